This is an optimization exercise on Yosys and OpenROAD, whose aim is small area, a short achievable clock period and few clock cycles, not a production implementation.
Where RTL was checked, it was by simulation tests only, not by an equivalence proof against the original.
Runs are listed by start time; runs that overlapped did not see each other's results, and the first one shown may already differ from the original design.
Some runs may be left out. An edit can pass the tests and still lose a function that they never use.
Function not checked in runs 3, 4, 6 to 9, 12, 14, 19 to 22 and 25: the RTL went through the layout flow alone.

==> flow/design.v <==
`timescale 1ns/10ps
package ttt_pkg;
    typedef enum logic [2:0] {
        STAGE_INPUT  = 3'd0,
        STAGE_UPDATE = 3'd1,
        STAGE_SCAN   = 3'd2,
        STAGE_FANOUT = 3'd3
    } stage_e;
    typedef enum logic [2:0] {
        PROC_NOP          = 3'b000,
        PROC_SET_GOOD_THR = 3'b001,
        PROC_SET_BAD_THR  = 3'b010,
        PROC_ADD          = 3'b100,
        PROC_UPDATE       = 3'b101
    } proc_op_e;
    typedef enum logic [2:0] {
        NET_NOP         = 3'b000,
        NET_SET_FIRST   = 3'b001,
        NET_SET_TARGET  = 3'b010,
        NET_SET_WEIGHTS = 3'b011,
        NET_START       = 3'b110,
        NET_STEP        = 3'b111
    } net_op_e;
    typedef struct packed {
        logic signed [4-1:0] good;
        logic signed [4-1:0] bad;
    } token_pair_t;
    typedef union packed {
        token_pair_t                  weights;
        logic [8-1:0]    value;
    } prog_word_u;
endpackage
`timescale 1ns/10ps
module ttt_sequencer (
    input  logic                                clock_fast,
    input  logic                                reset,
    input  logic [4:0]                          instruction,
    input  logic [4-1:0]        processor_id_in,
    input  logic [6-1:0]        connection_id_in,
    input  logic [8-1:0]           prog_data,
    input  logic [4-1:0]     good_tokens_in,
    input  logic [4-1:0]     bad_tokens_in,
    output ttt_pkg::stage_e                              stage,
    output logic [4-1:0]        processor_id_out,
    output logic [1:0]                          token_startstop,
    output logic                                output_valid,
    output ttt_pkg::net_op_e                    net_op,
    output logic [4-1:0]        net_source_id,
    output logic [6-1:0]        net_connection_id,
    output ttt_pkg::prog_word_u                 net_prog,
    input  logic [4-1:0]        net_target_id,
    input  ttt_pkg::token_pair_t                net_weights,
    input  logic                                net_valid,
    input  logic                                net_done,
    output ttt_pkg::proc_op_e                   proc_op,
    output logic [4-1:0]        proc_processor_id,
    output ttt_pkg::token_pair_t                proc_tokens,
    output ttt_pkg::prog_word_u                 proc_prog,
    input  logic [1:0]                          proc_startstop
);
    localparam int NUM_PROC = 10;
    localparam int ID_BITS = 4;
    localparam logic [ID_BITS-1:0] NUM_ID = ID_BITS'(NUM_PROC);
    localparam logic [ID_BITS-1:0] DRAIN_ID = ID_BITS'(NUM_PROC + 1);
    logic [ID_BITS-1:0] scan_idx;
    logic [ID_BITS-1:0] prev_idx;
    logic [NUM_PROC-1:0] start_buf;
    logic [NUM_PROC-1:0] stop_buf;
    logic scan_start;
    logic scan_stop;
    logic prev_stop;
    always_comb begin
        scan_start = 1'b0;
        scan_stop = 1'b0;
        prev_stop = 1'b0;
        for (int i = 0; i < NUM_PROC; i++) begin
            if (scan_idx == ID_BITS'(i)) begin
                scan_start = start_buf[i];
                scan_stop = stop_buf[i];
            end
            if (prev_idx == ID_BITS'(i)) prev_stop = stop_buf[i];
        end
    end
    always_ff @(posedge clock_fast) begin
        if (reset) begin
            stage <= ttt_pkg::STAGE_INPUT;
            scan_idx <= '0;
            prev_idx <= '0;
            output_valid <= 1'b0;
            token_startstop <= 2'b00;
            processor_id_out <= '0;
            net_op <= ttt_pkg::NET_NOP;
            proc_op <= ttt_pkg::PROC_NOP;
        end else begin
            net_op <= ttt_pkg::NET_NOP;
            proc_op <= ttt_pkg::PROC_NOP;
            output_valid <= 1'b0;
            token_startstop <= 2'b00;
            case (stage)
                ttt_pkg::STAGE_INPUT: begin
                    case (instruction[4:3])
                        2'b11: begin
                            net_op <= ttt_pkg::net_op_e'(instruction[2:0]);
                            net_source_id <= processor_id_in;
                            net_connection_id <= connection_id_in;
                            net_prog <= prog_data;
                        end
                        2'b10: begin
                            proc_op <= ttt_pkg::proc_op_e'(instruction[2:0]);
                            proc_processor_id <= processor_id_in;
                            proc_prog <= prog_data;
                            proc_tokens <= prog_data;
                        end
                        default: begin
                            if (instruction[2:0] == 3'b001) begin
                                proc_op <= ttt_pkg::PROC_ADD;
                                proc_processor_id <= processor_id_in;
                                proc_tokens <= {good_tokens_in, bad_tokens_in};
                            end else if (instruction[2:0] == 3'b010) begin
                                stage <= ttt_pkg::STAGE_UPDATE;
                                proc_op <= ttt_pkg::PROC_UPDATE;
                                proc_processor_id <= '0;
                                scan_idx <= '0;
                                prev_idx <= '0;
                            end
                        end
                    endcase
                end
                ttt_pkg::STAGE_UPDATE: begin
                    if ((scan_idx != '0) && (prev_idx < NUM_ID)) begin
                        start_buf[prev_idx] <= proc_startstop[1];
                        stop_buf[prev_idx] <= proc_startstop[0];
                    end
                    if (scan_idx == DRAIN_ID) begin
                        stage <= ttt_pkg::STAGE_SCAN;
                        scan_idx <= '0;
                    end else begin
                        if (scan_idx + 1'b1 < NUM_ID) begin
                            proc_op <= ttt_pkg::PROC_UPDATE;
                            proc_processor_id <= scan_idx + 1'b1;
                        end
                        prev_idx <= scan_idx;
                        scan_idx <= scan_idx + 1'b1;
                    end
                end
                ttt_pkg::STAGE_SCAN: begin
                    if (output_valid) begin
                        net_op <= ttt_pkg::NET_START;
                        net_source_id <= prev_idx;
                        stage <= ttt_pkg::STAGE_FANOUT;
                    end else if (scan_idx == NUM_ID) begin
                        stage <= ttt_pkg::STAGE_INPUT;
                    end else begin
                        if (scan_start ^ scan_stop) begin
                            output_valid <= 1'b1;
                            processor_id_out <= scan_idx;
                            token_startstop <= {scan_start, scan_stop};
                        end
                        prev_idx <= scan_idx;
                        scan_idx <= scan_idx + 1'b1;
                    end
                end
                ttt_pkg::STAGE_FANOUT: begin
                    if (net_done) begin
                        stage <= ttt_pkg::STAGE_SCAN;
                    end else begin
                        net_op <= ttt_pkg::NET_STEP;
                    end
                    if (net_valid) begin
                        proc_op <= ttt_pkg::PROC_ADD;
                        proc_processor_id <= net_target_id;
                        if (prev_stop) begin
                            proc_tokens.good <= -net_weights.good;
                            proc_tokens.bad <= -net_weights.bad;
                        end else begin
                            proc_tokens <= net_weights;
                        end
                    end
                end
                default: begin
                    stage <= ttt_pkg::STAGE_INPUT;
                end
            endcase
        end
    end
endmodule
`timescale 1ns/10ps
module ttt_network (
    input  logic        clock_fast,
    input  logic        reset,
    input  ttt_pkg::net_op_e                    net_op,
    input  logic [4-1:0]        net_source_id,
    input  logic [6-1:0]        net_connection_id,
    input  ttt_pkg::prog_word_u                 net_prog,
    output logic [4-1:0]        net_target_id,
    output ttt_pkg::token_pair_t                net_weights,
    output logic                                net_valid,
    output logic                                net_done
);
    localparam int NUM_PROC = 10;
    localparam int NUM_CONN = 50;
    localparam int ID_BITS = 4;
    localparam int CONN_BITS = 6;
    logic [CONN_BITS-1:0] first_conn [NUM_PROC+1];
    logic [ID_BITS-1:0] target_mem [NUM_CONN];
    logic [8-1:0] weight_mem [NUM_CONN];
    logic [CONN_BITS-1:0] walk_idx;
    logic [CONN_BITS-1:0] walk_end;
    logic more_entries;
    logic [ID_BITS-1:0] next_id;
    logic [CONN_BITS-1:0] range_first;
    logic [CONN_BITS-1:0] range_end;
    logic [ID_BITS-1:0] walk_target;
    ttt_pkg::token_pair_t walk_weights;
    assign next_id = net_source_id + 1'b1;
    always_comb begin
        range_first = '0;
        range_end = '0;
        for (int i = 0; i <= NUM_PROC; i++) begin
            if (net_source_id == ID_BITS'(i)) range_first = first_conn[i];
            if (next_id == ID_BITS'(i)) range_end = first_conn[i];
        end
    end
    always_comb begin
        walk_target = '0;
        walk_weights = '0;
        for (int i = 0; i < NUM_CONN; i++) begin
            if (walk_idx == CONN_BITS'(i)) begin
                walk_target = target_mem[i];
                walk_weights = weight_mem[i];
            end
        end
    end
    assign more_entries = (walk_idx != walk_end);
    always_ff @(posedge clock_fast) begin
        if (reset) begin
            walk_idx <= '0;
            walk_end <= '0;
            net_valid <= 1'b0;
            net_done <= 1'b0;
            for (int i = 0; i <= NUM_PROC; i++) begin
                first_conn[i] <= '0;
            end
        end else begin
            net_valid <= 1'b0;
            net_done <= 1'b0;
            case (net_op)
                ttt_pkg::NET_SET_FIRST: begin
                    if (net_source_id <= ID_BITS'(NUM_PROC)) begin
                        first_conn[net_source_id] <= net_prog.value[CONN_BITS-1:0];
                    end
                end
                ttt_pkg::NET_START: begin
                    walk_idx <= range_first;
                    walk_end <= range_end;
                    net_done <= (range_first == range_end);
                end
                ttt_pkg::NET_STEP: begin
                    if (more_entries) begin
                        net_valid <= 1'b1;
                        walk_idx <= walk_idx + 1'b1;
                    end else begin
                        net_done <= 1'b1;
                    end
                end
                default: begin
                end
            endcase
        end
    end
    always_ff @(posedge clock_fast) begin
        if (net_op == ttt_pkg::NET_SET_TARGET && net_connection_id < CONN_BITS'(NUM_CONN)) begin
            target_mem[net_connection_id] <= net_prog.value[ID_BITS-1:0];
        end
        if (net_op == ttt_pkg::NET_SET_WEIGHTS && net_connection_id < CONN_BITS'(NUM_CONN)) begin
            weight_mem[net_connection_id] <= net_prog.weights;
        end
        if (net_op == ttt_pkg::NET_STEP && more_entries) begin
            net_target_id <= walk_target;
            net_weights <= walk_weights;
        end
    end
endmodule
`timescale 1ns/10ps
module ttt_processor_array (
    input  logic        clock_fast,
    input  logic        reset,
    input  ttt_pkg::proc_op_e                   proc_op,
    input  logic [4-1:0]        proc_processor_id,
    input  ttt_pkg::token_pair_t                proc_tokens,
    input  ttt_pkg::prog_word_u                 proc_prog,
    output logic [1:0]                          proc_startstop
);
    localparam int NUM_PROC = 10;
    localparam int TOK_BITS = 8;
    localparam int NEW_BITS = 4;
    localparam logic signed [TOK_BITS:0] CNT_MAX = (2 ** (TOK_BITS - 1)) - 1;
    localparam logic signed [TOK_BITS:0] CNT_MIN = -(2 ** (TOK_BITS - 1));
    logic signed [TOK_BITS-1:0] good_cnt [NUM_PROC];
    logic signed [TOK_BITS-1:0] bad_cnt [NUM_PROC];
    logic signed [TOK_BITS-1:0] good_thr [NUM_PROC];
    logic signed [TOK_BITS-1:0] bad_thr [NUM_PROC];
    logic [NUM_PROC-1:0] active_q;
    logic id_ok;
    logic sel_active;
    logic signed [TOK_BITS-1:0] sel_good;
    logic signed [TOK_BITS-1:0] sel_bad;
    logic signed [TOK_BITS-1:0] sel_gthr;
    logic signed [TOK_BITS-1:0] sel_bthr;
    logic sel_act_q;
    function automatic logic signed [TOK_BITS-1:0] sat_add(
        input logic signed [TOK_BITS-1:0] cnt,
        input logic signed [NEW_BITS-1:0] amount
    );
        logic signed [TOK_BITS:0] sum;
        sum = cnt + amount;
        if (sum > CNT_MAX) sat_add = CNT_MAX[TOK_BITS-1:0];
        else if (sum < CNT_MIN) sat_add = CNT_MIN[TOK_BITS-1:0];
        else sat_add = sum[TOK_BITS-1:0];
    endfunction
    assign id_ok = (proc_processor_id < 4'(NUM_PROC));
    always_comb begin
        sel_good = '0;
        sel_bad = '0;
        sel_gthr = '0;
        sel_bthr = '0;
        sel_act_q = 1'b0;
        for (int i = 0; i < NUM_PROC; i++) begin
            if (proc_processor_id == 4'(i)) begin
                sel_good = good_cnt[i];
                sel_bad = bad_cnt[i];
                sel_gthr = good_thr[i];
                sel_bthr = bad_thr[i];
                sel_act_q = active_q[i];
            end
        end
    end
    assign sel_active = (sel_good >= sel_gthr) && (sel_bad < sel_bthr);
    always_ff @(posedge clock_fast) begin
        if (reset) begin
            for (int i = 0; i < NUM_PROC; i++) begin
                good_cnt[i] <= '0;
                bad_cnt[i] <= '0;
                good_thr[i] <= TOK_BITS'(1);
                bad_thr[i] <= TOK_BITS'(1);
            end
            active_q <= '0;
            proc_startstop <= 2'b00;
        end else begin
            proc_startstop <= 2'b00;
            if (id_ok) begin
                case (proc_op)
                    ttt_pkg::PROC_SET_GOOD_THR: good_thr[proc_processor_id] <= $signed(proc_prog.value);
                    ttt_pkg::PROC_SET_BAD_THR:  bad_thr[proc_processor_id] <= $signed(proc_prog.value);
                    ttt_pkg::PROC_ADD: begin
                        good_cnt[proc_processor_id] <= sat_add(sel_good,
                                                              proc_tokens.good);
                        bad_cnt[proc_processor_id] <= sat_add(sel_bad,
                                                             proc_tokens.bad);
                    end
                    ttt_pkg::PROC_UPDATE: begin
                        proc_startstop <= {sel_active & ~sel_act_q,
                                          ~sel_active & sel_act_q};
                        active_q[proc_processor_id] <= sel_active;
                    end
                    default: begin
                    end
                endcase
            end
        end
    end
endmodule
`timescale 1ns/10ps
module ttt_main (
    input  logic                                reset,
    input  logic                                clock_fast,
    output logic [2:0]                          stage,
    input  logic [4-1:0]        processor_id_in,
    output logic [4-1:0]        processor_id_out,
    input  logic [4-1:0]     good_tokens_in,
    input  logic [4-1:0]     bad_tokens_in,
    output logic [1:0]                          token_startstop,
    output logic                                output_valid,
    input  logic [4:0]                          instruction,
    input  logic [6-1:0]        connection_id_in,
    input  logic [8-1:0]           prog_data
);
    ttt_pkg::net_op_e                net_op;
    logic [4-1:0]    net_source_id;
    logic [6-1:0]    net_connection_id;
    ttt_pkg::prog_word_u             net_prog;
    logic [4-1:0]    net_target_id;
    ttt_pkg::token_pair_t            net_weights;
    logic                            net_valid;
    logic                            net_done;
    ttt_pkg::proc_op_e               proc_op;
    logic [4-1:0]    proc_processor_id;
    ttt_pkg::token_pair_t            proc_tokens;
    ttt_pkg::prog_word_u             proc_prog;
    logic [1:0]                      proc_startstop;
    ttt_sequencer seq (
        .clock_fast       (clock_fast),
        .reset            (reset),
        .instruction      (instruction),
        .processor_id_in  (processor_id_in),
        .connection_id_in (connection_id_in),
        .prog_data        (prog_data),
        .good_tokens_in   (good_tokens_in),
        .bad_tokens_in    (bad_tokens_in),
        .stage            (stage),
        .processor_id_out (processor_id_out),
        .token_startstop  (token_startstop),
        .output_valid     (output_valid),
        .net_op            (net_op),
        .net_source_id     (net_source_id),
        .net_connection_id (net_connection_id),
        .net_prog          (net_prog),
        .net_target_id     (net_target_id),
        .net_weights       (net_weights),
        .net_valid         (net_valid),
        .net_done          (net_done),
        .proc_op           (proc_op),
        .proc_processor_id (proc_processor_id),
        .proc_tokens       (proc_tokens),
        .proc_prog         (proc_prog),
        .proc_startstop    (proc_startstop)
    );
    ttt_network net (
        .clock_fast (clock_fast),
        .reset      (reset),
        .net_op            (net_op),
        .net_source_id     (net_source_id),
        .net_connection_id (net_connection_id),
        .net_prog          (net_prog),
        .net_target_id     (net_target_id),
        .net_weights       (net_weights),
        .net_valid         (net_valid),
        .net_done          (net_done)
    );
    ttt_processor_array procs (
        .clock_fast (clock_fast),
        .reset      (reset),
        .proc_op           (proc_op),
        .proc_processor_id (proc_processor_id),
        .proc_tokens       (proc_tokens),
        .proc_prog         (proc_prog),
        .proc_startstop    (proc_startstop)
    );
endmodule
==> flow/run.sh <==
#!/bin/bash
# synth_recipe.tcl (not shown) runs the flow's synth.tcl, then flattens the netlist and writes it again
# the make line also repeats each setting of config.mk as NAME=value (left out here)
make -C /OpenROAD-flow-scripts/flow DESIGN_CONFIG=/design/flow/config.mk WORK_HOME=/design/flow/orfs CLKGATE_MAP_FILE= SYNTH_SCRIPT=/design/flow/synth_recipe.tcl finish
==> flow/config.mk <==
export PLATFORM = sky130hd
export DESIGN_NAME = ttt_main
export DESIGN_NICKNAME = ttt_main
export VERILOG_FILES = /design/flow/design.v
export SDC_FILE = /design/flow/constraint.sdc
export NUM_CORES = 4
export LEC_CHECK = 0
export CAP_MARGIN = 20
export CORE_MARGIN = 2
export CORE_UTILIZATION = 40
export SLEW_MARGIN = 20
==> flow/constraint.sdc <==
create_clock -name core_clock -period 6.5 [get_ports {clock_fast}]
set_input_delay 1.3000 -clock core_clock [delete_from_list [all_inputs] [get_ports {clock_fast}]]
set_output_delay 1.3000 -clock core_clock [all_outputs]
set_load 0.01 [all_outputs]
==> summary.md, run 1 <==
| Metric | Value |
|---|---|
| Postcts setup bufs | 0 |
| PortBufs | 41 |
| H-tree lvl count | 3 |
| Chip height | between 300 and 400 µm |
| GPL Wtd Cong | between 0.9 and 1 |
| Synth Flop Type | edfxtp_1 |
| FF+latch area | approximately 0.033 mm² |
| TNS Setup | 0 ns |
| CTS tree | built |
| CP arrival | 6.38 ns |
| Most frequent cells in the layout | edfxtp_1 (1050), nor2_1 (690), nand2_1 (301) |
| Synthesis-stage register bit count | about 1100 |
| Yosys cell types | around 100 |
| Hold-fix buffers, CTS | 0 |
| Post-DR wirelength/cell | between 20 and 30 µm |
| Starting density of the core | a little over 40% |
| Overflow left after global routing | 0 |
| Worst slew pin tran | approximately 1.2 ns |
| Multi-input logic area | around 0.016 mm² |
| Root Buffer | clkbuf_16 |
| CTS sink cnt | about 1100 |
| Grt met2 use | between 30% and 40% |
| GR Util met1 | a little over a third |
| Synthesis-to-layout area growth | 12.1% |
| Vias in the first global route | 34200 |
| Vias/cell | around 6 |
| Final hold vios | 0 |
| Num ports | 43 |
| Initial antenna violation count | 3 |
| Yosys synthesis warning count | 3 |
| Final worst path period need | approximately 5.9 ns |
| HP Class | reg2reg |
| Synth async-reset ratio | 0% |
| First-pass GRT wire length | approximately 230 mm |
| Num CTS Buffers | around 120 |
| Fillers | around 11000 |
| Number of flops mapped to enable cells by yosys | approximately 1100 |
| R2r setup slk | 0.56 ns |
| Clock slew at reported path FFs | 0.06 ns |
| Share of layout cells above drive strength 1 | between 8 and 9% |
| Pins Over Slew Limit | 0 |
| Num rows | approximately 130 |
| Rel. slew slack | 23.0% |
| Run status | timing/DRC/antenna clean |
| Post-synthesis cell area | ~0.05 mm² |
| Chip width | roughly 360 µm |
| Met3 global-route usage | between 4 and 5% |
| Crit share post-route | about nine tenths |
| Mapped Cells | just over 4000 |
| RSZ-0062 raised after global routing | no |
| Hold Slack | about 0.47 ns |
| DRC violations left | 0 |
| Sequential area share after synthesis | about 66% |
| Worst-path maximum fanout | 14 |
| Detailed-router iteration count before antenna repair | 7 |
| Setup crit start kind | flip-flop |
| Largest net degree at the start of global routing | 73 |
| Top Usage Layer GRT | met2 |
| Drt total wl | about 160 mm |
| Core region area | between 0.1 and 0.15 mm² |
| Routed Antenna Nets | 0 |
| Max Fclk | between 150 and 200 MHz |
| Setup violators final | 0 |
| Max Clock Skew | a little under 0.1 ns |
| Clk Latency, worst-skew pair | approximately 0.79 ns |
| Most common cell after layout, fill and taps aside | edfxtp_1 |
| Maxcap violations | 0 |
| Via count | 35900 |
| Final nets | between 4000 and 5000 |
| Area of the die | about 0.13 mm² |
| Post-DP HPWL | around 110 mm |
| Critical path capture point type | flip-flop |
| Mean Syn Cell Area | about 12 µm² |
| Clock Path Buffers | 3 |
| Req. time, crit path | between 6 and 7 ns |
| Critical path start-end classification | reg2reg |
| 1st-iter DRT viols | between 4000 and 5000 |
| GRT Total Usage | approximately 24% |
routing by layer:
layer	wire length (µm)	part of all wire, %
met5	13	0.0083
met4	5630	3.6
met3	15000	9.5
met2	69600	44
met1	67200	43
path summary, 6_finish.rpt:
| path | startpoint | endpoint | cells after the start |
|---|---|---|---|
| hold / removal | net.first_conn[10][0]$_SDFFE_PP0P_ | net.first_conn[10][0]$_SDFFE_PP0P_ | 2 |
| setup / recovery | seq.proc_processor_id[1]$_DFFE_PP_ | procs.bad_cnt[6][6]$_SDFFCE_PN0P_ | 17 |
| hold reg to reg | net.first_conn[10][0]$_SDFFE_PP0P_ | net.first_conn[10][0]$_SDFFE_PP0P_ | 2 |
| setup reg to reg | seq.proc_processor_id[1]$_DFFE_PP_ | procs.bad_cnt[6][6]$_SDFFCE_PN0P_ | 17 |
stage by stage:
step	setup slack (ns)	cells	instance area [µm²]	utilization (%)
floorplan	1.38	4054	49600	-
global placement	0.700	5609	51800	42.0
detailed placement	0.449	5609	51800	42.0
CTS	0.374	5823	55500	45.0
global route	0.120	5824	55600	45.1
finish	0.559	5825	55600	45.1
area by class of cell:
type / count / area share [%]
tap: 1637 / 3.69
inverter: 82 / 0.554
timing repair buffer: 142 / 2.11
sequential: 1105 / 58.7
clock inverter: 59 / 1.10
multi-input combinational: 2644 / 28.3
clock buffer: 155 / 5.52
antenna: 1 / 0.00450
critical path: stages (launching register included):
cell and delay, ns:
edfxtp_1 0.59, inv_1 0.21, ha_1 0.45, and2_1 0.51
nand2_2 0.31, buf_4 0.28, o22ai_1 0.14, nor2_1 0.08
ha_1 0.24, fa_1 0.41, a21o_1 0.19, a21oi_1 0.31
o21bai_1 0.10, a21o_1 0.23, a2111oi_4 0.50, nor4_2 0.19
nor2_1 0.73, nor2_1 0.13
sequential cells by signal, indices dropped and copies added (netlist names), 8 cells and up:
| register | count |
|---|---|
| procs.good_cnt | 80 |
| seq.proc_prog | 8 |
| seq.proc_tokens | 8 |
| procs.bad_thr | 80 |
| net.target_mem | 200 |
| net.first_conn | 66 |
| seq.start_buf | 10 |
| procs.active_q | 10 |
| seq.net_prog | 8 |
| seq.stop_buf | 10 |
| procs.good_thr | 80 |
| procs.bad_cnt | 80 |
| net.net_weights | 8 |
| net.weight_mem | 400 |
cells in the mapped netlist, drive strengths merged (19+ instances only):
library cell	n	area share, %
a211o	26	0.46
a211oi	44	0.67
a21o	23	0.35
a21oi	158	1.6
a221o	47	0.95
a221oi	53	0.95
a22oi	77	1.2
a31oi	31	0.39
and3	30	0.38
buf	88	0.98
clkbuf	135	1.0
dfxtp	55	2.2
edfxtp	1050	64
ha	60	1.5
inv	80	0.61
mux2i	22	0.44
nand2	315	2.5
nand2b	61	0.77
nand3	131	1.3
nand3b	19	0.30
nor2	708	5.5
nor2b	35	0.44
nor3	83	0.89
o211ai	73	1.1
o21ai	147	1.5
o221ai	36	0.64
o22ai	100	1.3
or3	24	0.30
logic make-up (layout without fill, tap and decap cells):
| kind of cell | count (synthesis) | count (layout) | synth area share [%] |
|---|---|---|---|
| AND/OR/NAND/NOR | 1517 | 1517 | 14.2 |
| flip-flops | 1105 | 1105 | 65.8 |
| AO/OA/AOI/OAI | 998 | 998 | 14.4 |
| buffers and inverters | 305 | 438 | 2.62 |
| adder cells (fa/ha/maj) | 62 | 62 | 1.59 |
| multiplexers | 35 | 35 | 0.785 |
| XOR/XNOR | 31 | 31 | 0.548 |
| other | 1 | 2 | 0.00756 |
timing repair:
item	CTS	global route
hold endpoints to repair	0	0
gates resized for setup	0	3
setup endpoints to repair	0	110
Testbench counts, summed over its fixed seeds: cycles 15,441.
Power of run 1 is not shown: the default activity estimate is doubtful for this run.
==> run 2, diff against run 1 <==
==> flow/design.v (replaced) <==
`timescale 1ns/10ps
`timescale 1ns/10ps
`timescale 1ns/10ps
`timescale 1ns/10ps
`timescale 1ns/10ps
module ttt_main (
    input  logic                                reset,
    input  logic                                clock_fast,
    output logic [2:0]                          stage,
    input  logic [4-1:0]        processor_id_in,
    output logic [4-1:0]        processor_id_out,
    input  logic [4-1:0]     good_tokens_in,
    input  logic [4-1:0]     bad_tokens_in,
    output logic [1:0]                          token_startstop,
    output logic                                output_valid,
    input  logic [4:0]                          instruction,
    input  logic [6-1:0]        connection_id_in,
    input  logic [8-1:0]           prog_data
);
    localparam int NP = 10;
    localparam int NC = 50;
    logic signed [7:0] g_cnt [NP];
    logic signed [7:0] b_cnt [NP];
    logic signed [7:0] g_thr [NP];
    logic signed [7:0] b_thr [NP];
    logic [NP-1:0]     act;
    logic [5:0]        first [NP+1];
    logic [3:0]        tgt_mem [NC];
    logic [7:0]        wt_mem [NC];
    logic       x_add;       
    logic       x_gthr;
    logic       x_bthr;
    logic       x_upd;
    logic       x_first;
    logic       x_tgt;
    logic       x_wt;
    logic [3:0] x_id;
    logic [5:0] x_cid;
    logic [7:0] x_data;
    logic          busy;        
    logic          r_first;     
    logic [NP-1:0] pend;        
    logic [5:0]    w_idx;       
    logic [5:0]    w_end;       
    logic          w_stop;      
    logic [NP-1:0] act_now;
    always_comb begin
        for (int i = 0; i < NP; i++)
            act_now[i] = (g_cnt[i] >= g_thr[i]) && (b_cnt[i] < b_thr[i]);
    end
    logic [NP-1:0] src_pend;
    logic [NP-1:0] src_one;      
    logic          have_src;
    logic          have_ent;
    logic          last_ent;
    logic          do_load;
    logic [5:0]    ld_first;
    logic [5:0]    ld_end;
    logic [3:0]    ld_id;
    logic          ld_start;
    logic [3:0]    rd_tgt;
    logic [7:0]    rd_wt;
    logic [3:0]    rd_g;
    logic [3:0]    rd_b;
    assign src_pend = r_first ? (act_now ^ act) : pend;
    assign have_src = |src_pend;
    assign have_ent = (w_idx != w_end);
    assign last_ent = (w_idx + 6'd1 == w_end);
    assign do_load  = have_src && (!have_ent || last_ent);
    always_comb begin
        logic [NP-1:0] seen;
        seen = '0;
        for (int i = 0; i < NP; i++) begin
            src_one[i] = src_pend[i] && !seen[i];
            if (i + 1 < NP) seen[i+1] = seen[i] | src_pend[i];
        end
        ld_first = '0;
        ld_end = '0;
        ld_id = '0;
        ld_start = 1'b0;
        for (int i = 0; i < NP; i++) begin
            if (src_one[i]) begin
                ld_first = ld_first | first[i];
                ld_end = ld_end | first[i+1];
                ld_id = ld_id | 4'(i);
                ld_start = ld_start | (r_first ? act_now[i] : act[i]);
            end
        end
    end
    always_comb begin
        rd_tgt = '0;
        rd_wt = '0;
        for (int i = 0; i < NC; i++) begin
            if (w_idx == 6'(i)) begin
                rd_tgt = tgt_mem[i];
                rd_wt = wt_mem[i];
            end
        end
        rd_g = w_stop ? (4'd0 - rd_wt[7:4]) : rd_wt[7:4];
        rd_b = w_stop ? (4'd0 - rd_wt[3:0]) : rd_wt[3:0];
    end
    logic signed [7:0] sel_g;
    logic signed [7:0] sel_b;
    logic signed [7:0] sum_g;
    logic signed [7:0] sum_b;
    function automatic logic signed [7:0] sat_add(input logic signed [7:0] c,
                                                  input logic signed [3:0] a);
        logic signed [8:0] s;
        s = 9'(c) + 9'(a);
        if (s[8] != s[7]) sat_add = s[8] ? 8'sh80 : 8'sh7f;
        else sat_add = s[7:0];
    endfunction
    always_comb begin
        sel_g = '0;
        sel_b = '0;
        for (int i = 0; i < NP; i++) begin
            if (x_id == 4'(i)) begin
                sel_g = g_cnt[i];
                sel_b = b_cnt[i];
            end
        end
        sum_g = sat_add(sel_g, x_data[7:4]);
        sum_b = sat_add(sel_b, x_data[3:0]);
    end
    logic take;
    logic is_adv;
    assign take = !busy;
    assign is_adv = !instruction[4] && (instruction[2:0] == 3'b010);
    always_ff @(posedge clock_fast) begin
        if (reset) begin
            busy <= 1'b0;
            r_first <= 1'b0;
            pend <= '0;
            w_idx <= '0;
            w_end <= '0;
            w_stop <= 1'b0;
            output_valid <= 1'b0;
            x_add <= 1'b0;
            x_gthr <= 1'b0;
            x_bthr <= 1'b0;
            x_upd <= 1'b0;
            x_first <= 1'b0;
            x_tgt <= 1'b0;
            x_wt <= 1'b0;
        end else begin
            output_valid <= 1'b0;
            x_add <= 1'b0;
            x_gthr <= 1'b0;
            x_bthr <= 1'b0;
            x_upd <= 1'b0;
            x_first <= 1'b0;
            x_tgt <= 1'b0;
            x_wt <= 1'b0;
            if (take) begin
                x_id <= processor_id_in;
                x_cid <= connection_id_in;
                x_data <= prog_data;
                case (instruction[4:3])
                    2'b11: begin
                        x_first <= (instruction[2:0] == 3'b001);
                        x_tgt <= (instruction[2:0] == 3'b010);
                        x_wt <= (instruction[2:0] == 3'b011);
                    end
                    2'b10: begin
                        x_gthr <= (instruction[2:0] == 3'b001);
                        x_bthr <= (instruction[2:0] == 3'b010);
                        x_add <= (instruction[2:0] == 3'b100);
                        x_upd <= (instruction[2:0] == 3'b101);
                    end
                    default: begin
                        if (instruction[2:0] == 3'b001) begin
                            x_add <= 1'b1;
                            x_data <= {good_tokens_in, bad_tokens_in};
                        end
                    end
                endcase
                if (is_adv) begin
                    busy <= 1'b1;
                    r_first <= 1'b1;
                end
            end else begin
                r_first <= 1'b0;
                if (have_ent) begin
                    x_add <= 1'b1;
                    x_id <= rd_tgt;
                    x_data <= {rd_g, rd_b};
                    w_idx <= w_idx + 6'd1;
                end
                if (do_load) begin
                    w_idx <= ld_first;
                    w_end <= ld_end;
                    w_stop <= !ld_start;
                    output_valid <= 1'b1;
                    processor_id_out <= ld_id;
                    token_startstop <= {ld_start, !ld_start};
                    pend <= src_pend & ~src_one;
                end else begin
                    pend <= src_pend;
                end
                if (!have_src && (!have_ent || last_ent)) busy <= 1'b0;
            end
        end
    end
    always_ff @(posedge clock_fast) begin
        if (reset) begin
            for (int i = 0; i < NP; i++) begin
                g_cnt[i] <= '0;
                b_cnt[i] <= '0;
                g_thr[i] <= 8'(1);
                b_thr[i] <= 8'(1);
            end
            act <= '0;
        end else begin
            for (int i = 0; i < NP; i++) begin
                if (x_id == 4'(i)) begin
                    if (x_add) begin
                        g_cnt[i] <= sum_g;
                        b_cnt[i] <= sum_b;
                    end
                    if (x_gthr) g_thr[i] <= x_data;
                    if (x_bthr) b_thr[i] <= x_data;
                    if (x_upd) act[i] <= act_now[i];
                end
            end
            if (r_first) act <= act_now;
        end
    end
    always_ff @(posedge clock_fast) begin
        if (reset) begin
            for (int i = 0; i <= NP; i++) first[i] <= '0;
        end else begin
            for (int i = 0; i <= NP; i++)
                if (x_first && x_id == 4'(i)) first[i] <= x_data[5:0];
        end
    end
    always_ff @(posedge clock_fast) begin
        for (int i = 0; i < NC; i++) begin
            if (x_tgt && x_cid == 6'(i)) tgt_mem[i] <= x_data[3:0];
            if (x_wt && x_cid == 6'(i)) wt_mem[i] <= x_data;
        end
    end
    assign stage = {2'b00, busy};
endmodule
==> run 2 against run 1 <==
  * Area after synthesis is 2.5% lower
  * Cell count is 10% higher
  * Cell area is 2.2% lower
  * First-iteration DRC count is 13% higher
  * Hold slack worse by 0.020 ns
  * Setup slack better by 0.12 ns
  * Still clean on timing, DRC and antenna
  * Sequential share of layout area is 8.4 points lower
  * Sequential cell count is 52 lower
  * Maximum frequency is 2.1% higher
  * Via count is 8.1% higher
  * Synthesized cell count is 17% higher
  * Die area is 2.5% lower
==> summary.md, run 2 <==
| Metric | Value |
|---|---|
| Placed Cells incl. Taps | 6218 (was 5609) |
| HP Class | reg2reg (unchanged) |
| H-tree lvl count | 3 (unchanged) |
| CTS tree | built (unchanged) |
| Number of flops mapped to enable cells by yosys | 624 (was 1050) |
| Synthesis-stage register bit count | 1053 (was 1105) |
| Met2 wire len | 73.0 mm (was 69.6 mm) |
| First-pass GRT wire length | 240 mm (was 231 mm) |
| Rel. slew slack | 16.2% (was 23.0%) |
| GPL Wtd Cong | 0.949 (was 0.932) |
| Drt total wl | 164 mm (was 157 mm) |
| Overflow left after global routing | 0 (unchanged) |
| Most common cell after layout, fill and taps aside | edfxtp_1 (unchanged) |
| Largest net degree at the start of global routing | 170 (was 73) |
| Max Fclk | 172 MHz (was 168 MHz) |
| Crit share post-route | 89.5% (was 91.4%) |
| Pins Over Slew Limit | 0 (unchanged) |
| Clock Path Buffers | 3 (unchanged) |
| Sequential area share after synthesis | 56.6% (was 65.8%) |
| Worst r2r path cells | 16 (was 17) |
| Reg with most FFs | wt_mem (was net.weight_mem) |
| Most frequent cells in the layout | edfxtp_1 (624), nand2_1 (602), nor2_1 (462) (was edfxtp_1 (1050), nor2_1 (690), nand2_1 (301)) |
| Routed Antenna Nets | 0 (unchanged) |
| Final cell count without fillers | 6427 (was 5825) |
| Num rows | 127 (was 129) |
| Chip height | 352 µm (was 356 µm) |
| Routed met1 length | 68.2 mm (was 67.2 mm) |
| Final hold vios | 0 (unchanged) |
| FF-to-FF End | x_data[5]$_DFFE_PP_ (was procs.bad_cnt[6][6]$_SDFFCE_PN0P_) |
| Initial antenna violation count | 7 (was 3) |
| Setup violators final | 0 (unchanged) |
| CP arrival | 6.26 ns (was 6.38 ns) |
| Critical path start-end classification | reg2reg (unchanged) |
| Worst setup startpoint | w_idx[0]$_SDFFE_PP0P_ (was seq.proc_processor_id[1]$_DFFE_PP_) |
| Final worst path period need | 5.82 ns (was 5.94 ns) |
| Vias in the first global route | 36300 (was 34200) |
| Root Buffer | clkbuf_16 (unchanged) |
| Mean Syn Cell Area | 10.2 µm² (was 12.2 µm²) |
| Share of layout cells above drive strength 1 | 7.35% (was 8.96%) |
| TNS Setup | 0 ns (unchanged) |
| CTS sink cnt | 1053 (was 1105) |
| Top post-synthesis cells by area | edfxtp_1 (39%), dfxtp_1 (18%), nand2_1 (4.7%) (was edfxtp_1 (64%), nor2_1 (5.2%), nand2_1 (2.3%)) |
| Post-DP HPWL | 110 mm (was 106 mm) |
| Clock slew at reported path FFs | 0.06 ns (about the same) |
| Postcts setup bufs | 0 (unchanged) |
| Yosys cell types | 98 (was 104) |
| Synth Flop Type | edfxtp_1 (unchanged) |
| Hold Slack | 0.454 ns (was 0.474 ns) |
| Post-synth top area cell | edfxtp_1 (unchanged) |
| Reg-to-reg startpoint | w_idx[0]$_SDFFE_PP0P_ (was seq.proc_processor_id[1]$_DFFE_PP_) |
| DRC violations left | 0 (unchanged) |
| Run status | timing/DRC/antenna clean (unchanged) |
| Vias/cell | 6.04 (was 6.16) |
| Post-synthesis cell area | 0.0483 mm² (was 0.0496 mm²) |
| PortBufs | 40 (was 41) |
| Num CTS Buffers | 112 (was 115) |
| Final Util | 45.3% (was 45.1%) |
| RSZ-0062 raised after global routing | no (unchanged) |
| 1st-iter DRT viols | 5370 (was 4765) |
| Post-cts resize count | 0 (unchanged) |
| Setup crit start kind | flip-flop (unchanged) |
| Critical path endpoint | x_data[5]$_DFFE_PP_ (was procs.bad_cnt[6][6]$_SDFFCE_PN0P_) |
| GRT Total Usage | 25.9% (was 24.4%) |
| Max Clock Skew | 0.0254 ns (was 0.0986 ns) |
| Post-DR wirelength/cell | 25.5 µm (was 27.0 µm) |
| Worst slew pin tran | 1.25 ns (was 1.15 ns) |
| Yosys synthesis warning count | 8 (was 3) |
| Req. time, crit path | 6.94 ns (about the same) |
| Num ports | 43 (unchanged) |
| Synth async-reset ratio | 0% (unchanged) |
| Core region area | 0.120 mm² (was 0.123 mm²) |
| R2r setup slk | 0.68 ns (was 0.56 ns) |
| Worst-path maximum fanout | 15 (was 14) |
| Most instantiated library cell after synthesis | edfxtp_1 (unchanged) |
| Mapped Cells | 4759 (was 4054) |
| Starting density of the core | 40.3% (was 40.2%) |
| Final nets | 4927 (was 4185) |
| Top-area cell type share of the netlist area | 38.8% (was 63.6%) |
| Max reg flops | 400 (unchanged) |
| Via count | 38800 (was 35900) |
| Detailed-router iteration count before antenna repair | 10 (was 7) |
| Hold-fix buffers, CTS | 0 (unchanged) |
| Met3 WL post-DR | 16.0 mm (was 15.0 mm) |
| Chip width | 352 µm (was 356 µm) |
| Top cell types by occurrence after synthesis | edfxtp_1 (624), nand2_1 (602), nor2_1 (468), dfxtp_1 (429), a21oi_1 (424) (was edfxtp_1 (1050), nor2_1 (693), nand2_1 (302), a21oi_1 (158), o21ai_0 (138)) |
| Synthesis-to-layout area growth | 12.4% (was 12.1%) |
| Clk Latency, worst-skew pair | 0.72 ns (was 0.79 ns) |
| Largest regs | wt_mem (400), tgt_mem (200) (was net.weight_mem (400), net.target_mem (200)) |
| Top routing layer in use | met5 (unchanged) |
| Area of the die | 0.124 mm² (was 0.127 mm²) |
| Critical path capture point type | flip-flop (unchanged) |
| Maxcap violations | 0 (unchanged) |
-- run 2: cell count changes in the layout (fill, tap and decap cells not counted), moves of 26 or more --
cell / change
ha_1: +114
a221o_1: -26
a21oi_1: +265
nand2_1: +301
a211oi_1: +34
mux2i_1: +29
o211ai_1: -44
nor3_1: +32
nand3_1: +130
edfxtp_1: -426
inv_1: +117
dfxtp_1: +370
nor2_1: -228
-- run 2: layer usage --
layer	global-route usage (%)	up-vias
met5	0	-
met1	35.9	18900
met4	10.0	6
li1	-	17500
met2	40.1	2053
met3	5.15	376
-- run 2: critical path, cell delays in order, from the launching register on --
cell	delay [ns]
dfxtp_1	0.38
inv_1	0.11
ha_1	0.64
buf_4	0.30
and3b_1	0.24
and3_1	0.59
nor4_2	0.18
o21ai_0	0.20
a31oi_1	0.10
nor4_1	0.87
nand4_1	0.42
o21ai_0	0.80
ha_1	0.37
nand2_1	0.07
o21ai_0	0.08
nand2_1	0.11
o21ai_0	0.07
-- run 2: cells by family after synthesis --
group	count (synthesis)	share of synthesized area [%]
and+or+nand+nor	1715	16.3
AOI/OAI and AO/OA	1221	16.6
DFF	1053	56.6
buffers and inverters	502	4.00
adders and majority gates	174	4.54
muxes	64	1.50
xor gates and xnor gates	29	0.526
other	1	0.00776
-- run 2: worst min-delay path by stage --
stage          slack, ns  cells past startpoint                  endpoint                      from
2_1_floorplan       0.43                      1  b_thr[1][0]$_SDFFE_PP1P_  b_thr[1][0]$_SDFFE_PP1P_
5_1_grt             0.47                      2  b_thr[5][2]$_SDFFE_PP0P_  b_thr[5][2]$_SDFFE_PP0P_
6_report            0.45                      2  g_thr[2][3]$_SDFFE_PP0P_  g_thr[2][3]$_SDFFE_PP0P_
3_5_place_dp        0.45                      2  g_thr[9][1]$_SDFFE_PP0P_  g_thr[9][1]$_SDFFE_PP0P_
3_3_place_gp        0.44                      1  b_thr[5][0]$_SDFFE_PP1P_  b_thr[5][0]$_SDFFE_PP1P_
4_1_cts             0.45                      2  b_thr[0][1]$_SDFFE_PP0P_  b_thr[0][1]$_SDFFE_PP0P_
-- run 2: layout make-up --
class / instances / area [µm²]
timing repair buffer: 150 / 1290
clock inverter: 66 / 778
sequential: 1053 / 27300
fill: 11200 / 65500
tap: 1612 / 2020
antenna: 1 / 2.50
multi-input combinational: 3205 / 19100
clock buffer: 142 / 3020
inverter: 198 / 743
-- run 2: metrics by stage --
step / cell area [µm²] / worst slack (ns)
after global routing: 54300 / 0.639
after floorplan: 48300 / 2.24
final: 54300 / 0.680
after detailed placement: 50500 / 0.983
after global placement: 50500 / 0.947
after CTS: 54300 / 1.00
Testbench counts for the RTL of run 2, summed over its fixed seeds: cycles 4,855.
Power of run 2 is not shown: the default activity estimate is doubtful for this run.
==> run 3, diff against run 2 <==
--- a/flow/design.v
+++ b/flow/design.v
@@ -20,4 +20,5 @@
     localparam int NP = 10;
     localparam int NC = 50;
+    localparam int NG = (NC + 3) / 4;    
     logic signed [7:0] g_cnt [NP];
     logic signed [7:0] b_cnt [NP];
@@ -28,24 +29,37 @@
     logic [3:0]        tgt_mem [NC];
     logic [7:0]        wt_mem [NC];
-    logic       x_add;       
-    logic       x_gthr;
-    logic       x_bthr;
-    logic       x_upd;
-    logic       x_first;
-    logic       x_tgt;
-    logic       x_wt;
-    logic [3:0] x_id;
-    logic [5:0] x_cid;
-    logic [7:0] x_data;
+    logic        x_add;       
+    logic        x_gthr;
+    logic        x_bthr;
+    logic        x_upd;
+    logic        x_first;
+    logic        x_tgt;
+    logic        x_wt;
+    logic [NP:0] x_hit;       
+    logic [5:0]  x_cid;
+    logic [7:0]  x_data;
+    logic        x_neg;       
     logic          busy;        
     logic          r_first;     
     logic [NP-1:0] pend;        
     logic [5:0]    w_idx;       
+    logic [3:0]    w_lo;        
+    logic [NG-1:0] w_hi;        
     logic [5:0]    w_end;       
     logic          w_stop;      
+    function automatic logic ge8(input logic [7:0] a, input logic [7:0] b);
+        logic [7:0] ua;
+        logic [7:0] ub;
+        logic r;
+        ua = {~a[7], a[6:0]};
+        ub = {~b[7], b[6:0]};
+        r = 1'b1;
+        for (int i = 0; i < 8; i++) r = (ua[i] & ~ub[i]) | ((ua[i] | ~ub[i]) & r);
+        ge8 = r;
+    endfunction
     logic [NP-1:0] act_now;
     always_comb begin
         for (int i = 0; i < NP; i++)
-            act_now[i] = (g_cnt[i] >= g_thr[i]) && (b_cnt[i] < b_thr[i]);
+            act_now[i] = ge8(g_cnt[i], g_thr[i]) && !ge8(b_cnt[i], b_thr[i]);
     end
     logic [NP-1:0] src_pend;
@@ -61,6 +75,5 @@
     logic [3:0]    rd_tgt;
     logic [7:0]    rd_wt;
-    logic [3:0]    rd_g;
-    logic [3:0]    rd_b;
+    logic [NP-1:0] rd_hit;
     assign src_pend = r_first ? (act_now ^ act) : pend;
     assign have_src = |src_pend;
@@ -89,14 +102,17 @@
     end
     always_comb begin
-        rd_tgt = '0;
-        rd_wt = '0;
-        for (int i = 0; i < NC; i++) begin
-            if (w_idx == 6'(i)) begin
-                rd_tgt = tgt_mem[i];
-                rd_wt = wt_mem[i];
-            end
-        end
-        rd_g = w_stop ? (4'd0 - rd_wt[7:4]) : rd_wt[7:4];
-        rd_b = w_stop ? (4'd0 - rd_wt[3:0]) : rd_wt[3:0];
+        logic [11:0] grp [NG];
+        logic [11:0] rd;
+        rd = '0;
+        for (int j = 0; j < NG; j++) begin
+            grp[j] = '0;
+            for (int k = 0; k < 4; k++)
+                if (j * 4 + k < NC)
+                    grp[j] = grp[j] | ({12{w_lo[k]}} & {tgt_mem[j*4+k], wt_mem[j*4+k]});
+            rd = rd | ({12{w_hi[j]}} & grp[j]);
+        end
+        rd_tgt = rd[11:8];
+        rd_wt = rd[7:0];
+        for (int i = 0; i < NP; i++) rd_hit[i] = (rd_tgt == 4'(i));
     end
     logic signed [7:0] sel_g;
@@ -115,16 +131,16 @@
         sel_b = '0;
         for (int i = 0; i < NP; i++) begin
-            if (x_id == 4'(i)) begin
-                sel_g = g_cnt[i];
-                sel_b = b_cnt[i];
-            end
-        end
-        sum_g = sat_add(sel_g, x_data[7:4]);
-        sum_b = sat_add(sel_b, x_data[3:0]);
-    end
-    logic take;
+            sel_g = sel_g | ({8{x_hit[i]}} & g_cnt[i]);
+            sel_b = sel_b | ({8{x_hit[i]}} & b_cnt[i]);
+        end
+        sum_g = sat_add(sel_g, x_neg ? (4'd0 - x_data[7:4]) : x_data[7:4]);
+        sum_b = sat_add(sel_b, x_neg ? (4'd0 - x_data[3:0]) : x_data[3:0]);
+    end
     logic is_adv;
-    assign take = !busy;
+    logic [NP:0] in_hit;
     assign is_adv = !instruction[4] && (instruction[2:0] == 3'b010);
+    always_comb begin
+        for (int i = 0; i <= NP; i++) in_hit[i] = (processor_id_in == 4'(i));
+    end
     always_ff @(posedge clock_fast) begin
         if (reset) begin
@@ -152,8 +168,9 @@
             x_tgt <= 1'b0;
             x_wt <= 1'b0;
-            if (take) begin
-                x_id <= processor_id_in;
+            if (!busy) begin
+                x_hit <= in_hit;
                 x_cid <= connection_id_in;
                 x_data <= prog_data;
+                x_neg <= 1'b0;
                 case (instruction[4:3])
                     2'b11: begin
@@ -183,6 +200,7 @@
                 if (have_ent) begin
                     x_add <= 1'b1;
-                    x_id <= rd_tgt;
-                    x_data <= {rd_g, rd_b};
+                    x_hit <= {1'b0, rd_hit};
+                    x_data <= rd_wt;
+                    x_neg <= w_stop;
                     w_idx <= w_idx + 6'd1;
                 end
@@ -204,33 +222,34 @@
     always_ff @(posedge clock_fast) begin
         if (reset) begin
-            for (int i = 0; i < NP; i++) begin
-                g_cnt[i] <= '0;
-                b_cnt[i] <= '0;
-                g_thr[i] <= 8'(1);
-                b_thr[i] <= 8'(1);
+            w_lo <= 4'b0001;
+            w_hi <= NG'(1);
+        end else if (busy && do_load) begin
+            for (int k = 0; k < 4; k++) w_lo[k] <= (ld_first[1:0] == 2'(k));
+            for (int j = 0; j < NG; j++) w_hi[j] <= (ld_first[5:2] == 4'(j));
+        end else if (busy && have_ent) begin
+            w_lo <= {w_lo[2:0], w_lo[3]};
+            if (w_lo[3]) w_hi <= {w_hi[NG-2:0], 1'b0};
+        end
+    end
+    logic [7:0]  wd_g;
+    logic [7:0]  wd_b;
+    logic [7:0]  wd_thr;
+    logic [5:0]  wd_first;
+    assign wd_g = reset ? 8'd0 : sum_g;
+    assign wd_b = reset ? 8'd0 : sum_b;
+    assign wd_thr = reset ? 8'(1) : x_data;
+    assign wd_first = reset ? 6'd0 : x_data[5:0];
+    always_ff @(posedge clock_fast) begin
+        for (int i = 0; i < NP; i++) begin
+            if (reset || (x_add && x_hit[i])) begin
+                g_cnt[i] <= wd_g;
+                b_cnt[i] <= wd_b;
             end
-            act <= '0;
-        end else begin
-            for (int i = 0; i < NP; i++) begin
-                if (x_id == 4'(i)) begin
-                    if (x_add) begin
-                        g_cnt[i] <= sum_g;
-                        b_cnt[i] <= sum_b;
-                    end
-                    if (x_gthr) g_thr[i] <= x_data;
-                    if (x_bthr) b_thr[i] <= x_data;
-                    if (x_upd) act[i] <= act_now[i];
-                end
-            end
-            if (r_first) act <= act_now;
-        end
-    end
-    always_ff @(posedge clock_fast) begin
-        if (reset) begin
-            for (int i = 0; i <= NP; i++) first[i] <= '0;
-        end else begin
-            for (int i = 0; i <= NP; i++)
-                if (x_first && x_id == 4'(i)) first[i] <= x_data[5:0];
-        end
+            if (reset || (x_gthr && x_hit[i])) g_thr[i] <= wd_thr;
+            if (reset || (x_bthr && x_hit[i])) b_thr[i] <= wd_thr;
+            if (reset || r_first || (x_upd && x_hit[i])) act[i] <= !reset && act_now[i];
+        end
+        for (int i = 0; i <= NP; i++)
+            if (reset || (x_first && x_hit[i])) first[i] <= wd_first;
     end
     always_ff @(posedge clock_fast) begin
--- a/flow/config.mk
+++ b/flow/config.mk
@@ -6,6 +6,8 @@
 export NUM_CORES = 4
 export LEC_CHECK = 0
+export ABC_CLOCK_PERIOD_IN_PS = 3000
 export CAP_MARGIN = 20
 export CORE_MARGIN = 2
 export CORE_UTILIZATION = 40
+export SETUP_SLACK_MARGIN = 3.0
 export SLEW_MARGIN = 20
==> run 3 against run 2 <==
  * Cell area down 3.0%
  * Via count down 26%
  * Cell count down 25%
  * Maximum frequency up 42%
  * Synthesized cell count down 34%
  * Setup slack better by 1.7 ns
  * First-iteration DRC count down 32%
  * Area after synthesis down 8.8%
  * Die area down 8.8%
  * Critical path depth up 2
==> summary.md, run 3 <==
| Metric | Value |
|---|---|
| Most common cell after layout, fill and taps aside | edfxtp_1 (unchanged) |
| Fillers | 9224 (was 11200) |
| Clock slew at reported path FFs | 0.07 ns (was 0.06 ns) |
| Run status | timing/DRC/antenna clean (unchanged) |
| Clock Path Buffers | 3 (unchanged) |
| Drt total wl | 128 mm (was 164 mm) |
| H-tree lvl count | 3 (unchanged) |
| Worst setup startpoint | x_hit[6]$_DFFE_PP_ (was w_idx[0]$_SDFFE_PP0P_) |
| Yosys cell types | 91 (was 98) |
| 1st-iter DRT viols | 3634 (was 5370) |
| Maxcap violations | 0 (unchanged) |
| Overflow left after global routing | 0 (unchanged) |
| GRT Total Usage | 22.2% (was 25.9%) |
| Chip height | 336 µm (was 352 µm) |
| Final nets | 3391 (was 4927) |
| Crit share post-route | 63.0% (was 89.5%) |
| Post-DR wirelength/cell | 26.5 µm (was 25.5 µm) |
| Largest regs | wt_mem (400), tgt_mem (200) (unchanged) |
| Final worst path period need | 4.09 ns (was 5.82 ns) |
| Max reg flops | 400 (unchanged) |
| Num ports | 43 (unchanged) |
| Via count | 28900 (was 38800) |
| Grt met2 use | 34.5% (was 40.1%) |
| Num CTS Buffers | 104 (was 112) |
| HP Class | reg2reg (unchanged) |
| Pins Over Slew Limit | 0 (unchanged) |
| Mapped Cells | 3126 (was 4759) |
| Rel. slew slack | 26.0% (was 16.2%) |
| Yosys synthesis warning count | 9 (was 8) |
| Max Clock Skew | 0.0197 ns (was 0.0254 ns) |
| Top-area cell type share of the netlist area | 70.1% (was 38.8%) |
| Largest net degree at the start of global routing | 148 (was 170) |
| Clk Latency, worst-skew pair | 0.69 ns (was 0.72 ns) |
| CTS sink cnt | 1078 (was 1053) |
| Core region area | 0.109 mm² (was 0.120 mm²) |
| Setup violators final | 0 (unchanged) |
| Mean Syn Cell Area | 14.1 µm² (was 10.2 µm²) |
| Detailed-router iteration count before antenna repair | 6 (was 10) |
| Synth Flop Type | edfxtp_1 (unchanged) |
| Worst r2r path cells | 18 (was 16) |
| Initial antenna violation count | 5 (was 7) |
| Most frequent cells in the layout | edfxtp_1 (1028), a22oi_1 (400), nand2_1 (315) (was edfxtp_1 (624), nand2_1 (602), nor2_1 (462)) |
| Share of layout cells above drive strength 1 | 17.8% (was 7.35%) |
| Slowest stage delay, CP | 0.52 ns (was 0.87 ns) |
| GPL Wtd Cong | 0.842 (was 0.949) |
| Hold Path End | pend[6]$_SDFFE_PP0P_ (was g_thr[2][3]$_SDFFE_PP0P_) |
| Vias in the first global route | 27800 (was 36300) |
| Post-DP HPWL | 76.5 mm (was 110 mm) |
| Starting density of the core | 40.4% (was 40.3%) |
| Top Usage Layer GRT | met2 (unchanged) |
| Area of the die | 0.113 mm² (was 0.124 mm²) |
| Post-synthesis cell area | 0.0440 mm² (was 0.0483 mm²) |
| Most instantiated library cell after synthesis | edfxtp_1 (unchanged) |
| FF-to-FF End | g_cnt[0][4]$_DFFE_PP_ (was x_data[5]$_DFFE_PP_) |
| Vias/cell | 5.97 (was 6.04) |
| Reg-to-reg startpoint | x_hit[6]$_DFFE_PP_ (was w_idx[0]$_SDFFE_PP0P_) |
| Root Buffer | clkbuf_16 (unchanged) |
| TNS Setup | 0 ns (unchanged) |
| Top cell types by occurrence after synthesis | edfxtp_1 (1028), a22oi_1 (402), nand2_1 (320), nor2_1 (179), inv_1 (147) (was edfxtp_1 (624), nand2_1 (602), nor2_1 (468), dfxtp_1 (429), a21oi_1 (424)) |
| CTS tree | built (unchanged) |
| Worst slew pin tran | 1.11 ns (was 1.25 ns) |
| Chip width | 336 µm (was 352 µm) |
| Number of flops mapped to enable cells by yosys | 1028 (was 624) |
| Routed Antenna Nets | 0 (unchanged) |
| Crit path cell chain | buf_6 > buf_4 > a22o_1 > a221oi_2 > nand4_1 > ha_1 > a21oi_2 > buf_4 > buf_4 > buf_4 > buf_4 > buf_4 > buf_4 > buf_4 > buf_4 > buf_4 > xnor2_2 > o21a_4 (was inv_1 > ha_1 > buf_4 > and3b_1 > and3_1 > nor4_2 > o21ai_0 > a31oi_1 > nor4_1 > nand4_1 > o21ai_0 > ha_1 > nand2_1 > o21ai_0 > nand2_1 > o21ai_0) |
| Most frequent CP cell | buf_4 (was o21ai_0) |
| Req. time, crit path | 6.92 ns (was 6.94 ns) |
| Synthesis-stage register bit count | 1078 (was 1053) |
| CP arrival | 4.52 ns (was 6.26 ns) |
| Top post-synthesis cells by area | edfxtp_1 (70%), a22oi_1 (6.9%), nand2_1 (2.7%) (was edfxtp_1 (39%), dfxtp_1 (18%), nand2_1 (4.7%)) |
| Post-synth top area cell | edfxtp_1 (unchanged) |
| Crit-path slowest cell | edfxtp_1 (was nor4_1) |
| Setup crit start kind | flip-flop (unchanged) |
| Sequential area share after synthesis | 72.4% (was 56.6%) |
| Final hold vios | 0 (unchanged) |
| Met3 global-route usage | 4.16% (was 5.15%) |
| R2r setup slk | 2.41 ns (was 0.68 ns) |
| RSZ-0062 raised after global routing | yes (was no) |
| Critical path start-end classification | reg2reg (unchanged) |
| Synthesis-to-layout area growth | 19.6% (was 12.4%) |
| Max Fclk | 244 MHz (was 172 MHz) |
| PortBufs | 40 (unchanged) |
| GR Util met1 | 31.8% (was 35.9%) |
| Reg with most FFs | wt_mem (unchanged) |
| Hold_sp | pend[6]$_SDFFE_PP0P_ (was g_thr[2][3]$_SDFFE_PP0P_) |
| Critical path capture point type | flip-flop (unchanged) |
| Num rows | 121 (was 127) |
| Hold Path Cell Cnt | 2 (unchanged) |
| Synth async-reset ratio | 0% (unchanged) |
| First-pass GRT wire length | 185 mm (was 240 mm) |
| Worst-path maximum fanout | 5 (was 15) |
| DRC violations left | 0 (unchanged) |
==> run 3: cell count changes in the layout (fill, tap and decap cells not counted), sizes merged, moves of 88 or more <==
cell and change:
ha -153, nor3 -88, nand2 -283, a22oi +323, a21oi -326, o21ai -96, edfxtp +404, dfxtp -379
nor2 -289, nand3 -223, buf +94
==> run 3: kinds of logic (layout without fill, tap and decap cells) <==
kind of cell / Yosys count / in the layout / share of synthesized area [%]
AOI/OAI and AO/OA: 847 / 862 / 14.2
xor gates and xnor gates: 26 / 26 / 0.517
adders and majority gates: 61 / 61 / 1.55
buffers and inverters: 309 / 590 / 2.70
DFF: 1078 / 1078 / 72.4
muxes: 9 / 9 / 0.213
other: 1 / 4 / 0.00851
and+or+nand+nor: 795 / 796 / 8.49
==> run 3: stage by stage <==
step / instances / instance area, µm² / utilization, % / hold WS, ns / setup slack, ns
2_1_floorplan: 3127 / 44200 / - / 0.446 / 2.05
3_3_place_gp: 4475 / 46200 / 42.4 / 0.462 / 1.44
3_5_place_dp: 4475 / 46200 / 42.4 / 0.464 / 1.45
4_1_cts: 4793 / 51800 / 47.5 / 0.475 / 2.48
5_1_grt: 4838 / 52700 / 48.3 / 0.502 / 2.39
6_report: 4840 / 52700 / 48.3 / 0.484 / 2.41
==> run 3: how the worst max path moves through the flow <==
stage                            end  depth (start not counted)
6_report       g_cnt[0][4]$_DFFE_PP_                         18
2_1_floorplan  b_cnt[0][0]$_DFFE_PP_                         16
4_1_cts         w_hi[5]$_SDFFE_PP0P_                         13
5_1_grt        g_cnt[4][6]$_DFFE_PP_                         19
3_5_place_dp    w_hi[6]$_SDFFE_PP0P_                         13
3_3_place_gp    w_hi[6]$_SDFFE_PP0P_                         13
==> run 3: layout make-up <==
| type | count | area [µm²] | area share (%) |
|---|---|---|---|
| Antenna cell | 2 | 5.00 | 0.00950 |
| Clock buffer | 123 | 2720 | 5.16 |
| Clock inverter | 70 | 727 | 1.38 |
| Inverter | 150 | 563 | 1.07 |
| Multi-Input combinational cell | 1756 | 12600 | 23.8 |
| Sequential cell | 1078 | 31900 | 60.5 |
| Tap cell | 1414 | 1770 | 3.36 |
| Timing Repair Buffer | 247 | 2460 | 4.67 |
==> run 3: metal layers <==
metal | vias up | routed length, µm
li1 | 12700 | -
met1 | 14700 | 55000
met2 | 1299 | 58400
met3 | 236 | 11200
met4 | 6 | 3740
met5 | - | 44
==> run 3: what timing repair did <==
item                                    CTS  global route
cloned                                   24             3
gates resized for setup                 226           100
setup buffers                           101            42
endpoints found under the setup margin  213           211
hold buffers                              0             0
pin swaps                                77            83
==> run 3: critical path, delay by kind of cell (launching register included) <==
kind            cells  cell delay [ns]
compound gates      4             1.03
buf+inv            11             1.43
flops               1             0.52
simple gates        1             0.24
xor+xnor            1             0.17
fa+ha+maj           1             0.43
Power of run 3 is not shown: the default activity estimate is doubtful for this run.
==> run 4, diff against run 3 <==
--- a/flow/config.mk
+++ b/flow/config.mk
@@ -9,5 +9,5 @@
 export CAP_MARGIN = 20
 export CORE_MARGIN = 2
-export CORE_UTILIZATION = 40
+export CORE_UTILIZATION = 60
 export SETUP_SLACK_MARGIN = 3.0
 export SLEW_MARGIN = 20
==> run 4 against run 3 <==
  * Still clean
  * Core utilization is 23 points higher
  * Sequential share of layout area is 1.2 points higher
  * Register-to-register slack worse by 0.13 ns
  * Via count is 0.35% higher
  * Global-route usage is 9.8 points higher
  * Critical path type unchanged
  * Largest cell class unchanged
==> summary.md, run 4 <==
| Metric | Value |
|---|---|
| Run status | timing/DRC/antenna clean (unchanged) |
| Largest net degree at the start of global routing | 159 (was 148) |
| Max Clock Skew | 0.0317 ns (was 0.0197 ns) |
| Num rows | 99 (was 121) |
| CTS tree | built (unchanged) |
| Chip height | 275 µm (was 336 µm) |
| First-pass GRT wire length | 177 mm (was 185 mm) |
| Chip width | 275 µm (was 336 µm) |
| GRT Total Usage | 32.1% (was 22.2%) |
| Mapped Cells | 3126 (unchanged) |
| CP arrival | 4.80 ns (was 4.52 ns) |
| Root Buffer | clkbuf_16 (unchanged) |
| Final hold vios | 0 (unchanged) |
| Starting density of the core | 60.5% (was 40.4%) |
| Crit path setup slack, layout | 2.27 ns (was 2.41 ns) |
| Crit share post-route | 65.1% (was 63.0%) |
| Drt total wl | 126 mm (was 128 mm) |
| HP Class | reg2reg (unchanged) |
| Maxcap violations | 0 (unchanged) |
| Crit path cell chain | and3b_2 > a2111oi_4 > o21ai_2 > a211oi_2 > buf_6 > nand2_4 > xor2_1 > a32o_2 > buf_12 > a222oi_1 > nand4_1 > a221o_1 > or2_4 > o32ai_2 (was buf_6 > buf_4 > a22o_1 > a221oi_2 > nand4_1 > ha_1 > a21oi_2 > buf_4 > buf_4 > buf_4 > buf_4 > buf_4 > buf_4 > buf_4 > buf_4 > buf_4 > xnor2_2 > o21a_4) |
| CP top delay family | compound AO/OA/AOI/OAI gates (was buffers and inverters) |
| Most common cell after layout, fill and taps aside | edfxtp_1 (unchanged) |
| CP bufs+invs | 2 (was 11) |
| Most instantiated library cell after synthesis | edfxtp_1 (unchanged) |
| Share of layout cells above drive strength 1 | 16.3% (was 17.8%) |
| Final worst path period need | 4.23 ns (was 4.09 ns) |
| Slowest stage delay, CP | 0.55 ns (was 0.52 ns) |
| GPL Wtd Cong | 0.897 (was 0.842) |
| Post-synth top area cell | edfxtp_1 (unchanged) |
| Final nets | 3363 (was 3391) |
| Critical path start-end classification | reg2reg (unchanged) |
| Via count | 29000 (was 28900) |
| Overflow left after global routing | 0 (unchanged) |
| Place WS | 1.29 ns (was 1.45 ns) |
| Num CTS Buffers | 106 (was 104) |
| Clk Latency, worst-skew pair | 0.68 ns (was 0.69 ns) |
| Synth Flop Type | edfxtp_1 (unchanged) |
| RSZ-0062 raised after global routing | yes (unchanged) |
| Setup violators final | 0 (unchanged) |
| Post-DR wirelength/cell | 28.8 µm (was 26.5 µm) |
| Routed met1 length | 47.5 mm (was 55.0 mm) |
| Yosys synthesis warning count | 9 (unchanged) |
| DRC violations left | 0 (unchanged) |
| Mean Syn Cell Area | 14.1 µm² (unchanged) |
| Max reg flops | 400 (unchanged) |
| Pins Over Slew Limit | 0 (unchanged) |
| Area of the die | 0.0756 mm² (was 0.113 mm²) |
| Met2 wire len | 61.9 mm (was 58.4 mm) |
| Post-DP HPWL | 75.3 mm (was 76.5 mm) |
| Clock slew at reported path FFs | 0.06 ns (was 0.07 ns) |
| CTS sink cnt | 1078 (unchanged) |
| Req. time, crit path | 7.07 ns (was 6.92 ns) |
| Top-area cell type share of the netlist area | 70.1% (unchanged) |
| Sequential area share after synthesis | 72.4% (unchanged) |
| Number of flops mapped to enable cells by yosys | 1028 (unchanged) |
| Vias in the first global route | 27600 (was 27800) |
| Synthesis-stage register bit count | 1078 (unchanged) |
| Top post-synthesis cells by area | edfxtp_1 (70%), a22oi_1 (6.9%), nand2_1 (2.7%) (unchanged) |
| Post-synthesis cell area | 0.0440 mm² (unchanged) |
| Worst-path maximum fanout | 6 (was 5) |
| Top routing layer in use | met4 (was met5) |
| Largest regs | wt_mem (400), tgt_mem (200) (unchanged) |
| Detailed-router iteration count before antenna repair | 7 (was 6) |
| Most frequent cells in the layout | edfxtp_1 (1028), a22oi_1 (400), nand2_1 (318) (was edfxtp_1 (1028), a22oi_1 (400), nand2_1 (315)) |
| TNS Setup | 0 ns (unchanged) |
| Number of inserted diodes | 0 (was 2) |
| Max Fclk | 236 MHz (was 244 MHz) |
| PortBufs | 40 (unchanged) |
| Vias/cell | 6.66 (was 5.97) |
| Crit-path slowest cell | a222oi_1 (was edfxtp_1) |
| Synthesis-to-layout area growth | 17.2% (was 19.6%) |
| Yosys cell types | 91 (unchanged) |
| Worst slew pin tran | 1.16 ns (was 1.11 ns) |
| Clock Path Buffers | 3 (unchanged) |
| H-tree lvl count | 3 (unchanged) |
| Critical path capture point type | flip-flop (unchanged) |
| Met3 WL post-DR | 10.0 mm (was 11.2 mm) |
| Setup crit start kind | flip-flop (unchanged) |
| Synth async-reset ratio | 0% (unchanged) |
| Routed Antenna Nets | 0 (unchanged) |
| Core region area | 0.0728 mm² (was 0.109 mm²) |
| Reg with most FFs | wt_mem (unchanged) |
| Initial antenna violation count | 1 (was 5) |
| Top cell types by occurrence after synthesis | edfxtp_1 (1028), a22oi_1 (402), nand2_1 (320), nor2_1 (179), inv_1 (147) (unchanged) |
| Rel. slew slack | 22.8% (was 26.0%) |
| Num ports | 43 (unchanged) |
| 1st-iter DRT viols | 3608 (was 3634) |
-- run 4: cell counts after synthesis --
Identical to the previous run, type by type.
-- run 4: final cells by class --
class | count | area (µm²)
clock buffers | 137 | 2880
multi-input cells | 1757 | 12400
inverters | 150 | 563
flip-flops and latches | 1078 | 31900
well taps | 959 | 1200
fillers | 4799 | 21200
repair buffers | 216 | 2090
clock inverters | 60 | 583
-- run 4: cell families after synthesis --
family                     count (synthesis)  synth area share [%]
DFF                                     1078                  72.4
AOI/OAI and AO/OA                        847                  14.2
and+or+nand+nor                          795                  8.49
buffers and inverters                    309                  2.70
adders and majority gates                 61                  1.55
xor gates and xnor gates                  26                 0.517
muxes                                      9                 0.213
other                                      1               0.00851
-- run 4: final timing paths --
check	slack, ns	depth (start not counted)	to	start
max	2.27	14	w_hi[1]$_SDFFE_PP0P_	g_thr[0][2]$_DFFE_PP_
min	0.48	2	pend[6]$_SDFFE_PP0P_	pend[6]$_SDFFE_PP0P_
max reg2reg	2.27	14	w_hi[1]$_SDFFE_PP0P_	g_thr[0][2]$_DFFE_PP_
min reg2reg	0.48	2	pend[6]$_SDFFE_PP0P_	pend[6]$_SDFFE_PP0P_
-- run 4: per-stage QoR --
| step | util (%) | cell area, µm² | hold slack (ns) | std cells |
|---|---|---|---|---|
| 2_1_floorplan | - | 44200 | 0.446 | 3127 |
| 3_3_place_gp | 62.6 | 45600 | 0.457 | 4015 |
| 3_5_place_dp | 62.6 | 45600 | 0.463 | 4016 |
| 4_1_cts | 69.3 | 50500 | 0.472 | 4287 |
| 5_1_grt | 70.9 | 51600 | 0.494 | 4357 |
| 6_report | 70.9 | 51600 | 0.476 | 4357 |
-- run 4: tightest hold or removal path, stage by stage, from the launching register on --
cell and delay, ns:
dfxtp_1 0.31, nand2b_1 0.07, a21oi_1 0.05
-- run 4: timing repair --
action	4_1_cts	5_1_grt
gates resized for setup	165	107
hold buffers	0	0
pin swaps	59	93
setup buffers	72	51
cloned	2	19
setup endpoints to repair	213	212
-- run 4: metal layers --
| metal | global-route usage (%) | vias up |
|---|---|---|
| met3 | 4.55 | 299 |
| met5 | 0 | - |
| met2 | 53.0 | 1534 |
| li1 | - | 12600 |
| met4 | 13.8 | 0 |
| met1 | 43.0 | 14600 |
Power of run 4 is not shown: the default activity estimate is doubtful for this run.
==> run 5, diff against run 4 <==
--- a/flow/design.v
+++ b/flow/design.v
@@ -20,5 +20,4 @@
     localparam int NP = 10;
     localparam int NC = 50;
-    localparam int NG = (NC + 3) / 4;    
     logic signed [7:0] g_cnt [NP];
     logic signed [7:0] b_cnt [NP];
@@ -29,21 +28,19 @@
     logic [3:0]        tgt_mem [NC];
     logic [7:0]        wt_mem [NC];
-    logic        x_add;       
-    logic        x_gthr;
-    logic        x_bthr;
-    logic        x_upd;
-    logic        x_first;
-    logic        x_tgt;
-    logic        x_wt;
-    logic [NP:0] x_hit;       
-    logic [5:0]  x_cid;
-    logic [7:0]  x_data;
-    logic        x_neg;       
+    logic       x_add;       
+    logic       x_gthr;
+    logic       x_bthr;
+    logic       x_upd;
+    logic       x_first;
+    logic       x_tgt;
+    logic       x_wt;
+    logic [3:0] x_id;
+    logic [5:0] x_cid;
+    logic [7:0] x_data;
+    logic       x_neg;       
     logic          busy;        
     logic          r_first;     
     logic [NP-1:0] pend;        
     logic [5:0]    w_idx;       
-    logic [3:0]    w_lo;        
-    logic [NG-1:0] w_hi;        
     logic [5:0]    w_end;       
     logic          w_stop;      
@@ -75,5 +72,4 @@
     logic [3:0]    rd_tgt;
     logic [7:0]    rd_wt;
-    logic [NP-1:0] rd_hit;
     assign src_pend = r_first ? (act_now ^ act) : pend;
     assign have_src = |src_pend;
@@ -102,17 +98,17 @@
     end
     always_comb begin
-        logic [11:0] grp [NG];
+        logic [11:0] grp [13];
         logic [11:0] rd;
-        rd = '0;
-        for (int j = 0; j < NG; j++) begin
+        for (int j = 0; j < 13; j++) begin
             grp[j] = '0;
             for (int k = 0; k < 4; k++)
-                if (j * 4 + k < NC)
-                    grp[j] = grp[j] | ({12{w_lo[k]}} & {tgt_mem[j*4+k], wt_mem[j*4+k]});
-            rd = rd | ({12{w_hi[j]}} & grp[j]);
-        end
+                if (j * 4 + k < NC && w_idx[1:0] == 2'(k))
+                    grp[j] = {tgt_mem[j*4+k], wt_mem[j*4+k]};
+        end
+        rd = '0;
+        for (int j = 0; j < 13; j++)
+            rd = rd | ({12{w_idx[5:2] == 4'(j)}} & grp[j]);
         rd_tgt = rd[11:8];
         rd_wt = rd[7:0];
-        for (int i = 0; i < NP; i++) rd_hit[i] = (rd_tgt == 4'(i));
     end
     logic signed [7:0] sel_g;
@@ -131,16 +127,16 @@
         sel_b = '0;
         for (int i = 0; i < NP; i++) begin
-            sel_g = sel_g | ({8{x_hit[i]}} & g_cnt[i]);
-            sel_b = sel_b | ({8{x_hit[i]}} & b_cnt[i]);
+            if (x_id == 4'(i)) begin
+                sel_g = g_cnt[i];
+                sel_b = b_cnt[i];
+            end
         end
         sum_g = sat_add(sel_g, x_neg ? (4'd0 - x_data[7:4]) : x_data[7:4]);
         sum_b = sat_add(sel_b, x_neg ? (4'd0 - x_data[3:0]) : x_data[3:0]);
     end
+    logic take;
     logic is_adv;
-    logic [NP:0] in_hit;
+    assign take = !busy;
     assign is_adv = !instruction[4] && (instruction[2:0] == 3'b010);
-    always_comb begin
-        for (int i = 0; i <= NP; i++) in_hit[i] = (processor_id_in == 4'(i));
-    end
     always_ff @(posedge clock_fast) begin
         if (reset) begin
@@ -168,6 +164,6 @@
             x_tgt <= 1'b0;
             x_wt <= 1'b0;
-            if (!busy) begin
-                x_hit <= in_hit;
+            if (take) begin
+                x_id <= processor_id_in;
                 x_cid <= connection_id_in;
                 x_data <= prog_data;
@@ -200,5 +196,5 @@
                 if (have_ent) begin
                     x_add <= 1'b1;
-                    x_hit <= {1'b0, rd_hit};
+                    x_id <= rd_tgt;
                     x_data <= rd_wt;
                     x_neg <= w_stop;
@@ -220,36 +216,28 @@
         end
     end
-    always_ff @(posedge clock_fast) begin
-        if (reset) begin
-            w_lo <= 4'b0001;
-            w_hi <= NG'(1);
-        end else if (busy && do_load) begin
-            for (int k = 0; k < 4; k++) w_lo[k] <= (ld_first[1:0] == 2'(k));
-            for (int j = 0; j < NG; j++) w_hi[j] <= (ld_first[5:2] == 4'(j));
-        end else if (busy && have_ent) begin
-            w_lo <= {w_lo[2:0], w_lo[3]};
-            if (w_lo[3]) w_hi <= {w_hi[NG-2:0], 1'b0};
-        end
-    end
     logic [7:0]  wd_g;
     logic [7:0]  wd_b;
     logic [7:0]  wd_thr;
     logic [5:0]  wd_first;
+    logic [NP:0] id_hit;
     assign wd_g = reset ? 8'd0 : sum_g;
     assign wd_b = reset ? 8'd0 : sum_b;
     assign wd_thr = reset ? 8'(1) : x_data;
     assign wd_first = reset ? 6'd0 : x_data[5:0];
+    always_comb begin
+        for (int i = 0; i <= NP; i++) id_hit[i] = (x_id == 4'(i));
+    end
     always_ff @(posedge clock_fast) begin
         for (int i = 0; i < NP; i++) begin
-            if (reset || (x_add && x_hit[i])) begin
+            if (reset || (x_add && id_hit[i])) begin
                 g_cnt[i] <= wd_g;
                 b_cnt[i] <= wd_b;
             end
-            if (reset || (x_gthr && x_hit[i])) g_thr[i] <= wd_thr;
-            if (reset || (x_bthr && x_hit[i])) b_thr[i] <= wd_thr;
-            if (reset || r_first || (x_upd && x_hit[i])) act[i] <= !reset && act_now[i];
+            if (reset || (x_gthr && id_hit[i])) g_thr[i] <= wd_thr;
+            if (reset || (x_bthr && id_hit[i])) b_thr[i] <= wd_thr;
+            if (reset || r_first || (x_upd && id_hit[i])) act[i] <= !reset && act_now[i];
         end
         for (int i = 0; i <= NP; i++)
-            if (reset || (x_first && x_hit[i])) first[i] <= wd_first;
+            if (reset || (x_first && id_hit[i])) first[i] <= wd_first;
     end
     always_ff @(posedge clock_fast) begin
--- a/flow/config.mk
+++ b/flow/config.mk
@@ -9,5 +9,5 @@
 export CAP_MARGIN = 20
 export CORE_MARGIN = 2
-export CORE_UTILIZATION = 60
+export CORE_UTILIZATION = 40
 export SETUP_SLACK_MARGIN = 3.0
 export SLEW_MARGIN = 20
==> run 5 against run 4 <==
  * Sequential cell count fell by 24
  * Hold slack gained 0.0085 ns
  * Cell count increased by 13%
  * Via count hardly changed
  * Highest routed layer is now met5
  * Sequential share of layout area decreased by 2.6 points
  * Non-clock buffer count grew 31
  * Count of clock-buffer cells in the layout is 9 lower
  * Maximum frequency rose by 7.2%
  * First-iteration DRC count fell by 1.1%
  * Wire length grew 3.1%
==> summary.md, run 5 <==
| Metric | Value |
|---|---|
| Post-synthesis compound-gate area fraction | 13.4% (was 14.2%) |
| Rel. slew slack | 22.3% (was 22.8%) |
| Chip width | 337 µm (was 275 µm) |
| Chip height | 337 µm (was 275 µm) |
| Multi-input logic area | 0.0132 mm² (was 0.0124 mm²) |
| Detailed-router iteration count before antenna repair | 7 (unchanged) |
| Critical path endpoint | g_cnt[1][6]$_DFFE_PP_ (was w_hi[1]$_SDFFE_PP0P_) |
| Hold Slack | 0.485 ns (was 0.476 ns) |
| Core region area | 0.110 mm² (was 0.0728 mm²) |
| CP top delay family | compound AO/OA/AOI/OAI gates (unchanged) |
| DRC violations left | 0 (unchanged) |
| Most common cell after layout, fill and taps aside | edfxtp_1 (unchanged) |
| Max Fclk | 253 MHz (was 236 MHz) |
| Synthesis-to-layout area growth | 19.5% (was 17.2%) |
| Sequential area share after synthesis | 70.7% (was 72.4%) |
| Req. time, crit path | 6.90 ns (was 7.07 ns) |
| Drt total wl | 130 mm (was 126 mm) |
| Critical path capture point type | flip-flop (unchanged) |
| CP Depth | 20 (was 14) |
| 1st-iter DRT viols | 3567 (was 3608) |
| Synth async-reset ratio | 0% (unchanged) |
| Post-synth top area cell | edfxtp_1 (unchanged) |
| HP Class | reg2reg (unchanged) |
| Crit path cell chain | buf_6 > buf_12 > buf_8 > mux4_2 > mux2i_2 > o21ai_1 > ha_2 > fa_2 > a21oi_2 > nor2_1 > nor2_1 > o21bai_1 > a21o_1 > nand2_1 > mux2i_1 > a2bb2oi_2 > o32ai_4 > buf_6 > buf_12 > o21a_4 (was and3b_2 > a2111oi_4 > o21ai_2 > a211oi_2 > buf_6 > nand2_4 > xor2_1 > a32o_2 > buf_12 > a222oi_1 > nand4_1 > a221o_1 > or2_4 > o32ai_2) |
| Max Clock Skew | 0.0431 ns (was 0.0317 ns) |
| CTS sink cnt | 1054 (was 1078) |
| Adder and majority gate portion of the synthesized area | 1.63% (was 1.55%) |
| Run status | timing/DRC/antenna clean (unchanged) |
| Overflow left after global routing | 0 (unchanged) |
| Top post-synthesis cells by area | edfxtp_1 (69%), a22oi_1 (3.5%), nand2_1 (2.1%) (was edfxtp_1 (70%), a22oi_1 (6.9%), nand2_1 (2.7%)) |
| CP bufs+invs | 5 (was 2) |
| Num CTS Buffers | 103 (was 106) |
| Num ports | 43 (unchanged) |
| Synthesis-stage register bit count | 1054 (was 1078) |
| XOR/XNOR share of the synthesized area | 0.573% (was 0.517%) |
| Pins Over Slew Limit | 0 (unchanged) |
| Post-synthesis mux area share | 1.89% (was 0.213%) |
| Via count | 29000 (about the same) |
| CP arrival | 4.35 ns (was 4.80 ns) |
| Largest family of logic cells by synthesized area | compound AO/OA/AOI/OAI gates (unchanged) |
| Area of the die | 0.113 mm² (was 0.0756 mm²) |
| Starting density of the core | 40.2% (was 60.5%) |
| Critical path start-end classification | reg2reg (unchanged) |
| Maxcap violations | 0 (unchanged) |
| Vias/cell | 5.91 (was 6.66) |
| Mean Syn Cell Area | 14.2 µm² (was 14.1 µm²) |
| Fillers | 9586 (was 4799) |
| Post-DP HPWL | 82.0 mm (was 75.3 mm) |
| Yosys cell types | 109 (was 91) |
| TNS Setup | 0 ns (unchanged) |
| Post-synthesis cell area | 0.0443 mm² (was 0.0440 mm²) |
| Crit share post-route | 60.7% (was 65.1%) |
| Num rows | 122 (was 99) |
| GPL Wtd Cong | 0.868 (was 0.897) |
| Initial antenna violation count | 4 (was 1) |
| Worst r2r path cells | 20 (was 14) |
| Most instantiated library cell after synthesis | edfxtp_1 (unchanged) |
| CTS tree | built (unchanged) |
| Largest net degree at the start of global routing | 101 (was 159) |
| Worst slew pin tran | 1.16 ns (about the same) |
| Final nets | 3389 (was 3363) |
| Routed Antenna Nets | 0 (unchanged) |
| Top-area cell type share of the netlist area | 69.2% (was 70.1%) |
| Top cell types by occurrence after synthesis | edfxtp_1 (1021), nand2_1 (246), nor2_1 (221), a22oi_1 (205), inv_1 (150) (was edfxtp_1 (1028), a22oi_1 (402), nand2_1 (320), nor2_1 (179), inv_1 (147)) |
| Max reg flops | 400 (unchanged) |
| First-pass GRT wire length | 186 mm (was 177 mm) |
| Crit-path slowest cell | mux4_2 (was a222oi_1) |
| Post-DR wirelength/cell | 26.4 µm (was 28.8 µm) |
| Vias in the first global route | 27500 (was 27600) |
| Synth Flop Type | edfxtp_1 (unchanged) |
| Number of flops mapped to enable cells by yosys | 1021 (was 1028) |
| Reg-to-reg startpoint | x_id[0]$_DFFE_PP_ (was g_thr[0][2]$_DFFE_PP_) |
| Setup violators final | 0 (unchanged) |
| Worst-path maximum fanout | 8 (was 6) |
| GRT Total Usage | 22.2% (was 32.1%) |
| FF+latch area | 0.0313 mm² (was 0.0319 mm²) |
| Post-synthesis simple-gate area fraction | 8.93% (was 8.49%) |
| Number of inserted diodes | 0 (unchanged) |
| Hold-fix buffers, CTS | 0 (unchanged) |
| PortBufs | 40 (unchanged) |
| Share of layout cells above drive strength 1 | 18.6% (was 16.3%) |
| Final worst path period need | 3.94 ns (was 4.23 ns) |
| Clock Path Buffers | 3 (unchanged) |
| Root Buffer | clkbuf_16 (unchanged) |
| RSZ-0062 raised after global routing | yes (unchanged) |
| Most frequent cells in the layout | edfxtp_1 (1021), nand2_1 (238), nor2_1 (208) (was edfxtp_1 (1028), a22oi_1 (400), nand2_1 (318)) |
| H-tree lvl count | 3 (unchanged) |
| Final hold vios | 0 (unchanged) |
| Placed Cells incl. Taps | 4548 (was 4016) |
| Clk Latency, worst-skew pair | 0.69 ns (was 0.68 ns) |
| Clock slew at reported path FFs | 0.06 ns (about the same) |
| Final cell count without fillers | 4905 (was 4357) |
| Mapped Cells | 3128 (was 3126) |
| Largest regs | wt_mem (400), tgt_mem (200) (unchanged) |
| Reg with most FFs | wt_mem (unchanged) |
| Setup crit start kind | flip-flop (unchanged) |
| Slowest stage delay, CP | 0.49 ns (was 0.55 ns) |
| FF-to-FF End | g_cnt[1][6]$_DFFE_PP_ (was w_hi[1]$_SDFFE_PP0P_) |
| R2r setup slk | 2.56 ns (was 2.27 ns) |
| Yosys synthesis warning count | 9 (unchanged) |
| Worst setup startpoint | x_id[0]$_DFFE_PP_ (was g_thr[0][2]$_DFFE_PP_) |
-- run 5: changes by cell type after synthesis, moves of 11 or more --
cell      delta
a22oi_1    -197
nand2_1     -74
o21ai_0     +52
a222oi_1    +47
nor2_1      +42
mux2i_1     +38
a21oi_1     -34
o22ai_1     +31
o221ai_1    +30
dfxtp_1     -17
nand4_1     +15
and3_1      -13
a221o_1     -11
-- run 5: worst min-delay path: cells and delay by family, from the launching register on --
family	cells	cell delay (ns)
and+or+nand+nor	1	0.06
AOI/OAI and AO/OA	1	0.06
DFF	1	0.32
-- run 5: area by class of cell --
type	instances	share of cell area (%)
Inverter	151	1.09
Multi-Input combinational cell	1775	25.0
Clock inverter	62	1.18
Timing Repair Buffer	247	4.87
Tap cell	1488	3.51
Clock buffer	128	5.22
Sequential cell	1054	59.2
-- run 5: cell families after synthesis --
| kind of cell | Yosys count |
|---|---|
| buffers and inverters | 313 |
| adders and majority gates | 64 |
| DFF | 1054 |
| and+or+nand+nor | 809 |
| AOI/OAI and AO/OA | 790 |
| xor gates and xnor gates | 29 |
| other | 1 |
| muxes | 68 |
-- run 5: stage by stage --
step	util [%]	cell area [µm²]	setup WS, ns
6_report	48.1	53000	2.56
5_1_grt	48.1	53000	2.37
4_1_cts	47.0	51700	2.60
3_5_place_dp	42.2	46500	1.56
3_3_place_gp	42.2	46500	1.72
2_1_floorplan	-	44500	2.13
-- run 5: worst min-delay path by stage --
stage                         start              endpoint  slack [ns]  cells past startpoint
2_1_floorplan  pend[4]$_SDFFE_PP0P_  pend[4]$_SDFFE_PP0P_        0.44                      2
3_3_place_gp   pend[4]$_SDFFE_PP0P_  pend[4]$_SDFFE_PP0P_        0.45                      2
3_5_place_dp   pend[4]$_SDFFE_PP0P_  pend[4]$_SDFFE_PP0P_        0.46                      2
4_1_cts        pend[4]$_SDFFE_PP0P_  pend[4]$_SDFFE_PP0P_        0.47                      2
5_1_grt        pend[4]$_SDFFE_PP0P_  pend[4]$_SDFFE_PP0P_        0.50                      2
6_report       pend[4]$_SDFFE_PP0P_  pend[4]$_SDFFE_PP0P_        0.48                      2
-- run 5: metal layers --
metal	share of wire, %	global-route usage, %	up-vias
li1	-	-	12800
met1	42	30.9	14700
met2	46	34.7	1334
met3	9.0	4.95	216
met4	2.7	7.19	6
met5	0.027	0	-
-- run 5: repair_timing --
action / CTS / global route
gates resized for setup: 194 / 125
gates cloned: 18 / 8
setup endpoints to repair: 209 / 198
setup buffers: 81 / 57
pin swaps: 65 / 89
Testbench counts for the RTL of run 5, summed over its fixed seeds: cycles 4,855.
Power of run 5 is not shown: the default activity estimate is doubtful for this run.
==> run 6, diff against run 5 <==
==> flow/design.v: back to that of run 3 <==
--- a/flow/config.mk
+++ b/flow/config.mk
@@ -10,4 +10,7 @@
 export CORE_MARGIN = 2
 export CORE_UTILIZATION = 40
+export CTS_BUF_LIST = sky130_fd_sc_hd__clkbuf_16
+export CTS_CLUSTER_DIAMETER = 60
+export CTS_CLUSTER_SIZE = 20
 export SETUP_SLACK_MARGIN = 3.0
 export SLEW_MARGIN = 20
==> run 6 against run 5 <==
  * Still clean on timing, DRC and antenna
  * Wire length is 1.2% lower
  * First-iteration DRC count decreased by 0.95%
  * Die area decreased by 0.60%
  * Core utilization is 0.84 points lower
==> summary.md, run 6 <==
| Metric | Value |
|---|---|
| Run status | timing/DRC/antenna clean (unchanged) |
| Detailed-router iteration count before antenna repair | 8 (was 7) |
| H-tree lvl count | 3 (unchanged) |
| Final hold vios | 0 (unchanged) |
| Reg with most FFs | wt_mem (unchanged) |
| PortBufs | 40 (unchanged) |
| Crit path cell chain | nor2b_1 > maj3_2 > a221oi_4 > o31ai_4 > or4_4 > a31o_4 > o21a_4 > and3_4 > a222oi_1 > nand4_1 > a221o_2 > or3_4 > o22ai_2 (was buf_6 > buf_12 > buf_8 > mux4_2 > mux2i_2 > o21ai_1 > ha_2 > fa_2 > a21oi_2 > nor2_1 > nor2_1 > o21bai_1 > a21o_1 > nand2_1 > mux2i_1 > a2bb2oi_2 > o32ai_4 > buf_6 > buf_12 > o21a_4) |
| Max Clock Skew | 0.0407 ns (was 0.0431 ns) |
| Maxcap violations | 0 (unchanged) |
| Largest regs | wt_mem (400), tgt_mem (200) (unchanged) |
| Chip height | 336 µm (was 337 µm) |
| Max reg flops | 400 (unchanged) |
| Top post-synthesis cells by area | edfxtp_1 (70%), a22oi_1 (6.9%), nand2_1 (2.7%) (was edfxtp_1 (69%), a22oi_1 (3.5%), nand2_1 (2.1%)) |
| 1st-iter DRT viols | 3533 (was 3567) |
| Synthesis-to-layout area growth | 16.9% (was 19.5%) |
| Number of flops mapped to enable cells by yosys | 1028 (was 1021) |
| Final worst path period need | 3.98 ns (was 3.94 ns) |
| Yosys synthesis warning count | 9 (unchanged) |
| Via count | 28700 (was 29000) |
| Slowest stage delay, CP | 0.55 ns (was 0.49 ns) |
| Top cell types by occurrence after synthesis | edfxtp_1 (1028), a22oi_1 (402), nand2_1 (320), nor2_1 (179), inv_1 (147) (was edfxtp_1 (1021), nand2_1 (246), nor2_1 (221), a22oi_1 (205), inv_1 (150)) |
| Critical path start-end classification | reg2reg (unchanged) |
| DRC violations left | 0 (unchanged) |
| Most frequent cells in the layout | edfxtp_1 (1028), a22oi_1 (401), nand2_1 (315) (was edfxtp_1 (1021), nand2_1 (238), nor2_1 (208)) |
| Mean Syn Cell Area | 14.1 µm² (was 14.2 µm²) |
| Final nets | 3363 (was 3389) |
| Yosys cell types | 91 (was 109) |
| Synthesis-stage register bit count | 1078 (was 1054) |
| Post-synth top area cell | edfxtp_1 (unchanged) |
| Chip width | 336 µm (was 337 µm) |
| Req. time, crit path | 7.07 ns (was 6.90 ns) |
| Synth async-reset ratio | 0% (unchanged) |
| Num CTS Buffers | 69 (was 103) |
| Post-DR wirelength/cell | 26.9 µm (was 26.4 µm) |
| Drt total wl | 128 mm (was 130 mm) |
| Most instantiated library cell after synthesis | edfxtp_1 (unchanged) |
| Critical path capture point type | flip-flop (unchanged) |
| RSZ-0062 raised after global routing | yes (unchanged) |
| Worst slew pin tran | 1.18 ns (was 1.16 ns) |
| Hold Slack | 0.478 ns (was 0.485 ns) |
| Starting density of the core | 40.4% (was 40.2%) |
| Setup violators final | 0 (unchanged) |
| Crit-path slowest cell | or4_4 (was mux4_2) |
| Root Buffer | clkbuf_16 (unchanged) |
| Setup crit start kind | flip-flop (unchanged) |
| Worst-path maximum fanout | 5 (was 8) |
| CTS tree | built (unchanged) |
| CP top delay family | compound AO/OA/AOI/OAI gates (unchanged) |
| Post-DP HPWL | 76.5 mm (was 82.0 mm) |
| Clk Latency, worst-skew pair | 0.67 ns (was 0.69 ns) |
| HP Class | reg2reg (unchanged) |
| CP bufs+invs | 0 (was 5) |
| TNS Setup | 0 ns (unchanged) |
| Pins Over Slew Limit | 0 (unchanged) |
| Most common cell after layout, fill and taps aside | edfxtp_1 (unchanged) |
| Rel. slew slack | 20.8% (was 22.3%) |
| Sequential area share after synthesis | 72.4% (was 70.7%) |
| Initial antenna violation count | 3 (was 4) |
| GPL Wtd Cong | 0.842 (was 0.868) |
| Top-area cell type share of the netlist area | 70.1% (was 69.2%) |
| Vias in the first global route | 27200 (was 27500) |
| Routed Antenna Nets | 0 (unchanged) |
| Max Fclk | 251 MHz (was 253 MHz) |
| Hold-fix buffers, CTS | 0 (unchanged) |
| Mapped Cells | 3126 (was 3128) |
| Synth Flop Type | edfxtp_1 (unchanged) |
| Core region area | 0.109 mm² (was 0.110 mm²) |
| Num rows | 121 (was 122) |
| Area of the die | 0.113 mm² (about the same) |
| CTS sink cnt | 1078 (was 1054) |
| Crit share post-route | 61.3% (was 60.7%) |
| GRT Total Usage | 22.0% (was 22.2%) |
| Post-synthesis cell area | 0.0440 mm² (was 0.0443 mm²) |
| Number of inserted diodes | 0 (unchanged) |
| R2r setup slk | 2.52 ns (was 2.56 ns) |
| Share of layout cells above drive strength 1 | 16.7% (was 18.6%) |
| Vias/cell | 6.03 (was 5.91) |
| CP arrival | 4.56 ns (was 4.35 ns) |
| First-pass GRT wire length | 183 mm (was 186 mm) |
| Largest net degree at the start of global routing | 148 (was 101) |
| Num ports | 43 (unchanged) |
| Overflow left after global routing | 0 (unchanged) |
| Clock Path Buffers | 3 (unchanged) |
| Clock slew at reported path FFs | 0.08 ns (was 0.06 ns) |
run 6: changes by cell type in the layout (fill, tap and decap cells not counted), sizes merged, moves of 16 or more:
| cell | change |
|---|---|
| dfxtp | +17 |
| o22ai | -31 |
| a222oi | -47 |
| nor2 | -43 |
| nand2 | +72 |
| a21oi | +33 |
| clkbuf | -59 |
| mux2i | -38 |
| o21ai | -51 |
| clkinv | -40 |
| a22oi | +197 |
| o221ai | -30 |
| inv | +16 |
run 6: what timing repair did:
item / 4_1_cts / 5_1_grt
endpoints found under the setup margin: 213 / 211
setup buffers: 114 / 40
pin swaps: 98 / 71
resized for setup: 233 / 88
cloned: 19 / 4
endpoints found under the hold margin: 0 / 0
run 6: worst paths after layout:
kind / startpoint / end / cells after the start
setup / recovery: g_thr[2][0]$_DFFE_PP_ / w_hi[5]$_SDFFE_PP0P_ / 13
hold / removal: pend[6]$_SDFFE_PP0P_ / pend[6]$_SDFFE_PP0P_ / 2
setup reg to reg: g_thr[2][0]$_DFFE_PP_ / w_hi[5]$_SDFFE_PP0P_ / 13
hold reg to reg: pend[6]$_SDFFE_PP0P_ / pend[6]$_SDFFE_PP0P_ / 2
run 6: kinds of logic (layout without fill, tap and decap cells):
family / after synthesis / count (layout) / share of synthesized area [%]
AOI/OAI and AO/OA: 847 / 863 / 14.2
buffers and inverters: 309 / 506 / 2.70
adders and majority gates: 61 / 61 / 1.55
other: 1 / 2 / 0.00851
muxes: 9 / 9 / 0.213
xor gates and xnor gates: 26 / 26 / 0.517
and+or+nand+nor: 795 / 797 / 8.49
DFF: 1078 / 1078 / 72.4
run 6: tightest hold or removal path: stages (launching register included):
cell and delay [ns]:
dfxtp_1 0.32, nand2b_1 0.06, a21oi_1 0.06
run 6: routing by layer:
layer / GRT usage [%] / wire, µm / vias to the layer above / part of all wire, %
met5: 0 / 27 / - / 0.021
met4: 5.64 / 3220 / 4 / 2.5
met3: 3.78 / 11100 / 206 / 8.7
met2: 34.8 / 59000 / 1264 / 46
met1: 31.5 / 54600 / 14600 / 43
li1: - / - / 12500 / -
run 6: per-stage QoR:
stage                     cell area, µm²  std cells  setup WS (ns)  utilization (%)
final                              51500       4756           2.52             47.2
after global routing               51500       4756           2.38             47.2
after CTS                          50700       4712           2.44             46.5
after detailed placement           46200       4475           1.45             42.4
after global placement             46200       4475           1.44             42.4
after floorplan                    44200       3127           2.05                -
run 6: layout make-up:
type,instances,area (µm²)
inverters,150,563
multi-input cells,1758,12600
well taps,1414,1770
flip-flops and latches,1078,31900
repair buffers,252,2420
clock inverters,30,343
fillers,9344,57500
clock buffers,74,1850
Power of run 6 is not shown: the default activity estimate is doubtful for this run.
==> run 7, diff against run 6 <==
--- a/flow/design.v
+++ b/flow/design.v
@@ -20,5 +20,6 @@
     localparam int NP = 10;
     localparam int NC = 50;
-    localparam int NG = (NC + 3) / 4;    
+    localparam int NH = NC / 2;          
+    localparam int NG = (NH + 3) / 4;    
     logic signed [7:0] g_cnt [NP];
     logic signed [7:0] b_cnt [NP];
@@ -27,7 +28,7 @@
     logic [NP-1:0]     act;
     logic [5:0]        first [NP+1];
-    logic [3:0]        tgt_mem [NC];
-    logic [7:0]        wt_mem [NC];
-    logic        x_add;       
+    logic [3:0]        tgt_mem [2][NH];
+    logic [7:0]        wt_mem [2][NH];
+    logic        x_add;
     logic        x_gthr;
     logic        x_bthr;
@@ -40,12 +41,14 @@
     logic [7:0]  x_data;
     logic        x_neg;       
+    logic [NP/2-1:0] y_hit;   
+    logic [7:0]      y_data;
     logic          busy;        
     logic          r_first;     
     logic [NP-1:0] pend;        
     logic [5:0]    w_idx;       
-    logic [3:0]    w_lo;        
-    logic [NG-1:0] w_hi;        
     logic [5:0]    w_end;       
     logic          w_stop;      
+    logic [3:0]    m_lo [2];
+    logic [NG-1:0] m_hi [2];
     function automatic logic ge8(input logic [7:0] a, input logic [7:0] b);
         logic [7:0] ua;
@@ -66,6 +69,9 @@
     logic [NP-1:0] src_one;      
     logic          have_src;
-    logic          have_ent;
-    logic          last_ent;
+    logic [5:0]    w_rem;
+    logic          have0;
+    logic          have1;
+    logic          take1;        
+    logic          last_step;
     logic          do_load;
     logic [5:0]    ld_first;
@@ -73,12 +79,9 @@
     logic [3:0]    ld_id;
     logic          ld_start;
-    logic [3:0]    rd_tgt;
-    logic [7:0]    rd_wt;
-    logic [NP-1:0] rd_hit;
-    assign src_pend = r_first ? (act_now ^ act) : pend;
-    assign have_src = |src_pend;
-    assign have_ent = (w_idx != w_end);
-    assign last_ent = (w_idx + 6'd1 == w_end);
-    assign do_load  = have_src && (!have_ent || last_ent);
+    assign src_pend  = r_first ? (act_now ^ act) : pend;
+    assign have_src  = |src_pend;
+    assign w_rem     = w_end - w_idx;
+    assign have0     = (w_rem != 6'd0);
+    assign have1     = (w_rem[5:1] != 5'd0);
     always_comb begin
         logic [NP-1:0] seen;
@@ -101,23 +104,33 @@
         end
     end
-    always_comb begin
-        logic [11:0] grp [NG];
-        logic [11:0] rd;
-        rd = '0;
-        for (int j = 0; j < NG; j++) begin
-            grp[j] = '0;
-            for (int k = 0; k < 4; k++)
-                if (j * 4 + k < NC)
-                    grp[j] = grp[j] | ({12{w_lo[k]}} & {tgt_mem[j*4+k], wt_mem[j*4+k]});
-            rd = rd | ({12{w_hi[j]}} & grp[j]);
-        end
-        rd_tgt = rd[11:8];
-        rd_wt = rd[7:0];
-        for (int i = 0; i < NP; i++) rd_hit[i] = (rd_tgt == 4'(i));
-    end
-    logic signed [7:0] sel_g;
-    logic signed [7:0] sel_b;
-    logic signed [7:0] sum_g;
-    logic signed [7:0] sum_b;
+    logic [11:0]   rd_bank [2];
+    logic [3:0]    rd_tgt [2];
+    logic [7:0]    rd_wt [2];
+    logic [NP-1:0] rd_hit [2];
+    logic [1:0]    rd_x;         
+    logic [1:0]    rd_y;         
+    always_comb begin
+        for (int b = 0; b < 2; b++) begin
+            logic [11:0] grp [NG];
+            rd_bank[b] = '0;
+            for (int j = 0; j < NG; j++) begin
+                grp[j] = '0;
+                for (int k = 0; k < 4; k++)
+                    if (j * 4 + k < NH)
+                        grp[j] = grp[j] | ({12{m_lo[b][k]}} & {tgt_mem[b][j*4+k], wt_mem[b][j*4+k]});
+                rd_bank[b] = rd_bank[b] | ({12{m_hi[b][j]}} & grp[j]);
+            end
+        end
+        {rd_tgt[0], rd_wt[0]} = w_idx[0] ? rd_bank[1] : rd_bank[0];
+        {rd_tgt[1], rd_wt[1]} = w_idx[0] ? rd_bank[0] : rd_bank[1];
+        for (int b = 0; b < 2; b++) begin
+            for (int i = 0; i < NP; i++) rd_hit[b][i] = (rd_tgt[b] == 4'(i));
+            rd_x[b] = |rd_hit[b][NP/2-1:0];
+            rd_y[b] = |rd_hit[b][NP-1:NP/2];
+        end
+    end
+    assign take1 = have1 && !(rd_x[0] && rd_x[1]) && !(rd_y[0] && rd_y[1]);
+    assign last_step = (w_rem[5:1] == 5'd0) || ((w_rem == 6'd2) && take1);
+    assign do_load = have_src && last_step;
     function automatic logic signed [7:0] sat_add(input logic signed [7:0] c,
                                                   input logic signed [3:0] a);
@@ -127,13 +140,29 @@
         else sat_add = s[7:0];
     endfunction
-    always_comb begin
-        sel_g = '0;
-        sel_b = '0;
-        for (int i = 0; i < NP; i++) begin
-            sel_g = sel_g | ({8{x_hit[i]}} & g_cnt[i]);
-            sel_b = sel_b | ({8{x_hit[i]}} & b_cnt[i]);
-        end
-        sum_g = sat_add(sel_g, x_neg ? (4'd0 - x_data[7:4]) : x_data[7:4]);
-        sum_b = sat_add(sel_b, x_neg ? (4'd0 - x_data[3:0]) : x_data[3:0]);
+    logic signed [7:0] sel_g [2];
+    logic signed [7:0] sel_b [2];
+    logic signed [3:0] amt_g [2];
+    logic signed [3:0] amt_b [2];
+    logic signed [7:0] res_g [2];    
+    logic signed [7:0] res_b [2];
+    always_comb begin
+        sel_g[0] = '0;
+        sel_b[0] = '0;
+        sel_g[1] = '0;
+        sel_b[1] = '0;
+        for (int i = 0; i < NP / 2; i++) begin
+            sel_g[0] = sel_g[0] | ({8{x_hit[i]}} & g_cnt[i]);
+            sel_b[0] = sel_b[0] | ({8{x_hit[i]}} & b_cnt[i]);
+            sel_g[1] = sel_g[1] | ({8{y_hit[i]}} & g_cnt[NP/2+i]);
+            sel_b[1] = sel_b[1] | ({8{y_hit[i]}} & b_cnt[NP/2+i]);
+        end
+        amt_g[0] = x_neg ? (4'd0 - x_data[7:4]) : x_data[7:4];
+        amt_b[0] = x_neg ? (4'd0 - x_data[3:0]) : x_data[3:0];
+        amt_g[1] = x_neg ? (4'd0 - y_data[7:4]) : y_data[7:4];
+        amt_b[1] = x_neg ? (4'd0 - y_data[3:0]) : y_data[3:0];
+        for (int l = 0; l < 2; l++) begin
+            res_g[l] = sat_add(sel_g[l], amt_g[l]);
+            res_b[l] = sat_add(sel_b[l], amt_b[l]);
+        end
     end
     logic is_adv;
@@ -159,4 +188,5 @@
             x_tgt <= 1'b0;
             x_wt <= 1'b0;
+            y_hit <= '0;
         end else begin
             output_valid <= 1'b0;
@@ -168,8 +198,10 @@
             x_tgt <= 1'b0;
             x_wt <= 1'b0;
+            y_hit <= '0;
             if (!busy) begin
                 x_hit <= in_hit;
                 x_cid <= connection_id_in;
                 x_data <= prog_data;
+                y_data <= prog_data;
                 x_neg <= 1'b0;
                 case (instruction[4:3])
@@ -182,11 +214,16 @@
                         x_gthr <= (instruction[2:0] == 3'b001);
                         x_bthr <= (instruction[2:0] == 3'b010);
-                        x_add <= (instruction[2:0] == 3'b100);
+                        if (instruction[2:0] == 3'b100) begin
+                            x_add <= |in_hit[NP/2-1:0];
+                            y_hit <= in_hit[NP-1:NP/2];
+                        end
                         x_upd <= (instruction[2:0] == 3'b101);
                     end
                     default: begin
                         if (instruction[2:0] == 3'b001) begin
-                            x_add <= 1'b1;
+                            x_add <= |in_hit[NP/2-1:0];
+                            y_hit <= in_hit[NP-1:NP/2];
                             x_data <= {good_tokens_in, bad_tokens_in};
+                            y_data <= {good_tokens_in, bad_tokens_in};
                         end
                     end
@@ -198,10 +235,13 @@
             end else begin
                 r_first <= 1'b0;
-                if (have_ent) begin
-                    x_add <= 1'b1;
-                    x_hit <= {1'b0, rd_hit};
-                    x_data <= rd_wt;
+                if (have0) begin
+                    x_add <= rd_x[0] || (take1 && rd_x[1]);
+                    x_hit <= {6'd0, rd_x[0] ? rd_hit[0][NP/2-1:0] : rd_hit[1][NP/2-1:0]};
+                    x_data <= rd_x[0] ? rd_wt[0] : rd_wt[1];
                     x_neg <= w_stop;
-                    w_idx <= w_idx + 6'd1;
+                    y_hit <= rd_y[0] ? rd_hit[0][NP-1:NP/2] :
+                             (take1 ? rd_hit[1][NP-1:NP/2] : '0);
+                    y_data <= rd_y[0] ? rd_wt[0] : rd_wt[1];
+                    w_idx <= take1 ? w_idx + 6'd2 : w_idx + 6'd1;
                 end
                 if (do_load) begin
@@ -216,33 +256,41 @@
                     pend <= src_pend;
                 end
-                if (!have_src && (!have_ent || last_ent)) busy <= 1'b0;
+                if (!have_src && last_step) busy <= 1'b0;
             end
         end
     end
     always_ff @(posedge clock_fast) begin
-        if (reset) begin
-            w_lo <= 4'b0001;
-            w_hi <= NG'(1);
-        end else if (busy && do_load) begin
-            for (int k = 0; k < 4; k++) w_lo[k] <= (ld_first[1:0] == 2'(k));
-            for (int j = 0; j < NG; j++) w_hi[j] <= (ld_first[5:2] == 4'(j));
-        end else if (busy && have_ent) begin
-            w_lo <= {w_lo[2:0], w_lo[3]};
-            if (w_lo[3]) w_hi <= {w_hi[NG-2:0], 1'b0};
-        end
-    end
-    logic [7:0]  wd_g;
-    logic [7:0]  wd_b;
+        if (busy && do_load) begin
+            logic [3:0]    lo;
+            logic [NG-1:0] hi;
+            for (int k = 0; k < 4; k++) lo[k] = (ld_first[2:1] == 2'(k));
+            for (int j = 0; j < NG; j++) hi[j] = (ld_first[5:3] == 3'(j));
+            m_lo[1] <= lo;
+            m_hi[1] <= hi;
+            if (ld_first[0]) begin
+                m_lo[0] <= {lo[2:0], lo[3]};
+                m_hi[0] <= lo[3] ? {hi[NG-2:0], 1'b0} : hi;
+            end else begin
+                m_lo[0] <= lo;
+                m_hi[0] <= hi;
+            end
+        end else if (busy && have0) begin
+            for (int b = 0; b < 2; b++) begin
+                if (take1 || (w_idx[0] == 1'(b))) begin
+                    m_lo[b] <= {m_lo[b][2:0], m_lo[b][3]};
+                    if (m_lo[b][3]) m_hi[b] <= {m_hi[b][NG-2:0], 1'b0};
+                end
+            end
+        end
+    end
     logic [7:0]  wd_thr;
     logic [5:0]  wd_first;
-    assign wd_g = reset ? 8'd0 : sum_g;
-    assign wd_b = reset ? 8'd0 : sum_b;
     assign wd_thr = reset ? 8'(1) : x_data;
     assign wd_first = reset ? 6'd0 : x_data[5:0];
     always_ff @(posedge clock_fast) begin
         for (int i = 0; i < NP; i++) begin
-            if (reset || (x_add && x_hit[i])) begin
-                g_cnt[i] <= wd_g;
-                b_cnt[i] <= wd_b;
+            if (reset || (i < NP / 2 ? (x_add && x_hit[i]) : y_hit[i % (NP / 2)])) begin
+                g_cnt[i] <= reset ? 8'd0 : res_g[i / (NP / 2)];
+                b_cnt[i] <= reset ? 8'd0 : res_b[i / (NP / 2)];
             end
             if (reset || (x_gthr && x_hit[i])) g_thr[i] <= wd_thr;
@@ -255,6 +303,6 @@
     always_ff @(posedge clock_fast) begin
         for (int i = 0; i < NC; i++) begin
-            if (x_tgt && x_cid == 6'(i)) tgt_mem[i] <= x_data[3:0];
-            if (x_wt && x_cid == 6'(i)) wt_mem[i] <= x_data;
+            if (x_tgt && x_cid == 6'(i)) tgt_mem[i % 2][i / 2] <= x_data[3:0];
+            if (x_wt && x_cid == 6'(i)) wt_mem[i % 2][i / 2] <= x_data;
         end
     end
--- a/flow/config.mk
+++ b/flow/config.mk
@@ -10,7 +10,4 @@
 export CORE_MARGIN = 2
 export CORE_UTILIZATION = 40
-export CTS_BUF_LIST = sky130_fd_sc_hd__clkbuf_16
-export CTS_CLUSTER_DIAMETER = 60
-export CTS_CLUSTER_SIZE = 20
 export SETUP_SLACK_MARGIN = 3.0
 export SLEW_MARGIN = 20
==> run 7 against run 6 <==
  * Still clean
  * Cell count rose by 9.6%
  * Non-clock buffer count grew 41
  * Global-route usage down 0.54 points
  * Register-to-register slack got worse by 0.20 ns
  * Setup slack got worse by 0.20 ns
  * Synthesized cell count increased by 7.2%
  * Area after synthesis grew 5.6%
==> summary.md, run 7 <==
| Metric | Value |
|---|---|
| Post-synthesis cell area | 0.0465 mm² (was 0.0440 mm²) |
| Run status | timing/DRC/antenna clean (unchanged) |
| Drt total wl | 133 mm (was 128 mm) |
| Worst-path maximum fanout | 5 (unchanged) |
| Synth Flop Type | edfxtp_1 (unchanged) |
| Number of flops mapped to enable cells by yosys | 1058 (was 1028) |
| Detailed-router iteration count before antenna repair | 6 (was 8) |
| First-pass GRT wire length | 194 mm (was 183 mm) |
| Vias in the first global route | 30100 (was 27200) |
| Clock Path Buffers | 3 (unchanged) |
| Post-DR wirelength/cell | 25.4 µm (was 26.9 µm) |
| Num CTS Buffers | 107 (was 69) |
| Top cell types by occurrence after synthesis | edfxtp_1 (1058), a22oi_1 (347), nand2_1 (305), nor2_1 (218), inv_1 (174) (was edfxtp_1 (1028), a22oi_1 (402), nand2_1 (320), nor2_1 (179), inv_1 (147)) |
| Final worst path period need | 4.18 ns (was 3.98 ns) |
| Starting density of the core | 40.2% (was 40.4%) |
| Clock slew at reported path FFs | 0.06 ns (was 0.08 ns) |
| Top post-synthesis cells by area | edfxtp_1 (68%), a22oi_1 (5.6%), nand2_1 (2.5%) (was edfxtp_1 (70%), a22oi_1 (6.9%), nand2_1 (2.7%)) |
| Max Clock Skew | 0.0281 ns (was 0.0407 ns) |
| Initial antenna violation count | 3 (unchanged) |
| Num rows | 125 (was 121) |
| Most common cell after layout, fill and taps aside | edfxtp_1 (unchanged) |
| Maxcap violations | 0 (unchanged) |
| HP Class | reg2reg (unchanged) |
| Mean Syn Cell Area | 13.9 µm² (was 14.1 µm²) |
| Max reg flops | 400 (unchanged) |
| Clk Latency, worst-skew pair | 0.69 ns (was 0.67 ns) |
| Largest regs | wt_mem (400), tgt_mem (200) (unchanged) |
| Core region area | 0.116 mm² (was 0.109 mm²) |
| Synthesis-to-layout area growth | 20.8% (was 16.9%) |
| Num ports | 43 (unchanged) |
| Post-synth top area cell | edfxtp_1 (unchanged) |
| Req. time, crit path | 7.05 ns (was 7.07 ns) |
| DRC violations left | 0 (unchanged) |
| Reg with most FFs | wt_mem (unchanged) |
| H-tree lvl count | 3 (unchanged) |
| TNS Setup | 0 ns (unchanged) |
| Sequential area share after synthesis | 69.9% (was 72.4%) |
| Via count | 30400 (was 28700) |
| Rel. slew slack | 29.2% (was 20.8%) |
| Overflow left after global routing | 0 (unchanged) |
| GRT Total Usage | 21.5% (was 22.0%) |
| Largest net degree at the start of global routing | 101 (was 148) |
| Routed Antenna Nets | 0 (unchanged) |
| Share of layout cells above drive strength 1 | 20.3% (was 16.7%) |
| GPL Wtd Cong | 0.863 (was 0.842) |
| Synth async-reset ratio | 0% (unchanged) |
| Pins Over Slew Limit | 0 (unchanged) |
| Top-area cell type share of the netlist area | 68.3% (was 70.1%) |
| Chip width | 345 µm (was 336 µm) |
| 1st-iter DRT viols | 3560 (was 3533) |
| Critical path start-end classification | reg2reg (unchanged) |
| Setup violators final | 0 (unchanged) |
| Hold-fix buffers, CTS | 0 (unchanged) |
| Most instantiated library cell after synthesis | edfxtp_1 (unchanged) |
| CTS sink cnt | 1096 (was 1078) |
| Post-DP HPWL | 83.0 mm (was 76.5 mm) |
| Critical path capture point type | flip-flop (unchanged) |
| Max Fclk | 239 MHz (was 251 MHz) |
| Setup crit start kind | flip-flop (unchanged) |
| Chip height | 345 µm (was 336 µm) |
| Final hold vios | 0 (unchanged) |
| CTS tree | built (unchanged) |
| Mapped Cells | 3350 (was 3126) |
| Most frequent cells in the layout | edfxtp_1 (1058), a22oi_1 (339), nand2_1 (294) (was edfxtp_1 (1028), a22oi_1 (401), nand2_1 (315)) |
| PortBufs | 40 (unchanged) |
| Vias/cell | 5.83 (was 6.03) |
| CP arrival | 4.73 ns (was 4.56 ns) |
| Final nets | 3681 (was 3363) |
| Root Buffer | clkbuf_16 (unchanged) |
| Crit share post-route | 64.3% (was 61.3%) |
| RSZ-0062 raised after global routing | yes (unchanged) |
| Yosys synthesis warning count | 22 (was 9) |
| Synthesis-stage register bit count | 1096 (was 1078) |
| Yosys cell types | 90 (was 91) |
| Worst slew pin tran | 1.06 ns (was 1.18 ns) |
| Area of the die | 0.119 mm² (was 0.113 mm²) |
run 7: cell types whose count changed after synthesis, moves of 19 or more:
| cell | before | now |
|---|---|---|
| nor2b_1 | 49 | 79 |
| a222oi_1 | 26 | 61 |
| nor2_1 | 179 | 218 |
| o21ai_0 | 48 | 67 |
| o21a_1 | 20 | 40 |
| a22oi_1 | 402 | 347 |
| mux2i_1 | 6 | 33 |
| inv_1 | 147 | 174 |
| ha_1 | 19 | 43 |
| clkbuf_1 | 129 | 96 |
| buf_2 | 3 | 26 |
| a21o_1 | 18 | 71 |
| edfxtp_1 | 1028 | 1058 |
run 7: routing by layer:
layer	global-route usage (%)	wire [µm]	share of wire (%)	up-vias
li1	-	-	-	13600
met1	29.0	55300	42	15400
met2	35.6	64600	49	1244
met3	3.59	9240	7.0	198
met4	6.36	3460	2.6	2
met5	0	10	0.0075	-
run 7: final timing paths:
kind / startpoint / to / slack (ns) / depth (start not counted)
worst min-delay path: pend[4]$_SDFFE_PP0P_ / pend[4]$_SDFFE_PP0P_ / 0.47 / 2
worst max-delay path: g_thr[2][5]$_DFFE_PP_ / m_hi[0][4]$_DFFE_PP_ / 2.32 / 18
worst min register to register: pend[4]$_SDFFE_PP0P_ / pend[4]$_SDFFE_PP0P_ / 0.47 / 2
worst max register to register: g_thr[2][5]$_DFFE_PP_ / m_hi[0][4]$_DFFE_PP_ / 2.32 / 18
run 7: cells by family after synthesis:
group	share of synthesized area, %
compound gates	15.1
xor+xnor	0.753
fa+ha+maj	2.27
buf+inv	2.85
flops	69.9
mux	0.831
other cells	0.00806
simple gates	8.26
run 7: final cells by class:
type,instances,area (µm²)
Clock buffer,127,2850
Multi-Input combinational cell,1926,14700
Inverter,176,661
Clock inverter,71,639
Antenna cell,1,2.50
Tap cell,1524,1910
Fill cell,9820,59500
Timing Repair Buffer,293,2900
Sequential cell,1096,32500
run 7: per-stage QoR:
step / setup slack, ns / hold slack (ns) / std cells / cell area, µm² / util (%)
after floorplan: 2.15 / 0.432 / 3351 / 46800 / -
after global placement: 1.52 / 0.444 / 4814 / 48900 / 42.3
after detailed placement: 1.31 / 0.451 / 4814 / 48900 / 42.3
after CTS: 2.46 / 0.463 / 5166 / 54900 / 47.5
after global routing: 2.20 / 0.494 / 5213 / 56200 / 48.6
final: 2.32 / 0.468 / 5214 / 56200 / 48.6
run 7: repair_timing:
item	CTS	global route
gates resized for setup	247	187
cloned	11	4
setup endpoints to repair	276	253
pin swaps	86	98
setup buffers	143	43
run 7: worst max-delay path: stages, from the launching register on:
cell and delay, ns:
edfxtp_1 0.41, nor2b_4 0.15, maj3_2 0.29, maj3_2 0.34, o21a_1 0.22, a211oi_4 0.29, buf_4 0.18, buf_4 0.09
a21oi_1 0.11, o211ai_1 0.14, a31oi_1 0.13, a221o_1 0.32, a221o_1 0.32, a221oi_4 0.23, buf_12 0.16, nor3_4 0.04
buf_6 0.16, mux2_4 0.31, a21oi_2 0.13
Power of run 7 is not shown: the default activity estimate is doubtful for this run.
==> run 8, diff against run 7 <==
==> flow/design.v: back to that of run 3 <==
--- a/flow/config.mk
+++ b/flow/config.mk
@@ -10,4 +10,7 @@
 export CORE_MARGIN = 2
 export CORE_UTILIZATION = 40
+export CTS_BUF_LIST = sky130_fd_sc_hd__clkbuf_16
+export CTS_CLUSTER_DIAMETER = 90
+export CTS_CLUSTER_SIZE = 30
 export SETUP_SLACK_MARGIN = 3.0
 export SLEW_MARGIN = 20
==> run 8 against run 7 <==
  * Still clean on timing, DRC and antenna
  * Hold slack improved by 0.011 ns
  * Die area fell by 5.3%
  * Sequential share of layout area increased by 5.0 points
  * Critical path type unchanged
  * Critical endpoint is now b_cnt[3][5]$_DFFE_PP_
  * Highest routed layer unchanged
==> summary.md, run 8 <==
| Metric | Value |
|---|---|
| Run status | timing/DRC/antenna clean (unchanged) |
| TNS Setup | 0 ns (unchanged) |
| Largest net degree at the start of global routing | 148 (was 101) |
| Req. time, crit path | 6.92 ns (was 7.05 ns) |
| Area of the die | 0.113 mm² (was 0.119 mm²) |
| Setup crit start kind | flip-flop (unchanged) |
| Synthesis-to-layout area growth | 15.1% (was 20.8%) |
| Most instantiated library cell after synthesis | edfxtp_1 (unchanged) |
| Routed Antenna Nets | 0 (unchanged) |
| Top cell types by occurrence after synthesis | edfxtp_1 (1028), a22oi_1 (402), nand2_1 (320), nor2_1 (179), inv_1 (147) (was edfxtp_1 (1058), a22oi_1 (347), nand2_1 (305), nor2_1 (218), inv_1 (174)) |
| Post-DP HPWL | 76.5 mm (was 83.0 mm) |
| Maxcap violations | 0 (unchanged) |
| Mean Syn Cell Area | 14.1 µm² (was 13.9 µm²) |
| Hold Path End | pend[6]$_SDFFE_PP0P_ (was pend[4]$_SDFFE_PP0P_) |
| Chip height | 336 µm (was 345 µm) |
| Clk Latency, worst-skew pair | 0.67 ns (was 0.69 ns) |
| Number of flops mapped to enable cells by yosys | 1028 (was 1058) |
| Overflow left after global routing | 0 (unchanged) |
| H-tree lvl count | 2 (was 3) |
| Largest regs | wt_mem (400), tgt_mem (200) (unchanged) |
| Worst-path maximum fanout | 6 (was 5) |
| Starting density of the core | 40.4% (was 40.2%) |
| Post-synthesis simple-gate area fraction | 8.49% (was 8.26%) |
| Hold_sp | pend[6]$_SDFFE_PP0P_ (was pend[4]$_SDFFE_PP0P_) |
| First-pass GRT wire length | 183 mm (was 194 mm) |
| Via count | 28600 (was 30400) |
| Mapped Cells | 3126 (was 3350) |
| Crit path cell chain | buf_6 > buf_6 > buf_8 > a22o_4 > a221oi_4 > nand4_1 > buf_4 > fa_2 > a21o_1 > a21oi_2 > o21bai_1 > a21o_1 > and2_4 > a32oi_4 > o22ai_4 > buf_6 > buf_6 > clkbuf_16 > o21a_4 (was nor2b_4 > maj3_2 > maj3_2 > o21a_1 > a211oi_4 > buf_4 > buf_4 > a21oi_1 > o211ai_1 > a31oi_1 > a221o_1 > a221o_1 > a221oi_4 > buf_12 > nor3_4 > buf_6 > mux2_4 > a21oi_2) |
| Detailed-router iteration count before antenna repair | 6 (unchanged) |
| Post-synthesis mux area share | 0.213% (was 0.831%) |
| Most frequent CP cell | buf_6 |
| Max reg flops | 400 (unchanged) |
| Root Buffer | clkbuf_16 (unchanged) |
| Critical path start-end classification | reg2reg (unchanged) |
| Clock Path Buffers | 3 (unchanged) |
| Pins Over Slew Limit | 0 (unchanged) |
| Vias in the first global route | 26900 (was 30100) |
| DRC violations left | 0 (unchanged) |
| XOR/XNOR share of the synthesized area | 0.517% (was 0.753%) |
| Final worst path period need | 4.13 ns (was 4.18 ns) |
| Synth Flop Type | edfxtp_1 (unchanged) |
| Chip width | 336 µm (was 345 µm) |
| Num CTS Buffers | 43 (was 107) |
| GPL Wtd Cong | 0.842 (was 0.863) |
| R2r setup slk | 2.37 ns (was 2.32 ns) |
| Core region area | 0.109 mm² (was 0.116 mm²) |
| Largest family of logic cells by synthesized area | compound AO/OA/AOI/OAI gates (unchanged) |
| 1st-iter DRT viols | 3638 (was 3560) |
| Critical path capture point type | flip-flop (unchanged) |
| Initial antenna violation count | 5 (was 3) |
| Crit share post-route | 63.5% (was 64.3%) |
| Post-synthesis cell area | 0.0440 mm² (was 0.0465 mm²) |
| Vias/cell | 6.07 (was 5.83) |
| RSZ-0062 raised after global routing | yes (unchanged) |
| Synthesis-stage register bit count | 1078 (was 1096) |
| Clock slew at reported path FFs | 0.12 ns (was 0.06 ns) |
| Num rows | 121 (was 125) |
| Post-DR wirelength/cell | 27.1 µm (was 25.4 µm) |
| Post-synth top area cell | edfxtp_1 (unchanged) |
| Crit path setup slack, layout | 2.37 ns (was 2.32 ns) |
| CTS tree | built (unchanged) |
| Num ports | 43 (unchanged) |
| HP Class | reg2reg (unchanged) |
| Hold Path Cell Cnt | 2 (unchanged) |
| Yosys synthesis warning count | 9 (was 22) |
| CTS sink cnt | 1078 (was 1096) |
| Synth async-reset ratio | 0% (unchanged) |
| Reg-to-reg startpoint | x_hit[6]$_DFFE_PP_ (was g_thr[2][5]$_DFFE_PP_) |
| Drt total wl | 128 mm (was 133 mm) |
| Adder and majority gate portion of the synthesized area | 1.55% (was 2.27%) |
| Fillers | 9405 (was 9820) |
| Rel. slew slack | 26.3% (was 29.2%) |
| Worst slew pin tran | 1.10 ns (was 1.06 ns) |
| Most common cell after layout, fill and taps aside | edfxtp_1 (unchanged) |
| PortBufs | 40 (unchanged) |
| GRT Total Usage | 21.9% (was 21.5%) |
| Slowest stage delay, CP | 0.45 ns (was 0.41 ns) |
| Most frequent cells in the layout | edfxtp_1 (1028), a22oi_1 (401), nand2_1 (318) (was edfxtp_1 (1058), a22oi_1 (339), nand2_1 (294)) |
| CP arrival | 4.55 ns (was 4.73 ns) |
| Max Fclk | 242 MHz (was 239 MHz) |
| Max Clock Skew | 0.0316 ns (was 0.0281 ns) |
| Share of layout cells above drive strength 1 | 15.5% (was 20.3%) |
| Crit-path slowest cell | edfxtp_1 (unchanged) |
| Sequential area share after synthesis | 72.4% (was 69.9%) |
| Setup violators final | 0 (unchanged) |
| FF-to-FF End | b_cnt[3][5]$_DFFE_PP_ (was m_hi[0][4]$_DFFE_PP_) |
| Top-area cell type share of the netlist area | 70.1% (was 68.3%) |
| Final hold vios | 0 (unchanged) |
| Yosys cell types | 91 (was 90) |
| Reg with most FFs | wt_mem (unchanged) |
| Final nets | 3340 (was 3681) |
| Top post-synthesis cells by area | edfxtp_1 (70%), a22oi_1 (6.9%), nand2_1 (2.7%) (was edfxtp_1 (68%), a22oi_1 (5.6%), nand2_1 (2.5%)) |
| Post-synthesis compound-gate area fraction | 14.2% (was 15.1%) |
| Worst r2r path cells | 19 (was 18) |
| Place WS | 1.45 ns (was 1.31 ns) |
## run 8: cell types whose count changed after synthesis, moves of 30 or more
cell	previous run	this run
a222oi_1	61	26
a22oi_1	347	402
edfxtp_1	1058	1028
nor2_1	218	179
nor2b_1	79	49
a21o_1	71	18
clkbuf_1	96	129
## run 8: worst max path at each step
stage                               start               endpoint  slack, ns  depth (start not counted)
floorplan             x_data[0]$_DFFE_PP_  b_cnt[0][0]$_DFFE_PP_       2.05                         16
global placement    g_thr[0][3]$_DFFE_PP_   w_hi[6]$_SDFFE_PP0P_       1.44                         13
detailed placement  g_thr[0][3]$_DFFE_PP_   w_hi[6]$_SDFFE_PP0P_       1.45                         13
global route           x_hit[6]$_DFFE_PP_  g_cnt[3][1]$_DFFE_PP_       2.29                         20
CTS                 g_thr[3][0]$_DFFE_PP_   w_hi[6]$_SDFFE_PP0P_       2.47                         13
finish                 x_hit[6]$_DFFE_PP_  b_cnt[3][5]$_DFFE_PP_       2.37                         19
## run 8: final cells by class
class	count	area (µm²)	share of cell area, %
Antenna cell	1	2.50	0.00493
Clock buffer	45	1130	2.22
Clock inverter	20	163	0.321
Inverter	150	563	1.11
Multi-Input combinational cell	1757	12700	25.0
Sequential cell	1078	31900	62.9
Tap cell	1414	1770	3.49
Timing Repair Buffer	256	2540	5.01
## run 8: worst max-delay path, delay by kind of cell, from the launching register on
family | cells | cell delay (ns)
flops | 1 | 0.45
simple gates | 2 | 0.36
buf+inv | 7 | 1.01
compound gates | 9 | 1.70
fa+ha+maj | 1 | 0.36
## run 8: per-stage QoR
stage | hold slack [ns] | cells | util (%) | cell area (µm²)
after floorplan | 0.446 | 3127 | - | 44200
after global placement | 0.462 | 4475 | 42.4 | 46200
after detailed placement | 0.464 | 4475 | 42.4 | 46200
after CTS | 0.480 | 4666 | 45.6 | 49700
after global routing | 0.503 | 4720 | 46.5 | 50700
final | 0.478 | 4721 | 46.5 | 50700
## run 8: kinds of logic after synthesis
| logic type | after synthesis |
|---|---|
| flip-flops | 1078 |
| AO/OA/AOI/OAI | 847 |
| AND/OR/NAND/NOR | 795 |
| buffers and inverters | 309 |
| adder cells (fa/ha/maj) | 61 |
| XOR/XNOR | 26 |
| multiplexers | 9 |
| other | 1 |
## run 8: per-layer routing
metal | GRT usage (%) | share of wire (%)
met1 | 31.7 | 43
met2 | 34.8 | 46
met3 | 3.41 | 8.6
met4 | 5.43 | 2.8
met5 | 0 | 0.011
## run 8: what timing repair did
| item | CTS | global route |
|---|---|---|
| pin swaps | 77 | 86 |
| gates resized for setup | 222 | 105 |
| hold buffers | 0 | 0 |
| gates cloned | 23 | 3 |
| setup buffers | 103 | 50 |
| endpoints found under the setup margin | 213 | 211 |
Power of run 8 is not shown: the default activity estimate is doubtful for this run.
==> run 9, diff against run 8 <==
--- a/flow/design.v
+++ b/flow/design.v
@@ -20,5 +20,6 @@
     localparam int NP = 10;
     localparam int NC = 50;
-    localparam int NG = (NC + 3) / 4;    
+    localparam int NH = NC / 2;          
+    localparam int NG = (NH + 3) / 4;    
     logic signed [7:0] g_cnt [NP];
     logic signed [7:0] b_cnt [NP];
@@ -27,7 +28,7 @@
     logic [NP-1:0]     act;
     logic [5:0]        first [NP+1];
-    logic [3:0]        tgt_mem [NC];
-    logic [7:0]        wt_mem [NC];
-    logic        x_add;       
+    logic [3:0]        tgt_mem [2][NH];
+    logic [7:0]        wt_mem [2][NH];
+    logic        x_add;
     logic        x_gthr;
     logic        x_bthr;
@@ -40,12 +41,14 @@
     logic [7:0]  x_data;
     logic        x_neg;       
+    logic [NP/2-1:0] y_hit;   
+    logic [7:0]      y_data;
     logic          busy;        
     logic          r_first;     
     logic [NP-1:0] pend;        
     logic [5:0]    w_idx;       
-    logic [3:0]    w_lo;        
-    logic [NG-1:0] w_hi;        
     logic [5:0]    w_end;       
     logic          w_stop;      
+    logic [3:0]    m_lo [2];
+    logic [NG-1:0] m_hi [2];
     function automatic logic ge8(input logic [7:0] a, input logic [7:0] b);
         logic [7:0] ua;
@@ -66,6 +69,9 @@
     logic [NP-1:0] src_one;      
     logic          have_src;
-    logic          have_ent;
-    logic          last_ent;
+    logic [5:0]    w_rem;
+    logic          have0;
+    logic          have1;
+    logic          take1;        
+    logic          last_step;
     logic          do_load;
     logic [5:0]    ld_first;
@@ -73,12 +79,9 @@
     logic [3:0]    ld_id;
     logic          ld_start;
-    logic [3:0]    rd_tgt;
-    logic [7:0]    rd_wt;
-    logic [NP-1:0] rd_hit;
-    assign src_pend = r_first ? (act_now ^ act) : pend;
-    assign have_src = |src_pend;
-    assign have_ent = (w_idx != w_end);
-    assign last_ent = (w_idx + 6'd1 == w_end);
-    assign do_load  = have_src && (!have_ent || last_ent);
+    assign src_pend  = pend;
+    assign have_src  = |src_pend;
+    assign w_rem     = w_end - w_idx;
+    assign have0     = (w_rem != 6'd0);
+    assign have1     = (w_rem[5:1] != 5'd0);
     always_comb begin
         logic [NP-1:0] seen;
@@ -97,27 +100,37 @@
                 ld_end = ld_end | first[i+1];
                 ld_id = ld_id | 4'(i);
-                ld_start = ld_start | (r_first ? act_now[i] : act[i]);
-            end
-        end
-    end
-    always_comb begin
-        logic [11:0] grp [NG];
-        logic [11:0] rd;
-        rd = '0;
-        for (int j = 0; j < NG; j++) begin
-            grp[j] = '0;
-            for (int k = 0; k < 4; k++)
-                if (j * 4 + k < NC)
-                    grp[j] = grp[j] | ({12{w_lo[k]}} & {tgt_mem[j*4+k], wt_mem[j*4+k]});
-            rd = rd | ({12{w_hi[j]}} & grp[j]);
-        end
-        rd_tgt = rd[11:8];
-        rd_wt = rd[7:0];
-        for (int i = 0; i < NP; i++) rd_hit[i] = (rd_tgt == 4'(i));
-    end
-    logic signed [7:0] sel_g;
-    logic signed [7:0] sel_b;
-    logic signed [7:0] sum_g;
-    logic signed [7:0] sum_b;
+                ld_start = ld_start | act[i];
+            end
+        end
+    end
+    logic [11:0]   rd_bank [2];
+    logic [3:0]    rd_tgt [2];
+    logic [7:0]    rd_wt [2];
+    logic [NP-1:0] rd_hit [2];
+    logic [1:0]    rd_x;         
+    logic [1:0]    rd_y;         
+    always_comb begin
+        for (int b = 0; b < 2; b++) begin
+            logic [11:0] grp [NG];
+            rd_bank[b] = '0;
+            for (int j = 0; j < NG; j++) begin
+                grp[j] = '0;
+                for (int k = 0; k < 4; k++)
+                    if (j * 4 + k < NH)
+                        grp[j] = grp[j] | ({12{m_lo[b][k]}} & {tgt_mem[b][j*4+k], wt_mem[b][j*4+k]});
+                rd_bank[b] = rd_bank[b] | ({12{m_hi[b][j]}} & grp[j]);
+            end
+        end
+        {rd_tgt[0], rd_wt[0]} = w_idx[0] ? rd_bank[1] : rd_bank[0];
+        {rd_tgt[1], rd_wt[1]} = w_idx[0] ? rd_bank[0] : rd_bank[1];
+        for (int b = 0; b < 2; b++) begin
+            for (int i = 0; i < NP; i++) rd_hit[b][i] = (rd_tgt[b] == 4'(i));
+            rd_x[b] = |rd_hit[b][NP/2-1:0];
+            rd_y[b] = |rd_hit[b][NP-1:NP/2];
+        end
+    end
+    assign take1 = have1 && !(rd_x[0] && rd_x[1]) && !(rd_y[0] && rd_y[1]);
+    assign last_step = (w_rem[5:1] == 5'd0) || ((w_rem == 6'd2) && take1);
+    assign do_load = have_src && last_step;
     function automatic logic signed [7:0] sat_add(input logic signed [7:0] c,
                                                   input logic signed [3:0] a);
@@ -127,13 +140,29 @@
         else sat_add = s[7:0];
     endfunction
-    always_comb begin
-        sel_g = '0;
-        sel_b = '0;
-        for (int i = 0; i < NP; i++) begin
-            sel_g = sel_g | ({8{x_hit[i]}} & g_cnt[i]);
-            sel_b = sel_b | ({8{x_hit[i]}} & b_cnt[i]);
-        end
-        sum_g = sat_add(sel_g, x_neg ? (4'd0 - x_data[7:4]) : x_data[7:4]);
-        sum_b = sat_add(sel_b, x_neg ? (4'd0 - x_data[3:0]) : x_data[3:0]);
+    logic signed [7:0] sel_g [2];
+    logic signed [7:0] sel_b [2];
+    logic signed [3:0] amt_g [2];
+    logic signed [3:0] amt_b [2];
+    logic signed [7:0] res_g [2];    
+    logic signed [7:0] res_b [2];
+    always_comb begin
+        sel_g[0] = '0;
+        sel_b[0] = '0;
+        sel_g[1] = '0;
+        sel_b[1] = '0;
+        for (int i = 0; i < NP / 2; i++) begin
+            sel_g[0] = sel_g[0] | ({8{x_hit[i]}} & g_cnt[i]);
+            sel_b[0] = sel_b[0] | ({8{x_hit[i]}} & b_cnt[i]);
+            sel_g[1] = sel_g[1] | ({8{y_hit[i]}} & g_cnt[NP/2+i]);
+            sel_b[1] = sel_b[1] | ({8{y_hit[i]}} & b_cnt[NP/2+i]);
+        end
+        amt_g[0] = x_neg ? (4'd0 - x_data[7:4]) : x_data[7:4];
+        amt_b[0] = x_neg ? (4'd0 - x_data[3:0]) : x_data[3:0];
+        amt_g[1] = x_neg ? (4'd0 - y_data[7:4]) : y_data[7:4];
+        amt_b[1] = x_neg ? (4'd0 - y_data[3:0]) : y_data[3:0];
+        for (int l = 0; l < 2; l++) begin
+            res_g[l] = sat_add(sel_g[l], amt_g[l]);
+            res_b[l] = sat_add(sel_b[l], amt_b[l]);
+        end
     end
     logic is_adv;
@@ -159,4 +188,5 @@
             x_tgt <= 1'b0;
             x_wt <= 1'b0;
+            y_hit <= '0;
         end else begin
             output_valid <= 1'b0;
@@ -168,8 +198,10 @@
             x_tgt <= 1'b0;
             x_wt <= 1'b0;
+            y_hit <= '0;
             if (!busy) begin
                 x_hit <= in_hit;
                 x_cid <= connection_id_in;
                 x_data <= prog_data;
+                y_data <= prog_data;
                 x_neg <= 1'b0;
                 case (instruction[4:3])
@@ -182,11 +214,16 @@
                         x_gthr <= (instruction[2:0] == 3'b001);
                         x_bthr <= (instruction[2:0] == 3'b010);
-                        x_add <= (instruction[2:0] == 3'b100);
+                        if (instruction[2:0] == 3'b100) begin
+                            x_add <= |in_hit[NP/2-1:0];
+                            y_hit <= in_hit[NP-1:NP/2];
+                        end
                         x_upd <= (instruction[2:0] == 3'b101);
                     end
                     default: begin
                         if (instruction[2:0] == 3'b001) begin
-                            x_add <= 1'b1;
+                            x_add <= |in_hit[NP/2-1:0];
+                            y_hit <= in_hit[NP-1:NP/2];
                             x_data <= {good_tokens_in, bad_tokens_in};
+                            y_data <= {good_tokens_in, bad_tokens_in};
                         end
                     end
@@ -196,12 +233,18 @@
                     r_first <= 1'b1;
                 end
+            end else if (r_first) begin
+                r_first <= 1'b0;
+                pend <= act_now ^ act;
+                if (act_now == act) busy <= 1'b0;
             end else begin
-                r_first <= 1'b0;
-                if (have_ent) begin
-                    x_add <= 1'b1;
-                    x_hit <= {1'b0, rd_hit};
-                    x_data <= rd_wt;
+                if (have0) begin
+                    x_add <= rd_x[0] || (take1 && rd_x[1]);
+                    x_hit <= {6'd0, rd_x[0] ? rd_hit[0][NP/2-1:0] : rd_hit[1][NP/2-1:0]};
+                    x_data <= rd_x[0] ? rd_wt[0] : rd_wt[1];
                     x_neg <= w_stop;
-                    w_idx <= w_idx + 6'd1;
+                    y_hit <= rd_y[0] ? rd_hit[0][NP-1:NP/2] :
+                             (take1 ? rd_hit[1][NP-1:NP/2] : '0);
+                    y_data <= rd_y[0] ? rd_wt[0] : rd_wt[1];
+                    w_idx <= take1 ? w_idx + 6'd2 : w_idx + 6'd1;
                 end
                 if (do_load) begin
@@ -213,36 +256,42 @@
                     token_startstop <= {ld_start, !ld_start};
                     pend <= src_pend & ~src_one;
-                end else begin
-                    pend <= src_pend;
                 end
-                if (!have_src && (!have_ent || last_ent)) busy <= 1'b0;
+                if (!have_src && last_step) busy <= 1'b0;
             end
         end
     end
     always_ff @(posedge clock_fast) begin
-        if (reset) begin
-            w_lo <= 4'b0001;
-            w_hi <= NG'(1);
-        end else if (busy && do_load) begin
-            for (int k = 0; k < 4; k++) w_lo[k] <= (ld_first[1:0] == 2'(k));
-            for (int j = 0; j < NG; j++) w_hi[j] <= (ld_first[5:2] == 4'(j));
-        end else if (busy && have_ent) begin
-            w_lo <= {w_lo[2:0], w_lo[3]};
-            if (w_lo[3]) w_hi <= {w_hi[NG-2:0], 1'b0};
-        end
-    end
-    logic [7:0]  wd_g;
-    logic [7:0]  wd_b;
+        if (busy && !r_first && do_load) begin
+            logic [3:0]    lo;
+            logic [NG-1:0] hi;
+            for (int k = 0; k < 4; k++) lo[k] = (ld_first[2:1] == 2'(k));
+            for (int j = 0; j < NG; j++) hi[j] = (ld_first[5:3] == 3'(j));
+            m_lo[1] <= lo;
+            m_hi[1] <= hi;
+            if (ld_first[0]) begin
+                m_lo[0] <= {lo[2:0], lo[3]};
+                m_hi[0] <= lo[3] ? {hi[NG-2:0], 1'b0} : hi;
+            end else begin
+                m_lo[0] <= lo;
+                m_hi[0] <= hi;
+            end
+        end else if (busy && !r_first && have0) begin
+            for (int b = 0; b < 2; b++) begin
+                if (take1 || (w_idx[0] == 1'(b))) begin
+                    m_lo[b] <= {m_lo[b][2:0], m_lo[b][3]};
+                    if (m_lo[b][3]) m_hi[b] <= {m_hi[b][NG-2:0], 1'b0};
+                end
+            end
+        end
+    end
     logic [7:0]  wd_thr;
     logic [5:0]  wd_first;
-    assign wd_g = reset ? 8'd0 : sum_g;
-    assign wd_b = reset ? 8'd0 : sum_b;
     assign wd_thr = reset ? 8'(1) : x_data;
     assign wd_first = reset ? 6'd0 : x_data[5:0];
     always_ff @(posedge clock_fast) begin
         for (int i = 0; i < NP; i++) begin
-            if (reset || (x_add && x_hit[i])) begin
-                g_cnt[i] <= wd_g;
-                b_cnt[i] <= wd_b;
+            if (reset || (i < NP / 2 ? (x_add && x_hit[i]) : y_hit[i % (NP / 2)])) begin
+                g_cnt[i] <= reset ? 8'd0 : res_g[i / (NP / 2)];
+                b_cnt[i] <= reset ? 8'd0 : res_b[i / (NP / 2)];
             end
             if (reset || (x_gthr && x_hit[i])) g_thr[i] <= wd_thr;
@@ -255,6 +304,6 @@
     always_ff @(posedge clock_fast) begin
         for (int i = 0; i < NC; i++) begin
-            if (x_tgt && x_cid == 6'(i)) tgt_mem[i] <= x_data[3:0];
-            if (x_wt && x_cid == 6'(i)) wt_mem[i] <= x_data;
+            if (x_tgt && x_cid == 6'(i)) tgt_mem[i % 2][i / 2] <= x_data[3:0];
+            if (x_wt && x_cid == 6'(i)) wt_mem[i % 2][i / 2] <= x_data;
         end
     end
--- a/flow/config.mk
+++ b/flow/config.mk
@@ -10,7 +10,4 @@
 export CORE_MARGIN = 2
 export CORE_UTILIZATION = 40
-export CTS_BUF_LIST = sky130_fd_sc_hd__clkbuf_16
-export CTS_CLUSTER_DIAMETER = 90
-export CTS_CLUSTER_SIZE = 30
 export SETUP_SLACK_MARGIN = 3.0
 export SLEW_MARGIN = 20
==> run 9 against run 8 <==
  * Still clean
  * Cell area grew 5.9%
  * First-iteration DRC count fell by 6.0%
  * Non-clock buffer count shrank 45
  * Setup slack gained 0.41 ns
  * Wire length shrank 2.0%
  * Via count rose by 1.5%
  * Die area rose by 4.0%
  * Register-to-register slack improved by 0.41 ns
  * Synthesized cell count grew 4.7%
  * Critical path type unchanged
  * Largest cell class unchanged
==> summary.md, run 9 <==
| Metric | Value |
|---|---|
| Run status | timing/DRC/antenna clean (unchanged) |
| Post-synthesis simple-gate area fraction | 7.82% (was 8.49%) |
| Max reg flops | 400 (unchanged) |
| Clock Path Buffers | 3 (unchanged) |
| Top post-synthesis cells by area | edfxtp_1 (69%), a22oi_1 (6.3%), nand2_1 (3.2%) (was edfxtp_1 (70%), a22oi_1 (6.9%), nand2_1 (2.7%)) |
| Post-synthesis mux area share | 0.754% (was 0.213%) |
| CP bufs+invs | 4 (was 7) |
| CP arrival | 4.24 ns (was 4.55 ns) |
| Post-DP HPWL | 79.4 mm (was 76.5 mm) |
| Final hold vios | 0 (unchanged) |
| Final worst path period need | 3.72 ns (was 4.13 ns) |
| CTS sink cnt | 1096 (was 1078) |
| XOR/XNOR share of the synthesized area | 0.877% (was 0.517%) |
| Clk Latency, worst-skew pair | 0.71 ns (was 0.67 ns) |
| Sequential area share after synthesis | 71.0% (was 72.4%) |
| Final nets | 3513 (was 3340) |
| Setup violators final | 0 (unchanged) |
| Post-synth top area cell | edfxtp_1 (unchanged) |
| Top-area cell type share of the netlist area | 69.3% (was 70.1%) |
| Post-synthesis cell area | 0.0458 mm² (was 0.0440 mm²) |
| Starting density of the core | 40.2% (was 40.4%) |
| Detailed-router iteration count before antenna repair | 8 (was 6) |
| Most instantiated library cell after synthesis | edfxtp_1 (unchanged) |
| Pins Over Slew Limit | 0 (unchanged) |
| Crit path cell chain | buf_6 > buf_6 > a22oi_1 > nand2_1 > a222oi_1 > and3_4 > a32oi_4 > and3b_2 > o22ai_4 > a41o_4 > nand3_4 > buf_12 > buf_8 > o31ai_2 (was buf_6 > buf_6 > buf_8 > a22o_4 > a221oi_4 > nand4_1 > buf_4 > fa_2 > a21o_1 > a21oi_2 > o21bai_1 > a21o_1 > and2_4 > a32oi_4 > o22ai_4 > buf_6 > buf_6 > clkbuf_16 > o21a_4) |
| First-pass GRT wire length | 182 mm (was 183 mm) |
| Synth async-reset ratio | 0% (unchanged) |
| Vias in the first global route | 28400 (was 26900) |
| Max Fclk | 269 MHz (was 242 MHz) |
| Crit-path slowest cell | edfxtp_1 (unchanged) |
| Chip height | 342 µm (was 336 µm) |
| Initial antenna violation count | 3 (was 5) |
| Share of layout cells above drive strength 1 | 15.4% (was 15.5%) |
| Synthesis-stage register bit count | 1096 (was 1078) |
| H-tree lvl count | 3 (was 2) |
| Num ports | 43 (unchanged) |
| CTS tree | built (unchanged) |
| Synth Flop Type | edfxtp_1 (unchanged) |
| Synthesis-to-layout area growth | 17.2% (was 15.1%) |
| Vias/cell | 5.78 (was 6.07) |
| DRC violations left | 0 (unchanged) |
| Core region area | 0.114 mm² (was 0.109 mm²) |
| Yosys synthesis warning count | 22 (was 9) |
| Root Buffer | clkbuf_16 (unchanged) |
| Slowest stage delay, CP | 0.46 ns (was 0.45 ns) |
| RSZ-0062 raised after global routing | yes (unchanged) |
| Worst-path maximum fanout | 12 (was 6) |
| Chip width | 342 µm (was 336 µm) |
| Area of the die | 0.117 mm² (was 0.113 mm²) |
| Drt total wl | 126 mm (was 128 mm) |
| Post-DR wirelength/cell | 25.0 µm (was 27.1 µm) |
| Most frequent cells in the layout | edfxtp_1 (1058), a22oi_1 (375), nand2_1 (374) (was edfxtp_1 (1028), a22oi_1 (401), nand2_1 (318)) |
| Crit share post-route | 57.2% (was 63.5%) |
| Req. time, crit path | 7.02 ns (was 6.92 ns) |
| Setup crit start kind | flip-flop (unchanged) |
| Critical path capture point type | flip-flop (unchanged) |
| CP top delay family | compound AO/OA/AOI/OAI gates (unchanged) |
| Adder and majority gate portion of the synthesized area | 3.14% (was 1.55%) |
| Clock slew at reported path FFs | 0.06 ns (was 0.12 ns) |
| Max Clock Skew | 0.0576 ns (was 0.0316 ns) |
| Hold-fix buffers, CTS | 0 (unchanged) |
| Maxcap violations | 0 (unchanged) |
| GPL Wtd Cong | 0.872 (was 0.842) |
| Num CTS Buffers | 108 (was 43) |
| HP Class | reg2reg (unchanged) |
| Largest regs | wt_mem (400), tgt_mem (200) (unchanged) |
| Mapped Cells | 3272 (was 3126) |
| GRT Total Usage | 20.7% (was 21.9%) |
| 1st-iter DRT viols | 3420 (was 3638) |
| Most common cell after layout, fill and taps aside | edfxtp_1 (unchanged) |
| Rel. slew slack | 28.5% (was 26.3%) |
| TNS Setup | 0 ns (unchanged) |
| Num rows | 124 (was 121) |
| Largest net degree at the start of global routing | 74 (was 148) |
| Reg with most FFs | wt_mem (unchanged) |
| Routed Antenna Nets | 0 (unchanged) |
| Critical path start-end classification | reg2reg (unchanged) |
| Number of flops mapped to enable cells by yosys | 1058 (was 1028) |
| Overflow left after global routing | 0 (unchanged) |
| PortBufs | 40 (unchanged) |
| Met2 wire len | 59.7 mm (was 59.0 mm) |
| Top routing layer in use | met4 (was met5) |
| Routed met1 length | 53.7 mm (was 54.5 mm) |
| Post-synthesis compound-gate area fraction | 13.4% (was 14.2%) |
| Via count | 29100 (was 28600) |
| Worst slew pin tran | 1.07 ns (was 1.10 ns) |
| Yosys cell types | 85 (was 91) |
| Mean Syn Cell Area | 14.0 µm² (was 14.1 µm²) |
| Number of inserted diodes | 0 (was 1) |
| Top cell types by occurrence after synthesis | edfxtp_1 (1058), nand2_1 (386), a22oi_1 (383), nor2_1 (178), inv_1 (173) (was edfxtp_1 (1028), a22oi_1 (402), nand2_1 (320), nor2_1 (179), inv_1 (147)) |
| Largest family of logic cells by synthesized area | compound AO/OA/AOI/OAI gates (unchanged) |
| Met3 WL post-DR | 9.12 mm (was 11.0 mm) |
| Most frequent CP cell | buf_6 (unchanged) |
| Fillers | 9874 (was 9405) |
[run 9: cell types whose count changed in the layout (fill, tap and decap cells not counted), moves of 30 or more]
cell and delta:
clkbuf_16 +64, nand2_1 +56, maj3_1 +37, buf_4 -31, a222oi_1 +30, edfxtp_1 +30
[run 9: worst min-delay path: stages, from the launching register on]
cell,delay (ns)
dfxtp_1,0.30
nand2_1,0.05
a21oi_1,0.05
[run 9: area by class of cell]
type / instances / area, µm² / share of cell area [%]
multi-input combinational: 1841 / 13000 / 24.2
clock inverter: 62 / 589 / 1.10
sequential: 1096 / 32500 / 60.6
tap: 1512 / 1890 / 3.52
timing repair buffer: 211 / 2190 / 4.09
inverter: 174 / 656 / 1.22
clock buffer: 135 / 2830 / 5.28
[run 9: worst paths after layout]
check        slack (ns)  cells after the start            startpoint              endpoint
max                2.78                     14  m_lo[0][2]$_DFFE_PP_  m_hi[1][1]$_DFFE_PP_
min                0.46                      2   w_stop$_SDFFE_PP0N_   w_stop$_SDFFE_PP0N_
max reg2reg        2.78                     14  m_lo[0][2]$_DFFE_PP_  m_hi[1][1]$_DFFE_PP_
min reg2reg        0.46                      2   w_stop$_SDFFE_PP0N_   w_stop$_SDFFE_PP0N_
[run 9: layer usage]
layer  GRT usage [%]  vias to the layer above
li1                -                    13000
met1            28.9                    14700
met2            33.6                     1178
met3            3.16                      192
met4            5.73                        0
met5               0                        -
[run 9: repair_timing]
action                                  CTS  global route
gates resized for setup                  90           189
gates cloned                              5             5
hold endpoints to repair                  0             0
endpoints found under the setup margin  261           232
setup buffers                            60            46
pin swaps                                25            93
[run 9: kinds of logic after synthesis]
group / count (synthesis)
mux: 33
xor+xnor: 45
other cells: 1
simple gates: 800
buf+inv: 337
compound gates: 833
fa+ha+maj: 127
flops: 1096
[run 9: per-stage QoR]
step / hold slack, ns / setup slack (ns) / std cells / utilization (%) / area (µm²)
after detailed placement: 0.447 / 1.36 / 4716 / 42.0 / 47900
after CTS: 0.457 / 2.94 / 4978 / 45.9 / 52400
after global placement: 0.457 / 1.57 / 4716 / 42.0 / 47900
after global routing: 0.485 / 2.69 / 5031 / 47.1 / 53700
after floorplan: 0.432 / 2.17 / 3273 / - / 45900
final: 0.458 / 2.78 / 5031 / 47.1 / 53700
Power of run 9 is not shown: the default activity estimate is doubtful for this run.
==> run 10, diff against run 9 <==
--- a/flow/design.v
+++ b/flow/design.v
@@ -135,8 +135,20 @@
     function automatic logic signed [7:0] sat_add(input logic signed [7:0] c,
                                                   input logic signed [3:0] a);
-        logic signed [8:0] s;
-        s = 9'(c) + 9'(a);
-        if (s[8] != s[7]) sat_add = s[8] ? 8'sh80 : 8'sh7f;
-        else sat_add = s[7:0];
+        logic [4:0] lo;
+        logic [3:0] hi_inc;
+        logic [3:0] hi_dec;
+        logic [3:0] hi;
+        logic       ovf;
+        lo = {1'b0, c[3:0]} + {1'b0, a};
+        hi_inc = c[7:4] + 4'd1;
+        hi_dec = c[7:4] - 4'd1;
+        if (!a[3]) begin
+            hi = lo[4] ? hi_inc : c[7:4];
+            ovf = lo[4] && (c[7:4] == 4'b0111);
+        end else begin
+            hi = lo[4] ? c[7:4] : hi_dec;
+            ovf = !lo[4] && (c[7:4] == 4'b1000);
+        end
+        sat_add = ovf ? (a[3] ? 8'sh80 : 8'sh7f) : {hi, lo[3:0]};
     endfunction
     logic signed [7:0] sel_g [2];
--- a/flow/config.mk
+++ b/flow/config.mk
@@ -10,4 +10,7 @@
 export CORE_MARGIN = 2
 export CORE_UTILIZATION = 40
+export CTS_BUF_LIST = sky130_fd_sc_hd__clkbuf_16
+export CTS_CLUSTER_DIAMETER = 60
+export CTS_CLUSTER_SIZE = 20
 export SETUP_SLACK_MARGIN = 3.0
 export SLEW_MARGIN = 20
==> run 10 against run 9 <==
  * Register-to-register slack improved by 0.17 ns
  * Non-clock buffer count shrank 33
  * Sequential cell count is the same
  * Clock skew decreased by 0.034 ns
  * Area after synthesis about the same
  * Count of clock-buffer cells in the layout shrank 57
  * Core utilization fell by 1.4 points
  * Cell area down 2.9%
  * First-iteration DRC count is 0.61% lower
==> summary.md, run 10 <==
| Metric | Value |
|---|---|
| Drt total wl | 121 mm (was 126 mm) |
| Final hold vios | 0 (unchanged) |
| Chip height | 343 µm (was 342 µm) |
| XOR/XNOR share of the synthesized area | 0.819% (was 0.877%) |
| Req. time, crit path | 7.08 ns (was 7.02 ns) |
| Maxcap violations | 0 (unchanged) |
| Worst r2r path cells | 14 (unchanged) |
| Clock Path Buffers | 3 (unchanged) |
| Num CTS Buffers | 76 (was 108) |
| Overflow left after global routing | 0 (unchanged) |
| Most instantiated library cell after synthesis | edfxtp_1 (unchanged) |
| CTS sink cnt | 1096 (unchanged) |
| Yosys synthesis warning count | 22 (unchanged) |
| R2r setup slk | 2.95 ns (was 2.78 ns) |
| Core region area | 0.114 mm² (unchanged) |
| CTS tree | built (unchanged) |
| Top cell types by occurrence after synthesis | edfxtp_1 (1058), a22oi_1 (379), nand2_1 (336), nor2_1 (196), inv_1 (169) (was edfxtp_1 (1058), nand2_1 (386), a22oi_1 (383), nor2_1 (178), inv_1 (173)) |
| 1st-iter DRT viols | 3399 (was 3420) |
| DRC violations left | 0 (unchanged) |
| Post-synthesis mux area share | 0.742% (was 0.754%) |
| Detailed-router iteration count before antenna repair | 9 (was 8) |
| Top-area cell type share of the netlist area | 69.3% (about the same) |
| Post-synthesis simple-gate area fraction | 8.10% (was 7.82%) |
| Max Clock Skew | 0.0237 ns (was 0.0576 ns) |
| Post-synth top area cell | edfxtp_1 (unchanged) |
| Yosys cell types | 81 (was 85) |
| Post-DP HPWL | 77.2 mm (was 79.4 mm) |
| Critical path endpoint | w_idx[4]$_SDFFE_PP0P_ (was m_hi[1][1]$_DFFE_PP_) |
| Synth async-reset ratio | 0% (unchanged) |
| Pins Over Slew Limit | 0 (unchanged) |
| Clk Latency, worst-skew pair | 0.66 ns (was 0.71 ns) |
| Hold-fix buffers, CTS | 0 (unchanged) |
| Initial antenna violation count | 9 (was 3) |
| Critical path capture point type | flip-flop (unchanged) |
| Routed Antenna Nets | 0 (unchanged) |
| Clock slew at reported path FFs | 0.08 ns (was 0.06 ns) |
| Most common cell after layout, fill and taps aside | edfxtp_1 (unchanged) |
| Run status | timing/DRC/antenna clean (unchanged) |
| GPL Wtd Cong | 0.871 (was 0.872) |
| Largest net degree at the start of global routing | 92 (was 74) |
| Crit path cell chain | buf_8 > buf_12 > a22oi_2 > nand2_1 > a222oi_1 > and3_4 > mux2i_4 > nor3b_4 > o22ai_4 > a31o_4 > buf_12 > and2_4 > or4_1 > a31oi_1 (was buf_6 > buf_6 > a22oi_1 > nand2_1 > a222oi_1 > and3_4 > a32oi_4 > and3b_2 > o22ai_4 > a41o_4 > nand3_4 > buf_12 > buf_8 > o31ai_2) |
| CP arrival | 4.13 ns (was 4.24 ns) |
| Met2 wire len | 56.5 mm (was 59.7 mm) |
| Most frequent CP cell | buf_12 (was buf_6) |
| Via count | 28600 (was 29100) |
| TNS Setup | 0 ns (unchanged) |
| Post-synthesis compound-gate area fraction | 13.5% (was 13.4%) |
| Post-DR wirelength/cell | 24.4 µm (was 25.0 µm) |
| First-pass GRT wire length | 178 mm (was 182 mm) |
| Critical path start-end classification | reg2reg (unchanged) |
| Reg-to-reg startpoint | m_lo[1][0]$_DFFE_PP_ (was m_lo[0][2]$_DFFE_PP_) |
| Worst-path maximum fanout | 6 (was 12) |
| Worst setup startpoint | m_lo[1][0]$_DFFE_PP_ (was m_lo[0][2]$_DFFE_PP_) |
| GRT Total Usage | 20.0% (was 20.7%) |
| Max Fclk | 282 MHz (was 269 MHz) |
| Num rows | 124 (unchanged) |
| Setup crit start kind | flip-flop (unchanged) |
| Root Buffer | clkbuf_16 (unchanged) |
| HP Class | reg2reg (unchanged) |
| Final nets | 3451 (was 3513) |
| Vias in the first global route | 27400 (was 28400) |
| Area of the die | 0.117 mm² (about the same) |
| Num ports | 43 (unchanged) |
| Synthesis-stage register bit count | 1096 (unchanged) |
| Slowest stage delay, CP | 0.51 ns (was 0.46 ns) |
| Mean Syn Cell Area | 14.0 µm² (about the same) |
| Top routing layer in use | met5 (was met4) |
| Setup violators final | 0 (unchanged) |
| Starting density of the core | 40.2% (about the same) |
| Vias/cell | 5.78 (about the same) |
| Fillers | 9919 (was 9874) |
| Rel. slew slack | 34.6% (was 28.5%) |
| Crit-path slowest cell | a222oi_1 (was edfxtp_1) |
| Sequential area share after synthesis | 71.0% (about the same) |
| Worst slew pin tran | 0.981 ns (was 1.07 ns) |
| Top post-synthesis cells by area | edfxtp_1 (69%), a22oi_1 (6.2%), nand2_1 (2.8%) (was edfxtp_1 (69%), a22oi_1 (6.3%), nand2_1 (3.2%)) |
| Synthesis-to-layout area growth | 13.8% (was 17.2%) |
| Reg with most FFs | wt_mem (unchanged) |
| Max reg flops | 400 (unchanged) |
| H-tree lvl count | 3 (unchanged) |
| Final Util | 45.7% (was 47.1%) |
| Final worst path period need | 3.55 ns (was 3.72 ns) |
| Crit share post-route | 54.6% (was 57.2%) |
| PortBufs | 40 (unchanged) |
| Share of layout cells above drive strength 1 | 12.3% (was 15.4%) |
| RSZ-0062 raised after global routing | yes (unchanged) |
| Met3 WL post-DR | 9.38 mm (was 9.12 mm) |
| Post-synthesis cell area | 0.0458 mm² (about the same) |
| Chip width | 343 µm (was 342 µm) |
| Largest family of logic cells by synthesized area | compound AO/OA/AOI/OAI gates (unchanged) |
| Synth Flop Type | edfxtp_1 (unchanged) |
| Most frequent cells in the layout | edfxtp_1 (1058), a22oi_1 (365), nand2_1 (333) (was edfxtp_1 (1058), a22oi_1 (375), nand2_1 (374)) |
| Multi-input logic area | 0.0127 mm² (was 0.0130 mm²) |
| Routed met1 length | 52.0 mm (was 53.7 mm) |
| Number of flops mapped to enable cells by yosys | 1058 (unchanged) |
| Mapped Cells | 3284 (was 3272) |
| FF+latch area | 0.0325 mm² (about the same) |
| Adder and majority gate portion of the synthesized area | 2.99% (was 3.14%) |
| FF-to-FF End | w_idx[4]$_SDFFE_PP0P_ (was m_hi[1][1]$_DFFE_PP_) |
| Largest regs | wt_mem (400), tgt_mem (200) (unchanged) |
-- run 10: changes by cell type in the layout (fill, tap and decap cells not counted), sizes merged, moves of 10 or more --
cell and change:
nand2 -52, nand3 +18, a311oi +10, clkbuf -56, a21o +36, a21oi +23
o21a -35, nor2 +17, clkinv -23, and3 +15, o22ai -13, inv +11
buf -36
-- run 10: kinds of logic (layout without fill, tap and decap cells) --
family / count (synthesis) / count (layout)
adder cells (fa/ha/maj): 121 / 121
buffers and inverters: 338 / 477
other: 1 / 6
AO/OA/AOI/OAI: 841 / 841
AND/OR/NAND/NOR: 812 / 812
XOR/XNOR: 42 / 42
flip-flops: 1096 / 1096
multiplexers: 33 / 33
-- run 10: stage by stage --
step / setup WS, ns / instances / instance area (µm²) / hold slack, ns
after global placement: 1.74 / 4728 / 47900 / 0.456
after floorplan: 2.69 / 3285 / 45900 / 0.432
after global routing: 2.81 / 4937 / 52100 / 0.508
final: 2.95 / 4940 / 52100 / 0.488
after detailed placement: 1.69 / 4728 / 47900 / 0.470
after CTS: 2.98 / 4900 / 51400 / 0.484
-- run 10: metal layers --
metal	vias to the layer above	track usage (%)
met1	14400	28.9
li1	12900	-
met4	6	5.11
met3	154	2.90
met5	-	0
met2	1118	31.9
-- run 10: critical path: cells and delay by family, from the launching register on --
kind	cells	cell delay [ns]
AO/OA/AOI/OAI	5	1.15
buffers and inverters	3	0.45
flip-flops	1	0.42
multiplexers	1	0.11
AND/OR/NAND/NOR	5	1.34
-- run 10: area by class of cell --
type                       count  area share, %
sequential                  1096           62.4
multi-input combinational   1851           24.3
clock buffer                  78           3.74
tap                         1512           3.63
timing repair buffer         178           3.50
inverter                     171           1.23
clock inverter                50           1.14
antenna                        4         0.0192
-- run 10: how the worst min path moves through the flow --
stage                     cells past startpoint                 from                   to
after floorplan                               2  w_stop$_SDFFE_PP0N_  w_stop$_SDFFE_PP0N_
after global placement                        2  w_stop$_SDFFE_PP0N_  w_stop$_SDFFE_PP0N_
after detailed placement                      2  w_stop$_SDFFE_PP0N_  w_stop$_SDFFE_PP0N_
after CTS                                     2  w_stop$_SDFFE_PP0N_  w_stop$_SDFFE_PP0N_
after global routing                          2  w_stop$_SDFFE_PP0N_  w_stop$_SDFFE_PP0N_
final                                         2  w_stop$_SDFFE_PP0N_  w_stop$_SDFFE_PP0N_
-- run 10: repair_timing --
item,CTS,global route
pin swaps,19,33
gates cloned,5,5
endpoints found under the setup margin,260,237
setup buffers,39,31
resized for setup,94,94
Testbench counts for the RTL of run 10, summed over its fixed seeds: cycles 4,393.
Power of run 10 is not shown: the default activity estimate is doubtful for this run.
==> run 11, diff against run 10 <==
--- a/flow/config.mk
+++ b/flow/config.mk
@@ -13,4 +13,4 @@
 export CTS_CLUSTER_DIAMETER = 60
 export CTS_CLUSTER_SIZE = 20
-export SETUP_SLACK_MARGIN = 3.0
+export SETUP_SLACK_MARGIN = 3.4
 export SLEW_MARGIN = 20
==> run 11 against run 10 <==
  * Sequential share of layout area fell by 2.0 points
  * Area after synthesis did not move
  * Still clean
  * Setup slack improved by 0.11 ns
  * Critical endpoint is now m_lo[0][0]$_DFFE_PP_
  * Sequential cell count did not move
  * Non-clock buffer count rose by 83
  * Highest routed layer unchanged
  * First-iteration DRC count rose by 14%
  * Cell area rose by 3.3%
  * Register-to-register slack improved by 0.11 ns
==> summary.md, run 11 <==
| Metric | Value |
|---|---|
| Run status | timing/DRC/antenna clean (unchanged) |
| Final nets | 3542 (was 3451) |
| Max Fclk | 291 MHz (was 282 MHz) |
| Fillers | 9737 (was 9919) |
| Synth Flop Type | edfxtp_1 (unchanged) |
| RSZ-0062 raised after global routing | yes (unchanged) |
| Placed Cells incl. Taps | 4721 (was 4728) |
| Top-area cell type share of the netlist area | 69.3% (unchanged) |
| Setup crit start kind | flip-flop (unchanged) |
| TNS Setup | 0 ns (unchanged) |
| Largest net degree at the start of global routing | 65 (was 92) |
| Num CTS Buffers | 76 (unchanged) |
| First-pass GRT wire length | 184 mm (was 178 mm) |
| Max Clock Skew | 0.0236 ns (was 0.0237 ns) |
| Critical path capture point type | flip-flop (unchanged) |
| CP arrival | 3.85 ns (was 4.13 ns) |
| Yosys cell types | 81 (unchanged) |
| Top cell types by occurrence after synthesis | edfxtp_1 (1058), a22oi_1 (379), nand2_1 (336), nor2_1 (196), inv_1 (169) (unchanged) |
| CTS tree | built (unchanged) |
| Post-DR wirelength/cell | 25.1 µm (was 24.4 µm) |
| Num ports | 43 (unchanged) |
| GPL Wtd Cong | 0.879 (was 0.871) |
| Final cell count without fillers | 5028 (was 4940) |
| CTS sink cnt | 1096 (unchanged) |
| Most frequent cells in the layout | edfxtp_1 (1058), a22oi_1 (374), nand2_1 (314) (was edfxtp_1 (1058), a22oi_1 (365), nand2_1 (333)) |
| Via count | 29500 (was 28600) |
| Maxcap violations | 0 (unchanged) |
| Mapped Cells | 3284 (unchanged) |
| Yosys synthesis warning count | 22 (unchanged) |
| Synthesis-stage register bit count | 1096 (unchanged) |
| Post-DP HPWL | 77.9 mm (was 77.2 mm) |
| Root Buffer | clkbuf_16 (unchanged) |
| Hold Slack | 0.457 ns (was 0.488 ns) |
| Area of the die | 0.117 mm² (unchanged) |
| Synth async-reset ratio | 0% (unchanged) |
| Vias/cell | 5.87 (was 5.78) |
| Most common cell after layout, fill and taps aside | edfxtp_1 (unchanged) |
| Num rows | 124 (unchanged) |
| H-tree lvl count | 3 (unchanged) |
| Final hold vios | 0 (unchanged) |
| GRT Total Usage | 20.8% (was 20.0%) |
| Most instantiated library cell after synthesis | edfxtp_1 (unchanged) |
| Clk Latency, worst-skew pair | 0.66 ns (about the same) |
| Hold-fix buffers, CTS | 0 (unchanged) |
| Max reg flops | 400 (unchanged) |
| Share of layout cells above drive strength 1 | 18.0% (was 12.3%) |
| Initial antenna violation count | 5 (was 9) |
| Rel. slew slack | 29.3% (was 34.6%) |
| Req. time, crit path | 6.91 ns (was 7.08 ns) |
| Worst r2r path cells | 13 (was 14) |
| 1st-iter DRT viols | 3887 (was 3399) |
| Critical path start-end classification | reg2reg (unchanged) |
| Worst slew pin tran | 1.06 ns (was 0.981 ns) |
| Pins Over Slew Limit | 0 (unchanged) |
| PortBufs | 40 (unchanged) |
| Reg with most FFs | wt_mem (unchanged) |
| Setup violators final | 0 (unchanged) |
| Chip width | 343 µm (unchanged) |
| Drt total wl | 126 mm (was 121 mm) |
| Overflow left after global routing | 0 (unchanged) |
| Chip height | 343 µm (unchanged) |
| Vias in the first global route | 28500 (was 27400) |
| Sequential area share after synthesis | 71.0% (unchanged) |
| Largest regs | wt_mem (400), tgt_mem (200) (unchanged) |
| Core region area | 0.114 mm² (unchanged) |
| Crit share post-route | 52.9% (was 54.6%) |
| Worst-path maximum fanout | 8 (was 6) |
| Synthesis-to-layout area growth | 17.5% (was 13.8%) |
| Clock slew at reported path FFs | 0.08 ns (about the same) |
| HP Class | reg2reg (unchanged) |
| Post-synthesis cell area | 0.0458 mm² (unchanged) |
| DRC violations left | 0 (unchanged) |
| Clock Path Buffers | 3 (unchanged) |
| Mean Syn Cell Area | 14.0 µm² (unchanged) |
| Top post-synthesis cells by area | edfxtp_1 (69%), a22oi_1 (6.2%), nand2_1 (2.8%) (unchanged) |
| Routed Antenna Nets | 0 (unchanged) |
| Detailed-router iteration count before antenna repair | 9 (unchanged) |
| Starting density of the core | 40.2% (unchanged) |
| Final worst path period need | 3.44 ns (was 3.55 ns) |
| Post-synth top area cell | edfxtp_1 (unchanged) |
| Number of flops mapped to enable cells by yosys | 1058 (unchanged) |
| Hold Path Cell Cnt | 2 (unchanged) |
[run 11: cell count changes in the layout (fill, tap and decap cells not counted), sizes merged]
cell	before	now
buf	131	217
bufinv	8	3
clkbuf	83	82
clkinv	20	18
clkinvlp	3	2
diode	4	3
inv	190	194
nand3	50	57
o22ai	12	13
[run 11: repair_timing]
action,CTS,global route
setup buffers,108,56
cloned,12,2
endpoints found under the setup margin,295,301
pin swaps,111,84
gates resized for setup,250,159
[run 11: path summary, 6_finish.rpt]
kind | endpoint | startpoint | slack, ns
setup reg to reg | m_lo[0][0]$_DFFE_PP_ | m_lo[1][0]$_DFFE_PP_ | 3.06
setup / recovery | m_lo[0][0]$_DFFE_PP_ | m_lo[1][0]$_DFFE_PP_ | 3.06
hold reg to reg | w_stop$_SDFFE_PP0N_ | w_stop$_SDFFE_PP0N_ | 0.46
hold / removal | w_stop$_SDFFE_PP0N_ | w_stop$_SDFFE_PP0N_ | 0.46
[run 11: cell families after synthesis]
group / after synthesis / synth area share, %
flops: 1096 / 71.0
other cells: 1 / 0.00818
mux: 33 / 0.742
fa+ha+maj: 121 / 2.99
compound gates: 841 / 13.5
simple gates: 812 / 8.10
xor+xnor: 42 / 0.819
buf+inv: 338 / 2.90
[run 11: metal layers]
metal  GRT usage [%]  routed length (µm)  vias up
met5               0                  14        -
met4            7.51                4040        2
met3            2.74                9790      207
met2            32.5               58200     1279
met1            30.0               54000    14900
li1                -                   -    13100
[run 11: layout make-up]
| type | count | area [µm²] | share of cell area, % |
|---|---|---|---|
| well taps | 1512 | 1890 | 3.51 |
| repair buffers | 261 | 2500 | 4.64 |
| multi-input cells | 1859 | 13800 | 25.6 |
| clock buffers | 80 | 2000 | 3.72 |
| diodes | 3 | 7.51 | 0.0139 |
| clock inverters | 46 | 472 | 0.876 |
| flip-flops and latches | 1096 | 32500 | 60.4 |
| inverters | 171 | 642 | 1.19 |
[run 11: per-stage QoR]
step	instance area [µm²]	setup WS [ns]	util, %
after floorplan	46000	2.69	-
after global placement	48000	1.80	42.1
after detailed placement	48000	1.64	42.1
after CTS	52600	3.14	46.2
after global routing	53800	2.97	47.2
final	53800	3.06	47.2
[run 11: worst max-delay path: stages (launching register included)]
cell      delay, ns
edfxtp_1       0.45
buf_12         0.18
a22oi_1        0.16
nand2_1        0.08
a222oi_1       0.50
and3_4         0.32
a22oi_2        0.10
and3_4         0.20
o22ai_4        0.15
a31o_4         0.28
buf_12         0.14
nand2_8        0.09
nor2_4         0.21
mux2_4         0.31
Power of run 11 is not shown: the default activity estimate is doubtful for this run.
==> run 12, diff against run 11 <==
--- a/flow/design.v
+++ b/flow/design.v
@@ -44,5 +44,4 @@
     logic [7:0]      y_data;
     logic          busy;        
-    logic          r_first;     
     logic [NP-1:0] pend;        
     logic [5:0]    w_idx;       
@@ -61,9 +60,6 @@
         ge8 = r;
     endfunction
-    logic [NP-1:0] act_now;
-    always_comb begin
-        for (int i = 0; i < NP; i++)
-            act_now[i] = ge8(g_cnt[i], g_thr[i]) && !ge8(b_cnt[i], b_thr[i]);
-    end
+    logic [NP-1:0] act_q;
+    logic [NP-1:0] act_next;      
     logic [NP-1:0] src_pend;
     logic [NP-1:0] src_one;      
@@ -104,10 +100,12 @@
         end
     end
-    logic [11:0]   rd_bank [2];
-    logic [3:0]    rd_tgt [2];
-    logic [7:0]    rd_wt [2];
-    logic [NP-1:0] rd_hit [2];
-    logic [1:0]    rd_x;         
-    logic [1:0]    rd_y;         
+    logic [11:0]     rd_bank [2];
+    logic [NP/2-1:0] bk_hit [2];     
+    logic [1:0]      bk_x;
+    logic [1:0]      bk_y;
+    logic [7:0]      rd_wt [2];
+    logic [NP/2-1:0] rd_hit [2];     
+    logic [1:0]      rd_x;           
+    logic [1:0]      rd_y;           
     always_comb begin
         for (int b = 0; b < 2; b++) begin
@@ -121,14 +119,18 @@
                 rd_bank[b] = rd_bank[b] | ({12{m_hi[b][j]}} & grp[j]);
             end
-        end
-        {rd_tgt[0], rd_wt[0]} = w_idx[0] ? rd_bank[1] : rd_bank[0];
-        {rd_tgt[1], rd_wt[1]} = w_idx[0] ? rd_bank[0] : rd_bank[1];
-        for (int b = 0; b < 2; b++) begin
-            for (int i = 0; i < NP; i++) rd_hit[b][i] = (rd_tgt[b] == 4'(i));
-            rd_x[b] = |rd_hit[b][NP/2-1:0];
-            rd_y[b] = |rd_hit[b][NP-1:NP/2];
-        end
+            for (int i = 0; i < NP / 2; i++) bk_hit[b][i] = (rd_bank[b][10:8] == 3'(i));
+            bk_x[b] = (|bk_hit[b]) && !rd_bank[b][11];
+            bk_y[b] = (|bk_hit[b]) && rd_bank[b][11];
+        end
+        rd_wt[0]  = w_idx[0] ? rd_bank[1][7:0] : rd_bank[0][7:0];
+        rd_wt[1]  = w_idx[0] ? rd_bank[0][7:0] : rd_bank[1][7:0];
+        rd_hit[0] = w_idx[0] ? bk_hit[1] : bk_hit[0];
+        rd_hit[1] = w_idx[0] ? bk_hit[0] : bk_hit[1];
+        rd_x = w_idx[0] ? {bk_x[0], bk_x[1]} : bk_x;
+        rd_y = w_idx[0] ? {bk_y[0], bk_y[1]} : bk_y;
     end
-    assign take1 = have1 && !(rd_x[0] && rd_x[1]) && !(rd_y[0] && rd_y[1]);
+    logic pair_ok;
+    assign pair_ok = !(bk_x[0] && bk_x[1]) && !(bk_y[0] && bk_y[1]);
+    assign take1 = have1 && pair_ok;
     assign last_step = (w_rem[5:1] == 5'd0) || ((w_rem == 6'd2) && take1);
     assign do_load = have_src && last_step;
@@ -158,4 +160,8 @@
     logic signed [7:0] res_g [2];    
     logic signed [7:0] res_b [2];
+    logic signed [7:0] sel_gt [2];
+    logic signed [7:0] sel_bt [2];
+    logic [NP/2-1:0]   y_sel;
+    assign y_sel = y_hit | x_hit[NP-1:NP/2];
     always_comb begin
         sel_g[0] = '0;
@@ -163,9 +169,17 @@
         sel_g[1] = '0;
         sel_b[1] = '0;
+        sel_gt[0] = '0;
+        sel_bt[0] = '0;
+        sel_gt[1] = '0;
+        sel_bt[1] = '0;
         for (int i = 0; i < NP / 2; i++) begin
             sel_g[0] = sel_g[0] | ({8{x_hit[i]}} & g_cnt[i]);
             sel_b[0] = sel_b[0] | ({8{x_hit[i]}} & b_cnt[i]);
-            sel_g[1] = sel_g[1] | ({8{y_hit[i]}} & g_cnt[NP/2+i]);
-            sel_b[1] = sel_b[1] | ({8{y_hit[i]}} & b_cnt[NP/2+i]);
+            sel_g[1] = sel_g[1] | ({8{y_sel[i]}} & g_cnt[NP/2+i]);
+            sel_b[1] = sel_b[1] | ({8{y_sel[i]}} & b_cnt[NP/2+i]);
+            sel_gt[0] = sel_gt[0] | ({8{x_hit[i]}} & g_thr[i]);
+            sel_bt[0] = sel_bt[0] | ({8{x_hit[i]}} & b_thr[i]);
+            sel_gt[1] = sel_gt[1] | ({8{y_sel[i]}} & g_thr[NP/2+i]);
+            sel_bt[1] = sel_bt[1] | ({8{y_sel[i]}} & b_thr[NP/2+i]);
         end
         amt_g[0] = x_neg ? (4'd0 - x_data[7:4]) : x_data[7:4];
@@ -178,4 +192,24 @@
         end
     end
+    logic [1:0] lane_add;
+    logic [1:0] lane_act;
+    assign lane_add = {|y_hit, x_add};
+    always_comb begin
+        for (int l = 0; l < 2; l++) begin
+            logic signed [7:0] g;
+            logic signed [7:0] b;
+            logic signed [7:0] gt;
+            logic signed [7:0] bt;
+            g = lane_add[l] ? res_g[l] : sel_g[l];
+            b = lane_add[l] ? res_b[l] : sel_b[l];
+            gt = x_gthr ? x_data : sel_gt[l];
+            bt = x_bthr ? x_data : sel_bt[l];
+            lane_act[l] = ge8(g, gt) && !ge8(b, bt);
+        end
+        for (int i = 0; i < NP / 2; i++) begin
+            act_next[i] = x_hit[i] ? lane_act[0] : act_q[i];
+            act_next[NP/2+i] = y_sel[i] ? lane_act[1] : act_q[NP/2+i];
+        end
+    end
     logic is_adv;
     logic [NP:0] in_hit;
@@ -187,5 +221,4 @@
         if (reset) begin
             busy <= 1'b0;
-            r_first <= 1'b0;
             pend <= '0;
             w_idx <= '0;
@@ -243,18 +276,14 @@
                 if (is_adv) begin
                     busy <= 1'b1;
-                    r_first <= 1'b1;
+                    for (int i = 0; i < NP; i++)
+                        pend[i] <= act_next[i] ^ ((x_upd && x_hit[i]) ? act_q[i] : act[i]);
                 end
-            end else if (r_first) begin
-                r_first <= 1'b0;
-                pend <= act_now ^ act;
-                if (act_now == act) busy <= 1'b0;
             end else begin
                 if (have0) begin
                     x_add <= rd_x[0] || (take1 && rd_x[1]);
-                    x_hit <= {6'd0, rd_x[0] ? rd_hit[0][NP/2-1:0] : rd_hit[1][NP/2-1:0]};
+                    x_hit <= {6'd0, rd_x[0] ? rd_hit[0] : rd_hit[1]};
                     x_data <= rd_x[0] ? rd_wt[0] : rd_wt[1];
                     x_neg <= w_stop;
-                    y_hit <= rd_y[0] ? rd_hit[0][NP-1:NP/2] :
-                             (take1 ? rd_hit[1][NP-1:NP/2] : '0);
+                    y_hit <= rd_y[0] ? rd_hit[0] : (take1 && rd_y[1] ? rd_hit[1] : '0);
                     y_data <= rd_y[0] ? rd_wt[0] : rd_wt[1];
                     w_idx <= take1 ? w_idx + 6'd2 : w_idx + 6'd1;
@@ -274,5 +303,5 @@
     end
     always_ff @(posedge clock_fast) begin
-        if (busy && !r_first && do_load) begin
+        if (busy && do_load) begin
             logic [3:0]    lo;
             logic [NG-1:0] hi;
@@ -288,5 +317,5 @@
                 m_hi[0] <= hi;
             end
-        end else if (busy && !r_first && have0) begin
+        end else if (busy && have0) begin
             for (int b = 0; b < 2; b++) begin
                 if (take1 || (w_idx[0] == 1'(b))) begin
@@ -309,12 +338,23 @@
             if (reset || (x_gthr && x_hit[i])) g_thr[i] <= wd_thr;
             if (reset || (x_bthr && x_hit[i])) b_thr[i] <= wd_thr;
-            if (reset || r_first || (x_upd && x_hit[i])) act[i] <= !reset && act_now[i];
+            if (reset || (!busy && is_adv)) act[i] <= !reset && act_next[i];
+            else if (x_upd && x_hit[i]) act[i] <= act_q[i];
         end
         for (int i = 0; i <= NP; i++)
             if (reset || (x_first && x_hit[i])) first[i] <= wd_first;
     end
+    logic [3:0] tgt_code;
+    always_comb begin
+        if (x_data[3:0] < 4'd5) tgt_code = x_data[3:0];
+        else if (x_data[3:0] < 4'd10) tgt_code = {1'b1, 3'(x_data[3:0] - 4'd5)};
+        else tgt_code = 4'd7;
+    end
+    always_ff @(posedge clock_fast) begin
+        if (reset) act_q <= '0;
+        else act_q <= act_next;
+    end
     always_ff @(posedge clock_fast) begin
         for (int i = 0; i < NC; i++) begin
-            if (x_tgt && x_cid == 6'(i)) tgt_mem[i % 2][i / 2] <= x_data[3:0];
+            if (x_tgt && x_cid == 6'(i)) tgt_mem[i % 2][i / 2] <= tgt_code;
             if (x_wt && x_cid == 6'(i)) wt_mem[i % 2][i / 2] <= x_data;
         end
--- a/flow/config.mk
+++ b/flow/config.mk
@@ -7,5 +7,5 @@
 export LEC_CHECK = 0
 export ABC_CLOCK_PERIOD_IN_PS = 3000
-export CAP_MARGIN = 20
+export CAP_MARGIN = 30
 export CORE_MARGIN = 2
 export CORE_UTILIZATION = 40
@@ -13,4 +13,4 @@
 export CTS_CLUSTER_DIAMETER = 60
 export CTS_CLUSTER_SIZE = 20
-export SETUP_SLACK_MARGIN = 3.4
+export SETUP_SLACK_MARGIN = 3.0
 export SLEW_MARGIN = 20
==> run 12 against run 11 <==
  * Cell area rose by 0.87%
  * Maximum frequency is 20% lower
  * Cell count rose by 2.7%
  * Setup slack worse by 0.87 ns
  * Non-clock buffer count is 20 higher
  * Core utilization is 0.15 points higher
  * Clock skew is 0.023 ns higher
==> summary.md, run 12 <==
| Metric | Value |
|---|---|
| Run status | timing/DRC/antenna clean (unchanged) |
| HP Class | reg2reg (unchanged) |
| Vias/cell | 5.92 (was 5.87) |
| Final worst path period need | 4.31 ns (was 3.44 ns) |
| Placed Cells incl. Taps | 4846 (was 4721) |
| Clock slew at reported path FFs | 0.09 ns (was 0.08 ns) |
| Reg with most FFs | wt_mem (unchanged) |
| Final nets | 3669 (was 3542) |
| Synth async-reset ratio | 0% (unchanged) |
| Req. time, crit path | 7.09 ns (was 6.91 ns) |
| DRC violations left | 0 (unchanged) |
| Yosys cell types | 87 (was 81) |
| Worst-path maximum fanout | 8 (unchanged) |
| Placed inst area | 0.0488 mm² (was 0.0480 mm²) |
| Critical path capture point type | flip-flop (unchanged) |
| Most instantiated library cell after synthesis | edfxtp_1 (unchanged) |
| 1st-iter DRT viols | 3356 (was 3887) |
| Chip height | 345 µm (was 343 µm) |
| Largest net degree at the start of global routing | 61 (was 65) |
| Hold-fix buffers, CTS | 0 (unchanged) |
| TNS Setup | 0 ns (unchanged) |
| Setup crit start kind | flip-flop (unchanged) |
| GPL Wtd Cong | 0.880 (was 0.879) |
| Top-area cell type share of the netlist area | 67.8% (was 69.3%) |
| Initial antenna violation count | 6 (was 5) |
| Max Fclk | 232 MHz (was 291 MHz) |
| Pins Over Slew Limit | 0 (unchanged) |
| Num ports | 43 (unchanged) |
| Hold_sp | w_end[0]$_SDFFE_PP0P_ (was w_stop$_SDFFE_PP0N_) |
| Via count | 30600 (was 29500) |
| Post-DR wirelength/cell | 25.5 µm (was 25.1 µm) |
| Drt total wl | 132 mm (was 126 mm) |
| Most common cell after layout, fill and taps aside | edfxtp_1 (unchanged) |
| Post-synth top area cell | edfxtp_1 (unchanged) |
| Num CTS Buffers | 84 (was 76) |
| CTS sink cnt | 1105 (was 1096) |
| Clock Path Buffers | 3 (unchanged) |
| PortBufs | 40 (unchanged) |
| Routed Antenna Nets | 0 (unchanged) |
| GRT Total Usage | 21.4% (was 20.8%) |
| Synthesis-to-layout area growth | 17.1% (was 17.5%) |
| Number of flops mapped to enable cells by yosys | 1048 (was 1058) |
| Overflow left after global routing | 0 (unchanged) |
| Crit share post-route | 66.3% (was 52.9%) |
| Post-synthesis cell area | 0.0464 mm² (was 0.0458 mm²) |
| FF-to-FF End | pend[6]$_SDFFE_PP0P_ (was m_lo[0][0]$_DFFE_PP_) |
| Detailed-router iteration count before antenna repair | 6 (was 9) |
| Share of layout cells above drive strength 1 | 17.7% (was 18.0%) |
| Top cell types by occurrence after synthesis | edfxtp_1 (1048), a22oi_1 (417), nand2_1 (398), nor2_1 (259), clkbuf_1 (153) (was edfxtp_1 (1058), a22oi_1 (379), nand2_1 (336), nor2_1 (196), inv_1 (169)) |
| R2r setup slk | 2.19 ns (was 3.06 ns) |
| Most frequent cells in the layout | edfxtp_1 (1048), a22oi_1 (411), nand2_1 (397) (was edfxtp_1 (1058), a22oi_1 (374), nand2_1 (314)) |
| Reg-to-reg startpoint | x_hit[5]$_SDFFCE_PP0P_ (was m_lo[1][0]$_DFFE_PP_) |
| Hold Path Cell Cnt | 2 (unchanged) |
| Rel. slew slack | 35.7% (was 29.3%) |
| First-pass GRT wire length | 191 mm (was 184 mm) |
| Final instance area | 0.0543 mm² (was 0.0538 mm²) |
| Maxcap violations | 0 (unchanged) |
| Mean Syn Cell Area | 13.5 µm² (was 14.0 µm²) |
| Yosys synthesis warning count | 24 (was 22) |
| Core region area | 0.115 mm² (was 0.114 mm²) |
| Area of the die | 0.119 mm² (was 0.117 mm²) |
| Max Clock Skew | 0.0463 ns (was 0.0236 ns) |
| CP arrival | 4.90 ns (was 3.85 ns) |
| Crit path setup slack, layout | 2.19 ns (was 3.06 ns) |
| Synthesis-stage register bit count | 1105 (was 1096) |
| Largest regs | wt_mem (400), tgt_mem (200) (unchanged) |
| RSZ-0062 raised after global routing | yes (unchanged) |
| Max reg flops | 400 (unchanged) |
| Post-DP HPWL | 80.9 mm (was 77.9 mm) |
| Place WS | 1.34 ns (was 1.64 ns) |
| H-tree lvl count | 3 (unchanged) |
| Synth Flop Type | edfxtp_1 (unchanged) |
| Starting density of the core | 40.5% (was 40.2%) |
| Final hold vios | 0 (unchanged) |
| Hold Path End | w_end[0]$_SDFFE_PP0P_ (was w_stop$_SDFFE_PP0N_) |
| Worst slew pin tran | 0.965 ns (was 1.06 ns) |
| Mapped Cells | 3426 (was 3284) |
| Num rows | 124 (unchanged) |
| CTS tree | built (unchanged) |
| Top post-synthesis cells by area | edfxtp_1 (68%), a22oi_1 (6.7%), nand2_1 (3.2%) (was edfxtp_1 (69%), a22oi_1 (6.2%), nand2_1 (2.8%)) |
| Clk Latency, worst-skew pair | 0.71 ns (was 0.66 ns) |
| Final cell count without fillers | 5164 (was 5028) |
| Sequential area share after synthesis | 70.3% (was 71.0%) |
| Root Buffer | clkbuf_16 (unchanged) |
| Setup violators final | 0 (unchanged) |
| Critical path start-end classification | reg2reg (unchanged) |
| Worst r2r path cells | 20 (was 13) |
| Chip width | 345 µm (was 343 µm) |
| Vias in the first global route | 29300 (was 28500) |
run 12: worst max path at each step:
stage	from	endpoint	slack, ns	cells after the start
floorplan	x_data[0]$_DFFE_PP_	pend[2]$_SDFFE_PP0P_	2.11	19
global placement	x_hit[6]$_SDFFCE_PP0P_	pend[7]$_SDFFE_PP0P_	1.49	17
detailed placement	x_hit[6]$_SDFFCE_PP0P_	pend[9]$_SDFFE_PP0P_	1.34	18
CTS	x_hit[5]$_SDFFCE_PP0P_	pend[9]$_SDFFE_PP0P_	2.22	17
global route	x_hit[7]$_SDFFCE_PP0P_	pend[6]$_SDFFE_PP0P_	2.04	18
finish	x_hit[5]$_SDFFCE_PP0P_	pend[6]$_SDFFE_PP0P_	2.19	20
run 12: cells by family (layout without fill, tap and decap cells):
kind of cell	Yosys count	in the layout	share of synthesized area (%)
AND/OR/NAND/NOR	931	934	8.85
XOR/XNOR	38	38	0.717
multiplexers	50	50	1.11
other	1	3	0.00808
adder cells (fa/ha/maj)	50	50	1.40
buffers and inverters	282	501	2.37
flip-flops	1105	1105	70.3
AO/OA/AOI/OAI	969	971	15.3
run 12: final cells by class:
type,count,area [µm²]
antenna,1,2.50
fill,9910,60300
sequential,1105,32600
tap,1512,1890
clock inverter,61,737
timing repair buffer,281,2640
inverter,75,284
clock buffer,84,2100
multi-input combinational,2045,14000
run 12: timing repair:
| item | 4_1_cts | 5_1_grt |
|---|---|---|
| setup buffers | 99 | 58 |
| gates cloned | 4 | 10 |
| pin swaps | 73 | 82 |
| resized for setup | 153 | 119 |
| setup endpoints to repair | 272 | 185 |
run 12: worst max-delay path, cell delays in order, from the launching register on:
cell and delay [ns]:
edfxtp_1 0.42, or2_4 0.35, a222oi_1 0.45, buf_4 0.18, buf_4 0.09, buf_4 0.10, buf_4 0.09, buf_4 0.09
buf_4 0.09, buf_4 0.09, buf_4 0.09, a31o_4 0.15, o41ai_4 0.09, o311ai_2 0.29, o211ai_1 0.14, maj3_2 0.32
a221o_1 0.35, a21o_1 0.21, o221a_4 0.16, o211a_1 0.21, a211o_1 0.26
run 12: through the flow:
stage          utilization [%]  hold WS, ns
2_1_floorplan                -        0.444
3_3_place_gp              42.5        0.461
3_5_place_dp              42.5        0.467
4_1_cts                   46.4        0.482
5_1_grt                   47.4        0.515
6_report                  47.4        0.481
run 12: metal layers:
layer  up-vias  GRT usage [%]  part of all wire (%)
li1      13700              -                     -
met1     15400           30.1                    43
met2      1286           34.1                    47
met3       182           3.85                   8.2
met4         6           5.87                   2.3
met5         -              0                 0.028
Power of run 12 is not shown: the default activity estimate is doubtful for this run.
==> run 13, diff against run 12 <==
==> flow/design.v: back to that of run 10 <==
--- a/flow/config.mk
+++ b/flow/config.mk
@@ -7,5 +7,5 @@
 export LEC_CHECK = 0
 export ABC_CLOCK_PERIOD_IN_PS = 3000
-export CAP_MARGIN = 30
+export CAP_MARGIN = 20
 export CORE_MARGIN = 2
 export CORE_UTILIZATION = 40
@@ -13,4 +13,5 @@
 export CTS_CLUSTER_DIAMETER = 60
 export CTS_CLUSTER_SIZE = 20
+export PLACE_DENSITY = 0.75
 export SETUP_SLACK_MARGIN = 3.0
 export SLEW_MARGIN = 20
==> run 13 against run 12 <==
  * Still clean on timing, DRC and antenna
  * Count of clock-buffer cells in the layout is 8 lower
  * Hold slack hardly changed
  * Synthesized cell count is 4.1% lower
  * Clock skew is 0.0024 ns higher
  * Via count is 3.3% lower
  * Critical path type unchanged
  * Largest cell class unchanged
  * Highest routed layer unchanged
==> summary.md, run 13 <==
| Metric | Value |
|---|---|
| Most frequent cells in the layout | edfxtp_1 (1058), a22oi_1 (370), nand2_1 (333) (was edfxtp_1 (1048), a22oi_1 (411), nand2_1 (397)) |
| Via count | 29600 (was 30600) |
| Post-DP HPWL | 75.0 mm (was 80.9 mm) |
| Overflow left after global routing | 0 (unchanged) |
| TNS Setup | 0 ns (unchanged) |
| Num rows | 124 (unchanged) |
| Critical path capture point type | flip-flop (unchanged) |
| CP bufs+invs | 4 (was 8) |
| RSZ-0062 raised after global routing | yes (unchanged) |
| Final nets | 3452 (was 3669) |
| Post-DR wirelength/cell | 24.1 µm (was 25.5 µm) |
| Max Fclk | 279 MHz (was 232 MHz) |
| Top cell types by occurrence after synthesis | edfxtp_1 (1058), a22oi_1 (379), nand2_1 (336), nor2_1 (196), inv_1 (169) (was edfxtp_1 (1048), a22oi_1 (417), nand2_1 (398), nor2_1 (259), clkbuf_1 (153)) |
| Synthesis-stage register bit count | 1096 (was 1105) |
| Reg-to-reg startpoint | m_lo[0][2]$_DFFE_PP_ (was x_hit[5]$_SDFFCE_PP0P_) |
| Drt total wl | 119 mm (was 132 mm) |
| Mean Syn Cell Area | 14.0 µm² (was 13.5 µm²) |
| Final hold vios | 0 (unchanged) |
| CP top delay family | compound AO/OA/AOI/OAI gates (unchanged) |
| Area of the die | 0.117 mm² (was 0.119 mm²) |
| Num ports | 43 (unchanged) |
| Top-area cell type share of the netlist area | 69.3% (was 67.8%) |
| Yosys synthesis warning count | 22 (was 24) |
| Routed Antenna Nets | 0 (unchanged) |
| Post-synthesis cell area | 0.0458 mm² (was 0.0464 mm²) |
| GRT Total Usage | 19.5% (was 21.4%) |
| CTS sink cnt | 1096 (was 1105) |
| DRC violations left | 0 (unchanged) |
| Clk Latency, worst-skew pair | 0.68 ns (was 0.71 ns) |
| Synth Flop Type | edfxtp_1 (unchanged) |
| Root Buffer | clkbuf_16 (unchanged) |
| Largest regs | wt_mem (400), tgt_mem (200) (unchanged) |
| Hold_sp | w_end[0]$_SDFFE_PP0N_ (was w_end[0]$_SDFFE_PP0P_) |
| Max reg flops | 400 (unchanged) |
| Synthesis-to-layout area growth | 13.6% (was 17.1%) |
| Num CTS Buffers | 76 (was 84) |
| Top post-synthesis cells by area | edfxtp_1 (69%), a22oi_1 (6.2%), nand2_1 (2.8%) (was edfxtp_1 (68%), a22oi_1 (6.7%), nand2_1 (3.2%)) |
| Hold Path End | w_end[0]$_SDFFE_PP0N_ (was w_end[0]$_SDFFE_PP0P_) |
| Crit share post-route | 55.2% (was 66.3%) |
| Yosys cell types | 81 (was 87) |
| Hold-fix buffers, CTS | 0 (unchanged) |
| First-pass GRT wire length | 174 mm (was 191 mm) |
| Worst-path maximum fanout | 8 (unchanged) |
| Final worst path period need | 3.58 ns (was 4.31 ns) |
| Number of flops mapped to enable cells by yosys | 1058 (was 1048) |
| Vias in the first global route | 28500 (was 29300) |
| Pins Over Slew Limit | 0 (unchanged) |
| Vias/cell | 5.98 (was 5.92) |
| Crit path cell chain | clkbuf_16 > a22oi_1 > nand2_1 > a222oi_1 > and3_4 > buf_4 > mux2i_1 > a21oi_2 > nand2_1 > a31o_4 > buf_4 > buf_4 > a311oi_1 > a21oi_1 > a31oi_1 (was or2_4 > a222oi_1 > buf_4 > buf_4 > buf_4 > buf_4 > buf_4 > buf_4 > buf_4 > buf_4 > a31o_4 > o41ai_4 > o311ai_2 > o211ai_1 > maj3_2 > a221o_1 > a21o_1 > o221a_4 > o211a_1 > a211o_1) |
| R2r setup slk | 2.92 ns (was 2.19 ns) |
| Slowest stage delay, CP | 0.50 ns (was 0.45 ns) |
| Mapped Cells | 3284 (was 3426) |
| Max Clock Skew | 0.0487 ns (was 0.0463 ns) |
| Synth async-reset ratio | 0% (unchanged) |
| Req. time, crit path | 7.09 ns (about the same) |
| PortBufs | 40 (unchanged) |
| Chip height | 343 µm (was 345 µm) |
| Maxcap violations | 0 (unchanged) |
| Share of layout cells above drive strength 1 | 11.7% (was 17.7%) |
| CTS tree | built (unchanged) |
| Run status | timing/DRC/antenna clean (unchanged) |
| Largest net degree at the start of global routing | 102 (was 61) |
| HP Class | reg2reg (unchanged) |
| Setup crit start kind | flip-flop (unchanged) |
| Worst slew pin tran | 1.09 ns (was 0.965 ns) |
| Initial antenna violation count | 6 (unchanged) |
| Most frequent CP cell | buf_4 (unchanged) |
| Critical path start-end classification | reg2reg (unchanged) |
| Setup violators final | 0 (unchanged) |
| Crit-path slowest cell | edfxtp_1 (was a222oi_1) |
| Reg with most FFs | wt_mem (unchanged) |
| Worst r2r path cells | 15 (was 20) |
| Most common cell after layout, fill and taps aside | edfxtp_1 (unchanged) |
| Sequential area share after synthesis | 71.0% (was 70.3%) |
| Clock Path Buffers | 3 (unchanged) |
| Hold Path Cell Cnt | 2 (unchanged) |
| Chip width | 343 µm (was 345 µm) |
| Most instantiated library cell after synthesis | edfxtp_1 (unchanged) |
| Detailed-router iteration count before antenna repair | 7 (was 6) |
| Core region area | 0.114 mm² (was 0.115 mm²) |
| FF-to-FF End | busy$_SDFF_PP0_ (was pend[6]$_SDFFE_PP0P_) |
| Starting density of the core | 40.2% (was 40.5%) |
| Rel. slew slack | 27.4% (was 35.7%) |
| GPL Wtd Cong | 0.890 (was 0.880) |
| H-tree lvl count | 3 (unchanged) |
| 1st-iter DRT viols | 4141 (was 3356) |
| CP arrival | 4.17 ns (was 4.90 ns) |
| Clock slew at reported path FFs | 0.08 ns (was 0.09 ns) |
| Post-synth top area cell | edfxtp_1 (unchanged) |
## run 13: repair_timing
action | CTS | global route
pin swaps | 15 | 41
cloned | 2 | 6
setup buffers | 39 | 39
resized for setup | 56 | 100
setup endpoints to repair | 224 | 252
## run 13: worst max-delay path by stage
stage	end	startpoint	depth (start not counted)	slack, ns
after CTS	w_idx[4]$_SDFFE_PP0P_	m_lo[0][3]$_DFFE_PP_	13	3.00
after global routing	busy$_SDFF_PP0_	m_lo[0][2]$_DFFE_PP_	15	2.84
after detailed placement	m_hi[0][6]$_DFFE_PP_	m_lo[0][0]$_DFFE_PP_	10	1.75
after global placement	m_hi[0][6]$_DFFE_PP_	m_lo[0][0]$_DFFE_PP_	10	1.96
final	busy$_SDFF_PP0_	m_lo[0][2]$_DFFE_PP_	15	2.92
after floorplan	b_cnt[0][7]$_DFFE_PP_	x_data[1]$_DFFE_PP_	13	2.69
## run 13: routing by layer
metal / vias up / GRT usage, % / wire [µm]
met2: 1700 / 30.9 / 55400
li1: 12900 / - / -
met3: 243 / 3.83 / 12500
met4: 6 / 6.41 / 3670
met5: - / 0 / 35
met1: 14700 / 26.9 / 47200
## run 13: final cells by class
class / instances / area [µm²]
repair buffers: 179 / 1750
clock inverters: 51 / 736
multi-input cells: 1851 / 12600
inverters: 171 / 642
clock buffers: 76 / 1900
fillers: 9641 / 61900
well taps: 1512 / 1890
flip-flops and latches: 1096 / 32500
diodes: 4 / 10.0
## run 13: worst min-delay path, stage by stage (launching register included)
cell and delay [ns]:
dfxtp_1 0.30, inv_1 0.07, a211oi_1 0.06
## run 13: cells by family after synthesis
family | share of synthesized area [%]
other | 0.00818
muxes | 0.742
buffers and inverters | 2.90
and+or+nand+nor | 8.10
DFF | 71.0
adders and majority gates | 2.99
xor gates and xnor gates | 0.819
AOI/OAI and AO/OA | 13.5
## run 13: metrics by stage
stage	setup slack (ns)	cell area, µm²	std cells	hold WS [ns]	utilization (%)
after floorplan	2.69	45900	3285	0.432	-
after global placement	1.96	47900	4721	0.454	42.0
after detailed placement	1.75	47900	4721	0.474	42.0
after CTS	3.00	51200	4889	0.485	44.9
after global routing	2.84	52100	4936	0.516	45.7
final	2.92	52100	4940	0.481	45.7
Testbench counts for the RTL of run 13, summed over its fixed seeds: cycles 4,393.
Power of run 13 is not shown: the default activity estimate is doubtful for this run.
==> run 14, diff against run 13 <==
--- a/flow/design.v
+++ b/flow/design.v
@@ -100,14 +100,16 @@
                 ld_end = ld_end | first[i+1];
                 ld_id = ld_id | 4'(i);
-                ld_start = ld_start | act[i];
+                ld_start = ld_start | (r_first ? act_now[i] : act[i]);
             end
         end
     end
-    logic [11:0]   rd_bank [2];
-    logic [3:0]    rd_tgt [2];
-    logic [7:0]    rd_wt [2];
-    logic [NP-1:0] rd_hit [2];
-    logic [1:0]    rd_x;         
-    logic [1:0]    rd_y;         
+    logic [11:0]     rd_bank [2];
+    logic [NP/2-1:0] bk_hit [2];     
+    logic [1:0]      bk_x;
+    logic [1:0]      bk_y;
+    logic [7:0]      rd_wt [2];
+    logic [NP/2-1:0] rd_hit [2];     
+    logic [1:0]      rd_x;           
+    logic [1:0]      rd_y;           
     always_comb begin
         for (int b = 0; b < 2; b++) begin
@@ -121,16 +123,33 @@
                 rd_bank[b] = rd_bank[b] | ({12{m_hi[b][j]}} & grp[j]);
             end
-        end
-        {rd_tgt[0], rd_wt[0]} = w_idx[0] ? rd_bank[1] : rd_bank[0];
-        {rd_tgt[1], rd_wt[1]} = w_idx[0] ? rd_bank[0] : rd_bank[1];
-        for (int b = 0; b < 2; b++) begin
-            for (int i = 0; i < NP; i++) rd_hit[b][i] = (rd_tgt[b] == 4'(i));
-            rd_x[b] = |rd_hit[b][NP/2-1:0];
-            rd_y[b] = |rd_hit[b][NP-1:NP/2];
-        end
-    end
-    assign take1 = have1 && !(rd_x[0] && rd_x[1]) && !(rd_y[0] && rd_y[1]);
+            for (int i = 0; i < NP / 2; i++) bk_hit[b][i] = (rd_bank[b][10:8] == 3'(i));
+            bk_x[b] = (|bk_hit[b]) && !rd_bank[b][11];
+            bk_y[b] = (|bk_hit[b]) && rd_bank[b][11];
+        end
+        rd_wt[0]  = w_idx[0] ? rd_bank[1][7:0] : rd_bank[0][7:0];
+        rd_wt[1]  = w_idx[0] ? rd_bank[0][7:0] : rd_bank[1][7:0];
+        rd_hit[0] = w_idx[0] ? bk_hit[1] : bk_hit[0];
+        rd_hit[1] = w_idx[0] ? bk_hit[0] : bk_hit[1];
+        rd_x = w_idx[0] ? {bk_x[0], bk_x[1]} : bk_x;
+        rd_y = w_idx[0] ? {bk_y[0], bk_y[1]} : bk_y;
+    end
+    logic pair_ok;
+    assign pair_ok = !(bk_x[0] && bk_x[1]) && !(bk_y[0] && bk_y[1]);
+    assign take1 = have1 && pair_ok;
     assign last_step = (w_rem[5:1] == 5'd0) || ((w_rem == 6'd2) && take1);
     assign do_load = have_src && last_step;
+    logic [NP-1:0] true_chg;
+    logic [NP-1:0] true_one;
+    logic          guess_ok;
+    always_comb begin
+        logic [NP-1:0] seen;
+        true_chg = act_now ^ act;
+        seen = '0;
+        for (int i = 0; i < NP; i++) begin
+            true_one[i] = true_chg[i] && !seen[i];
+            if (i + 1 < NP) seen[i+1] = seen[i] | true_chg[i];
+        end
+        guess_ok = (true_one == src_one);
+    end
     function automatic logic signed [7:0] sat_add(input logic signed [7:0] c,
                                                   input logic signed [3:0] a);
@@ -244,17 +263,25 @@
                     busy <= 1'b1;
                     r_first <= 1'b1;
+                    pend <= act_now ^ act;
                 end
             end else if (r_first) begin
                 r_first <= 1'b0;
-                pend <= act_now ^ act;
-                if (act_now == act) busy <= 1'b0;
+                if (do_load) begin
+                    w_idx <= ld_first;
+                    w_end <= guess_ok ? ld_end : ld_first;
+                    w_stop <= !ld_start;
+                    processor_id_out <= ld_id;
+                    token_startstop <= {ld_start, !ld_start};
+                end
+                output_valid <= do_load && guess_ok;
+                pend <= guess_ok ? (true_chg & ~true_one) : true_chg;
+                if (true_chg == '0) busy <= 1'b0;
             end else begin
                 if (have0) begin
                     x_add <= rd_x[0] || (take1 && rd_x[1]);
-                    x_hit <= {6'd0, rd_x[0] ? rd_hit[0][NP/2-1:0] : rd_hit[1][NP/2-1:0]};
+                    x_hit <= {6'd0, rd_x[0] ? rd_hit[0] : rd_hit[1]};
                     x_data <= rd_x[0] ? rd_wt[0] : rd_wt[1];
                     x_neg <= w_stop;
-                    y_hit <= rd_y[0] ? rd_hit[0][NP-1:NP/2] :
-                             (take1 ? rd_hit[1][NP-1:NP/2] : '0);
+                    y_hit <= rd_y[0] ? rd_hit[0] : (take1 && rd_y[1] ? rd_hit[1] : '0);
                     y_data <= rd_y[0] ? rd_wt[0] : rd_wt[1];
                     w_idx <= take1 ? w_idx + 6'd2 : w_idx + 6'd1;
@@ -274,5 +301,5 @@
     end
     always_ff @(posedge clock_fast) begin
-        if (busy && !r_first && do_load) begin
+        if (busy && do_load) begin
             logic [3:0]    lo;
             logic [NG-1:0] hi;
@@ -314,7 +341,13 @@
             if (reset || (x_first && x_hit[i])) first[i] <= wd_first;
     end
+    logic [3:0] tgt_code;
+    always_comb begin
+        if (x_data[3:0] < 4'd5) tgt_code = x_data[3:0];
+        else if (x_data[3:0] < 4'd10) tgt_code = {1'b1, 3'(x_data[3:0] - 4'd5)};
+        else tgt_code = 4'd7;
+    end
     always_ff @(posedge clock_fast) begin
         for (int i = 0; i < NC; i++) begin
-            if (x_tgt && x_cid == 6'(i)) tgt_mem[i % 2][i / 2] <= x_data[3:0];
+            if (x_tgt && x_cid == 6'(i)) tgt_mem[i % 2][i / 2] <= tgt_code;
             if (x_wt && x_cid == 6'(i)) wt_mem[i % 2][i / 2] <= x_data;
         end
--- a/flow/config.mk
+++ b/flow/config.mk
@@ -7,5 +7,5 @@
 export LEC_CHECK = 0
 export ABC_CLOCK_PERIOD_IN_PS = 3000
-export CAP_MARGIN = 20
+export CAP_MARGIN = 30
 export CORE_MARGIN = 2
 export CORE_UTILIZATION = 40
@@ -13,5 +13,4 @@
 export CTS_CLUSTER_DIAMETER = 60
 export CTS_CLUSTER_SIZE = 20
-export PLACE_DENSITY = 0.75
 export SETUP_SLACK_MARGIN = 3.0
 export SLEW_MARGIN = 20
==> run 14 against run 13 <==
  * Wire length is 8.6% higher
  * Largest cell class unchanged
  * Hold slack improved by 0.011 ns
  * Non-clock buffer count grew 45
  * Clock skew fell by 0.0068 ns
  * Core utilization grew 1.2 points
==> summary.md, run 14 <==
| Metric | Value |
|---|---|
| Crit share post-route | 55.5% (was 55.2%) |
| Reg-to-reg startpoint | g_cnt[1][5]$_DFFE_PP_ (was m_lo[0][2]$_DFFE_PP_) |
| Yosys synthesis warning count | 22 (unchanged) |
| Synthesis-to-layout area growth | 16.0% (was 13.6%) |
| Root Buffer | clkbuf_16 (unchanged) |
| Num rows | 125 (was 124) |
| Max reg flops | 400 (unchanged) |
| GRT Total Usage | 20.8% (was 19.5%) |
| First-pass GRT wire length | 188 mm (was 174 mm) |
| Area of the die | 0.120 mm² (was 0.117 mm²) |
| Reg with most FFs | wt_mem (unchanged) |
| CTS tree | built (unchanged) |
| Via count | 30500 (was 29600) |
| Max Clock Skew | 0.0419 ns (was 0.0487 ns) |
| HP Class | reg2reg (unchanged) |
| Largest regs | wt_mem (400), tgt_mem (200) (unchanged) |
| Clock slew at reported path FFs | 0.07 ns (was 0.08 ns) |
| Chip height | 347 µm (was 343 µm) |
| Max Fclk | 277 MHz (was 279 MHz) |
| Req. time, crit path | 7.10 ns (was 7.09 ns) |
| Vias in the first global route | 29300 (was 28500) |
| Routed Antenna Nets | 0 (unchanged) |
| Clock Path Buffers | 3 (unchanged) |
| Number of inserted diodes | 0 (was 4) |
| DRC violations left | 0 (unchanged) |
| Top post-synthesis cells by area | edfxtp_1 (68%), a22oi_1 (6.0%), nand2_1 (2.7%) (was edfxtp_1 (69%), a22oi_1 (6.2%), nand2_1 (2.8%)) |
| Final nets | 3665 (was 3452) |
| Overflow left after global routing | 0 (unchanged) |
| Final hold vios | 0 (unchanged) |
| Mapped Cells | 3444 (was 3284) |
| Synth async-reset ratio | 0% (unchanged) |
| Hold Path End | w_stop$_SDFFE_PP0P_ (was w_end[0]$_SDFFE_PP0N_) |
| Final worst path period need | 3.61 ns (was 3.58 ns) |
| Rel. slew slack | 27.8% (was 27.4%) |
| H-tree lvl count | 3 (unchanged) |
| Num CTS Buffers | 92 (was 76) |
| Post-synth top area cell | edfxtp_1 (unchanged) |
| Chip width | 347 µm (was 343 µm) |
| Synth Flop Type | edfxtp_1 (unchanged) |
| Critical path capture point type | flip-flop (unchanged) |
| Crit path cell chain | nand2b_1 > maj3_1 > a21boi_0 > o2bb2ai_4 > and3b_2 > or4b_4 > and4bb_4 > a21oi_4 > o211a_4 > a311o_1 > a221oi_2 (was clkbuf_16 > a22oi_1 > nand2_1 > a222oi_1 > and3_4 > buf_4 > mux2i_1 > a21oi_2 > nand2_1 > a31o_4 > buf_4 > buf_4 > a311oi_1 > a21oi_1 > a31oi_1) |
| Detailed-router iteration count before antenna repair | 9 (was 7) |
| Largest net degree at the start of global routing | 58 (was 102) |
| Number of flops mapped to enable cells by yosys | 1058 (unchanged) |
| RSZ-0062 raised after global routing | yes (unchanged) |
| Sequential area share after synthesis | 69.1% (was 71.0%) |
| Post-DR wirelength/cell | 24.9 µm (was 24.1 µm) |
| Yosys cell types | 110 (was 81) |
| Maxcap violations | 0 (unchanged) |
| Top cell types by occurrence after synthesis | edfxtp_1 (1058), a22oi_1 (376), nand2_1 (337), nor2_1 (224), inv_1 (160) (was edfxtp_1 (1058), a22oi_1 (379), nand2_1 (336), nor2_1 (196), inv_1 (169)) |
| FF-to-FF End | pend[8]$_SDFFE_PP0P_ (was busy$_SDFF_PP0_) |
| Mean Syn Cell Area | 13.7 µm² (was 14.0 µm²) |
| Slowest stage delay, CP | 0.59 ns (was 0.50 ns) |
| Vias/cell | 5.88 (was 5.98) |
| Worst r2r path cells | 11 (was 15) |
| Core region area | 0.116 mm² (was 0.114 mm²) |
| R2r setup slk | 2.89 ns (was 2.92 ns) |
| CTS sink cnt | 1096 (unchanged) |
| Num ports | 43 (unchanged) |
| Crit-path slowest cell | or4b_4 (was edfxtp_1) |
| Share of layout cells above drive strength 1 | 15.6% (was 11.7%) |
| PortBufs | 40 (unchanged) |
| Worst-path maximum fanout | 5 (was 8) |
| 1st-iter DRT viols | 3408 (was 4141) |
| Post-synthesis cell area | 0.0471 mm² (was 0.0458 mm²) |
| Most instantiated library cell after synthesis | edfxtp_1 (unchanged) |
| Post-DP HPWL | 83.6 mm (was 75.0 mm) |
| Setup violators final | 0 (unchanged) |
| Starting density of the core | 40.4% (was 40.2%) |
| Most common cell after layout, fill and taps aside | edfxtp_1 (unchanged) |
| CP arrival | 4.21 ns (was 4.17 ns) |
| Top-area cell type share of the netlist area | 67.5% (was 69.3%) |
| TNS Setup | 0 ns (unchanged) |
| Most frequent cells in the layout | edfxtp_1 (1058), a22oi_1 (370), nand2_1 (334) (was edfxtp_1 (1058), a22oi_1 (370), nand2_1 (333)) |
| Run status | timing/DRC/antenna clean (unchanged) |
| GPL Wtd Cong | 0.869 (was 0.890) |
| Setup crit start kind | flip-flop (unchanged) |
| Clk Latency, worst-skew pair | 0.70 ns (was 0.68 ns) |
| Critical path start-end classification | reg2reg (unchanged) |
| Hold_sp | w_stop$_SDFFE_PP0P_ (was w_end[0]$_SDFFE_PP0N_) |
| Synthesis-stage register bit count | 1096 (unchanged) |
| Pins Over Slew Limit | 0 (unchanged) |
| Worst slew pin tran | 1.08 ns (was 1.09 ns) |
| Initial antenna violation count | 1 (was 6) |
| Hold Path Cell Cnt | 2 (unchanged) |
| Drt total wl | 129 mm (was 119 mm) |
run 14: what timing repair did:
item,4_1_cts,5_1_grt
setup buffers,74,43
pin swaps,37,40
cloned,1,5
setup endpoints to repair,227,232
hold buffers,0,0
resized for setup,129,122
run 14: logic make-up after synthesis:
logic type	after synthesis	share of synthesized area (%)
flops	1096	69.1
compound gates	939	15.1
simple gates	916	9.20
buf+inv	338	2.91
fa+ha+maj	83	2.10
xor+xnor	39	0.814
mux	32	0.702
other cells	1	0.00797
run 14: cell type report:
class / instances / area [µm²]
Clock inverter: 73 / 857
Timing Repair Buffer: 224 / 2090
Tap cell: 1524 / 1910
Inverter: 160 / 601
Sequential cell: 1096 / 32500
Multi-Input combinational cell: 2014 / 14300
Fill cell: 10100 / 61800
Clock buffer: 93 / 2330
run 14: worst max-delay path by stage:
stage	to	depth (start not counted)	startpoint
floorplan	b_cnt[0][7]$_DFFE_PP_	13	x_data[1]$_DFFE_PP_
global placement	m_hi[1][5]$_DFFE_PP_	11	m_lo[1][0]$_DFFE_PP_
detailed placement	m_hi[1][1]$_DFFE_PP_	11	m_lo[1][0]$_DFFE_PP_
CTS	pend[8]$_SDFFE_PP0P_	12	b_cnt[0][5]$_DFFE_PP_
global route	pend[7]$_SDFFE_PP0P_	13	b_thr[2][2]$_DFFE_PP_
finish	pend[8]$_SDFFE_PP0P_	11	g_cnt[1][5]$_DFFE_PP_
run 14: metrics by stage:
step / instance area (µm²) / std cells / setup slack (ns) / hold WS [ns] / utilization [%]
4_1_cts: 53600 / 5133 / 2.96 / 0.489 / 46.0
3_5_place_dp: 49200 / 4892 / 1.63 / 0.478 / 42.3
3_3_place_gp: 49100 / 4888 / 1.71 / 0.473 / 42.2
2_1_floorplan: 47100 / 3445 / 2.95 / 0.432 / -
6_report: 54600 / 5184 / 2.89 / 0.491 / 46.9
5_1_grt: 54600 / 5184 / 2.78 / 0.504 / 46.9
run 14: layer usage:
layer | GRT usage, % | up-vias | share of wire [%]
met3 | 4.12 | 204 | 8.3
li1 | - | 13800 | -
met4 | 6.51 | 0 | 2.9
met2 | 32.8 | 1303 | 46
met5 | 0 | - | 0
met1 | 28.9 | 15200 | 42
run 14: critical path, delay by kind of cell (launching register included):
| kind | cells | cell delay (ns) |
|---|---|---|
| adders and majority gates | 1 | 0.34 |
| DFF | 1 | 0.43 |
| and+or+nand+nor | 4 | 1.45 |
| AOI/OAI and AO/OA | 6 | 1.31 |
Power of run 14 is not shown: the default activity estimate is doubtful for this run.
==> run 15, diff against run 14 <==
--- a/flow/design.v
+++ b/flow/design.v
@@ -100,5 +100,5 @@
                 ld_end = ld_end | first[i+1];
                 ld_id = ld_id | 4'(i);
-                ld_start = ld_start | (r_first ? act_now[i] : act[i]);
+                ld_start = ld_start | act[i];
             end
         end
@@ -139,17 +139,4 @@
     assign last_step = (w_rem[5:1] == 5'd0) || ((w_rem == 6'd2) && take1);
     assign do_load = have_src && last_step;
-    logic [NP-1:0] true_chg;
-    logic [NP-1:0] true_one;
-    logic          guess_ok;
-    always_comb begin
-        logic [NP-1:0] seen;
-        true_chg = act_now ^ act;
-        seen = '0;
-        for (int i = 0; i < NP; i++) begin
-            true_one[i] = true_chg[i] && !seen[i];
-            if (i + 1 < NP) seen[i+1] = seen[i] | true_chg[i];
-        end
-        guess_ok = (true_one == src_one);
-    end
     function automatic logic signed [7:0] sat_add(input logic signed [7:0] c,
                                                   input logic signed [3:0] a);
@@ -263,18 +250,9 @@
                     busy <= 1'b1;
                     r_first <= 1'b1;
-                    pend <= act_now ^ act;
                 end
             end else if (r_first) begin
                 r_first <= 1'b0;
-                if (do_load) begin
-                    w_idx <= ld_first;
-                    w_end <= guess_ok ? ld_end : ld_first;
-                    w_stop <= !ld_start;
-                    processor_id_out <= ld_id;
-                    token_startstop <= {ld_start, !ld_start};
-                end
-                output_valid <= do_load && guess_ok;
-                pend <= guess_ok ? (true_chg & ~true_one) : true_chg;
-                if (true_chg == '0) busy <= 1'b0;
+                pend <= act_now ^ act;
+                if (act_now == act) busy <= 1'b0;
             end else begin
                 if (have0) begin
@@ -301,5 +279,5 @@
     end
     always_ff @(posedge clock_fast) begin
-        if (busy && do_load) begin
+        if (busy && !r_first && do_load) begin
             logic [3:0]    lo;
             logic [NG-1:0] hi;
==> run 15 against run 14 <==
  * Clock skew down 0.016 ns
  * Synthesized cell count is 3.4% lower
  * Hold slack better by 0.0040 ns
  * Register-to-register slack better by 0.13 ns
  * Core utilization is 1.7 points lower
  * Maximum frequency increased by 3.7%
  * Die area is 2.1% lower
  * Critical endpoint is now m_hi[0][4]$_DFFE_PP_
==> summary.md, run 15 <==
| Metric | Value |
|---|---|
| Run status | timing/DRC/antenna clean (unchanged) |
| Max Fclk | 287 MHz (was 277 MHz) |
| Detailed-router iteration count before antenna repair | 8 (was 9) |
| GPL Wtd Cong | 0.861 (was 0.869) |
| Maxcap violations | 0 (unchanged) |
| Sequential area share after synthesis | 70.6% (was 69.1%) |
| Most frequent cells in the layout | edfxtp_1 (1058), nand2_1 (414), a22oi_1 (372) (was edfxtp_1 (1058), a22oi_1 (370), nand2_1 (334)) |
| Synth async-reset ratio | 0% (unchanged) |
| CTS tree | built (unchanged) |
| CTS sink cnt | 1096 (unchanged) |
| Overflow left after global routing | 0 (unchanged) |
| Grt met2 use | 31.2% (was 32.8%) |
| Chip height | 343 µm (was 347 µm) |
| Largest regs | wt_mem (400), tgt_mem (200) (unchanged) |
| Clock Path Buffers | 3 (unchanged) |
| Max Clock Skew | 0.0255 ns (was 0.0419 ns) |
| Reg with most FFs | wt_mem (unchanged) |
| Share of layout cells above drive strength 1 | 10.4% (was 15.6%) |
| Top post-synthesis cells by area | edfxtp_1 (69%), a22oi_1 (6.1%), nand2_1 (3.4%) (was edfxtp_1 (68%), a22oi_1 (6.0%), nand2_1 (2.7%)) |
| Pins Over Slew Limit | 0 (unchanged) |
| Top Usage Layer GRT | met2 (unchanged) |
| Post-synth top area cell | edfxtp_1 (unchanged) |
| Mapped Cells | 3326 (was 3444) |
| Most instantiated library cell after synthesis | edfxtp_1 (unchanged) |
| Post-synthesis cell area | 0.0461 mm² (was 0.0471 mm²) |
| Placed inst area | 0.0480 mm² (was 0.0492 mm²) |
| Num CTS Buffers | 78 (was 92) |
| HP Class | reg2reg (unchanged) |
| Final cell count without fillers | 4968 (was 5184) |
| First-pass GRT wire length | 181 mm (was 188 mm) |
| Core region area | 0.114 mm² (was 0.116 mm²) |
| Clk Latency, worst-skew pair | 0.68 ns (was 0.70 ns) |
| FF+latch area | 0.0325 mm² (about the same) |
| Top-area cell type share of the netlist area | 69.0% (was 67.5%) |
| Final nets | 3481 (was 3665) |
| Area of the die | 0.118 mm² (was 0.120 mm²) |
| H-tree lvl count | 3 (unchanged) |
| Hold-fix buffers, CTS | 0 (unchanged) |
| Chip width | 343 µm (was 347 µm) |
| Routed Antenna Nets | 0 (unchanged) |
| Yosys synthesis warning count | 22 (unchanged) |
| Largest net degree at the start of global routing | 58 (unchanged) |
| Final Util | 45.2% (was 46.9%) |
| Starting density of the core | 40.3% (was 40.4%) |
| Num rows | 124 (was 125) |
| Num ports | 43 (unchanged) |
| Rel. slew slack | 30.9% (was 27.8%) |
| Top cell types by occurrence after synthesis | edfxtp_1 (1058), nand2_1 (416), a22oi_1 (373), nor2_1 (191), inv_1 (171) (was edfxtp_1 (1058), a22oi_1 (376), nand2_1 (337), nor2_1 (224), inv_1 (160)) |
| Placed Cells incl. Taps | 4765 (was 4892) |
| Mean Syn Cell Area | 13.8 µm² (was 13.7 µm²) |
| Initial antenna violation count | 1 (unchanged) |
| Setup violators final | 0 (unchanged) |
| Max reg flops | 400 (unchanged) |
| 1st-iter DRT viols | 3521 (was 3408) |
| PortBufs | 40 (unchanged) |
| Multi-input logic area | 0.0126 mm² (was 0.0143 mm²) |
| Worst slew pin tran | 1.04 ns (was 1.08 ns) |
| Vias in the first global route | 27600 (was 29300) |
| Critical path capture point type | flip-flop (unchanged) |
| Number of flops mapped to enable cells by yosys | 1058 (unchanged) |
| Most common cell after layout, fill and taps aside | edfxtp_1 (unchanged) |
| Worst-path maximum fanout | 8 (was 5) |
| Fillers | 10100 (about the same) |
| Post-DR wirelength/cell | 24.9 µm (about the same) |
| Via count | 29100 (was 30500) |
| Clock slew at reported path FFs | 0.08 ns (was 0.07 ns) |
| Post-DP HPWL | 79.1 mm (was 83.6 mm) |
| Vias/cell | 5.85 (was 5.88) |
| Synthesis-stage register bit count | 1096 (unchanged) |
| RSZ-0062 raised after global routing | yes (unchanged) |
| TNS Setup | 0 ns (unchanged) |
| Drt total wl | 124 mm (was 129 mm) |
| DRC violations left | 0 (unchanged) |
| GRT Total Usage | 20.5% (was 20.8%) |
| Synthesis-to-layout area growth | 12.2% (was 16.0%) |
| Root Buffer | clkbuf_16 (unchanged) |
| GR Util met1 | 30.3% (was 28.9%) |
| CP arrival | 3.89 ns (was 4.21 ns) |
| Critical path start-end classification | reg2reg (unchanged) |
| Final worst path period need | 3.48 ns (was 3.61 ns) |
| Final hold vios | 0 (unchanged) |
| Crit share post-route | 53.5% (was 55.5%) |
| Req. time, crit path | 6.91 ns (was 7.10 ns) |
| Final instance area | 0.0517 mm² (was 0.0546 mm²) |
| Yosys cell types | 94 (was 110) |
| Met3 global-route usage | 3.08% (was 4.12%) |
| Setup crit start kind | flip-flop (unchanged) |
| Synth Flop Type | edfxtp_1 (unchanged) |
==> run 15: metal layers <==
metal / part of all wire [%] / up-vias
li1: - / 13000
met5: 0 / -
met3: 7.9 / 187
met1: 44 / 14700
met2: 45 / 1238
met4: 2.7 / 0
==> run 15: final timing paths <==
| kind | startpoint | endpoint | slack (ns) | depth (start not counted) |
|---|---|---|---|---|
| setup / recovery | m_lo[1][1]$_DFFE_PP_ | m_hi[0][4]$_DFFE_PP_ | 3.02 | 10 |
| hold reg to reg | pend[9]$_SDFFE_PP0P_ | pend[9]$_SDFFE_PP0P_ | 0.50 | 2 |
| hold / removal | pend[9]$_SDFFE_PP0P_ | pend[9]$_SDFFE_PP0P_ | 0.50 | 2 |
| setup reg to reg | m_lo[1][1]$_DFFE_PP_ | m_hi[0][4]$_DFFE_PP_ | 3.02 | 10 |
==> run 15: what timing repair did <==
action,in CTS,in global routing
gates resized for setup,52,59
cloned,4,2
setup endpoints to repair,257,234
pin swaps,4,15
setup buffers,44,20
==> run 15: through the flow <==
| stage | setup WS [ns] | hold WS, ns |
|---|---|---|
| finish | 3.02 | 0.496 |
| global route | 2.94 | 0.531 |
| CTS | 3.01 | 0.493 |
| detailed placement | 1.69 | 0.477 |
| global placement | 1.82 | 0.465 |
| floorplan | 3.01 | 0.440 |
==> run 15: cells by family after synthesis <==
logic type               share of synthesized area, %
flip-flops                                       70.6
multiplexers                                    0.896
other                                         0.00814
AND/OR/NAND/NOR                                  9.14
XOR/XNOR                                        0.685
AO/OA/AOI/OAI                                    12.9
buffers and inverters                            3.22
adder cells (fa/ha/maj)                          2.57
==> run 15: layout make-up <==
cell class,count,share of cell area (%)
diodes,1,0.00484
flip-flops and latches,1096,62.9
multi-input cells,1896,24.3
repair buffers,161,2.86
clock buffers,79,3.82
well taps,1512,3.66
inverters,171,1.24
clock inverters,52,1.18
==> run 15: critical path: stages (launching register included) <==
cell and delay, ns:
edfxtp_1 0.57, buf_4 0.22, a22oi_1 0.14, nand2_1 0.09, a222oi_1 0.42, and3_4 0.29
a21oi_4 0.06, or4b_4 0.54, a31o_4 0.32, nand4_4 0.22, mux2_4 0.32
Testbench counts for the RTL of run 15, summed over its fixed seeds: cycles 4,393.
Power of run 15 is not shown: the default activity estimate is doubtful for this run.
==> run 16, diff against run 15 <==
--- a/flow/design.v
+++ b/flow/design.v
@@ -44,4 +44,5 @@
     logic [7:0]      y_data;
     logic          busy;        
+    logic          busy_o;      
     logic          r_first;     
     logic [NP-1:0] pend;        
@@ -104,5 +105,5 @@
         end
     end
-    logic [11:0]     rd_bank [2];
+    logic [13:0]     rd_bank [2];    
     logic [NP/2-1:0] bk_hit [2];     
     logic [1:0]      bk_x;
@@ -114,16 +115,23 @@
     always_comb begin
         for (int b = 0; b < 2; b++) begin
-            logic [11:0] grp [NG];
+            logic [13:0] grp [NG];
             rd_bank[b] = '0;
             for (int j = 0; j < NG; j++) begin
                 grp[j] = '0;
-                for (int k = 0; k < 4; k++)
-                    if (j * 4 + k < NH)
-                        grp[j] = grp[j] | ({12{m_lo[b][k]}} & {tgt_mem[b][j*4+k], wt_mem[b][j*4+k]});
-                rd_bank[b] = rd_bank[b] | ({12{m_hi[b][j]}} & grp[j]);
+                for (int k = 0; k < 4; k++) begin
+                    if (j * 4 + k < NH) begin
+                        logic [3:0] t;
+                        logic       v;
+                        t = tgt_mem[b][j*4+k];
+                        v = !(t[2] && (t[1] || t[0]));
+                        grp[j] = grp[j] | ({14{m_lo[b][k]}} &
+                                           {v && !t[3], v && t[3], t, wt_mem[b][j*4+k]});
+                    end
+                end
+                rd_bank[b] = rd_bank[b] | ({14{m_hi[b][j]}} & grp[j]);
             end
             for (int i = 0; i < NP / 2; i++) bk_hit[b][i] = (rd_bank[b][10:8] == 3'(i));
-            bk_x[b] = (|bk_hit[b]) && !rd_bank[b][11];
-            bk_y[b] = (|bk_hit[b]) && rd_bank[b][11];
+            bk_x[b] = rd_bank[b][13];
+            bk_y[b] = rd_bank[b][12];
         end
         rd_wt[0]  = w_idx[0] ? rd_bank[1][7:0] : rd_bank[0][7:0];
@@ -331,4 +339,10 @@
         end
     end
-    assign stage = {2'b00, busy};
+    always_ff @(posedge clock_fast) begin
+        if (reset) busy_o <= 1'b0;
+        else if (!busy) busy_o <= is_adv;
+        else if (r_first) busy_o <= (act_now != act);
+        else if (!have_src && last_step) busy_o <= 1'b0;
+    end
+    assign stage = {2'b00, busy_o};
 endmodule
==> run 16 against run 15 <==
  * Cell area grew 1.8%
  * Area after synthesis grew 1.3%
  * Non-clock buffer count shrank 6
  * Global-route usage shrank 0.077 points
  * Wire length grew 2.0%
  * Synthesized cell count grew 4.0%
  * Critical path depth grew 2
  * Clock skew grew 0.0075 ns
  * Via count grew 3.5%
  * Count of clock-buffer cells in the layout grew 8
  * Critical endpoint is now g_cnt[1][7]$_DFFE_PP_
==> summary.md, run 16 <==
| Metric | Value |
|---|---|
| Most frequent cells in the layout | edfxtp_1 (1058), a22oi_1 (311), nand2_1 (302) (was edfxtp_1 (1058), nand2_1 (414), a22oi_1 (372)) |
| PortBufs | 40 (unchanged) |
| Root Buffer | clkbuf_16 (unchanged) |
| H-tree lvl count | 3 (unchanged) |
| Maxcap violations | 0 (unchanged) |
| Starting density of the core | 40.3% (about the same) |
| Pins Over Slew Limit | 0 (unchanged) |
| Post-synthesis compound-gate area fraction | 14.2% (was 12.9%) |
| Slowest stage delay, CP | 0.47 ns (was 0.57 ns) |
| XOR/XNOR share of the synthesized area | 0.713% (was 0.685%) |
| Post-synthesis cell area | 0.0467 mm² (was 0.0461 mm²) |
| Max reg flops | 400 (unchanged) |
| Mean Syn Cell Area | 13.5 µm² (was 13.8 µm²) |
| Largest regs | wt_mem (400), tgt_mem (200) (unchanged) |
| Final nets | 3610 (was 3481) |
| Sequential area share after synthesis | 69.7% (was 70.6%) |
| Crit share post-route | 53.1% (was 53.5%) |
| CTS sink cnt | 1097 (was 1096) |
| Crit path cell chain | buf_12 > a222oi_1 > nand2_1 > ha_2 > fa_2 > a21o_1 > a21oi_2 > nor2_2 > nor4b_1 > a31oi_1 > mux2i_1 > nor3_4 (was buf_4 > a22oi_1 > nand2_1 > a222oi_1 > and3_4 > a21oi_4 > or4b_4 > a31o_4 > nand4_4 > mux2_4) |
| TNS Setup | 0 ns (unchanged) |
| Reg with most FFs | wt_mem (unchanged) |
| Most common cell after layout, fill and taps aside | edfxtp_1 (unchanged) |
| Setup crit start kind | flip-flop (unchanged) |
| Yosys synthesis warning count | 22 (unchanged) |
| Initial antenna violation count | 1 (unchanged) |
| Worst slew pin tran | 1.13 ns (was 1.04 ns) |
| Vias in the first global route | 28900 (was 27600) |
| Crit path setup slack, layout | 3.05 ns (was 3.02 ns) |
| Setup violators final | 0 (unchanged) |
| HP Class | reg2reg (unchanged) |
| Mapped Cells | 3459 (was 3326) |
| Final hold vios | 0 (unchanged) |
| Drt total wl | 126 mm (was 124 mm) |
| Clock Path Buffers | 3 (unchanged) |
| Post-synth top area cell | edfxtp_1 (unchanged) |
| Max Fclk | 290 MHz (was 287 MHz) |
| CP arrival | 3.81 ns (was 3.89 ns) |
| Top post-synthesis cells by area | edfxtp_1 (68%), a22oi_1 (5.0%), nand2_1 (2.4%) (was edfxtp_1 (69%), a22oi_1 (6.1%), nand2_1 (3.4%)) |
| Post-DR wirelength/cell | 24.6 µm (was 24.9 µm) |
| Place WS | 1.47 ns (was 1.69 ns) |
| Most instantiated library cell after synthesis | edfxtp_1 (unchanged) |
| Synthesis-to-layout area growth | 12.8% (was 12.2%) |
| CP top delay family | compound AO/OA/AOI/OAI gates (was simple AND/OR/NAND/NOR gates) |
| Share of layout cells above drive strength 1 | 10.3% (was 10.4%) |
| Final instance area | 0.0526 mm² (was 0.0517 mm²) |
| Number of flops mapped to enable cells by yosys | 1058 (unchanged) |
| Num ports | 43 (unchanged) |
| Top cell types by occurrence after synthesis | edfxtp_1 (1058), a22oi_1 (311), nand2_1 (303), nor2_1 (242), inv_1 (196) (was edfxtp_1 (1058), nand2_1 (416), a22oi_1 (373), nor2_1 (191), inv_1 (171)) |
| 1st-iter DRT viols | 3561 (was 3521) |
| Placed inst area | 0.0489 mm² (was 0.0480 mm²) |
| Critical path capture point type | flip-flop (unchanged) |
| First-pass GRT wire length | 185 mm (was 181 mm) |
| Synth Flop Type | edfxtp_1 (unchanged) |
| Area of the die | 0.119 mm² (was 0.118 mm²) |
| Detailed-router iteration count before antenna repair | 8 (unchanged) |
| Clk Latency, worst-skew pair | 0.69 ns (was 0.68 ns) |
| Largest family of logic cells by synthesized area | compound AO/OA/AOI/OAI gates (unchanged) |
| CTS tree | built (unchanged) |
| GPL Wtd Cong | 0.843 (was 0.861) |
| Overflow left after global routing | 0 (unchanged) |
| Vias/cell | 5.88 (was 5.85) |
| Chip height | 346 µm (was 343 µm) |
| Core region area | 0.116 mm² (was 0.114 mm²) |
| Via count | 30100 (was 29100) |
| Chip width | 346 µm (was 343 µm) |
| Crit-path slowest cell | a222oi_1 (was edfxtp_1) |
| Synthesis-stage register bit count | 1097 (was 1096) |
| Max Clock Skew | 0.0330 ns (was 0.0255 ns) |
| Worst-path maximum fanout | 11 (was 8) |
| Top-area cell type share of the netlist area | 68.1% (was 69.0%) |
| RSZ-0062 raised after global routing | yes (unchanged) |
| Num rows | 125 (was 124) |
| Final worst path period need | 3.45 ns (was 3.48 ns) |
| Post-synthesis simple-gate area fraction | 9.14% (about the same) |
| CP bufs+invs | 1 (unchanged) |
| Num CTS Buffers | 84 (was 78) |
| Largest net degree at the start of global routing | 64 (was 58) |
| Post-synthesis mux area share | 0.635% (was 0.896%) |
| GRT Total Usage | 20.4% (was 20.5%) |
| Yosys cell types | 89 (was 94) |
| Critical path start-end classification | reg2reg (unchanged) |
| Run status | timing/DRC/antenna clean (unchanged) |
| DRC violations left | 0 (unchanged) |
| Synth async-reset ratio | 0% (unchanged) |
| Routed Antenna Nets | 0 (unchanged) |
| Rel. slew slack | 24.9% (was 30.9%) |
| Hold-fix buffers, CTS | 0 (unchanged) |
| Hold Slack | 0.480 ns (was 0.496 ns) |
| Clock slew at reported path FFs | 0.08 ns (about the same) |
| Post-DP HPWL | 81.9 mm (was 79.1 mm) |
| Adder and majority gate portion of the synthesized area | 2.48% (was 2.57%) |
| Req. time, crit path | 6.86 ns (was 6.91 ns) |
[run 16: changes by cell type after synthesis, moves of 16 or more]
cell and delta:
nand2_1 -113, a21oi_1 +94, a22oi_1 -62, nor2_1 +51, o21ai_0 +40, nand3_1 +26, inv_1 +25, nand3b_1 +20
buf_1 +18, and3_1 -17, o22ai_1 +17, buf_6 -16
[run 16: tightest hold or removal path: stages, from the launching register on]
cell     delay [ns]
dfxtp_1        0.32
nand2_1        0.06
a21oi_1        0.06
[run 16: cell families after synthesis]
| group | after synthesis |
|---|---|
| AO/OA/AOI/OAI | 929 |
| XOR/XNOR | 38 |
| adder cells (fa/ha/maj) | 101 |
| buffers and inverters | 365 |
| flip-flops | 1097 |
| multiplexers | 29 |
| other | 1 |
| AND/OR/NAND/NOR | 899 |
[run 16: timing repair]
item | 4_1_cts | 5_1_grt
resized for setup | 50 | 67
hold endpoints to repair | 0 | 0
pin swaps | 6 | 15
endpoints found under the setup margin | 225 | 205
setup buffers | 22 | 21
gates cloned | 0 | 5
[run 16: routing by layer]
| metal | vias to the layer above | part of all wire [%] | GRT usage [%] |
|---|---|---|---|
| li1 | 13500 | - | - |
| met3 | 162 | 7.2 | 2.97 |
| met4 | 0 | 2.3 | 5.85 |
| met5 | - | 0 | 0 |
| met1 | 15200 | 45 | 30.0 |
| met2 | 1154 | 46 | 31.6 |
[run 16: per-stage QoR]
stage               utilization (%)  cells
detailed placement             42.2   4921
CTS                            44.9   5087
finish                         45.4   5116
floorplan                         -   3460
global placement               42.1   4914
global route                   45.4   5115
[run 16: path summary, 6_finish.rpt]
check,from,cells after the start,slack (ns),to
setup / recovery,x_hit[0]$_DFFE_PP_,12,3.05,g_cnt[1][7]$_DFFE_PP_
hold / removal,w_stop$_SDFFE_PP0P_,2,0.48,w_stop$_SDFFE_PP0P_
setup reg to reg,x_hit[0]$_DFFE_PP_,12,3.05,g_cnt[1][7]$_DFFE_PP_
hold reg to reg,w_stop$_SDFFE_PP0P_,2,0.48,w_stop$_SDFFE_PP0P_
[run 16: area by class of cell]
type                            count  area, µm²
Antenna cell                        1       2.50
Clock inverter                     57        588
Fill cell                       10200      63300
Clock buffer                       87       2180
Multi-Input combinational cell   1998      13200
Sequential cell                  1097      32600
Tap cell                         1524       1910
Timing Repair Buffer              155       1490
Inverter                          197        739
Testbench counts for the RTL of run 16, summed over its fixed seeds: cycles 4,393.
Power of run 16 is not shown: the default activity estimate is doubtful for this run.
==> run 17, diff against run 16 <==
--- a/flow/config.mk
+++ b/flow/config.mk
@@ -13,4 +13,4 @@
 export CTS_CLUSTER_DIAMETER = 60
 export CTS_CLUSTER_SIZE = 20
-export SETUP_SLACK_MARGIN = 3.0
+export SETUP_SLACK_MARGIN = 3.6
 export SLEW_MARGIN = 20
==> run 17 against run 16 <==
  * Still clean
  * Cell count grew 2.8%
  * Core utilization grew 2.7 points
  * Via count increased by 3.5%
  * Count of clock-buffer cells in the layout increased by 1
  * Register-to-register slack gained 0.25 ns
  * Global-route usage grew 0.80 points
  * Cell area up 5.8%
  * Critical path depth increased by 3
  * Wire length rose by 4.6%
  * Hold slack improved by 0.031 ns
  * Die area is the same
  * Area after synthesis unchanged
  * Critical endpoint is now w_idx[0]$_SDFFE_PP0P_
  * Highest routed layer unchanged
==> summary.md, run 17 <==
| Metric | Value |
|---|---|
| Chip height | 346 µm (unchanged) |
| Starting density of the core | 40.3% (unchanged) |
| Reg with most FFs | wt_mem (unchanged) |
| Num rows | 125 (unchanged) |
| Synthesis-to-layout area growth | 19.3% (was 12.8%) |
| Critical path capture point type | flip-flop (unchanged) |
| Critical path start-end classification | reg2reg (unchanged) |
| Final nets | 3741 (was 3610) |
| Pins Over Slew Limit | 0 (unchanged) |
| 1st-iter DRT viols | 3832 (was 3561) |
| Fillers | 9856 (was 10200) |
| Largest net degree at the start of global routing | 58 (was 64) |
| Post-synthesis cell area | 0.0467 mm² (unchanged) |
| FF+latch area | 0.0326 mm² (about the same) |
| PortBufs | 40 (unchanged) |
| CTS sink cnt | 1097 (unchanged) |
| Drt total wl | 132 mm (was 126 mm) |
| Vias/cell | 5.92 (was 5.88) |
| Area of the die | 0.119 mm² (unchanged) |
| Final worst path period need | 3.20 ns (was 3.45 ns) |
| Most frequent cells in the layout | edfxtp_1 (1058), a22oi_1 (310), nand2_1 (283) (was edfxtp_1 (1058), a22oi_1 (311), nand2_1 (302)) |
| Number of flops mapped to enable cells by yosys | 1058 (unchanged) |
| Chip width | 346 µm (unchanged) |
| Final hold vios | 0 (unchanged) |
| Met2 wire len | 62.0 mm (was 57.8 mm) |
| Top routing layer in use | met4 (unchanged) |
| Top cell types by occurrence after synthesis | edfxtp_1 (1058), a22oi_1 (311), nand2_1 (303), nor2_1 (242), inv_1 (196) (unchanged) |
| CP arrival | 3.78 ns (was 3.81 ns) |
| HP Class | reg2reg (unchanged) |
| Share of layout cells above drive strength 1 | 18.8% (was 10.3%) |
| Synth Flop Type | edfxtp_1 (unchanged) |
| Clk Latency, worst-skew pair | 0.68 ns (was 0.69 ns) |
| TNS Setup | 0 ns (unchanged) |
| Post-DP HPWL | 82.8 mm (was 81.9 mm) |
| Setup crit start kind | flip-flop (unchanged) |
| Via count | 31100 (was 30100) |
| Max reg flops | 400 (unchanged) |
| Yosys cell types | 89 (unchanged) |
| Synthesis-stage register bit count | 1097 (unchanged) |
| Clock slew at reported path FFs | 0.08 ns (about the same) |
| Detailed-router iteration count before antenna repair | 6 (was 8) |
| H-tree lvl count | 3 (unchanged) |
| Req. time, crit path | 7.07 ns (was 6.86 ns) |
| Vias in the first global route | 30100 (was 28900) |
| Num ports | 43 (unchanged) |
| Worst-path maximum fanout | 6 (was 11) |
| Multi-input logic area | 0.0146 mm² (was 0.0132 mm²) |
| Post-DR wirelength/cell | 25.1 µm (was 24.6 µm) |
| Most instantiated library cell after synthesis | edfxtp_1 (unchanged) |
| Largest regs | wt_mem (400), tgt_mem (200) (unchanged) |
| Routed Antenna Nets | 0 (unchanged) |
| Met3 WL post-DR | 9.30 mm (was 9.08 mm) |
| Top post-synthesis cells by area | edfxtp_1 (68%), a22oi_1 (5.0%), nand2_1 (2.4%) (unchanged) |
| Run status | timing/DRC/antenna clean (unchanged) |
| First-pass GRT wire length | 192 mm (was 185 mm) |
| Initial antenna violation count | 4 (was 1) |
| Mapped Cells | 3459 (unchanged) |
| Core region area | 0.116 mm² (unchanged) |
| Setup violators final | 0 (unchanged) |
| DRC violations left | 0 (unchanged) |
| GRT Total Usage | 21.2% (was 20.4%) |
| Mean Syn Cell Area | 13.5 µm² (unchanged) |
| Maxcap violations | 0 (unchanged) |
| Sequential area share after synthesis | 69.7% (unchanged) |
| Rel. slew slack | 35.4% (was 24.9%) |
| Synth async-reset ratio | 0% (unchanged) |
| Yosys synthesis warning count | 22 (unchanged) |
| Max Fclk | 312 MHz (was 290 MHz) |
| Routed met1 length | 57.6 mm (was 56.3 mm) |
| GPL Wtd Cong | 0.861 (was 0.843) |
| Top-area cell type share of the netlist area | 68.1% (unchanged) |
| Post-synth top area cell | edfxtp_1 (unchanged) |
| Max Clock Skew | 0.0359 ns (was 0.0330 ns) |
| CTS tree | built (unchanged) |
| Most common cell after layout, fill and taps aside | edfxtp_1 (unchanged) |
| Clock Path Buffers | 3 (unchanged) |
| RSZ-0062 raised after global routing | yes (unchanged) |
| Crit share post-route | 49.3% (was 53.1%) |
| Num CTS Buffers | 84 (unchanged) |
| Worst slew pin tran | 0.967 ns (was 1.13 ns) |
| Overflow left after global routing | 0 (unchanged) |
| Root Buffer | clkbuf_16 (unchanged) |
run 17: cell counts after synthesis:
No cell type changed its count.
run 17: cell type report:
cell class / instances / share of cell area [%]
sequential: 1097 / 58.5
multi-input combinational: 1998 / 26.2
timing repair buffer: 286 / 5.37
clock buffer: 88 / 3.95
tap: 1524 / 3.42
inverter: 197 / 1.35
clock inverter: 66 / 1.14
antenna: 3 / 0.0135
run 17: cell families after synthesis:
kind of cell / Yosys count / share of synthesized area (%)
DFF: 1097 / 69.7
xor gates and xnor gates: 38 / 0.713
AOI/OAI and AO/OA: 929 / 14.2
other: 1 / 0.00803
adders and majority gates: 101 / 2.48
muxes: 29 / 0.635
and+or+nand+nor: 899 / 9.14
buffers and inverters: 365 / 3.05
run 17: metrics by stage:
step	cells	hold slack (ns)	util, %	cell area (µm²)	setup slack (ns)
after floorplan	3460	0.432	-	47000	3.35
after global placement	4911	0.489	42.3	49100	2.02
after detailed placement	4914	0.485	42.4	49100	2.02
after CTS	5203	0.503	46.9	54300	3.31
after global routing	5257	0.524	48.1	55700	3.18
final	5259	0.511	48.1	55700	3.30
run 17: metal layers:
metal	GRT usage, %	vias to the layer above
li1	-	13800
met1	30.6	15900
met2	34.1	1262
met3	2.65	207
met4	5.56	0
met5	0	-
run 17: worst paths after layout:
kind,to,depth (start not counted),slack [ns],start
min reg2reg,w_stop$_SDFFE_PP0P_,2,0.51,w_stop$_SDFFE_PP0P_
max,w_idx[0]$_SDFFE_PP0P_,15,3.30,m_lo[1][0]$_DFFE_PP_
min,w_stop$_SDFFE_PP0P_,2,0.51,w_stop$_SDFFE_PP0P_
max reg2reg,w_idx[0]$_SDFFE_PP0P_,15,3.30,m_lo[1][0]$_DFFE_PP_
run 17: timing repair:
item                       in CTS  in global routing
cloned                          9                  3
setup endpoints to repair     328                527
pin swaps                      89                 84
hold buffers                    0                  0
setup buffers                 126                 48
gates resized for setup       283                190
run 17: critical path, cell delays in order, from the launching register on:
cell and delay [ns]:
edfxtp_1 0.43, buf_6 0.16, buf_12 0.12, and2_4 0.12, a32oi_1 0.16, a31oi_1 0.14, nor4_2 0.19, nor4b_4 0.23
buf_4 0.20, o21ai_4 0.08, o32ai_4 0.36, nor2b_4 0.27, buf_6 0.17, buf_12 0.13, nor3_2 0.04, nor4_1 0.29
Power of run 17 is not shown: the default activity estimate is doubtful for this run.
==> run 18, diff against run 17 <==
--- a/flow/config.mk
+++ b/flow/config.mk
@@ -13,4 +13,4 @@
 export CTS_CLUSTER_DIAMETER = 60
 export CTS_CLUSTER_SIZE = 20
-export SETUP_SLACK_MARGIN = 3.6
+export SETUP_SLACK_MARGIN = 3.3
 export SLEW_MARGIN = 20
==> run 18 against run 17 <==
  * Cell area down 3.1%
  * First-iteration DRC count shrank 9.7%
  * Critical path type unchanged
  * Sequential share of layout area rose by 1.8 points
  * Highest routed layer unchanged
  * Largest cell class unchanged
==> summary.md, run 18 <==
| Metric | Value |
|---|---|
| Run status | timing/DRC/antenna clean (unchanged) |
| Setup crit start kind | flip-flop (unchanged) |
| Maxcap violations | 0 (unchanged) |
| Vias/cell | 5.87 (was 5.92) |
| TNS Setup | 0 ns (unchanged) |
| Area of the die | 0.119 mm² (unchanged) |
| Number of flops mapped to enable cells by yosys | 1058 (unchanged) |
| GPL Wtd Cong | 0.851 (was 0.861) |
| Final hold vios | 0 (unchanged) |
| Routed Antenna Nets | 0 (unchanged) |
| Hold_sp | w_stop$_SDFFE_PP0P_ (unchanged) |
| Reg-to-reg startpoint | m_lo[0][0]$_DFFE_PP_ (was m_lo[1][0]$_DFFE_PP_) |
| Post-DP HPWL | 83.2 mm (was 82.8 mm) |
| Slowest stage delay, CP | 0.53 ns (was 0.43 ns) |
| 1st-iter DRT viols | 3461 (was 3832) |
| Top post-synthesis cells by area | edfxtp_1 (68%), a22oi_1 (5.0%), nand2_1 (2.4%) (unchanged) |
| Max Fclk | 306 MHz (was 312 MHz) |
| Drt total wl | 128 mm (was 132 mm) |
| Top-area cell type share of the netlist area | 68.1% (unchanged) |
| Crit-path slowest cell | edfxtp_1 (unchanged) |
| Top cell types by occurrence after synthesis | edfxtp_1 (1058), a22oi_1 (311), nand2_1 (303), nor2_1 (242), inv_1 (196) (unchanged) |
| Number of inserted diodes | 0 (was 3) |
| Num ports | 43 (unchanged) |
| Detailed-router iteration count before antenna repair | 6 (unchanged) |
| Clock Path Buffers | 3 (unchanged) |
| Synthesis-stage register bit count | 1097 (unchanged) |
| Root Buffer | clkbuf_16 (unchanged) |
| Hold Slack | 0.491 ns (was 0.511 ns) |
| Synthesis-to-layout area growth | 15.7% (was 19.3%) |
| Via count | 30500 (was 31100) |
| Num rows | 125 (unchanged) |
| Most frequent cells in the layout | edfxtp_1 (1058), a22oi_1 (311), nand2_1 (296) (was edfxtp_1 (1058), a22oi_1 (310), nand2_1 (283)) |
| Max reg flops | 400 (unchanged) |
| Crit path cell chain | buf_4 > and2_4 > a32oi_2 > a31oi_2 > nor4_4 > and4_4 > o21ai_4 > o32ai_4 > buf_6 > nand2b_4 > a31oi_4 > nor2b_4 (was buf_6 > buf_12 > and2_4 > a32oi_1 > a31oi_1 > nor4_2 > nor4b_4 > buf_4 > o21ai_4 > o32ai_4 > nor2b_4 > buf_6 > buf_12 > nor3_2 > nor4_1) |
| DRC violations left | 0 (unchanged) |
| CTS sink cnt | 1097 (unchanged) |
| Reg with most FFs | wt_mem (unchanged) |
| Worst setup startpoint | m_lo[0][0]$_DFFE_PP_ (was m_lo[1][0]$_DFFE_PP_) |
| PortBufs | 40 (unchanged) |
| Mapped Cells | 3459 (unchanged) |
| Post-synth top area cell | edfxtp_1 (unchanged) |
| Largest net degree at the start of global routing | 57 (was 58) |
| Initial antenna violation count | 0 (was 4) |
| RSZ-0062 raised after global routing | yes (unchanged) |
| Yosys synthesis warning count | 22 (unchanged) |
| Chip height | 346 µm (unchanged) |
| Synth Flop Type | edfxtp_1 (unchanged) |
| Yosys cell types | 89 (unchanged) |
| First-pass GRT wire length | 187 mm (was 192 mm) |
| Critical path start-end classification | reg2reg (unchanged) |
| Largest regs | wt_mem (400), tgt_mem (200) (unchanged) |
| Sequential area share after synthesis | 69.7% (unchanged) |
| Overflow left after global routing | 0 (unchanged) |
| Final worst path period need | 3.27 ns (was 3.20 ns) |
| Mean Syn Cell Area | 13.5 µm² (unchanged) |
| Post-DR wirelength/cell | 24.7 µm (was 25.1 µm) |
| Critical path capture point type | flip-flop (unchanged) |
| Crit share post-route | 50.3% (was 49.3%) |
| Hold-fix buffers, CTS | 0 (unchanged) |
| Final cell count without fillers | 5192 (was 5259) |
| Setup violators final | 0 (unchanged) |
| Rel. slew slack | 36.9% (was 35.4%) |
| Synth async-reset ratio | 0% (unchanged) |
| GRT Total Usage | 20.7% (was 21.2%) |
| Worst-path maximum fanout | 7 (was 6) |
| Worst r2r path cells | 12 (was 15) |
| CTS tree | built (unchanged) |
| Share of layout cells above drive strength 1 | 14.5% (was 18.8%) |
| Starting density of the core | 40.3% (unchanged) |
| Max Clock Skew | 0.0450 ns (was 0.0359 ns) |
| HP Class | reg2reg (unchanged) |
| Most instantiated library cell after synthesis | edfxtp_1 (unchanged) |
| Post-synthesis cell area | 0.0467 mm² (unchanged) |
| Hold Path Cell Cnt | 2 (unchanged) |
| Chip width | 346 µm (unchanged) |
| Final instance area | 0.0540 mm² (was 0.0557 mm²) |
| Clock slew at reported path FFs | 0.08 ns (about the same) |
| Core region area | 0.116 mm² (unchanged) |
| Pins Over Slew Limit | 0 (unchanged) |
| Num CTS Buffers | 84 (unchanged) |
| H-tree lvl count | 3 (unchanged) |
| Fillers | 10100 (was 9856) |
| Clk Latency, worst-skew pair | 0.69 ns (was 0.68 ns) |
| Most common cell after layout, fill and taps aside | edfxtp_1 (unchanged) |
| Placed Cells incl. Taps | 4921 (was 4914) |
| Placed inst area | 0.0489 mm² (was 0.0491 mm²) |
| Req. time, crit path | 6.85 ns (was 7.07 ns) |
| Worst slew pin tran | 0.944 ns (was 0.967 ns) |
| Final nets | 3680 (was 3741) |
| Vias in the first global route | 29200 (was 30100) |
| CP arrival | 3.62 ns (was 3.78 ns) |
run 18: worst paths after layout:
path / end / slack [ns]
max: m_hi[0][0]$_SDFFCE_PN0P_ / 3.23
min: w_stop$_SDFFE_PP0P_ / 0.49
max reg2reg: m_hi[0][0]$_SDFFCE_PN0P_ / 3.23
min reg2reg: w_stop$_SDFFE_PP0P_ / 0.49
run 18: critical path, delay by kind of cell (launching register included):
family          cells  cell delay (ns)
buf+inv             2             0.35
simple gates        5             1.16
flops               1             0.53
compound gates      5             0.91
run 18: kinds of logic after synthesis:
logic type / count (synthesis) / share of synthesized area (%)
other cells: 1 / 0.00803
flops: 1097 / 69.7
fa+ha+maj: 101 / 2.48
simple gates: 899 / 9.14
mux: 29 / 0.635
buf+inv: 365 / 3.05
xor+xnor: 38 / 0.713
compound gates: 929 / 14.2
run 18: area by class of cell:
cell class	count	area (µm²)	share of cell area (%)
clock buffer	87	2180	4.03
clock inverter	64	612	1.13
inverter	197	739	1.37
multi-input combinational	1998	13700	25.4
sequential	1097	32600	60.3
tap	1524	1910	3.53
timing repair buffer	225	2270	4.21
run 18: repair_timing:
action | in CTS | in global routing
cloned | 2 | 8
pin swaps | 32 | 60
resized for setup | 114 | 139
setup buffers | 52 | 57
endpoints found under the setup margin | 262 | 242
run 18: stage by stage:
stage / utilization [%] / setup slack, ns
global route: 46.6 / 3.12
CTS: 45.5 / 3.27
finish: 46.6 / 3.23
global placement: 42.2 / 1.55
detailed placement: 42.2 / 1.55
floorplan: - / 3.24
run 18: metal layers:
metal	up-vias	global-route usage [%]	wire, µm
li1	13700	-	-
met1	15400	30.0	55900
met2	1207	32.3	59300
met3	188	3.23	9920
met4	0	5.43	2940
met5	-	0	0
Power of run 18 is not shown: the default activity estimate is doubtful for this run.
==> run 19, diff against run 18 <==
--- a/flow/design.v
+++ b/flow/design.v
@@ -69,4 +69,5 @@
     logic [NP-1:0] src_pend;
     logic [NP-1:0] src_one;      
+    logic [NP-1:0] one_q;        
     logic          have_src;
     logic [5:0]    w_rem;
@@ -85,11 +86,14 @@
     assign have0     = (w_rem != 6'd0);
     assign have1     = (w_rem[5:1] != 5'd0);
-    always_comb begin
+    function automatic logic [NP-1:0] lowest(input logic [NP-1:0] v);
         logic [NP-1:0] seen;
         seen = '0;
         for (int i = 0; i < NP; i++) begin
-            src_one[i] = src_pend[i] && !seen[i];
-            if (i + 1 < NP) seen[i+1] = seen[i] | src_pend[i];
+            lowest[i] = v[i] && !seen[i];
+            if (i + 1 < NP) seen[i+1] = seen[i] | v[i];
         end
+    endfunction
+    assign src_one = one_q;
+    always_comb begin
         ld_first = '0;
         ld_end = '0;
@@ -203,4 +207,5 @@
             r_first <= 1'b0;
             pend <= '0;
+            one_q <= '0;
             w_idx <= '0;
             w_end <= '0;
@@ -262,4 +267,5 @@
                 r_first <= 1'b0;
                 pend <= act_now ^ act;
+                one_q <= lowest(act_now ^ act);
                 if (act_now == act) busy <= 1'b0;
             end else begin
@@ -281,4 +287,5 @@
                     token_startstop <= {ld_start, !ld_start};
                     pend <= src_pend & ~src_one;
+                    one_q <= lowest(src_pend & ~src_one);
                 end
                 if (!have_src && last_step) busy <= 1'b0;
==> run 19 against run 18 <==
  * Setup slack better by 0.067 ns
  * Die area up 2.5%
  * Core utilization down 0.53 points
  * Area after synthesis up 2.5%
  * Cell area up 0.99%
==> summary.md, run 19 <==
| Metric | Value |
|---|---|
| Num rows | 126 (was 125) |
| Yosys cell types | 100 (was 89) |
| HP Class | reg2reg (unchanged) |
| CTS tree | built (unchanged) |
| Max reg flops | 400 (unchanged) |
| Num ports | 43 (unchanged) |
| Routed Antenna Nets | 0 (unchanged) |
| Via count | 31500 (was 30500) |
| Vias/cell | 5.90 (was 5.87) |
| Vias in the first global route | 30100 (was 29200) |
| Yosys synthesis warning count | 22 (unchanged) |
| Crit share post-route | 49.3% (was 50.3%) |
| Crit-path slowest cell | xnor2_2 (was edfxtp_1) |
| Mapped Cells | 3589 (was 3459) |
| Chip height | 350 µm (was 346 µm) |
| Top post-synthesis cells by area | edfxtp_1 (66%), a22oi_1 (5.1%), nand2_1 (2.5%) (was edfxtp_1 (68%), a22oi_1 (5.0%), nand2_1 (2.4%)) |
| Post-DP HPWL | 86.2 mm (was 83.2 mm) |
| Slowest stage delay, CP | 0.53 ns (about the same) |
| Most frequent cells in the layout | edfxtp_1 (1058), a22oi_1 (322), nand2_1 (315) (was edfxtp_1 (1058), a22oi_1 (311), nand2_1 (296)) |
| Crit path cell chain | clkbuf_8 > o31ai_2 > xnor2_2 > ha_1 > a21oi_4 > and2_4 > nand2_4 > o21ai_4 > buf_4 > a31oi_2 (was buf_4 > and2_4 > a32oi_2 > a31oi_2 > nor4_4 > and4_4 > o21ai_4 > o32ai_4 > buf_6 > nand2b_4 > a31oi_4 > nor2b_4) |
| CP top delay family | compound AO/OA/AOI/OAI gates (was simple AND/OR/NAND/NOR gates) |
| Mean Syn Cell Area | 13.3 µm² (was 13.5 µm²) |
| Most common cell after layout, fill and taps aside | edfxtp_1 (unchanged) |
| Hold Path Cell Cnt | 2 (unchanged) |
| Overflow left after global routing | 0 (unchanged) |
| PortBufs | 40 (unchanged) |
| Critical path start-end classification | reg2reg (unchanged) |
| Synth Flop Type | edfxtp_1 (unchanged) |
| Num CTS Buffers | 83 (was 84) |
| Setup crit start kind | flip-flop (unchanged) |
| Final nets | 3760 (was 3680) |
| Top-area cell type share of the netlist area | 66.4% (was 68.1%) |
| Worst-path maximum fanout | 54 (was 7) |
| Number of flops mapped to enable cells by yosys | 1058 (unchanged) |
| Root Buffer | clkbuf_16 (unchanged) |
| Detailed-router iteration count before antenna repair | 8 (was 6) |
| Drt total wl | 133 mm (was 128 mm) |
| First-pass GRT wire length | 196 mm (was 187 mm) |
| Chip width | 350 µm (was 346 µm) |
| Most instantiated library cell after synthesis | edfxtp_1 (unchanged) |
| Final hold vios | 0 (unchanged) |
| CP arrival | 3.57 ns (was 3.62 ns) |
| Req. time, crit path | 6.87 ns (was 6.85 ns) |
| CTS sink cnt | 1106 (was 1097) |
| H-tree lvl count | 3 (unchanged) |
| Max Clock Skew | 0.0359 ns (was 0.0450 ns) |
| Post-DR wirelength/cell | 25.0 µm (was 24.7 µm) |
| GRT Total Usage | 21.3% (was 20.7%) |
| Setup violators final | 0 (unchanged) |
| DRC violations left | 0 (unchanged) |
| FF-to-FF End | b_cnt[2][5]$_DFFE_PP_ (was m_hi[0][0]$_SDFFCE_PN0P_) |
| Post-synthesis cell area | 0.0478 mm² (was 0.0467 mm²) |
| 1st-iter DRT viols | 3655 (was 3461) |
| GPL Wtd Cong | 0.849 (was 0.851) |
| Run status | timing/DRC/antenna clean (unchanged) |
| Hold_sp | pend[5]$_SDFFE_PP0P_ (was w_stop$_SDFFE_PP0P_) |
| R2r setup slk | 3.30 ns (was 3.23 ns) |
| Final worst path period need | 3.20 ns (was 3.27 ns) |
| Area of the die | 0.122 mm² (was 0.119 mm²) |
| Clock slew at reported path FFs | 0.08 ns (about the same) |
| Maxcap violations | 0 (unchanged) |
| Clock Path Buffers | 3 (unchanged) |
| Synthesis-stage register bit count | 1106 (was 1097) |
| Max Fclk | 312 MHz (was 306 MHz) |
| CP bufs+invs | 2 (unchanged) |
| Hold Path End | pend[5]$_SDFFE_PP0P_ (was w_stop$_SDFFE_PP0P_) |
| Critical path capture point type | flip-flop (unchanged) |
| RSZ-0062 raised after global routing | yes (unchanged) |
| Initial antenna violation count | 1 (was 0) |
| Worst slew pin tran | 0.961 ns (was 0.944 ns) |
| Synthesis-to-layout area growth | 14.0% (was 15.7%) |
| Reg-to-reg startpoint | x_data[0]$_DFFE_PP_ (was m_lo[0][0]$_DFFE_PP_) |
| Number of inserted diodes | 0 (unchanged) |
| Rel. slew slack | 35.8% (was 36.9%) |
| Largest net degree at the start of global routing | 80 (was 57) |
| Reg with most FFs | wt_mem (unchanged) |
| Top cell types by occurrence after synthesis | edfxtp_1 (1058), a22oi_1 (322), nand2_1 (322), nor2_1 (207), inv_1 (194) (was edfxtp_1 (1058), a22oi_1 (311), nand2_1 (303), nor2_1 (242), inv_1 (196)) |
| Pins Over Slew Limit | 0 (unchanged) |
| Starting density of the core | 40.4% (was 40.3%) |
| TNS Setup | 0 ns (unchanged) |
| Sequential area share after synthesis | 68.4% (was 69.7%) |
| Largest regs | wt_mem (400), tgt_mem (200) (unchanged) |
| Hold-fix buffers, CTS | 0 (unchanged) |
| Core region area | 0.118 mm² (was 0.116 mm²) |
| Final Util | 46.0% (was 46.6%) |
| Worst r2r path cells | 10 (was 12) |
| Clk Latency, worst-skew pair | 0.67 ns (was 0.69 ns) |
| Post-synth top area cell | edfxtp_1 (unchanged) |
| Synth async-reset ratio | 0% (unchanged) |
| Share of layout cells above drive strength 1 | 12.5% (was 14.5%) |
run 19: area by class of cell:
class	count	area (µm²)
Timing Repair Buffer	184	1850
Clock buffer	86	2150
Multi-Input combinational cell	2112	14400
Inverter	196	736
Tap cell	1600	2000
Fill cell	10400	63900
Sequential cell	1106	32700
Clock inverter	63	662
run 19: per-stage QoR:
step                setup WS [ns]  hold slack, ns  cell area [µm²]  std cells
floorplan                    3.19           0.443            47900       3590
finish                       3.30           0.504            54500       5347
CTS                          3.24           0.493            53600       5293
detailed placement           2.13           0.483            50100       5118
global route                 3.19           0.529            54500       5347
global placement             2.19           0.476            50000       5113
run 19: cell families after synthesis:
| logic type | count (synthesis) | share of synthesized area, % |
|---|---|---|
| xor+xnor | 31 | 0.568 |
| simple gates | 953 | 9.87 |
| fa+ha+maj | 91 | 2.23 |
| mux | 30 | 0.638 |
| other cells | 1 | 0.00784 |
| buf+inv | 372 | 3.15 |
| flops | 1106 | 68.4 |
| compound gates | 1005 | 15.1 |
run 19: worst reg2reg max path, stage by stage, from the launching register on:
cell and delay, ns:
edfxtp_1 0.38, clkbuf_8 0.45, o31ai_2 0.17, xnor2_2 0.53, ha_1 0.40, a21oi_4 0.24, and2_4 0.20, nand2_4 0.08
o21ai_4 0.21, buf_4 0.17, a31oi_2 0.07
run 19: worst max path at each step:
stage | cells past startpoint | from | to | slack, ns
2_1_floorplan | 12 | x_data[1]$_DFFE_PP_ | b_cnt[0][7]$_DFFE_PP_ | 3.19
3_3_place_gp | 12 | w_idx[0]$_SDFFE_PP0P_ | m_hi[0][3]$_DFFE_PP_ | 2.19
3_5_place_dp | 12 | w_idx[0]$_SDFFE_PP0P_ | m_hi[0][4]$_DFFE_PP_ | 2.13
4_1_cts | 11 | x_data[5]$_DFFE_PP_ | g_cnt[3][1]$_DFFE_PP_ | 3.24
5_1_grt | 10 | x_data[0]$_DFFE_PP_ | b_cnt[1][5]$_DFFE_PP_ | 3.19
6_report | 10 | x_data[0]$_DFFE_PP_ | b_cnt[2][5]$_DFFE_PP_ | 3.30
run 19: timing repair:
item | CTS | global route
setup buffers | 23 | 49
gates cloned | 3 | 2
resized for setup | 92 | 96
pin swaps | 21 | 36
endpoints found under the setup margin | 268 | 240
run 19: routing by layer:
layer	global-route usage [%]	share of wire, %	vias up
li1	-	-	14100
met1	30.5	43	16000
met2	33.9	47	1219
met3	2.74	7.4	203
met4	6.51	3.0	2
met5	0	0.0097	-
Power of run 19 is not shown: the default activity estimate is doubtful for this run.
==> run 20, diff against run 19 <==
--- a/flow/design.v
+++ b/flow/design.v
@@ -46,4 +46,5 @@
     logic          busy_o;      
     logic          r_first;     
+    logic [NP-1:0] mod_q;
     logic [NP-1:0] pend;        
     logic [5:0]    w_idx;       
@@ -105,5 +106,5 @@
                 ld_end = ld_end | first[i+1];
                 ld_id = ld_id | 4'(i);
-                ld_start = ld_start | act[i];
+                ld_start = ld_start | (act[i] ^ r_first);
             end
         end
@@ -150,5 +151,13 @@
     assign take1 = have1 && pair_ok;
     assign last_step = (w_rem[5:1] == 5'd0) || ((w_rem == 6'd2) && take1);
-    assign do_load = have_src && last_step;
+    logic first_sure;
+    always_comb begin
+        logic [NP-1:0] at_or_below;
+        at_or_below[NP-1] = one_q[NP-1];
+        for (int i = NP - 2; i >= 0; i--) at_or_below[i] = at_or_below[i+1] | one_q[i];
+        if (one_q == '0) first_sure = (mod_q == '0);
+        else first_sure = !(|(mod_q & at_or_below));
+    end
+    assign do_load = have_src && last_step && (!r_first || first_sure);
     function automatic logic signed [7:0] sat_add(input logic signed [7:0] c,
                                                   input logic signed [3:0] a);
@@ -263,9 +272,27 @@
                     busy <= 1'b1;
                     r_first <= 1'b1;
+                    pend <= act_now ^ act;
+                    one_q <= lowest(act_now ^ act);
+                end
+                for (int i = 0; i < NP / 2; i++) begin
+                    mod_q[i] <= (x_add || x_gthr || x_bthr || x_upd) && x_hit[i];
+                    mod_q[NP/2+i] <= y_hit[i] ||
+                                     ((x_gthr || x_bthr || x_upd) && x_hit[NP/2+i]);
                 end
             end else if (r_first) begin
                 r_first <= 1'b0;
-                pend <= act_now ^ act;
-                one_q <= lowest(act_now ^ act);
+                if (do_load) begin
+                    w_idx <= ld_first;
+                    w_end <= ld_end;
+                    w_stop <= !ld_start;
+                    output_valid <= 1'b1;
+                    processor_id_out <= ld_id;
+                    token_startstop <= {ld_start, !ld_start};
+                    pend <= (act_now ^ act) & ~src_one;
+                    one_q <= lowest((act_now ^ act) & ~src_one);
+                end else begin
+                    pend <= act_now ^ act;
+                    one_q <= lowest(act_now ^ act);
+                end
                 if (act_now == act) busy <= 1'b0;
             end else begin
@@ -294,5 +321,5 @@
     end
     always_ff @(posedge clock_fast) begin
-        if (busy && !r_first && do_load) begin
+        if (busy && do_load) begin
             logic [3:0]    lo;
             logic [NG-1:0] hi;
==> run 20 against run 19 <==
  * Sequential share of layout area fell by 1.6 points
  * Core utilization grew 1.2 points
  * Global-route usage rose by 0.48 points
  * Critical path depth is 1 higher
  * Critical endpoint is now one_q[9]$_SDFFE_PP0P_
  * Still clean on timing, DRC and antenna
  * Count of clock-buffer cells in the layout up 8
==> summary.md, run 20 <==
| Metric | Value |
|---|---|
| Multi-input logic area | 0.0153 mm² (was 0.0144 mm²) |
| Num rows | 127 (was 126) |
| Max Fclk | 291 MHz (was 312 MHz) |
| Yosys synthesis warning count | 22 (unchanged) |
| Worst slew pin tran | 0.977 ns (was 0.961 ns) |
| Maxcap violations | 0 (unchanged) |
| Max Clock Skew | 0.0522 ns (was 0.0359 ns) |
| Sequential area share after synthesis | 68.6% (was 68.4%) |
| Rel. slew slack | 34.6% (was 35.8%) |
| Hold-fix buffers, CTS | 0 (unchanged) |
| FF+latch area | 0.0330 mm² (was 0.0327 mm²) |
| TNS Setup | 0 ns (unchanged) |
| Share of layout cells above drive strength 1 | 16.1% (was 12.5%) |
| Worst r2r path cells | 11 (was 10) |
| Detailed-router iteration count before antenna repair | 8 (unchanged) |
| CP bufs+invs | 0 (was 2) |
| H-tree lvl count | 3 (unchanged) |
| Clock slew at reported path FFs | 0.07 ns (was 0.08 ns) |
| Starting density of the core | 40.3% (was 40.4%) |
| Top cell types by occurrence after synthesis | edfxtp_1 (1068), a22oi_1 (322), nand2_1 (281), nor2_1 (257) (was edfxtp_1 (1058), a22oi_1 (322), nand2_1 (322), nor2_1 (207), inv_1 (194)) |
| Post-DR wirelength/cell | 25.5 µm (was 25.0 µm) |
| CP top delay family | adder cells (was compound AO/OA/AOI/OAI gates) |
| HP Class | reg2reg (unchanged) |
| Overflow left after global routing | 0 (unchanged) |
| Final hold vios | 0 (unchanged) |
| Max reg flops | 400 (unchanged) |
| Setup violators final | 0 (unchanged) |
| Num ports | 43 (unchanged) |
| Critical path start-end classification | reg2reg (unchanged) |
| Grt met2 use | 33.6% (was 33.9%) |
| Slowest stage delay, CP | 0.39 ns (was 0.53 ns) |
| Setup crit start kind | flip-flop (unchanged) |
| Final Util | 47.2% (was 46.0%) |
| Critical path capture point type | flip-flop (unchanged) |
| Most frequent cells in the layout | edfxtp_1 (1068), a22oi_1 (320), nand2_1 (262) (was edfxtp_1 (1058), a22oi_1 (322), nand2_1 (315)) |
| Post-synthesis cell area | 0.0482 mm² (was 0.0478 mm²) |
| First-pass GRT wire length | 201 mm (was 196 mm) |
| Final worst path period need | 3.44 ns (was 3.20 ns) |
| Pins Over Slew Limit | 0 (unchanged) |
| Synth async-reset ratio | 0% (unchanged) |
| Fillers | 10400 (about the same) |
| CTS sink cnt | 1116 (was 1106) |
| Largest regs | wt_mem (400), tgt_mem (200) (unchanged) |
| Post-DP HPWL | 87.3 mm (was 86.2 mm) |
| Crit path cell chain | nand2b_4 > maj3_2 > maj3_2 > maj3_2 > maj3_2 > maj3_2 > a311oi_4 > xor2_2 > nor4b_4 > a311oi_2 > a211oi_1 (was clkbuf_8 > o31ai_2 > xnor2_2 > ha_1 > a21oi_4 > and2_4 > nand2_4 > o21ai_4 > buf_4 > a31oi_2) |
| CTS tree | built (unchanged) |
| Reg with most FFs | wt_mem (unchanged) |
| Placed inst area | 0.0506 mm² (was 0.0501 mm²) |
| Top post-synthesis cells by area | edfxtp_1 (67%), a22oi_1 (5.0%), nand2_1 (2.2%) (was edfxtp_1 (66%), a22oi_1 (5.1%), nand2_1 (2.5%)) |
| Req. time, crit path | 7.09 ns (was 6.87 ns) |
| Initial antenna violation count | 7 (was 1) |
| Vias/cell | 6.01 (was 5.90) |
| Final instance area | 0.0565 mm² (was 0.0545 mm²) |
| Number of flops mapped to enable cells by yosys | 1068 (was 1058) |
| GRT Total Usage | 21.8% (was 21.3%) |
| Top-area cell type share of the netlist area | 66.6% (was 66.4%) |
| Number of inserted diodes | 0 (unchanged) |
| Final nets | 3857 (was 3760) |
| Top Usage Layer GRT | met2 (unchanged) |
| Worst-path maximum fanout | 4 (was 54) |
| Via count | 32800 (was 31500) |
| Synthesis-to-layout area growth | 17.4% (was 14.0%) |
| DRC violations left | 0 (unchanged) |
| Area of the die | 0.123 mm² (was 0.122 mm²) |
| Largest net degree at the start of global routing | 80 (unchanged) |
| 1st-iter DRT viols | 4280 (was 3655) |
| Mapped Cells | 3637 (was 3589) |
| Mean Syn Cell Area | 13.2 µm² (was 13.3 µm²) |
| Run status | timing/DRC/antenna clean (unchanged) |
| Most frequent CP cell | maj3_2 |
| GR Util met1 | 31.7% (was 30.5%) |
| Met3 global-route usage | 3.87% (was 2.74%) |
| CP Depth | 11 (was 10) |
| GPL Wtd Cong | 0.880 (was 0.849) |
| Chip width | 351 µm (was 350 µm) |
| Synth Flop Type | edfxtp_1 (unchanged) |
| Synthesis-stage register bit count | 1116 (was 1106) |
| Clk Latency, worst-skew pair | 0.70 ns (was 0.67 ns) |
| Hold Path Cell Cnt | 2 (unchanged) |
| Crit share post-route | 52.9% (was 49.3%) |
| Num CTS Buffers | 91 (was 83) |
| Post-synth top area cell | edfxtp_1 (unchanged) |
| RSZ-0062 raised after global routing | yes (unchanged) |
| Drt total wl | 139 mm (was 133 mm) |
| Clock Path Buffers | 3 (unchanged) |
| Chip height | 351 µm (was 350 µm) |
| CP arrival | 4.03 ns (was 3.57 ns) |
| Core region area | 0.120 mm² (was 0.118 mm²) |
| Most instantiated library cell after synthesis | edfxtp_1 (unchanged) |
| Root Buffer | clkbuf_16 (unchanged) |
| Vias in the first global route | 31000 (was 30100) |
| Crit-path slowest cell | edfxtp_1 (was xnor2_2) |
| Routed Antenna Nets | 0 (unchanged) |
| PortBufs | 40 (unchanged) |
| Yosys cell types | 86 (was 100) |
| Most common cell after layout, fill and taps aside | edfxtp_1 (unchanged) |
## run 20: cell types whose count changed in the layout (fill, tap and decap cells not counted), sizes merged, moves of 8 or more
| cell | change |
|---|---|
| nor4 | -11 |
| a211oi | +10 |
| a21o | +41 |
| edfxtp | +10 |
| o21a | -10 |
| nand3 | -19 |
| nand2 | -42 |
| o211ai | -8 |
| buf | +47 |
| a221oi | +22 |
| o21ai | +25 |
| or3 | +10 |
| nor2 | +49 |
| a222oi | +11 |
## run 20: layout make-up
| type | instances | share of cell area (%) |
|---|---|---|
| Sequential cell | 1116 | 58.4 |
| Multi-Input combinational cell | 2157 | 27.0 |
| Timing Repair Buffer | 231 | 4.19 |
| Clock buffer | 94 | 4.16 |
| Tap cell | 1612 | 3.57 |
| Clock inverter | 71 | 1.43 |
| Inverter | 183 | 1.22 |
## run 20: cell families (layout without fill, tap and decap cells)
family	count (synthesis)	count (layout)	share of synthesized area (%)
adder cells (fa/ha/maj)	85	85	2.09
AND/OR/NAND/NOR	925	927	9.21
AO/OA/AOI/OAI	1077	1079	16.0
flip-flops	1116	1116	68.6
buffers and inverters	369	579	2.91
multiplexers	26	26	0.548
other	1	2	0.00779
XOR/XNOR	38	38	0.707
## run 20: routing by layer
metal	part of all wire, %	wire, µm	up-vias
met5	0.029	40	-
met4	2.4	3400	8
met3	8.7	12000	210
met2	45	62800	1471
met1	44	60800	16700
li1	-	-	14500
## run 20: worst paths after layout
check,from,end,slack (ns)
hold / removal,pend[3]$_SDFFE_PP0P_,pend[3]$_SDFFE_PP0P_,0.47
setup / recovery,b_cnt[9][0]$_DFFE_PP_,one_q[9]$_SDFFE_PP0P_,3.06
setup reg to reg,b_cnt[9][0]$_DFFE_PP_,one_q[9]$_SDFFE_PP0P_,3.06
hold reg to reg,pend[3]$_SDFFE_PP0P_,pend[3]$_SDFFE_PP0P_,0.47
## run 20: through the flow
stage | instances | hold slack [ns] | worst slack (ns)
final | 5464 | 0.470 | 3.06
after global routing | 5464 | 0.486 | 2.97
after CTS | 5418 | 0.468 | 3.10
after detailed placement | 5172 | 0.476 | 2.10
after global placement | 5169 | 0.473 | 2.14
after floorplan | 3638 | 0.442 | 3.21
## run 20: worst min-delay path, delay by kind of cell (launching register included)
kind	cells	cell delay [ns]
flops	1	0.32
compound gates	2	0.10
## run 20: what timing repair did
item | 4_1_cts | 5_1_grt
hold endpoints to repair | 0 | 0
resized for setup | 209 | 146
setup buffers | 65 | 41
endpoints found under the setup margin | 271 | 265
cloned | 16 | 3
pin swaps | 96 | 77
Power of run 20 is not shown: the default activity estimate is doubtful for this run.
==> run 21, diff against run 20 <==
--- a/flow/config.mk
+++ b/flow/config.mk
@@ -11,6 +11,6 @@
 export CORE_UTILIZATION = 40
 export CTS_BUF_LIST = sky130_fd_sc_hd__clkbuf_16
-export CTS_CLUSTER_DIAMETER = 60
-export CTS_CLUSTER_SIZE = 20
+export CTS_CLUSTER_DIAMETER = 70
+export CTS_CLUSTER_SIZE = 25
 export SETUP_SLACK_MARGIN = 3.3
 export SLEW_MARGIN = 20
==> run 21 against run 20 <==
  * Core utilization decreased by 0.88 points
  * Count of clock-buffer cells in the layout shrank 21
  * Hold slack better by 0.0021 ns
  * Sequential cell count unchanged
  * Register-to-register slack lost 0.08 ns
  * Cell count fell by 0.90%
  * Synthesized cell count did not move
  * Largest cell class unchanged
==> summary.md, run 21 <==
| Metric | Value |
|---|---|
| Run status | timing/DRC/antenna clean (unchanged) |
| Crit path setup slack, layout | 2.98 ns (was 3.06 ns) |
| First-pass GRT wire length | 200 mm (was 201 mm) |
| Number of flops mapped to enable cells by yosys | 1068 (unchanged) |
| Num rows | 127 (unchanged) |
| Num ports | 43 (unchanged) |
| Num CTS Buffers | 68 (was 91) |
| Slowest stage delay, CP | 0.56 ns (was 0.39 ns) |
| FF+latch area | 0.0330 mm² (about the same) |
| Largest net degree at the start of global routing | 80 (unchanged) |
| Root Buffer | clkbuf_16 (unchanged) |
| Chip height | 351 µm (unchanged) |
| Setup crit start kind | flip-flop (unchanged) |
| Clock slew at reported path FFs | 0.10 ns (was 0.07 ns) |
| Hold Path Cell Cnt | 2 (unchanged) |
| Synth async-reset ratio | 0% (unchanged) |
| Hold-fix buffers, CTS | 0 (unchanged) |
| Most common cell after layout, fill and taps aside | edfxtp_1 (unchanged) |
| Starting density of the core | 40.3% (unchanged) |
| Share of layout cells above drive strength 1 | 14.6% (was 16.1%) |
| Place WS | 2.10 ns (unchanged) |
| Post-synthesis cell area | 0.0482 mm² (unchanged) |
| GRT Total Usage | 21.7% (was 21.8%) |
| Final worst path period need | 3.52 ns (was 3.44 ns) |
| Setup violators final | 0 (unchanged) |
| Post-DP HPWL | 87.3 mm (unchanged) |
| CTS sink cnt | 1116 (unchanged) |
| Crit share post-route | 54.1% (was 52.9%) |
| Post-synth top area cell | edfxtp_1 (unchanged) |
| PortBufs | 40 (unchanged) |
| Mean Syn Cell Area | 13.2 µm² (unchanged) |
| Worst r2r path cells | 14 (was 11) |
| R2r setup slk | 2.98 ns (was 3.06 ns) |
| Synthesis-to-layout area growth | 15.2% (was 17.4%) |
| Chip width | 351 µm (unchanged) |
| Most frequent CP cell | o2111ai_4 (was maj3_2) |
| Yosys cell types | 86 (unchanged) |
| Hold Path End | pend[3]$_SDFFE_PP0P_ (unchanged) |
| Top post-synthesis cells by area | edfxtp_1 (67%), a22oi_1 (5.0%), nand2_1 (2.2%) (unchanged) |
| Max Fclk | 284 MHz (was 291 MHz) |
| Req. time, crit path | 7.10 ns (was 7.09 ns) |
| Critical path capture point type | flip-flop (unchanged) |
| Most frequent cells in the layout | edfxtp_1 (1068), a22oi_1 (319), nand2_1 (263) (was edfxtp_1 (1068), a22oi_1 (320), nand2_1 (262)) |
| Pins Over Slew Limit | 0 (unchanged) |
| Sequential area share after synthesis | 68.6% (unchanged) |
| Top cell types by occurrence after synthesis | edfxtp_1 (1068), a22oi_1 (322), nand2_1 (281), nor2_1 (257) (unchanged) |
| Final hold vios | 0 (unchanged) |
| Clk Latency, worst-skew pair | 0.69 ns (was 0.70 ns) |
| Vias/cell | 6.00 (was 6.01) |
| Max reg flops | 400 (unchanged) |
| RSZ-0062 raised after global routing | yes (unchanged) |
| DRC violations left | 0 (unchanged) |
| Core region area | 0.120 mm² (unchanged) |
| Top-area cell type share of the netlist area | 66.6% (unchanged) |
| Largest regs | wt_mem (400), tgt_mem (200) (unchanged) |
| Rel. slew slack | 37.1% (was 34.6%) |
| Routed Antenna Nets | 0 (unchanged) |
| Worst slew pin tran | 0.943 ns (was 0.977 ns) |
| TNS Setup | 0 ns (unchanged) |
| H-tree lvl count | 3 (unchanged) |
| Multi-input logic area | 0.0151 mm² (was 0.0153 mm²) |
| Number of inserted diodes | 0 (unchanged) |
| Fillers | 10500 (was 10400) |
| Area of the die | 0.123 mm² (unchanged) |
| Detailed-router iteration count before antenna repair | 8 (unchanged) |
| Reg-to-reg startpoint | m_lo[0][1]$_DFFE_PP_ (was b_cnt[9][0]$_DFFE_PP_) |
| Overflow left after global routing | 0 (unchanged) |
| Initial antenna violation count | 5 (was 7) |
| Crit path cell chain | buf_4 > nor2b_1 > a32oi_1 > a31oi_1 > a2111oi_2 > and4_4 > o2111ai_4 > o21ai_4 > buf_6 > buf_8 > o2111ai_4 > nor4b_2 > a311oi_1 > a211oi_1 (was nand2b_4 > maj3_2 > maj3_2 > maj3_2 > maj3_2 > maj3_2 > a311oi_4 > xor2_2 > nor4b_4 > a311oi_2 > a211oi_1) |
| Hold_sp | pend[3]$_SDFFE_PP0P_ (unchanged) |
| Final Util | 46.4% (was 47.2%) |
| Crit-path slowest cell | edfxtp_1 (unchanged) |
| Yosys synthesis warning count | 22 (unchanged) |
| GPL Wtd Cong | 0.880 (unchanged) |
| Synth Flop Type | edfxtp_1 (unchanged) |
| Clock Path Buffers | 3 (unchanged) |
| HP Class | reg2reg (unchanged) |
| CP arrival | 4.12 ns (was 4.03 ns) |
| FF-to-FF End | one_q[9]$_SDFFE_PP0P_ (unchanged) |
| Synthesis-stage register bit count | 1116 (unchanged) |
| 1st-iter DRT viols | 4109 (was 4280) |
| Maxcap violations | 0 (unchanged) |
| Critical path start-end classification | reg2reg (unchanged) |
| Vias in the first global route | 30700 (was 31000) |
| CTS tree | built (unchanged) |
| Drt total wl | 138 mm (was 139 mm) |
| Final nets | 3836 (was 3857) |
| Most instantiated library cell after synthesis | edfxtp_1 (unchanged) |
| Post-DR wirelength/cell | 25.4 µm (was 25.5 µm) |
| Mapped Cells | 3637 (unchanged) |
| Worst-path maximum fanout | 7 (was 4) |
| Max Clock Skew | 0.0549 ns (was 0.0522 ns) |
| Via count | 32500 (was 32800) |
| Reg with most FFs | wt_mem (unchanged) |
-- run 21: cell counts after synthesis --
Identical to the previous run, type by type.
-- run 21: what timing repair did --
action / 4_1_cts / 5_1_grt
pin swaps: 88 / 78
gates resized for setup: 191 / 126
endpoints found under the hold margin: 0 / 0
endpoints found under the setup margin: 271 / 263
cloned: 16 / 1
setup buffers: 71 / 39
-- run 21: logic make-up after synthesis --
group	count (synthesis)	synth area share [%]
xor gates and xnor gates	38	0.707
and+or+nand+nor	925	9.21
AOI/OAI and AO/OA	1077	16.0
muxes	26	0.548
DFF	1116	68.6
buffers and inverters	369	2.91
other	1	0.00779
adders and majority gates	85	2.09
-- run 21: worst max path at each step --
stage	startpoint	end	slack, ns
global route	g_thr[0][3]$_DFFE_PP_	one_q[8]$_SDFFE_PP0P_	2.88
finish	m_lo[0][1]$_DFFE_PP_	one_q[9]$_SDFFE_PP0P_	2.98
global placement	m_lo[1][0]$_DFFE_PP_	m_hi[0][2]$_DFFE_PP_	2.14
detailed placement	m_lo[1][0]$_DFFE_PP_	m_hi[0][2]$_DFFE_PP_	2.10
floorplan	x_data[4]$_DFFE_PP_	g_cnt[0][4]$_DFFE_PP_	3.21
CTS	m_lo[0][1]$_DFFE_PP_	one_q[9]$_SDFFE_PP0P_	3.07
-- run 21: final cells by class --
cell class / count / area share, %
Clock inverter: 41 / 0.875
Sequential cell: 1116 / 59.6
Timing Repair Buffer: 232 / 4.18
Inverter: 183 / 1.24
Tap cell: 1612 / 3.64
Multi-Input combinational cell: 2158 / 27.2
Clock buffer: 73 / 3.29
-- run 21: per-layer routing --
metal | part of all wire [%] | up-vias | track usage (%)
met4 | 2.2 | 4 | 5.37
met3 | 8.0 | 180 | 3.45
met5 | 0.017 | - | 0
li1 | - | 14400 | -
met2 | 46 | 1424 | 33.6
met1 | 44 | 16500 | 31.8
-- run 21: worst max-delay path: cells and delay by family (launching register included) --
family                 cells  cell delay (ns)
DFF                        1             0.56
buffers and inverters      3             0.54
AOI/OAI and AO/OA          8             1.66
and+or+nand+nor            3             0.69
-- run 21: through the flow --
step	std cells	area (µm²)	hold WS [ns]
6_report	5415	55500	0.472
3_5_place_dp	5172	50600	0.476
4_1_cts	5373	54500	0.473
2_1_floorplan	3638	48400	0.442
5_1_grt	5415	55500	0.491
3_3_place_gp	5169	50500	0.473
Power of run 21 is not shown: the default activity estimate is doubtful for this run.
==> run 22, diff against run 21 <==
==> flow/design.v: back to that of run 19 <==
==> run 22 against run 21 <==
  * Maximum frequency is 11% higher
  * Cell area is 3.3% lower
  * Sequential share of layout area is 1.5 points higher
  * Core utilization is 1.0 points lower
  * Setup slack better by 0.34 ns
  * Critical path type unchanged
  * Count of clock-buffer cells in the layout is 17 lower
  * Critical endpoint is now y_data[2]$_DFFE_PP_
  * Synthesized cell count is 1.3% lower
  * Area after synthesis is 0.69% lower
  * Register-to-register slack better by 0.34 ns
  * Still clean on timing, DRC and antenna
  * Non-clock buffer count is 44 lower
  * Clock skew is 0.0065 ns lower
==> summary.md, run 22 <==
| Metric | Value |
|---|---|
| Run status | timing/DRC/antenna clean (unchanged) |
| Final nets | 3738 (was 3836) |
| Clock Path Buffers | 3 (unchanged) |
| Critical path start-end classification | reg2reg (unchanged) |
| Clock slew at reported path FFs | 0.10 ns (about the same) |
| TNS Setup | 0 ns (unchanged) |
| Post-synth top area cell | edfxtp_1 (unchanged) |
| Crit path cell chain | buf_6 > buf_4 > a22o_1 > o21ai_0 > o221ai_1 > nor4_4 > mux2i_1 > a21o_1 (was buf_4 > nor2b_1 > a32oi_1 > a31oi_1 > a2111oi_2 > and4_4 > o2111ai_4 > o21ai_4 > buf_6 > buf_8 > o2111ai_4 > nor4b_2 > a311oi_1 > a211oi_1) |
| Chip height | 350 µm (was 351 µm) |
| Worst-path maximum fanout | 49 (was 7) |
| HP Class | reg2reg (unchanged) |
| Sequential area share after synthesis | 68.4% (was 68.6%) |
| RSZ-0062 raised after global routing | yes (unchanged) |
| Max Fclk | 315 MHz (was 284 MHz) |
| Multi-input logic area | 0.0144 mm² (was 0.0151 mm²) |
| Crit-path slowest cell | nor4_4 (was edfxtp_1) |
| Num ports | 43 (unchanged) |
| Yosys cell types | 100 (was 86) |
| Synthesis-to-layout area growth | 12.2% (was 15.2%) |
| CTS tree | built (unchanged) |
| Hold-fix buffers, CTS | 0 (unchanged) |
| Placed inst area | 0.0501 mm² (was 0.0506 mm²) |
| Crit share post-route | 48.8% (was 54.1%) |
| First-pass GRT wire length | 195 mm (was 200 mm) |
| FF+latch area | 0.0327 mm² (was 0.0330 mm²) |
| Synth async-reset ratio | 0% (unchanged) |
| Core region area | 0.118 mm² (was 0.120 mm²) |
| Max reg flops | 400 (unchanged) |
| PortBufs | 40 (unchanged) |
| Worst slew pin tran | 0.971 ns (was 0.943 ns) |
| Post-DR wirelength/cell | 25.2 µm (was 25.4 µm) |
| Req. time, crit path | 6.94 ns (was 7.10 ns) |
| H-tree lvl count | 2 (was 3) |
| Vias in the first global route | 30000 (was 30700) |
| Num rows | 126 (was 127) |
| GPL Wtd Cong | 0.849 (was 0.880) |
| Top cell types by occurrence after synthesis | edfxtp_1 (1058), a22oi_1 (322), nand2_1 (322), nor2_1 (207), inv_1 (194) (was edfxtp_1 (1068), a22oi_1 (322), nand2_1 (281), nor2_1 (257)) |
| Final instance area | 0.0537 mm² (was 0.0555 mm²) |
| Routed Antenna Nets | 0 (unchanged) |
| Rel. slew slack | 34.4% (was 37.1%) |
| Largest net degree at the start of global routing | 80 (unchanged) |
| Most common cell after layout, fill and taps aside | edfxtp_1 (unchanged) |
| Hold Slack | 0.491 ns (was 0.472 ns) |
| Most instantiated library cell after synthesis | edfxtp_1 (unchanged) |
| CTS sink cnt | 1106 (was 1116) |
| Final Util | 45.3% (was 46.4%) |
| Num CTS Buffers | 56 (was 68) |
| Number of inserted diodes | 0 (unchanged) |
| Pins Over Slew Limit | 0 (unchanged) |
| Chip width | 350 µm (was 351 µm) |
| Top post-synthesis cells by area | edfxtp_1 (66%), a22oi_1 (5.1%), nand2_1 (2.5%) (was edfxtp_1 (67%), a22oi_1 (5.0%), nand2_1 (2.2%)) |
| Fillers | 10500 (about the same) |
| Initial antenna violation count | 1 (was 5) |
| Post-DP HPWL | 86.2 mm (was 87.3 mm) |
| Detailed-router iteration count before antenna repair | 10 (was 8) |
| Top-area cell type share of the netlist area | 66.4% (was 66.6%) |
| Overflow left after global routing | 0 (unchanged) |
| DRC violations left | 0 (unchanged) |
| Mean Syn Cell Area | 13.3 µm² (was 13.2 µm²) |
| Drt total wl | 134 mm (was 138 mm) |
| Root Buffer | clkbuf_16 (unchanged) |
| Reg with most FFs | wt_mem (unchanged) |
| CP arrival | 3.61 ns (was 4.12 ns) |
| Vias/cell | 5.94 (was 6.00) |
| Share of layout cells above drive strength 1 | 11.3% (was 14.6%) |
| Clk Latency, worst-skew pair | 0.73 ns (was 0.69 ns) |
| CP top delay family | compound AO/OA/AOI/OAI gates (unchanged) |
| Mapped Cells | 3589 (was 3637) |
| Via count | 31500 (was 32500) |
| Synth Flop Type | edfxtp_1 (unchanged) |
| Final worst path period need | 3.17 ns (was 3.52 ns) |
| Area of the die | 0.122 mm² (was 0.123 mm²) |
| Yosys synthesis warning count | 22 (unchanged) |
| Post-synthesis cell area | 0.0478 mm² (was 0.0482 mm²) |
| Number of flops mapped to enable cells by yosys | 1058 (was 1068) |
| GRT Total Usage | 21.2% (was 21.7%) |
| Most frequent cells in the layout | edfxtp_1 (1058), a22oi_1 (322), nand2_1 (315) (was edfxtp_1 (1068), a22oi_1 (319), nand2_1 (263)) |
| Slowest stage delay, CP | 0.50 ns (was 0.56 ns) |
| Synthesis-stage register bit count | 1106 (was 1116) |
| Final hold vios | 0 (unchanged) |
| Max Clock Skew | 0.0483 ns (was 0.0549 ns) |
| Setup crit start kind | flip-flop (unchanged) |
| Setup violators final | 0 (unchanged) |
| Largest regs | wt_mem (400), tgt_mem (200) (unchanged) |
| Maxcap violations | 0 (unchanged) |
| Critical path capture point type | flip-flop (unchanged) |
| Starting density of the core | 40.4% (was 40.3%) |
| 1st-iter DRT viols | 3617 (was 4109) |
| CP bufs+invs | 2 (was 3) |
[run 22: kinds of logic (layout without fill, tap and decap cells)]
group           count (synthesis)  in the layout  synth area share, %
flops                        1106           1106                 68.4
xor+xnor                       31             31                0.568
buf+inv                       372            488                 3.15
simple gates                  953            954                 9.87
other cells                     1              2              0.00784
fa+ha+maj                      91             91                 2.23
compound gates               1005           1005                 15.1
mux                            30             30                0.638
[run 22: area by class of cell]
cell class              instances  area share (%)
clock inverters                48           0.825
inverters                     196            1.39
multi-input cells            2113            26.9
flip-flops and latches       1106            61.0
repair buffers                188            3.53
clock buffers                  56            2.61
well taps                    1600            3.73
[run 22: through the flow]
| stage | worst slack (ns) | std cells |
|---|---|---|
| floorplan | 3.19 | 3590 |
| global placement | 2.19 | 5113 |
| detailed placement | 2.13 | 5118 |
| CTS | 3.21 | 5251 |
| global route | 3.23 | 5307 |
| finish | 3.33 | 5307 |
[run 22: worst paths after layout]
check	from	endpoint	slack, ns	depth (start not counted)
hold / removal	w_end[0]$_SDFFE_PP0P_	w_end[0]$_SDFFE_PP0P_	0.49	2
hold reg to reg	w_end[0]$_SDFFE_PP0P_	w_end[0]$_SDFFE_PP0P_	0.49	2
setup / recovery	m_lo[1][3]$_DFFE_PP_	y_data[2]$_DFFE_PP_	3.33	8
setup reg to reg	m_lo[1][3]$_DFFE_PP_	y_data[2]$_DFFE_PP_	3.33	8
[run 22: timing repair]
| action | in CTS | in global routing |
|---|---|---|
| gates cloned | 3 | 4 |
| endpoints found under the setup margin | 268 | 251 |
| resized for setup | 91 | 104 |
| setup buffers | 26 | 49 |
| pin swaps | 21 | 39 |
[run 22: worst reg2reg max path: stages, from the launching register on]
cell and delay, ns:
edfxtp_1 0.43, buf_6 0.21, buf_4 0.34, a22o_1 0.38, o21ai_0 0.36, o221ai_1 0.26, nor4_4 0.50, mux2i_1 0.18
a21o_1 0.22
[run 22: layer usage]
metal  vias up  wire length [µm]  GRT usage [%]
met5         -                13              0
met4         2              3900           6.01
met3       177              9430           2.58
met2      1280             62600           33.9
met1     16000             57900           30.4
li1      14100                 -              -
Power of run 22 is not shown: the default activity estimate is doubtful for this run.
==> run 23, diff against run 22 <==
--- a/flow/design.v
+++ b/flow/design.v
@@ -69,5 +69,4 @@
     logic [NP-1:0] src_pend;
     logic [NP-1:0] src_one;      
-    logic [NP-1:0] one_q;        
     logic          have_src;
     logic [5:0]    w_rem;
@@ -86,14 +85,11 @@
     assign have0     = (w_rem != 6'd0);
     assign have1     = (w_rem[5:1] != 5'd0);
-    function automatic logic [NP-1:0] lowest(input logic [NP-1:0] v);
+    always_comb begin
         logic [NP-1:0] seen;
         seen = '0;
         for (int i = 0; i < NP; i++) begin
-            lowest[i] = v[i] && !seen[i];
-            if (i + 1 < NP) seen[i+1] = seen[i] | v[i];
+            src_one[i] = src_pend[i] && !seen[i];
+            if (i + 1 < NP) seen[i+1] = seen[i] | src_pend[i];
         end
-    endfunction
-    assign src_one = one_q;
-    always_comb begin
         ld_first = '0;
         ld_end = '0;
@@ -207,5 +203,4 @@
             r_first <= 1'b0;
             pend <= '0;
-            one_q <= '0;
             w_idx <= '0;
             w_end <= '0;
@@ -267,5 +262,4 @@
                 r_first <= 1'b0;
                 pend <= act_now ^ act;
-                one_q <= lowest(act_now ^ act);
                 if (act_now == act) busy <= 1'b0;
             end else begin
@@ -287,5 +281,4 @@
                     token_startstop <= {ld_start, !ld_start};
                     pend <= src_pend & ~src_one;
-                    one_q <= lowest(src_pend & ~src_one);
                 end
                 if (!have_src && last_step) busy <= 1'b0;
==> run 23 against run 22 <==
  * Setup slack got worse by 0.015 ns
  * Register-to-register slack barely moved
  * Still clean on timing, DRC and antenna
  * Count of clock-buffer cells in the layout rose by 4
==> summary.md, run 23 <==
| Metric | Value |
|---|---|
| Chip height | 346 µm (was 350 µm) |
| Largest net degree at the start of global routing | 57 (was 80) |
| Num rows | 125 (was 126) |
| Share of layout cells above drive strength 1 | 12.7% (was 11.3%) |
| H-tree lvl count | 2 (unchanged) |
| Chip width | 346 µm (was 350 µm) |
| Clock slew at reported path FFs | 0.10 ns (about the same) |
| Top cell types by occurrence after synthesis | edfxtp_1 (1058), a22oi_1 (311), nand2_1 (303), nor2_1 (242), inv_1 (196) (was edfxtp_1 (1058), a22oi_1 (322), nand2_1 (322), nor2_1 (207), inv_1 (194)) |
| Maxcap violations | 0 (unchanged) |
| Vias/cell | 5.91 (was 5.94) |
| Largest regs | wt_mem (400), tgt_mem (200) (unchanged) |
| PortBufs | 40 (unchanged) |
| Overflow left after global routing | 0 (unchanged) |
| Place WS | 1.55 ns (was 2.13 ns) |
| Post-synth top area cell | edfxtp_1 (unchanged) |
| Placed Cells incl. Taps | 4921 (was 5118) |
| Slowest stage delay, CP | 0.42 ns (was 0.50 ns) |
| GRT Total Usage | 20.5% (was 21.2%) |
| Synthesis-to-layout area growth | 13.4% (was 12.2%) |
| Routed Antenna Nets | 0 (unchanged) |
| TNS Setup | 0 ns (unchanged) |
| CP top delay family | compound AO/OA/AOI/OAI gates (unchanged) |
| Critical path capture point type | flip-flop (unchanged) |
| Top-area cell type share of the netlist area | 68.1% (was 66.4%) |
| Most common cell after layout, fill and taps aside | edfxtp_1 (unchanged) |
| Most frequent cells in the layout | edfxtp_1 (1058), a22oi_1 (311), nand2_1 (299) (was edfxtp_1 (1058), a22oi_1 (322), nand2_1 (315)) |
| Synth Flop Type | edfxtp_1 (unchanged) |
| CTS tree | built (unchanged) |
| Critical path start-end classification | reg2reg (unchanged) |
| Crit share post-route | 49.0% (was 48.8%) |
| Yosys cell types | 89 (was 100) |
| Final hold vios | 0 (unchanged) |
| First-pass GRT wire length | 187 mm (was 195 mm) |
| Rel. slew slack | 35.7% (was 34.4%) |
| Crit path setup slack, layout | 3.31 ns (was 3.33 ns) |
| Crit-path slowest cell | a222oi_1 (was nor4_4) |
| DRC violations left | 0 (unchanged) |
| CP arrival | 3.63 ns (was 3.61 ns) |
| Mapped Cells | 3459 (was 3589) |
| Synthesis-stage register bit count | 1097 (was 1106) |
| Pins Over Slew Limit | 0 (unchanged) |
| Num ports | 43 (unchanged) |
| Worst slew pin tran | 0.962 ns (was 0.971 ns) |
| Reg with most FFs | wt_mem (unchanged) |
| Req. time, crit path | 6.95 ns (was 6.94 ns) |
| Detailed-router iteration count before antenna repair | 8 (was 10) |
| Num CTS Buffers | 57 (was 56) |
| Crit path cell chain | buf_12 > a222oi_1 > nand2_1 > ha_4 > fa_2 > a21o_1 > a21o_1 > nor2_2 > and2_4 > a32oi_2 > xor2_1 > a211oi_2 > buf_4 (was buf_6 > buf_4 > a22o_1 > o21ai_0 > o221ai_1 > nor4_4 > mux2i_1 > a21o_1) |
| Initial antenna violation count | 2 (was 1) |
| Fillers | 10200 (was 10500) |
| Root Buffer | clkbuf_16 (unchanged) |
| Most frequent CP cell | a21o_1 |
| HP Class | reg2reg (unchanged) |
| Max reg flops | 400 (unchanged) |
| Clock Path Buffers | 3 (unchanged) |
| CTS sink cnt | 1097 (was 1106) |
| Core region area | 0.116 mm² (was 0.118 mm²) |
| RSZ-0062 raised after global routing | yes (unchanged) |
| Vias in the first global route | 29000 (was 30000) |
| Hold-fix buffers, CTS | 0 (unchanged) |
| Most instantiated library cell after synthesis | edfxtp_1 (unchanged) |
| Synth async-reset ratio | 0% (unchanged) |
| Post-synthesis cell area | 0.0467 mm² (was 0.0478 mm²) |
| Starting density of the core | 40.3% (was 40.4%) |
| Final nets | 3649 (was 3738) |
| CP bufs+invs | 2 (unchanged) |
| Clk Latency, worst-skew pair | 0.70 ns (was 0.73 ns) |
| Sequential area share after synthesis | 69.7% (was 68.4%) |
| GPL Wtd Cong | 0.851 (was 0.849) |
| Final cell count without fillers | 5134 (was 5307) |
| Max Clock Skew | 0.0358 ns (was 0.0483 ns) |
| Final Util | 45.7% (was 45.3%) |
| Max Fclk | 314 MHz (was 315 MHz) |
| Mean Syn Cell Area | 13.5 µm² (was 13.3 µm²) |
| Top post-synthesis cells by area | edfxtp_1 (68%), a22oi_1 (5.0%), nand2_1 (2.4%) (was edfxtp_1 (66%), a22oi_1 (5.1%), nand2_1 (2.5%)) |
| Number of inserted diodes | 0 (unchanged) |
| Run status | timing/DRC/antenna clean (unchanged) |
| Setup crit start kind | flip-flop (unchanged) |
| Number of flops mapped to enable cells by yosys | 1058 (unchanged) |
| Post-DR wirelength/cell | 24.9 µm (was 25.2 µm) |
| Final worst path period need | 3.19 ns (was 3.17 ns) |
| Setup violators final | 0 (unchanged) |
| Worst-path maximum fanout | 5 (was 49) |
| Via count | 30300 (was 31500) |
| 1st-iter DRT viols | 3476 (was 3617) |
| Yosys synthesis warning count | 22 (unchanged) |
| Drt total wl | 128 mm (was 134 mm) |
| Area of the die | 0.119 mm² (was 0.122 mm²) |
| Post-DP HPWL | 83.2 mm (was 86.2 mm) |
[run 23: final timing paths]
path,startpoint,endpoint,slack [ns],depth (start not counted)
worst max-delay path,y_hit[0]$_SDFF_PP0_,b_cnt[7][7]$_DFFE_PP_,3.31,13
worst min-delay path,w_stop$_SDFFE_PP0P_,w_stop$_SDFFE_PP0P_,0.50,2
worst max register to register,y_hit[0]$_SDFF_PP0_,b_cnt[7][7]$_DFFE_PP_,3.31,13
worst min register to register,w_stop$_SDFFE_PP0P_,w_stop$_SDFFE_PP0P_,0.50,2
[run 23: final cells by class]
type	instances	area, µm²	share of cell area (%)
inverters	197	743	1.40
flip-flops and latches	1097	32600	61.6
repair buffers	221	2220	4.19
multi-input cells	1998	13600	25.7
well taps	1524	1910	3.60
clock buffers	60	1500	2.84
clock inverters	37	380	0.719
[run 23: cell families after synthesis]
group           Yosys count  share of synthesized area, %
xor+xnor                 38                         0.713
mux                      29                         0.635
buf+inv                 365                          3.05
flops                  1097                          69.7
fa+ha+maj               101                          2.48
other cells               1                       0.00803
compound gates          929                          14.2
simple gates            899                          9.14
[run 23: routing by layer]
layer / up-vias / wire length [µm] / global-route usage, %
met3: 181 / 9160 / 2.75
met1: 15400 / 56200 / 30.0
li1: 13600 / - / -
met4: 0 / 2820 / 4.73
met2: 1183 / 59800 / 32.5
met5: - / 0 / 0
[run 23: worst min-delay path, delay by kind of cell, from the launching register on]
kind / cells / cell delay, ns
flops: 1 / 0.34
simple gates: 1 / 0.06
compound gates: 1 / 0.05
[run 23: repair_timing]
item                       CTS  global route
pin swaps                   30            52
setup buffers               55            50
cloned                       4             6
gates resized for setup    123           110
setup endpoints to repair  262           235
[run 23: through the flow]
stage / cell area (µm²) / hold slack (ns)
after floorplan: 46700 / 0.432
after global placement: 48900 / 0.482
after detailed placement: 48900 / 0.477
after CTS: 51900 / 0.492
after global routing: 52900 / 0.524
final: 52900 / 0.500
Testbench counts for the RTL of run 23, summed over its fixed seeds: cycles 4,393.
Power of run 23 is not shown: the default activity estimate is doubtful for this run.
==> run 24, diff against run 23 <==
--- a/flow/config.mk
+++ b/flow/config.mk
@@ -13,4 +13,4 @@
 export CTS_CLUSTER_DIAMETER = 70
 export CTS_CLUSTER_SIZE = 25
-export SETUP_SLACK_MARGIN = 3.3
+export SETUP_SLACK_MARGIN = 3.45
 export SLEW_MARGIN = 20
==> run 24 against run 23 <==
  * Still clean on timing, DRC and antenna
  * Wire length rose by 1.5%
  * Sequential share of layout area down 1.6 points
  * Count of clock-buffer cells in the layout did not move
  * Core utilization rose by 1.3 points
  * Die area unchanged
  * Register-to-register slack lost 0.19 ns
  * Maximum frequency is 5.7% lower
  * Largest cell class unchanged
  * Highest routed layer is now met5
==> summary.md, run 24 <==
| Metric | Value |
|---|---|
| Post-synthesis simple-gate area fraction | 9.14% (unchanged) |
| PortBufs | 40 (unchanged) |
| Placed Cells incl. Taps | 4923 (was 4921) |
| Vias/cell | 5.91 (about the same) |
| Maxcap violations | 0 (unchanged) |
| Synthesis-to-layout area growth | 16.5% (was 13.4%) |
| Most common cell after layout, fill and taps aside | edfxtp_1 (unchanged) |
| Most frequent CP cell | buf_6 (was a21o_1) |
| H-tree lvl count | 2 (unchanged) |
| Reg with most FFs | wt_mem (unchanged) |
| Critical path capture point type | flip-flop (unchanged) |
| 1st-iter DRT viols | 3378 (was 3476) |
| TNS Setup | 0 ns (unchanged) |
| First-pass GRT wire length | 190 mm (was 187 mm) |
| Chip width | 346 µm (unchanged) |
| Final cell count without fillers | 5205 (was 5134) |
| Yosys cell types | 89 (unchanged) |
| Adder and majority gate portion of the synthesized area | 2.48% (unchanged) |
| Max reg flops | 400 (unchanged) |
| GRT Total Usage | 20.8% (was 20.5%) |
| Hold Slack | 0.474 ns (was 0.500 ns) |
| Area of the die | 0.119 mm² (unchanged) |
| Critical path start-end classification | reg2reg (unchanged) |
| Num ports | 43 (unchanged) |
| Max Fclk | 296 MHz (was 314 MHz) |
| Setup crit start kind | flip-flop (unchanged) |
| Post-synthesis cell area | 0.0467 mm² (unchanged) |
| Reg-to-reg startpoint | m_lo[1][0]$_DFFE_PP_ (was y_hit[0]$_SDFF_PP0_) |
| Hold-fix buffers, CTS | 0 (unchanged) |
| CP arrival | 3.83 ns (was 3.63 ns) |
| Num CTS Buffers | 60 (was 57) |
| Via count | 30700 (was 30300) |
| Drt total wl | 130 mm (was 128 mm) |
| Top-area cell type share of the netlist area | 68.1% (unchanged) |
| Clock Path Buffers | 3 (unchanged) |
| Crit path cell chain | buf_6 > buf_6 > buf_12 > nor2b_1 > a32oi_1 > a31oi_1 > nor4_1 > and4_4 > nor2_4 > o32ai_4 > buf_6 > nor2b_4 > buf_12 > mux2_4 (was buf_12 > a222oi_1 > nand2_1 > ha_4 > fa_2 > a21o_1 > a21o_1 > nor2_2 > and2_4 > a32oi_2 > xor2_1 > a211oi_2 > buf_4) |
| Clock slew at reported path FFs | 0.10 ns (about the same) |
| Routed Antenna Nets | 0 (unchanged) |
| Core region area | 0.116 mm² (unchanged) |
| Clk Latency, worst-skew pair | 0.70 ns (about the same) |
| Vias in the first global route | 29600 (was 29000) |
| Hold_sp | w_stop$_SDFFE_PP0P_ (unchanged) |
| Synth async-reset ratio | 0% (unchanged) |
| Post-DP HPWL | 82.7 mm (was 83.2 mm) |
| Slowest stage delay, CP | 0.44 ns (was 0.42 ns) |
| Initial antenna violation count | 5 (was 2) |
| Post-synth top area cell | edfxtp_1 (unchanged) |
| Largest net degree at the start of global routing | 57 (unchanged) |
| Crit-path slowest cell | edfxtp_1 (was a222oi_1) |
| Largest regs | wt_mem (400), tgt_mem (200) (unchanged) |
| Final nets | 3710 (was 3649) |
| Num rows | 125 (unchanged) |
| Sequential area share after synthesis | 69.7% (unchanged) |
| Final hold vios | 0 (unchanged) |
| Post-DR wirelength/cell | 25.0 µm (was 24.9 µm) |
| Synthesis-stage register bit count | 1097 (unchanged) |
| Starting density of the core | 40.3% (unchanged) |
| Top post-synthesis cells by area | edfxtp_1 (68%), a22oi_1 (5.0%), nand2_1 (2.4%) (unchanged) |
| Detailed-router iteration count before antenna repair | 5 (was 8) |
| Overflow left after global routing | 0 (unchanged) |
| Most frequent cells in the layout | edfxtp_1 (1058), a22oi_1 (308), nand2_1 (280) (was edfxtp_1 (1058), a22oi_1 (311), nand2_1 (299)) |
| Post-synthesis compound-gate area fraction | 14.2% (unchanged) |
| Run status | timing/DRC/antenna clean (unchanged) |
| Req. time, crit path | 6.95 ns (about the same) |
| Final worst path period need | 3.38 ns (was 3.19 ns) |
| Crit share post-route | 52.0% (was 49.0%) |
| Mapped Cells | 3459 (unchanged) |
| Top cell types by occurrence after synthesis | edfxtp_1 (1058), a22oi_1 (311), nand2_1 (303), nor2_1 (242), inv_1 (196) (unchanged) |
| XOR/XNOR share of the synthesized area | 0.713% (unchanged) |
| DRC violations left | 0 (unchanged) |
| Pins Over Slew Limit | 0 (unchanged) |
| CTS sink cnt | 1097 (unchanged) |
| Share of layout cells above drive strength 1 | 16.6% (was 12.7%) |
| Root Buffer | clkbuf_16 (unchanged) |
| Number of flops mapped to enable cells by yosys | 1058 (unchanged) |
| Rel. slew slack | 33.4% (was 35.7%) |
| GPL Wtd Cong | 0.856 (was 0.851) |
| Worst setup startpoint | m_lo[1][0]$_DFFE_PP_ (was y_hit[0]$_SDFF_PP0_) |
| RSZ-0062 raised after global routing | yes (unchanged) |
| Post-synthesis mux area share | 0.635% (unchanged) |
| Yosys synthesis warning count | 22 (unchanged) |
| Worst-path maximum fanout | 6 (was 5) |
| Mean Syn Cell Area | 13.5 µm² (unchanged) |
| Largest family of logic cells by synthesized area | compound AO/OA/AOI/OAI gates (unchanged) |
| Max Clock Skew | 0.0333 ns (was 0.0358 ns) |
| CTS tree | built (unchanged) |
| Most instantiated library cell after synthesis | edfxtp_1 (unchanged) |
| Setup violators final | 0 (unchanged) |
| HP Class | reg2reg (unchanged) |
| Chip height | 346 µm (unchanged) |
| Worst slew pin tran | 0.995 ns (was 0.962 ns) |
| Synth Flop Type | edfxtp_1 (unchanged) |
==> run 24: final cells by class <==
cell class              count  area (µm²)
well taps                1524        1910
repair buffers            278        2800
clock buffers              60        1500
clock inverters            48         504
diodes                      2        5.00
multi-input cells        1999       14300
flip-flops and latches   1097       32600
fillers                 10000       61500
inverters                 197         742
==> run 24: path summary, 6_finish.rpt <==
kind | slack, ns | cells past startpoint | to
worst min register to register | 0.47 | 2 | w_stop$_SDFFE_PP0P_
worst max register to register | 3.12 | 14 | m_lo[1][2]$_DFFE_PP_
worst min-delay path | 0.47 | 2 | w_stop$_SDFFE_PP0P_
worst max-delay path | 3.12 | 14 | m_lo[1][2]$_DFFE_PP_
==> run 24: stage by stage <==
stage	utilization [%]	cell area, µm²	setup slack (ns)
after floorplan	-	46900	3.33
after global placement	42.3	49000	1.52
after detailed placement	42.3	49100	1.46
after CTS	45.6	52900	3.31
after global routing	46.9	54400	3.09
final	46.9	54400	3.12
==> run 24: timing repair <==
| action | in CTS | in global routing |
|---|---|---|
| endpoints found under the setup margin | 396 | 332 |
| cloned | 6 | 6 |
| gates resized for setup | 203 | 181 |
| pin swaps | 58 | 85 |
| setup buffers | 95 | 63 |
==> run 24: kinds of logic after synthesis <==
family,Yosys count
flip-flops,1097
AO/OA/AOI/OAI,929
AND/OR/NAND/NOR,899
buffers and inverters,365
adder cells (fa/ha/maj),101
XOR/XNOR,38
multiplexers,29
other,1
==> run 24: critical path: cells and delay by family, from the launching register on <==
kind                   cells  cell delay, ns
and+or+nand+nor            5            1.12
buffers and inverters      5            0.68
AOI/OAI and AO/OA          3            0.57
DFF                        1            0.44
muxes                      1            0.29
==> run 24: per-layer routing <==
| layer | vias to the layer above | GRT usage (%) | routed length, µm |
|---|---|---|---|
| met3 | 172 | 2.63 | 8900 |
| li1 | 13700 | - | - |
| met2 | 1233 | 33.3 | 60600 |
| met4 | 2 | 5.25 | 3110 |
| met5 | - | 0 | 8 |
| met1 | 15600 | 30.1 | 57200 |
Power of run 24 is not shown: the default activity estimate is doubtful for this run.
==> run 25, diff against run 24 <==
--- a/flow/design.v
+++ b/flow/design.v
@@ -46,4 +46,5 @@
     logic          busy_o;      
     logic          r_first;     
+    logic [NP-1:0] mod_q;
     logic [NP-1:0] pend;        
     logic [5:0]    w_idx;       
@@ -69,4 +70,5 @@
     logic [NP-1:0] src_pend;
     logic [NP-1:0] src_one;      
+    logic [NP-1:0] one_q;        
     logic          have_src;
     logic [5:0]    w_rem;
@@ -85,11 +87,14 @@
     assign have0     = (w_rem != 6'd0);
     assign have1     = (w_rem[5:1] != 5'd0);
-    always_comb begin
+    function automatic logic [NP-1:0] lowest(input logic [NP-1:0] v);
         logic [NP-1:0] seen;
         seen = '0;
         for (int i = 0; i < NP; i++) begin
-            src_one[i] = src_pend[i] && !seen[i];
-            if (i + 1 < NP) seen[i+1] = seen[i] | src_pend[i];
+            lowest[i] = v[i] && !seen[i];
+            if (i + 1 < NP) seen[i+1] = seen[i] | v[i];
         end
+    endfunction
+    assign src_one = one_q;
+    always_comb begin
         ld_first = '0;
         ld_end = '0;
@@ -101,5 +106,5 @@
                 ld_end = ld_end | first[i+1];
                 ld_id = ld_id | 4'(i);
-                ld_start = ld_start | act[i];
+                ld_start = ld_start | (act[i] ^ r_first);
             end
         end
@@ -146,5 +151,19 @@
     assign take1 = have1 && pair_ok;
     assign last_step = (w_rem[5:1] == 5'd0) || ((w_rem == 6'd2) && take1);
-    assign do_load = have_src && last_step;
+    logic first_sure;
+    always_comb begin
+        logic [NP-1:0] at_or_below;
+        at_or_below[NP-1] = one_q[NP-1];
+        for (int i = NP - 2; i >= 0; i--) at_or_below[i] = at_or_below[i+1] | one_q[i];
+        if (one_q == '0) first_sure = (mod_q == '0);
+        else first_sure = !(|(mod_q & at_or_below));
+    end
+    assign do_load = have_src && last_step && (!r_first || first_sure);
+    logic [NP-1:0] chg_now;
+    logic [NP-1:0] pend_ld;
+    logic [NP-1:0] pend_nl;
+    assign chg_now = act_now ^ act;
+    assign pend_ld = (r_first ? chg_now : src_pend) & ~src_one;
+    assign pend_nl = r_first ? chg_now : src_pend;
     function automatic logic signed [7:0] sat_add(input logic signed [7:0] c,
                                                   input logic signed [3:0] a);
@@ -202,5 +221,4 @@
             busy <= 1'b0;
             r_first <= 1'b0;
-            pend <= '0;
             w_idx <= '0;
             w_end <= '0;
@@ -259,9 +277,6 @@
                     r_first <= 1'b1;
                 end
-            end else if (r_first) begin
-                r_first <= 1'b0;
-                pend <= act_now ^ act;
-                if (act_now == act) busy <= 1'b0;
             end else begin
+                r_first <= 1'b0;
                 if (have0) begin
                     x_add <= rd_x[0] || (take1 && rd_x[1]);
@@ -280,12 +295,12 @@
                     processor_id_out <= ld_id;
                     token_startstop <= {ld_start, !ld_start};
-                    pend <= src_pend & ~src_one;
                 end
-                if (!have_src && last_step) busy <= 1'b0;
+                if (r_first) busy <= (chg_now != '0);
+                else if (!have_src && last_step) busy <= 1'b0;
             end
         end
     end
     always_ff @(posedge clock_fast) begin
-        if (busy && !r_first && do_load) begin
+        if (busy && do_load) begin
             logic [3:0]    lo;
             logic [NG-1:0] hi;
@@ -340,7 +355,26 @@
     end
     always_ff @(posedge clock_fast) begin
+        if (reset) begin
+            pend <= '0;
+            one_q <= '0;
+        end else if (!busy) begin
+            if (is_adv) begin
+                pend <= chg_now;
+                one_q <= lowest(chg_now);
+            end
+            for (int i = 0; i < NP / 2; i++) begin
+                mod_q[i] <= (x_add || x_gthr || x_bthr || x_upd) && x_hit[i];
+                mod_q[NP/2+i] <= y_hit[i] ||
+                                 ((x_gthr || x_bthr || x_upd) && x_hit[NP/2+i]);
+            end
+        end else begin
+            pend <= do_load ? pend_ld : pend_nl;
+            one_q <= do_load ? lowest(pend_ld) : lowest(pend_nl);
+        end
+    end
+    always_ff @(posedge clock_fast) begin
         if (reset) busy_o <= 1'b0;
         else if (!busy) busy_o <= is_adv;
-        else if (r_first) busy_o <= (act_now != act);
+        else if (r_first) busy_o <= (chg_now != '0);
         else if (!have_src && last_step) busy_o <= 1'b0;
     end
--- a/flow/config.mk
+++ b/flow/config.mk
@@ -13,4 +13,4 @@
 export CTS_CLUSTER_DIAMETER = 70
 export CTS_CLUSTER_SIZE = 25
-export SETUP_SLACK_MARGIN = 3.45
+export SETUP_SLACK_MARGIN = 3.3
 export SLEW_MARGIN = 20
==> run 25 against run 24 <==
  * Still clean
  * Sequential cell count up 19
  * Sequential share of layout area down 1.3 points
  * Synthesized cell count up 6.6%
  * Count of clock-buffer cells in the layout up 14
  * Non-clock buffer count down 36
  * Maximum frequency down 3.2%
  * Global-route usage up 0.48 points
  * Wire length up 5.3%
  * Critical endpoint is now one_q[9]$_SDFFE_PP0P_
==> summary.md, run 25 <==
| Metric | Value |
|---|---|
| Clock slew at reported path FFs | 0.09 ns (was 0.10 ns) |
| Top-area cell type share of the netlist area | 66.1% (was 68.1%) |
| Crit-path slowest cell | or4_1 (was edfxtp_1) |
| CTS sink cnt | 1116 (was 1097) |
| PortBufs | 40 (unchanged) |
| Run status | timing/DRC/antenna clean (unchanged) |
| Mean Syn Cell Area | 13.2 µm² (was 13.5 µm²) |
| Yosys cell types | 86 (was 89) |
| Setup crit start kind | flip-flop (unchanged) |
| Synthesis-to-layout area growth | 16.1% (was 16.5%) |
| HP Class | reg2reg (unchanged) |
| Sequential area share after synthesis | 68.1% (was 69.7%) |
| Max Clock Skew | 0.0471 ns (was 0.0333 ns) |
| Final hold vios | 0 (unchanged) |
| Num ports | 43 (unchanged) |
| First-pass GRT wire length | 202 mm (was 190 mm) |
| CP bufs+invs | 0 (was 5) |
| Post-synth top area cell | edfxtp_1 (unchanged) |
| CP arrival | 4.08 ns (was 3.83 ns) |
| Most common cell after layout, fill and taps aside | edfxtp_1 (unchanged) |
| Largest regs | wt_mem (400), tgt_mem (200) (unchanged) |
| Via count | 32600 (was 30700) |
| Critical path start-end classification | reg2reg (unchanged) |
| GRT Total Usage | 21.3% (was 20.8%) |
| Critical path capture point type | flip-flop (unchanged) |
| Vias/cell | 5.95 (was 5.91) |
| Max reg flops | 400 (unchanged) |
| Core region area | 0.120 mm² (was 0.116 mm²) |
| Chip height | 352 µm (was 346 µm) |
| Rel. slew slack | 31.5% (was 33.4%) |
| Final worst path period need | 3.49 ns (was 3.38 ns) |
| Post-DR wirelength/cell | 25.0 µm (about the same) |
| Synth async-reset ratio | 0% (unchanged) |
| Worst-path maximum fanout | 5 (was 6) |
| DRC violations left | 0 (unchanged) |
| Req. time, crit path | 7.08 ns (was 6.95 ns) |
| Routed Antenna Nets | 0 (unchanged) |
| Pins Over Slew Limit | 0 (unchanged) |
| Area of the die | 0.124 mm² (was 0.119 mm²) |
| Num rows | 127 (was 125) |
| Top post-synthesis cells by area | edfxtp_1 (66%), a22oi_1 (5.6%), nand2_1 (2.7%) (was edfxtp_1 (68%), a22oi_1 (5.0%), nand2_1 (2.4%)) |
| Synthesis-stage register bit count | 1116 (was 1097) |
| GPL Wtd Cong | 0.879 (was 0.856) |
| Maxcap violations | 0 (unchanged) |
| Setup violators final | 0 (unchanged) |
| CP top delay family | simple AND/OR/NAND/NOR gates (unchanged) |
| Overflow left after global routing | 0 (unchanged) |
| Synth Flop Type | edfxtp_1 (unchanged) |
| Initial antenna violation count | 0 (was 5) |
| Share of layout cells above drive strength 1 | 15.4% (was 16.6%) |
| Top cell types by occurrence after synthesis | edfxtp_1 (1068), a22oi_1 (359), nand2_1 (351), nor2_1 (221), inv_1 (174) (was edfxtp_1 (1058), a22oi_1 (311), nand2_1 (303), nor2_1 (242), inv_1 (196)) |
| Placed inst area | 0.0509 mm² (was 0.0491 mm²) |
| Number of flops mapped to enable cells by yosys | 1068 (was 1058) |
| Vias in the first global route | 31500 (was 29600) |
| Mapped Cells | 3686 (was 3459) |
| H-tree lvl count | 3 (was 2) |
| Drt total wl | 137 mm (was 130 mm) |
| CTS tree | built (unchanged) |
| Largest net degree at the start of global routing | 58 (was 57) |
| TNS Setup | 0 ns (unchanged) |
| Post-synthesis cell area | 0.0485 mm² (was 0.0467 mm²) |
| R2r setup slk | 3.01 ns (was 3.12 ns) |
| 1st-iter DRT viols | 4057 (was 3378) |
| Post-DP HPWL | 88.4 mm (was 82.7 mm) |
| Final cell count without fillers | 5475 (was 5205) |
| Placed Cells incl. Taps | 5215 (was 4923) |
| Root Buffer | clkbuf_16 (unchanged) |
| Final instance area | 0.0564 mm² (was 0.0544 mm²) |
| Clk Latency, worst-skew pair | 0.70 ns (about the same) |
| Worst slew pin tran | 1.02 ns (was 0.995 ns) |
| Most frequent cells in the layout | edfxtp_1 (1068), a22oi_1 (357), nand2_1 (323) (was edfxtp_1 (1058), a22oi_1 (308), nand2_1 (280)) |
| Reg with most FFs | wt_mem (unchanged) |
| Final nets | 3890 (was 3710) |
| Starting density of the core | 40.4% (was 40.3%) |
| Slowest stage delay, CP | 0.59 ns (was 0.44 ns) |
| Chip width | 352 µm (was 346 µm) |
| Max Fclk | 286 MHz (was 296 MHz) |
| Clock Path Buffers | 3 (unchanged) |
| Crit share post-route | 53.7% (was 52.0%) |
| Detailed-router iteration count before antenna repair | 9 (was 5) |
| Num CTS Buffers | 71 (was 60) |
| Yosys synthesis warning count | 22 (unchanged) |
| Crit path cell chain | or3b_2 > o2111ai_1 > a21oi_1 > o221a_2 > nor3_4 > xor2_2 > mux2i_2 > nand4b_1 > or4_1 > a311oi_2 (was buf_6 > buf_6 > buf_12 > nor2b_1 > a32oi_1 > a31oi_1 > nor4_1 > and4_4 > nor2_4 > o32ai_4 > buf_6 > nor2b_4 > buf_12 > mux2_4) |
| RSZ-0062 raised after global routing | yes (unchanged) |
| Most instantiated library cell after synthesis | edfxtp_1 (unchanged) |
-- run 25: final cells by class --
type	instances	area (µm²)
timing repair buffer	242	2460
fill	10500	63800
antenna	1	2.50
clock buffer	74	1850
inverter	176	661
multi-input combinational	2206	15700
clock inverter	48	612
tap	1612	2020
sequential	1116	33000
-- run 25: worst register-to-register path: stages (launching register included) --
cell and delay (ns):
edfxtp_1 0.49, or3b_2 0.47, o2111ai_1 0.11, a21oi_1 0.06, o221a_2 0.29, nor3_4 0.31, xor2_2 0.21, mux2i_2 0.38
nand4b_1 0.24, or4_1 0.59, a311oi_2 0.27
-- run 25: final timing paths --
path                           end                   from  depth (start not counted)
max          one_q[9]$_SDFFE_PP0P_  g_cnt[5][2]$_DFFE_PP_                         10
min            busy_o$_SDFFE_PP0P_    busy_o$_SDFFE_PP0P_                          2
max reg2reg  one_q[9]$_SDFFE_PP0P_  g_cnt[5][2]$_DFFE_PP_                         10
min reg2reg    busy_o$_SDFFE_PP0P_    busy_o$_SDFFE_PP0P_                          2
-- run 25: cell families (layout without fill, tap and decap cells) --
| kind of cell | Yosys count | count (layout) | synth area share, % |
|---|---|---|---|
| DFF | 1116 | 1116 | 68.1 |
| AOI/OAI and AO/OA | 1046 | 1046 | 15.7 |
| and+or+nand+nor | 1020 | 1020 | 10.3 |
| buffers and inverters | 365 | 540 | 2.88 |
| adders and majority gates | 76 | 76 | 1.87 |
| xor gates and xnor gates | 37 | 37 | 0.668 |
| muxes | 25 | 25 | 0.526 |
| other | 1 | 3 | 0.00773 |
-- run 25: layer usage --
metal	vias up	wire [µm]	part of all wire, %	GRT usage [%]
met1	16500	59300	43	31.0
li1	14600	-	-	-
met2	1313	63600	47	33.6
met4	0	3660	2.7	6.07
met5	-	0	0	0
met3	191	10200	7.5	2.56
-- run 25: per-stage QoR --
step,worst slack (ns),hold WS [ns],util (%)
global route,2.90,0.508,46.9
global placement,2.34,0.456,42.3
detailed placement,2.31,0.468,42.4
finish,3.01,0.481,46.9
floorplan,3.29,0.432,-
CTS,3.00,0.477,46.0
-- run 25: what timing repair did --
action,in CTS,in global routing
cloned,8,2
pin swaps,69,73
gates resized for setup,238,145
setup endpoints to repair,299,280
hold buffers,0,0
setup buffers,84,39
Power of run 25 is not shown: the default activity estimate is doubtful for this run.
==> run 26, diff against run 25 <==
==> flow/design.v: back to that of run 16 <==
--- a/flow/config.mk
+++ b/flow/config.mk
@@ -11,6 +11,6 @@
 export CORE_UTILIZATION = 40
 export CTS_BUF_LIST = sky130_fd_sc_hd__clkbuf_16
-export CTS_CLUSTER_DIAMETER = 70
-export CTS_CLUSTER_SIZE = 25
+export CTS_CLUSTER_DIAMETER = 75
+export CTS_CLUSTER_SIZE = 28
 export SETUP_SLACK_MARGIN = 3.3
 export SLEW_MARGIN = 20
==> run 26 against run 25 <==
  * Core utilization shrank 1.4 points
  * Setup slack gained 0.26 ns
  * Largest cell class unchanged
  * Via count shrank 7.1%
  * Still clean
  * Critical endpoint is now g_cnt[1][7]$_DFFE_PP_
  * Sequential cell count shrank 19
  * Die area shrank 3.8%
==> summary.md, run 26 <==
| Metric | Value |
|---|---|
| Synthesis-stage register bit count | 1097 (was 1116) |
| Initial antenna violation count | 2 (was 0) |
| Rel. slew slack | 34.3% (was 31.5%) |
| Worst-path maximum fanout | 6 (was 5) |
| Num CTS Buffers | 53 (was 71) |
| Final Util | 45.5% (was 46.9%) |
| Clock Path Buffers | 3 (unchanged) |
| Num rows | 125 (was 127) |
| Setup crit start kind | flip-flop (unchanged) |
| Routed Antenna Nets | 0 (unchanged) |
| Post-synthesis cell area | 0.0467 mm² (was 0.0485 mm²) |
| First-pass GRT wire length | 186 mm (was 202 mm) |
| Clk Latency, worst-skew pair | 0.68 ns (was 0.70 ns) |
| DRC violations left | 0 (unchanged) |
| Final hold vios | 0 (unchanged) |
| CP arrival | 3.67 ns (was 4.08 ns) |
| Max Clock Skew | 0.0301 ns (was 0.0471 ns) |
| Synth Flop Type | edfxtp_1 (unchanged) |
| CTS sink cnt | 1097 (was 1116) |
| Reg with most FFs | wt_mem (unchanged) |
| Crit share post-route | 49.8% (was 53.7%) |
| Clock slew at reported path FFs | 0.10 ns (was 0.09 ns) |
| Starting density of the core | 40.3% (was 40.4%) |
| Adder and majority gate portion of the synthesized area | 2.48% (was 1.87%) |
| Req. time, crit path | 6.93 ns (was 7.08 ns) |
| Pins Over Slew Limit | 0 (unchanged) |
| Max reg flops | 400 (unchanged) |
| Largest family of logic cells by synthesized area | compound AO/OA/AOI/OAI gates (unchanged) |
| Top cell types by occurrence after synthesis | edfxtp_1 (1058), a22oi_1 (311), nand2_1 (303), nor2_1 (242), inv_1 (196) (was edfxtp_1 (1068), a22oi_1 (359), nand2_1 (351), nor2_1 (221), inv_1 (174)) |
| Synthesis-to-layout area growth | 12.9% (was 16.1%) |
| Multi-input logic area | 0.0136 mm² (was 0.0157 mm²) |
| GPL Wtd Cong | 0.851 (was 0.879) |
| Largest net degree at the start of global routing | 57 (was 58) |
| Via count | 30300 (was 32600) |
| PortBufs | 40 (unchanged) |
| Largest regs | wt_mem (400), tgt_mem (200) (unchanged) |
| Hold Path Cell Cnt | 2 (unchanged) |
| Post-synthesis mux area share | 0.635% (was 0.526%) |
| Vias in the first global route | 28800 (was 31500) |
| Number of flops mapped to enable cells by yosys | 1058 (was 1068) |
| Vias/cell | 5.91 (was 5.95) |
| Detailed-router iteration count before antenna repair | 8 (was 9) |
| Run status | timing/DRC/antenna clean (unchanged) |
| GRT Total Usage | 20.4% (was 21.3%) |
| Post-synth top area cell | edfxtp_1 (unchanged) |
| TNS Setup | 0 ns (unchanged) |
| Post-DR wirelength/cell | 24.8 µm (was 25.0 µm) |
| Core region area | 0.116 mm² (was 0.120 mm²) |
| Root Buffer | clkbuf_16 (unchanged) |
| Most instantiated library cell after synthesis | edfxtp_1 (unchanged) |
| Max Fclk | 309 MHz (was 286 MHz) |
| Number of inserted diodes | 0 (was 1) |
| Hold-fix buffers, CTS | 0 (unchanged) |
| Chip height | 346 µm (was 352 µm) |
| Sequential area share after synthesis | 69.7% (was 68.1%) |
| Most frequent cells in the layout | edfxtp_1 (1058), a22oi_1 (310), nand2_1 (299) (was edfxtp_1 (1068), a22oi_1 (357), nand2_1 (323)) |
| H-tree lvl count | 2 (was 3) |
| Reg-to-reg startpoint | x_hit[0]$_DFFE_PP_ (was g_cnt[5][2]$_DFFE_PP_) |
| Most common cell after layout, fill and taps aside | edfxtp_1 (unchanged) |
| XOR/XNOR share of the synthesized area | 0.713% (was 0.668%) |
| Yosys cell types | 89 (was 86) |
| Num ports | 43 (unchanged) |
| Worst setup startpoint | x_hit[0]$_DFFE_PP_ (was g_cnt[5][2]$_DFFE_PP_) |
| Mapped Cells | 3459 (was 3686) |
| Top post-synthesis cells by area | edfxtp_1 (68%), a22oi_1 (5.0%), nand2_1 (2.4%) (was edfxtp_1 (66%), a22oi_1 (5.6%), nand2_1 (2.7%)) |
| Maxcap violations | 0 (unchanged) |
| Area of the die | 0.119 mm² (was 0.124 mm²) |
| Worst r2r path cells | 13 (was 10) |
| Fillers | 10300 (was 10500) |
| Drt total wl | 127 mm (was 137 mm) |
| Final worst path period need | 3.24 ns (was 3.49 ns) |
| Mean Syn Cell Area | 13.5 µm² (was 13.2 µm²) |
| Chip width | 346 µm (was 352 µm) |
| CTS tree | built (unchanged) |
| Overflow left after global routing | 0 (unchanged) |
| Top-area cell type share of the netlist area | 68.1% (was 66.1%) |
| Final nets | 3633 (was 3890) |
| 1st-iter DRT viols | 3427 (was 4057) |
| Post-DP HPWL | 83.2 mm (was 88.4 mm) |
| Hold_sp | w_stop$_SDFFE_PP0P_ (was busy_o$_SDFFE_PP0P_) |
| Post-synthesis compound-gate area fraction | 14.2% (was 15.7%) |
| Synth async-reset ratio | 0% (unchanged) |
| Share of layout cells above drive strength 1 | 12.3% (was 15.4%) |
| Critical path start-end classification | reg2reg (unchanged) |
| FF+latch area | 0.0326 mm² (was 0.0330 mm²) |
| Critical path capture point type | flip-flop (unchanged) |
| HP Class | reg2reg (unchanged) |
| Worst slew pin tran | 0.984 ns (was 1.02 ns) |
| RSZ-0062 raised after global routing | yes (unchanged) |
| Yosys synthesis warning count | 22 (unchanged) |
| Setup violators final | 0 (unchanged) |
| Post-synthesis simple-gate area fraction | 9.14% (was 10.3%) |
[run 26: cell count changes after synthesis, sizes merged, moves of 20 or more]
cell | previous run | this run
a22oi | 359 | 311
nand2 | 351 | 303
a21o | 72 | 31
clkbuf | 147 | 106
a21oi | 141 | 179
nand2b | 77 | 45
and3 | 51 | 21
maj3 | 32 | 57
inv | 174 | 196
nor2 | 221 | 243
buf | 42 | 62
o31ai | 27 | 7
[run 26: routing by layer]
metal | global-route usage [%] | up-vias | wire length (µm)
li1 | - | 13500 | -
met3 | 2.58 | 158 | 9210
met5 | 0 | - | 0
met4 | 4.40 | 0 | 2630
met2 | 32.5 | 1246 | 59500
met1 | 30.1 | 15300 | 55900
[run 26: worst max-delay path: stages, from the launching register on]
cell and delay, ns:
edfxtp_1 0.45, buf_12 0.17, a222oi_1 0.38, nand2_1 0.13, ha_2 0.21, fa_2 0.35
a21o_1 0.20, a21oi_2 0.19, nor2_4 0.07, nor4b_4 0.14, a31oi_1 0.21, mux2i_1 0.25
nor3_2 0.05, buf_4 0.18
[run 26: final cells by class]
| class | instances | area share [%] |
|---|---|---|
| flip-flops and latches | 1097 | 61.8 |
| multi-input cells | 1998 | 25.8 |
| clock inverters | 45 | 0.838 |
| inverters | 197 | 1.41 |
| repair buffers | 209 | 3.95 |
| clock buffers | 54 | 2.56 |
| well taps | 1524 | 3.62 |
[run 26: cells by family after synthesis]
| kind of cell | count (synthesis) |
|---|---|
| fa+ha+maj | 101 |
| mux | 29 |
| simple gates | 899 |
| xor+xnor | 38 |
| flops | 1097 |
| buf+inv | 365 |
| compound gates | 929 |
| other cells | 1 |
[run 26: what timing repair did]
action | CTS | global route
cloned | 3 | 4
setup buffers | 55 | 41
pin swaps | 27 | 52
setup endpoints to repair | 262 | 234
gates resized for setup | 115 | 107
[run 26: final timing paths]
check	to	slack [ns]
setup reg to reg	g_cnt[1][7]$_DFFE_PP_	3.26
hold / removal	w_stop$_SDFFE_PP0P_	0.50
hold reg to reg	w_stop$_SDFFE_PP0P_	0.50
setup / recovery	g_cnt[1][7]$_DFFE_PP_	3.26
[run 26: per-stage QoR]
| step | hold WS [ns] | setup slack (ns) | cells | cell area (µm²) |
|---|---|---|---|---|
| after floorplan | 0.432 | 3.24 | 3460 | 46700 |
| after global placement | 0.482 | 1.55 | 4915 | 48900 |
| after detailed placement | 0.477 | 1.55 | 4921 | 48900 |
| after CTS | 0.492 | 3.25 | 5078 | 51700 |
| after global routing | 0.524 | 3.16 | 5124 | 52700 |
| final | 0.499 | 3.26 | 5124 | 52700 |
Testbench counts for the RTL of run 26, summed over its fixed seeds: cycles 4,393.
Power of run 26 is not shown: the default activity estimate is doubtful for this run.
==> run 27, diff against run 26 <==
--- a/flow/config.mk
+++ b/flow/config.mk
@@ -11,6 +11,6 @@
 export CORE_UTILIZATION = 40
 export CTS_BUF_LIST = sky130_fd_sc_hd__clkbuf_16
-export CTS_CLUSTER_DIAMETER = 75
-export CTS_CLUSTER_SIZE = 28
-export SETUP_SLACK_MARGIN = 3.3
+export CTS_CLUSTER_DIAMETER = 70
+export CTS_CLUSTER_SIZE = 25
+export SETUP_SLACK_MARGIN = 3.2
 export SLEW_MARGIN = 20
==> run 27 against run 26 <==
  * Still clean on timing, DRC and antenna
  * Wire length is 0.74% lower
  * Via count is 0.76% lower
  * First-iteration DRC count is 0.82% higher
  * Area after synthesis stayed put
  * Cell area is 1.3% lower
  * Maximum frequency is 0.36% lower
  * Register-to-register slack hardly changed
  * Highest routed layer unchanged
==> summary.md, run 27 <==
| Metric | Value |
|---|---|
| Run status | timing/DRC/antenna clean (unchanged) |
| Top post-synthesis cells by area | edfxtp_1 (68%), a22oi_1 (5.0%), nand2_1 (2.4%) (unchanged) |
| Final worst path period need | 3.25 ns (was 3.24 ns) |
| Num rows | 125 (unchanged) |
| Post-synthesis simple-gate area fraction | 9.14% (unchanged) |
| Clk Latency, worst-skew pair | 0.67 ns (was 0.68 ns) |
| Drt total wl | 126 mm (was 127 mm) |
| Crit share post-route | 50.0% (was 49.8%) |
| Final nets | 3610 (was 3633) |
| Yosys synthesis warning count | 22 (unchanged) |
| Hold-fix buffers, CTS | 0 (unchanged) |
| Top cell types by occurrence after synthesis | edfxtp_1 (1058), a22oi_1 (311), nand2_1 (303), nor2_1 (242), inv_1 (196) (unchanged) |
| Place WS | 1.69 ns (was 1.55 ns) |
| Largest family of logic cells by synthesized area | compound AO/OA/AOI/OAI gates (unchanged) |
| Synthesis-stage register bit count | 1097 (unchanged) |
| Root Buffer | clkbuf_16 (unchanged) |
| 1st-iter DRT viols | 3455 (was 3427) |
| Top-area cell type share of the netlist area | 68.1% (unchanged) |
| Maxcap violations | 0 (unchanged) |
| Vias/cell | 5.90 (was 5.91) |
| Clock slew at reported path FFs | 0.10 ns (about the same) |
| Synth Flop Type | edfxtp_1 (unchanged) |
| Post-synthesis mux area share | 0.635% (unchanged) |
| Setup crit start kind | flip-flop (unchanged) |
| Chip width | 346 µm (unchanged) |
| Share of layout cells above drive strength 1 | 10.7% (was 12.3%) |
| Area of the die | 0.119 mm² (unchanged) |
| Largest regs | wt_mem (400), tgt_mem (200) (unchanged) |
| Chip height | 346 µm (unchanged) |
| GRT Total Usage | 20.3% (was 20.4%) |
| Final cell count without fillers | 5098 (was 5124) |
| Crit-path slowest cell | or3_1 (was edfxtp_1) |
| Worst-path maximum fanout | 6 (unchanged) |
| Most frequent cells in the layout | edfxtp_1 (1058), a22oi_1 (311), nand2_1 (300) (was edfxtp_1 (1058), a22oi_1 (310), nand2_1 (299)) |
| Max Clock Skew | 0.0350 ns (was 0.0301 ns) |
| Sequential area share after synthesis | 69.7% (unchanged) |
| Initial antenna violation count | 1 (was 2) |
| Max reg flops | 400 (unchanged) |
| H-tree lvl count | 2 (unchanged) |
| Core region area | 0.116 mm² (unchanged) |
| Post-synthesis compound-gate area fraction | 14.2% (unchanged) |
| Rel. slew slack | 12.5% (was 34.3%) |
| Overflow left after global routing | 0 (unchanged) |
| Req. time, crit path | 6.97 ns (was 6.93 ns) |
| Clock Path Buffers | 3 (unchanged) |
| Mapped Cells | 3459 (unchanged) |
| Post-synth top area cell | edfxtp_1 (unchanged) |
| Max Fclk | 308 MHz (was 309 MHz) |
| Num CTS Buffers | 53 (unchanged) |
| Post-DR wirelength/cell | 24.8 µm (about the same) |
| CP arrival | 3.72 ns (was 3.67 ns) |
| PortBufs | 40 (unchanged) |
| Starting density of the core | 40.3% (unchanged) |
| Via count | 30100 (was 30300) |
| Most common cell after layout, fill and taps aside | edfxtp_1 (unchanged) |
| Synthesis-to-layout area growth | 11.5% (was 12.9%) |
| RSZ-0062 raised after global routing | yes (unchanged) |
| Most instantiated library cell after synthesis | edfxtp_1 (unchanged) |
| Num ports | 43 (unchanged) |
| GPL Wtd Cong | 0.864 (was 0.851) |
| DRC violations left | 0 (unchanged) |
| XOR/XNOR share of the synthesized area | 0.713% (unchanged) |
| Largest net degree at the start of global routing | 64 (was 57) |
| Worst slew pin tran | 1.31 ns (was 0.984 ns) |
| Post-synthesis cell area | 0.0467 mm² (unchanged) |
| Critical path start-end classification | reg2reg (unchanged) |
| Number of flops mapped to enable cells by yosys | 1058 (unchanged) |
| Placed Cells incl. Taps | 4923 (was 4921) |
| HP Class | reg2reg (unchanged) |
| Adder and majority gate portion of the synthesized area | 2.48% (unchanged) |
| Crit path cell chain | buf_12 > buf_4 > a222oi_1 > nand2_1 > ha_1 > a21o_1 > a21oi_2 > nor2_4 > buf_4 > nand2_1 > or3_1 > a21oi_2 (was buf_12 > a222oi_1 > nand2_1 > ha_2 > fa_2 > a21o_1 > a21oi_2 > nor2_4 > nor4b_4 > a31oi_1 > mux2i_1 > nor3_2 > buf_4) |
| Yosys cell types | 89 (unchanged) |
| Slowest stage delay, CP | 0.49 ns (was 0.45 ns) |
| Mean Syn Cell Area | 13.5 µm² (unchanged) |
| Routed Antenna Nets | 0 (unchanged) |
| Post-DP HPWL | 82.6 mm (was 83.2 mm) |
| TNS Setup | 0 ns (unchanged) |
| Synth async-reset ratio | 0% (unchanged) |
| CTS sink cnt | 1097 (unchanged) |
| Vias in the first global route | 28700 (was 28800) |
| Reg with most FFs | wt_mem (unchanged) |
| Setup violators final | 0 (unchanged) |
| Detailed-router iteration count before antenna repair | 6 (was 8) |
| Pins Over Slew Limit | 0 (unchanged) |
| CTS tree | built (unchanged) |
| CP bufs+invs | 3 (was 2) |
| CP top delay family | compound AO/OA/AOI/OAI gates (unchanged) |
| Crit path setup slack, layout | 3.25 ns (was 3.26 ns) |
| Final hold vios | 0 (unchanged) |
| Critical path capture point type | flip-flop (unchanged) |
| First-pass GRT wire length | 184 mm (was 186 mm) |
## run 27: through the flow
step | utilization (%) | hold WS [ns] | cell area, µm²
3_3_place_gp | 42.1 | 0.485 | 48800
5_1_grt | 44.9 | 0.535 | 52000
4_1_cts | 44.2 | 0.497 | 51200
6_report | 44.9 | 0.508 | 52000
3_5_place_dp | 42.2 | 0.483 | 48900
2_1_floorplan | - | 0.432 | 46700
## run 27: tightest hold or removal path, stage by stage (launching register included)
cell and delay (ns):
dfxtp_1 0.35, nand2_1 0.06, a21oi_1 0.05
## run 27: cells by family (layout without fill, tap and decap cells)
kind of cell / count (synthesis) / after routing
flip-flops: 1097 / 1097
multiplexers: 29 / 29
AO/OA/AOI/OAI: 929 / 929
buffers and inverters: 365 / 477
XOR/XNOR: 38 / 38
other: 1 / 4
adder cells (fa/ha/maj): 101 / 101
AND/OR/NAND/NOR: 899 / 899
## run 27: timing repair
item,4_1_cts,5_1_grt
gates cloned,0,4
gates resized for setup,79,98
setup buffers,41,33
setup endpoints to repair,262,234
pin swaps,13,35
## run 27: path summary, 6_finish.rpt
| kind | slack, ns | endpoint | cells after the start | startpoint |
|---|---|---|---|---|
| max | 3.25 | g_cnt[4][5]$_DFFE_PP_ | 12 | x_hit[0]$_DFFE_PP_ |
| min | 0.51 | w_stop$_SDFFE_PP0P_ | 2 | w_stop$_SDFFE_PP0P_ |
| max reg2reg | 3.25 | g_cnt[4][5]$_DFFE_PP_ | 12 | x_hit[0]$_DFFE_PP_ |
| min reg2reg | 0.51 | w_stop$_SDFFE_PP0P_ | 2 | w_stop$_SDFFE_PP0P_ |
## run 27: final cells by class
class	count	area, µm²
Antenna cell	2	5.00
Clock buffer	53	1330
Clock inverter	41	288
Fill cell	10300	63900
Inverter	197	739
Multi-Input combinational cell	1998	13400
Sequential cell	1097	32600
Tap cell	1524	1910
Timing Repair Buffer	186	1770
## run 27: routing by layer
layer / GRT usage (%) / wire, µm / share of wire (%) / up-vias
li1: - / - / - / 13500
met1: 29.8 / 55700 / 44 / 15300
met2: 32.5 / 59000 / 47 / 1159
met3: 2.26 / 8810 / 7.0 / 154
met4: 4.31 / 2660 / 2.1 / 0
met5: 0 / 0 / 0 / -
Power of run 27 is not shown: the default activity estimate is doubtful for this run.
==> run 28, diff against run 27 <==
--- a/flow/config.mk
+++ b/flow/config.mk
@@ -9,8 +9,8 @@
 export CAP_MARGIN = 30
 export CORE_MARGIN = 2
-export CORE_UTILIZATION = 40
+export CORE_UTILIZATION = 50
 export CTS_BUF_LIST = sky130_fd_sc_hd__clkbuf_16
 export CTS_CLUSTER_DIAMETER = 70
 export CTS_CLUSTER_SIZE = 25
-export SETUP_SLACK_MARGIN = 3.2
+export SETUP_SLACK_MARGIN = 3.3
 export SLEW_MARGIN = 20
==> run 28 against run 27 <==
  * Sequential share of layout area down 1.0 points
  * Area after synthesis unchanged
  * Sequential cell count unchanged
  * Count of clock-buffer cells in the layout up 6
  * Synthesized cell count unchanged
  * Core utilization up 12 points
  * Wire length up 3.1%
  * Critical path depth down 1
  * Setup slack worse by 0.088 ns
  * First-iteration DRC count up 23%
  * Hold slack worse by 0.011 ns
  * Largest cell class unchanged
==> summary.md, run 28 <==
| Metric | Value |
|---|---|
| DRC violations left | 0 (unchanged) |
| Yosys synthesis warning count | 22 (unchanged) |
| GRT Total Usage | 26.6% (was 20.3%) |
| Num rows | 112 (was 125) |
| Via count | 31000 (was 30100) |
| Pins Over Slew Limit | 0 (unchanged) |
| Overflow left after global routing | 0 (unchanged) |
| Max Clock Skew | 0.0567 ns (was 0.0350 ns) |
| Worst setup startpoint | x_hit[0]$_DFFE_PP_ (unchanged) |
| Crit share post-route | 51.3% (was 50.0%) |
| Worst r2r path cells | 11 (was 12) |
| Setup crit start kind | flip-flop (unchanged) |
| Yosys cell types | 89 (unchanged) |
| Crit path cell chain | buf_12 > a222oi_1 > nand2_1 > ha_1 > a21o_1 > a21oi_2 > nor2_2 > nand2_1 > nor3_1 > nor2_1 > nor2_1 (was buf_12 > buf_4 > a222oi_1 > nand2_1 > ha_1 > a21o_1 > a21oi_2 > nor2_4 > buf_4 > nand2_1 > or3_1 > a21oi_2) |
| Hold Slack | 0.497 ns (was 0.508 ns) |
| Hold Path Cell Cnt | 2 (unchanged) |
| Reg-to-reg startpoint | x_hit[0]$_DFFE_PP_ (unchanged) |
| Core region area | 0.0929 mm² (was 0.116 mm²) |
| Critical path start-end classification | reg2reg (unchanged) |
| Drt total wl | 130 mm (was 126 mm) |
| Detailed-router iteration count before antenna repair | 7 (was 6) |
| Max reg flops | 400 (unchanged) |
| Final worst path period need | 3.34 ns (was 3.25 ns) |
| Max Fclk | 300 MHz (was 308 MHz) |
| Largest regs | wt_mem (400), tgt_mem (200) (unchanged) |
| Mean Syn Cell Area | 13.5 µm² (unchanged) |
| Starting density of the core | 50.2% (was 40.3%) |
| CTS sink cnt | 1097 (unchanged) |
| Top-area cell type share of the netlist area | 68.1% (unchanged) |
| Run status | timing/DRC/antenna clean (unchanged) |
| Maxcap violations | 0 (unchanged) |
| Chip width | 310 µm (was 346 µm) |
| Area of the die | 0.0958 mm² (was 0.119 mm²) |
| Worst slew pin tran | 0.920 ns (was 1.31 ns) |
| HP Class | reg2reg (unchanged) |
| CTS tree | built (unchanged) |
| Rel. slew slack | 38.7% (was 12.5%) |
| Clock slew at reported path FFs | 0.09 ns (was 0.10 ns) |
| Num CTS Buffers | 58 (was 53) |
| Synth Flop Type | edfxtp_1 (unchanged) |
| Top post-synthesis cells by area | edfxtp_1 (68%), a22oi_1 (5.0%), nand2_1 (2.4%) (unchanged) |
| Post-synthesis cell area | 0.0467 mm² (unchanged) |
| Routed Antenna Nets | 0 (unchanged) |
| Mapped Cells | 3459 (unchanged) |
| Post-DR wirelength/cell | 26.6 µm (was 24.8 µm) |
| Hold Path End | w_stop$_SDFFE_PP0P_ (unchanged) |
| Synthesis-stage register bit count | 1097 (unchanged) |
| Sequential area share after synthesis | 69.7% (unchanged) |
| FF-to-FF End | g_cnt[1][0]$_DFFE_PP_ (was g_cnt[4][5]$_DFFE_PP_) |
| First-pass GRT wire length | 190 mm (was 184 mm) |
| Number of flops mapped to enable cells by yosys | 1058 (unchanged) |
| Vias/cell | 6.35 (was 5.90) |
| Final hold vios | 0 (unchanged) |
| Top cell types by occurrence after synthesis | edfxtp_1 (1058), a22oi_1 (311), nand2_1 (303), nor2_1 (242), inv_1 (196) (unchanged) |
| Most frequent cells in the layout | edfxtp_1 (1058), a22oi_1 (311), nand2_1 (289) (was edfxtp_1 (1058), a22oi_1 (311), nand2_1 (300)) |
| Num ports | 43 (unchanged) |
| Post-synth top area cell | edfxtp_1 (unchanged) |
| Setup violators final | 0 (unchanged) |
| Root Buffer | clkbuf_16 (unchanged) |
| Worst-path maximum fanout | 5 (was 6) |
| Post-DP HPWL | 84.2 mm (was 82.6 mm) |
| CP top delay family | simple AND/OR/NAND/NOR gates (was compound AO/OA/AOI/OAI gates) |
| Req. time, crit path | 7.00 ns (was 6.97 ns) |
| Clock Path Buffers | 3 (unchanged) |
| Chip height | 310 µm (was 346 µm) |
| Synthesis-to-layout area growth | 13.3% (was 11.5%) |
| H-tree lvl count | 2 (unchanged) |
| Hold_sp | w_stop$_SDFFE_PP0P_ (unchanged) |
| PortBufs | 40 (unchanged) |
| Most common cell after layout, fill and taps aside | edfxtp_1 (unchanged) |
| Synth async-reset ratio | 0% (unchanged) |
| Clk Latency, worst-skew pair | 0.74 ns (was 0.67 ns) |
| Hold-fix buffers, CTS | 0 (unchanged) |
| CP arrival | 3.84 ns (was 3.72 ns) |
| Slowest stage delay, CP | 0.57 ns (was 0.49 ns) |
| TNS Setup | 0 ns (unchanged) |
| GPL Wtd Cong | 0.893 (was 0.864) |
| CP bufs+invs | 1 (was 3) |
| Most instantiated library cell after synthesis | edfxtp_1 (unchanged) |
| RSZ-0062 raised after global routing | yes (unchanged) |
| Crit-path slowest cell | nor3_1 (was or3_1) |
| Largest net degree at the start of global routing | 59 (was 64) |
| Vias in the first global route | 29900 (was 28700) |
| Critical path capture point type | flip-flop (unchanged) |
| R2r setup slk | 3.16 ns (was 3.25 ns) |
| Share of layout cells above drive strength 1 | 13.9% (was 10.7%) |
| Reg with most FFs | wt_mem (unchanged) |
| 1st-iter DRT viols | 4259 (was 3455) |
| Final nets | 3658 (was 3610) |
| Initial antenna violation count | 4 (was 1) |
## run 28: changes by cell type in the layout (fill, tap and decap cells not counted), sizes merged, moves of 2 or more
cell / change
clkinv: +6
buf: +43
clkbuf: +3
bufbuf: +2
clkinvlp: +3
## run 28: cells by family (layout without fill, tap and decap cells)
kind of cell,Yosys count,count (layout),share of synthesized area [%]
AND/OR/NAND/NOR,899,900,9.14
flip-flops,1097,1097,69.7
adder cells (fa/ha/maj),101,101,2.48
XOR/XNOR,38,38,0.713
multiplexers,29,29,0.635
other,1,3,0.00803
buffers and inverters,365,533,3.05
AO/OA/AOI/OAI,929,929,14.2
## run 28: worst register-to-register path: stages (launching register included)
cell and delay (ns):
edfxtp_1 0.45, buf_12 0.17, a222oi_1 0.45, nand2_1 0.14, ha_1 0.36, a21o_1 0.14, a21oi_2 0.06, nor2_2 0.18
nand2_1 0.16, nor3_1 0.57, nor2_1 0.11, nor2_1 0.33
## run 28: metal layers
metal / global-route usage (%) / up-vias / share of wire (%) / routed length (µm)
met2: 41.7 / 1568 / 46 / 59800
met5: 0 / - / 0 / 0
li1: - / 13600 / - / -
met1: 39.1 / 15600 / 42 / 55300
met3: 3.66 / 214 / 8.7 / 11300
met4: 7.70 / 0 / 2.9 / 3730
## run 28: how the worst max path moves through the flow
stage | endpoint | slack, ns | cells past startpoint
global route | g_cnt[4][7]$_DFFE_PP_ | 3.03 | 12
CTS | g_cnt[4][7]$_DFFE_PP_ | 3.20 | 12
detailed placement | m_hi[0][0]$_SDFFCE_PN0P_ | 1.57 | 9
global placement | m_hi[0][1]$_DFFE_PP_ | 1.67 | 9
finish | g_cnt[1][0]$_DFFE_PP_ | 3.16 | 11
floorplan | b_cnt[0][7]$_DFFE_PP_ | 3.24 | 11
## run 28: metrics by stage
stage               instances  worst slack, ns  instance area [µm²]  utilization, %
floorplan                3460             3.24                46700               -
global placement         4639             1.67                48500            52.2
detailed placement       4641             1.57                48500            52.2
CTS                      4828             3.20                51700            55.7
global route             4883             3.03                52900            56.9
finish                   4884             3.16                52900            56.9
## run 28: cell type report
class | instances | area (µm²)
Inverter | 197 | 743
Clock inverter | 49 | 422
Antenna cell | 1 | 2.50
Clock buffer | 59 | 1480
Timing Repair Buffer | 228 | 2230
Multi-Input combinational cell | 1999 | 13900
Sequential cell | 1097 | 32600
Tap cell | 1254 | 1570
Fill cell | 7233 | 40000
## run 28: repair_timing
item / CTS / global route
pin swaps: 31 / 61
setup endpoints to repair: 262 / 251
setup buffers: 75 / 52
gates resized for setup: 128 / 167
gates cloned: 4 / 2
Power of run 28 is not shown: the default activity estimate is doubtful for this run.
==> run 29, diff against run 28 <==
--- a/flow/config.mk
+++ b/flow/config.mk
@@ -9,8 +9,9 @@
 export CAP_MARGIN = 30
 export CORE_MARGIN = 2
-export CORE_UTILIZATION = 50
+export CORE_UTILIZATION = 40
 export CTS_BUF_LIST = sky130_fd_sc_hd__clkbuf_16
 export CTS_CLUSTER_DIAMETER = 70
 export CTS_CLUSTER_SIZE = 25
+export GPL_ROUTABILITY_DRIVEN = 0
 export SETUP_SLACK_MARGIN = 3.3
 export SLEW_MARGIN = 20
==> run 29 against run 28 <==
  * Cell area hardly changed
  * Register-to-register slack better by 0.15 ns
  * Sequential cell count stayed put
  * Hold slack improved by 0.0026 ns
  * Area after synthesis unchanged
  * Die area grew 25%
==> summary.md, run 29 <==
| Metric | Value |
|---|---|
| Run status | timing/DRC/antenna clean (unchanged) |
| Synthesis-stage register bit count | 1097 (unchanged) |
| Core region area | 0.116 mm² (was 0.0929 mm²) |
| Most frequent cells in the layout | edfxtp_1 (1058), a22oi_1 (311), nand2_1 (299) (was edfxtp_1 (1058), a22oi_1 (311), nand2_1 (289)) |
| Crit path setup slack, layout | 3.31 ns (was 3.16 ns) |
| Reg-to-reg startpoint | y_hit[0]$_SDFF_PP0_ (was x_hit[0]$_DFFE_PP_) |
| Clock Path Buffers | 3 (unchanged) |
| Initial antenna violation count | 2 (was 4) |
| Chip width | 346 µm (was 310 µm) |
| Top post-synthesis cells by area | edfxtp_1 (68%), a22oi_1 (5.0%), nand2_1 (2.4%) (unchanged) |
| Crit share post-route | 49.0% (was 51.3%) |
| Most common cell after layout, fill and taps aside | edfxtp_1 (unchanged) |
| Max Clock Skew | 0.0358 ns (was 0.0567 ns) |
| Top cell types by occurrence after synthesis | edfxtp_1 (1058), a22oi_1 (311), nand2_1 (303), nor2_1 (242), inv_1 (196) (unchanged) |
| Placed inst area | 0.0489 mm² (was 0.0485 mm²) |
| Pins Over Slew Limit | 0 (unchanged) |
| Via count | 30300 (was 31000) |
| Mapped Cells | 3459 (unchanged) |
| Reg with most FFs | wt_mem (unchanged) |
| Setup violators final | 0 (unchanged) |
| Final hold vios | 0 (unchanged) |
| Largest net degree at the start of global routing | 57 (was 59) |
| Max reg flops | 400 (unchanged) |
| Hold_sp | w_stop$_SDFFE_PP0P_ (unchanged) |
| Most instantiated library cell after synthesis | edfxtp_1 (unchanged) |
| CP arrival | 3.63 ns (was 3.84 ns) |
| 1st-iter DRT viols | 3476 (was 4259) |
| Vias in the first global route | 29000 (was 29900) |
| GRT Total Usage | 20.5% (was 26.6%) |
| Sequential area share after synthesis | 69.7% (unchanged) |
| Number of flops mapped to enable cells by yosys | 1058 (unchanged) |
| Req. time, crit path | 6.95 ns (was 7.00 ns) |
| Critical path start-end classification | reg2reg (unchanged) |
| Worst-path maximum fanout | 5 (unchanged) |
| Mean Syn Cell Area | 13.5 µm² (unchanged) |
| Vias/cell | 5.91 (was 6.35) |
| Drt total wl | 128 mm (was 130 mm) |
| R2r setup slk | 3.31 ns (was 3.16 ns) |
| Share of layout cells above drive strength 1 | 12.7% (was 13.9%) |
| Starting density of the core | 40.3% (was 50.2%) |
| Num CTS Buffers | 57 (was 58) |
| CTS tree | built (unchanged) |
| FF-to-FF End | b_cnt[7][7]$_DFFE_PP_ (was g_cnt[1][0]$_DFFE_PP_) |
| Final nets | 3649 (was 3658) |
| Area of the die | 0.119 mm² (was 0.0958 mm²) |
| Final cell count without fillers | 5134 (was 4884) |
| Setup crit start kind | flip-flop (unchanged) |
| Overflow left after global routing | 0 (unchanged) |
| Synthesis-to-layout area growth | 13.4% (was 13.3%) |
| RSZ-0062 raised after global routing | yes (unchanged) |
| Post-DR wirelength/cell | 24.9 µm (was 26.6 µm) |
| DRC violations left | 0 (unchanged) |
| Num ports | 43 (unchanged) |
| TNS Setup | 0 ns (unchanged) |
| H-tree lvl count | 2 (unchanged) |
| Post-DP HPWL | 83.2 mm (was 84.2 mm) |
| First-pass GRT wire length | 187 mm (was 190 mm) |
| Placed Cells incl. Taps | 4921 (was 4641) |
| Post-synth top area cell | edfxtp_1 (unchanged) |
| Largest regs | wt_mem (400), tgt_mem (200) (unchanged) |
| CTS sink cnt | 1097 (unchanged) |
| Top-area cell type share of the netlist area | 68.1% (unchanged) |
| Hold Path Cell Cnt | 2 (unchanged) |
| Chip height | 346 µm (was 310 µm) |
| Critical path capture point type | flip-flop (unchanged) |
| Number of inserted diodes | 0 (was 1) |
| Clk Latency, worst-skew pair | 0.70 ns (was 0.74 ns) |
| Synth Flop Type | edfxtp_1 (unchanged) |
| Synth async-reset ratio | 0% (unchanged) |
| Routed Antenna Nets | 0 (unchanged) |
| Num rows | 125 (was 112) |
| Detailed-router iteration count before antenna repair | 8 (was 7) |
| Max Fclk | 314 MHz (was 300 MHz) |
| Clock slew at reported path FFs | 0.10 ns (was 0.09 ns) |
| Root Buffer | clkbuf_16 (unchanged) |
| Final worst path period need | 3.19 ns (was 3.34 ns) |
| Final instance area | 0.0529 mm² (about the same) |
| Place WS | 1.55 ns (was 1.57 ns) |
| Worst r2r path cells | 13 (was 11) |
| Rel. slew slack | 35.7% (was 38.7%) |
| Maxcap violations | 0 (unchanged) |
| Yosys cell types | 89 (unchanged) |
| Yosys synthesis warning count | 22 (unchanged) |
| Hold Path End | w_stop$_SDFFE_PP0P_ (unchanged) |
| Hold-fix buffers, CTS | 0 (unchanged) |
| PortBufs | 40 (unchanged) |
| Post-synthesis cell area | 0.0467 mm² (unchanged) |
| Worst slew pin tran | 0.962 ns (was 0.920 ns) |
| HP Class | reg2reg (unchanged) |
[run 29: cell count changes in the layout (fill, tap and decap cells not counted), sizes merged]
cell      delta
bufbuf       +2
nor2b        -1
inv         -14
diode        -1
buf         -12
clkinv       +2
clkbuf       +4
bufinv       +1
clkinvlp     -1
[run 29: stage by stage]
step                      utilization, %  hold slack, ns
final                               45.7           0.500
after global routing                45.7           0.524
after CTS                           44.8           0.492
after detailed placement            42.2           0.477
after global placement              42.2           0.482
after floorplan                        -           0.432
[run 29: worst max path at each step]
stage	end	slack [ns]	start	depth (start not counted)
floorplan	b_cnt[0][7]$_DFFE_PP_	3.24	x_data[1]$_DFFE_PP_	11
global placement	w_idx[0]$_SDFFE_PP0P_	1.55	m_lo[1][1]$_DFFE_PP_	11
detailed placement	w_idx[0]$_SDFFE_PP0P_	1.55	m_lo[1][1]$_DFFE_PP_	11
CTS	y_hit[4]$_SDFF_PP0_	3.25	instruction[4]	8
global route	m_hi[0][3]$_DFFE_PP_	3.18	m_lo[0][0]$_DFFE_PP_	11
finish	b_cnt[7][7]$_DFFE_PP_	3.31	y_hit[0]$_SDFF_PP0_	13
[run 29: logic make-up (layout without fill, tap and decap cells)]
| family | after synthesis | after routing | synth area share, % |
|---|---|---|---|
| flip-flops | 1097 | 1097 | 69.7 |
| adder cells (fa/ha/maj) | 101 | 101 | 2.48 |
| XOR/XNOR | 38 | 38 | 0.713 |
| multiplexers | 29 | 29 | 0.635 |
| AND/OR/NAND/NOR | 899 | 899 | 9.14 |
| AO/OA/AOI/OAI | 929 | 929 | 14.2 |
| buffers and inverters | 365 | 515 | 3.05 |
| other | 1 | 2 | 0.00803 |
[run 29: worst max-delay path: stages, from the launching register on]
cell,delay [ns]
dfxtp_4,0.37
buf_12,0.14
a222oi_1,0.42
nand2_1,0.17
ha_4,0.20
fa_2,0.33
a21o_1,0.20
a21o_1,0.21
nor2_2,0.12
and2_4,0.17
a32oi_2,0.11
xor2_1,0.21
a211oi_2,0.09
buf_4,0.19
[run 29: timing repair]
| action | 4_1_cts | 5_1_grt |
|---|---|---|
| resized for setup | 123 | 110 |
| setup buffers | 55 | 50 |
| cloned | 4 | 6 |
| endpoints found under the setup margin | 262 | 235 |
| pin swaps | 30 | 52 |
[run 29: final cells by class]
cell class                 count  area [µm²]
multi-input combinational   1998       13600
inverter                     197         743
sequential                  1097       32600
tap                         1524        1910
clock buffer                  60        1500
fill                       10200       63000
clock inverter                37         380
timing repair buffer         221        2220
[run 29: metal layers]
| layer | track usage (%) | vias to the layer above | wire, µm |
|---|---|---|---|
| li1 | - | 13600 | - |
| met1 | 30.0 | 15400 | 56200 |
| met2 | 32.5 | 1183 | 59800 |
| met3 | 2.75 | 181 | 9160 |
| met4 | 4.73 | 0 | 2820 |
| met5 | 0 | - | 0 |
Power of run 29 is not shown: the default activity estimate is doubtful for this run.

-- port drivers added, routing unchanged --
No port has a modelled driver above. Below, the same layouts with a new extraction and two added sets of constraints.
Step 1 (the two cells are an assumption about what drives the block):
set clk [get_ports {clock_fast}]
set_driving_cell -lib_cell sky130_fd_sc_hd__clkbuf_16 $clk
set_driving_cell -lib_cell sky130_fd_sc_hd__buf_2 [delete_from_list [all_inputs] $clk]
Step 2, shift: input delay + t, output delay - t, t = (earliest + latest rising clock arrival at the registers) / 2. This alone moves slack from input paths to output paths.
a / b / c = ideal / step 1 / step 2; a / b = the first two.
| run | shift t [ns] | setup WS [ns] | latest minus earliest clock arrival (ns) | worst data-port slew with drivers (ns) |
|---|---|---|---|---|
| run 1 | 0.814 | 0.559 / 0.559 / 0.559 | 0.101 / 0.101 | 0.04 |
| run 2 | 0.791 | 0.680 / 0.680 / 0.680 | 0.035 / 0.034 | 0.12 |
| run 3 | 0.748 | 2.405 / 2.405 / 2.354 | 0.022 / 0.021 | 0.19 |
| run 4 | 0.734 | 2.271 / 2.271 / 2.271 | 0.032 / 0.032 | 0.04 |
| run 5 | 0.742 | 2.555 / 2.555 / 2.512 | 0.051 / 0.051 | 0.06 |
| run 6 | 0.722 | 2.517 / 2.517 / 2.389 | 0.043 / 0.043 | 0.19 |
| run 7 | 0.751 | 2.321 / 2.321 / 2.321 | 0.028 / 0.028 | 0.10 |
| run 8 | 0.738 | 2.370 / 2.370 / 2.370 | 0.032 / 0.031 | 0.19 |
| run 9 | 0.756 | 2.782 / 2.782 / 2.518 | 0.058 / 0.058 | 0.12 |
| run 10 | 0.716 | 2.950 / 2.950 / 2.556 | 0.029 / 0.029 | 0.15 |
| run 11 | 0.720 | 3.061 / 3.061 / 2.699 | 0.029 / 0.028 | 0.16 |
| run 12 | 0.756 | 2.192 / 2.192 / 2.192 | 0.053 / 0.053 | 0.20 |
| run 13 | 0.718 | 2.915 / 2.915 / 2.592 | 0.054 / 0.054 | 0.14 |
| run 14 | 0.747 | 2.893 / 2.893 / 2.245 | 0.042 / 0.042 | 0.11 |
| run 15 | 0.744 | 3.021 / 2.994 / 2.643 | 0.036 / 0.035 | 0.06 |
| run 16 | 0.742 | 3.052 / 3.052 / 2.609 | 0.046 / 0.045 | 0.11 |
| run 17 | 0.740 | 3.297 / 3.297 / 2.793 | 0.044 / 0.044 | 0.12 |
| run 18 | 0.736 | 3.231 / 3.231 / 2.730 | 0.046 / 0.047 | 0.12 |
| run 19 | 0.716 | 3.298 / 3.298 / 2.695 | 0.036 / 0.037 | 0.12 |
| run 20 | 0.743 | 3.061 / 3.061 / 2.626 | 0.052 / 0.052 | 0.14 |
| run 21 | 0.727 | 2.983 / 2.983 / 2.509 | 0.056 / 0.056 | 0.14 |
| run 22 | 0.768 | 3.327 / 3.327 / 2.695 | 0.048 / 0.049 | 0.11 |
| run 23 | 0.753 | 3.313 / 3.312 / 2.701 | 0.036 / 0.036 | 0.11 |
| run 24 | 0.754 | 3.120 / 3.120 / 2.737 | 0.034 / 0.034 | 0.15 |
| run 25 | 0.750 | 3.007 / 3.007 / 2.658 | 0.052 / 0.051 | 0.04 |
| run 26 | 0.748 | 3.263 / 3.263 / 2.740 | 0.031 / 0.032 | 0.12 |
| run 27 | 0.720 | 3.251 / 3.251 / 2.718 | 0.036 / 0.036 | 0.13 |
| run 28 | 0.782 | 3.163 / 3.163 / 2.580 | 0.057 / 0.057 | 0.18 |
| run 29 | 0.753 | 3.313 / 3.312 / 2.701 | 0.036 / 0.036 | 0.11 |
After both steps setup and hold are still met in every run listed. For run 14, which loses most, drivers alone change the setup slack by 0.000 ns; drivers and shift together by -0.648 ns.
